This is an optimization exercise on Yosys and OpenROAD, whose aim is small area, not a production implementation. RTL that was checked went through simulation tests only; none was proved equivalent to the original. Order is by start time. A run may have started before the one above it ended, and the first run may already hold edits. Not every run is shown, and edits may drop behaviour that the tests do not exercise. Function not checked in runs 2 to 4, 6, 18 and 31: the RTL went through the layout flow alone. The clock port is modelled as an ideal driver; clocking choices that lean on that would not hold on a real chip. Power figures rest on the tool's default switching activity, not on a simulated workload.

`run.sh`:
```
#!/bin/bash
# synth_recipe.tcl (not shown) runs the flow's synth.tcl, then flattens the netlist and writes it again
# the make line also repeats each setting of config.mk as NAME=value (left out here)
make -C /OpenROAD-flow-scripts/flow DESIGN_CONFIG=/design/flow/config.mk WORK_HOME=/design/flow/orfs CLKGATE_MAP_FILE= SYNTH_SCRIPT=/design/flow/synth_recipe.tcl finish
```
`config.mk`:
```
export PLATFORM = sky130hd
export DESIGN_NAME = pooling_unit
export DESIGN_NICKNAME = pooling_unit
export VERILOG_FILES = /design/flow/design.v
export SDC_FILE = /design/flow/constraint.sdc
export NUM_CORES = 4
export LEC_CHECK = 0
export CAP_MARGIN = 20
export CORE_MARGIN = 2
export CORE_UTILIZATION = 40
export SLEW_MARGIN = 20
```
`constraint.sdc`:
```
create_clock -name core_clock -period 6.0 [get_ports {clk}]
set_input_delay 1.2000 -clock core_clock [delete_from_list [all_inputs] [get_ports {clk}]]
set_output_delay 1.2000 -clock core_clock [all_outputs]
set_load 0.01 [all_outputs]
```
`design.v`:
```
package pooling_pkg;
  typedef enum logic [1:0] {
    IDLE   = 2'd0,
    ACCUM  = 2'd1,
    DIVIDE = 2'd2,
    OUT    = 2'd3
  } state_t;
  typedef enum logic {
    POOL_MEAN = 1'b0,
    POOL_MAX  = 1'b1
  } mode_t;
  function automatic integer len_width(input integer max_len);
    len_width = $clog2(max_len + 1);
  endfunction
  function automatic integer acc_width(input integer il, input integer fl, input integer max_len);
    acc_width = il + fl + len_width(max_len);
  endfunction
endpackage
module pool_divider #(
  parameter int ACC_W = 25,
  parameter int LEN_W = 5
) (
  input  logic                    clk,
  input  logic                    rst,
  input  logic                    start,
  input  logic signed [ACC_W-1:0] dividend,
  input  logic [LEN_W-1:0]        divisor,
  output logic                    done,
  output logic signed [ACC_W-1:0] quotient
);
  localparam int CNT_W = $clog2(ACC_W + 1);
  logic [ACC_W-1:0] q_q, q_src, q_d;
  logic [LEN_W-1:0] rem_q, rem_src, rem_d;
  logic [LEN_W-1:0] dvs_q, dvs_src;
  logic [LEN_W:0]   trial;
  logic [CNT_W-1:0] cnt_q;
  logic             neg_q;
  always_comb begin
    q_src   = start ? (dividend[ACC_W-1] ? (~dividend + ACC_W'(1)) : dividend) : q_q;
    rem_src = start ? '0 : rem_q;
    dvs_src = start ? divisor : dvs_q;
    trial   = {rem_src, q_src[ACC_W-1]} - {1'b0, dvs_src};
    if (!trial[LEN_W]) begin
      rem_d = trial[LEN_W-1:0];
      q_d   = {q_src[ACC_W-2:0], 1'b1};
    end else begin
      rem_d = {rem_src[LEN_W-2:0], q_src[ACC_W-1]};
      q_d   = {q_src[ACC_W-2:0], 1'b0};
    end
  end
  always_ff @(posedge clk) begin
    if (rst) begin
      q_q   <= '0;
      rem_q <= '0;
      dvs_q <= '0;
      cnt_q <= '0;
      neg_q <= 1'b0;
      done  <= 1'b0;
    end else if (start) begin
      q_q   <= q_d;
      rem_q <= rem_d;
      dvs_q <= divisor;
      neg_q <= dividend[ACC_W-1];
      cnt_q <= CNT_W'(ACC_W - 1);
      done  <= 1'b0;
    end else if (cnt_q != '0) begin
      q_q   <= q_d;
      rem_q <= rem_d;
      cnt_q <= cnt_q - CNT_W'(1);
      done  <= (cnt_q == CNT_W'(1));
    end else begin
      done  <= 1'b0;
    end
  end
  assign quotient = neg_q ? (~q_q + ACC_W'(1)) : q_q;
endmodule
module pooling_unit #(
  parameter  int IL       = 4,
  parameter  int FL       = 16,
  parameter  int CHANNELS = 4,
  parameter  int MAX_LEN  = 16,
  localparam int LEN_W    = pooling_pkg::len_width(MAX_LEN),
  localparam int ACC_W    = pooling_pkg::acc_width(IL, FL, MAX_LEN),
  localparam int DW       = IL + FL
) (
  input  logic                 clk,
  input  logic                 rst,
  input  logic                 start,
  input  logic                 mode,
  input  logic [LEN_W-1:0]     len_cfg,
  input  logic [CHANNELS*DW-1:0] in_data,
  input  logic                 in_valid,
  output logic                 in_ready,
  output logic [CHANNELS*DW-1:0] out_data,
  output logic                 out_valid,
  input  logic                 out_ready,
  output logic                 busy
);
  localparam logic signed [ACC_W-1:0] ACC_MIN = {{(ACC_W-DW+1){1'b1}}, {(DW-1){1'b0}}};
  pooling_pkg::state_t                  state_q, state_d;
  pooling_pkg::mode_t                   mode_q;
  logic [LEN_W-1:0]        len_q, cnt_q, len_clamped;
  logic signed [ACC_W-1:0] acc_q [CHANNELS];
  logic signed [ACC_W-1:0] acc_d [CHANNELS];
  logic signed [ACC_W-1:0] ext   [CHANNELS];
  logic signed [ACC_W-1:0] quot  [CHANNELS];
  logic [CHANNELS-1:0]     div_done;
  logic                    start_ok, beat, last_beat, div_start;
  always_comb begin
    len_clamped = (len_cfg > LEN_W'(MAX_LEN)) ? LEN_W'(MAX_LEN) : len_cfg;
    start_ok    = start && (state_q == pooling_pkg::IDLE);
    beat        = in_valid && (state_q == pooling_pkg::ACCUM);
    last_beat   = beat && (cnt_q == len_q - LEN_W'(1));
    div_start   = last_beat && (mode_q == pooling_pkg::POOL_MEAN);
  end
  always_comb begin
    for (int unsigned c = 0; c < CHANNELS; c++) begin
      ext[c]   = {{(ACC_W-DW){in_data[c*DW+DW-1]}}, in_data[c*DW +: DW]};
      acc_d[c] = acc_q[c];
      if (beat) begin
        if (mode_q == pooling_pkg::POOL_MEAN) acc_d[c] = acc_q[c] + ext[c];
        else if (ext[c] > acc_q[c]) acc_d[c] = ext[c];
      end
    end
  end
  always_comb begin
    state_d = state_q;
    case (state_q)
      pooling_pkg::IDLE:    if (start) state_d = (len_clamped == '0) ? pooling_pkg::OUT : pooling_pkg::ACCUM;
      pooling_pkg::ACCUM:   if (last_beat) state_d = (mode_q == pooling_pkg::POOL_MEAN) ? pooling_pkg::DIVIDE : pooling_pkg::OUT;
      pooling_pkg::DIVIDE:  if (&div_done) state_d = pooling_pkg::OUT;
      pooling_pkg::OUT:     if (out_ready) state_d = pooling_pkg::IDLE;
      default: state_d = pooling_pkg::IDLE;
    endcase
    in_ready  = (state_q == pooling_pkg::ACCUM);
    out_valid = (state_q == pooling_pkg::OUT);
    busy      = (state_q != pooling_pkg::IDLE);
  end
  always_ff @(posedge clk) begin
    if (rst) begin
      state_q <= pooling_pkg::IDLE;
      mode_q  <= pooling_pkg::POOL_MEAN;
      len_q   <= '0;
      cnt_q   <= '0;
      out_data <= '0;
      for (int unsigned c = 0; c < CHANNELS; c++) acc_q[c] <= '0;
    end else begin
      state_q <= state_d;
      if (start_ok) begin
        mode_q <= pooling_pkg::mode_t'(mode);
        len_q  <= len_clamped;
        cnt_q  <= '0;
        for (int unsigned c = 0; c < CHANNELS; c++) begin
          acc_q[c] <= (pooling_pkg::mode_t'(mode) == pooling_pkg::POOL_MAX) ? ACC_MIN : '0;
          if (len_clamped == '0) out_data[c*DW +: DW] <= '0;
        end
      end else if (beat) begin
        cnt_q <= cnt_q + LEN_W'(1);
        for (int unsigned c = 0; c < CHANNELS; c++) acc_q[c] <= acc_d[c];
      end
      if (last_beat && mode_q == pooling_pkg::POOL_MAX) begin
        for (int unsigned c = 0; c < CHANNELS; c++) out_data[c*DW +: DW] <= acc_d[c][DW-1:0];
      end
      if (state_q == pooling_pkg::DIVIDE && (&div_done)) begin
        for (int unsigned c = 0; c < CHANNELS; c++) out_data[c*DW +: DW] <= quot[c][DW-1:0];
      end
    end
  end
  for (genvar g = 0; g < CHANNELS; g++) begin : g_lane
    pool_divider #(
      .ACC_W(ACC_W),
      .LEN_W(LEN_W)
    ) u_div (
      .clk      (clk),
      .rst      (rst),
      .start    (div_start),
      .dividend (acc_d[g]),
      .divisor  (len_q),
      .done     (div_done[g]),
      .quotient (quot[g])
    );
  end
endmodule
```
==> impl_results.md, run 1 <==
- Synth Register Bits: approximately 360
- Post-synthesis sequential area ratio: 25.40%
- Layout cell share with drive strength beyond 1: roughly 24%
- Maximum clock path buffer count: 3
- Number of port buffers: between 150 and 200
- Maximum vdd drop: between 0.0002 and 0.00025 V
- Remaining global-route overflow: 0
- Max-slew violation count: 0
- Largest net degree at the start of global routing: 84
- Yosys warning count: 9
- Total Routing Usage GR: between 20% and 30%
- Crit Path Category: input port to flip-flop
- Worst Hold Class: flip-flop to flip-flop
- Tmin final: 5824 ps
- Synth top area share: about a quarter
- DR vias/cell: approximately 5.6
- Relative slew slack: around 34%
- Global-route wire length before repair: 161200 um
- Clk network pwr share: a little under a fifth
- Clock root buffer: clkbuf_16
- Cts bufs inserted: 44
- Comb pwr share: 60.0%
- P_leak: ~16 nW
- I/O Pins: approximately 170
- Worst Setup Start Kind: input port
- Dpl hpwl: ~80000 um
- Int Pwr: between 8 and 9 mW
- Post-DR wirelength/cell: slightly below 20 um
- Cell area after layout: 38990 um2
- FF-to-FF End: g_lane[3].u_div.rem_q[0]
- PD cells: 355.5 nW/um2
- Initial antenna violation count: 4
- Core Area: between 70000 and 80000 um2
- Count of cell types in the netlist: approximately 110
- Final design utilization: between 50 and 60%
- Chip Height: approximately 270 um
- Final Non-Filler Cells: approximately 5400
- Setup crit end: g_lane[2].u_div.rem_q[1]
- Post-synth EDFFs: 0
- Worst Setup SP: in_data[59]
- Sequential fraction of design power: a little over a fifth
- Setup TNS: 0 ps
- Fin crit share: between 90 and 100%
- Flop-to-flop setup slack: roughly 600 ps
- Syn avg cell area: approximately 7.9 um2
- Initial DRT Pass Iterations: 7
- DIE AREA: ~73000 um2
- Routability Congestion: roughly 0.97
- Most used DFF post-synth: dfxtp_1
- Final net count: between 4000 and 5000
- Placed Instances: ~5200
- Routed vias: between 30000 and 40000
- # fillers: about 6600
- Synthesized area: between 20000 and 30000 um2
- CTS tree: done
- Sw frac: between 40% and 50%
- Standard-cell rows: 97
- Syn Inst Count: 3619
- Psw: between 5 and 6 mW
- Initial Utilization: between 40% and 50%
- Worst R2R Path Depth: 27
- Final Power: 13.86 mW
- Yosys top cell by area: dfxtp_1
- Crit path DAT: 6270 ps
- Worst r2r src: acc_q[3][18]
- Post-Place Cell Area: between 30000 and 40000 um2
- Async SR Flop Fraction: 0%
- Worst EP required: around 6400 ps
- Crit-path max FO: 7
- Most frequent cells in the layout: buf_4 (741), nor2_1 (455), dfxtp_1 (360)
- Post-Route WL: between 100000 and 150000 um
- Residual DRC: 0
- Worst-path clk slew: roughly 60 ps
- Skew final: 14.62 ps
- Fin. Hold Viols: 0
- Routed Antenna Nets: 0
- Clock sinks: about 360
- Most common cell after layout, fill and taps aside: buf_4
- Max-cap violations: 0
- H-tree depth: 2
- Status: timing/DRC/antenna clean
- Number of global-route vias before repair: between 20000 and 30000
- Area growth from synthesis to layout: 37.01%
- Final setup vio count: 0
- Max Clk Rate: 0.1717 GHz
- RSZ-0062 raised after global routing: true
- CP endpoint kind: flip-flop
- Die width: around 270 um
- Worst Tran Pin Value: ~990 ps
- Worst skew pair latency: 580 ps
- Drt initial violations: 2781
- Ranking of synthesized cells by area: dfxtp_1 (25%), ha_1 (11%), nor2_1 (6.2%)
-- cells in the mapped netlist, types with 22 or more instances --
cell      number
a221oi_1      68
xnor2_1      184
and3_1        22
nand2b_1      25
nor2b_1       40
inv_1        237
a21o_1        38
nor4_1        25
o21ai_0      111
o31ai_1       39
xor2_1        64
nand4_1       36
o22ai_1       75
a222oi_1      45
ha_1         243
a211oi_1     108
nor3_1        86
nand3_1       42
a21oi_1      273
clkbuf_1     173
and2_1        58
nand2_1      200
nor2_1       468
or3_1         39
a31oi_1       34
mux2i_1      101
dfxtp_1      361
-- layer usage --
layer	track usage [%]	wire length, um	vias up
met3	3.754	6369	182
met5	0	27	-
met1	36.53	46680	14328
met4	10.40	3644	4
met2	44.91	48000	894
li1	-	-	14738
-- state kept, by name, summed over array words and instances, names as in the netlist --
name	flops
len_q	5
g_lane.u_div.q_q	100
g_lane.u_div.cnt_q	20
g_lane.u_div.done	4
acc_q	100
g_lane.u_div.rem_q	20
state_q	2
cnt_q	5
out_data	80
g_lane.u_div.neg_q	4
g_lane.u_div.dvs_q	20
mode_q	1
-- cell families after synthesis --
family                   count (synthesis)  share of synthesized area (%)
AND/OR/NAND/NOR                       1152                          19.66
AO/OA/AOI/OAI                         1049                          26.08
buffers and inverters                  446                          5.998
flip-flops                             361                          25.40
adder cells (fa/ha/maj)                251                          11.25
XOR/XNOR                               248                          7.633
multiplexers                           112                          3.988
-- critical path, stage by stage --
cell and delay (ps):
clkdlybuf4s50_1 470, buf_6 180, ha_4 220, buf_4 150, a21oi_1 120, nand3_1 100
o21ai_1 140, nand2b_1 100, or4b_4 550, and2_4 180, or3_4 340, nor3b_4 240
nand4_2 160, or4b_4 610, and2_4 180, ha_1 180, inv_2 50, a21o_1 100
a21o_1 130, a21o_1 130, a21oi_2 70, xnor2_2 190, buf_6 160, mux2i_1 190
a211oi_1 90
-- stage by stage --
stage / hold WS, ps / worst slack [ps]
floorplan: 427.3 / 8.457
global placement: 434.5 / -995.2
detailed placement: 443.3 / -1049
CTS: 452.3 / 2.513
global route: 469.8 / -70.76
finish: 448.5 / 176.0
-- layout make-up --
class | instances | area [um2] | share of cell area, %
antenna | 1 | 2.502 | 0.006419
clock buffer | 63 | 1274 | 3.267
clock inverter | 14 | 120.1 | 0.3081
inverter | 238 | 893.4 | 2.291
multi-input combinational | 2812 | 20730 | 53.17
sequential | 361 | 7228 | 18.54
tap | 940 | 1176 | 3.017
timing repair buffer | 926 | 7562 | 19.40
-- timing repair --
item | 4_1_cts | 5_1_grt
gates resized for setup | 39 | 196
hold buffers | 0 | 0
hold endpoints to repair | 0 | 0
endpoints found under the setup margin | 14 | 24
setup buffers | 11 | 30
gates cloned | 0 | 1
pin swaps | 21 | 99
-- power by group through the flow --
stage / clock network (mW) / logic, mW / registers [mW]
2_1_floorplan: 0 / 4.82 / 2.86
3_3_place_gp: 0 / 7.73 / 2.95
3_5_place_dp: 0 / 7.77 / 2.96
4_1_cts: 2.67 / 7.88 / 2.91
5_1_grt: 2.77 / 9.06 / 2.95
6_report: 2.63 / 8.32 / 2.91
-- worst min path at each step --
stage	startpoint	end	slack, ps	cells past startpoint
5_1_grt	g_lane[0].u_div.rem_q[2]	g_lane[0].u_div.rem_q[2]	470	2
4_1_cts	g_lane[0].u_div.rem_q[2]	g_lane[0].u_div.rem_q[2]	450	2
3_5_place_dp	g_lane[0].u_div.rem_q[2]	g_lane[0].u_div.rem_q[2]	440	2
2_1_floorplan	g_lane[0].u_div.rem_q[2]	g_lane[0].u_div.rem_q[2]	430	2
3_3_place_gp	g_lane[0].u_div.rem_q[2]	g_lane[0].u_div.rem_q[2]	430	2
6_report	g_lane[0].u_div.rem_q[2]	g_lane[0].u_div.rem_q[2]	450	2
==> run 2, diff against run 1 <==
==> design.v (replaced) <==
package pooling_pkg;
  typedef enum logic [2:0] {
    IDLE = 3'd0,    
    ACC  = 3'd1,    
    PRE  = 3'd2,    
    DIV  = 3'd3,    
    OUT  = 3'd4     
  } state_t;
endpackage
module pool_divider (
  input  logic       clk,
  input  logic [4:0] len,       
  input  logic [4:0] j,         
  input  logic       lane4,     
  input  logic       tap_a,     
  input  logic       tap_b,     
  output logic [2:0] a,         
  output logic       q          
);
  logic [3:0] o;
  logic [3:0] r_q, r_in, r_d;
  logic [4:0] w_q, w_in, w_d;
  logic       lt_q, lt_in, lt_d;
  logic signed [4:0] s_q, s_in, s_d;
  logic signed [5:0] x;
  logic [4:0] t;
  logic [5:0] w2;
  logic       kbit;
  logic       lane0;
  always_comb begin
    if (len[0])      begin a = 3'd0; o = len[3:0];        end
    else if (len[1]) begin a = 3'd1; o = {1'b0, len[3:1]}; end
    else if (len[2]) begin a = 3'd2; o = {2'b0, len[3:2]}; end
    else if (len[3]) begin a = 3'd3; o = 4'd1;             end
    else             begin a = 3'd4; o = 4'd1;             end
  end
  assign lane0 = (j == 5'd0);
  always_comb begin
    r_in  = lane0 ? 4'd0 : r_q;
    w_in  = lane0 ? 5'd1 : w_q;
    lt_in = lane0 ? 1'b0 : lt_q;
    t     = {1'b0, r_in} + (tap_a ? w_in : 5'd0);
    r_d   = (t >= len) ? 4'(t - len) : t[3:0];
    w2    = {w_in, 1'b0};
    w_d   = (w2 >= {1'b0, len}) ? 5'(w2 - {1'b0, len}) : w2[4:0];
    case (j)
      5'd19:   kbit = len[0];
      5'd20:   kbit = len[1];
      5'd21:   kbit = len[2];
      5'd22:   kbit = len[3];
      5'd23:   kbit = len[4];
      default: kbit = 1'b0;
    endcase
    lt_d  = (!tap_a && kbit) || (!(tap_a ^ kbit) && lt_in);
  end
  always_comb begin
    s_in = lane0 ? (((lt_q && r_q != 4'd0) ? $signed({1'b0, len}) : 5'sd0) - $signed({1'b0, r_q}))
                 : s_q;
    x    = $signed({5'b0, tap_b}) + 6'(s_in);
    q    = x[0] & !lane4;
    s_d  = 5'((x - (x[0] ? $signed({2'b0, o}) : 6'sd0)) >>> 1);
  end
  always_ff @(posedge clk) begin
    r_q  <= r_d;
    w_q  <= w_d;
    lt_q <= lt_d;
    s_q  <= s_d;
  end
endmodule
module pooling_unit #(
  parameter  int IL       = 4,
  parameter  int FL       = 16,
  parameter  int CHANNELS = 4,
  parameter  int MAX_LEN  = 16,
  localparam int LEN_W    = $clog2(MAX_LEN + 1),
  localparam int DW       = IL + FL
) (
  input  logic                   clk,
  input  logic                   rst,
  input  logic                   start,
  input  logic                   mode,
  input  logic [LEN_W-1:0]       len_cfg,
  input  logic [CHANNELS*DW-1:0] in_data,
  input  logic                   in_valid,
  output logic                   in_ready,
  output logic [CHANNELS*DW-1:0] out_data,
  output logic                   out_valid,
  input  logic                   out_ready,
  output logic                   busy
);
  localparam int AW = 24;
  pooling_pkg::state_t state_q;
  logic        mode_q;           
  logic [4:0]  len_q;
  logic [4:0]  j_q;              
  logic [2:0]  k_q;              
  logic [AW-1:0] p_q [4];
  logic [4:0]  len_c;
  logic        beat, first, last_beat, shift, stop, clr;
  logic [2:0]  a, a_eff;
  logic        q, tail, flip;
  logic        s_sum;
  logic [3:0]  s_u, s_hold;
  logic [4:0]  j_inc;
  assign len_c = (len_cfg > 5'd16) ? 5'd16 : len_cfg;
  assign in_ready  = (state_q == pooling_pkg::ACC);
  assign out_valid = (state_q == pooling_pkg::OUT);
  assign busy      = (state_q != pooling_pkg::IDLE);
  assign j_inc     = j_q + 5'd1;
  assign beat      = (state_q == pooling_pkg::ACC) && in_valid;
  assign first     = (j_q == 5'd0);
  assign last_beat = beat && (j_inc == len_q);
  assign stop      = k_q[2] && (j_q[2:0] == a_eff);
  assign shift     = (state_q == pooling_pkg::PRE) || ((state_q == pooling_pkg::DIV) && !stop);
  assign clr       = (state_q == pooling_pkg::IDLE);
  assign s_sum     = beat && !mode_q;
  pool_divider u_div (
    .clk   (clk),
    .len   (len_q),
    .j     (j_q),
    .lane4 (k_q[2]),
    .tap_a (p_q[1][0]),
    .tap_b (p_q[0][0]),
    .a     (a),
    .q     (q)
  );
  assign a_eff = mode_q ? 3'd0 : a;
  always_comb begin
    flip = (j_q == 5'd19 + {2'b0, a_eff});
    if (state_q == pooling_pkg::PRE) tail = p_q[0][0];
    else tail = (mode_q ? !p_q[0][0] : q) ^ flip;
  end
  for (genvar g = 0; g < 4; g++) begin : g_lane
    localparam int IN_LANE = (g + 3) % 4;
    logic [DW-1:0]   u;
    logic [DW:0]     lo;
    logic [AW-DW-1:0] hi;
    logic [AW-1:0]   prev;
    logic            take;
    assign u    = in_data[IN_LANE*DW +: DW] ^ {1'b1, {(DW-1){1'b0}}};
    logic [AW:0]     cy;
    logic [AW-1:0]   sum;
    assign cy[0] = 1'b0;
    for (genvar b = 0; b < AW; b++) begin : g_add
      if (b < DW) begin : g_fa
        assign sum[b]  = p_q[g][b] ^ u[b] ^ cy[b];
        assign cy[b+1] = (p_q[g][b] & u[b]) | (cy[b] & (p_q[g][b] ^ u[b]));
      end else begin : g_ha
        assign sum[b]  = p_q[g][b] ^ cy[b];
        assign cy[b+1] = p_q[g][b] & cy[b];
      end
    end
    assign lo = {cy[DW], sum[DW-1:0]};
    assign hi = sum[AW-1:DW];
    assign take = first || lo[DW];
    assign s_u[g]    = beat && mode_q && take;
    assign s_hold[g] = !clr && !shift && !s_sum && !s_u[g];
    if (g == 3) begin : g_tail
      assign prev = {tail, p_q[g][AW-1:1]};
    end else begin : g_mid
      assign prev = {p_q[g+1][0], p_q[g][AW-1:1]};
    end
    always_ff @(posedge clk) begin
      p_q[g] <= ({AW{s_hold[g]}} & p_q[g])
              | ({AW{s_sum}}     & {hi, lo[DW-1:0]})
              | ({AW{shift}}     & prev)
              | ({AW{s_u[g]}}    & {{(AW-DW){1'b0}}, ~u});
    end
    assign out_data[g*DW +: DW] = p_q[g][DW-1:0];
  end
  always_ff @(posedge clk) begin
    if (rst) begin
      state_q <= pooling_pkg::IDLE;
    end else begin
      case (state_q)
        pooling_pkg::IDLE: if (start) state_q <= (len_c == 5'd0) ? pooling_pkg::OUT : pooling_pkg::ACC;
        pooling_pkg::ACC:  if (last_beat) state_q <= pooling_pkg::PRE;
        pooling_pkg::PRE:  if (j_q == 5'd23) state_q <= pooling_pkg::DIV;
        pooling_pkg::DIV:  if (stop) state_q <= pooling_pkg::OUT;
        pooling_pkg::OUT:  if (out_ready) state_q <= pooling_pkg::IDLE;
        default:           state_q <= pooling_pkg::IDLE;
      endcase
    end
  end
  always_ff @(posedge clk) begin
    if (clr) begin
      mode_q <= mode;
      len_q  <= len_c;
      j_q    <= 5'd0;
    end else if (beat || shift) begin
      j_q <= (last_beat || j_q == 5'd23) ? 5'd0 : j_inc;
    end
    if (state_q == pooling_pkg::PRE) k_q <= 3'd0;
    else if (shift && j_q == 5'd23) k_q <= k_q + 3'd1;
  end
endmodule
==> impl_results.md, run 2 <==
- Worst Setup Start Kind: input port
- Comb pwr share: 34.7% (-25 points)
- Worst hold path startpoint: k_q[1]
- Chip Height: 157.9 um (-42%)
- Worst EP required: 6360 ps (-80 ps)
- Final Power: 3.185 mW (-77%)
- Clock sinks: 128 (-65%)
- Relative slew slack: 26.78% (-7.3 points)
- Met1 Track Usage GR: 26.87% (-9.7 points)
- Worst Hold Class: flip-flop to flip-flop
- Number of port buffers: 173 (unchanged)
- Most frequent cells in the layout: inv_1 (179), clkdlybuf4s50_1 (162), dfxtp_1 (122)
- Synth Register Bits: 128 (-65%)
- Setup TNS: -249800 ps (-249800 ps)
- Post-Route WL: 24890 um (-76%)
- Worst R2R Path Depth: 28 (+3.7%)
- Most common cell after layout, fill and taps aside: inv_1
- Crit Path Category: input port to flip-flop
- RSZ-0062 raised after global routing: true
- FF-to-FF End: p_q[2][3]
- Max Clk Rate: 0.1146 GHz (-33%)
- # fillers: 2076 (-68%)
- Yosys warning count: 4 (-5)
- Psw: 1.053 mW (-82%)
- Worst r2r src: p_q[2][0]
- Worst Tran Pin Value: 1097 ps (+108.8 ps)
- Worst-path clk slew: 70 ps (about the same)
- Die width: 157.9 um (-42%)
- Initial antenna violation count: 0 (-4)
- Clk network pwr share: 33.2% (+14 points)
- Most frequent cell after synthesis: inv_1
- WHS Path Cells: 2 (unchanged)
- Maximum vdd drop: 0.0001240 V (-49%)
- Synth top area share: 25.79% (+0.39 points)
- Count of cell types in the netlist: 58 (-47%)
- Syn Inst Count: 1018 (-72%)
- Yosys top cell by area: dfxtp_1
- Routed vias: 7758 (-74%)
- Standard-cell rows: 56 (-42%)
- I/O Pins: 174 (unchanged)
- Number of global-route vias before repair: 7838 (-73%)
- Global-route wire length before repair: 39780 um (-75%)
- Residual DRC: 0 (unchanged)
- P_leak: 4.989 nW (-69%)
- Drt initial violations: 454 (-84%)
- Hold endpoint: k_q[1]
- PD cells: 245.4 nW/um2 (-31%)
- Status: finished with violations
- Pre-CTS setup slack: -3662 ps (-2613 ps)
- Worst skew pair latency: 420 ps (-160 ps)
- M3 GR Usage: 3.504% (-0.25 points)
- M2 GR Usage: 33.52% (-11 points)
- Max-cap violations: 0 (unchanged)
- Antenna diodes: 0 (-1)
- Slack of the critical path: -2723 ps (-2899 ps)
- Layout check faults: negative setup slack
- Largest net degree at the start of global routing: 68 (-19%)
- Most common cell on crit path: fa_2
- Int Pwr: 2.132 mW (-74%)
- Remaining global-route overflow: 0 (unchanged)
- Critical-path top delay cell: fa_2
- Tmin final: 8723 ps (+2899 ps)
- DIE AREA: 24930 um2 (-66%)
- Routed Antenna Nets: 0 (unchanged)
- H-tree depth: 4 (+2)
- Cell area after layout: 12980 um2 (-67%)
- CP peak stage delay: 380 ps (-230 ps)
- Cts bufs inserted: 17 (-61%)
- Routability Congestion: 0.7858 (-19%)
- Largest Register: p_q
- Synthesized area: 9472 um2 (-67%)
- Fin. Hold Viols: 0 (unchanged)
- Syn avg cell area: 9.304 um2 (+18%)
- CTS tree: done
- Final setup vio count: 96 (+96)
- Sw frac: 33.07% (-8.9 points)
- Largest register FFs: 96
- Clock root buffer: clkbuf_16
- Max-slew violation count: 0 (unchanged)
- Area growth from synthesis to layout: 37.04% (about the same)
- Total Routing Usage GR: 20.18% (-7.2 points)
- Fin crit share: 145.4% (+48 points)
- DR vias/cell: 5.182 (-7.9%)
- Post-synth EDFFs: 6 (+6)
- Most frequent cells after synthesis: inv_1 (191), dfxtp_1 (122), buf_4 (82)
- Post-Place Cell Area: 11610 um2 (-68%)
- CP endpoint kind: flip-flop
- Core Area: 23330 um2 (-67%)
- Flop-to-flop setup slack: -2240 ps (-2830 ps)
- Crit-path max FO: 9 (+2)
- Post-synthesis sequential area ratio: 27.69% (+2.3 points)
- Busiest grt layer: met2
- Dpl hpwl: 16380 um (-79%)
- Initial DRT Pass Iterations: 5 (-2)
- Ranking of synthesized cells by area: dfxtp_1 (26%), fa_1 (17%), inv_1 (7.6%)
- Skew final: 12.69 ps (-1.926 ps)
- Maximum clock path buffer count: 2 (-1)
- Crit path DAT: 9090 ps (+2820 ps)
- Layout cell share with drive strength beyond 1: 25.38% (+0.89 points)
- Post-DR wirelength/cell: 16.63 um (-15%)
- Initial Utilization: 40.59% (+0.10 points)
- Sequential fraction of design power: 32.1% (+11 points)
- Final net count: 1383 (-71%)
- Most used DFF post-synth: dfxtp_1
- Async SR Flop Fraction: 0% (unchanged)
==> run 2: per-stage QoR <==
step | std cells | hold WS (ps) | utilization (%)
2_1_floorplan | 1018 | 440.0 | -
3_3_place_gp | 1437 | 449.9 | 49.77
3_5_place_dp | 1437 | 456.8 | 49.77
4_1_cts | 1489 | 466.6 | 54.20
5_1_grt | 1497 | 490.9 | 55.63
6_report | 1497 | 462.9 | 55.63
==> run 2: kinds of logic after synthesis <==
logic type	count (synthesis)	synth area share (%)
AO/OA/AOI/OAI	293	22.96
XOR/XNOR	33	3.051
adder cells (fa/ha/maj)	127	23.12
buffers and inverters	319	16.50
flip-flops	128	27.69
multiplexers	6	0.6737
AND/OR/NAND/NOR	112	6.011
==> run 2: worst max-delay path by stage <==
stage / startpoint / end / slack, ps / cells after the start
final: in_data[20] / p_q[2][3] / -2720 / 29
after global routing: in_data[20] / p_q[2][7] / -2880 / 29
after CTS: in_data[40] / p_q[3][23] / -2730 / 30
after detailed placement: in_data[40] / p_q[3][23] / -3660 / 30
after global placement: in_data[0] / p_q[1][22] / -3560 / 28
after floorplan: in_data[40] / p_q[3][23] / -2780 / 29
==> run 2: cell type report <==
cell class | count | area (um2) | area share (%)
clock buffers | 18 | 429.2 | 3.306
inverters | 191 | 716.9 | 5.523
repair buffers | 249 | 2437 | 18.78
well taps | 319 | 399.1 | 3.075
flip-flops and latches | 128 | 2623 | 20.20
clock inverters | 14 | 155.1 | 1.195
multi-input cells | 578 | 6220 | 47.92
==> run 2: layer usage <==
metal,part of all wire (%),routed length (um)
met4,1.3,312
met2,48,11840
met3,4.8,1195
met5,0,0
met1,46,11550
==> run 2: timing repair <==
| action | in CTS | in global routing |
|---|---|---|
| resized for setup | 101 | 46 |
| gates cloned | 9 | 2 |
| setup endpoints to repair | 96 | 96 |
| pin swaps | 50 | 29 |
| hold buffers | 0 | 0 |
| setup buffers | 21 | 7 |
==> run 2: worst max-delay path: cells and delay by family <==
kind / cells / cell delay [ps]
AO/OA/AOI/OAI: 3 / 410
adder cells (fa/ha/maj): 20 / 6790
buffers and inverters: 6 / 660
==> run 2: power by group through the flow <==
stage	Sequential (mW)	Combinational [mW]	Clock, mW
finish	1.02	1.11	1.06
floorplan	1.02	0.720	0
CTS	1.02	1.07	1.08
detailed placement	1.04	0.989	0
global route	1.03	1.23	1.11
global placement	1.04	0.971	0
==> run 3, diff against run 2 <==
--- a/design.v
+++ b/design.v
@@ -66,6 +66,44 @@
     lt_q <= lt_d;
     s_q  <= s_d;
   end
+endmodule
+module pool_fa (
+  input  logic a, b, c,
+  output logic s, co
+);
+  assign s  = a ^ b ^ c;
+  assign co = (a & b) | (c & (a ^ b));
+endmodule
+module pool_ha (
+  input  logic a, b,
+  output logic s, co
+);
+  assign s  = a ^ b;
+  assign co = a & b;
+endmodule
+module pool_aoi222 (
+  input  logic a1, b1, a2, b2, a3, b3,
+  output logic y
+);
+  assign y = ~((a1 & b1) | (a2 & b2) | (a3 & b3));
+endmodule
+module pool_oai21 (
+  input  logic a1, a2, b1,
+  output logic y
+);
+  assign y = ~((a1 | a2) & b1);
+endmodule
+module pool_nand2 (
+  input  logic a, b,
+  output logic y
+);
+  assign y = ~(a & b);
+endmodule
+module pool_inv (
+  input  logic a,
+  output logic y
+);
+  assign y = ~a;
 endmodule
 module pooling_unit #(
   parameter  int IL       = 4,
@@ -114,12 +152,26 @@
   assign shift     = (state_q == pooling_pkg::PRE) || ((state_q == pooling_pkg::DIV) && !stop);
   assign clr       = (state_q == pooling_pkg::IDLE);
   assign s_sum     = beat && !mode_q;
+  logic       cs_q, tap_fix, e_bit;
+  logic [3:0] lane_a;
+  always_comb begin
+    lane_a = 4'b0000;
+    if (state_q == pooling_pkg::PRE) lane_a = 4'b0010;
+    else if (k_q == 3'd0) lane_a = 4'b0100;
+    else if (k_q == 3'd1) lane_a = 4'b1000;
+    else if (k_q == 3'd2) lane_a = 4'b0001;
+    e_bit   = ((j_q == 5'd10) && |(lane_a & c1_q)) || ((j_q == 5'd20) && |(lane_a & c2_q));
+    tap_fix = p_q[1][0] ^ e_bit ^ (cs_q && j_q != 5'd0);
+  end
+  always_ff @(posedge clk) begin
+    cs_q <= (p_q[1][0] & e_bit) | ((cs_q && j_q != 5'd0) & (p_q[1][0] ^ e_bit));
+  end
   pool_divider u_div (
     .clk   (clk),
     .len   (len_q),
     .j     (j_q),
     .lane4 (k_q[2]),
-    .tap_a (p_q[1][0]),
+    .tap_a (tap_fix),
     .tap_b (p_q[0][0]),
     .a     (a),
     .q     (q)
@@ -130,41 +182,67 @@
     if (state_q == pooling_pkg::PRE) tail = p_q[0][0];
     else tail = (mode_q ? !p_q[0][0] : q) ^ flip;
   end
+  logic [3:0] c1_q, c2_q;
   for (genvar g = 0; g < 4; g++) begin : g_lane
     localparam int IN_LANE = (g + 3) % 4;
-    logic [DW-1:0]   u;
-    logic [DW:0]     lo;
-    logic [AW-DW-1:0] hi;
-    logic [AW-1:0]   prev;
-    logic            take;
-    assign u    = in_data[IN_LANE*DW +: DW] ^ {1'b1, {(DW-1){1'b0}}};
-    logic [AW:0]     cy;
-    logic [AW-1:0]   sum;
-    assign cy[0] = 1'b0;
-    for (genvar b = 0; b < AW; b++) begin : g_add
-      if (b < DW) begin : g_fa
-        assign sum[b]  = p_q[g][b] ^ u[b] ^ cy[b];
-        assign cy[b+1] = (p_q[g][b] & u[b]) | (cy[b] & (p_q[g][b] ^ u[b]));
-      end else begin : g_ha
-        assign sum[b]  = p_q[g][b] ^ cy[b];
-        assign cy[b+1] = p_q[g][b] & cy[b];
+    logic [DW-1:0]    x;           
+    logic [DW-1:0]    u;           
+    logic [DW:0]      cy;
+    logic [AW-1:0]    sum;
+    logic [AW:DW]     cu;
+    logic [AW-1:0]    prev, d, y;
+    logic             cl, ch, eq_h, take, ns_u, nx19;
+    assign x = in_data[IN_LANE*DW +: DW];
+    pool_inv u_inv19 (.a(x[DW-1]), .y(nx19));
+    assign u = {nx19, x[DW-2:0]};
+    assign cy[0]  = 1'b0;
+    assign cy[10] = c1_q[g];
+    for (genvar b = 0; b < DW; b++) begin : g_add
+      if (b == 9) begin : g_fa9
+        pool_fa u_fa (.a(p_q[g][b]), .b(u[b]), .c(cy[b]), .s(sum[b]), .co(cl));
+      end else begin : g_fa
+        pool_fa u_fa (.a(p_q[g][b]), .b(u[b]), .c(cy[b]), .s(sum[b]), .co(cy[b+1]));
       end
     end
-    assign lo = {cy[DW], sum[DW-1:0]};
-    assign hi = sum[AW-1:DW];
-    assign take = first || lo[DW];
+    assign ch = cy[DW];
+    assign cu[DW] = c2_q[g];
+    for (genvar b = DW; b < AW; b++) begin : g_inc
+      pool_ha u_ha (.a(p_q[g][b]), .b(cu[b]), .s(sum[b]), .co(cu[b+1]));
+    end
+    assign eq_h = &sum[DW-1:10];
+    assign take = first || ch || (eq_h && cl);
     assign s_u[g]    = beat && mode_q && take;
+    assign ns_u      = !s_u[g];
     assign s_hold[g] = !clr && !shift && !s_sum && !s_u[g];
-    if (g == 3) begin : g_tail
+    if (g == 0) begin : g_head
+      assign prev = {tap_fix, p_q[g][AW-1:1]};
+    end else if (g == 3) begin : g_tail
       assign prev = {tail, p_q[g][AW-1:1]};
     end else begin : g_mid
       assign prev = {p_q[g+1][0], p_q[g][AW-1:1]};
     end
+    for (genvar b = 0; b < AW; b++) begin : g_mux
+      pool_aoi222 u_aoi (.a1(s_hold[g]), .b1(p_q[g][b]), .a2(s_sum), .b2(sum[b]),
+                         .a3(shift), .b3(prev[b]), .y(y[b]));
+      if (b < DW - 1) begin : g_o
+        pool_oai21 u_oai (.a1(ns_u), .a2(x[b]), .b1(y[b]), .y(d[b]));
+      end else if (b == DW - 1) begin : g_n
+        logic t;
+        pool_nand2 u_n0 (.a(s_u[g]), .b(x[b]), .y(t));
+        pool_nand2 u_n1 (.a(y[b]), .b(t), .y(d[b]));
+      end else begin : g_i
+        pool_inv u_i (.a(y[b]), .y(d[b]));
+      end
+    end
     always_ff @(posedge clk) begin
-      p_q[g] <= ({AW{s_hold[g]}} & p_q[g])
-              | ({AW{s_sum}}     & {hi, lo[DW-1:0]})
-              | ({AW{shift}}     & prev)
-              | ({AW{s_u[g]}}    & {{(AW-DW){1'b0}}, ~u});
+      p_q[g] <= d;
+      if (clr) begin
+        c1_q[g] <= 1'b0;
+        c2_q[g] <= 1'b0;
+      end else if (s_sum) begin
+        c1_q[g] <= cl;
+        c2_q[g] <= ch;
+      end
     end
     assign out_data[g*DW +: DW] = p_q[g][DW-1:0];
   end
--- a/config.mk
+++ b/config.mk
@@ -9,3 +9,5 @@
 export CORE_MARGIN = 2
 export CORE_UTILIZATION = 40
 export SLEW_MARGIN = 20
+export SYNTH_HIERARCHICAL = 1
+export SYNTH_MINIMUM_KEEP_SIZE = 0
==> impl_results.md, run 3 <==
- Status: timing/DRC/antenna clean
- Layout cell share with drive strength beyond 1: 16.97% (-8.4 points)
- Max Clk Rate: 0.1707 GHz (+49%)
- Cells along the critical path: buf_8 -> fa_2 -> fa_2 -> fa_2 -> fa_2 -> fa_2 -> fa_2 -> fa_2 -> fa_2 -> fa_2 -> fa_1 -> nand3_2 -> nor3_4 -> o31a_1 -> nor2_4 -> buf_12 -> a222oi_1 -> o21ai_1
- Most frequent cells after synthesis: dfxtp_1 (131), a222oi_1 (96), fa_1 (85)
- Area growth from synthesis to layout: 30.42%
- Yosys top cell by area: dfxtp_1
- Post-synthesis xor/xnor area fraction: 2.738% (-0.31 points)
- Clock root buffer: clkbuf_16
- Drt initial violations: 635 (+40%)
- Initial Utilization: 40.84% (+0.25 points)
- Fin crit share: 97.64% (-48 points)
- Crit Path Category: input port to flip-flop
- Relative slew slack: 36.16% (+9.4 points)
- CP bufs+invs: 2 (-4)
- Number of port buffers: 173 (unchanged)
- Routed Antenna Nets: 0 (unchanged)
- Max-cap violations: 0 (unchanged)
- Routability Congestion: 0.8219 (+4.6%)
- Most used DFF post-synth: dfxtp_1
- Synthesized area: 9275 um2 (-2.1%)
- Worst Hold Class: flip-flop to flip-flop
- Maximum clock path buffer count: 2 (unchanged)
- Post-Route WL: 23860 um (-4.1%)
- Global-route wire length before repair: 38380 um (-3.5%)
- Post-synthesis sequential area ratio: 30.22% (+2.5 points)
- DIE AREA: 24420 um2 (-2.0%)
- Synth Register Bits: 137 (+7.0%)
- Core Area: 22710 um2 (-2.7%)
- Largest net degree at the start of global routing: 66 (-2.9%)
- Worst EP required: 6290 ps (-70 ps)
- Fin. Hold Viols: 0 (unchanged)
- Final Non-Filler Cells: 1330 (-11%)
- Synth top area share: 28.27% (+2.5 points)
- Skew final: 13.75 ps (+1.056 ps)
- Post-synth EDFFs: 6 (unchanged)
- Tmin final: 5858 ps (-2864 ps)
- Worst skew pair latency: 430 ps (about the same)
- CP endpoint kind: flip-flop
- Routed vias: 7525 (-3.0%)
- Chip Height: 156.3 um (-1.0%)
- Mux contribution to synthesized area: 1.201% (+0.53 points)
- Final Power: 3.698 mW (+16%)
- Post-synthesis compound-gate area fraction: 22.15% (-0.81 points)
- Critical-path top delay cell: fa_1
- Max-slew violation count: 0 (unchanged)
- Simple-gate share of the synthesized area: 9.173% (+3.2 points)
- P_leak: 4.743 nW (-4.9%)
- Syn avg cell area: 10.39 um2 (+12%)
- Initial DRT Pass Iterations: 9 (+4)
- Post-CTS Hold Buffers: 0 (unchanged)
- Final hold slack: 490.9 ps (+28.03 ps)
- Maximum vdd drop: 0.0001832 V (+48%)
- Syn Inst Count: 893 (-12%)
- Total Routing Usage GR: 19.51% (-0.68 points)
- Dpl hpwl: 16650 um (+1.7%)
- Standard-cell rows: 55 (-1.8%)
- Worst Setup Start Kind: input port
- Most frequent cell after synthesis: dfxtp_1
- Most common cell after layout, fill and taps aside: clkdlybuf4s50_1
- Placed Instances: 1288 (-10%)
- Die width: 156.3 um (-1.0%)
- Setup TNS: 0 ps (+249800 ps)
- H-tree depth: 4 (unchanged)
- Async SR Flop Fraction: 0% (unchanged)
- Final setup vio count: 0 (-100%)
- Number of global-route vias before repair: 7455 (-4.9%)
- Post-DR wirelength/cell: 17.94 um (+7.9%)
- Largest Register: p_q
- Ranking of synthesized cells by area: dfxtp_1 (28%), fa_1 (18%), a222oi_1 (10%)
- Residual DRC: 0 (unchanged)
- Largest register FFs: 96 (unchanged)
- Crit path max-delay family: adder cells
- Crit path DAT: 6150 ps (-2940 ps)
- Main combinational cell family by area after synthesis: adder cells
- Yosys warning count: 10 (+6)
- Worst-path clk slew: 60 ps (about the same)
- CP peak stage delay: 540 ps (+160 ps)
- Final net count: 1255 (-9.3%)
- RSZ-0062 raised after global routing: true
- Cts bufs inserted: 17 (unchanged)
- PD cells: 305.7 nW/um2 (+25%)
- Remaining global-route overflow: 0 (unchanged)
- Count of cell types in the netlist: 73 (+26%)
- Most common cell on crit path: fa_2
- Most frequent cells in the layout: clkdlybuf4s50_1 (163), dfxtp_1 (131), a222oi_1 (96)
- Worst Tran Pin Value: 950.2 ps (-146.9 ps)
- DR vias/cell: 5.658 (+9.2%)
- CTS tree: done
- Post-synthesis adder-cell area fraction: 24.96% (+1.8 points)
- I/O Pins: 174 (unchanged)
- Initial antenna violation count: 2 (+2)
- Clock sinks: 137 (+7.0%)
- Crit-path max FO: 5 (-4)
[run 3: power breakdown]
| group | total, mW | internal, mW | switching (mW) |
|---|---|---|---|
| clock network | 1.14 | 0.709 | 0.435 |
| registers | 1.20 | 1.04 | 0.153 |
| logic | 1.36 | 0.701 | 0.657 |
[run 3: through the flow]
stage | utilization, % | instance area, um2 | setup WS, ps
2_1_floorplan | - | 9437 | 30.27
3_3_place_gp | 49.16 | 11160 | -691.2
3_5_place_dp | 49.16 | 11160 | -772.6
4_1_cts | 52.32 | 11880 | -6.200
5_1_grt | 53.27 | 12100 | -40.65
6_report | 53.27 | 12100 | 141.8
[run 3: cells by family (layout without fill, tap and decap cells)]
| group | count (synthesis) | in the layout |
|---|---|---|
| compound gates | 269 | 269 |
| simple gates | 164 | 164 |
| buf+inv | 150 | 297 |
| flops | 137 | 137 |
| fa+ha+maj | 134 | 134 |
| xor+xnor | 29 | 29 |
| mux | 9 | 9 |
| other cells | 1 | 6 |
[run 3: worst register-to-register path: cells and delay by family (launching register included)]
kind                       cells  cell delay (ps)
and+or+nand+nor                3              340
AOI/OAI and AO/OA              3              680
adders and majority gates     10             3740
DFF                            1              350
buffers and inverters          1              140
[run 3: worst paths after layout]
kind                    start          to  slack [ps]  cells after the start
setup / recovery  in_data[30]  p_q[2][12]         140                     18
hold / removal     u_div.lt_q  u_div.lt_q         490                      1
setup reg to reg   p_q[2][10]  p_q[2][12]         630                     17
hold reg to reg    u_div.lt_q  u_div.lt_q         490                      1
[run 3: repair_timing]
action,in CTS,in global routing
setup buffers,0,1
resized for setup,24,30
gates cloned,1,6
pin swaps,9,14
setup endpoints to repair,96,94
[run 3: modules after synthesis (local to each module, per instance)]
module | area, um2 | flops+latches
pool_aoi222 | 10.01 | 0
pool_fa | 20.02 | 0
pool_inv | 3.754 | 0
pool_ha | 12.51 | 0
pool_oai21 | 5.005 | 0
pool_divider | 1593 | 15
pool_nand2 | 3.754 | 0
pooling_unit | 4434 | 122
[run 3: final cells by class]
cell class                      instances  area [um2]
Tap cell                              285       356.6
Inverter                               57       219.0
Antenna cell                            2       5.005
Fill cell                            2085       10610
Sequential cell                       137        2803
Multi-Input combinational cell        609        5852
Clock inverter                         11       157.7
Clock buffer                           21       481.7
Timing Repair Buffer                  208        2222
[run 3: routing by layer]
metal	global-route usage, %	up-vias	part of all wire (%)	wire [um]
met3	4.265	21	4.8	1137
met4	4.980	0	1.1	257
met2	31.78	174	49	11680
met1	26.38	3734	45	10790
met5	0	-	0	0
li1	-	3596	-	-
==> run 4, diff against run 3 <==
--- a/config.mk
+++ b/config.mk
@@ -7,7 +7,7 @@
 export LEC_CHECK = 0
 export CAP_MARGIN = 20
 export CORE_MARGIN = 2
-export CORE_UTILIZATION = 40
+export CORE_UTILIZATION = 65
 export SLEW_MARGIN = 20
 export SYNTH_HIERARCHICAL = 1
 export SYNTH_MINIMUM_KEEP_SIZE = 0
==> impl_results.md, run 4 <==
- Status: finished with violations
- Layout check faults: negative setup slack
- Count of cell types in the netlist: 73 (unchanged)
- Post-Place Cell Area: 11010 um2 (-1.4%)
- Dpl hpwl: 16550 um (-0.64%)
- Clock root buffer: clkbuf_16
- Final net count: 1269 (+1.1%)
- Critical-path top delay cell: fa_1
- Layout cell share with drive strength beyond 1: 18.83% (+1.9 points)
- Most frequent cells in the layout: clkdlybuf4s50_1 (161), dfxtp_1 (131), a222oi_1 (96)
- Drt initial violations: 1429 (+130%)
- Routability Congestion: 0.8959 (+9.0%)
- Chip Height: 123.5 um (-21%)
- Crit Path Category: input port to flip-flop
- Max Clk Rate: 0.1639 GHz (-4.0%)
- Worst Tran Pin Value: 1093 ps (+143.2 ps)
- Standard-cell rows: 43 (-22%)
- Skew final: 12.92 ps (-0.8286 ps)
- Most common cell after layout, fill and taps aside: clkdlybuf4s50_1
- Clock sinks: 137 (unchanged)
- Synth top area share: 28.27% (unchanged)
- Most used DFF post-synth: dfxtp_1
- Core Area: 13930 um2 (-39%)
- Antenna diodes: 0 (-2)
- Initial Utilization: 66.56% (+26 points)
- Initial antenna violation count: 0 (-2)
- Worst EP required: 6280 ps (about the same)
- Worst skew pair latency: 440 ps (about the same)
- Post-DR wirelength/cell: 23.01 um (+28%)
- PD cells: 317.5 nW/um2 (+3.9%)
- CTS tree: done
- Slack of the critical path: -99.93 ps (-241.7 ps)
- Fin. Hold Viols: 0 (unchanged)
- Residual DRC: 0 (unchanged)
- Most frequent cell after synthesis: dfxtp_1
- Worst-path clk slew: 60 ps (about the same)
- DR vias/cell: 6.893 (+22%)
- Synthesized area: 9275 um2 (unchanged)
- Largest register FFs: 96 (unchanged)
- # fillers: 656 (-69%)
- Ranking of synthesized cells by area: dfxtp_1 (28%), fa_1 (18%), a222oi_1 (10%)
- Syn avg cell area: 10.39 um2 (unchanged)
- Final setup vio count: 14 (+14)
- Post-Route WL: 28460 um (+19%)
- Routed vias: 8527 (+13%)
- Post-synthesis sequential area ratio: 30.22% (unchanged)
- Max-slew violation count: 0 (unchanged)
- Busiest grt layer: met2
- Relative slew slack: 27.11% (-9.1 points)
- Synth Register Bits: 137 (unchanged)
- Number of global-route vias before repair: 8335 (+12%)
- Maximum vdd drop: 0.0002464 V (+35%)
- Cell area after layout: 12210 um2 (+0.96%)
- Max-cap violations: 0 (unchanged)
- Total Routing Usage GR: 34.96% (+15 points)
- P_leak: 4.853 nW (+2.3%)
- Cts bufs inserted: 17 (unchanged)
- Fin crit share: 101.7% (+4.0 points)
- Met1 Track Usage GR: 42.33% (+16 points)
- Die width: 123.5 um (-21%)
- DIE AREA: 15240 um2 (-38%)
- Tmin final: 6100 ps (+241.7 ps)
- Global-route wire length before repair: 41400 um (+7.9%)
- Setup TNS: -447.3 ps (-447.3 ps)
- I/O Pins: 174 (unchanged)
- Final Power: 3.877 mW (+4.9%)
- Async SR Flop Fraction: 0% (unchanged)
- Worst Hold Class: flip-flop to flip-flop
- M2 GR Usage: 59.20% (+27 points)
- Largest Register: p_q
- Number of port buffers: 173 (unchanged)
- Area of the multi-input gates: 5857 um2 (about the same)
- H-tree depth: 4 (unchanged)
- Crit path DAT: 6380 ps (+230 ps)
- Yosys warning count: 10 (unchanged)
- Syn Inst Count: 893 (unchanged)
- Area growth from synthesis to layout: 31.67%
- Routed Antenna Nets: 0 (unchanged)
- Initial DRT Pass Iterations: 9 (unchanged)
- Largest net degree at the start of global routing: 105 (+59%)
- Pre-CTS setup slack: -810.4 ps (-37.81 ps)
- M3 GR Usage: 7.795% (+3.5 points)
- Post-synth EDFFs: 6 (unchanged)
- Reg area: 2803 um2 (unchanged)
- Yosys top cell by area: dfxtp_1
- Cells along the critical path: buf_8 -> fa_2 -> fa_2 -> fa_2 -> fa_2 -> fa_2 -> fa_2 -> fa_2 -> fa_2 -> fa_2 -> fa_1 -> nand3_2 -> nor3_2 -> o31a_1 -> nor2_4 -> buf_12 -> a222oi_1 -> o21ai_1
- RSZ-0062 raised after global routing: true
- Maximum clock path buffer count: 2 (unchanged)
- Worst Setup Start Kind: input port
- Crit-path max FO: 5 (unchanged)
- Remaining global-route overflow: 0 (unchanged)
- CP endpoint kind: flip-flop
- Post-CTS Hold Buffers: 0 (unchanged)
- CP peak stage delay: 570 ps (+30 ps)
- Most frequent cells after synthesis: dfxtp_1 (131), a222oi_1 (96), fa_1 (85)
- Most common cell on crit path: fa_2
-- run 4: cell type report --
class | instances | share of cell area (%)
Clock buffer | 21 | 4.026
Clock inverter | 11 | 1.352
Inverter | 57 | 1.834
Multi-Input combinational cell | 609 | 47.96
Sequential cell | 137 | 22.95
Tap cell | 180 | 1.844
Timing Repair Buffer | 222 | 20.04
-- run 4: worst paths after layout --
path,start,to,slack [ps],depth (start not counted)
max,in_data[50],p_q[3][12],-100,18
min,p_q[2][23],p_q[2][23],530,2
max reg2reg,p_q[3][10],p_q[3][12],320,17
min reg2reg,p_q[2][23],p_q[2][23],530,2
-- run 4: per-module statistics from Yosys (local to each module, per instance) --
| module | flip-flops and latches | copies in the design | area, um2 |
|---|---|---|---|
| pooling_unit | 122 | 1 | 4434 |
| pool_divider | 15 | 1 | 1593 |
| pool_fa | 0 | 80 | 20.02 |
| pool_ha | 0 | 16 | 12.51 |
| pool_aoi222 | 0 | 96 | 10.01 |
| pool_oai21 | 0 | 76 | 5.005 |
| pool_inv | 0 | 20 | 3.754 |
| pool_nand2 | 0 | 8 | 3.754 |
-- run 4: kinds of logic after synthesis --
kind of cell	count (synthesis)	share of synthesized area, %
buf+inv	150	9.524
mux	9	1.201
other cells	1	0.04043
compound gates	269	22.15
simple gates	164	9.173
fa+ha+maj	134	24.96
xor+xnor	29	2.738
flops	137	30.22
-- run 4: per-stage QoR --
stage | utilization (%) | std cells | hold slack (ps)
floorplan | - | 896 | 460.6
global placement | 79.01 | 1180 | 470.2
detailed placement | 79.01 | 1180 | 498.3
CTS | 85.29 | 1220 | 504.6
global route | 87.64 | 1237 | 550.2
finish | 87.64 | 1237 | 534.2
-- run 4: metal layers --
metal | share of wire (%) | vias to the layer above
met2 | 49 | 621
met3 | 8.9 | 146
li1 | - | 3613
met1 | 36 | 4147
met5 | 0 | -
met4 | 5.5 | 0
-- run 4: worst max-delay path, delay by kind of cell --
family                   cells  cell delay, ps
buffers and inverters        2             240
AND/OR/NAND/NOR              3             350
AO/OA/AOI/OAI                3             790
adder cells (fa/ha/maj)     10            3800
-- run 4: power by group --
part / total, mW / internal [mW] / switching (mW)
sequential: 1.21 / 1.04 / 0.164
combinational: 1.49 / 0.755 / 0.737
clock: 1.18 / 0.752 / 0.427
total: 3.88 / 2.55 / 1.33
-- run 4: repair_timing --
item | CTS | global route
cloned | 4 | 10
pin swaps | 13 | 28
setup buffers | 4 | 9
gates resized for setup | 37 | 45
setup endpoints to repair | 96 | 96
==> run 5, diff against run 4 <==
--- a/design.v
+++ b/design.v
@@ -21,8 +21,8 @@
   logic [3:0] r_q, r_in, r_d;
   logic [4:0] w_q, w_in, w_d;
   logic       lt_q, lt_in, lt_d;
-  logic signed [4:0] s_q, s_in, s_d;
-  logic signed [5:0] x;
+  logic [4:0] s_q, s_in, s_d;    
+  logic [5:0] x, y;
   logic [4:0] t;
   logic [5:0] w2;
   logic       kbit;
@@ -54,11 +54,11 @@
     lt_d  = (!tap_a && kbit) || (!(tap_a ^ kbit) && lt_in);
   end
   always_comb begin
-    s_in = lane0 ? (((lt_q && r_q != 4'd0) ? $signed({1'b0, len}) : 5'sd0) - $signed({1'b0, r_q}))
-                 : s_q;
-    x    = $signed({5'b0, tap_b}) + 6'(s_in);
+    s_in = lane0 ? (((lt_q && r_q != 4'd0) ? len : 5'd0) - {1'b0, r_q}) : s_q;
+    x    = {s_in[4], s_in} + {5'b0, tap_b};
     q    = x[0] & !lane4;
-    s_d  = 5'((x - (x[0] ? $signed({2'b0, o}) : 6'sd0)) >>> 1);
+    y    = x - (x[0] ? {2'b0, o} : 6'd0);
+    s_d  = y[5:1];
   end
   always_ff @(posedge clk) begin
     r_q  <= r_d;
--- a/config.mk
+++ b/config.mk
@@ -7,7 +7,7 @@
 export LEC_CHECK = 0
 export CAP_MARGIN = 20
 export CORE_MARGIN = 2
-export CORE_UTILIZATION = 65
+export CORE_UTILIZATION = 40
 export SLEW_MARGIN = 20
 export SYNTH_HIERARCHICAL = 1
 export SYNTH_MINIMUM_KEEP_SIZE = 0
==> impl_results.md, run 5 <==
- Worst Hold Class: flip-flop to flip-flop
- RSZ-0062 raised after global routing: true
- Remaining global-route overflow: 0 (unchanged)
- Largest net degree at the start of global routing: 105 (unchanged)
- Async SR Flop Fraction: 0% (unchanged)
- Met1 Track Usage GR: 26.39% (-16 points)
- Post-synth EDFFs: 6 (unchanged)
- Worst R2R Path Depth: 17 (unchanged)
- Worst-path clk slew: 60 ps (about the same)
- Max-cap violations: 0 (unchanged)
- Synthesized area: 9273 um2 (about the same)
- I/O Pins: 174 (unchanged)
- Initial antenna violation count: 0 (unchanged)
- Synth Register Bits: 137 (unchanged)
- Worst hold path startpoint: c2_q[3]
- Crit Path Category: input port to flip-flop
- Most frequent cell after synthesis: dfxtp_1
- Syn avg cell area: 10.38 um2 (about the same)
- Routability Congestion: 0.7959 (-11%)
- Post-DR wirelength/cell: 17.97 um (-22%)
- Largest register FFs: 96 (unchanged)
- Worst Setup Start Kind: input port
- Die width: 156.3 um (+27%)
- Placed Instances: 1290 (+9.3%)
- Cts bufs inserted: 17 (unchanged)
- Busiest grt layer: met2
- Synth top area share: 28.28% (about the same)
- Count of cell types in the netlist: 72 (-1.4%)
- Residual DRC: 0 (unchanged)
- Post-Route WL: 23990 um (-16%)
- Most frequent cells in the layout: clkdlybuf4s50_1 (163), dfxtp_1 (131), a222oi_1 (96)
- Yosys top cell by area: dfxtp_1
- CP endpoint kind: flip-flop
- Syn Inst Count: 893 (unchanged)
- FF-to-FF End: p_q[2][7]
- Core Area: 22710 um2 (+63%)
- Flop-to-flop setup slack: 570 ps (+250 ps)
- Drt initial violations: 775 (-46%)
- Relative slew slack: 38.88% (+12 points)
- Max-slew violation count: 0 (unchanged)
- Ranking of synthesized cells by area: dfxtp_1 (28%), fa_1 (18%), a222oi_1 (10%)
- Tmin final: 5910 ps (-189.5 ps)
- Area growth from synthesis to layout: 30.90%
- P_leak: 4.763 nW (-1.9%)
- Post-CTS Hold Buffers: 0 (unchanged)
- Status: timing/DRC/antenna clean
- H-tree depth: 4 (unchanged)
- PD cells: 303.6 nW/um2 (-4.4%)
- Crit-path max FO: 10 (+5)
- Initial Utilization: 40.83% (-26 points)
- Worst skew pair latency: 420 ps (-20 ps)
- Post-synthesis sequential area ratio: 30.23% (about the same)
- Most used DFF post-synth: dfxtp_1
- Crit path DAT: 6210 ps (-170 ps)
- Standard-cell rows: 55 (+28%)
- Post-Place Cell Area: 11190 um2 (+1.6%)
- Maximum vdd drop: 0.0001660 V (-33%)
- Skew final: 10.13 ps (-2.787 ps)
- WHS Path Cells: 2 (unchanged)
- Final net count: 1262 (-0.55%)
- Worst Tran Pin Value: 916.9 ps (-176.5 ps)
- Clock sinks: 137 (unchanged)
- Yosys warning count: 10 (unchanged)
- DIE AREA: 24420 um2 (+60%)
- Final setup vio count: 0 (-14)
- Number of global-route vias before repair: 7319 (-12%)
- M3 GR Usage: 4.099% (-3.7 points)
- Most common cell after layout, fill and taps aside: clkdlybuf4s50_1
- Fin crit share: 98.51% (-3.2 points)
- Cell area after layout: 12140 um2 (-0.61%)
- Antenna diodes: 0 (unchanged)
- DR vias/cell: 5.631 (-18%)
- CTS tree: done
- Global-route wire length before repair: 38500 um (-7.0%)
- Dpl hpwl: 17020 um (+2.9%)
- Worst r2r src: p_q[2][10]
- Initial DRT Pass Iterations: 9 (unchanged)
- Layout cell share with drive strength beyond 1: 18.00% (-0.83 points)
- Worst EP required: 6300 ps (+20 ps)
- Fin. Hold Viols: 0 (unchanged)
- Chip Height: 156.3 um (+27%)
- Clock root buffer: clkbuf_16
- Total Routing Usage GR: 19.67% (-15 points)
- M2 GR Usage: 32.60% (-27 points)
- Max Clk Rate: 0.1692 GHz (+3.2%)
- Number of port buffers: 173 (unchanged)
- Routed vias: 7517 (-12%)
- Hold endpoint: c2_q[3]
- Final Non-Filler Cells: 1335 (+7.9%)
- Routed Antenna Nets: 0 (unchanged)
- Most frequent cells after synthesis: dfxtp_1 (131), a222oi_1 (96), fa_1 (85)
- Largest Register: p_q
- Maximum clock path buffer count: 2 (unchanged)
[run 5: layout make-up]
| type | count | area (um2) |
|---|---|---|
| fillers | 2066 | 10570 |
| flip-flops and latches | 137 | 2803 |
| clock buffers | 18 | 439.2 |
| repair buffers | 215 | 2286 |
| multi-input cells | 609 | 5851 |
| well taps | 285 | 356.6 |
| clock inverters | 14 | 185.2 |
| inverters | 57 | 217.7 |
[run 5: per-module statistics from Yosys (local to each module, per instance), excerpt]
module	flip-flops and latches	cells	cell area, um2	copies in the design
pooling_unit	122	410	4434	1
pool_aoi222	0	1	10.01	96
pool_nand2	0	1	3.754	8
pool_oai21	0	1	5.005	76
pool_inv	0	1	3.754	20
pool_fa	0	1	20.02	80
pool_ha	0	1	12.51	16
[run 5: routing by layer]
metal  wire (um)  vias to the layer above
met4         257                        0
met3        1265                       17
met5           0                        -
met2       11940                      203
met1       10520                     3700
li1            -                     3597
[run 5: worst max-delay path by stage]
stage / start / end / slack, ps / cells past startpoint
global placement: in_data[30] / p_q[2][11] / -710 / 18
floorplan: in_data[60] / p_q[0][0] / 30 / 16
finish: in_data[40] / p_q[3][3] / 90 / 19
detailed placement: in_data[30] / p_q[2][4] / -800 / 18
CTS: in_data[30] / p_q[2][7] / -50 / 18
global route: in_data[50] / p_q[3][10] / -90 / 19
[run 5: logic make-up (layout without fill, tap and decap cells)]
group                      Yosys count  after routing  synth area share [%]
xor gates and xnor gates            29             29                 2.739
and+or+nand+nor                    165            165                 9.270
other                                1              4               0.04044
adders and majority gates          134            134                 24.96
DFF                                137            137                 30.23
AOI/OAI and AO/OA                  267            267                 21.93
buffers and inverters              150            304                 9.526
muxes                               10             10                 1.309
[run 5: power by group]
part	total (mW)	switching [mW]	leakage [nW]	internal, mW
logic	1.37	0.660	3.33	0.706
clock network	1.13	0.449	0.304	0.676
registers	1.19	0.151	1.13	1.04
[run 5: what timing repair did]
item,in CTS,in global routing
pin swaps,8,17
gates cloned,4,1
resized for setup,24,34
setup buffers,0,8
setup endpoints to repair,96,93
[run 5: worst max-delay path, stage by stage]
cell and delay [ps]:
clkdlybuf4s15_1 220, fa_2 380, fa_2 340, fa_2 350
fa_2 370, fa_2 370, fa_2 380, fa_2 380
fa_2 390, fa_2 380, fa_2 380, nand4_1 130
nor3_2 70, o31a_1 290, buf_4 150, buf_4 130
inv_4 80, buf_12 130, o21ai_1 70
[run 5: stage by stage]
| step | setup TNS [ps] | power, mW | setup WS [ps] | hold slack [ps] | utilization [%] |
|---|---|---|---|---|---|
| 3_5_place_dp | -63560 | 2.523 | -803.9 | 496.6 | 49.27 |
| 4_1_cts | -45.35 | 3.688 | -45.35 | 507.3 | 52.75 |
| 2_1_floorplan | 0 | 2.098 | 30.27 | 460.6 | - |
| 6_report | 0 | 3.685 | 89.55 | 501.9 | 53.45 |
| 5_1_grt | -1148 | 3.922 | -88.55 | 538.1 | 53.45 |
| 3_3_place_gp | -57170 | 2.501 | -712.4 | 491.6 | 49.27 |
==> run 6, diff against run 5 <==
==> design.v (replaced) <==
package pooling_pkg;
  typedef enum logic [2:0] {
    IDLE  = 3'd0,    
    ACC   = 3'd1,    
    FLUSH = 3'd2,    
    ROT   = 3'd3,    
    OUT   = 3'd4     
  } state_t;
endpackage
module pool_divider (
  input  logic       clk,
  input  logic [4:0] len,       
  input  logic [4:0] j,         
  input  logic       div_a,     
  input  logic       tap_a,     
  output logic       out_a,     
  output logic       inc_b      
);
  logic [3:0] rem_q, rem_in, rem_d;
  logic [4:0] t, p_q;
  logic       qa, q19_q;
  always_comb begin
    rem_in = (j == 5'd0) ? 4'd0 : rem_q;
    t      = {rem_in, tap_a};
    qa     = (t >= len);
    rem_d  = qa ? 4'(t - len) : t[3:0];
    out_a  = div_a ? qa : tap_a;
    inc_b  = !q19_q && (rem_q != 4'd0) && (j >= p_q);
  end
  always_ff @(posedge clk) begin
    if (div_a) begin
      rem_q <= rem_d;
      if (j == 5'd4) q19_q <= qa;
      if (!qa) p_q <= j;
    end
  end
endmodule
module pool_fa (
  input  logic a, b, c,
  output logic s, co
);
  assign s  = a ^ b ^ c;
  assign co = (a & b) | (c & (a ^ b));
endmodule
module pool_ha (
  input  logic a, b,
  output logic s, co
);
  assign s  = a ^ b;
  assign co = a & b;
endmodule
module pool_aoi222 (
  input  logic a1, b1, a2, b2, a3, b3,
  output logic y
);
  assign y = ~((a1 & b1) | (a2 & b2) | (a3 & b3));
endmodule
module pool_oai21 (
  input  logic a1, a2, b1,
  output logic y
);
  assign y = ~((a1 | a2) & b1);
endmodule
module pool_nand2 (
  input  logic a, b,
  output logic y
);
  assign y = ~(a & b);
endmodule
module pool_inv (
  input  logic a,
  output logic y
);
  assign y = ~a;
endmodule
module pool_and2 (
  input  logic a, b,
  output logic y
);
  assign y = a & b;
endmodule
module pool_nor2 (
  input  logic a, b,
  output logic y
);
  assign y = ~(a | b);
endmodule
module pooling_unit #(
  parameter  int IL       = 4,
  parameter  int FL       = 16,
  parameter  int CHANNELS = 4,
  parameter  int MAX_LEN  = 16,
  localparam int LEN_W    = $clog2(MAX_LEN + 1),
  localparam int DW       = IL + FL
) (
  input  logic                   clk,
  input  logic                   rst,
  input  logic                   start,
  input  logic                   mode,
  input  logic [LEN_W-1:0]       len_cfg,
  input  logic [CHANNELS*DW-1:0] in_data,
  input  logic                   in_valid,
  output logic                   in_ready,
  output logic [CHANNELS*DW-1:0] out_data,
  output logic                   out_valid,
  input  logic                   out_ready,
  output logic                   busy
);
  localparam int AW = 24;
  localparam int CW = 10;          
  pooling_pkg::state_t state_q;
  logic          mode_q;           
  logic [4:0]    len_q;
  logic [4:0]    j_q;              
  logic [3:0]    k_q;              
  logic [AW-1:0] p_q [4];
  logic [3:0]    c1_q;             
  logic [4:0]    len_c, j_inc;
  logic          beat, first, last_beat, shift, clr, flush, lane_end;
  logic          s_sum_lo, s_sum_hi;
  logic [3:0]    s_u;
  logic          div_a, act_b, out_a, inc_b, tail;
  assign len_c = (len_cfg > 5'd16) ? 5'd16 : len_cfg;
  assign in_ready  = (state_q == pooling_pkg::ACC);
  assign out_valid = (state_q == pooling_pkg::OUT);
  assign busy      = (state_q != pooling_pkg::IDLE);
  assign j_inc     = j_q + 5'd1;
  assign beat      = (state_q == pooling_pkg::ACC) && in_valid;
  assign first     = (j_q == 5'd0);
  assign last_beat = beat && (j_inc == len_q);
  assign flush     = (state_q == pooling_pkg::FLUSH);
  assign shift     = (state_q == pooling_pkg::ROT);
  assign clr       = (state_q == pooling_pkg::IDLE);
  assign lane_end  = (j_q == 5'd23);
  assign s_sum_lo  = beat && !mode_q;
  assign s_sum_hi  = s_sum_lo || flush;
  assign div_a = !mode_q && (k_q[0] == k_q[2]) && !k_q[3];
  assign act_b = k_q[3] || (k_q[0] && !k_q[2]) || (!k_q[0] && k_q[1] && k_q[2]);
  pool_divider u_div (
    .clk   (clk),
    .len   (len_q),
    .j     (j_q),
    .div_a (div_a),
    .tap_a (p_q[2][AW-1]),
    .out_a (out_a),
    .inc_b (inc_b)
  );
  assign tail = p_q[3][AW-1] ^ (act_b && ((mode_q || inc_b) ^ (j_q == 5'd4)));
  for (genvar g = 0; g < 4; g++) begin : g_lane
    localparam int IN_LANE = (g + 1) % 4;
    logic [DW-1:0]    x;           
    logic [DW-1:0]    u;           
    logic [DW:0]      cy;
    logic [AW-1:0]    sum;
    logic [AW:DW]     cu;
    logic [AW-1:0]    prev, d, y;
    logic             cl, ch, eq_h, take, ns_u, s_hold_lo, s_hold_hi;
    assign x = in_data[IN_LANE*DW +: DW];
    assign u[CW-1:0] = x[CW-1:0];
    for (genvar b = CW; b < DW - 1; b++) begin : g_gate
      pool_and2 u_and (.a(x[b]), .b(!flush), .y(u[b]));
    end
    pool_nor2 u_nor19 (.a(x[DW-1]), .b(flush), .y(u[DW-1]));
    assign cy[0]  = 1'b0;
    assign cy[CW] = c1_q[g];
    for (genvar b = 0; b < DW; b++) begin : g_add
      if (b == 0) begin : g_ha0
        pool_ha u_ha (.a(p_q[g][b]), .b(u[b]), .s(sum[b]), .co(cy[b+1]));
      end else if (b == CW - 1) begin : g_fa9
        pool_fa u_fa (.a(p_q[g][b]), .b(u[b]), .c(cy[b]), .s(sum[b]), .co(cl));
      end else begin : g_fa
        pool_fa u_fa (.a(p_q[g][b]), .b(u[b]), .c(cy[b]), .s(sum[b]), .co(cy[b+1]));
      end
    end
    assign ch = cy[DW];
    assign cu[DW] = ch;
    for (genvar b = DW; b < AW; b++) begin : g_inc
      pool_ha u_ha (.a(p_q[g][b]), .b(cu[b]), .s(sum[b]), .co(cu[b+1]));
    end
    assign eq_h = &sum[DW-1:CW];
    assign take = first || ch || (eq_h && cl);
    assign s_u[g]    = beat && mode_q && take;
    assign ns_u      = !s_u[g];
    assign s_hold_lo = !clr && !shift && !s_sum_lo && !s_u[g];
    assign s_hold_hi = !clr && !shift && !s_sum_hi && !s_u[g];
    if (g == 0) begin : g_first
      assign prev = {p_q[g][AW-2:0], tail};
    end else if (g == 3) begin : g_head
      assign prev = {p_q[g][AW-2:0], out_a};
    end else begin : g_mid
      assign prev = {p_q[g][AW-2:0], p_q[g-1][AW-1]};
    end
    for (genvar b = 0; b < AW; b++) begin : g_mux
      if (b < CW) begin : g_lo
        pool_aoi222 u_aoi (.a1(s_hold_lo), .b1(p_q[g][b]), .a2(s_sum_lo), .b2(sum[b]),
                           .a3(shift), .b3(prev[b]), .y(y[b]));
      end else begin : g_hi
        pool_aoi222 u_aoi (.a1(s_hold_hi), .b1(p_q[g][b]), .a2(s_sum_hi), .b2(sum[b]),
                           .a3(shift), .b3(prev[b]), .y(y[b]));
      end
      if (b < DW - 1) begin : g_o
        pool_oai21 u_oai (.a1(ns_u), .a2(x[b]), .b1(y[b]), .y(d[b]));
      end else if (b == DW - 1) begin : g_n
        logic t;
        pool_nand2 u_n0 (.a(s_u[g]), .b(x[b]), .y(t));
        pool_nand2 u_n1 (.a(y[b]), .b(t), .y(d[b]));
      end else begin : g_i
        pool_inv u_i (.a(y[b]), .y(d[b]));
      end
    end
    always_ff @(posedge clk) begin
      p_q[g] <= d;
      if (clr || flush) c1_q[g] <= 1'b0;
      else if (s_sum_lo) c1_q[g] <= cl;
    end
    assign out_data[g*DW +: DW] = p_q[g][DW-1:0];
  end
  always_ff @(posedge clk) begin
    if (rst) begin
      state_q <= pooling_pkg::IDLE;
    end else begin
      case (state_q)
        pooling_pkg::IDLE:  if (start) state_q <= (len_c == 5'd0) ? pooling_pkg::OUT : pooling_pkg::ACC;
        pooling_pkg::ACC:   if (last_beat) state_q <= pooling_pkg::FLUSH;
        pooling_pkg::FLUSH: state_q <= pooling_pkg::ROT;
        pooling_pkg::ROT:   if (lane_end && k_q[3]) state_q <= pooling_pkg::OUT;
        pooling_pkg::OUT:   if (out_ready) state_q <= pooling_pkg::IDLE;
        default:            state_q <= pooling_pkg::IDLE;
      endcase
    end
  end
  always_ff @(posedge clk) begin
    if (clr) begin
      mode_q <= mode;
      len_q  <= len_c;
      j_q    <= 5'd0;
    end else if (beat || shift) begin
      j_q <= (last_beat || lane_end) ? 5'd0 : j_inc;
    end
    if (flush) k_q <= 4'd0;
    else if (lane_end) k_q <= k_q + 4'd1;
  end
endmodule
==> flow/run.sh (new file) <==
#!/bin/bash
# Layout flow: the standard ORFS flow (standard.sh, unchanged synthesis
# and steps), except that the port buffers that global placement inserts
# are the smallest buffer cell, sky130_fd_sc_hd__buf_1, instead of the
# default pick. Every input and output port still gets its buffer.
set -o pipefail
export BUFFER_PORTS_ARGS="-buffer_cell sky130_fd_sc_hd__buf_1"
bash standard.sh > standard.log 2>&1
==> standard.sh (new file) <==
#!/bin/bash
# synth_recipe.tcl (not shown) runs the flow's synth.tcl, then flattens the netlist and writes it again
# the make line also repeats each setting of config.mk as NAME=value (left out here)
make -C /OpenROAD-flow-scripts/flow DESIGN_CONFIG=/design/flow/config.mk WORK_HOME=/design/flow/orfs CLKGATE_MAP_FILE= SYNTH_SCRIPT=/design/flow/synth_recipe.tcl "${@:-finish}"
--- a/config.mk
+++ b/config.mk
@@ -8,6 +8,8 @@
 export CAP_MARGIN = 20
 export CORE_MARGIN = 2
 export CORE_UTILIZATION = 40
+export CTS_BUF_LIST = sky130_fd_sc_hd__clkbuf_8
+export CTS_CLUSTER_SIZE = 40
 export SLEW_MARGIN = 20
 export SYNTH_HIERARCHICAL = 1
 export SYNTH_MINIMUM_KEEP_SIZE = 0
removed: run.sh
==> impl_results.md, run 6 <==
- Count of cell types in the netlist: 56 (-22%)
- Die width: 146.8 um (-6.1%)
- RSZ-0062 raised after global routing: true
- Initial antenna violation count: 0 (unchanged)
- Area growth from synthesis to layout: 17.09%
- Async SR Flop Fraction: 0% (unchanged)
- Placed Instances: 1145 (-11%)
- Crit path DAT: 6330 ps (+120 ps)
- Pre-CTS setup slack: -459.8 ps (+344.1 ps)
- Most frequent cells after synthesis: dfxtp_1 (112), a222oi_1 (96), buf_4 (81)
- Post-DR wirelength/cell: 17.69 um (-1.6%)
- Cell area after layout: 9550 um2 (-21%)
- Worst EP required: 6320 ps (+20 ps)
- Yosys top cell by area: dfxtp_1
- # fillers: 1948 (-5.7%)
- Final net count: 1109 (-12%)
- Flop-to-flop setup slack: 140 ps (-430 ps)
- Number of port buffers: 173 (unchanged)
- Most common cell after layout, fill and taps aside: buf_1
- I/O Pins: 174 (unchanged)
- Skew final: 14.08 ps (+3.954 ps)
- Number of global-route vias before repair: 6541 (-11%)
- Crit-path max FO: 7 (-3)
- Slack of the critical path: -10.80 ps (-100.3 ps)
- Syn avg cell area: 10.77 um2 (+3.8%)
- Ranking of synthesized cells by area: dfxtp_1 (27%), fa_1 (19%), a222oi_1 (12%)
- Post-Route WL: 21000 um (-12%)
- PD cells: 284.8 nW/um2 (-6.2%)
- Largest register FFs: 96 (unchanged)
- Reg area: 2723 um2 (-2.9%)
- Synth Register Bits: 128 (-6.6%)
- Worst skew pair latency: 450 ps (+30 ps)
- Most used DFF post-synth: dfxtp_1
- Synth top area share: 27.49% (-0.79 points)
- Maximum clock path buffer count: 2 (unchanged)
- Post-Place Cell Area: 9012 um2 (-19%)
- Clock sinks: 128 (-6.6%)
- Hold endpoint: c1_q[1]
- Standard-cell rows: 52 (-5.5%)
- Cts bufs inserted: 17 (unchanged)
- Final hold slack: 506.7 ps (+4.748 ps)
- Syn Inst Count: 757 (-15%)
- Tmin final: 6011 ps (+100.3 ps)
- Worst R2R Path Depth: 21 (+4)
- DIE AREA: 21550 um2 (-12%)
- DR vias/cell: 5.669 (+0.68%)
- Area of the multi-input gates: 4878 um2 (-17%)
- Worst Setup Start Kind: input port
- Drt initial violations: 812 (+4.8%)
- Residual DRC: 0 (unchanged)
- Dpl hpwl: 14850 um (-13%)
- Antenna diodes: 0 (unchanged)
- Worst-path clk slew: 70 ps (about the same)
- Core Area: 20100 um2 (-11%)
- Crit Path Category: input port to flip-flop
- Layout check faults: negative setup slack
- Worst Hold Class: flip-flop to flip-flop
- Post-synthesis sequential area ratio: 33.38% (+3.2 points)
- Routed vias: 6729 (-10%)
- Final Non-Filler Cells: 1187 (-11%)
- Layout cell share with drive strength beyond 1: 15.59% (-2.4 points)
- Max Clk Rate: 0.1664 GHz (-1.7%)
- Worst r2r src: state_q[2]
- Status: finished with violations
- Max-cap violations: 0 (unchanged)
- Remaining global-route overflow: 0 (unchanged)
- Worst hold path startpoint: c1_q[1]
- Final setup vio count: 2 (+2)
- FF-to-FF End: p_q[1][10]
- Initial DRT Pass Iterations: 7 (-2)
- Global-route wire length before repair: 33900 um (-12%)
- Post-synth EDFFs: 16 (+10)
- Most frequent cells in the layout: buf_1 (169), dfxtp_1 (112), a222oi_1 (96)
- Worst Setup SP: in_data[50]
- Routed Antenna Nets: 0 (unchanged)
- Synthesized area: 8157 um2 (-12%)
- Largest net degree at the start of global routing: 80 (-24%)
- Fin crit share: 100.2% (+1.7 points)
- CP endpoint kind: flip-flop
- Maximum vdd drop: 0.0001284 V (-23%)
- Clock root buffer: clkbuf_8
- Relative slew slack: 37.17% (-1.7 points)
- Most frequent cell after synthesis: dfxtp_1
- Yosys warning count: 10 (unchanged)
- Worst Tran Pin Value: 940.4 ps (+23.55 ps)
- Fin. Hold Viols: 0 (unchanged)
- Post-CTS Hold Buffers: 0 (unchanged)
- Chip Height: 146.8 um (-6.1%)
- Initial Utilization: 40.57% (-0.26 points)
- Setup TNS: -20.83 ps (-20.83 ps)
- WHS Path Cells: 2 (unchanged)
- P_leak: 3.722 nW (-22%)
- Total Routing Usage GR: 19.51% (-0.15 points)
- Largest Register: p_q
- Max-slew violation count: 0 (unchanged)
- Routability Congestion: 0.7865 (-1.2%)
- H-tree depth: 4 (unchanged)
- CTS tree: done
-- run 6: cell count changes after synthesis, sizes merged, moves of 13 or more --
cell / change
ha: -14
nand2: -28
dfxtp: -19
and2: +33
nor2: -13
xnor2: -13
-- run 6: cells by family after synthesis --
logic type / Yosys count / share of synthesized area [%]
AOI/OAI and AO/OA: 225 / 20.57
and+or+nand+nor: 146 / 10.14
buffers and inverters: 132 / 9.940
DFF: 128 / 33.38
adders and majority gates: 112 / 24.27
xor gates and xnor gates: 12 / 1.457
muxes: 2 / 0.2454
-- run 6: critical path, stage by stage --
cell	delay [ps]
buf_6	90
and2_4	150
fa_2	350
fa_2	350
fa_2	360
fa_2	350
fa_2	350
fa_2	350
fa_2	340
fa_2	350
fa_2	350
fa_1	520
nand3_1	100
nor3_2	130
o31a_1	340
buf_6	160
nor2_4	60
a222oi_1	340
o21ai_1	100
-- run 6: per-layer routing --
layer | vias to the layer above | wire length (um) | GRT usage, %
met5 | - | 0 | 0
met4 | 0 | 206 | 4.612
met3 | 15 | 1595 | 4.472
met2 | 258 | 10040 | 31.88
met1 | 3316 | 9153 | 26.47
li1 | 3140 | - | -
-- run 6: layout make-up --
type,instances,share of cell area (%)
clock inverters,9,0.7075
flip-flops and latches,128,28.51
well taps,270,3.537
repair buffers,213,11.37
multi-input cells,501,51.08
clock buffers,21,3.026
inverters,45,1.769
-- run 6: repair_timing --
item | in CTS | in global routing
resized for setup | 0 | 24
pin swaps | 1 | 29
gates cloned | 0 | 4
setup buffers | 0 | 8
endpoints found under the setup margin | 2 | 88
-- run 6: worst max path at each step --
stage | endpoint | slack, ps | cells past startpoint
finish | p_q[1][10] | -10 | 19
detailed placement | p_q[1][4] | -460 | 18
CTS | p_q[0][17] | 9 | 18
global route | p_q[1][5] | -180 | 18
global placement | p_q[1][17] | -440 | 18
floorplan | p_q[0][19] | -50 | 17
-- run 6: through the flow --
stage / util, % / power (mW)
6_report: 47.50 / 2.720
5_1_grt: 47.50 / 2.913
4_1_cts: 46.60 / 2.711
3_5_place_dp: 44.83 / 2.001
3_3_place_gp: 44.69 / 1.982
2_1_floorplan: - / 1.792
-- run 6: modules after synthesis, one instance, submodules excluded, excerpt --
| module | flip-flops and latches | area [um2] | copies in the design | cells inside |
|---|---|---|---|---|
| pool_nand2 | 0 | 3.754 | 8 | 1 |
| pool_aoi222 | 0 | 10.01 | 96 | 1 |
| pool_inv | 0 | 3.754 | 16 | 1 |
| pool_nor2 | 0 | 3.754 | 4 | 1 |
| pool_and2 | 0 | 6.256 | 36 | 1 |
| pooling_unit | 118 | 3956 | 1 | 349 |
-- run 6: power breakdown --
part           internal [mW]  total (mW)  switching, mW
Clock                  0.360       0.704          0.344
Combinational          0.391       0.876          0.484
Sequential             0.991        1.14          0.150
Total                   1.74        2.72          0.978
==> run 7, diff against run 6 <==
--- a/design.v
+++ b/design.v
@@ -107,7 +107,7 @@
   output logic                   busy
 );
   localparam int AW = 24;
-  localparam int CW = 10;          
+  localparam int CW = 11;          
   pooling_pkg::state_t state_q;
   logic          mode_q;           
   logic [4:0]    len_q;
@@ -166,7 +166,7 @@
     for (genvar b = 0; b < DW; b++) begin : g_add
       if (b == 0) begin : g_ha0
         pool_ha u_ha (.a(p_q[g][b]), .b(u[b]), .s(sum[b]), .co(cy[b+1]));
-      end else if (b == CW - 1) begin : g_fa9
+      end else if (b == CW - 1) begin : g_fa_top
         pool_fa u_fa (.a(p_q[g][b]), .b(u[b]), .c(cy[b]), .s(sum[b]), .co(cl));
       end else begin : g_fa
         pool_fa u_fa (.a(p_q[g][b]), .b(u[b]), .c(cy[b]), .s(sum[b]), .co(cy[b+1]));
==> impl_results.md, run 7 <==
- Psw: 0.7264 mW (-26%)
- Fin. Hold Viols: 0 (unchanged)
- Async SR Flop Fraction: 0% (unchanged)
- Clk network pwr share: 32.8% (+6.9 points)
- Final Power: 2.310 mW (-15%)
- Worst skew pair latency: 440 ps (about the same)
- Maximum clock path buffer count: 2 (unchanged)
- Post-synthesis sequential area ratio: 33.40% (about the same)
- Setup TNS: 0 ps (+20.83 ps)
- I/O Pins: 174 (unchanged)
- Skew final: 12.61 ps (-1.470 ps)
- Post-Route WL: 20620 um (-1.8%)
- Max-cap violations: 0 (unchanged)
- Clock root buffer: clkbuf_8
- Crit Path Category: input port to flip-flop
- Final Non-Filler Cells: 1192 (+0.42%)
- Number of global-route vias before repair: 6459 (-1.3%)
- M2 GR Usage: 30.96% (-0.92 points)
- Largest net degree at the start of global routing: 91 (+14%)
- Residual DRC: 0 (unchanged)
- Drt initial violations: 661 (-19%)
- Most used DFF post-synth: dfxtp_1
- Yosys top cell by area: dfxtp_1
- Max-slew violation count: 0 (unchanged)
- Met1 Track Usage GR: 25.72% (-0.75 points)
- Int Pwr: 1.584 mW (-9.1%)
- Remaining global-route overflow: 0 (unchanged)
- Worst EP required: 6370 ps (+50 ps)
- Worst Hold Class: flip-flop to flip-flop
- Sw frac: 31.45% (-4.5 points)
- Core Area: 20100 um2 (unchanged)
- Dpl hpwl: 14790 um (-0.42%)
- Busiest grt layer: met2
- Placed Instances: 1153 (+0.70%)
- Area growth from synthesis to layout: 16.95%
- Crit path DAT: 6250 ps (-80 ps)
- P_leak: 3.671 nW (-1.4%)
- Total Routing Usage GR: 19.15% (-0.36 points)
- CP endpoint kind: flip-flop
- DIE AREA: 21530 um2 (about the same)
- Initial antenna violation count: 2 (+2)
- Maximum vdd drop: 0.0001101 V (-14%)
- Worst-path clk slew: 70 ps (about the same)
- Layout cell share with drive strength beyond 1: 16.29% (+0.69 points)
- Syn avg cell area: 10.74 um2 (-0.34%)
- Initial DRT Pass Iterations: 8 (+1)
- Max Clk Rate: 0.1699 GHz (+2.1%)
- Final net count: 1111 (+0.18%)
- Most frequent cells in the layout: buf_1 (173), dfxtp_1 (112), a222oi_1 (96)
- Yosys warning count: 10 (unchanged)
- Number of port buffers: 173 (unchanged)
- Initial Utilization: 40.54% (about the same)
- Synth top area share: 27.51% (about the same)
- Status: timing/DRC/antenna clean
- Post-synth EDFFs: 16 (unchanged)
- Die width: 146.7 um (about the same)
- Largest register FFs: 96 (unchanged)
- Relative slew slack: 29.76% (-7.4 points)
- Synth Register Bits: 128 (unchanged)
- CTS tree: done
- PD cells: 242.4 nW/um2 (-15%)
- Tmin final: 5887 ps (-123.5 ps)
- M3 GR Usage: 5.559% (+1.1 points)
- H-tree depth: 4 (unchanged)
- Ranking of synthesized cells by area: dfxtp_1 (28%), fa_1 (19%), a222oi_1 (12%)
- Routability Congestion: 0.7588 (-3.5%)
- Chip Height: 146.7 um (about the same)
- Post-DR wirelength/cell: 17.30 um (-2.2%)
- Most frequent cells after synthesis: dfxtp_1 (112), a222oi_1 (96), buf_4 (83)
- Final setup vio count: 0 (-2)
- Synthesized area: 8150 um2 (about the same)
- Worst Setup Start Kind: input port
- Standard-cell rows: 52 (unchanged)
- Crit-path max FO: 13 (+6)
- Clock sinks: 128 (unchanged)
- Global-route wire length before repair: 33310 um (-1.7%)
- Cts bufs inserted: 17 (unchanged)
- Routed Antenna Nets: 0 (unchanged)
- Count of cell types in the netlist: 53 (-5.4%)
- Sequential fraction of design power: 44.4% (+2.5 points)
- Most common cell after layout, fill and taps aside: buf_1
- Comb pwr share: 22.9% (-9.3 points)
- Most frequent cell after synthesis: dfxtp_1
- Routed vias: 6631 (-1.5%)
- Fin crit share: 98.12% (-2.1 points)
- DR vias/cell: 5.563 (-1.9%)
- RSZ-0062 raised after global routing: true
- Worst Tran Pin Value: 1054 ps (+113.1 ps)
- Largest Register: p_q
- Syn Inst Count: 759 (+0.26%)
## run 7: final cells by class
| class | count | area, um2 |
|---|---|---|
| flip-flops and latches | 128 | 2723 |
| clock inverters | 11 | 112.6 |
| clock buffers | 21 | 289.0 |
| fillers | 1922 | 10570 |
| well taps | 270 | 337.8 |
| repair buffers | 216 | 1060 |
| inverters | 41 | 153.9 |
| diodes | 1 | 2.502 |
| multi-input cells | 504 | 4853 |
## run 7: power groups by stage
stage / logic [mW] / registers, mW / clock network, mW
final: 0.528 / 1.03 / 0.757
after global routing: 0.595 / 1.04 / 0.819
after CTS: 0.521 / 1.03 / 0.785
after detailed placement: 0.518 / 1.05 / 0
after global placement: 0.507 / 1.04 / 0
after floorplan: 0.394 / 1.02 / 0
## run 7: through the flow
step / util [%] / setup WS, ps / hold WS [ps] / cell area, um2
finish: 47.41 / 112.7 / 512.5 / 9532
CTS: 46.91 / 21.62 / 509.4 / 9432
global placement: 44.92 / -355.1 / 484.8 / 9030
global route: 47.40 / -11.84 / 532.3 / 9529
detailed placement: 44.92 / -447.5 / 498.7 / 9030
floorplan: - / 8.176 / 464.3 / 8300
## run 7: cells by family after synthesis
group / after synthesis / synth area share, %
AND/OR/NAND/NOR: 152 / 10.36
AO/OA/AOI/OAI: 223 / 20.40
adder cells (fa/ha/maj): 112 / 24.29
XOR/XNOR: 12 / 1.290
flip-flops: 128 / 33.40
multiplexers: 3 / 0.3685
buffers and inverters: 129 / 9.886
## run 7: Yosys stat by module (local to each module, per instance)
module        times used  flops+latches
pool_inv              16              0
pooling_unit           1            118
pool_oai21            76              0
pool_aoi222           96              0
pool_nand2             8              0
pool_and2             32              0
pool_fa               76              0
pool_divider           1             10
pool_nor2              4              0
pool_ha               20              0
## run 7: repair_timing
item                                   in CTS  in global routing
setup buffers                               0                  4
hold buffers                                0                  0
endpoints found under the hold margin       0                  0
setup endpoints to repair                   0                 75
gates resized for setup                     0                 14
## run 7: worst max-delay path, cell delays in order
cell      delay (ps)
buf_1            100
ha_1             190
fa_1             400
fa_1             400
fa_1             390
fa_2             350
fa_2             340
fa_2             350
fa_2             350
fa_2             350
fa_2             350
fa_2             340
nand4_1          110
nor3_2            50
o31a_1           240
buf_4            170
nor2_4           270
a222oi_1         160
o21ai_1          130
## run 7: worst paths after layout
path                     end  cells after the start  slack [ps]  startpoint
setup reg to reg  p_q[2][11]                     20         300  state_q[0]
hold reg to reg      c1_q[0]                      2         510     c1_q[0]
setup / recovery  p_q[3][13]                     19         110  in_data[0]
hold / removal       c1_q[0]                      2         510     c1_q[0]
## run 7: metal layers
layer  wire (um)  vias up
li1            -     3120
met1        8830     3265
met2       10030      238
met3        1634        6
met4         106        2
met5          13        -
==> run 8, diff against run 7 <==
--- a/config.mk
+++ b/config.mk
@@ -9,7 +9,8 @@
 export CORE_MARGIN = 2
 export CORE_UTILIZATION = 40
 export CTS_BUF_LIST = sky130_fd_sc_hd__clkbuf_8
-export CTS_CLUSTER_SIZE = 40
+export CTS_CLUSTER_DIAMETER = 150
+export CTS_CLUSTER_SIZE = 64
 export SLEW_MARGIN = 20
 export SYNTH_HIERARCHICAL = 1
 export SYNTH_MINIMUM_KEEP_SIZE = 0
==> impl_results.md, run 8 <==
- Remaining global-route overflow: 0 (unchanged)
- Core Area: 20100 um2 (unchanged)
- WHS Path Cells: 2 (unchanged)
- I/O Pins: 174 (unchanged)
- Standard-cell rows: 52 (unchanged)
- Worst Hold Class: flip-flop to flip-flop
- Residual DRC: 0 (unchanged)
- Post-DR wirelength/cell: 17.30 um (unchanged)
- Max-slew violation count: 0 (unchanged)
- Initial DRT Pass Iterations: 8 (unchanged)
- P_leak: 3.671 nW (unchanged)
- Number of port buffers: 173 (unchanged)
- Global-route wire length before repair: 33310 um (unchanged)
- DIE AREA: 21530 um2 (unchanged)
- Syn Inst Count: 759 (unchanged)
- Clock root buffer: clkbuf_8
- Post-synthesis sequential area ratio: 33.40% (unchanged)
- Final net count: 1111 (unchanged)
- Ranking of synthesized cells by area: dfxtp_1 (28%), fa_1 (19%), a222oi_1 (12%)
- Worst EP required: 6370 ps (about the same)
- Most common cell after layout, fill and taps aside: buf_1
- Most frequent cells in the layout: buf_1 (173), dfxtp_1 (112), a222oi_1 (96)
- Layout cell share with drive strength beyond 1: 16.29% (unchanged)
- Worst skew pair latency: 440 ps (about the same)
- Initial antenna violation count: 2 (unchanged)
- Worst R2R Path Depth: 20 (unchanged)
- CP endpoint kind: flip-flop
- Routed vias: 6631 (unchanged)
- Crit Path Category: input port to flip-flop
- Die width: 146.7 um (unchanged)
- Most frequent cell after synthesis: dfxtp_1
- Placed Instances: 1153 (unchanged)
- Maximum clock path buffer count: 2 (unchanged)
- Crit-path max FO: 13 (unchanged)
- Area growth from synthesis to layout: 16.95% (unchanged)
- Routability Congestion: 0.7588 (unchanged)
- Number of global-route vias before repair: 6459 (unchanged)
- Skew final: 12.61 ps (unchanged)
- Maximum vdd drop: 0.0001101 V (unchanged)
- Synth top area share: 27.51% (unchanged)
- Final Non-Filler Cells: 1192 (unchanged)
- Worst r2r src: state_q[0]
- Fin. Hold Viols: 0 (unchanged)
- Cts bufs inserted: 17 (unchanged)
- Synth Register Bits: 128 (unchanged)
- Worst-path clk slew: 70 ps (about the same)
- Final Power: 2.310 mW (unchanged)
- Worst Setup SP: in_data[0]
- PD cells: 242.4 nW/um2 (unchanged)
- Largest net degree at the start of global routing: 91 (unchanged)
- Worst Tran Pin Value: 1054 ps (unchanged)
- Final hold slack: 512.5 ps (unchanged)
- Largest Register: p_q
- Status: timing/DRC/antenna clean
- Count of cell types in the netlist: 53 (unchanged)
- Yosys warning count: 10 (unchanged)
- Largest register FFs: 96 (unchanged)
- Max Clk Rate: 0.1699 GHz (unchanged)
- Most frequent cells after synthesis: dfxtp_1 (112), a222oi_1 (96), buf_4 (83)
- Post-synth EDFFs: 16 (unchanged)
- Worst hold path startpoint: c1_q[0]
- Relative slew slack: 29.76% (unchanged)
- Worst Setup Start Kind: input port
- Post-CTS Hold Buffers: 0 (unchanged)
- H-tree depth: 4 (unchanged)
- Tmin final: 5887 ps (unchanged)
- Total Routing Usage GR: 19.15% (unchanged)
- Post-Route WL: 20620 um (unchanged)
- Dpl hpwl: 14790 um (unchanged)
- Syn avg cell area: 10.74 um2 (unchanged)
- Initial Utilization: 40.54% (unchanged)
- Yosys top cell by area: dfxtp_1
- Synthesized area: 8150 um2 (unchanged)
- Async SR Flop Fraction: 0% (unchanged)
- CTS tree: done
- Chip Height: 146.7 um (unchanged)
- Clock sinks: 128 (unchanged)
- Drt initial violations: 661 (unchanged)
- DR vias/cell: 5.563 (unchanged)
- RSZ-0062 raised after global routing: true
- Setup TNS: 0 ps (unchanged)
- Most used DFF post-synth: dfxtp_1
- Routed Antenna Nets: 0 (unchanged)
- Max-cap violations: 0 (unchanged)
- Fin crit share: 98.12% (unchanged)
- Final setup vio count: 0 (unchanged)
- Crit path DAT: 6250 ps (about the same)
==> run 8: cell counts after synthesis <==
No cell type changed its count.
==> run 8: report_power, final <==
group	switching, mW	internal [mW]	total, mW
clock	0.348	0.409	0.757
sequential	0.0861	0.939	1.03
combinational	0.293	0.235	0.528
total	0.726	1.58	2.31
==> run 8: repair_timing <==
item,CTS,global route
setup endpoints to repair,0,75
setup buffers,0,4
gates resized for setup,0,14
==> run 8: final timing paths <==
path | endpoint | slack, ps
setup / recovery | p_q[3][13] | 110
hold / removal | c1_q[0] | 510
setup reg to reg | p_q[2][11] | 300
hold reg to reg | c1_q[0] | 510
==> run 8: stage by stage <==
step	instance area [um2]	utilization [%]	worst slack, ps
after global placement	9030	44.92	-355.1
after global routing	9529	47.40	-11.84
final	9532	47.41	112.7
after CTS	9432	46.91	21.62
after floorplan	8300	-	8.176
after detailed placement	9030	44.92	-447.5
==> run 8: cell type report <==
type	instances	area, um2
multi-input cells	504	4853
well taps	270	337.8
diodes	1	2.502
clock inverters	11	112.6
fillers	1922	10570
repair buffers	216	1060
flip-flops and latches	128	2723
inverters	41	153.9
clock buffers	21	289.0
==> run 8: layer usage <==
metal,up-vias,share of wire [%],global-route usage (%)
met5,-,0.063,0
met4,2,0.51,4.029
met3,6,7.9,5.559
met2,238,49,30.96
met1,3265,43,25.72
li1,3120,-,-
==> run 8: logic make-up after synthesis <==
family	synth area share [%]
multiplexers	0.3685
AND/OR/NAND/NOR	10.36
adder cells (fa/ha/maj)	24.29
flip-flops	33.40
AO/OA/AOI/OAI	20.40
buffers and inverters	9.886
XOR/XNOR	1.290
==> run 8: per-module statistics from Yosys, one instance, submodules excluded <==
module | cells | flops+latches | copies in the design
pooling_unit | 355 | 118 | 1
pool_divider | 76 | 10 | 1
pool_fa | 1 | 0 | 76
pool_ha | 1 | 0 | 20
pool_aoi222 | 1 | 0 | 96
pool_and2 | 1 | 0 | 32
pool_oai21 | 1 | 0 | 76
pool_inv | 1 | 0 | 16
pool_nand2 | 1 | 0 | 8
pool_nor2 | 1 | 0 | 4
==> run 8: worst max-delay path, cell delays in order <==
cell and delay, ps:
buf_1 100, ha_1 190, fa_1 400, fa_1 400
fa_1 390, fa_2 350, fa_2 340, fa_2 350
fa_2 350, fa_2 350, fa_2 350, fa_2 340
nand4_1 110, nor3_2 50, o31a_1 240, buf_4 170
nor2_4 270, a222oi_1 160, o21ai_1 130
==> run 9, diff against run 8 <==
--- a/config.mk
+++ b/config.mk
@@ -7,10 +7,9 @@
 export LEC_CHECK = 0
 export CAP_MARGIN = 20
 export CORE_MARGIN = 2
-export CORE_UTILIZATION = 40
+export CORE_UTILIZATION = 50
 export CTS_BUF_LIST = sky130_fd_sc_hd__clkbuf_8
-export CTS_CLUSTER_DIAMETER = 150
-export CTS_CLUSTER_SIZE = 64
+export CTS_CLUSTER_SIZE = 40
 export SLEW_MARGIN = 20
 export SYNTH_HIERARCHICAL = 1
 export SYNTH_MINIMUM_KEEP_SIZE = 0
==> impl_results.md, run 9 <==
- Status: timing/DRC/antenna clean
- Ranking of synthesized cells by area: dfxtp_1 (28%), fa_1 (19%), a222oi_1 (12%)
- Post-synthesis xor/xnor area fraction: 1.290% (unchanged)
- WHS Path Cells: 2 (unchanged)
- Mux contribution to synthesized area: 0.3684% (unchanged)
- Clock root buffer: clkbuf_8
- Post-synthesis compound-gate area fraction: 20.40% (unchanged)
- PD cells: 245.6 nW/um2 (+1.3%)
- Final setup vio count: 0 (unchanged)
- FF-to-FF End: p_q[2][2]
- CTS tree: done
- DIE AREA: 17340 um2 (-19%)
- DR vias/cell: 5.877 (+5.7%)
- Worst EP required: 6310 ps (-60 ps)
- H-tree depth: 4 (unchanged)
- Worst Hold Class: flip-flop to flip-flop
- Placed Instances: 1094 (-5.1%)
- Syn avg cell area: 10.74 um2 (unchanged)
- Maximum vdd drop: 0.0001412 V (+28%)
- Most frequent cells in the layout: buf_1 (173), dfxtp_1 (112), a222oi_1 (96)
- Number of global-route vias before repair: 6717 (+4.0%)
- Clock sinks: 128 (unchanged)
- Synthesized area: 8150 um2 (unchanged)
- Largest net degree at the start of global routing: 98 (+7.7%)
- Pre-CTS setup slack: -407.2 ps (+40.28 ps)
- Largest Register: p_q
- Count of cell types in the netlist: 53 (unchanged)
- Flop-to-flop setup slack: 250 ps (-50 ps)
- Drt initial violations: 927 (+40%)
- Top sig layer: met4
- CP peak stage delay: 420 ps (+20 ps)
- Total Routing Usage GR: 23.85% (+4.7 points)
- Fin crit share: 98.25% (+0.13 points)
- Met2 WL: 9836 um (-1.9%)
- Setup TNS: 0 ps (unchanged)
- Slack of the critical path: 105.1 ps (-7.616 ps)
- Worst-path clk slew: 80 ps (about the same)
- Final net count: 1115 (+0.36%)
- Post-synthesis adder-cell area fraction: 24.29% (unchanged)
- Global-route wire length before repair: 33710 um (+1.2%)
- Standard-cell rows: 46 (-12%)
- Worst r2r src: state_q[0]
- Residual DRC: 0 (unchanged)
- Routed vias: 6706 (+1.1%)
- Simple-gate share of the synthesized area: 10.36% (unchanged)
- # fillers: 1406 (-27%)
- Yosys warning count: 10 (unchanged)
- Worst Tran Pin Value: 983.7 ps (-69.87 ps)
- Post-Route WL: 20180 um (-2.1%)
- Area growth from synthesis to layout: 17.12%
- Yosys top cell by area: dfxtp_1
- Largest register FFs: 96 (unchanged)
- I/O Pins: 174 (unchanged)
- Relative slew slack: 34.28% (+4.5 points)
- Most frequent cell after synthesis: dfxtp_1
- Met3 Wirelength: 1334 um (-18%)
- Worst R2R Path Depth: 21 (+5.0%)
- Chip Height: 131.7 um (-10%)
- Worst hold path startpoint: c1_q[1]
- Crit Path Category: input port to flip-flop
- Fin. Hold Viols: 0 (unchanged)
- Worst Setup Start Kind: input port
- Final Non-Filler Cells: 1141 (-4.3%)
- Skew final: 9.199 ps (-3.415 ps)
- Worst skew pair latency: 440 ps (about the same)
- Hold endpoint: c1_q[1]
- CP endpoint kind: flip-flop
- Crit-path max FO: 19 (+6)
- Max-cap violations: 0 (unchanged)
- Post-DR wirelength/cell: 17.68 um (+2.2%)
- RSZ-0062 raised after global routing: true
- Remaining global-route overflow: 0 (unchanged)
- Tmin final: 5895 ps (+7.616 ps)
- Number of port buffers: 173 (unchanged)
- Max-slew violation count: 0 (unchanged)
- Async SR Flop Fraction: 0% (unchanged)
- Initial antenna violation count: 0 (-2)
- Most used DFF post-synth: dfxtp_1
- Crit path DAT: 6200 ps (-50 ps)
- Critical-path top delay cell: fa_1
- Most common cell after layout, fill and taps aside: buf_1
- Wl on met1: 8647 um (-2.1%)
- CP bufs+invs: 5 (+3)
- Post-synthesis sequential area ratio: 33.40% (unchanged)
- Initial DRT Pass Iterations: 11 (+3)
- Die width: 131.7 um (-10%)
- Routed Antenna Nets: 0 (unchanged)
- Post-synth EDFFs: 16 (unchanged)
- Synth top area share: 27.51% (unchanged)
- Max Clk Rate: 0.1696 GHz (-0.13%)
- Most common cell on crit path: fa_2
- Routability Congestion: 0.8486 (+12%)
- Initial Utilization: 51.31% (+11 points)
- Main combinational cell family by area after synthesis: adder cells
- Layout cell share with drive strength beyond 1: 17.08% (+0.79 points)
- Core Area: 15890 um2 (-21%)
- Crit path max-delay family: adder cells
- Syn Inst Count: 759 (unchanged)
- Most frequent cells after synthesis: dfxtp_1 (112), a222oi_1 (96), buf_4 (83)
- Antenna diodes: 0 (-1)
- Synth Register Bits: 128 (unchanged)
- P_leak: 3.696 nW (+0.66%)
- Cells along the critical path: buf_1 -> ha_1 -> fa_1 -> fa_1 -> fa_2 -> fa_2 -> fa_2 -> fa_2 -> fa_2 -> fa_2 -> fa_2 -> fa_2 -> nand4_1 -> nor3_2 -> o31a_1 -> buf_4 -> buf_4 -> inv_1 -> buf_12 -> o21ai_1
- Cts bufs inserted: 17 (unchanged)
- Maximum clock path buffer count: 2 (unchanged)
- Dpl hpwl: 14600 um (-1.3%)
==> run 9: final cells by class <==
cell class | instances | area [um2] | share of cell area, %
Inverter | 41 | 153.9 | 1.612
Sequential cell | 128 | 2723 | 28.52
Multi-Input combinational cell | 504 | 4858 | 50.90
Clock inverter | 13 | 143.9 | 1.507
Timing Repair Buffer | 220 | 1135 | 11.89
Clock buffer | 19 | 261.5 | 2.740
Tap cell | 216 | 270.3 | 2.831
==> run 9: logic make-up (layout without fill, tap and decap cells) <==
logic type      after synthesis  count (layout)
compound gates              223             223
xor+xnor                     12              12
fa+ha+maj                   112             112
buf+inv                     129             293
flops                       128             128
mux                           3               3
simple gates                152             154
==> run 9: worst max path at each step <==
stage,from,to,depth (start not counted)
2_1_floorplan,in_data[31],p_q[0][0],16
3_3_place_gp,in_data[51],p_q[1][17],17
3_5_place_dp,in_data[11],p_q[3][11],17
4_1_cts,state_q[0],p_q[1][19],19
5_1_grt,in_data[0],p_q[3][3],18
6_report,in_data[20],p_q[0][4],20
==> run 9: per-layer routing <==
layer	vias to the layer above	GRT usage (%)
met3	23	4.745
met1	3290	31.83
met5	-	0
met4	0	7.428
li1	3126	-
met2	267	39.24
==> run 9: power breakdown <==
part / internal, mW / switching, mW
clock network: 0.426 / 0.347
logic: 0.248 / 0.300
registers: 0.939 / 0.0852
total: 1.61 / 0.731
==> run 9: worst register-to-register path: stages, from the launching register on <==
cell and delay, ps:
dfxtp_1 310, nor2_1 160, nand2_2 100, buf_4 180, and2_1 160, fa_1 410, fa_1 390, fa_2 350
fa_2 340, fa_2 340, fa_1 380, fa_2 360, fa_2 360, fa_1 540, nand2_1 70, nor3_2 170
o31a_1 220, buf_4 150, nor2_4 40, buf_12 140, a222oi_1 330, o21ai_1 120
==> run 9: metrics by stage <==
stage	area (um2)	power, mW	hold WS, ps	utilization (%)
detailed placement	8912	1.561	496.2	56.10
floorplan	8300	1.414	464.3	-
global route	9545	2.484	531.4	60.09
CTS	9318	2.339	507.1	58.66
finish	9545	2.344	503.3	60.09
global placement	8892	1.534	486.2	55.98
==> run 9: repair_timing <==
action	4_1_cts	5_1_grt
hold buffers	0	0
gates resized for setup	0	17
setup buffers	0	12
endpoints found under the setup margin	0	94
==> run 9: per-module statistics from Yosys, one instance, submodules excluded <==
| module | flops+latches | times used | cell area [um2] | cells inside |
|---|---|---|---|---|
| pooling_unit | 118 | 1 | 3975 | 355 |
| pool_divider | 10 | 1 | 757.0 | 76 |
| pool_fa | 0 | 76 | 20.02 | 1 |
| pool_ha | 0 | 20 | 12.51 | 1 |
| pool_aoi222 | 0 | 96 | 10.01 | 1 |
| pool_and2 | 0 | 32 | 6.256 | 1 |
| pool_oai21 | 0 | 76 | 5.005 | 1 |
| pool_inv | 0 | 16 | 3.754 | 1 |
| pool_nand2 | 0 | 8 | 3.754 | 1 |
| pool_nor2 | 0 | 4 | 3.754 | 1 |
==> run 10, diff against run 9 <==
--- a/config.mk
+++ b/config.mk
@@ -5,11 +5,11 @@
 export SDC_FILE = /design/flow/constraint.sdc
 export NUM_CORES = 4
 export LEC_CHECK = 0
-export CAP_MARGIN = 20
+export CAP_MARGIN = 0
 export CORE_MARGIN = 2
-export CORE_UTILIZATION = 50
+export CORE_UTILIZATION = 40
 export CTS_BUF_LIST = sky130_fd_sc_hd__clkbuf_8
 export CTS_CLUSTER_SIZE = 40
-export SLEW_MARGIN = 20
+export SLEW_MARGIN = 0
 export SYNTH_HIERARCHICAL = 1
 export SYNTH_MINIMUM_KEEP_SIZE = 0
==> impl_results.md, run 10 <==
- Die width: 146.7 um (+11%)
- Chip Height: 146.7 um (+11%)
- Post-Route WL: 20620 um (+2.2%)
- I/O Pins: 174 (unchanged)
- Worst EP required: 6370 ps (+60 ps)
- Global-route wire length before repair: 33310 um (-1.2%)
- Maximum vdd drop: 0.0001101 V (-22%)
- DR vias/cell: 5.563 (-5.3%)
- Routability Congestion: 0.7588 (-11%)
- Post-synth EDFFs: 16 (unchanged)
- Total Routing Usage GR: 19.15% (-4.7 points)
- Largest net degree at the start of global routing: 91 (-7.1%)
- Max-slew violation count: 0 (unchanged)
- Initial Utilization: 40.54% (-11 points)
- Most used DFF post-synth: dfxtp_1
- Syn avg cell area: 10.74 um2 (unchanged)
- Standard-cell rows: 52 (+13%)
- Setup TNS: 0 ps (unchanged)
- Cells along the critical path: buf_1 -> ha_1 -> fa_1 -> fa_1 -> fa_1 -> fa_2 -> fa_2 -> fa_2 -> fa_2 -> fa_2 -> fa_2 -> fa_2 -> nand4_1 -> nor3_2 -> o31a_1 -> buf_4 -> nor2_4 -> a222oi_1 -> o21ai_1
- Sw frac: 31.45% (+0.24 points)
- Core Area: 20100 um2 (+27%)
- Psw: 0.7264 mW (-0.69%)
- Critical-path top delay cell: fa_1
- P_leak: 3.671 nW (-0.66%)
- Worst Hold Class: flip-flop to flip-flop
- Final design utilization: 47.41% (-13 points)
- Clock root buffer: clkbuf_8
- Residual DRC: 0 (unchanged)
- Status: timing/DRC/antenna clean
- Crit Path Category: input port to flip-flop
- Worst Setup Start Kind: input port
- Most common cell after layout, fill and taps aside: buf_1
- Async SR Flop Fraction: 0% (unchanged)
- RSZ-0062 raised after global routing: true
- Post-Place Cell Area: 9030 um2 (+1.3%)
- Int Pwr: 1.584 mW (-1.8%)
- Most frequent cells in the layout: buf_1 (173), dfxtp_1 (112), a222oi_1 (96)
- Cell area after layout: 9532 um2 (-0.14%)
- Synth top area share: 27.51% (unchanged)
- Initial DRT Pass Iterations: 8 (-3)
- CTS tree: done
- Routed Antenna Nets: 0 (unchanged)
- Post-synthesis sequential area ratio: 33.40% (unchanged)
- Cts bufs inserted: 17 (unchanged)
- Area growth from synthesis to layout: 16.95%
- Skew final: 12.61 ps (+3.415 ps)
- Crit path DAT: 6250 ps (+50 ps)
- Count of cell types in the netlist: 53 (unchanged)
- Tmin final: 5887 ps (-7.616 ps)
- Max-cap violations: 0 (unchanged)
- Reg area: 2723 um2 (unchanged)
- Worst skew pair latency: 440 ps (about the same)
- CP bufs+invs: 2 (-3)
- Clk network pwr share: 32.8% (-0.2 points)
- CP endpoint kind: flip-flop
- Fin. Hold Viols: 0 (unchanged)
- Final hold slack: 512.5 ps (+9.239 ps)
- Ranking of synthesized cells by area: dfxtp_1 (28%), fa_1 (19%), a222oi_1 (12%)
- # fillers: 1922 (+37%)
- Synth Register Bits: 128 (unchanged)
- Fin crit share: 98.12% (-0.13 points)
- Number of port buffers: 173 (unchanged)
- Drt initial violations: 661 (-29%)
- Initial antenna violation count: 2 (+2)
- Worst-path clk slew: 70 ps (about the same)
- Final setup vio count: 0 (unchanged)
- Number of global-route vias before repair: 6459 (-3.8%)
- Post-CTS Hold Buffers: 0 (unchanged)
- Comb pwr share: 22.9% (-0.4 points)
- Most common cell on crit path: fa_2
- Syn Inst Count: 759 (unchanged)
- DIE AREA: 21530 um2 (+24%)
- Dpl hpwl: 14790 um (+1.3%)
- Yosys warning count: 10 (unchanged)
- Layout cell share with drive strength beyond 1: 16.29% (-0.79 points)
- Post-DR wirelength/cell: 17.30 um (-2.2%)
- Crit-path max FO: 13 (-6)
- Crit path max-delay family: adder cells
- Worst Tran Pin Value: 1054 ps (+69.87 ps)
- Yosys top cell by area: dfxtp_1
- H-tree depth: 4 (unchanged)
- CP peak stage delay: 400 ps (-20 ps)
- Clock sinks: 128 (unchanged)
- Final Non-Filler Cells: 1192 (+4.5%)
- Synthesized area: 8150 um2 (unchanged)
- Largest register FFs: 96 (unchanged)
- Relative slew slack: 29.76% (-4.5 points)
- Maximum clock path buffer count: 2 (unchanged)
- Max Clk Rate: 0.1699 GHz (+0.13%)
- Final net count: 1111 (-0.36%)
- Most frequent cells after synthesis: dfxtp_1 (112), a222oi_1 (96), buf_4 (83)
- Routed vias: 6631 (-1.1%)
- Placed Instances: 1153 (+5.4%)
- Sequential fraction of design power: 44.4% (+0.7 points)
- Most frequent cell after synthesis: dfxtp_1
- PD cells: 242.4 nW/um2 (-1.3%)
- Remaining global-route overflow: 0 (unchanged)
- Largest Register: p_q
- Area of the multi-input gates: 4853 um2 (-0.10%)
run 10: worst paths after layout:
path / startpoint / slack [ps] / cells past startpoint / end
worst min-delay path: c1_q[0] / 510 / 2 / c1_q[0]
worst min register to register: c1_q[0] / 510 / 2 / c1_q[0]
worst max register to register: state_q[0] / 300 / 20 / p_q[2][11]
worst max-delay path: in_data[0] / 110 / 19 / p_q[3][13]
run 10: worst min-delay path: cells and delay by family, from the launching register on:
kind	cells	cell delay, ps
AO/OA/AOI/OAI	2	140
flip-flops	1	330
run 10: stage by stage:
| stage | setup slack [ps] | power [mW] |
|---|---|---|
| after floorplan | 8.176 | 1.414 |
| after global placement | -355.1 | 1.551 |
| after detailed placement | -447.5 | 1.564 |
| after CTS | 21.62 | 2.332 |
| after global routing | -11.84 | 2.453 |
| final | 112.7 | 2.310 |
run 10: routing by layer:
metal  wire (um)  vias up  track usage, %
li1            -     3120               -
met1        8830     3265           25.72
met2       10030      238           30.96
met3        1634        6           5.559
met4         106        2           4.029
met5          13        -               0
run 10: power groups by stage:
| stage | clock, mW | combinational, mW | sequential [mW] |
|---|---|---|---|
| 2_1_floorplan | 0 | 0.394 | 1.02 |
| 3_3_place_gp | 0 | 0.507 | 1.04 |
| 6_report | 0.757 | 0.528 | 1.03 |
| 4_1_cts | 0.785 | 0.521 | 1.03 |
| 5_1_grt | 0.819 | 0.595 | 1.04 |
| 3_5_place_dp | 0 | 0.518 | 1.05 |
run 10: kinds of logic (layout without fill, tap and decap cells):
logic type,Yosys count,after routing,share of synthesized area (%)
buf+inv,129,289,9.886
simple gates,152,154,10.36
fa+ha+maj,112,112,24.29
mux,3,3,0.3685
compound gates,223,223,20.40
other cells,0,1,0
flops,128,128,33.40
xor+xnor,12,12,1.290
run 10: cell type report:
| cell class | count | area share (%) |
|---|---|---|
| diodes | 1 | 0.02625 |
| clock buffers | 21 | 3.032 |
| clock inverters | 11 | 1.181 |
| inverters | 41 | 1.615 |
| multi-input cells | 504 | 50.92 |
| flip-flops and latches | 128 | 28.56 |
| well taps | 270 | 3.544 |
| repair buffers | 216 | 11.12 |
run 10: repair_timing:
action	CTS	global route
setup buffers	0	4
endpoints found under the setup margin	0	75
resized for setup	0	14
run 10: per-module statistics from Yosys, one instance, submodules excluded, excerpt:
| module | cells | flip-flops and latches |
|---|---|---|
| pool_and2 | 1 | 0 |
| pool_aoi222 | 1 | 0 |
| pool_divider | 76 | 10 |
| pool_ha | 1 | 0 |
| pool_inv | 1 | 0 |
| pool_nand2 | 1 | 0 |
| pool_nor2 | 1 | 0 |
| pooling_unit | 355 | 118 |
==> run 11, diff against run 10 <==
==> flow/run.sh (replaced) <==
#!/bin/bash
# Layout flow: the standard ORFS flow (standard.sh, unchanged synthesis
# and steps), with two settings of ORFS's own scripts:
#  * the port buffers that global placement inserts are the smallest buffer
#    cell, sky130_fd_sc_hd__buf_1, instead of the default pick (every input
#    and output port still gets its buffer);
#  * floorplan removes the synthesis buffers (REMOVE_ABC_BUFFERS=1) instead
#    of resizing gates against the unplaced, unbuffered netlist; placement
#    and the later repair steps buffer and size the design as usual.
set -o pipefail
export BUFFER_PORTS_ARGS="-buffer_cell sky130_fd_sc_hd__buf_1"
export REMOVE_ABC_BUFFERS=1
bash standard.sh > standard.log 2>&1
--- a/config.mk
+++ b/config.mk
@@ -5,11 +5,11 @@
 export SDC_FILE = /design/flow/constraint.sdc
 export NUM_CORES = 4
 export LEC_CHECK = 0
-export CAP_MARGIN = 0
+export CAP_MARGIN = 20
 export CORE_MARGIN = 2
 export CORE_UTILIZATION = 40
 export CTS_BUF_LIST = sky130_fd_sc_hd__clkbuf_8
 export CTS_CLUSTER_SIZE = 40
-export SLEW_MARGIN = 0
+export SLEW_MARGIN = 20
 export SYNTH_HIERARCHICAL = 1
 export SYNTH_MINIMUM_KEEP_SIZE = 0
==> impl_results.md, run 11 <==
- Most frequent cells in the layout: buf_1 (173), dfxtp_1 (112), a222oi_1 (96)
- DR vias/cell: 5.513 (-0.91%)
- Antenna diodes: 0 (-1)
- Number of port buffers: 173 (unchanged)
- Final setup vio count: 0 (unchanged)
- Largest net degree at the start of global routing: 98 (+7.7%)
- Synth Register Bits: 128 (unchanged)
- Most common cell after layout, fill and taps aside: buf_1
- Max-slew violation count: 0 (unchanged)
- Most frequent cells after synthesis: dfxtp_1 (112), a222oi_1 (96), buf_4 (83)
- Worst EP required: 6320 ps (-50 ps)
- I/O Pins: 174 (unchanged)
- Status: timing/DRC/antenna clean
- Most used DFF post-synth: dfxtp_1
- Max-cap violations: 0 (unchanged)
- Ranking of synthesized cells by area: dfxtp_1 (28%), fa_1 (19%), a222oi_1 (12%)
- Worst Hold Class: flip-flop to flip-flop
- Initial DRT Pass Iterations: 7 (-1)
- Post-Place Cell Area: 8922 um2 (-1.2%)
- Fin crit share: 97.88% (-0.24 points)
- Yosys top cell by area: dfxtp_1
- Cell area after layout: 9610 um2 (+0.83%)
- CP endpoint kind: flip-flop
- Dpl hpwl: 14500 um (-2.0%)
- Crit Path Category: input port to flip-flop
- Most frequent cell after synthesis: dfxtp_1
- Area growth from synthesis to layout: 17.92%
- Skew final: 9.466 ps (-3.149 ps)
- P_leak: 3.749 nW (+2.1%)
- Synth top area share: 27.51% (unchanged)
- Standard-cell rows: 52 (unchanged)
- Cts bufs inserted: 17 (unchanged)
- Initial antenna violation count: 0 (-2)
- Met2 WL: 10140 um (+1.1%)
- Max Clk Rate: 0.1703 GHz (+0.25%)
- Layout cell share with drive strength beyond 1: 16.45% (+0.16 points)
- Total Routing Usage GR: 19.22% (+0.062 points)
- Wl on met1: 9293 um (+5.2%)
- Top sig layer: met4
- Worst-path clk slew: 80 ps (about the same)
- Tmin final: 5873 ps (-14.62 ps)
- Post-DR wirelength/cell: 17.21 um (-0.51%)
- Final design utilization: 47.80% (+0.39 points)
- Clock sinks: 128 (unchanged)
- Fin. Hold Viols: 0 (unchanged)
- Maximum vdd drop: 0.0001057 V (-4.0%)
- Syn Inst Count: 759 (unchanged)
- Chip Height: 146.7 um (unchanged)
- Number of global-route vias before repair: 6439 (-0.31%)
- Post-synthesis sequential area ratio: 33.40% (unchanged)
- Final net count: 1120 (+0.81%)
- Yosys warning count: 10 (unchanged)
- Worst Setup Start Kind: input port
- Post-CTS Hold Buffers: 0 (unchanged)
- Largest register FFs: 96 (unchanged)
- Post-synth EDFFs: 16 (unchanged)
- Residual DRC: 0 (unchanged)
- Routed Antenna Nets: 0 (unchanged)
- PD cells: 244.0 nW/um2 (+0.65%)
- Count of cell types in the netlist: 53 (unchanged)
- Global-route wire length before repair: 33190 um (-0.35%)
- Clock root buffer: clkbuf_8
- Met3 Wirelength: 797 um (-51%)
- Routed vias: 6615 (-0.24%)
- Core Area: 20100 um2 (unchanged)
- Remaining global-route overflow: 0 (unchanged)
- Async SR Flop Fraction: 0% (unchanged)
- CTS tree: done
- Initial Utilization: 40.54% (unchanged)
- Largest Register: p_q
- Crit-path max FO: 9 (-4)
- Syn avg cell area: 10.74 um2 (unchanged)
- Final hold slack: 496.7 ps (-15.80 ps)
- Drt initial violations: 766 (+16%)
- Die width: 146.7 um (unchanged)
- Maximum clock path buffer count: 2 (unchanged)
- Worst Tran Pin Value: 816.6 ps (-236.9 ps)
- H-tree depth: 4 (unchanged)
- Worst skew pair latency: 440 ps (about the same)
- Routability Congestion: 0.8106 (+6.8%)
- DIE AREA: 21530 um2 (unchanged)
- Relative slew slack: 45.44% (+16 points)
- Crit path DAT: 6200 ps (-50 ps)
- Post-Route WL: 20650 um (+0.16%)
- Synthesized area: 8150 um2 (unchanged)
- Final Power: 2.345 mW (+1.5%)
-- run 11: cell counts after synthesis --
No cell type changed its count.
-- run 11: power breakdown --
part / switching, mW / internal, mW
logic: 0.296 / 0.238
clock network: 0.349 / 0.439
registers: 0.0829 / 0.939
total: 0.728 / 1.62
-- run 11: repair_timing --
action | in CTS | in global routing
setup buffers | 0 | 1
gates cloned | 3 | 2
pin swaps | 4 | 19
gates resized for setup | 26 | 44
endpoints found under the setup margin | 96 | 96
-- run 11: worst paths after layout --
check / from / to / slack, ps / cells after the start
worst max-delay path: in_data[0] / p_q[3][18] / 130 / 20
worst min-delay path: c1_q[2] / c1_q[2] / 500 / 2
worst max register to register: state_q[0] / p_q[3][11] / 250 / 21
worst min register to register: c1_q[2] / c1_q[2] / 500 / 2
-- run 11: worst max-delay path, cell delays in order --
cell	delay [ps]
buf_1	100
ha_1	200
fa_1	390
fa_2	350
fa_1	390
fa_2	350
fa_2	340
fa_1	380
fa_1	390
fa_2	350
fa_2	360
fa_2	360
nand4_1	90
nor3_1	50
o31a_1	310
buf_4	150
buf_4	130
inv_2	90
clkbuf_16	160
o21ai_1	50
-- run 11: final cells by class --
type | instances | area (um2)
clock inverters | 12 | 141.4
well taps | 270 | 337.8
multi-input cells | 502 | 4801
fillers | 1924 | 10490
clock buffers | 20 | 275.3
repair buffers | 227 | 1179
inverters | 41 | 153.9
flip-flops and latches | 128 | 2723
-- run 11: per-module statistics from Yosys, one instance, submodules excluded --
module	flip-flops and latches	cells inside	area, um2
pool_and2	0	1	6.256
pool_aoi222	0	1	10.01
pool_divider	10	76	757.0
pool_fa	0	1	20.02
pool_ha	0	1	12.51
pool_inv	0	1	3.754
pool_nand2	0	1	3.754
pool_nor2	0	1	3.754
pool_oai21	0	1	5.005
pooling_unit	118	355	3975
-- run 11: metrics by stage --
step	TNS (ps)	cells	setup slack, ps
after CTS	0	1196	2.281
after global placement	-52690	1161	-827.5
after detailed placement	-54400	1161	-927.5
after floorplan	-37940	671	-490.0
final	0	1200	127.3
after global routing	-30.89	1200	-14.41
-- run 11: kinds of logic (layout without fill, tap and decap cells) --
kind of cell / count (synthesis) / in the layout / share of synthesized area [%]
AOI/OAI and AO/OA: 223 / 223 / 20.40
xor gates and xnor gates: 12 / 12 / 1.290
adders and majority gates: 112 / 112 / 24.29
buffers and inverters: 129 / 300 / 9.886
DFF: 128 / 128 / 33.40
muxes: 3 / 3 / 0.3685
and+or+nand+nor: 152 / 152 / 10.36
-- run 11: routing by layer --
layer / vias to the layer above / track usage (%)
met1: 3287 / 26.39
met4: 0 / 6.214
met2: 174 / 31.29
met5: - / 0
met3: 25 / 2.950
li1: 3129 / -
==> run 12, diff against run 11 <==
--- a/design.v
+++ b/design.v
@@ -18,12 +18,14 @@
 );
   logic [3:0] rem_q, rem_in, rem_d;
   logic [4:0] t, p_q;
+  logic [5:0] diff;
   logic       qa, q19_q;
   always_comb begin
     rem_in = (j == 5'd0) ? 4'd0 : rem_q;
     t      = {rem_in, tap_a};
-    qa     = (t >= len);
-    rem_d  = qa ? 4'(t - len) : t[3:0];
+    diff   = {1'b0, t} - {1'b0, len};
+    qa     = !diff[5];
+    rem_d  = qa ? diff[3:0] : t[3:0];
     out_a  = div_a ? qa : tap_a;
     inc_b  = !q19_q && (rem_q != 4'd0) && (j >= p_q);
   end
@@ -84,6 +86,12 @@
   output logic y
 );
   assign y = ~(a | b);
+endmodule
+module pool_xor2 (
+  input  logic a, b,
+  output logic y
+);
+  assign y = a ^ b;
 endmodule
 module pooling_unit #(
   parameter  int IL       = 4,
@@ -152,7 +160,7 @@
     logic [DW-1:0]    u;           
     logic [DW:0]      cy;
     logic [AW-1:0]    sum;
-    logic [AW:DW]     cu;
+    logic [AW-1:DW]   cu;
     logic [AW-1:0]    prev, d, y;
     logic             cl, ch, eq_h, take, ns_u, s_hold_lo, s_hold_hi;
     assign x = in_data[IN_LANE*DW +: DW];
@@ -174,9 +182,10 @@
     end
     assign ch = cy[DW];
     assign cu[DW] = ch;
-    for (genvar b = DW; b < AW; b++) begin : g_inc
+    for (genvar b = DW; b < AW - 1; b++) begin : g_inc
       pool_ha u_ha (.a(p_q[g][b]), .b(cu[b]), .s(sum[b]), .co(cu[b+1]));
     end
+    pool_xor2 u_x23 (.a(p_q[g][AW-1]), .b(cu[AW-1]), .y(sum[AW-1]));
     assign eq_h = &sum[DW-1:CW];
     assign take = first || ch || (eq_h && cl);
     assign s_u[g]    = beat && mode_q && take;
==> impl_results.md, run 12 <==
- Chip Height: 146.3 um (-0.33%)
- Total Routing Usage GR: 19.41% (+0.20 points)
- Ranking of synthesized cells by area: dfxtp_1 (28%), fa_1 (19%), a222oi_1 (12%)
- Setup TNS: 0 ps (unchanged)
- Synthesized area: 8095 um2 (-0.68%)
- Largest Register: p_q
- Most used DFF post-synth: dfxtp_1
- H-tree depth: 4 (unchanged)
- Largest register FFs: 96 (unchanged)
- M2 GR Usage: 30.59% (-0.70 points)
- Core Area: 20040 um2 (-0.32%)
- Crit Path Category: input port to flip-flop
- I/O Pins: 174 (unchanged)
- FF-to-FF End: p_q[3][16]
- Post-synthesis sequential area ratio: 33.63% (+0.23 points)
- Final Power: 2.297 mW (-2.0%)
- Syn avg cell area: 10.82 um2 (+0.79%)
- M3 GR Usage: 4.750% (+1.8 points)
- DR vias/cell: 5.516 (about the same)
- Number of port buffers: 173 (unchanged)
- Maximum clock path buffer count: 2 (unchanged)
- Worst Setup Start Kind: input port
- Most common cell on crit path: fa_1
- CP peak stage delay: 400 ps (about the same)
- Fin crit share: 98.06% (+0.18 points)
- Area growth from synthesis to layout: 17.74%
- Global-route wire length before repair: 33420 um (+0.68%)
- Most frequent cells after synthesis: dfxtp_1 (112), a222oi_1 (96), buf_4 (82)
- Standard-cell rows: 52 (unchanged)
- Die width: 146.3 um (-0.33%)
- Final setup vio count: 0 (unchanged)
- Sequential fraction of design power: 44.5% (+0.9 points)
- Largest net degree at the start of global routing: 98 (unchanged)
- Count of cell types in the netlist: 49 (-7.5%)
- Yosys top cell by area: dfxtp_1
- Psw: 0.7184 mW (-1.4%)
- Yosys warning count: 10 (unchanged)
- Async SR Flop Fraction: 0% (unchanged)
- Synth top area share: 27.70% (+0.19 points)
- Post-DR wirelength/cell: 17.00 um (-1.2%)
- Maximum vdd drop: 0.0001320 V (+25%)
- Final net count: 1111 (-0.80%)
- Remaining global-route overflow: 0 (unchanged)
- Synth Register Bits: 128 (unchanged)
- P_leak: 3.721 nW (-0.75%)
- Crit path DAT: 6190 ps (about the same)
- Dpl hpwl: 14470 um (-0.23%)
- Number of global-route vias before repair: 6473 (+0.53%)
- Crit path max-delay family: adder cells
- Initial Utilization: 40.40% (-0.14 points)
- Max-slew violation count: 0 (unchanged)
- Clk network pwr share: 32.6% (-1.0 points)
- Relative slew slack: 37.30% (-8.1 points)
- Antenna diodes: 0 (unchanged)
- Clock root buffer: clkbuf_8
- Max-cap violations: 0 (unchanged)
- Routability Congestion: 0.7707 (-4.9%)
- Cells along the critical path: buf_1 -> ha_1 -> fa_1 -> fa_2 -> fa_2 -> fa_1 -> fa_1 -> fa_1 -> fa_1 -> fa_1 -> fa_2 -> fa_2 -> nand4_1 -> nor3_2 -> o31a_1 -> buf_4 -> inv_1 -> buf_12 -> o21ai_1
- Worst hold path startpoint: c1_q[1]
- Hold endpoint: c1_q[1]
- PD cells: 241.0 nW/um2 (-1.2%)
- Status: timing/DRC/antenna clean
- Drt initial violations: 722 (-5.7%)
- Crit-path max FO: 15 (+6)
- Worst r2r src: state_q[0]
- Most frequent cells in the layout: buf_1 (173), dfxtp_1 (112), a222oi_1 (96)
- Worst EP required: 6310 ps (about the same)
- Initial antenna violation count: 0 (unchanged)
- Routed vias: 6586 (-0.44%)
- Worst skew pair latency: 440 ps (about the same)
- Most frequent cell after synthesis: dfxtp_1
- Worst-path clk slew: 70 ps (about the same)
- WHS Path Cells: 2 (unchanged)
- Fin. Hold Viols: 0 (unchanged)
- Post-Route WL: 20300 um (-1.7%)
- Comb pwr share: 22.9% (about the same)
- CP bufs+invs: 4 (-1)
- Sw frac: 31.28% (+0.21 points)
- CP endpoint kind: flip-flop
- Layout cell share with drive strength beyond 1: 16.88% (+0.43 points)
- Post-synth EDFFs: 16 (unchanged)
- Worst Tran Pin Value: 938.5 ps (+121.9 ps)
- Most common cell after layout, fill and taps aside: buf_1
- Flop-to-flop setup slack: 300 ps (+50 ps)
- DIE AREA: 21390 um2 (-0.66%)
- Routed Antenna Nets: 0 (unchanged)
- Busiest grt layer: met2
- Skew final: 16.17 ps (+6.706 ps)
- Clock sinks: 128 (unchanged)
- Critical-path top delay cell: fa_1
- Int Pwr: 1.579 mW (-2.3%)
- CTS tree: done
- Worst R2R Path Depth: 20 (-4.8%)
- Max Clk Rate: 0.1700 GHz (-0.18%)
- Tmin final: 5883 ps (+10.64 ps)
- Residual DRC: 0 (unchanged)
- Worst Hold Class: flip-flop to flip-flop
- Met1 Track Usage GR: 26.80% (+0.41 points)
- Cts bufs inserted: 17 (unchanged)
- Syn Inst Count: 748 (-1.4%)
- Initial DRT Pass Iterations: 10 (+3)
[run 12: per-layer routing]
| layer | vias to the layer above | share of wire (%) |
|---|---|---|
| met4 | 0 | 1.2 |
| met2 | 247 | 47 |
| li1 | 3119 | - |
| met5 | - | 0 |
| met1 | 3199 | 45 |
| met3 | 21 | 7.1 |
[run 12: modules after synthesis (local to each module, per instance), a selection]
module | cells | flip-flops and latches
pool_fa | 1 | 0
pool_ha | 1 | 0
pool_nand2 | 1 | 0
pool_nor2 | 1 | 0
pool_oai21 | 1 | 0
pool_xor2 | 1 | 0
pooling_unit | 355 | 118
[run 12: what timing repair did]
action,4_1_cts,5_1_grt
gates resized for setup,30,38
setup endpoints to repair,78,96
pin swaps,8,17
gates cloned,4,1
hold buffers,0,0
setup buffers,2,1
[run 12: worst max path at each step]
stage | startpoint | end | slack (ps) | depth (start not counted)
global route | in_data[11] | p_q[3][11] | -20 | 18
detailed placement | in_data[20] | p_q[0][16] | -960 | 18
finish | in_data[0] | p_q[3][2] | 120 | 19
global placement | in_data[20] | p_q[0][15] | -860 | 18
floorplan | in_data[20] | p_q[0][11] | -490 | 17
CTS | in_data[11] | p_q[3][16] | 1 | 18
[run 12: logic make-up after synthesis]
family / share of synthesized area (%)
AOI/OAI and AO/OA: 20.00
xor gates and xnor gates: 1.731
adders and majority gates: 23.83
buffers and inverters: 9.907
DFF: 33.63
muxes: 0.7882
and+or+nand+nor: 10.11
[run 12: layout make-up]
type	instances	area [um2]
clock buffer	17	234.0
clock inverter	14	152.6
fill	1950	10510
inverter	42	157.7
multi-input combinational	491	4750
sequential	128	2723
tap	270	337.8
timing repair buffer	232	1177
[run 12: worst reg2reg max path, cell delays in order, from the launching register on]
cell and delay (ps):
dfxtp_1 320, nor2_2 120, nand2_1 80, buf_4 190, and2_1 160, fa_1 410
fa_1 390, fa_1 390, fa_2 350, fa_2 350, fa_2 350, fa_2 350
fa_2 360, fa_1 520, nand2_1 70, nor3_2 190, o31a_1 270, nor2_2 70
buf_4 190, a222oi_1 340, o21ai_1 110
[run 12: power groups by stage]
stage,sequential [mW],combinational (mW),clock (mW)
after detailed placement,1.04,0.494,0
after CTS,1.02,0.511,0.774
after floorplan,1.05,0.270,0
after global routing,1.04,0.594,0.813
final,1.02,0.526,0.748
after global placement,1.04,0.485,0
[run 12: through the flow]
| stage | utilization [%] | cell area (um2) | setup slack [ps] | cells | hold WS (ps) |
|---|---|---|---|---|---|
| floorplan | - | 7451 | -490.0 | 661 | 466.9 |
| global placement | 44.27 | 8872 | -858.9 | 1154 | 480.8 |
| detailed placement | 44.27 | 8872 | -964.4 | 1154 | 489.7 |
| CTS | 46.80 | 9379 | 1.190 | 1191 | 499.9 |
| global route | 47.56 | 9532 | -22.96 | 1194 | 520.0 |
| finish | 47.56 | 9532 | 116.7 | 1194 | 502.6 |
==> run 13, diff against run 12 <==
==> flow/run.sh (replaced) <==
#!/bin/bash
# Layout flow: the standard ORFS flow (standard.sh, unchanged synthesis
# and steps), except that the port buffers that global placement inserts
# are the smallest buffer cell, sky130_fd_sc_hd__buf_1, instead of the
# default pick. Every input and output port still gets its buffer.
set -o pipefail
export BUFFER_PORTS_ARGS="-buffer_cell sky130_fd_sc_hd__buf_1"
bash standard.sh > standard.log 2>&1
==> impl_results.md, run 13 <==
- CP bufs+invs: 4 (unchanged)
- Layout cell share with drive strength beyond 1: 15.97% (-0.91 points)
- Synthesized area: 8095 um2 (unchanged)
- Fin. Hold Viols: 0 (unchanged)
- Most frequent cells in the layout: buf_1 (173), dfxtp_1 (112), a222oi_1 (96)
- Fin crit share: 98.04% (about the same)
- H-tree depth: 4 (unchanged)
- Setup crit end: p_q[2][4]
- CP endpoint kind: flip-flop
- RSZ-0062 raised after global routing: true
- WHS Path Cells: 2 (unchanged)
- Worst hold path startpoint: c1_q[3]
- Die width: 146.3 um (unchanged)
- Worst skew pair latency: 450 ps (about the same)
- P_leak: 3.658 nW (-1.7%)
- Dpl hpwl: 14500 um (+0.23%)
- FF-to-FF End: p_q[1][15]
- Final setup vio count: 0 (unchanged)
- Standard-cell rows: 52 (unchanged)
- Max Clk Rate: 0.1700 GHz (about the same)
- Most used DFF post-synth: dfxtp_1
- Worst Tran Pin Value: 1101 ps (+162.8 ps)
- Pre-CTS setup slack: -460.8 ps (+503.6 ps)
- Area growth from synthesis to layout: 17.48%
- Most frequent cells after synthesis: dfxtp_1 (112), a222oi_1 (96), buf_4 (82)
- Synth top area share: 27.70% (unchanged)
- Worst Hold Class: flip-flop to flip-flop
- Maximum clock path buffer count: 2 (unchanged)
- Core Area: 20040 um2 (unchanged)
- Drt initial violations: 658 (-8.9%)
- Placed Instances: 1139 (-1.3%)
- Crit-path max FO: 18 (+3)
- Synth Register Bits: 128 (unchanged)
- Cts bufs inserted: 17 (unchanged)
- Largest net degree at the start of global routing: 95 (-3.1%)
- Initial Utilization: 40.40% (unchanged)
- Crit Path Category: input port to flip-flop
- Routability Congestion: 0.7715 (+0.10%)
- Residual DRC: 0 (unchanged)
- Remaining global-route overflow: 0 (unchanged)
- Final Non-Filler Cells: 1178 (-1.3%)
- Max-slew violation count: 0 (unchanged)
- Largest register FFs: 96 (unchanged)
- Crit path max-delay family: adder cells
- Critical-path top delay cell: fa_1
- Post-Place Cell Area: 8952 um2 (+0.90%)
- DIE AREA: 21390 um2 (unchanged)
- Slack of the critical path: 117.8 ps (+1.133 ps)
- Tmin final: 5882 ps (-1.133 ps)
- Worst r2r src: state_q[0]
- Syn avg cell area: 10.82 um2 (unchanged)
- Post-DR wirelength/cell: 17.29 um (+1.7%)
- Yosys top cell by area: dfxtp_1
- Ranking of synthesized cells by area: dfxtp_1 (28%), fa_1 (19%), a222oi_1 (12%)
- Most common cell after layout, fill and taps aside: buf_1
- Cells along the critical path: buf_1 -> ha_1 -> fa_1 -> fa_1 -> fa_1 -> fa_2 -> fa_2 -> fa_2 -> fa_2 -> fa_2 -> fa_2 -> fa_2 -> nand4_1 -> nor3_2 -> o31a_1 -> buf_4 -> inv_1 -> buf_12 -> o21ai_1
- Worst Setup Start Kind: input port
- Total Routing Usage GR: 19.20% (-0.22 points)
- Worst Setup SP: in_data[60]
- Routed vias: 6580 (-0.091%)
- Most frequent cell after synthesis: dfxtp_1
- Flop-to-flop setup slack: 320 ps (+20 ps)
- Initial antenna violation count: 0 (unchanged)
- I/O Pins: 174 (unchanged)
- Chip Height: 146.3 um (unchanged)
- # fillers: 1922 (-1.4%)
- Post-synth EDFFs: 16 (unchanged)
- Final hold slack: 508.0 ps (+5.390 ps)
- Count of cell types in the netlist: 49 (unchanged)
- Number of global-route vias before repair: 6276 (-3.0%)
- Status: timing/DRC/antenna clean
- Largest Register: p_q
- Async SR Flop Fraction: 0% (unchanged)
- Worst-path clk slew: 80 ps (about the same)
- Worst EP required: 6320 ps (about the same)
- Most common cell on crit path: fa_2
- Relative slew slack: 26.58% (-11 points)
- Clock sinks: 128 (unchanged)
- Number of port buffers: 173 (unchanged)
- Initial DRT Pass Iterations: 6 (-4)
- PD cells: 252.0 nW/um2 (+4.6%)
- CP peak stage delay: 410 ps (about the same)
- Worst R2R Path Depth: 21 (+5.0%)
- Skew final: 15.13 ps (-1.041 ps)
- Crit path DAT: 6200 ps (about the same)
- Global-route wire length before repair: 32930 um (-1.4%)
- CTS tree: done
- Antenna diodes: 0 (unchanged)
- Yosys warning count: 10 (unchanged)
- Post-synthesis sequential area ratio: 33.63% (unchanged)
- Cell area after layout: 9510 um2 (-0.22%)
- Maximum vdd drop: 0.0001254 V (-5.0%)
- Final net count: 1094 (-1.5%)
- Max-cap violations: 0 (unchanged)
- Post-Route WL: 20370 um (+0.32%)
- Clock root buffer: clkbuf_8
- Routed Antenna Nets: 0 (unchanged)
- DR vias/cell: 5.586 (+1.3%)
- Stages on worst setup path: 19 (unchanged)
- Syn Inst Count: 748 (unchanged)
run 13: cell counts after synthesis:
Identical to the previous run, type by type.
run 13: kinds of logic (layout without fill, tap and decap cells):
family,Yosys count,after routing,share of synthesized area (%)
mux,6,6,0.7882
compound gates,214,214,20.00
simple gates,147,149,10.11
buf+inv,129,287,9.907
fa+ha+maj,108,108,23.83
xor+xnor,16,16,1.731
flops,128,128,33.63
run 13: layout make-up:
class | count | area (um2) | area share, %
inverters | 42 | 157.7 | 1.658
repair buffers | 213 | 1041 | 10.95
clock inverters | 15 | 217.7 | 2.289
well taps | 270 | 337.8 | 3.552
clock buffers | 17 | 234.0 | 2.460
flip-flops and latches | 128 | 2723 | 28.63
multi-input cells | 493 | 4800 | 50.47
run 13: layer usage:
layer / vias to the layer above / track usage (%) / share of wire, %
met2: 245 / 30.73 / 48
li1: 3076 / - / -
met4: 0 / 5.728 / 1.1
met1: 3243 / 26.65 / 44
met3: 16 / 3.562 / 6.7
met5: - / 0 / 0
run 13: how the worst min path moves through the flow:
stage	end	slack (ps)
floorplan	u_div.p_q[2]	460
global placement	c1_q[2]	480
detailed placement	c1_q[2]	490
CTS	c1_q[2]	510
global route	c1_q[1]	540
finish	c1_q[3]	510
run 13: where the power goes:
part / total, mW / internal, mW / switching, mW
logic: 0.511 / 0.226 / 0.285
clock network: 0.864 / 0.494 / 0.370
registers: 1.02 / 0.938 / 0.0847
total: 2.40 / 1.66 / 0.739
run 13: worst register-to-register path: stages, from the launching register on:
cell and delay (ps):
dfxtp_1 310, nor2_1 130, nand2_1 110, buf_12 170, and2_1 160, fa_1 400, fa_1 390, fa_1 390
fa_1 390, fa_1 390, fa_2 350, fa_2 360, fa_2 350, fa_1 510, nand2_1 70, nor3_2 180
o31a_1 150, buf_4 120, nor2_4 40, buf_12 160, a222oi_1 310, o21ai_1 100
run 13: through the flow:
stage / util [%] / TNS [ps] / power (mW)
2_1_floorplan: - / 0 / 1.402
3_3_place_gp: 44.67 / -26320 / 1.532
3_5_place_dp: 44.67 / -31720 / 1.544
4_1_cts: 46.93 / 0 / 2.415
5_1_grt: 47.46 / -88.14 / 2.542
6_report: 47.46 / 0 / 2.397
run 13: timing repair:
item,in CTS,in global routing
gates resized for setup,0,14
hold buffers,0,0
setup endpoints to repair,0,73
setup buffers,0,5
run 13: per-module statistics from Yosys (local to each module, per instance):
module	cells	flip-flops and latches	times used
pool_nor2	1	0	4
pooling_unit	355	118	1
pool_aoi222	1	0	96
pool_inv	1	0	16
pool_xor2	1	0	4
pool_fa	1	0	76
pool_divider	65	10	1
pool_nand2	1	0	8
pool_and2	1	0	32
pool_oai21	1	0	76
pool_ha	1	0	16
==> run 14, diff against run 13 <==
==> flow/run.sh (replaced) <==
#!/bin/bash
# Layout flow: the standard ORFS flow (standard.sh, unchanged synthesis
# and steps), with settings of ORFS's own scripts:
#  * the port buffers that global placement inserts are the smallest buffer
#    cell, sky130_fd_sc_hd__buf_1, instead of the default pick (every input
#    and output port still gets its buffer);
#  * clock tree synthesis clusters the flip-flops under small clkbuf_4
#    sink buffers, with a clkbuf_8 root, and adds no dummy loads.
set -o pipefail
export BUFFER_PORTS_ARGS="-buffer_cell sky130_fd_sc_hd__buf_1"
export CTS_ARGS="-sink_clustering_enable -repair_clock_nets -root_buf sky130_fd_sc_hd__clkbuf_8 -buf_list {sky130_fd_sc_hd__clkbuf_4 sky130_fd_sc_hd__clkbuf_8} -sink_clustering_buffer sky130_fd_sc_hd__clkbuf_4 -sink_clustering_size 20 -sink_clustering_max_diameter 60 -dont_use_dummy_load"
bash standard.sh > standard.log 2>&1
==> impl_results.md, run 14 <==
- Status: timing/DRC/antenna clean
- Initial DRT Pass Iterations: 8 (+2)
- Final design utilization: 46.30% (-1.2 points)
- Post-Place Cell Area: 8952 um2 (unchanged)
- Worst Hold Class: flip-flop to flip-flop
- Most frequent cell after synthesis: dfxtp_1
- Relative slew slack: 26.30% (-0.28 points)
- CP peak stage delay: 400 ps (about the same)
- Residual DRC: 0 (unchanged)
- Drt initial violations: 634 (-3.6%)
- Fin. Hold Viols: 0 (unchanged)
- Count of cell types in the netlist: 49 (unchanged)
- Final hold slack: 503.3 ps (-4.699 ps)
- Most used DFF post-synth: dfxtp_1
- Post-DR wirelength/cell: 17.42 um (+0.78%)
- Final Non-Filler Cells: 1162 (-1.4%)
- Fin crit share: 97.62% (-0.42 points)
- Max-cap violations: 0 (unchanged)
- Worst Tran Pin Value: 1106 ps (+4.236 ps)
- Antenna diodes: 0 (unchanged)
- Largest register FFs: 96 (unchanged)
- Worst-path clk slew: 70 ps (about the same)
- Initial Utilization: 40.40% (unchanged)
- H-tree depth: 4 (unchanged)
- Maximum vdd drop: 0.0001226 V (-2.3%)
- WHS Path Cells: 2 (unchanged)
- Worst Setup SP: in_data[60]
- Syn avg cell area: 10.82 um2 (unchanged)
- Core Area: 20040 um2 (unchanged)
- DR vias/cell: 5.611 (+0.45%)
- Worst skew pair latency: 440 ps (about the same)
- Syn Inst Count: 748 (unchanged)
- CTS tree: done
- Crit-path max FO: 11 (-7)
- PD cells: 223.9 nW/um2 (-11%)
- Cts bufs inserted: 17 (unchanged)
- Async SR Flop Fraction: 0% (unchanged)
- Final setup vio count: 0 (unchanged)
- Clock root buffer: clkbuf_8
- Final net count: 1093 (-0.091%)
- Dpl hpwl: 14500 um (unchanged)
- Routed Antenna Nets: 0 (unchanged)
- Number of global-route vias before repair: 6292 (+0.25%)
- Tmin final: 5857 ps (-25.02 ps)
- Cells along the critical path: buf_1 -> ha_1 -> fa_1 -> fa_2 -> fa_1 -> fa_2 -> fa_2 -> fa_2 -> fa_2 -> fa_2 -> fa_2 -> fa_2 -> nand4_1 -> nor3_2 -> o31a_1 -> nor2_4 -> a222oi_1 -> o21ai_1
- Worst hold path startpoint: c1_q[2]
- # fillers: 1946 (+1.2%)
- Synth Register Bits: 128 (unchanged)
- Largest Register: p_q
- Chip Height: 146.3 um (unchanged)
- Placed Instances: 1139 (unchanged)
- Largest net degree at the start of global routing: 95 (unchanged)
- I/O Pins: 174 (unchanged)
- Maximum clock path buffer count: 2 (unchanged)
- Cell area after layout: 9278 um2 (-2.4%)
- Layout cell share with drive strength beyond 1: 14.91% (-1.1 points)
- Setup TNS: 0 ps (unchanged)
- Post-synth EDFFs: 16 (unchanged)
- Skew final: 29.63 ps (+14.50 ps)
- Max Clk Rate: 0.1707 GHz (+0.43%)
- Worst R2R Path Depth: 20 (-4.8%)
- Most common cell on crit path: fa_2
- Post-CTS Hold Buffers: 0 (unchanged)
- Yosys top cell by area: dfxtp_1
- Initial antenna violation count: 0 (unchanged)
- Yosys warning count: 10 (unchanged)
- Clock sinks: 128 (unchanged)
- Most frequent cells in the layout: buf_1 (173), dfxtp_1 (112), a222oi_1 (96)
- Most frequent cells after synthesis: dfxtp_1 (112), a222oi_1 (96), buf_4 (82)
- Number of port buffers: 173 (unchanged)
- Pre-CTS setup slack: -460.8 ps (unchanged)
- Post-synthesis sequential area ratio: 33.63% (unchanged)
- Critical-path top delay cell: fa_1
- Remaining global-route overflow: 0 (unchanged)
- DIE AREA: 21390 um2 (unchanged)
- Post-Route WL: 20250 um (-0.58%)
- Synth top area share: 27.70% (unchanged)
- Crit path DAT: 6220 ps (+20 ps)
- Area growth from synthesis to layout: 14.61%
- P_leak: 3.538 nW (-3.3%)
- Standard-cell rows: 52 (unchanged)
- Total Routing Usage GR: 19.11% (-0.094 points)
- Worst Setup Start Kind: input port
- Worst EP required: 6360 ps (+40 ps)
- RSZ-0062 raised after global routing: true
- CP endpoint kind: flip-flop
- Final Power: 2.077 mW (-13%)
- Routability Congestion: 0.7715 (unchanged)
- Ranking of synthesized cells by area: dfxtp_1 (28%), fa_1 (19%), a222oi_1 (12%)
- Routed vias: 6520 (-0.91%)
- Worst r2r src: state_q[0]
- Global-route wire length before repair: 32840 um (-0.29%)
- Max-slew violation count: 0 (unchanged)
- Die width: 146.3 um (unchanged)
- Crit Path Category: input port to flip-flop
- Slack of the critical path: 142.8 ps (+25.02 ps)
- Synthesized area: 8095 um2 (unchanged)
- Most common cell after layout, fill and taps aside: buf_1
## run 14: critical path, delay by kind of cell
| family | cells | cell delay (ps) |
|---|---|---|
| buffers and inverters | 1 | 90 |
| and+or+nand+nor | 3 | 460 |
| adders and majority gates | 11 | 3800 |
| AOI/OAI and AO/OA | 3 | 640 |
## run 14: what timing repair did
item	CTS	global route
endpoints found under the hold margin	0	0
setup endpoints to repair	0	86
setup buffers	0	4
gates resized for setup	0	16
## run 14: final timing paths
path,endpoint,slack (ps)
setup reg to reg,p_q[0][14],370
hold reg to reg,c1_q[2],500
hold / removal,c1_q[2],500
setup / recovery,p_q[2][1],140
## run 14: where the power goes
group | switching (mW) | internal (mW) | leakage [nW]
combinational | 0.284 | 0.224 | 2.35
clock | 0.297 | 0.249 | 0.122
sequential | 0.0850 | 0.939 | 1.07
total | 0.665 | 1.41 | 3.54
## run 14: area by class of cell
| type | count | area (um2) | share of cell area (%) |
|---|---|---|---|
| clock buffers | 17 | 234.0 | 2.522 |
| inverters | 42 | 157.7 | 1.699 |
| multi-input cells | 493 | 4805 | 51.79 |
| flip-flops and latches | 128 | 2723 | 29.35 |
| well taps | 270 | 337.8 | 3.641 |
| repair buffers | 212 | 1021 | 11.00 |
## run 14: cells by family (layout without fill, tap and decap cells)
family                     after synthesis  in the layout  synth area share [%]
AOI/OAI and AO/OA                      214            214                 20.00
and+or+nand+nor                        147            149                 10.11
buffers and inverters                  129            271                 9.907
DFF                                    128            128                 33.63
adders and majority gates              108            108                 23.83
xor gates and xnor gates                16             16                 1.731
muxes                                    6              6                0.7882
## run 14: modules after synthesis (local to each module, per instance)
module	copies in the design	cells inside
pool_divider	1	65
pool_xor2	4	1
pool_ha	16	1
pool_fa	76	1
pool_nand2	8	1
pool_oai21	76	1
pool_nor2	4	1
pool_and2	32	1
pool_inv	16	1
pooling_unit	1	355
pool_aoi222	96	1
## run 14: per-layer routing
metal	up-vias	global-route usage, %	wire (um)
met2	229	30.14	9470
met4	0	6.165	346
met3	24	4.188	1348
met1	3200	26.29	9082
met5	-	0	0
li1	3067	-	-
==> run 15, diff against run 14 <==
==> flow/run.sh (replaced) <==
#!/bin/bash
# Layout flow: the standard ORFS flow (standard.sh, unchanged synthesis
# and steps), with settings of ORFS's own scripts:
#  * the port buffers that global placement inserts are the smallest buffer
#    cell, sky130_fd_sc_hd__buf_1, instead of the default pick (every input
#    and output port still gets its buffer);
#  * clock tree synthesis clusters the flip-flops under small clkbuf_4
#    sink buffers, with a clkbuf_8 root, loaded below their limit, and adds no dummy loads.
set -o pipefail
export BUFFER_PORTS_ARGS="-buffer_cell sky130_fd_sc_hd__buf_1"
export CTS_ARGS="-sink_clustering_enable -repair_clock_nets -root_buf sky130_fd_sc_hd__clkbuf_8 -buf_list sky130_fd_sc_hd__clkbuf_4 -sink_buffer_max_cap_derate 0.6 -dont_use_dummy_load"
bash standard.sh > standard.log 2>&1
==> impl_results.md, run 15 <==
- Post-DR wirelength/cell: 17.62 um (+1.1%)
- Clock sinks: 128 (unchanged)
- Drt initial violations: 659 (+3.9%)
- H-tree depth: 4 (unchanged)
- Post-CTS Hold Buffers: 0 (unchanged)
- Worst Tran Pin Value: 1117 ps (+11.74 ps)
- RSZ-0062 raised after global routing: true
- Tmin final: 5886 ps (+29.14 ps)
- Fin. Hold Viols: 0 (unchanged)
- Dpl hpwl: 14500 um (unchanged)
- # fillers: 1964 (+0.92%)
- Post-synthesis sequential area ratio: 33.63% (unchanged)
- Yosys top cell by area: dfxtp_1
- Final net count: 1096 (+0.27%)
- DR vias/cell: 5.621 (+0.17%)
- Crit Path Category: input port to flip-flop
- Most frequent cells after synthesis: dfxtp_1 (112), a222oi_1 (96), buf_4 (82)
- DIE AREA: 21390 um2 (unchanged)
- Most frequent cell after synthesis: dfxtp_1
- Most common cell after layout, fill and taps aside: buf_1
- Skew final: 43.51 ps (+13.87 ps)
- Fin crit share: 98.11% (+0.49 points)
- Number of global-route vias before repair: 6263 (-0.46%)
- Global-route wire length before repair: 32700 um (-0.42%)
- Worst-path clk slew: 100 ps (+30 ps)
- Syn avg cell area: 10.82 um2 (unchanged)
- Yosys warning count: 10 (unchanged)
- Initial DRT Pass Iterations: 8 (unchanged)
- CP endpoint kind: flip-flop
- Residual DRC: 0 (unchanged)
- Standard-cell rows: 52 (unchanged)
- Setup TNS: 0 ps (unchanged)
- Async SR Flop Fraction: 0% (unchanged)
- Synthesized area: 8095 um2 (unchanged)
- Cts bufs inserted: 17 (unchanged)
- PD cells: 212.6 nW/um2 (-5.0%)
- Final setup vio count: 0 (unchanged)
- Post-Place Cell Area: 8952 um2 (unchanged)
- Routability Congestion: 0.7715 (unchanged)
- Worst skew pair latency: 430 ps (about the same)
- P_leak: 3.515 nW (-0.66%)
- Ranking of synthesized cells by area: dfxtp_1 (28%), fa_1 (19%), a222oi_1 (12%)
- Routed vias: 6548 (+0.43%)
- Worst Setup Start Kind: input port
- I/O Pins: 174 (unchanged)
- Worst EP required: 6350 ps (about the same)
- Remaining global-route overflow: 0 (unchanged)
- Syn Inst Count: 748 (unchanged)
- Max-cap violations: 0 (unchanged)
- Initial antenna violation count: 0 (unchanged)
- Total Routing Usage GR: 19.07% (-0.033 points)
- Count of cell types in the netlist: 49 (unchanged)
- Antenna diodes: 0 (unchanged)
- Layout cell share with drive strength beyond 1: 14.97% (+0.062 points)
- Maximum clock path buffer count: 2 (unchanged)
- Post-synth EDFFs: 16 (unchanged)
- Relative slew slack: 25.52% (-0.78 points)
- Largest register FFs: 96 (unchanged)
- Worst Hold Class: flip-flop to flip-flop
- Final hold slack: 508.2 ps (+4.890 ps)
- Synth Register Bits: 128 (unchanged)
- Most frequent cells in the layout: buf_1 (173), dfxtp_1 (112), a222oi_1 (96)
- Initial Utilization: 40.40% (unchanged)
- Area growth from synthesis to layout: 13.65%
- Crit-path max FO: 6 (-5)
- CTS tree: done
- Core Area: 20040 um2 (unchanged)
- Status: timing/DRC/antenna clean
- Largest net degree at the start of global routing: 95 (unchanged)
- Max-slew violation count: 0 (unchanged)
- Chip Height: 146.3 um (unchanged)
- Clock root buffer: clkbuf_8
- Die width: 146.3 um (unchanged)
- Number of port buffers: 173 (unchanged)
- Most used DFF post-synth: dfxtp_1
- Routed Antenna Nets: 0 (unchanged)
- Synth top area share: 27.70% (unchanged)
- Cell area after layout: 9200 um2 (-0.84%)
- Max Clk Rate: 0.1699 GHz (-0.49%)
- Maximum vdd drop: 0.00009931 V (-19%)
- Post-Route WL: 20530 um (+1.4%)
- Crit path DAT: 6240 ps (+20 ps)
- Largest Register: p_q
## run 15: cell counts after synthesis
Identical to the previous run, type by type.
## run 15: kinds of logic (layout without fill, tap and decap cells)
logic type | count (synthesis) | count (layout) | share of synthesized area [%]
flops | 128 | 128 | 33.63
buf+inv | 129 | 273 | 9.907
xor+xnor | 16 | 16 | 1.731
mux | 6 | 6 | 0.7882
compound gates | 214 | 214 | 20.00
simple gates | 147 | 150 | 10.11
fa+ha+maj | 108 | 108 | 23.83
## run 15: where the power goes
group / internal, mW / switching [mW]
Sequential: 0.938 / 0.0846
Combinational: 0.226 / 0.287
Clock: 0.139 / 0.281
## run 15: critical path: stages
cell	delay [ps]
buf_1	100
ha_1	200
fa_1	390
fa_1	400
fa_1	400
fa_2	360
fa_2	350
fa_2	340
fa_2	340
fa_2	350
fa_2	350
fa_2	350
nand4_1	110
nor3_2	60
o31a_1	420
nor2_4	250
a222oi_1	140
o21ai_1	120
## run 15: what timing repair did
item | 4_1_cts | 5_1_grt
cloned | 0 | 3
gates resized for setup | 0 | 17
setup endpoints to repair | 1 | 82
pin swaps | 1 | 18
setup buffers | 0 | 6
hold endpoints to repair | 0 | 0
## run 15: path summary, 6_finish.rpt
check                   start         end  slack [ps]  depth (start not counted)
hold / removal        c1_q[2]     c1_q[2]         510                          2
setup reg to reg   state_q[0]  p_q[1][15]         270                         20
setup / recovery  in_data[40]   p_q[1][1]         110                         18
hold reg to reg       c1_q[2]     c1_q[2]         510                          2
## run 15: per-stage QoR
step	worst slack, ps	cells	utilization [%]	power [mW]
floorplan	8.176	748	-	1.402
finish	113.7	1165	45.91	1.956
CTS	18.32	1156	45.34	1.972
global route	-56.22	1165	45.91	2.099
global placement	-437.0	1139	44.67	1.532
detailed placement	-460.8	1139	44.67	1.544
## run 15: cell type report
type | count | area [um2] | area share, %
inverters | 42 | 157.7 | 1.714
repair buffers | 214 | 1040 | 11.30
clock buffers | 17 | 133.9 | 1.455
well taps | 270 | 337.8 | 3.672
multi-input cells | 494 | 4808 | 52.26
flip-flops and latches | 128 | 2723 | 29.59
## run 15: modules after synthesis (local to each module, per instance)
module        times used  flops+latches
pool_and2             32              0
pool_aoi222           96              0
pool_divider           1             10
pool_fa               76              0
pool_ha               16              0
pool_inv              16              0
pool_nand2             8              0
pool_nor2              4              0
pool_oai21            76              0
pool_xor2              4              0
pooling_unit           1            118
## run 15: per-layer routing
| layer | vias to the layer above | global-route usage (%) | routed length, um |
|---|---|---|---|
| met5 | - | 0 | 0 |
| met4 | 0 | 5.777 | 325 |
| met3 | 20 | 4.281 | 1303 |
| met2 | 236 | 30.21 | 9709 |
| met1 | 3219 | 26.23 | 9192 |
| li1 | 3073 | - | - |
==> run 16, diff against run 15 <==
==> flow/run.sh (replaced) <==
#!/bin/bash
# Layout flow: the standard ORFS flow (standard.sh, unchanged synthesis
# and steps), with settings of ORFS's own scripts:
#  * the port buffers that global placement inserts are the smallest buffer
#    cell, sky130_fd_sc_hd__buf_1, instead of the default pick (every input
#    and output port still gets its buffer);
#  * clock tree synthesis clusters the flip-flops under small clkbuf_4
#    sink buffers, with a clkbuf_8 root, and adds no dummy loads.
set -o pipefail
export BUFFER_PORTS_ARGS="-buffer_cell sky130_fd_sc_hd__buf_1"
export CTS_ARGS="-sink_clustering_enable -repair_clock_nets -root_buf sky130_fd_sc_hd__clkbuf_8 -buf_list {sky130_fd_sc_hd__clkbuf_4 sky130_fd_sc_hd__clkbuf_8} -sink_clustering_buffer sky130_fd_sc_hd__clkbuf_4 -sink_clustering_size 12 -dont_use_dummy_load"
bash standard.sh > standard.log 2>&1
==> impl_results.md, run 16 <==
- Final setup vio count: 0 (unchanged)
- Most frequent cells in the layout: buf_1 (173), dfxtp_1 (112), a222oi_1 (96)
- Worst skew pair latency: 440 ps (about the same)
- Sequential fraction of design power: 49.3% (-3.0 points)
- RSZ-0062 raised after global routing: true
- Routed vias: 6520 (-0.43%)
- Worst Setup Start Kind: input port
- Int Pwr: 1.412 mW (+8.3%)
- Sw frac: 32.04% (-1.3 points)
- P_leak: 3.538 nW (+0.67%)
- Most frequent cell after synthesis: dfxtp_1
- Core Area: 20040 um2 (unchanged)
- Count of cell types in the netlist: 49 (unchanged)
- Async SR Flop Fraction: 0% (unchanged)
- Most common cell after layout, fill and taps aside: buf_1
- Number of global-route vias before repair: 6292 (+0.46%)
- Clock sinks: 128 (unchanged)
- Synthesized area: 8095 um2 (unchanged)
- Final Power: 2.077 mW (+6.2%)
- Maximum clock path buffer count: 2 (unchanged)
- Maximum vdd drop: 0.0001226 V (+23%)
- Initial DRT Pass Iterations: 8 (unchanged)
- Final design utilization: 46.30% (+0.39 points)
- Skew final: 29.63 ps (-13.87 ps)
- Psw: 0.6654 mW (+1.9%)
- Setup TNS: 0 ps (unchanged)
- Largest register FFs: 96 (unchanged)
- Status: timing/DRC/antenna clean
- Clock root buffer: clkbuf_8
- Worst Hold Class: flip-flop to flip-flop
- WHS Path Cells: 2 (unchanged)
- Clk network pwr share: 26.3% (+4.8 points)
- Worst-path clk slew: 70 ps (-30 ps)
- Post-synth EDFFs: 16 (unchanged)
- Post-CTS Hold Buffers: 0 (unchanged)
- Routed Antenna Nets: 0 (unchanged)
- CTS tree: done
- Worst R2R Path Depth: 20 (unchanged)
- Post-synthesis sequential area ratio: 33.63% (unchanged)
- Synth Register Bits: 128 (unchanged)
- Syn Inst Count: 748 (unchanged)
- Tmin final: 5857 ps (-29.14 ps)
- I/O Pins: 174 (unchanged)
- Syn avg cell area: 10.82 um2 (unchanged)
- Die width: 146.3 um (unchanged)
- Largest net degree at the start of global routing: 95 (unchanged)
- DIE AREA: 21390 um2 (unchanged)
- Total Routing Usage GR: 19.11% (+0.033 points)
- Relative slew slack: 26.30% (+0.78 points)
- Most frequent cells after synthesis: dfxtp_1 (112), a222oi_1 (96), buf_4 (82)
- Dpl hpwl: 14500 um (unchanged)
- DR vias/cell: 5.611 (-0.17%)
- Fin crit share: 97.62% (-0.49 points)
- Largest Register: p_q
- Initial Utilization: 40.40% (unchanged)
- Global-route wire length before repair: 32840 um (+0.42%)
- Crit path DAT: 6220 ps (-20 ps)
- Chip Height: 146.3 um (unchanged)
- Comb pwr share: 24.5% (-1.7 points)
- Layout cell share with drive strength beyond 1: 14.91% (-0.062 points)
- Crit Path Category: input port to flip-flop
- Pre-CTS setup slack: -460.8 ps (unchanged)
- Area growth from synthesis to layout: 14.61%
- PD cells: 223.9 nW/um2 (+5.3%)
- Max-cap violations: 0 (unchanged)
- Remaining global-route overflow: 0 (unchanged)
- Most used DFF post-synth: dfxtp_1
- Post-Route WL: 20250 um (-1.4%)
- Standard-cell rows: 52 (unchanged)
- Routability Congestion: 0.7715 (unchanged)
- Antenna diodes: 0 (unchanged)
- Yosys top cell by area: dfxtp_1
- Max Clk Rate: 0.1707 GHz (+0.50%)
- Slack of the critical path: 142.8 ps (+29.14 ps)
- H-tree depth: 4 (unchanged)
- Placed Instances: 1139 (unchanged)
- Number of port buffers: 173 (unchanged)
- Max-slew violation count: 0 (unchanged)
- Initial antenna violation count: 0 (unchanged)
- Worst EP required: 6360 ps (about the same)
- Drt initial violations: 634 (-3.8%)
- Cts bufs inserted: 17 (unchanged)
- Ranking of synthesized cells by area: dfxtp_1 (28%), fa_1 (19%), a222oi_1 (12%)
- Fin. Hold Viols: 0 (unchanged)
- Final hold slack: 503.3 ps (-4.890 ps)
- Post-Place Cell Area: 8952 um2 (unchanged)
- Residual DRC: 0 (unchanged)
- Final net count: 1093 (-0.27%)
- Post-DR wirelength/cell: 17.42 um (-1.1%)
- CP endpoint kind: flip-flop
- Yosys warning count: 10 (unchanged)
- Crit-path max FO: 11 (+5)
- Synth top area share: 27.70% (unchanged)
- Cell area after layout: 9278 um2 (+0.84%)
- Final Non-Filler Cells: 1162 (-0.26%)
- Worst Tran Pin Value: 1106 ps (-11.74 ps)
## run 16: cell counts after synthesis
Identical to the previous run, type by type.
## run 16: final timing paths
kind | slack [ps] | startpoint | to
worst min register to register | 500 | c1_q[2] | c1_q[2]
worst max register to register | 370 | state_q[0] | p_q[0][14]
worst min-delay path | 500 | c1_q[2] | c1_q[2]
worst max-delay path | 140 | in_data[60] | p_q[2][1]
## run 16: kinds of logic after synthesis
group	Yosys count	share of synthesized area, %
flops	128	33.63
fa+ha+maj	108	23.83
xor+xnor	16	1.731
compound gates	214	20.00
buf+inv	129	9.907
mux	6	0.7882
simple gates	147	10.11
## run 16: final cells by class
type                            count  area (um2)
Multi-Input combinational cell    493        4805
Clock buffer                       17       234.0
Timing Repair Buffer              212        1021
Tap cell                          270       337.8
Fill cell                        1946       10760
Sequential cell                   128        2723
Inverter                           42       157.7
## run 16: per-module statistics from Yosys (local to each module, per instance), a selection
| module | flops+latches | times used | cells | cell area (um2) |
|---|---|---|---|---|
| pool_nand2 | 0 | 8 | 1 | 3.754 |
| pool_inv | 0 | 16 | 1 | 3.754 |
| pool_xor2 | 0 | 4 | 1 | 8.758 |
| pool_oai21 | 0 | 76 | 1 | 5.005 |
| pool_nor2 | 0 | 4 | 1 | 3.754 |
| pool_divider | 10 | 1 | 65 | 716.9 |
| pooling_unit | 118 | 1 | 355 | 3975 |
## run 16: power groups by stage
stage / clock, mW / sequential, mW / combinational [mW]
floorplan: 0 / 1.02 / 0.384
global placement: 0 / 1.04 / 0.490
detailed placement: 0 / 1.04 / 0.500
CTS: 0.573 / 1.02 / 0.502
global route: 0.608 / 1.04 / 0.575
finish: 0.545 / 1.02 / 0.508
## run 16: layer usage
| layer | global-route usage, % | wire [um] | up-vias |
|---|---|---|---|
| met4 | 6.165 | 346 | 0 |
| li1 | - | - | 3067 |
| met2 | 30.14 | 9470 | 229 |
| met5 | 0 | 0 | - |
| met1 | 26.29 | 9082 | 3200 |
| met3 | 4.188 | 1348 | 24 |
## run 16: repair_timing
item	4_1_cts	5_1_grt
setup endpoints to repair	0	86
gates resized for setup	0	16
setup buffers	0	4
## run 16: worst max-delay path: stages
cell and delay (ps):
buf_1 90, ha_1 200, fa_1 400, fa_2 360, fa_1 380, fa_2 360
fa_2 360, fa_2 350, fa_2 350, fa_2 350, fa_2 340, fa_2 350
nand4_1 110, nor3_2 60, o31a_1 340, nor2_4 290, a222oi_1 160, o21ai_1 140
==> run 17, diff against run 16 <==
==> flow/run.sh (replaced) <==
#!/bin/bash
# Layout flow: the standard ORFS flow (standard.sh, unchanged synthesis
# and steps), with settings of ORFS's own scripts:
#  * the port buffers that global placement inserts are the smallest buffer
#    cell, sky130_fd_sc_hd__buf_1, instead of the default pick (every input
#    and output port still gets its buffer);
#  * clock tree synthesis clusters the flip-flops under small clkbuf_4
#    sink buffers, with a clkbuf_8 root, loaded below their limit, and adds no dummy loads.
set -o pipefail
export BUFFER_PORTS_ARGS="-buffer_cell sky130_fd_sc_hd__buf_1"
export CTS_ARGS="-sink_clustering_enable -repair_clock_nets -root_buf sky130_fd_sc_hd__clkbuf_8 -buf_list sky130_fd_sc_hd__clkbuf_4 -sink_buffer_max_cap_derate 0.4 -dont_use_dummy_load"
bash standard.sh > standard.log 2>&1
==> impl_results.md, run 17 <==
- Status: timing/DRC/antenna clean
- Final net count: 1096 (+0.27%)
- CP peak stage delay: 420 ps (+20 ps)
- FF-to-FF End: p_q[1][15]
- Antenna diodes: 0 (unchanged)
- Core Area: 20040 um2 (unchanged)
- Relative slew slack: 25.52% (-0.78 points)
- Number of global-route vias before repair: 6263 (-0.46%)
- Largest register FFs: 96 (unchanged)
- Routed Antenna Nets: 0 (unchanged)
- Initial DRT Pass Iterations: 8 (unchanged)
- Routability Congestion: 0.7715 (unchanged)
- Skew final: 43.51 ps (+13.87 ps)
- Most frequent cell after synthesis: dfxtp_1
- P_leak: 3.515 nW (-0.66%)
- Worst Setup SP: in_data[40]
- Sw frac: 33.38% (+1.3 points)
- Post-DR wirelength/cell: 17.62 um (+1.1%)
- CTS tree: done
- Most used DFF post-synth: dfxtp_1
- Post-Route WL: 20530 um (+1.4%)
- Post-CTS Hold Buffers: 0 (unchanged)
- Remaining global-route overflow: 0 (unchanged)
- Simple-gate share of the synthesized area: 10.11% (unchanged)
- Ranking of synthesized cells by area: dfxtp_1 (28%), fa_1 (19%), a222oi_1 (12%)
- Flop-to-flop setup slack: 270 ps (-100 ps)
- Worst Hold Class: flip-flop to flip-flop
- Syn avg cell area: 10.82 um2 (unchanged)
- Max-cap violations: 0 (unchanged)
- DIE AREA: 21390 um2 (unchanged)
- Crit-path max FO: 6 (-5)
- RSZ-0062 raised after global routing: true
- Syn Inst Count: 748 (unchanged)
- Cts bufs inserted: 17 (unchanged)
- Main combinational cell family by area after synthesis: adder cells
- Sequential fraction of design power: 52.3% (+3.0 points)
- Number of port buffers: 173 (unchanged)
- Most common cell on crit path: fa_2
- Largest net degree at the start of global routing: 95 (unchanged)
- Largest Register: p_q
- Final hold slack: 508.2 ps (+4.890 ps)
- Post-synthesis compound-gate area fraction: 20.00% (unchanged)
- Drt initial violations: 659 (+3.9%)
- Worst EP required: 6350 ps (about the same)
- Layout cell share with drive strength beyond 1: 14.97% (+0.062 points)
- Yosys warning count: 10 (unchanged)
- Worst-path clk slew: 100 ps (+30 ps)
- Max Clk Rate: 0.1699 GHz (-0.49%)
- Synth Register Bits: 128 (unchanged)
- Total Routing Usage GR: 19.07% (-0.033 points)
- PD cells: 212.6 nW/um2 (-5.0%)
- Global-route wire length before repair: 32700 um (-0.42%)
- H-tree depth: 4 (unchanged)
- Clock sinks: 128 (unchanged)
- Synthesized area: 8095 um2 (unchanged)
- Clock root buffer: clkbuf_8
- Critical-path top delay cell: o31a_1
- I/O Pins: 174 (unchanged)
- Worst Tran Pin Value: 1117 ps (+11.74 ps)
- Post-synthesis sequential area ratio: 33.63% (unchanged)
- Crit Path Category: input port to flip-flop
- Psw: 0.6528 mW (-1.9%)
- Synth top area share: 27.70% (unchanged)
- Int Pwr: 1.303 mW (-7.7%)
- Fin. Hold Viols: 0 (unchanged)
- Maximum clock path buffer count: 2 (unchanged)
- Worst R2R Path Depth: 20 (unchanged)
- Most frequent cells in the layout: buf_1 (173), dfxtp_1 (112), a222oi_1 (96)
- Tmin final: 5886 ps (+29.14 ps)
- Count of cell types in the netlist: 49 (unchanged)
- Cells along the critical path: buf_1 -> ha_1 -> fa_1 -> fa_1 -> fa_1 -> fa_2 -> fa_2 -> fa_2 -> fa_2 -> fa_2 -> fa_2 -> fa_2 -> nand4_1 -> nor3_2 -> o31a_1 -> nor2_4 -> a222oi_1 -> o21ai_1
- Final setup vio count: 0 (unchanged)
- Most frequent cells after synthesis: dfxtp_1 (112), a222oi_1 (96), buf_4 (82)
- Initial Utilization: 40.40% (unchanged)
- Routed vias: 6548 (+0.43%)
- Worst skew pair latency: 430 ps (about the same)
- Worst Setup Start Kind: input port
- Area of the multi-input gates: 4808 um2 (about the same)
- Final design utilization: 45.91% (-0.39 points)
- Clk network pwr share: 21.5% (-4.8 points)
- Post-synthesis xor/xnor area fraction: 1.731% (unchanged)
- Async SR Flop Fraction: 0% (unchanged)
- DR vias/cell: 5.621 (+0.17%)
- Dpl hpwl: 14500 um (unchanged)
- CP endpoint kind: flip-flop
- Standard-cell rows: 52 (unchanged)
- Post-synthesis adder-cell area fraction: 23.83% (unchanged)
- # fillers: 1964 (+0.92%)
- Yosys top cell by area: dfxtp_1
- Maximum vdd drop: 0.00009931 V (-19%)
- Crit path DAT: 6240 ps (+20 ps)
- Worst r2r src: state_q[0]
- Initial antenna violation count: 0 (unchanged)
- Chip Height: 146.3 um (unchanged)
- Post-synth EDFFs: 16 (unchanged)
- Reg area: 2723 um2 (unchanged)
- Comb pwr share: 26.2% (+1.7 points)
- Max-slew violation count: 0 (unchanged)
- Area growth from synthesis to layout: 13.65%
- Setup crit end: p_q[1][1]
- Most common cell after layout, fill and taps aside: buf_1
- Die width: 146.3 um (unchanged)
- Residual DRC: 0 (unchanged)
- Fin crit share: 98.11% (+0.49 points)
- Mux contribution to synthesized area: 0.7883% (unchanged)
[run 17: power by group through the flow]
stage                     combinational (mW)  clock, mW  sequential (mW)
after floorplan                        0.384          0             1.02
after global placement                 0.490          0             1.04
after detailed placement               0.500          0             1.04
after CTS                              0.502      0.447             1.02
after global routing                   0.580      0.482             1.04
final                                  0.513      0.420             1.02
[run 17: how the worst min path moves through the flow]
| stage | slack [ps] | cells after the start | start | to |
|---|---|---|---|---|
| 2_1_floorplan | 460 | 0 | j_q[2] | u_div.p_q[2] |
| 3_3_place_gp | 480 | 2 | c1_q[2] | c1_q[2] |
| 3_5_place_dp | 490 | 2 | c1_q[2] | c1_q[2] |
| 4_1_cts | 500 | 2 | p_q[3][22] | p_q[3][23] |
| 5_1_grt | 540 | 2 | c1_q[1] | c1_q[1] |
| 6_report | 510 | 2 | c1_q[2] | c1_q[2] |
[run 17: logic make-up after synthesis]
logic type,count (synthesis)
compound gates,214
simple gates,147
buf+inv,129
flops,128
fa+ha+maj,108
xor+xnor,16
mux,6
[run 17: per-module statistics from Yosys (local to each module, per instance)]
module,flip-flops and latches,times used,cells,area [um2]
pool_oai21,0,76,1,5.005
pool_xor2,0,4,1,8.758
pool_aoi222,0,96,1,10.01
pool_divider,10,1,65,716.9
pool_nor2,0,4,1,3.754
pool_inv,0,16,1,3.754
pooling_unit,118,1,355,3975
pool_ha,0,16,1,12.51
pool_fa,0,76,1,20.02
pool_and2,0,32,1,6.256
pool_nand2,0,8,1,3.754
[run 17: routing by layer]
layer	GRT usage [%]	vias to the layer above	part of all wire (%)
li1	-	3073	-
met1	26.23	3219	45
met2	30.21	236	47
met3	4.281	20	6.3
met4	5.777	0	1.6
met5	0	-	0
[run 17: cell type report]
cell class / instances / area share [%]
tap: 270 / 3.672
multi-input combinational: 494 / 52.26
clock buffer: 17 / 1.455
timing repair buffer: 214 / 11.30
sequential: 128 / 29.59
inverter: 42 / 1.714
[run 17: worst max-delay path: cells and delay by family]
kind                     cells  cell delay (ps)
adder cells (fa/ha/maj)     11             3830
AO/OA/AOI/OAI                3              680
AND/OR/NAND/NOR              3              420
buffers and inverters        1              100
[run 17: timing repair]
item | in CTS | in global routing
pin swaps | 1 | 18
setup buffers | 0 | 6
endpoints found under the setup margin | 1 | 82
resized for setup | 0 | 17
cloned | 0 | 3
[run 17: through the flow]
stage	TNS, ps	instances	setup WS [ps]	cell area, um2	total power [mW]
floorplan	0	748	8.176	8245	1.402
global placement	-26320	1139	-437.0	8952	1.532
detailed placement	-31720	1139	-460.8	8952	1.544
CTS	0	1156	18.32	9086	1.972
global route	-472.7	1165	-56.22	9200	2.099
finish	0	1165	113.7	9200	1.956
==> run 18, diff against run 17 <==
--- a/design.v
+++ b/design.v
@@ -1,10 +1,10 @@
 package pooling_pkg;
   typedef enum logic [2:0] {
-    IDLE  = 3'd0,    
-    ACC   = 3'd1,    
-    FLUSH = 3'd2,    
-    ROT   = 3'd3,    
-    OUT   = 3'd4     
+    IDLE  = 3'b000,  
+    ACC   = 3'b001,  
+    FLUSH = 3'b101,  
+    ROT   = 3'b010,  
+    OUT   = 3'b100   
   } state_t;
 endpackage
 module pool_divider (
@@ -129,16 +129,16 @@
   logic [3:0]    s_u;
   logic          div_a, act_b, out_a, inc_b, tail;
   assign len_c = (len_cfg > 5'd16) ? 5'd16 : len_cfg;
-  assign in_ready  = (state_q == pooling_pkg::ACC);
-  assign out_valid = (state_q == pooling_pkg::OUT);
-  assign busy      = (state_q != pooling_pkg::IDLE);
+  assign in_ready  = state_q[0] && !state_q[2];
+  assign out_valid = state_q[2] && !state_q[0];
+  assign busy      = |state_q;
   assign j_inc     = j_q + 5'd1;
-  assign beat      = (state_q == pooling_pkg::ACC) && in_valid;
+  assign beat      = in_ready && in_valid;
   assign first     = (j_q == 5'd0);
   assign last_beat = beat && (j_inc == len_q);
-  assign flush     = (state_q == pooling_pkg::FLUSH);
-  assign shift     = (state_q == pooling_pkg::ROT);
-  assign clr       = (state_q == pooling_pkg::IDLE);
+  assign flush     = state_q[2] && state_q[0];
+  assign shift     = state_q[1];
+  assign clr       = !busy;
   assign lane_end  = (j_q == 5'd23);
   assign s_sum_lo  = beat && !mode_q;
   assign s_sum_hi  = s_sum_lo || flush;
==> flow/run.sh (replaced) <==
#!/bin/bash
# Layout flow: the standard ORFS flow (standard.sh, unchanged synthesis
# and steps), with settings of ORFS's own scripts:
#  * the port buffers that global placement inserts are the smallest buffer
#    cell, sky130_fd_sc_hd__buf_1, instead of the default pick (every input
#    and output port still gets its buffer);
#  * clock tree synthesis clusters the flip-flops under small clkbuf_4
#    sink buffers, with a clkbuf_8 root, and adds no dummy loads.
set -o pipefail
export BUFFER_PORTS_ARGS="-buffer_cell sky130_fd_sc_hd__buf_1"
export CTS_ARGS="-sink_clustering_enable -repair_clock_nets -root_buf sky130_fd_sc_hd__clkbuf_8 -buf_list {sky130_fd_sc_hd__clkbuf_4 sky130_fd_sc_hd__clkbuf_8} -sink_clustering_buffer sky130_fd_sc_hd__clkbuf_4 -sink_clustering_size 12 -dont_use_dummy_load"
bash standard.sh > standard.log 2>&1
==> impl_results.md, run 18 <==
- Status: timing/DRC/antenna clean
- Standard-cell rows: 51 (-1.9%)
- Syn avg cell area: 10.84 um2 (+0.18%)
- PD cells: 228.9 nW/um2 (+7.7%)
- RSZ-0062 raised after global routing: false
- Most common cell after layout, fill and taps aside: buf_1
- I/O Pins: 174 (unchanged)
- DR vias/cell: 5.598 (-0.41%)
- Max Clk Rate: 0.1726 GHz (+1.6%)
- WHS Path Cells: 2 (unchanged)
- Count of cell types in the netlist: 49 (unchanged)
- Final net count: 1079 (-1.6%)
- Worst EP required: 6310 ps (-40 ps)
- Worst hold path startpoint: c1_q[2]
- Crit Path Category: input port to flip-flop
- Met1 Track Usage GR: 25.57% (-0.65 points)
- CP bufs+invs: 3 (+2)
- Routed Antenna Nets: 0 (unchanged)
- Worst-path clk slew: 70 ps (-30 ps)
- Worst Setup SP: in_data[71]
- Busiest grt layer: met2
- Most common cell on crit path: fa_2
- Worst skew pair latency: 450 ps (+20 ps)
- Max-cap violations: 0 (unchanged)
- Reg area: 2726 um2 (+0.14%)
- Cts bufs inserted: 17 (unchanged)
- Global-route wire length before repair: 33490 um (+2.4%)
- Async SR Flop Fraction: 0% (unchanged)
- Ranking of synthesized cells by area: dfxtp_1 (28%), fa_1 (19%), a222oi_1 (12%)
- Initial DRT Pass Iterations: 10 (+2)
- Relative slew slack: 49.50% (+24 points)
- Chip Height: 145.9 um (-0.24%)
- Critical-path top delay cell: fa_1
- Post-synth EDFFs: 16 (unchanged)
- # fillers: 1926 (-1.9%)
- CTS tree: done
- Placed Instances: 1121 (-1.6%)
- Final Power: 2.130 mW (+8.9%)
- Crit path max-delay family: adder cells
- Routed vias: 6398 (-2.3%)
- Setup TNS: 0 ps (unchanged)
- Post-synthesis sequential area ratio: 33.80% (+0.17 points)
- DIE AREA: 21290 um2 (-0.48%)
- Crit-path max FO: 11 (+5)
- Synth top area share: 27.83% (+0.14 points)
- Initial Utilization: 41.12% (+0.72 points)
- Antenna diodes: 0 (unchanged)
- M3 GR Usage: 4.890% (+0.61 points)
- Synth Register Bits: 128 (unchanged)
- Most frequent cells in the layout: buf_1 (173), dfxtp_1 (111), a222oi_1 (96)
- Worst Setup Start Kind: input port
- Fin crit share: 96.59% (-1.5 points)
- Drt initial violations: 690 (+4.7%)
- Final Non-Filler Cells: 1143 (-1.9%)
- Yosys warning count: 10 (unchanged)
- Skew final: 32.37 ps (-11.13 ps)
- Remaining global-route overflow: 0 (unchanged)
- Most frequent cell after synthesis: dfxtp_1
- Syn Inst Count: 743 (-0.67%)
- Largest net degree at the start of global routing: 59 (-38%)
- Post-Route WL: 20470 um (-0.27%)
- Most used DFF post-synth: dfxtp_1
- Flop-to-flop setup slack: 460 ps (+190 ps)
- Number of port buffers: 173 (unchanged)
- Post-DR wirelength/cell: 17.91 um (+1.6%)
- Hold endpoint: c1_q[2]
- CP peak stage delay: 520 ps (+100 ps)
- M2 GR Usage: 31.75% (+1.5 points)
- Maximum clock path buffer count: 2 (unchanged)
- Area growth from synthesis to layout: 15.56%
- Largest register FFs: 96 (unchanged)
- P_leak: 3.525 nW (+0.30%)
- Worst Hold Class: flip-flop to flip-flop
- Dpl hpwl: 14990 um (+3.4%)
- Die width: 145.9 um (-0.24%)
- Most frequent cells after synthesis: dfxtp_1 (112), a222oi_1 (96), buf_4 (81)
- Worst Tran Pin Value: 755.8 ps (-361.5 ps)
- Number of global-route vias before repair: 6575 (+5.0%)
- Final setup vio count: 0 (unchanged)
- Core Area: 19590 um2 (-2.2%)
- Worst R2R Path Depth: 20 (unchanged)
- Fin. Hold Viols: 0 (unchanged)
- Clock root buffer: clkbuf_8
- Maximum vdd drop: 0.0001221 V (+23%)
- Total Routing Usage GR: 19.63% (+0.55 points)
- H-tree depth: 4 (unchanged)
- Area of the multi-input gates: 4887 um2 (+1.6%)
- Synthesized area: 8055 um2 (-0.49%)
- Residual DRC: 0 (unchanged)
- Largest Register: p_q
- Yosys top cell by area: dfxtp_1
- CP endpoint kind: flip-flop
- Tmin final: 5795 ps (-90.94 ps)
- Layout cell share with drive strength beyond 1: 16.63% (+1.7 points)
- Crit path DAT: 6110 ps (-130 ps)
- Cells along the critical path: buf_1 -> and2_1 -> fa_2 -> fa_1 -> fa_1 -> fa_1 -> fa_2 -> fa_2 -> fa_2 -> fa_2 -> fa_1 -> nand2_1 -> nor3_2 -> o31ai_4 -> inv_2 -> nor3_4 -> buf_12 -> a222oi_1 -> o21ai_1
- FF-to-FF End: p_q[3][9]
- Worst r2r src: state_q[0]
- Routability Congestion: 0.7682 (-0.43%)
- Max-slew violation count: 0 (unchanged)
- Initial antenna violation count: 0 (unchanged)
- Clock sinks: 128 (unchanged)
- Post-CTS Hold Buffers: 0 (unchanged)
==> run 18: metal layers <==
| metal | part of all wire (%) | up-vias |
|---|---|---|
| li1 | - | 3040 |
| met4 | 1.1 | 0 |
| met2 | 48 | 211 |
| met1 | 44 | 3129 |
| met5 | 0 | - |
| met3 | 6.8 | 18 |
==> run 18: cell type report <==
class / count / share of cell area (%)
multi-input cells: 484 / 52.50
inverters: 44 / 1.774
repair buffers: 205 / 10.36
flip-flops and latches: 128 / 29.29
clock buffers: 17 / 2.513
well taps: 265 / 3.562
==> run 18: cells by family after synthesis <==
kind of cell	share of synthesized area, %
mux	0.6679
flops	33.80
buf+inv	10.10
xor+xnor	2.050
compound gates	19.68
fa+ha+maj	23.95
simple gates	9.755
==> run 18: metrics by stage <==
stage / util, % / instance area (um2) / setup WS (ps) / hold slack (ps)
floorplan: - / 8387 / -605.4 / 466.9
global placement: 45.82 / 8976 / -352.2 / 483.5
detailed placement: 45.82 / 8976 / -400.5 / 482.4
CTS: 47.01 / 9210 / 71.70 / 492.5
global route: 47.52 / 9309 / 8.336 / 516.2
finish: 47.52 / 9309 / 204.6 / 496.4
==> run 18: modules after synthesis (local to each module, per instance), a selection <==
module	cell area, um2	flip-flops and latches	times used	cells inside
pooling_unit	3935	118	1	350
pool_xor2	8.758	0	4	1
pool_nand2	3.754	0	8	1
pool_oai21	5.005	0	76	1
pool_and2	6.256	0	32	1
pool_divider	716.9	10	1	65
pool_ha	12.51	0	16	1
pool_nor2	3.754	0	4	1
==> run 18: how the worst max path moves through the flow <==
| stage | depth (start not counted) | slack [ps] | to |
|---|---|---|---|
| finish | 19 | 200 | p_q[2][4] |
| global route | 19 | 8 | p_q[3][11] |
| CTS | 19 | 70 | p_q[0][10] |
| detailed placement | 19 | -400 | p_q[0][10] |
| global placement | 19 | -350 | p_q[2][3] |
| floorplan | 18 | -610 | p_q[3][0] |
==> run 18: worst register-to-register path: cells and delay by family, from the launching register on <==
kind | cells | cell delay [ps]
adders and majority gates | 9 | 3500
buffers and inverters | 3 | 490
DFF | 1 | 320
AOI/OAI and AO/OA | 3 | 520
and+or+nand+nor | 5 | 590
==> run 18: repair_timing <==
| item | CTS | global route |
|---|---|---|
| setup endpoints to repair | 0 | 55 |
| gates resized for setup | 0 | 3 |
| setup buffers | 0 | 5 |
==> run 18: where the power goes <==
group,total [mW],switching (mW),internal [mW]
Clock,0.542,0.293,0.249
Combinational,0.552,0.300,0.252
Sequential,1.04,0.0954,0.942
==> run 19, diff against run 18 <==
--- a/design.v
+++ b/design.v
@@ -1,10 +1,10 @@
 package pooling_pkg;
   typedef enum logic [2:0] {
-    IDLE  = 3'b000,  
-    ACC   = 3'b001,  
-    FLUSH = 3'b101,  
-    ROT   = 3'b010,  
-    OUT   = 3'b100   
+    IDLE  = 3'd0,    
+    ACC   = 3'd1,    
+    FLUSH = 3'd2,    
+    ROT   = 3'd3,    
+    OUT   = 3'd4     
   } state_t;
 endpackage
 module pool_divider (
@@ -129,16 +129,16 @@
   logic [3:0]    s_u;
   logic          div_a, act_b, out_a, inc_b, tail;
   assign len_c = (len_cfg > 5'd16) ? 5'd16 : len_cfg;
-  assign in_ready  = state_q[0] && !state_q[2];
-  assign out_valid = state_q[2] && !state_q[0];
-  assign busy      = |state_q;
+  assign in_ready  = (state_q == pooling_pkg::ACC);
+  assign out_valid = (state_q == pooling_pkg::OUT);
+  assign busy      = (state_q != pooling_pkg::IDLE);
   assign j_inc     = j_q + 5'd1;
-  assign beat      = in_ready && in_valid;
+  assign beat      = (state_q == pooling_pkg::ACC) && in_valid;
   assign first     = (j_q == 5'd0);
   assign last_beat = beat && (j_inc == len_q);
-  assign flush     = state_q[2] && state_q[0];
-  assign shift     = state_q[1];
-  assign clr       = !busy;
+  assign flush     = (state_q == pooling_pkg::FLUSH);
+  assign shift     = (state_q == pooling_pkg::ROT);
+  assign clr       = (state_q == pooling_pkg::IDLE);
   assign lane_end  = (j_q == 5'd23);
   assign s_sum_lo  = beat && !mode_q;
   assign s_sum_hi  = s_sum_lo || flush;
==> flow/run.sh (replaced) <==
#!/bin/bash
# Layout flow: the standard ORFS flow (standard.sh, unchanged synthesis
# and steps), with settings of ORFS's own scripts:
#  * the port buffers that global placement inserts are the smallest buffer
#    cell, sky130_fd_sc_hd__buf_1, instead of the default pick (every input
#    and output port still gets its buffer);
#  * clock tree synthesis clusters the flip-flops under small clkbuf_4
#    sink buffers, with a clkbuf_8 root, loaded below their limit, and adds no dummy loads.
set -o pipefail
export BUFFER_PORTS_ARGS="-buffer_cell sky130_fd_sc_hd__buf_1"
export CTS_ARGS="-sink_clustering_enable -repair_clock_nets -root_buf sky130_fd_sc_hd__clkbuf_8 -buf_list sky130_fd_sc_hd__clkbuf_4 -sink_clustering_size 8 -sink_clustering_max_diameter 40 -dont_use_dummy_load"
bash standard.sh > standard.log 2>&1
==> impl_results.md, run 19 <==
- Skew final: 43.51 ps (+11.13 ps)
- Pre-CTS setup slack: -460.8 ps (-60.25 ps)
- Crit path max-delay family: adder cells
- Final Non-Filler Cells: 1165 (+1.9%)
- Clock root buffer: clkbuf_8
- Placed Instances: 1139 (+1.6%)
- Relative slew slack: 25.52% (-24 points)
- Routed vias: 6548 (+2.3%)
- Post-DR wirelength/cell: 17.62 um (-1.6%)
- Initial antenna violation count: 0 (unchanged)
- Cts bufs inserted: 17 (unchanged)
- Max-slew violation count: 0 (unchanged)
- RSZ-0062 raised after global routing: true
- Worst r2r src: state_q[0]
- Total Routing Usage GR: 19.07% (-0.55 points)
- DR vias/cell: 5.621 (+0.41%)
- Initial DRT Pass Iterations: 8 (-2)
- Reg area: 2723 um2 (-0.14%)
- Final design utilization: 45.91% (-1.6 points)
- Clock sinks: 128 (unchanged)
- Post-synthesis sequential area ratio: 33.63% (-0.17 points)
- H-tree depth: 4 (unchanged)
- P_leak: 3.515 nW (-0.30%)
- Residual DRC: 0 (unchanged)
- CP endpoint kind: flip-flop
- Dpl hpwl: 14500 um (-3.3%)
- Crit-path max FO: 6 (-5)
- Most used DFF post-synth: dfxtp_1
- Post-synth EDFFs: 16 (unchanged)
- CP bufs+invs: 1 (-2)
- Most frequent cell after synthesis: dfxtp_1
- Area growth from synthesis to layout: 13.65%
- Tmin final: 5886 ps (+90.94 ps)
- Synth Register Bits: 128 (unchanged)
- Synth top area share: 27.70% (-0.14 points)
- Most frequent cells in the layout: buf_1 (173), dfxtp_1 (112), a222oi_1 (96)
- Synthesized area: 8095 um2 (+0.50%)
- Number of global-route vias before repair: 6263 (-4.7%)
- DIE AREA: 21390 um2 (+0.48%)
- Count of cell types in the netlist: 49 (unchanged)
- CTS tree: done
- Slack of the critical path: 113.7 ps (-90.94 ps)
- Setup TNS: 0 ps (unchanged)
- Standard-cell rows: 52 (+2.0%)
- Yosys top cell by area: dfxtp_1
- Crit path DAT: 6240 ps (+130 ps)
- Max-cap violations: 0 (unchanged)
- Chip Height: 146.3 um (+0.24%)
- Worst EP required: 6350 ps (+40 ps)
- Largest net degree at the start of global routing: 95 (+61%)
- Worst Hold Class: flip-flop to flip-flop
- Most common cell after layout, fill and taps aside: buf_1
- Maximum clock path buffer count: 2 (unchanged)
- Routability Congestion: 0.7715 (+0.43%)
- Syn avg cell area: 10.82 um2 (-0.17%)
- Largest Register: p_q
- Crit Path Category: input port to flip-flop
- Fin. Hold Viols: 0 (unchanged)
- Die width: 146.3 um (+0.24%)
- Cells along the critical path: buf_1 -> ha_1 -> fa_1 -> fa_1 -> fa_1 -> fa_2 -> fa_2 -> fa_2 -> fa_2 -> fa_2 -> fa_2 -> fa_2 -> nand4_1 -> nor3_2 -> o31a_1 -> nor2_4 -> a222oi_1 -> o21ai_1
- Async SR Flop Fraction: 0% (unchanged)
- Most common cell on crit path: fa_2
- Yosys warning count: 10 (unchanged)
- Worst R2R Path Depth: 20 (unchanged)
- # fillers: 1964 (+2.0%)
- I/O Pins: 174 (unchanged)
- Post-CTS Hold Buffers: 0 (unchanged)
- Most frequent cells after synthesis: dfxtp_1 (112), a222oi_1 (96), buf_4 (82)
- Area of the multi-input gates: 4808 um2 (-1.6%)
- Ranking of synthesized cells by area: dfxtp_1 (28%), fa_1 (19%), a222oi_1 (12%)
- Worst Setup Start Kind: input port
- Post-Place Cell Area: 8952 um2 (-0.26%)
- Worst-path clk slew: 100 ps (+30 ps)
- Routed Antenna Nets: 0 (unchanged)
- Global-route wire length before repair: 32700 um (-2.3%)
- Remaining global-route overflow: 0 (unchanged)
- Critical-path top delay cell: o31a_1
- Worst Setup SP: in_data[40]
- Largest register FFs: 96 (unchanged)
- Antenna diodes: 0 (unchanged)
- Worst skew pair latency: 430 ps (-20 ps)
- Fin crit share: 98.11% (+1.5 points)
- Worst Tran Pin Value: 1117 ps (+361.5 ps)
- Post-Route WL: 20530 um (+0.27%)
- WHS Path Cells: 2 (unchanged)
- CP peak stage delay: 420 ps (-100 ps)
- Layout cell share with drive strength beyond 1: 14.97% (-1.7 points)
- Initial Utilization: 40.40% (-0.72 points)
- PD cells: 212.6 nW/um2 (-7.1%)
- Max Clk Rate: 0.1699 GHz (-1.5%)
- Status: timing/DRC/antenna clean
- Maximum vdd drop: 0.00009931 V (-19%)
- Final net count: 1096 (+1.6%)
- Drt initial violations: 659 (-4.5%)
- Syn Inst Count: 748 (+0.67%)
- Final setup vio count: 0 (unchanged)
- Worst hold path startpoint: c1_q[2]
- Cell area after layout: 9200 um2 (-1.2%)
- Core Area: 20040 um2 (+2.3%)
- Number of port buffers: 173 (unchanged)
- Stages on worst setup path: 18 (-1)
[run 19: cell types whose count changed in the layout (fill, tap and decap cells not counted), sizes merged, moves of 3 or more]
cell	change
and2	+3
nor2	+12
buf	+9
o31ai	-4
o31a	+4
or3	-3
[run 19: cell type report]
type	instances	area share, %
clock buffers	17	1.455
inverters	42	1.714
multi-input cells	494	52.26
flip-flops and latches	128	29.59
well taps	270	3.672
repair buffers	214	11.30
[run 19: routing by layer]
layer / vias to the layer above / track usage (%) / routed length, um
li1: 3073 / - / -
met1: 3219 / 26.23 / 9192
met2: 236 / 30.21 / 9709
met3: 20 / 4.281 / 1303
met4: 0 / 5.777 / 325
met5: - / 0 / 0
[run 19: worst reg2reg max path, cell delays in order, from the launching register on]
cell and delay (ps):
dfxtp_1 320, nor2_1 130, nand2_1 110, buf_12 170, and2_1 160, fa_1 410
fa_2 350, fa_1 390, fa_1 390, fa_1 390, fa_2 350, fa_2 360
fa_2 350, fa_1 510, nand2_1 70, nor3_2 120, o31a_1 390, nor2_4 70
buf_12 160, a222oi_1 310, o21ai_1 100
[run 19: where the power goes]
| group | switching, mW | leakage (nW) | internal, mW |
|---|---|---|---|
| sequential | 0.0846 | 1.07 | 0.938 |
| clock | 0.281 | 0.0808 | 0.139 |
| combinational | 0.287 | 2.36 | 0.226 |
| total | 0.653 | 3.51 | 1.30 |
[run 19: timing repair]
item / CTS / global route
pin swaps: 1 / 18
gates resized for setup: 0 / 17
setup buffers: 0 / 6
gates cloned: 0 / 3
endpoints found under the setup margin: 1 / 82
[run 19: per-stage QoR]
step | hold slack, ps | total power [mW]
floorplan | 464.8 | 1.402
global placement | 479.9 | 1.532
detailed placement | 494.6 | 1.544
CTS | 501.3 | 1.972
global route | 541.7 | 2.099
finish | 508.2 | 1.956
[run 19: worst paths after layout]
path / end / slack, ps
min reg2reg: c1_q[2] / 510
max reg2reg: p_q[1][15] / 270
max: p_q[1][1] / 110
min: c1_q[2] / 510
[run 19: kinds of logic (layout without fill, tap and decap cells)]
| kind of cell | after synthesis | after routing | synth area share (%) |
|---|---|---|---|
| AO/OA/AOI/OAI | 214 | 214 | 20.00 |
| XOR/XNOR | 16 | 16 | 1.731 |
| adder cells (fa/ha/maj) | 108 | 108 | 23.83 |
| buffers and inverters | 129 | 273 | 9.907 |
| flip-flops | 128 | 128 | 33.63 |
| multiplexers | 6 | 6 | 0.7882 |
| AND/OR/NAND/NOR | 147 | 150 | 10.11 |
[run 19: per-module statistics from Yosys, one instance, submodules excluded, excerpt]
| module | cell area [um2] | cells inside | times used |
|---|---|---|---|
| pool_inv | 3.754 | 1 | 16 |
| pool_aoi222 | 10.01 | 1 | 96 |
| pool_divider | 716.9 | 65 | 1 |
| pool_xor2 | 8.758 | 1 | 4 |
| pool_and2 | 6.256 | 1 | 32 |
| pool_nor2 | 3.754 | 1 | 4 |
| pool_fa | 20.02 | 1 | 76 |
| pool_ha | 12.51 | 1 | 16 |
| pool_oai21 | 5.005 | 1 | 76 |
| pooling_unit | 3975 | 355 | 1 |
==> run 20, diff against run 19 <==
==> flow/run.sh (replaced) <==
#!/bin/bash
# Layout flow: the standard ORFS flow (standard.sh, unchanged synthesis
# and steps), with settings of ORFS's own scripts:
#  * the port buffers that global placement inserts are the smallest buffer
#    cell, sky130_fd_sc_hd__buf_1, instead of the default pick (every input
#    and output port still gets its buffer);
#  * clock tree synthesis clusters the flip-flops under small clkbuf_4
#    sink buffers, with a clkbuf_8 root, and adds no dummy loads.
set -o pipefail
export BUFFER_PORTS_ARGS="-buffer_cell sky130_fd_sc_hd__buf_1"
export CTS_ARGS="-sink_clustering_enable -repair_clock_nets -root_buf sky130_fd_sc_hd__clkbuf_8 -buf_list {sky130_fd_sc_hd__clkbuf_4 sky130_fd_sc_hd__clkbuf_8} -sink_clustering_buffer sky130_fd_sc_hd__clkbuf_4 -sink_clustering_size 12 -dont_use_dummy_load"
bash standard.sh > standard.log 2>&1
--- a/config.mk
+++ b/config.mk
@@ -10,6 +10,7 @@
 export CORE_UTILIZATION = 40
 export CTS_BUF_LIST = sky130_fd_sc_hd__clkbuf_8
 export CTS_CLUSTER_SIZE = 40
+export GPL_TIMING_DRIVEN = 0
 export SLEW_MARGIN = 20
 export SYNTH_HIERARCHICAL = 1
 export SYNTH_MINIMUM_KEEP_SIZE = 0
==> impl_results.md, run 20 <==
- Async SR Flop Fraction: 0% (unchanged)
- Max-slew violation count: 0 (unchanged)
- H-tree depth: 4 (unchanged)
- Post-synthesis compound-gate area fraction: 20.00% (unchanged)
- Post-DR wirelength/cell: 16.82 um (-4.5%)
- Synthesized area: 8095 um2 (unchanged)
- Most used DFF post-synth: dfxtp_1
- Largest register FFs: 96 (unchanged)
- Placed Instances: 1197 (+5.1%)
- Clock sinks: 128 (unchanged)
- Setup TNS: 0 ps (unchanged)
- Die width: 146.3 um (unchanged)
- CP peak stage delay: 410 ps (about the same)
- Worst R2R Path Depth: 21 (+5.0%)
- I/O Pins: 174 (unchanged)
- Worst Setup SP: in_data[40]
- CTS tree: done
- Number of port buffers: 173 (unchanged)
- Final design utilization: 49.85% (+3.9 points)
- Relative slew slack: 36.57% (+11 points)
- Worst Tran Pin Value: 949.4 ps (-167.9 ps)
- Worst skew pair latency: 440 ps (about the same)
- Skew final: 29.59 ps (-13.92 ps)
- Simple-gate share of the synthesized area: 10.11% (unchanged)
- Cells along the critical path: buf_1 -> ha_1 -> fa_1 -> fa_1 -> fa_1 -> fa_2 -> fa_2 -> fa_2 -> fa_2 -> fa_2 -> fa_2 -> fa_2 -> nand4_1 -> nor3_2 -> o31a_1 -> buf_4 -> nor2_4 -> a222oi_1 -> o21ai_1
- Area of the multi-input gates: 4877 um2 (+1.4%)
- Fin. Hold Viols: 0 (unchanged)
- Max Clk Rate: 0.1701 GHz (+0.12%)
- Worst Setup Start Kind: input port
- Routability Congestion: 0.7912 (+2.6%)
- Final setup vio count: 0 (unchanged)
- Post-synthesis xor/xnor area fraction: 1.731% (unchanged)
- Worst EP required: 6360 ps (about the same)
- Yosys top cell by area: dfxtp_1
- Maximum vdd drop: 0.0001283 V (+29%)
- Routed vias: 6758 (+3.2%)
- Final net count: 1170 (+6.8%)
- Core Area: 20040 um2 (unchanged)
- Cts bufs inserted: 17 (unchanged)
- Most common cell after layout, fill and taps aside: buf_1
- Chip Height: 146.3 um (unchanged)
- Clock root buffer: clkbuf_8
- Max-cap violations: 0 (unchanged)
- Drt initial violations: 770 (+17%)
- Standard-cell rows: 52 (unchanged)
- Largest Register: p_q
- Status: timing/DRC/antenna clean
- Final hold slack: 505.2 ps (-3.021 ps)
- Fin crit share: 97.99% (-0.12 points)
- Post-Route WL: 20840 um (+1.5%)
- Antenna diodes: 0 (unchanged)
- Setup crit end: p_q[1][14]
- DR vias/cell: 5.454 (-3.0%)
- Crit-path max FO: 13 (+7)
- CP endpoint kind: flip-flop
- Post-synth EDFFs: 16 (unchanged)
- Layout cell share with drive strength beyond 1: 22.91% (+7.9 points)
- Number of global-route vias before repair: 6436 (+2.8%)
- Maximum clock path buffer count: 2 (unchanged)
- FF-to-FF End: p_q[1][11]
- Remaining global-route overflow: 0 (unchanged)
- Routed Antenna Nets: 0 (unchanged)
- Initial DRT Pass Iterations: 6 (-2)
- Syn Inst Count: 748 (unchanged)
- Flop-to-flop setup slack: 270 ps (about the same)
- Residual DRC: 0 (unchanged)
- Crit path max-delay family: adder cells
- Crit path DAT: 6240 ps (about the same)
- Worst Hold Class: flip-flop to flip-flop
- Largest net degree at the start of global routing: 68 (-28%)
- Worst-path clk slew: 70 ps (-30 ps)
- Reg area: 2723 um2 (unchanged)
- Syn avg cell area: 10.82 um2 (unchanged)
- Post-Place Cell Area: 9388 um2 (+4.9%)
- Post-synthesis sequential area ratio: 33.63% (unchanged)
- Critical-path top delay cell: fa_1
- Most frequent cell after synthesis: dfxtp_1
- Slack of the critical path: 120.7 ps (+7.037 ps)
- Yosys warning count: 10 (unchanged)
- Initial antenna violation count: 0 (unchanged)
- Stages on worst setup path: 19 (+1)
- Pre-CTS setup slack: -1123 ps (-661.8 ps)
- Post-synthesis adder-cell area fraction: 23.83% (unchanged)
- Worst r2r src: state_q[0]
- Most common cell on crit path: fa_2
- Dpl hpwl: 14670 um (+1.2%)
- CP bufs+invs: 2 (+1)
- DIE AREA: 21390 um2 (unchanged)
- # fillers: 1913 (-2.6%)
- Most frequent cells in the layout: buf_1 (173), dfxtp_1 (112), buf_4 (97)
- Global-route wire length before repair: 32730 um (+0.10%)
- PD cells: 215.6 nW/um2 (+1.4%)
- Synth Register Bits: 128 (unchanged)
- Final Power: 2.154 mW (+10%)
- Area growth from synthesis to layout: 23.40%
- Final Non-Filler Cells: 1239 (+6.4%)
- Total Routing Usage GR: 19.14% (+0.066 points)
- Synth top area share: 27.70% (unchanged)
- Most frequent cells after synthesis: dfxtp_1 (112), a222oi_1 (96), buf_4 (82)
- Main combinational cell family by area after synthesis: adder cells
- P_leak: 3.953 nW (+12%)
- Crit Path Category: input port to flip-flop
- Cell area after layout: 9990 um2 (+8.6%)
- Initial Utilization: 40.40% (unchanged)
- Count of cell types in the netlist: 49 (unchanged)
- Tmin final: 5879 ps (-7.037 ps)
- Ranking of synthesized cells by area: dfxtp_1 (28%), fa_1 (19%), a222oi_1 (12%)
- Mux contribution to synthesized area: 0.7883% (unchanged)
## run 20: cells by family (layout without fill, tap and decap cells)
family | Yosys count | count (layout)
DFF | 128 | 128
muxes | 6 | 6
xor gates and xnor gates | 16 | 16
adders and majority gates | 108 | 108
and+or+nand+nor | 147 | 151
AOI/OAI and AO/OA | 214 | 214
buffers and inverters | 129 | 346
## run 20: repair_timing
item,4_1_cts,5_1_grt
resized for setup,7,27
setup buffers,6,15
hold buffers,0,0
pin swaps,4,19
gates cloned,0,4
endpoints found under the setup margin,96,96
## run 20: where the power goes
part | switching (mW) | total (mW) | internal [mW] | leakage, nW
logic | 0.304 | 0.585 | 0.281 | 2.76
registers | 0.0808 | 1.02 | 0.938 | 1.07
clock network | 0.300 | 0.550 | 0.249 | 0.122
total | 0.685 | 2.15 | 1.47 | 3.95
## run 20: cell type report
type | count | area share (%)
buffer | 87 | 6.475
clock buffer | 17 | 2.342
multi-input combinational | 495 | 48.82
inverter | 42 | 1.728
tap | 270 | 3.382
timing repair buffer | 200 | 9.995
sequential | 128 | 27.25
## run 20: worst min-delay path by stage
| stage | depth (start not counted) | slack, ps | endpoint | from |
|---|---|---|---|---|
| final | 2 | 510 | c1_q[3] | c1_q[3] |
| after global routing | 0 | 530 | u_div.p_q[3] | j_q[3] |
| after CTS | 2 | 500 | c1_q[2] | c1_q[2] |
| after detailed placement | 2 | 490 | c1_q[3] | c1_q[3] |
| after global placement | 2 | 480 | c1_q[2] | c1_q[2] |
| after floorplan | 0 | 460 | u_div.p_q[2] | j_q[2] |
## run 20: worst register-to-register path, stage by stage, from the launching register on
cell      delay, ps
dfxtp_1         300
buf_4           170
nor2_4          200
nand2_8         110
buf_12          150
and2_1          140
fa_1            410
fa_2            360
fa_1            390
fa_2            360
fa_2            350
fa_2            350
fa_2            350
fa_2            340
fa_1            500
nand2_1          70
nor3_2          180
o31a_1          150
buf_4           160
nor2_4           80
a222oi_1        370
o21ai_1         100
## run 20: Yosys stat by module (local to each module, per instance), excerpt
module        flip-flops and latches  cells
pool_and2                          0      1
pool_aoi222                        0      1
pool_fa                            0      1
pool_ha                            0      1
pool_inv                           0      1
pool_nand2                         0      1
pool_nor2                          0      1
pooling_unit                     118    355
## run 20: routing by layer
layer  up-vias  wire length (um)  GRT usage [%]  part of all wire, %
li1       3230                 -              -                    -
met1      3289              9195          25.20                   44
met2       224             10090          31.89                   48
met3        15              1277          4.563                  6.1
met4         0               281          4.854                  1.3
met5         -                 0              0                    0
==> run 21, diff against run 20 <==
==> flow/run.sh (replaced) <==
#!/bin/bash
# Layout flow: the standard ORFS flow (standard.sh, unchanged synthesis
# and steps), with settings of ORFS's own scripts:
#  * the port buffers that global placement inserts are the smallest buffer
#    cell, sky130_fd_sc_hd__buf_1, instead of the default pick (every input
#    and output port still gets its buffer);
#  * clock tree synthesis uses clkbuf_8 buffers and adds no dummy loads;
set -o pipefail
export BUFFER_PORTS_ARGS="-buffer_cell sky130_fd_sc_hd__buf_1"
export CTS_ARGS="-sink_clustering_enable -repair_clock_nets -root_buf sky130_fd_sc_hd__clkbuf_8 -buf_list {sky130_fd_sc_hd__clkbuf_4 sky130_fd_sc_hd__clkbuf_8} -sink_clustering_buffer sky130_fd_sc_hd__clkbuf_4 -sink_clustering_size 12 -dont_use_dummy_load"
SETUP_SLACK_MARGIN=-0.5 bash standard.sh floorplan > standard_floorplan.log 2>&1 || exit 1
bash standard.sh > standard.log 2>&1
--- a/config.mk
+++ b/config.mk
@@ -10,7 +10,6 @@
 export CORE_UTILIZATION = 40
 export CTS_BUF_LIST = sky130_fd_sc_hd__clkbuf_8
 export CTS_CLUSTER_SIZE = 40
-export GPL_TIMING_DRIVEN = 0
 export SLEW_MARGIN = 20
 export SYNTH_HIERARCHICAL = 1
 export SYNTH_MINIMUM_KEEP_SIZE = 0
==> impl_results.md, run 21 <==
- Status: timing/DRC/antenna clean
- Final setup vio count: 0 (unchanged)
- Maximum clock path buffer count: 2 (unchanged)
- Remaining global-route overflow: 0 (unchanged)
- Fin crit share: 97.45% (-0.54 points)
- Crit-path max FO: 7 (-6)
- Simple-gate share of the synthesized area: 10.11% (unchanged)
- Final hold slack: 497.1 ps (-8.039 ps)
- Core Area: 20040 um2 (unchanged)
- Largest register FFs: 96 (unchanged)
- Synth Register Bits: 128 (unchanged)
- DIE AREA: 21390 um2 (unchanged)
- Post-synthesis adder-cell area fraction: 23.83% (unchanged)
- Synth top area share: 27.70% (unchanged)
- Max-slew violation count: 0 (unchanged)
- Post-synth EDFFs: 16 (unchanged)
- Drt initial violations: 773 (+0.39%)
- Largest net degree at the start of global routing: 98 (+44%)
- Worst EP required: 6310 ps (-50 ps)
- Number of global-route vias before repair: 6413 (-0.36%)
- Post-synthesis compound-gate area fraction: 20.00% (unchanged)
- Fin. Hold Viols: 0 (unchanged)
- Initial Utilization: 40.40% (unchanged)
- CP endpoint kind: flip-flop
- RSZ-0062 raised after global routing: false
- Initial DRT Pass Iterations: 8 (+2)
- Top sig layer: met4
- Most common cell after layout, fill and taps aside: buf_1
- Routed vias: 6655 (-1.5%)
- I/O Pins: 174 (unchanged)
- Most frequent cells in the layout: buf_1 (173), dfxtp_1 (112), a222oi_1 (96)
- DR vias/cell: 5.645 (+3.5%)
- Met3 Wirelength: 1321 um (+3.4%)
- Global-route wire length before repair: 33530 um (+2.4%)
- Most frequent cells after synthesis: dfxtp_1 (112), a222oi_1 (96), buf_4 (82)
- Mux contribution to synthesized area: 0.7883% (unchanged)
- Antenna diodes: 0 (unchanged)
- Most used DFF post-synth: dfxtp_1
- Worst Setup Start Kind: input port
- Clock root buffer: clkbuf_8
- Residual DRC: 0 (unchanged)
- Wl on met1: 9078 um (-1.3%)
- # fillers: 1938 (+1.3%)
- Critical-path top delay cell: fa_1
- Post-DR wirelength/cell: 17.53 um (+4.2%)
- Dpl hpwl: 14960 um (+2.0%)
- Ranking of synthesized cells by area: dfxtp_1 (28%), fa_1 (19%), a222oi_1 (12%)
- Largest Register: p_q
- Max-cap violations: 0 (unchanged)
- Syn Inst Count: 748 (unchanged)
- PD cells: 223.4 nW/um2 (+3.6%)
- Worst Hold Class: flip-flop to flip-flop
- Area growth from synthesis to layout: 16.04%
- Maximum vdd drop: 0.0001233 V (-3.9%)
- Final Non-Filler Cells: 1179 (-4.8%)
- Clock sinks: 128 (unchanged)
- Most common cell on crit path: fa_1
- Post-Route WL: 20660 um (-0.86%)
- Layout cell share with drive strength beyond 1: 15.62% (-7.3 points)
- Final net count: 1110 (-5.1%)
- CTS tree: done
- Yosys top cell by area: dfxtp_1
- Tmin final: 5847 ps (-32.47 ps)
- Skew final: 31.71 ps (+2.121 ps)
- Flop-to-flop setup slack: 240 ps (-30 ps)
- Async SR Flop Fraction: 0% (unchanged)
- Cells along the critical path: buf_1 -> and2_1 -> fa_1 -> fa_1 -> fa_1 -> fa_1 -> fa_2 -> fa_2 -> fa_2 -> fa_2 -> fa_1 -> nand2_1 -> nor3_1 -> o31a_1 -> nor2_1 -> buf_4 -> a222oi_1 -> inv_1
- Met2 WL: 9796 um (-2.9%)
- Number of port buffers: 173 (unchanged)
- Post-CTS Hold Buffers: 0 (unchanged)
- Worst skew pair latency: 430 ps (about the same)
- Main combinational cell family by area after synthesis: adder cells
- P_leak: 3.633 nW (-8.1%)
- Post-synthesis sequential area ratio: 33.63% (unchanged)
- Most frequent cell after synthesis: dfxtp_1
- Standard-cell rows: 52 (unchanged)
- Synthesized area: 8095 um2 (unchanged)
- Initial antenna violation count: 0 (unchanged)
- CP peak stage delay: 510 ps (+100 ps)
- Yosys warning count: 10 (unchanged)
- Post-synthesis xor/xnor area fraction: 1.731% (unchanged)
- Crit Path Category: input port to flip-flop
- Total Routing Usage GR: 19.54% (+0.40 points)
- Die width: 146.3 um (unchanged)
- H-tree depth: 4 (unchanged)
- Worst-path clk slew: 70 ps (about the same)
- Syn avg cell area: 10.82 um2 (unchanged)
- Cts bufs inserted: 17 (unchanged)
- Placed Instances: 1154 (-3.6%)
- Relative slew slack: 44.92% (+8.4 points)
- Chip Height: 146.3 um (unchanged)
- Crit path DAT: 6150 ps (-90 ps)
- Max Clk Rate: 0.1710 GHz (+0.56%)
- Routability Congestion: 0.7955 (+0.54%)
- Worst Tran Pin Value: 823.0 ps (-126.4 ps)
- Count of cell types in the netlist: 49 (unchanged)
- Routed Antenna Nets: 0 (unchanged)
run 21: logic make-up (layout without fill, tap and decap cells):
kind of cell	Yosys count	count (layout)
AND/OR/NAND/NOR	147	147
AO/OA/AOI/OAI	214	214
buffers and inverters	129	290
adder cells (fa/ha/maj)	108	108
flip-flops	128	128
XOR/XNOR	16	16
multiplexers	6	6
run 21: worst paths after layout:
path / end / startpoint / depth (start not counted)
min reg2reg: c1_q[3] / c1_q[3] / 2
max reg2reg: p_q[3][21] / state_q[2] / 20
max: p_q[3][21] / in_data[11] / 18
min: c1_q[3] / c1_q[3] / 2
run 21: area by class of cell:
class | count | area, um2 | area share [%]
multi-input combinational | 491 | 4750 | 50.56
sequential | 128 | 2723 | 28.98
timing repair buffer | 231 | 1192 | 12.69
tap | 270 | 337.8 | 3.596
clock buffer | 17 | 234.0 | 2.491
inverter | 42 | 157.7 | 1.678
run 21: modules after synthesis (local to each module, per instance):
module	area [um2]	cells inside	flip-flops and latches	copies in the design
pooling_unit	3975	355	118	1
pool_divider	716.9	65	10	1
pool_fa	20.02	1	0	76
pool_ha	12.51	1	0	16
pool_aoi222	10.01	1	0	96
pool_xor2	8.758	1	0	4
pool_and2	6.256	1	0	32
pool_oai21	5.005	1	0	76
pool_inv	3.754	1	0	16
pool_nand2	3.754	1	0	8
pool_nor2	3.754	1	0	4
run 21: routing by layer:
metal / vias up / global-route usage, %
met5: - / 0
met4: 0 / 7.184
met3: 31 / 3.219
met2: 259 / 31.20
met1: 3269 / 26.87
li1: 3096 / -
run 21: what timing repair did:
item,CTS,global route
gates resized for setup,46,31
setup buffers,0,2
gates cloned,5,0
pin swaps,8,21
setup endpoints to repair,89,95
run 21: worst max-delay path: cells and delay by family:
kind                     cells  cell delay (ps)
AND/OR/NAND/NOR              4              500
buffers and inverters        3              330
adder cells (fa/ha/maj)      9             3500
AO/OA/AOI/OAI                2              610
run 21: power by group:
| part | internal, mW | switching (mW) | total (mW) |
|---|---|---|---|
| combinational | 0.240 | 0.288 | 0.528 |
| sequential | 0.939 | 0.0863 | 1.02 |
| clock | 0.249 | 0.297 | 0.546 |
| total | 1.43 | 0.671 | 2.10 |
run 21: metrics by stage:
step	worst slack (ps)	utilization [%]	power (mW)	setup TNS [ps]	area, um2
global route	1.245	46.88	2.233	0	9394
finish	153.2	46.88	2.099	0	9394
floorplan	-490.0	-	1.384	-37940	8095
global placement	-855.4	44.27	1.524	-53210	8872
CTS	3.372	46.20	2.108	0	9259
detailed placement	-925.7	44.27	1.534	-58220	8872
==> run 22, diff against run 21 <==
==> flow/run.sh (replaced) <==
#!/bin/bash
# Layout flow: the standard ORFS flow (standard.sh, unchanged synthesis
# and steps), with settings of ORFS's own scripts:
#  * the port buffers that global placement inserts are the smallest buffer
#    cell, sky130_fd_sc_hd__buf_1, instead of the default pick (every input
#    and output port still gets its buffer);
#  * clock tree synthesis clusters the flip-flops under small clkbuf_4
#    sink buffers, with a clkbuf_8 root, loaded below their limit, and adds no dummy loads.
set -o pipefail
export BUFFER_PORTS_ARGS="-buffer_cell sky130_fd_sc_hd__buf_1"
export CTS_ARGS="-repair_clock_nets -root_buf sky130_fd_sc_hd__clkbuf_8 -buf_list sky130_fd_sc_hd__clkbuf_4 -dont_use_dummy_load"
bash standard.sh > standard.log 2>&1
==> impl_results.md, run 22 <==
- Largest net degree at the start of global routing: 95 (-3.1%)
- Slack of the critical path: 113.7 ps (-39.51 ps)
- Post-Route WL: 20530 um (-0.64%)
- Total Routing Usage GR: 19.07% (-0.47 points)
- Initial Utilization: 40.40% (unchanged)
- Most frequent cell after synthesis: dfxtp_1
- I/O Pins: 174 (unchanged)
- Cts bufs inserted: 17 (unchanged)
- Area growth from synthesis to layout: 13.65%
- Async SR Flop Fraction: 0% (unchanged)
- Crit path max-delay family: adder cells
- Reg area: 2723 um2 (unchanged)
- Relative slew slack: 25.52% (-19 points)
- Syn avg cell area: 10.82 um2 (unchanged)
- PD cells: 212.6 nW/um2 (-4.9%)
- Worst Setup Start Kind: input port
- # fillers: 1964 (+1.3%)
- RSZ-0062 raised after global routing: true
- Worst EP required: 6350 ps (+40 ps)
- Antenna diodes: 0 (unchanged)
- Clock sinks: 128 (unchanged)
- Most frequent cells after synthesis: dfxtp_1 (112), a222oi_1 (96), buf_4 (82)
- Clock root buffer: clkbuf_8
- Synth top area share: 27.70% (unchanged)
- Number of global-route vias before repair: 6263 (-2.3%)
- Final net count: 1096 (-1.3%)
- Most used DFF post-synth: dfxtp_1
- Final Power: 1.956 mW (-6.8%)
- Largest Register: p_q
- Dpl hpwl: 14500 um (-3.1%)
- Routed vias: 6548 (-1.6%)
- Synth Register Bits: 128 (unchanged)
- Post-DR wirelength/cell: 17.62 um (+0.55%)
- Worst skew pair latency: 430 ps (about the same)
- Worst Hold Class: flip-flop to flip-flop
- CTS tree: done
- Worst-path clk slew: 100 ps (+30 ps)
- Chip Height: 146.3 um (unchanged)
- Global-route wire length before repair: 32700 um (-2.5%)
- Most frequent cells in the layout: buf_1 (173), dfxtp_1 (112), a222oi_1 (96)
- Pre-CTS setup slack: -460.8 ps (+464.9 ps)
- Worst Tran Pin Value: 1117 ps (+294.3 ps)
- Number of port buffers: 173 (unchanged)
- Status: timing/DRC/antenna clean
- Final setup vio count: 0 (unchanged)
- DIE AREA: 21390 um2 (unchanged)
- Sequential fraction of design power: 52.3% (+3.5 points)
- CP bufs+invs: 1 (-2)
- Count of cell types in the netlist: 49 (unchanged)
- Fin. Hold Viols: 0 (unchanged)
- Max-slew violation count: 0 (unchanged)
- Max-cap violations: 0 (unchanged)
- Initial antenna violation count: 0 (unchanged)
- Cells along the critical path: buf_1 -> ha_1 -> fa_1 -> fa_1 -> fa_1 -> fa_2 -> fa_2 -> fa_2 -> fa_2 -> fa_2 -> fa_2 -> fa_2 -> nand4_1 -> nor3_2 -> o31a_1 -> nor2_4 -> a222oi_1 -> o21ai_1
- Initial DRT Pass Iterations: 8 (unchanged)
- H-tree depth: 4 (unchanged)
- Routability Congestion: 0.7715 (-3.0%)
- Residual DRC: 0 (unchanged)
- Psw: 0.6528 mW (-2.8%)
- Ranking of synthesized cells by area: dfxtp_1 (28%), fa_1 (19%), a222oi_1 (12%)
- Max Clk Rate: 0.1699 GHz (-0.67%)
- Most common cell after layout, fill and taps aside: buf_1
- Largest register FFs: 96 (unchanged)
- Sw frac: 33.38% (+1.4 points)
- Die width: 146.3 um (unchanged)
- Skew final: 43.51 ps (+11.80 ps)
- DR vias/cell: 5.621 (-0.43%)
- Yosys top cell by area: dfxtp_1
- CP peak stage delay: 420 ps (-90 ps)
- Core Area: 20040 um2 (unchanged)
- Standard-cell rows: 52 (unchanged)
- Syn Inst Count: 748 (unchanged)
- Critical-path top delay cell: o31a_1
- Fin crit share: 98.11% (+0.66 points)
- Maximum vdd drop: 0.00009931 V (-19%)
- Worst R2R Path Depth: 20 (unchanged)
- Crit-path max FO: 6 (-1)
- Cell area after layout: 9200 um2 (-2.1%)
- Routed Antenna Nets: 0 (unchanged)
- Crit path DAT: 6240 ps (+90 ps)
- P_leak: 3.515 nW (-3.3%)
- Stages on worst setup path: 18 (unchanged)
- Post-CTS Hold Buffers: 0 (unchanged)
- Setup TNS: 0 ps (unchanged)
- Int Pwr: 1.303 mW (-8.7%)
- Area of the multi-input gates: 4808 um2 (+1.2%)
- Crit Path Category: input port to flip-flop
- Most common cell on crit path: fa_2
- Post-synth EDFFs: 16 (unchanged)
- Post-synthesis sequential area ratio: 33.63% (unchanged)
- Yosys warning count: 10 (unchanged)
- Post-Place Cell Area: 8952 um2 (+0.90%)
- Maximum clock path buffer count: 2 (unchanged)
- Tmin final: 5886 ps (+39.51 ps)
- WHS Path Cells: 2 (unchanged)
- Drt initial violations: 659 (-15%)
- Clk network pwr share: 21.5% (-4.5 points)
- Remaining global-route overflow: 0 (unchanged)
- Synthesized area: 8095 um2 (unchanged)
- Comb pwr share: 26.2% (+1.0 points)
- Layout cell share with drive strength beyond 1: 14.97% (-0.65 points)
- CP endpoint kind: flip-flop
==> run 22: cell counts after synthesis <==
Identical to the previous run, type by type.
==> run 22: power by group through the flow <==
| stage | sequential, mW | combinational [mW] | clock [mW] |
|---|---|---|---|
| 2_1_floorplan | 1.02 | 0.384 | 0 |
| 3_3_place_gp | 1.04 | 0.490 | 0 |
| 3_5_place_dp | 1.04 | 0.500 | 0 |
| 4_1_cts | 1.02 | 0.502 | 0.447 |
| 5_1_grt | 1.04 | 0.580 | 0.482 |
| 6_report | 1.02 | 0.513 | 0.420 |
==> run 22: path summary, 6_finish.rpt <==
path | from | to | slack (ps)
setup reg to reg | state_q[0] | p_q[1][15] | 270
setup / recovery | in_data[40] | p_q[1][1] | 110
hold reg to reg | c1_q[2] | c1_q[2] | 510
hold / removal | c1_q[2] | c1_q[2] | 510
==> run 22: per-layer routing <==
layer  vias up  global-route usage, %  routed length [um]
met1      3219                  26.23                9192
met4         0                  5.777                 325
met5         -                      0                   0
li1       3073                      -                   -
met3        20                  4.281                1303
met2       236                  30.21                9709
==> run 22: cell families after synthesis <==
| logic type | Yosys count | synth area share (%) |
|---|---|---|
| xor+xnor | 16 | 1.731 |
| compound gates | 214 | 20.00 |
| flops | 128 | 33.63 |
| simple gates | 147 | 10.11 |
| buf+inv | 129 | 9.907 |
| mux | 6 | 0.7882 |
| fa+ha+maj | 108 | 23.83 |
==> run 22: worst min-delay path, delay by kind of cell (launching register included) <==
family,cells,cell delay (ps)
DFF,1,340
AOI/OAI and AO/OA,2,130
==> run 22: layout make-up <==
| type | count | share of cell area [%] |
|---|---|---|
| timing repair buffer | 214 | 11.30 |
| multi-input combinational | 494 | 52.26 |
| sequential | 128 | 29.59 |
| inverter | 42 | 1.714 |
| clock buffer | 17 | 1.455 |
| tap | 270 | 3.672 |
==> run 22: modules after synthesis (local to each module, per instance) <==
module	times used	flops+latches	area, um2	cells inside
pool_and2	32	0	6.256	1
pool_aoi222	96	0	10.01	1
pool_divider	1	10	716.9	65
pool_fa	76	0	20.02	1
pool_ha	16	0	12.51	1
pool_inv	16	0	3.754	1
pool_nand2	8	0	3.754	1
pool_nor2	4	0	3.754	1
pool_oai21	76	0	5.005	1
pool_xor2	4	0	8.758	1
pooling_unit	1	118	3975	355
==> run 22: timing repair <==
item	CTS	global route
setup endpoints to repair	1	82
resized for setup	0	17
cloned	0	3
pin swaps	1	18
setup buffers	0	6
==> run 22: through the flow <==
stage | utilization, % | hold slack, ps | std cells
2_1_floorplan | - | 464.8 | 748
3_3_place_gp | 44.67 | 479.9 | 1139
3_5_place_dp | 44.67 | 494.6 | 1139
4_1_cts | 45.34 | 501.3 | 1156
5_1_grt | 45.91 | 541.7 | 1165
6_report | 45.91 | 508.2 | 1165
==> run 23, diff against run 22 <==
--- a/flow/run.sh
+++ b/flow/run.sh
@@ -8,5 +8,5 @@
 #    sink buffers, with a clkbuf_8 root, loaded below their limit, and adds no dummy loads.
 set -o pipefail
 export BUFFER_PORTS_ARGS="-buffer_cell sky130_fd_sc_hd__buf_1"
-export CTS_ARGS="-repair_clock_nets -root_buf sky130_fd_sc_hd__clkbuf_8 -buf_list sky130_fd_sc_hd__clkbuf_4 -dont_use_dummy_load"
+export CTS_ARGS="-sink_clustering_enable -repair_clock_nets -root_buf sky130_fd_sc_hd__clkbuf_8 -buf_list sky130_fd_sc_hd__clkbuf_4 -sink_clustering_levels 2 -dont_use_dummy_load"
 bash standard.sh > standard.log 2>&1
==> impl_results.md, run 23 <==
- Syn avg cell area: 10.82 um2 (unchanged)
- M2 GR Usage: 30.21% (unchanged)
- Standard-cell rows: 52 (unchanged)
- Initial DRT Pass Iterations: 8 (unchanged)
- Flop-to-flop setup slack: 270 ps (about the same)
- Max Clk Rate: 0.1699 GHz (unchanged)
- Total Routing Usage GR: 19.07% (unchanged)
- Worst hold path startpoint: c1_q[2]
- Final setup vio count: 0 (unchanged)
- DR vias/cell: 5.621 (unchanged)
- Initial Utilization: 40.40% (unchanged)
- Initial antenna violation count: 0 (unchanged)
- Global-route wire length before repair: 32700 um (unchanged)
- Post-synth EDFFs: 16 (unchanged)
- Status: timing/DRC/antenna clean
- DIE AREA: 21390 um2 (unchanged)
- Post-CTS Hold Buffers: 0 (unchanged)
- Final Power: 1.956 mW (unchanged)
- Met1 Track Usage GR: 26.23% (unchanged)
- Count of cell types in the netlist: 49 (unchanged)
- Worst-path clk slew: 100 ps (about the same)
- Tmin final: 5886 ps (unchanged)
- I/O Pins: 174 (unchanged)
- Busiest grt layer: met2
- Area growth from synthesis to layout: 13.65% (unchanged)
- Post-Place Cell Area: 8952 um2 (unchanged)
- Crit path DAT: 6240 ps (about the same)
- Post-DR wirelength/cell: 17.62 um (unchanged)
- Max-slew violation count: 0 (unchanged)
- RSZ-0062 raised after global routing: true
- Clock root buffer: clkbuf_8
- Largest Register: p_q
- Yosys warning count: 10 (unchanged)
- Most frequent cells after synthesis: dfxtp_1 (112), a222oi_1 (96), buf_4 (82)
- H-tree depth: 4 (unchanged)
- Skew final: 43.51 ps (unchanged)
- Post-Route WL: 20530 um (unchanged)
- Max-cap violations: 0 (unchanged)
- Antenna diodes: 0 (unchanged)
- CP endpoint kind: flip-flop
- Number of port buffers: 173 (unchanged)
- Largest register FFs: 96 (unchanged)
- Crit-path max FO: 6 (unchanged)
- Most frequent cell after synthesis: dfxtp_1
- Setup TNS: 0 ps (unchanged)
- Largest net degree at the start of global routing: 95 (unchanged)
- P_leak: 3.515 nW (unchanged)
- CTS tree: done
- PD cells: 212.6 nW/um2 (unchanged)
- M3 GR Usage: 4.281% (unchanged)
- Synthesized area: 8095 um2 (unchanged)
- Die width: 146.3 um (unchanged)
- Maximum vdd drop: 0.00009931 V (unchanged)
- Ranking of synthesized cells by area: dfxtp_1 (28%), fa_1 (19%), a222oi_1 (12%)
- Most used DFF post-synth: dfxtp_1
- Dpl hpwl: 14500 um (unchanged)
- Number of global-route vias before repair: 6263 (unchanged)
- Fin crit share: 98.11% (unchanged)
- Clock sinks: 128 (unchanged)
- Routed vias: 6548 (unchanged)
- FF-to-FF End: p_q[1][15]
- Core Area: 20040 um2 (unchanged)
- Final net count: 1096 (unchanged)
- Relative slew slack: 25.52% (unchanged)
- Worst skew pair latency: 430 ps (about the same)
- Worst r2r src: state_q[0]
- Worst EP required: 6350 ps (about the same)
- Mux contribution to synthesized area: 0.7883% (unchanged)
- Chip Height: 146.3 um (unchanged)
- Worst Tran Pin Value: 1117 ps (unchanged)
- Drt initial violations: 659 (unchanged)
- Worst Setup SP: in_data[40]
- Cell area after layout: 9200 um2 (unchanged)
- Routed Antenna Nets: 0 (unchanged)
- Maximum clock path buffer count: 2 (unchanged)
- Fin. Hold Viols: 0 (unchanged)
- Post-synthesis sequential area ratio: 33.63% (unchanged)
- Post-synthesis compound-gate area fraction: 20.00% (unchanged)
- Simple-gate share of the synthesized area: 10.11% (unchanged)
- Syn Inst Count: 748 (unchanged)
- Worst Hold Class: flip-flop to flip-flop
- Synth top area share: 27.70% (unchanged)
- Async SR Flop Fraction: 0% (unchanged)
- Crit Path Category: input port to flip-flop
- Cts bufs inserted: 17 (unchanged)
- Layout cell share with drive strength beyond 1: 14.97% (unchanged)
- Residual DRC: 0 (unchanged)
- Most common cell after layout, fill and taps aside: buf_1
- Routability Congestion: 0.7715 (unchanged)
- Most frequent cells in the layout: buf_1 (173), dfxtp_1 (112), a222oi_1 (96)
- Main combinational cell family by area after synthesis: adder cells
- Yosys top cell by area: dfxtp_1
- Remaining global-route overflow: 0 (unchanged)
- Post-synthesis adder-cell area fraction: 23.83% (unchanged)
- Synth Register Bits: 128 (unchanged)
- Worst Setup Start Kind: input port
- Setup crit end: p_q[1][1]
- Worst R2R Path Depth: 20 (unchanged)
- Post-synthesis xor/xnor area fraction: 1.731% (unchanged)
run 23: cell counts in the layout (fill, tap and decap cells not counted):
No cell type changed its count.
run 23: cell type report:
class	count	area, um2
Multi-Input combinational cell	494	4808
Clock buffer	17	133.9
Fill cell	1964	10840
Tap cell	270	337.8
Inverter	42	157.7
Sequential cell	128	2723
Timing Repair Buffer	214	1040
run 23: logic make-up after synthesis:
family                   Yosys count
buffers and inverters            129
AO/OA/AOI/OAI                    214
XOR/XNOR                          16
adder cells (fa/ha/maj)          108
AND/OR/NAND/NOR                  147
multiplexers                       6
flip-flops                       128
run 23: through the flow:
stage / utilization, % / hold slack, ps / cells / setup WS (ps)
floorplan: - / 464.8 / 748 / 8.176
global placement: 44.67 / 479.9 / 1139 / -437.0
detailed placement: 44.67 / 494.6 / 1139 / -460.8
CTS: 45.34 / 501.3 / 1156 / 18.32
global route: 45.91 / 541.7 / 1165 / -56.22
finish: 45.91 / 508.2 / 1165 / 113.7
run 23: per-layer routing:
metal | vias to the layer above | wire length (um)
met5 | - | 0
met4 | 0 | 325
met3 | 20 | 1303
met2 | 236 | 9709
met1 | 3219 | 9192
li1 | 3073 | -
run 23: modules after synthesis (local to each module, per instance), a selection:
module	cell area, um2	times used	flip-flops and latches	cells inside
pool_fa	20.02	76	0	1
pool_inv	3.754	16	0	1
pool_aoi222	10.01	96	0	1
pool_ha	12.51	16	0	1
pooling_unit	3975	1	118	355
pool_xor2	8.758	4	0	1
pool_and2	6.256	32	0	1
pool_nand2	3.754	8	0	1
run 23: worst min-delay path by stage:
stage	end	depth (start not counted)
after floorplan	u_div.p_q[2]	0
after global placement	c1_q[2]	2
after detailed placement	c1_q[2]	2
after CTS	p_q[3][23]	2
after global routing	c1_q[1]	2
final	c1_q[2]	2
run 23: worst max-delay path: stages:
cell	delay [ps]
buf_1	100
ha_1	200
fa_1	390
fa_1	400
fa_1	400
fa_2	360
fa_2	350
fa_2	340
fa_2	340
fa_2	350
fa_2	350
fa_2	350
nand4_1	110
nor3_2	60
o31a_1	420
nor2_4	250
a222oi_1	140
o21ai_1	120
run 23: power by group:
group / total (mW) / internal (mW) / switching (mW)
clock network: 0.420 / 0.139 / 0.281
logic: 0.513 / 0.226 / 0.287
registers: 1.02 / 0.938 / 0.0846
total: 1.96 / 1.30 / 0.653
run 23: repair_timing:
item / 4_1_cts / 5_1_grt
gates resized for setup: 0 / 17
pin swaps: 1 / 18
setup buffers: 0 / 6
endpoints found under the setup margin: 1 / 82
cloned: 0 / 3
==> run 24, diff against run 23 <==
--- a/design.v
+++ b/design.v
@@ -1,10 +1,10 @@
 package pooling_pkg;
   typedef enum logic [2:0] {
-    IDLE  = 3'd0,    
-    ACC   = 3'd1,    
-    FLUSH = 3'd2,    
-    ROT   = 3'd3,    
-    OUT   = 3'd4     
+    IDLE  = 3'b000,  
+    ACC   = 3'b001,  
+    FLUSH = 3'b101,  
+    ROT   = 3'b010,  
+    OUT   = 3'b100   
   } state_t;
 endpackage
 module pool_divider (
@@ -129,16 +129,16 @@
   logic [3:0]    s_u;
   logic          div_a, act_b, out_a, inc_b, tail;
   assign len_c = (len_cfg > 5'd16) ? 5'd16 : len_cfg;
-  assign in_ready  = (state_q == pooling_pkg::ACC);
-  assign out_valid = (state_q == pooling_pkg::OUT);
-  assign busy      = (state_q != pooling_pkg::IDLE);
+  assign in_ready  = state_q[0] && !state_q[2];
+  assign out_valid = state_q[2] && !state_q[0];
+  assign busy      = |state_q;
   assign j_inc     = j_q + 5'd1;
-  assign beat      = (state_q == pooling_pkg::ACC) && in_valid;
+  assign beat      = in_ready && in_valid;
   assign first     = (j_q == 5'd0);
   assign last_beat = beat && (j_inc == len_q);
-  assign flush     = (state_q == pooling_pkg::FLUSH);
-  assign shift     = (state_q == pooling_pkg::ROT);
-  assign clr       = (state_q == pooling_pkg::IDLE);
+  assign flush     = state_q[2] && state_q[0];
+  assign shift     = state_q[1];
+  assign clr       = !busy;
   assign lane_end  = (j_q == 5'd23);
   assign s_sum_lo  = beat && !mode_q;
   assign s_sum_hi  = s_sum_lo || flush;
@@ -162,7 +162,7 @@
     logic [AW-1:0]    sum;
     logic [AW-1:DW]   cu;
     logic [AW-1:0]    prev, d, y;
-    logic             cl, ch, eq_h, take, ns_u, s_hold_lo, s_hold_hi;
+    logic             cl, ch, eq_h, take, ns_u, s_hold_lo, s_hold_hi, s_hold_up;
     assign x = in_data[IN_LANE*DW +: DW];
     assign u[CW-1:0] = x[CW-1:0];
     for (genvar b = CW; b < DW - 1; b++) begin : g_gate
@@ -192,6 +192,7 @@
     assign ns_u      = !s_u[g];
     assign s_hold_lo = !clr && !shift && !s_sum_lo && !s_u[g];
     assign s_hold_hi = !clr && !shift && !s_sum_hi && !s_u[g];
+    assign s_hold_up = !clr && !shift && !s_sum_hi;
     if (g == 0) begin : g_first
       assign prev = {p_q[g][AW-2:0], tail};
     end else if (g == 3) begin : g_head
@@ -203,8 +204,11 @@
       if (b < CW) begin : g_lo
         pool_aoi222 u_aoi (.a1(s_hold_lo), .b1(p_q[g][b]), .a2(s_sum_lo), .b2(sum[b]),
                            .a3(shift), .b3(prev[b]), .y(y[b]));
-      end else begin : g_hi
+      end else if (b < DW) begin : g_hi
         pool_aoi222 u_aoi (.a1(s_hold_hi), .b1(p_q[g][b]), .a2(s_sum_hi), .b2(sum[b]),
+                           .a3(shift), .b3(prev[b]), .y(y[b]));
+      end else begin : g_up
+        pool_aoi222 u_aoi (.a1(s_hold_up), .b1(p_q[g][b]), .a2(s_sum_hi), .b2(sum[b]),
                            .a3(shift), .b3(prev[b]), .y(y[b]));
       end
       if (b < DW - 1) begin : g_o
==> flow/run.sh (replaced) <==
#!/bin/bash
# Layout flow: the standard ORFS flow (standard.sh, unchanged synthesis
# and steps), with settings of ORFS's own scripts:
#  * the port buffers that global placement inserts are the smallest buffer
#    cell, sky130_fd_sc_hd__buf_1, instead of the default pick (every input
#    and output port still gets its buffer);
#  * clock tree synthesis clusters the flip-flops under small clkbuf_4
#    sink buffers, with a clkbuf_8 root, and adds no dummy loads.
set -o pipefail
export BUFFER_PORTS_ARGS="-buffer_cell sky130_fd_sc_hd__buf_1"
export CTS_ARGS="-sink_clustering_enable -repair_clock_nets -root_buf sky130_fd_sc_hd__clkbuf_8 -buf_list {sky130_fd_sc_hd__clkbuf_4 sky130_fd_sc_hd__clkbuf_8} -sink_clustering_buffer sky130_fd_sc_hd__clkbuf_4 -sink_clustering_size 12 -dont_use_dummy_load"
bash standard.sh > standard.log 2>&1
==> impl_results.md, run 24 <==
- Status: timing/DRC/antenna clean
- Maximum clock path buffer count: 2 (unchanged)
- Final design utilization: 46.22% (+0.31 points)
- Worst-path clk slew: 60 ps (-40 ps)
- CP endpoint kind: flip-flop
- Worst r2r src: state_q[0]
- Worst R2R Path Depth: 20 (unchanged)
- Syn Inst Count: 748 (unchanged)
- Post-Route WL: 20040 um (-2.4%)
- Initial DRT Pass Iterations: 7 (-1)
- Area growth from synthesis to layout: 14.37%
- Relative slew slack: 28.54% (+3.0 points)
- # fillers: 1957 (-0.36%)
- Worst Hold Class: flip-flop to flip-flop
- Clock sinks: 128 (unchanged)
- Crit-path max FO: 11 (+5)
- Pre-CTS setup slack: -361.6 ps (+99.18 ps)
- Worst hold path startpoint: p_q[3][20]
- Most used DFF post-synth: dfxtp_1
- Synthesized area: 8098 um2 (about the same)
- Hold endpoint: p_q[3][21]
- Post-synthesis sequential area ratio: 33.62% (about the same)
- Skew final: 22.31 ps (-21.20 ps)
- Crit path DAT: 6110 ps (-130 ps)
- Simple-gate share of the synthesized area: 9.920% (-0.19 points)
- Ranking of synthesized cells by area: dfxtp_1 (28%), fa_1 (19%), a222oi_1 (12%)
- Mux contribution to synthesized area: 1.159% (+0.37 points)
- Post-synthesis xor/xnor area fraction: 1.823% (+0.092 points)
- Slack of the critical path: 196.9 ps (+83.16 ps)
- Global-route wire length before repair: 32600 um (-0.30%)
- Initial Utilization: 40.41% (about the same)
- DIE AREA: 21400 um2 (about the same)
- Layout cell share with drive strength beyond 1: 16.17% (+1.2 points)
- Sequential fraction of design power: 46.6% (-5.7 points)
- Routed vias: 6419 (-2.0%)
- Tmin final: 5803 ps (-83.16 ps)
- Most common cell on crit path: fa_1
- Final setup vio count: 0 (unchanged)
- Yosys top cell by area: dfxtp_1
- P_leak: 3.492 nW (-0.66%)
- Count of cell types in the netlist: 55 (+12%)
- Fin crit share: 96.72% (-1.4 points)
- DR vias/cell: 5.621 (about the same)
- Largest Register: p_q
- Reg area: 2726 um2 (+0.14%)
- Post-DR wirelength/cell: 17.55 um (-0.41%)
- Psw: 0.8343 mW (+28%)
- Max-slew violation count: 0 (unchanged)
- Fin. Hold Viols: 0 (unchanged)
- Clock root buffer: clkbuf_8
- Routed Antenna Nets: 0 (unchanged)
- Cts bufs inserted: 17 (unchanged)
- CTS tree: done
- Int Pwr: 1.540 mW (+18%)
- Number of port buffers: 173 (unchanged)
- Routability Congestion: 0.8172 (+5.9%)
- Final Non-Filler Cells: 1142 (-2.0%)
- Antenna diodes: 0 (unchanged)
- Most frequent cells after synthesis: dfxtp_1 (112), a222oi_1 (96), buf_4 (80)
- Largest register FFs: 96 (unchanged)
- Initial antenna violation count: 0 (unchanged)
- I/O Pins: 174 (unchanged)
- Most frequent cell after synthesis: dfxtp_1
- Synth top area share: 27.69% (about the same)
- Max Clk Rate: 0.1723 GHz (+1.4%)
- Placed Instances: 1122 (-1.5%)
- Remaining global-route overflow: 0 (unchanged)
- Max-cap violations: 0 (unchanged)
- Die width: 146.3 um (about the same)
- Residual DRC: 0 (unchanged)
- Core Area: 20040 um2 (unchanged)
- Sw frac: 35.14% (+1.8 points)
- Worst skew pair latency: 450 ps (+20 ps)
- Number of global-route vias before repair: 6206 (-0.91%)
- Post-synth EDFFs: 16 (unchanged)
- Total Routing Usage GR: 18.98% (-0.091 points)
- FF-to-FF End: p_q[2][1]
- Post-synthesis compound-gate area fraction: 19.68% (-0.32 points)
- Drt initial violations: 785 (+19%)
- Maximum vdd drop: 0.0001332 V (+34%)
- Syn avg cell area: 10.83 um2 (about the same)
- Area of the multi-input gates: 4930 um2 (+2.5%)
- H-tree depth: 4 (unchanged)
- Flop-to-flop setup slack: 450 ps (+180 ps)
- Most common cell after layout, fill and taps aside: buf_1
- Main combinational cell family by area after synthesis: adder cells
- Yosys warning count: 10 (unchanged)
- Crit Path Category: input port to flip-flop
- Worst Setup Start Kind: input port
- Final net count: 1073 (-2.1%)
- PD cells: 256.3 nW/um2 (+21%)
- Setup TNS: 0 ps (unchanged)
- Clk network pwr share: 23.1% (+1.6 points)
- Standard-cell rows: 52 (unchanged)
- Most frequent cells in the layout: buf_1 (173), dfxtp_1 (111), a222oi_1 (96)
- Worst EP required: 6310 ps (-40 ps)
- Comb pwr share: 30.3% (+4.1 points)
- CP peak stage delay: 510 ps (+90 ps)
- Critical-path top delay cell: fa_1
- Worst Tran Pin Value: 1068 ps (-49.39 ps)
- WHS Path Cells: 2 (unchanged)
- Post-synthesis adder-cell area fraction: 23.83% (about the same)
- Synth Register Bits: 128 (unchanged)
- Async SR Flop Fraction: 0% (unchanged)
- Cells along the critical path: buf_1 -> and2_1 -> fa_1 -> fa_1 -> fa_1 -> fa_1 -> fa_2 -> fa_2 -> fa_2 -> fa_2 -> fa_1 -> nand2_1 -> nor3_2 -> o31ai_4 -> inv_2 -> nor3_4 -> buf_12 -> a222oi_1 -> o21ai_1
- Chip Height: 146.3 um (about the same)
- Dpl hpwl: 14300 um (-1.4%)
- Largest net degree at the start of global routing: 73 (-23%)
run 24: cell count changes after synthesis, moves of 3 or more:
cell,change
a21oi_1,-3
and2_1,-4
o31ai_1,+4
nand2_1,-3
clkbuf_1,+3
mux2i_1,+3
o31a_1,-4
run 24: worst max-delay path by stage:
stage	slack [ps]	from	cells after the start	end
2_1_floorplan	-210	in_data[40]	18	p_q[1][0]
3_3_place_gp	-290	in_data[60]	19	p_q[2][1]
3_5_place_dp	-360	in_data[60]	19	p_q[2][1]
4_1_cts	120	in_data[60]	19	p_q[2][1]
5_1_grt	-20	in_data[51]	19	p_q[1][9]
6_report	200	in_data[71]	19	p_q[2][1]
run 24: metal layers:
metal	track usage (%)	wire length, um
met3	4.063	1170
met4	5.388	304
met1	26.40	9297
met5	0	0
met2	30.05	9271
run 24: cell families after synthesis:
family | Yosys count
AO/OA/AOI/OAI | 210
XOR/XNOR | 16
adder cells (fa/ha/maj) | 108
buffers and inverters | 132
flip-flops | 128
multiplexers | 9
AND/OR/NAND/NOR | 145
run 24: repair_timing:
item / in CTS / in global routing
endpoints found under the setup margin: 0 / 24
hold buffers: 0 / 0
setup buffers: 0 / 3
resized for setup: 0 / 7
run 24: metrics by stage:
step | hold WS (ps) | area [um2] | power, mW
final | 509.4 | 9261 | 2.374
after detailed placement | 499.8 | 8940 | 1.832
after floorplan | 476.7 | 8418 | 1.658
after global routing | 532.8 | 9261 | 2.550
after CTS | 509.4 | 9174 | 2.389
after global placement | 495.7 | 8935 | 1.819
run 24: cell type report:
type	instances	share of cell area, %
clock buffer	17	2.526
inverter	43	1.743
multi-input combinational	488	53.23
sequential	128	29.44
tap	270	3.648
timing repair buffer	196	9.416
run 24: worst max-delay path, delay by kind of cell:
kind            cells  cell delay [ps]
simple gates        4              490
compound gates      3              530
buf+inv             3              390
fa+ha+maj           9             3510
run 24: modules after synthesis, one instance, submodules excluded, excerpt:
module / flip-flops and latches / cells / cell area (um2)
pool_xor2: 0 / 1 / 8.758
pool_divider: 10 / 65 / 716.9
pool_aoi222: 0 / 1 / 10.01
pool_and2: 0 / 1 / 6.256
pool_fa: 0 / 1 / 20.02
pool_nor2: 0 / 1 / 3.754
pooling_unit: 118 / 355 / 3978
pool_inv: 0 / 1 / 3.754
run 24: power by group through the flow:
| stage | combinational, mW | sequential, mW | clock, mW |
|---|---|---|---|
| finish | 0.719 | 1.11 | 0.548 |
| global route | 0.816 | 1.13 | 0.607 |
| CTS | 0.708 | 1.11 | 0.573 |
| detailed placement | 0.704 | 1.13 | 0 |
| global placement | 0.695 | 1.12 | 0 |
| floorplan | 0.565 | 1.09 | 0 |
==> run 25, diff against run 24 <==
--- a/config.mk
+++ b/config.mk
@@ -7,7 +7,7 @@
 export LEC_CHECK = 0
 export CAP_MARGIN = 20
 export CORE_MARGIN = 2
-export CORE_UTILIZATION = 40
+export CORE_UTILIZATION = 35
 export CTS_BUF_LIST = sky130_fd_sc_hd__clkbuf_8
 export CTS_CLUSTER_SIZE = 40
 export SLEW_MARGIN = 20
==> impl_results.md, run 25 <==
- Status: timing/DRC/antenna clean
- Most common cell on crit path: fa_2
- Syn Inst Count: 748 (unchanged)
- Post-synthesis sequential area ratio: 33.62% (unchanged)
- Final net count: 1077 (+0.37%)
- Most used DFF post-synth: dfxtp_1
- Slack of the critical path: 200.8 ps (+3.932 ps)
- Drt initial violations: 853 (+8.7%)
- Worst EP required: 6350 ps (+40 ps)
- Number of port buffers: 173 (unchanged)
- Initial Utilization: 35.66% (-4.8 points)
- Global-route wire length before repair: 33650 um (+3.2%)
- Routability Congestion: 0.8426 (+3.1%)
- Critical-path top delay cell: nor3_4
- Total Routing Usage GR: 17.54% (-1.4 points)
- Crit Path Category: input port to flip-flop
- Most frequent cell after synthesis: dfxtp_1
- Worst Setup Start Kind: input port
- Largest register FFs: 96 (unchanged)
- Relative slew slack: 25.40% (-3.1 points)
- Remaining global-route overflow: 0 (unchanged)
- Worst-path clk slew: 50 ps (about the same)
- Most frequent cells in the layout: buf_1 (173), dfxtp_1 (111), a222oi_1 (96)
- Tmin final: 5799 ps (-3.932 ps)
- Layout cell share with drive strength beyond 1: 16.32% (+0.15 points)
- Pre-CTS setup slack: -279.2 ps (+82.46 ps)
- Final hold slack: 515.0 ps (+5.576 ps)
- Post-synth EDFFs: 16 (unchanged)
- Final Power: 2.370 mW (-0.16%)
- Final Non-Filler Cells: 1162 (+1.8%)
- Clock root buffer: clkbuf_8
- Largest net degree at the start of global routing: 58 (-21%)
- Standard-cell rows: 55 (+5.8%)
- I/O Pins: 174 (unchanged)
- Max-cap violations: 0 (unchanged)
- Busiest grt layer: met2
- DIE AREA: 24370 um2 (+14%)
- M2 GR Usage: 27.98% (-2.1 points)
- Async SR Flop Fraction: 0% (unchanged)
- Syn avg cell area: 10.83 um2 (unchanged)
- Post-Route WL: 20740 um (+3.5%)
- Synth Register Bits: 128 (unchanged)
- Placed Instances: 1142 (+1.8%)
- Dpl hpwl: 15330 um (+7.2%)
- Cts bufs inserted: 17 (unchanged)
- P_leak: 3.485 nW (-0.19%)
- Max-slew violation count: 0 (unchanged)
- Worst Hold Class: flip-flop to flip-flop
- Ranking of synthesized cells by area: dfxtp_1 (28%), fa_1 (19%), a222oi_1 (12%)
- Count of cell types in the netlist: 55 (unchanged)
- Most frequent cells after synthesis: dfxtp_1 (112), a222oi_1 (96), buf_4 (80)
- Initial antenna violation count: 4 (+4)
- H-tree depth: 4 (unchanged)
- Chip Height: 156.1 um (+6.7%)
- Yosys top cell by area: dfxtp_1
- Largest Register: p_q
- Area growth from synthesis to layout: 14.28% (about the same)
- Initial DRT Pass Iterations: 8 (+1)
- Crit-path max FO: 11 (unchanged)
- Worst skew pair latency: 450 ps (about the same)
- Routed vias: 6406 (-0.20%)
- Number of global-route vias before repair: 6341 (+2.2%)
- Final setup vio count: 0 (unchanged)
- Die width: 156.1 um (+6.7%)
- Synth top area share: 27.69% (unchanged)
- Maximum clock path buffer count: 2 (unchanged)
- Core Area: 22710 um2 (+13%)
- Residual DRC: 0 (unchanged)
- Most common cell after layout, fill and taps aside: buf_1
- CP endpoint kind: flip-flop
- PD cells: 256.1 nW/um2 (about the same)
- Post-CTS Hold Buffers: 0 (unchanged)
- Fin. Hold Viols: 0 (unchanged)
- Yosys warning count: 10 (unchanged)
- Crit path DAT: 6150 ps (+40 ps)
- CTS tree: done
- Max Clk Rate: 0.1724 GHz (about the same)
- CP peak stage delay: 390 ps (-120 ps)
- Met1 Track Usage GR: 23.50% (-2.9 points)
- Cells along the critical path: buf_1 -> ha_4 -> fa_2 -> fa_2 -> fa_2 -> fa_2 -> fa_2 -> fa_2 -> fa_2 -> fa_2 -> fa_2 -> fa_2 -> nand4_1 -> nor3_2 -> o31ai_4 -> inv_2 -> nor3_4 -> a222oi_1 -> o21ai_1
- Synthesized area: 8098 um2 (unchanged)
- Worst Tran Pin Value: 1119 ps (+51.16 ps)
- RSZ-0062 raised after global routing: false
- Fin crit share: 96.65% (about the same)
- Clock sinks: 128 (unchanged)
- Final design utilization: 40.75% (-5.5 points)
- Skew final: 33.38 ps (+11.07 ps)
- M3 GR Usage: 4.500% (+0.44 points)
- Maximum vdd drop: 0.0001167 V (-12%)
- Post-DR wirelength/cell: 17.85 um (+1.7%)
- DR vias/cell: 5.513 (-1.9%)
- Routed Antenna Nets: 0 (unchanged)
==> run 25: cell types whose count changed in the layout (fill, tap and decap cells not counted), sizes merged <==
cell / previous run / this run
diode: 0 / 1
buf: 196 / 200
==> run 25: per-module statistics from Yosys, one instance, submodules excluded, excerpt <==
| module | copies in the design | cells inside | area, um2 | flip-flops and latches |
|---|---|---|---|---|
| pool_ha | 16 | 1 | 12.51 | 0 |
| pool_inv | 16 | 1 | 3.754 | 0 |
| pool_xor2 | 4 | 1 | 8.758 | 0 |
| pool_and2 | 32 | 1 | 6.256 | 0 |
| pool_oai21 | 76 | 1 | 5.005 | 0 |
| pooling_unit | 1 | 355 | 3978 | 118 |
| pool_nand2 | 8 | 1 | 3.754 | 0 |
| pool_nor2 | 4 | 1 | 3.754 | 0 |
| pool_fa | 76 | 1 | 20.02 | 0 |
| pool_aoi222 | 96 | 1 | 10.01 | 0 |
==> run 25: kinds of logic after synthesis <==
family          Yosys count  synth area share [%]
mux                       9                 1.159
xor+xnor                 16                 1.823
compound gates          210                 19.68
simple gates            145                 9.920
buf+inv                 132                 9.966
flops                   128                 33.62
fa+ha+maj               108                 23.83
==> run 25: worst paths after layout <==
| kind | slack, ps | cells past startpoint | end | start |
|---|---|---|---|---|
| hold reg to reg | 510 | 2 | p_q[1][23] | p_q[1][22] |
| hold / removal | 510 | 2 | p_q[1][23] | p_q[1][22] |
| setup / recovery | 200 | 19 | p_q[1][5] | in_data[40] |
| setup reg to reg | 420 | 19 | p_q[1][14] | state_q[0] |
==> run 25: critical path, delay by kind of cell <==
kind | cells | cell delay, ps
buf+inv | 2 | 210
compound gates | 3 | 540
simple gates | 3 | 560
fa+ha+maj | 11 | 3620
==> run 25: what timing repair did <==
item | 4_1_cts | 5_1_grt
gates resized for setup | 0 | 3
setup buffers | 0 | 2
endpoints found under the hold margin | 0 | 0
setup endpoints to repair | 0 | 19
==> run 25: area by class of cell <==
type	instances	area, um2
inverter	43	161.4
sequential	128	2726
fill	2275	13460
timing repair buffer	200	864.6
antenna	1	2.502
tap	285	356.6
multi-input combinational	488	4908
clock buffer	17	234.0
==> run 25: stage by stage <==
stage	cell area, um2	setup TNS, ps
after global placement	8979	-14670
after detailed placement	8979	-18390
after CTS	9213	0
final	9254	0
after global routing	9251	0
after floorplan	8418	-16230
==> run 25: layer usage <==
layer	part of all wire (%)	vias to the layer above
met5	0.13	-
met4	1.3	4
met3	7.3	24
met2	47	218
met1	44	3111
li1	-	3049
==> run 25: power breakdown <==
part           switching [mW]  internal (mW)  total [mW]  leakage [nW]
sequential              0.130          0.976        1.11          1.07
clock                   0.303          0.249       0.552         0.122
combinational           0.403          0.309       0.712          2.29
==> run 26, diff against run 25 <==
--- a/config.mk
+++ b/config.mk
@@ -7,7 +7,7 @@
 export LEC_CHECK = 0
 export CAP_MARGIN = 20
 export CORE_MARGIN = 2
-export CORE_UTILIZATION = 35
+export CORE_UTILIZATION = 45
 export CTS_BUF_LIST = sky130_fd_sc_hd__clkbuf_8
 export CTS_CLUSTER_SIZE = 40
 export SLEW_MARGIN = 20
==> impl_results.md, run 26 <==
- FF-to-FF End: p_q[0][6]
- Die width: 138.1 um (-12%)
- Yosys top cell by area: dfxtp_1
- Sw frac: 35.20% (-0.082 points)
- Worst-path clk slew: 70 ps (+20 ps)
- Synth Register Bits: 128 (unchanged)
- Largest register FFs: 96 (unchanged)
- Post-Place Cell Area: 8916 um2 (-0.70%)
- Count of cell types in the netlist: 55 (unchanged)
- Synthesized area: 8098 um2 (unchanged)
- Post-synthesis xor/xnor area fraction: 1.823% (unchanged)
- Slack of the critical path: 152.3 ps (-48.47 ps)
- Layout cell share with drive strength beyond 1: 16.84% (+0.51 points)
- Post-synth EDFFs: 16 (unchanged)
- Final setup vio count: 0 (unchanged)
- Post-synthesis adder-cell area fraction: 23.83% (unchanged)
- Worst R2R Path Depth: 20 (+1)
- Setup TNS: 0 ps (unchanged)
- # fillers: 1669 (-27%)
- Syn Inst Count: 748 (unchanged)
- Fin. Hold Viols: 0 (unchanged)
- Synth top area share: 27.69% (unchanged)
- Worst Tran Pin Value: 1025 ps (-94.39 ps)
- Max-slew violation count: 0 (unchanged)
- Initial Utilization: 45.55% (+9.9 points)
- CP peak stage delay: 360 ps (-30 ps)
- Worst hold path startpoint: p_q[1][21]
- Residual DRC: 0 (unchanged)
- Crit-path max FO: 5 (-6)
- Skew final: 17.76 ps (-15.62 ps)
- Comb pwr share: 30.9% (+0.9 points)
- Main combinational cell family by area after synthesis: adder cells
- Most used DFF post-synth: dfxtp_1
- Busiest grt layer: met2
- Core Area: 17780 um2 (-22%)
- Clock sinks: 128 (unchanged)
- I/O Pins: 174 (unchanged)
- Standard-cell rows: 49 (-11%)
- Final Non-Filler Cells: 1108 (-4.6%)
- P_leak: 3.510 nW (+0.72%)
- CTS tree: done
- Critical-path top delay cell: fa_2
- Worst EP required: 6370 ps (+20 ps)
- Area growth from synthesis to layout: 14.22% (about the same)
- Worst skew pair latency: 440 ps (about the same)
- Routability Congestion: 0.8472 (+0.55%)
- Tmin final: 5848 ps (+48.47 ps)
- Max-cap violations: 0 (unchanged)
- Relative slew slack: 31.44% (+6.0 points)
- Placed Instances: 1087 (-4.8%)
- Crit Path Category: input port to flip-flop
- Largest Register: p_q
- Async SR Flop Fraction: 0% (unchanged)
- Most common cell after layout, fill and taps aside: buf_1
- PD cells: 258.5 nW/um2 (+0.92%)
- Initial antenna violation count: 0 (-4)
- DIE AREA: 19080 um2 (-22%)
- Status: timing/DRC/antenna clean
- Routed Antenna Nets: 0 (unchanged)
- Number of global-route vias before repair: 6815 (+7.5%)
- Post-synthesis compound-gate area fraction: 19.68% (unchanged)
- Chip Height: 138.1 um (-12%)
- M3 GR Usage: 6.096% (+1.6 points)
- Pre-CTS setup slack: -359.4 ps (-80.20 ps)
- Post-Route WL: 20290 um (-2.2%)
- Clock root buffer: clkbuf_8
- Post-CTS Hold Buffers: 0 (unchanged)
- Initial DRT Pass Iterations: 7 (-1)
- Post-synthesis sequential area ratio: 33.62% (unchanged)
- Flop-to-flop setup slack: 440 ps (+20 ps)
- Routed vias: 6539 (+2.1%)
- Remaining global-route overflow: 0 (unchanged)
- Cell area after layout: 9249 um2 (about the same)
- Max Clk Rate: 0.1710 GHz (-0.83%)
- Most frequent cells in the layout: buf_1 (173), dfxtp_1 (111), a222oi_1 (96)
- WHS Path Cells: 2 (unchanged)
- Hold endpoint: p_q[1][22]
- Clk network pwr share: 22.9% (-0.4 points)
- Mux contribution to synthesized area: 1.159% (unchanged)
- M2 GR Usage: 36.89% (+8.9 points)
- Sequential fraction of design power: 46.1% (-0.6 points)
- Fin crit share: 97.46% (+0.81 points)
- Worst r2r src: state_q[0]
- Syn avg cell area: 10.83 um2 (unchanged)
- Most frequent cell after synthesis: dfxtp_1
- Maximum clock path buffer count: 2 (unchanged)
- Most frequent cells after synthesis: dfxtp_1 (112), a222oi_1 (96), buf_4 (80)
- Cells along the critical path: buf_1 -> ha_4 -> fa_2 -> fa_2 -> fa_2 -> fa_2 -> fa_2 -> fa_2 -> fa_2 -> fa_2 -> fa_2 -> fa_2 -> nand4_1 -> nor3_4 -> o31ai_4 -> inv_2 -> nor3_4 -> clkbuf_16 -> a222oi_1 -> o21ai_1
- Most common cell on crit path: fa_2
- Global-route wire length before repair: 33980 um (+0.96%)
- Psw: 0.8415 mW (+0.63%)
- Simple-gate share of the synthesized area: 9.920% (unchanged)
- H-tree depth: 4 (unchanged)
- Total Routing Usage GR: 21.72% (+4.2 points)
- Post-DR wirelength/cell: 18.31 um (+2.6%)
- Largest net degree at the start of global routing: 85 (+47%)
- Crit path DAT: 6220 ps (+70 ps)
- Cts bufs inserted: 17 (unchanged)
- Ranking of synthesized cells by area: dfxtp_1 (28%), fa_1 (19%), a222oi_1 (12%)
- Antenna diodes: 0 (-1)
- Number of port buffers: 173 (unchanged)
- Worst Hold Class: flip-flop to flip-flop
- CP endpoint kind: flip-flop
- Yosys warning count: 10 (unchanged)
- Final hold slack: 517.5 ps (+2.492 ps)
- Int Pwr: 1.549 mW (+1.0%)
- Final net count: 1080 (+0.28%)
- Maximum vdd drop: 0.0001480 V (+27%)
- Drt initial violations: 672 (-21%)
- DR vias/cell: 5.902 (+7.1%)
- Met1 Track Usage GR: 27.19% (+3.7 points)
- Dpl hpwl: 14930 um (-2.6%)
- Worst Setup Start Kind: input port
run 26: power groups by stage:
| stage | combinational (mW) | sequential, mW | clock, mW |
|---|---|---|---|
| after floorplan | 0.565 | 1.09 | 0 |
| after global placement | 0.687 | 1.12 | 0 |
| after detailed placement | 0.720 | 1.12 | 0 |
| after CTS | 0.725 | 1.10 | 0.569 |
| after global routing | 0.833 | 1.12 | 0.606 |
| final | 0.740 | 1.10 | 0.548 |
run 26: per-module statistics from Yosys, one instance, submodules excluded, a selection:
module	cells inside	times used	cell area, um2	flip-flops and latches
pool_nand2	1	8	3.754	0
pooling_unit	355	1	3978	118
pool_fa	1	76	20.02	0
pool_oai21	1	76	5.005	0
pool_aoi222	1	96	10.01	0
pool_xor2	1	4	8.758	0
pool_divider	65	1	716.9	10
pool_nor2	1	4	3.754	0
run 26: area by class of cell:
| type | instances | area [um2] | share of cell area (%) |
|---|---|---|---|
| multi-input combinational | 488 | 4923 | 53.23 |
| sequential | 128 | 2726 | 29.48 |
| timing repair buffer | 203 | 917.1 | 9.916 |
| tap | 229 | 286.5 | 3.098 |
| clock buffer | 17 | 234.0 | 2.530 |
| inverter | 43 | 161.4 | 1.745 |
run 26: critical path: cells and delay by family:
kind,cells,cell delay [ps]
buffers and inverters,3,410
and+or+nand+nor,3,500
AOI/OAI and AO/OA,3,450
adders and majority gates,11,3650
run 26: routing by layer:
layer | up-vias | wire length [um] | share of wire [%]
li1 | 3053 | - | -
met1 | 3238 | 8578 | 42
met2 | 223 | 10140 | 50
met3 | 25 | 1257 | 6.2
met4 | 0 | 315 | 1.6
met5 | - | 0 | 0
run 26: metrics by stage:
stage / power (mW) / util, %
global route: 2.564 / 52.02
global placement: 1.804 / 50.15
floorplan: 1.658 / -
CTS: 2.399 / 51.46
finish: 2.391 / 52.02
detailed placement: 1.844 / 50.15
run 26: how the worst max path moves through the flow:
stage	start	end	cells after the start
6_report	in_data[20]	p_q[0][5]	20
5_1_grt	in_data[60]	p_q[2][2]	19
4_1_cts	in_data[31]	p_q[0][7]	18
3_5_place_dp	in_data[31]	p_q[0][7]	18
3_3_place_gp	in_data[31]	p_q[0][10]	18
2_1_floorplan	in_data[40]	p_q[1][0]	18
run 26: what timing repair did:
action,4_1_cts,5_1_grt
gates resized for setup,0,6
setup buffers,0,3
setup endpoints to repair,0,30
run 26: cells by family after synthesis:
kind of cell	after synthesis
adders and majority gates	108
xor gates and xnor gates	16
muxes	9
AOI/OAI and AO/OA	210
and+or+nand+nor	145
DFF	128
buffers and inverters	132
==> run 27, diff against run 26 <==
--- a/flow/run.sh
+++ b/flow/run.sh
@@ -9,4 +9,5 @@
 set -o pipefail
 export BUFFER_PORTS_ARGS="-buffer_cell sky130_fd_sc_hd__buf_1"
 export CTS_ARGS="-sink_clustering_enable -repair_clock_nets -root_buf sky130_fd_sc_hd__clkbuf_8 -buf_list {sky130_fd_sc_hd__clkbuf_4 sky130_fd_sc_hd__clkbuf_8} -sink_clustering_buffer sky130_fd_sc_hd__clkbuf_4 -sink_clustering_size 12 -dont_use_dummy_load"
+SETUP_SLACK_MARGIN=-0.25 bash standard.sh floorplan > standard_floorplan.log 2>&1 || exit 1
 bash standard.sh > standard.log 2>&1
--- a/config.mk
+++ b/config.mk
@@ -7,7 +7,7 @@
 export LEC_CHECK = 0
 export CAP_MARGIN = 20
 export CORE_MARGIN = 2
-export CORE_UTILIZATION = 45
+export CORE_UTILIZATION = 40
 export CTS_BUF_LIST = sky130_fd_sc_hd__clkbuf_8
 export CTS_CLUSTER_SIZE = 40
 export SLEW_MARGIN = 20
==> impl_results.md, run 27 <==
- Status: timing/DRC/antenna clean
- PD cells: 257.4 nW/um2 (-0.44%)
- Max Clk Rate: 0.1715 GHz (+0.29%)
- Initial Utilization: 40.41% (-5.1 points)
- Largest Register: p_q
- Slack of the critical path: 169.5 ps (+17.19 ps)
- Ranking of synthesized cells by area: dfxtp_1 (28%), fa_1 (19%), a222oi_1 (12%)
- Worst r2r src: state_q[0]
- Most frequent cells in the layout: buf_1 (173), dfxtp_1 (111), a222oi_1 (96)
- CP endpoint kind: flip-flop
- Max-cap violations: 0 (unchanged)
- CTS tree: done
- Yosys top cell by area: dfxtp_1
- Crit path DAT: 6210 ps (about the same)
- Crit Path Category: input port to flip-flop
- Antenna diodes: 0 (unchanged)
- Final setup vio count: 0 (unchanged)
- DIE AREA: 21400 um2 (+12%)
- Post-synth EDFFs: 16 (unchanged)
- Total Routing Usage GR: 19.12% (-2.6 points)
- Most frequent cell after synthesis: dfxtp_1
- Max-slew violation count: 0 (unchanged)
- Async SR Flop Fraction: 0% (unchanged)
- Maximum vdd drop: 0.0001156 V (-22%)
- Clock root buffer: clkbuf_8
- Pre-CTS setup slack: -332.6 ps (+26.74 ps)
- Die width: 146.3 um (+5.9%)
- Worst Setup Start Kind: input port
- Most frequent cells after synthesis: dfxtp_1 (112), a222oi_1 (96), buf_4 (80)
- Post-synthesis xor/xnor area fraction: 1.823% (unchanged)
- Final Power: 2.387 mW (-0.15%)
- Syn avg cell area: 10.83 um2 (unchanged)
- Count of cell types in the netlist: 55 (unchanged)
- Maximum clock path buffer count: 2 (unchanged)
- Worst EP required: 6380 ps (about the same)
- Tmin final: 5830 ps (-17.19 ps)
- Simple-gate share of the synthesized area: 9.920% (unchanged)
- Chip Height: 146.3 um (+5.9%)
- FF-to-FF End: p_q[1][7]
- Worst Setup SP: in_data[40]
- Flop-to-flop setup slack: 440 ps (about the same)
- Cts bufs inserted: 17 (unchanged)
- Post-synthesis compound-gate area fraction: 19.68% (unchanged)
- DR vias/cell: 5.652 (-4.2%)
- Worst skew pair latency: 440 ps (about the same)
- Post-Route WL: 20270 um (about the same)
- Routability Congestion: 0.7865 (-7.2%)
- Worst R2R Path Depth: 19 (-5.0%)
- # fillers: 1960 (+17%)
- H-tree depth: 4 (unchanged)
- Final net count: 1081 (+0.093%)
- Initial antenna violation count: 0 (unchanged)
- Worst-path clk slew: 80 ps (about the same)
- Most used DFF post-synth: dfxtp_1
- Post-synthesis sequential area ratio: 33.62% (unchanged)
- Placed Instances: 1130 (+4.0%)
- Largest register FFs: 96 (unchanged)
- Yosys warning count: 10 (unchanged)
- Final Non-Filler Cells: 1150 (+3.8%)
- Fin. Hold Viols: 0 (unchanged)
- Core Area: 20040 um2 (+13%)
- Clock sinks: 128 (unchanged)
- Post-synthesis adder-cell area fraction: 23.83% (unchanged)
- Post-CTS Hold Buffers: 0 (unchanged)
- Dpl hpwl: 14760 um (-1.1%)
- I/O Pins: 174 (unchanged)
- Drt initial violations: 738 (+9.8%)
- Largest net degree at the start of global routing: 61 (-28%)
- Most common cell after layout, fill and taps aside: buf_1
- Fin crit share: 97.17% (-0.29 points)
- Residual DRC: 0 (unchanged)
- Remaining global-route overflow: 0 (unchanged)
- Synthesized area: 8098 um2 (unchanged)
- Main combinational cell family by area after synthesis: adder cells
- Routed Antenna Nets: 0 (unchanged)
- Layout cell share with drive strength beyond 1: 16.82% (-0.019 points)
- Standard-cell rows: 52 (+6.1%)
- Post-DR wirelength/cell: 17.63 um (-3.7%)
- Syn Inst Count: 748 (unchanged)
- Area growth from synthesis to layout: 14.56%
- P_leak: 3.553 nW (+1.2%)
- Initial DRT Pass Iterations: 6 (-1)
- Number of port buffers: 173 (unchanged)
- Mux contribution to synthesized area: 1.159% (unchanged)
- Global-route wire length before repair: 32800 um (-3.5%)
- Synth top area share: 27.69% (unchanged)
- Routed vias: 6500 (-0.60%)
- Synth Register Bits: 128 (unchanged)
- Relative slew slack: 51.42% (+20 points)
- Worst Tran Pin Value: 728.7 ps (-296.0 ps)
- Skew final: 20.58 ps (+2.827 ps)
- Number of global-route vias before repair: 6262 (-8.1%)
- Setup crit end: p_q[1][7]
- Crit-path max FO: 11 (+6)
- Worst Hold Class: flip-flop to flip-flop
[run 27: cell counts after synthesis]
No cell type changed its count.
[run 27: how the worst min path moves through the flow]
| stage | start | to | slack [ps] | cells after the start |
|---|---|---|---|---|
| detailed placement | p_q[2][21] | p_q[2][22] | 510 | 2 |
| finish | p_q[0][21] | p_q[0][22] | 520 | 2 |
| global route | p_q[0][21] | p_q[0][22] | 530 | 2 |
| floorplan | p_q[0][20] | p_q[0][21] | 480 | 2 |
| CTS | p_q[0][21] | p_q[0][22] | 520 | 2 |
| global placement | p_q[3][21] | p_q[3][22] | 490 | 2 |
[run 27: worst max-delay path, cell delays in order]
cell      delay, ps
buf_1           100
ha_2            180
fa_2            330
fa_2            340
fa_2            340
fa_2            340
fa_2            350
fa_2            350
fa_2            350
fa_2            350
fa_2            350
fa_2            370
nand4_1         140
nor3_4           50
o31ai_4         260
inv_2            90
nor3_4          380
a222oi_1        200
o21ai_1         120
[run 27: what timing repair did]
item / in CTS / in global routing
endpoints found under the setup margin: 0 / 38
setup buffers: 0 / 3
endpoints found under the hold margin: 0 / 0
gates resized for setup: 0 / 9
[run 27: report_power, final]
group | total, mW | internal, mW | leakage, nW | switching [mW]
combinational | 0.731 | 0.319 | 2.36 | 0.412
sequential | 1.11 | 0.976 | 1.07 | 0.129
clock | 0.551 | 0.249 | 0.122 | 0.302
[run 27: layer usage]
layer | global-route usage [%] | vias to the layer above | share of wire, %
met5 | 0 | - | 0
met4 | 5.922 | 0 | 1.6
met3 | 4.719 | 23 | 7.5
met2 | 30.24 | 252 | 47
met1 | 26.01 | 3179 | 44
li1 | - | 3046 | -
[run 27: final cells by class]
type | count | area, um2 | area share [%]
repair buffers | 204 | 919.6 | 9.914
multi-input cells | 488 | 4897 | 52.79
inverters | 43 | 161.4 | 1.740
well taps | 270 | 337.8 | 3.642
clock buffers | 17 | 234.0 | 2.522
flip-flops and latches | 128 | 2726 | 29.39
[run 27: per-module statistics from Yosys, one instance, submodules excluded, excerpt]
module | cell area, um2 | flops+latches | copies in the design
pool_and2 | 6.256 | 0 | 32
pool_fa | 20.02 | 0 | 76
pool_aoi222 | 10.01 | 0 | 96
pool_nor2 | 3.754 | 0 | 4
pool_oai21 | 5.005 | 0 | 76
pool_nand2 | 3.754 | 0 | 8
pool_ha | 12.51 | 0 | 16
pool_inv | 3.754 | 0 | 16
pool_divider | 716.9 | 10 | 1
[run 27: logic make-up (layout without fill, tap and decap cells)]
family,after synthesis,in the layout
compound gates,210,210
xor+xnor,16,16
fa+ha+maj,108,108
buf+inv,132,264
flops,128,128
mux,9,9
simple gates,145,145
[run 27: through the flow]
step / hold slack, ps / setup TNS, ps / util, % / cell area [um2]
after floorplan: 476.7 / -17960 / - / 8368
after global placement: 492.3 / -18960 / 44.57 / 8932
after detailed placement: 508.5 / -20720 / 44.59 / 8935
after CTS: 517.3 / 0 / 45.75 / 9169
after global routing: 533.2 / -23.66 / 46.29 / 9276
final: 516.1 / 0 / 46.29 / 9276
==> run 28, diff against run 27 <==
--- a/flow/run.sh
+++ b/flow/run.sh
@@ -9,5 +9,4 @@
 set -o pipefail
 export BUFFER_PORTS_ARGS="-buffer_cell sky130_fd_sc_hd__buf_1"
 export CTS_ARGS="-sink_clustering_enable -repair_clock_nets -root_buf sky130_fd_sc_hd__clkbuf_8 -buf_list {sky130_fd_sc_hd__clkbuf_4 sky130_fd_sc_hd__clkbuf_8} -sink_clustering_buffer sky130_fd_sc_hd__clkbuf_4 -sink_clustering_size 12 -dont_use_dummy_load"
-SETUP_SLACK_MARGIN=-0.25 bash standard.sh floorplan > standard_floorplan.log 2>&1 || exit 1
 bash standard.sh > standard.log 2>&1
--- a/config.mk
+++ b/config.mk
@@ -7,7 +7,7 @@
 export LEC_CHECK = 0
 export CAP_MARGIN = 20
 export CORE_MARGIN = 2
-export CORE_UTILIZATION = 40
+export CORE_UTILIZATION = 30
 export CTS_BUF_LIST = sky130_fd_sc_hd__clkbuf_8
 export CTS_CLUSTER_SIZE = 40
 export SLEW_MARGIN = 20
==> impl_results.md, run 28 <==
- CP bufs+invs: 2 (unchanged)
- I/O Pins: 174 (unchanged)
- Worst skew pair latency: 440 ps (about the same)
- CP peak stage delay: 390 ps (about the same)
- Core Area: 26730 um2 (+33%)
- Number of global-route vias before repair: 6464 (+3.2%)
- Initial antenna violation count: 0 (unchanged)
- Post-DR wirelength/cell: 17.91 um (+1.6%)
- Critical-path top delay cell: nor3_4
- Worst EP required: 6350 ps (-30 ps)
- DIE AREA: 28320 um2 (+32%)
- Most common cell after layout, fill and taps aside: buf_1
- Final Power: 2.400 mW (+0.55%)
- P_leak: 3.520 nW (-0.92%)
- Largest Register: p_q
- Top sig layer: met4
- PD cells: 255.5 nW/um2 (-0.71%)
- Worst hold path startpoint: p_q[2][20]
- Final setup vio count: 0 (unchanged)
- Stages on worst setup path: 19 (unchanged)
- Die width: 168.3 um (+15%)
- DR vias/cell: 5.346 (-5.4%)
- Setup crit end: p_q[3][5]
- FF-to-FF End: p_q[3][5]
- Syn Inst Count: 748 (unchanged)
- Most common cell on crit path: fa_2
- Synth top area share: 27.69% (unchanged)
- Worst-path clk slew: 80 ps (about the same)
- Wl on met1: 9947 um (+12%)
- Initial DRT Pass Iterations: 6 (unchanged)
- Post-Route WL: 21800 um (+7.5%)
- Max Clk Rate: 0.1717 GHz (+0.13%)
- Crit path max-delay family: adder cells
- Post-CTS Hold Buffers: 0 (unchanged)
- Crit Path Category: input port to flip-flop
- Met2 WL: 10300 um (+7.3%)
- Global-route wire length before repair: 34820 um (+6.1%)
- Clock root buffer: clkbuf_8
- Most frequent cells after synthesis: dfxtp_1 (112), a222oi_1 (96), buf_4 (80)
- Final design utilization: 35.15% (-11 points)
- Synth Register Bits: 128 (unchanged)
- RSZ-0062 raised after global routing: true
- Crit path DAT: 6170 ps (-40 ps)
- Residual DRC: 0 (unchanged)
- Syn avg cell area: 10.83 um2 (unchanged)
- Standard-cell rows: 60 (+15%)
- Skew final: 32.16 ps (+11.58 ps)
- Status: timing/DRC/antenna clean
- Post-Place Cell Area: 9054 um2 (+1.3%)
- Worst Setup SP: in_data[0]
- Worst Tran Pin Value: 937.5 ps (+208.9 ps)
- Remaining global-route overflow: 0 (unchanged)
- Most used DFF post-synth: dfxtp_1
- Largest net degree at the start of global routing: 70 (+15%)
- Max-cap violations: 0 (unchanged)
- H-tree depth: 4 (unchanged)
- Yosys warning count: 10 (unchanged)
- Worst R2R Path Depth: 19 (unchanged)
- Layout cell share with drive strength beyond 1: 16.89% (+0.077 points)
- Synthesized area: 8098 um2 (unchanged)
- Worst Setup Start Kind: input port
- Dpl hpwl: 15760 um (+6.8%)
- Clock sinks: 128 (unchanged)
- Max-slew violation count: 0 (unchanged)
- CP endpoint kind: flip-flop
- Routed Antenna Nets: 0 (unchanged)
- Ranking of synthesized cells by area: dfxtp_1 (28%), fa_1 (19%), a222oi_1 (12%)
- Post-synthesis sequential area ratio: 33.62% (unchanged)
- Fin. Hold Viols: 0 (unchanged)
- Post-synth EDFFs: 16 (unchanged)
- Met3 Wirelength: 1310 um (-13%)
- Most frequent cell after synthesis: dfxtp_1
- Count of cell types in the netlist: 55 (unchanged)
- Maximum vdd drop: 0.0001123 V (-2.9%)
- Cell area after layout: 9394 um2 (+1.3%)
- Worst r2r src: state_q[2]
- Drt initial violations: 814 (+10%)
- Relative slew slack: 37.36% (-14 points)
- Routability Congestion: 0.7754 (-1.4%)
- CTS tree: done
- Final net count: 1077 (-0.37%)
- Flop-to-flop setup slack: 450 ps (about the same)
- Largest register FFs: 96 (unchanged)
- Antenna diodes: 0 (unchanged)
- Cells along the critical path: buf_1 -> ha_4 -> fa_2 -> fa_2 -> fa_2 -> fa_2 -> fa_2 -> fa_2 -> fa_2 -> fa_2 -> fa_2 -> fa_2 -> nand4_1 -> nor3_2 -> o31ai_4 -> inv_2 -> nor3_4 -> a222oi_1 -> o21ai_1
- # fillers: 2737 (+40%)
- Most frequent cells in the layout: buf_1 (173), dfxtp_1 (111), a222oi_1 (96)
- Number of port buffers: 173 (unchanged)
- Area growth from synthesis to layout: 16.01%
- Async SR Flop Fraction: 0% (unchanged)
- Initial Utilization: 30.30% (-10 points)
- Crit-path max FO: 11 (unchanged)
- Fin crit share: 97.05% (-0.13 points)
- Maximum clock path buffer count: 2 (unchanged)
- Routed vias: 6506 (+0.092%)
- Total Routing Usage GR: 15.44% (-3.7 points)
- Cts bufs inserted: 17 (unchanged)
- Pre-CTS setup slack: -313.2 ps (+19.38 ps)
- Tmin final: 5823 ps (-7.717 ps)
- Chip Height: 168.3 um (+15%)
- Worst Hold Class: flip-flop to flip-flop
- Slack of the critical path: 177.2 ps (+7.717 ps)
- Yosys top cell by area: dfxtp_1
## run 28: how the worst min path moves through the flow
stage	endpoint	cells after the start	slack [ps]
after CTS	p_q[1][23]	2	520
final	p_q[2][21]	2	520
after detailed placement	p_q[2][21]	2	500
after global placement	p_q[3][21]	2	490
after global routing	p_q[0][20]	2	560
after floorplan	p_q[0][21]	2	480
## run 28: what timing repair did
item,4_1_cts,5_1_grt
setup buffers,0,3
endpoints found under the setup margin,0,42
resized for setup,0,12
## run 28: layout make-up
cell class | instances | area (um2) | area share (%)
repair buffers | 200 | 902.1 | 9.603
well taps | 341 | 426.7 | 4.542
clock buffers | 17 | 234.0 | 2.491
flip-flops and latches | 128 | 2726 | 29.02
multi-input cells | 488 | 4943 | 52.62
inverters | 43 | 161.4 | 1.718
## run 28: stage by stage
stage	hold slack [ps]	setup TNS, ps	std cells
after floorplan	476.7	-16230	748
after global placement	488.4	-16310	1197
after detailed placement	504.1	-19010	1197
after CTS	518.5	0	1214
after global routing	555.8	-40.94	1217
final	519.3	0	1217
## run 28: tightest hold or removal path, cell delays in order, from the launching register on
cell and delay, ps:
dfxtp_1 360, a222oi_1 90, inv_1 50
## run 28: layer usage
layer	global-route usage, %	up-vias
met4	4.160	0
li1	-	3036
met3	2.609	17
met2	24.57	235
met1	21.73	3218
met5	0	-
## run 28: cells by family (layout without fill, tap and decap cells)
group	count (synthesis)	in the layout	synth area share, %
AO/OA/AOI/OAI	210	210	19.68
XOR/XNOR	16	16	1.823
adder cells (fa/ha/maj)	108	108	23.83
buffers and inverters	132	260	9.966
flip-flops	128	128	33.62
multiplexers	9	9	1.159
AND/OR/NAND/NOR	145	145	9.920
## run 28: modules after synthesis, one instance, submodules excluded
module | area [um2] | copies in the design
pool_and2 | 6.256 | 32
pool_aoi222 | 10.01 | 96
pool_divider | 716.9 | 1
pool_fa | 20.02 | 76
pool_ha | 12.51 | 16
pool_inv | 3.754 | 16
pool_nand2 | 3.754 | 8
pool_nor2 | 3.754 | 4
pool_oai21 | 5.005 | 76
pool_xor2 | 8.758 | 4
pooling_unit | 3978 | 1
## run 28: power breakdown
part           total [mW]  switching [mW]  internal (mW)
combinational       0.739           0.419          0.320
clock               0.554           0.305          0.250
sequential           1.11           0.131          0.976
total                2.40           0.855           1.55
==> run 29, diff against run 28 <==
--- a/config.mk
+++ b/config.mk
@@ -7,7 +7,7 @@
 export LEC_CHECK = 0
 export CAP_MARGIN = 20
 export CORE_MARGIN = 2
-export CORE_UTILIZATION = 30
+export CORE_UTILIZATION = 25
 export CTS_BUF_LIST = sky130_fd_sc_hd__clkbuf_8
 export CTS_CLUSTER_SIZE = 40
 export SLEW_MARGIN = 20
==> impl_results.md, run 29 <==
- Final Non-Filler Cells: 1279 (+5.1%)
- M3 GR Usage: 2.773% (+0.16 points)
- Setup TNS: 0 ps (unchanged)
- Initial antenna violation count: 0 (unchanged)
- Final hold slack: 519.3 ps (+0.07300 ps)
- Standard-cell rows: 65 (+8.3%)
- Met1 Track Usage GR: 17.86% (-3.9 points)
- Maximum vdd drop: 0.0001203 V (+7.1%)
- Largest Register: p_q
- Routed Antenna Nets: 0 (unchanged)
- DR vias/cell: 5.080 (-5.0%)
- DIE AREA: 33850 um2 (+20%)
- RSZ-0062 raised after global routing: true
- Routed vias: 6497 (-0.14%)
- Die width: 184.0 um (+9.3%)
- Layout cell share with drive strength beyond 1: 16.42% (-0.48 points)
- Flop-to-flop setup slack: 420 ps (-30 ps)
- Fin crit share: 97.51% (+0.46 points)
- Most frequent cells after synthesis: dfxtp_1 (112), a222oi_1 (96), buf_4 (80)
- Max Clk Rate: 0.1709 GHz (-0.47%)
- Initial DRT Pass Iterations: 9 (+3)
- Pre-CTS setup slack: -426.6 ps (-113.4 ps)
- Critical-path top delay cell: nor2_2
- Max-cap violations: 0 (unchanged)
- Number of global-route vias before repair: 6404 (-0.93%)
- Final design utilization: 29.81% (-5.3 points)
- Worst skew pair latency: 440 ps (about the same)
- CP bufs+invs: 2 (unchanged)
- P_leak: 3.528 nW (+0.23%)
- I/O Pins: 174 (unchanged)
- Count of cell types in the netlist: 55 (unchanged)
- Yosys warning count: 10 (unchanged)
- M2 GR Usage: 22.38% (-2.2 points)
- Busiest grt layer: met2
- Largest register FFs: 96 (unchanged)
- Remaining global-route overflow: 0 (unchanged)
- Global-route wire length before repair: 35440 um (+1.8%)
- Placed Instances: 1257 (+5.0%)
- Fin. Hold Viols: 0 (unchanged)
- Worst EP required: 6370 ps (+20 ps)
- H-tree depth: 4 (unchanged)
- Area growth from synthesis to layout: 16.76%
- Clock sinks: 128 (unchanged)
- Syn Inst Count: 748 (unchanged)
- Worst hold path startpoint: p_q[2][21]
- FF-to-FF End: p_q[1][5]
- Number of port buffers: 173 (unchanged)
- Synth Register Bits: 128 (unchanged)
- Drt initial violations: 653 (-20%)
- Cell area after layout: 9455 um2 (+0.65%)
- Crit-path max FO: 9 (-2)
- CP endpoint kind: flip-flop
- Most frequent cell after synthesis: dfxtp_1
- Clock root buffer: clkbuf_8
- Ranking of synthesized cells by area: dfxtp_1 (28%), fa_1 (19%), a222oi_1 (12%)
- WHS Path Cells: 2 (unchanged)
- Crit path max-delay family: adder cells
- Cts bufs inserted: 17 (unchanged)
- Hold endpoint: p_q[2][22]
- Worst R2R Path Depth: 20 (+1)
- Status: timing/DRC/antenna clean
- CTS tree: done
- Synth top area share: 27.69% (unchanged)
- Initial Utilization: 25.53% (-4.8 points)
- Post-synthesis sequential area ratio: 33.62% (unchanged)
- PD cells: 254.5 nW/um2 (-0.41%)
- Most common cell after layout, fill and taps aside: buf_1
- Routability Congestion: 0.8011 (+3.3%)
- Residual DRC: 0 (unchanged)
- # fillers: 3300 (+21%)
- Yosys top cell by area: dfxtp_1
- Post-Route WL: 22710 um (+4.1%)
- Max-slew violation count: 0 (unchanged)
- Worst Hold Class: flip-flop to flip-flop
- Async SR Flop Fraction: 0% (unchanged)
- Tmin final: 5851 ps (+27.76 ps)
- Synthesized area: 8098 um2 (unchanged)
- Relative slew slack: 37.00% (-0.36 points)
- Post-Place Cell Area: 9123 um2 (+0.76%)
- Maximum clock path buffer count: 2 (unchanged)
- Cells along the critical path: buf_1 -> ha_4 -> fa_2 -> fa_2 -> fa_2 -> fa_2 -> fa_2 -> fa_2 -> fa_2 -> fa_2 -> fa_2 -> fa_2 -> nand4_1 -> nor3_4 -> o31ai_4 -> inv_2 -> nor2_2 -> a222oi_1 -> o21ai_1
- Most used DFF post-synth: dfxtp_1
- Final Power: 2.406 mW (+0.24%)
- Crit Path Category: input port to flip-flop
- Worst Setup Start Kind: input port
- Syn avg cell area: 10.83 um2 (unchanged)
- Post-CTS Hold Buffers: 0 (unchanged)
- Worst Tran Pin Value: 943.0 ps (+5.433 ps)
- Most common cell on crit path: fa_2
- Final net count: 1078 (+0.093%)
- Final setup vio count: 0 (unchanged)
- Worst r2r src: state_q[2]
- Largest net degree at the start of global routing: 62 (-11%)
- Post-synth EDFFs: 16 (unchanged)
- Worst-path clk slew: 80 ps (about the same)
- Slack of the critical path: 149.5 ps (-27.76 ps)
- Crit path DAT: 6220 ps (+50 ps)
- Core Area: 31720 um2 (+19%)
- Antenna diodes: 0 (unchanged)
- Skew final: 27.12 ps (-5.049 ps)
- Dpl hpwl: 16420 um (+4.2%)
- CP peak stage delay: 380 ps (about the same)
- Post-DR wirelength/cell: 17.75 um (-0.90%)
- Most frequent cells in the layout: buf_1 (173), dfxtp_1 (111), a222oi_1 (96)
- Total Routing Usage GR: 13.53% (-1.9 points)
- Chip Height: 184.0 um (+9.3%)
==> run 29: cell counts after synthesis <==
Identical to the previous run, type by type.
==> run 29: per-layer routing <==
metal  part of all wire (%)  vias to the layer above
met2                     48                      235
met1                     44                     3207
met5                      0                        -
met4                    1.3                        0
met3                    6.6                       15
li1                       -                     3040
==> run 29: cell type report <==
type | count | area, um2 | area share [%]
clock buffers | 17 | 234.0 | 2.475
well taps | 402 | 503.0 | 5.320
inverters | 43 | 161.4 | 1.707
flip-flops and latches | 128 | 2726 | 28.83
repair buffers | 201 | 909.6 | 9.620
multi-input cells | 488 | 4921 | 52.04
==> run 29: power breakdown <==
group          switching (mW)  total [mW]  internal [mW]  leakage, nW
logic                   0.417       0.732          0.315         2.33
clock network           0.315       0.565          0.250        0.122
registers               0.133        1.11          0.976         1.07
total                   0.865        2.41           1.54         3.53
==> run 29: cells by family after synthesis <==
group | Yosys count | share of synthesized area (%)
simple gates | 145 | 9.920
buf+inv | 132 | 9.966
fa+ha+maj | 108 | 23.83
mux | 9 | 1.159
compound gates | 210 | 19.68
xor+xnor | 16 | 1.823
flops | 128 | 33.62
==> run 29: how the worst max path moves through the flow <==
stage,slack (ps),from,cells past startpoint,endpoint
2_1_floorplan,-210,in_data[40],18,p_q[1][0]
3_3_place_gp,-380,in_data[60],19,p_q[2][1]
3_5_place_dp,-430,in_data[60],19,p_q[2][10]
4_1_cts,50,in_data[60],19,p_q[2][7]
5_1_grt,-20,in_data[40],19,p_q[1][14]
6_report,150,in_data[40],19,p_q[1][18]
==> run 29: what timing repair did <==
action,4_1_cts,5_1_grt
resized for setup,0,5
setup buffers,0,5
setup endpoints to repair,0,24
==> run 29: Yosys stat by module (local to each module, per instance) <==
module	cells inside	cell area [um2]	copies in the design
pool_and2	1	6.256	32
pool_aoi222	1	10.01	96
pool_divider	65	716.9	1
pool_fa	1	20.02	76
pool_ha	1	12.51	16
pool_inv	1	3.754	16
pool_nand2	1	3.754	8
pool_nor2	1	3.754	4
pool_oai21	1	5.005	76
pool_xor2	1	8.758	4
pooling_unit	355	3978	1
==> run 29: tightest hold or removal path, cell delays in order, from the launching register on <==
cell and delay (ps):
dfxtp_1 350, a222oi_1 90, inv_1 50
==> run 30, diff against run 29 <==
--- a/design.v
+++ b/design.v
@@ -115,14 +115,16 @@
   output logic                   busy
 );
   localparam int AW = 24;
-  localparam int CW = 11;          
+  localparam int CW = 7;           
+  localparam int CW2 = 14;
   pooling_pkg::state_t state_q;
   logic          mode_q;           
   logic [4:0]    len_q;
   logic [4:0]    j_q;              
   logic [3:0]    k_q;              
   logic [AW-1:0] p_q [4];
-  logic [3:0]    c1_q;             
+  logic [3:0]    c1_q, c2_q;       
+  logic          fl_q;             
   logic [4:0]    len_c, j_inc;
   logic          beat, first, last_beat, shift, clr, flush, lane_end;
   logic          s_sum_lo, s_sum_hi;
@@ -162,7 +164,7 @@
     logic [AW-1:0]    sum;
     logic [AW-1:DW]   cu;
     logic [AW-1:0]    prev, d, y;
-    logic             cl, ch, eq_h, take, ns_u, s_hold_lo, s_hold_hi, s_hold_up;
+    logic             cl, cm, ch, eq_m, eq_h, take, ns_u, s_hold_lo, s_hold_hi, s_hold_up;
     assign x = in_data[IN_LANE*DW +: DW];
     assign u[CW-1:0] = x[CW-1:0];
     for (genvar b = CW; b < DW - 1; b++) begin : g_gate
@@ -170,12 +172,15 @@
     end
     pool_nor2 u_nor19 (.a(x[DW-1]), .b(flush), .y(u[DW-1]));
     assign cy[0]  = 1'b0;
-    assign cy[CW] = c1_q[g];
+    assign cy[CW]  = c1_q[g];
+    assign cy[CW2] = c2_q[g];
     for (genvar b = 0; b < DW; b++) begin : g_add
       if (b == 0) begin : g_ha0
         pool_ha u_ha (.a(p_q[g][b]), .b(u[b]), .s(sum[b]), .co(cy[b+1]));
       end else if (b == CW - 1) begin : g_fa_top
         pool_fa u_fa (.a(p_q[g][b]), .b(u[b]), .c(cy[b]), .s(sum[b]), .co(cl));
+      end else if (b == CW2 - 1) begin : g_fa_mid
+        pool_fa u_fa (.a(p_q[g][b]), .b(u[b]), .c(cy[b]), .s(sum[b]), .co(cm));
       end else begin : g_fa
         pool_fa u_fa (.a(p_q[g][b]), .b(u[b]), .c(cy[b]), .s(sum[b]), .co(cy[b+1]));
       end
@@ -186,8 +191,9 @@
       pool_ha u_ha (.a(p_q[g][b]), .b(cu[b]), .s(sum[b]), .co(cu[b+1]));
     end
     pool_xor2 u_x23 (.a(p_q[g][AW-1]), .b(cu[AW-1]), .y(sum[AW-1]));
-    assign eq_h = &sum[DW-1:CW];
-    assign take = first || ch || (eq_h && cl);
+    assign eq_m = &sum[CW2-1:CW];
+    assign eq_h = &sum[DW-1:CW2];
+    assign take = first || ch || (eq_h && (cm || (eq_m && cl)));
     assign s_u[g]    = beat && mode_q && take;
     assign ns_u      = !s_u[g];
     assign s_hold_lo = !clr && !shift && !s_sum_lo && !s_u[g];
@@ -225,6 +231,8 @@
       p_q[g] <= d;
       if (clr || flush) c1_q[g] <= 1'b0;
       else if (s_sum_lo) c1_q[g] <= cl;
+      if (clr) c2_q[g] <= 1'b0;
+      else if (s_sum_hi) c2_q[g] <= cm;
     end
     assign out_data[g*DW +: DW] = p_q[g][DW-1:0];
   end
@@ -235,7 +243,7 @@
       case (state_q)
         pooling_pkg::IDLE:  if (start) state_q <= (len_c == 5'd0) ? pooling_pkg::OUT : pooling_pkg::ACC;
         pooling_pkg::ACC:   if (last_beat) state_q <= pooling_pkg::FLUSH;
-        pooling_pkg::FLUSH: state_q <= pooling_pkg::ROT;
+        pooling_pkg::FLUSH: if (fl_q) state_q <= pooling_pkg::ROT;
         pooling_pkg::ROT:   if (lane_end && k_q[3]) state_q <= pooling_pkg::OUT;
         pooling_pkg::OUT:   if (out_ready) state_q <= pooling_pkg::IDLE;
         default:            state_q <= pooling_pkg::IDLE;
@@ -250,6 +258,7 @@
     end else if (beat || shift) begin
       j_q <= (last_beat || lane_end) ? 5'd0 : j_inc;
     end
+    fl_q <= flush && !fl_q;
     if (flush) k_q <= 4'd0;
     else if (lane_end) k_q <= k_q + 4'd1;
   end
--- a/config.mk
+++ b/config.mk
@@ -7,7 +7,7 @@
 export LEC_CHECK = 0
 export CAP_MARGIN = 20
 export CORE_MARGIN = 2
-export CORE_UTILIZATION = 25
+export CORE_UTILIZATION = 40
 export CTS_BUF_LIST = sky130_fd_sc_hd__clkbuf_8
 export CTS_CLUSTER_SIZE = 40
 export SLEW_MARGIN = 20
==> impl_results.md, run 30 <==
- Count of cell types in the netlist: 52 (-5.5%)
- Initial DRT Pass Iterations: 7 (-2)
- Syn avg cell area: 10.72 um2 (-0.94%)
- Yosys top cell by area: dfxtp_1
- Post-DR wirelength/cell: 18.13 um (+2.1%)
- Max-slew violation count: 0 (unchanged)
- Relative slew slack: 32.78% (-4.2 points)
- Synthesized area: 8418 um2 (+4.0%)
- CP endpoint kind: flip-flop
- Tmin final: 5609 ps (-241.3 ps)
- Crit-path max FO: 7 (-2)
- Dpl hpwl: 15270 um (-7.0%)
- Crit path DAT: 5970 ps (-250 ps)
- Routability Congestion: 0.7839 (-2.1%)
- Chip Height: 149.1 um (-19%)
- Worst-path clk slew: 60 ps (-20 ps)
- Layout cell share with drive strength beyond 1: 5.211% (-11 points)
- Post-CTS Hold Buffers: 0 (unchanged)
- Largest Register: p_q
- Worst EP required: 6360 ps (about the same)
- P_leak: 3.648 nW (+3.4%)
- Number of port buffers: 173 (unchanged)
- Post-synthesis sequential area ratio: 33.53% (-0.090 points)
- Ranking of synthesized cells by area: dfxtp_1 (28%), fa_1 (18%), a222oi_1 (11%)
- Total Routing Usage GR: 19.70% (+6.2 points)
- Die width: 149.1 um (-19%)
- Final net count: 1103 (+2.3%)
- Worst Tran Pin Value: 1006 ps (+63.19 ps)
- I/O Pins: 174 (unchanged)
- Remaining global-route overflow: 0 (unchanged)
- Syn Inst Count: 785 (+4.9%)
- Clock sinks: 133 (+3.9%)
- Largest net degree at the start of global routing: 83 (+34%)
- Global-route wire length before repair: 34440 um (-2.8%)
- Gates resized, CTS repair: 0 (unchanged)
- Max-cap violations: 0 (unchanged)
- Worst Setup Start Kind: input port
- Synth top area share: 27.82% (+0.14 points)
- Fin. Hold Viols: 0 (unchanged)
- Routed Antenna Nets: 0 (unchanged)
- Drt initial violations: 821 (+26%)
- Worst skew pair latency: 440 ps (about the same)
- Largest register FFs: 96 (unchanged)
- Initial antenna violation count: 0 (unchanged)
- Cts bufs inserted: 17 (unchanged)
- Area growth from synthesis to layout: 8.457%
- Most used DFF post-synth: dfxtp_1
- CTS tree: done
- Residual DRC: 0 (unchanged)
- Post-Route WL: 21340 um (-6.0%)
- Status: timing/DRC/antenna clean
- Most common cell after layout, fill and taps aside: buf_1
- Yosys warning count: 10 (unchanged)
- Fin crit share: 93.49% (-4.0 points)
- Antenna diodes: 0 (unchanged)
- Maximum vdd drop: 0.0001443 V (+20%)
- DIE AREA: 22220 um2 (-34%)
- Post-synth EDFFs: 16 (unchanged)
- Most frequent cells in the layout: buf_1 (173), dfxtp_1 (116), a222oi_1 (96)
- Routed vias: 6597 (+1.5%)
- Maximum clock path buffer count: 2 (unchanged)
- Async SR Flop Fraction: 0% (unchanged)
- Final setup vio count: 0 (unchanged)
- Worst Hold Class: flip-flop to flip-flop
- Standard-cell rows: 53 (-18%)
- RSZ-0062 raised after global routing: false
- # fillers: 2093 (-37%)
- Most frequent cells after synthesis: dfxtp_1 (117), a222oi_1 (96), buf_4 (80)
- H-tree depth: 4 (unchanged)
- PD cells: 348.9 nW/um2 (+37%)
- DR vias/cell: 5.605 (+10%)
- Post-CTS Setup Bufs: 0 (unchanged)
- Most frequent cell after synthesis: dfxtp_1
- Skew final: 23.73 ps (-3.390 ps)
- Core Area: 20820 um2 (-34%)
- Crit Path Category: input port to flip-flop
- Final hold slack: 446.5 ps (-72.87 ps)
- Synth Register Bits: 133 (+3.9%)
- Number of global-route vias before repair: 6429 (+0.39%)
- Clock root buffer: clkbuf_8
- Setup TNS: 0 ps (unchanged)
- Initial Utilization: 40.43% (+15 points)
- Max Clk Rate: 0.1783 GHz (+4.3%)
## run 30: final cells by class
class                           instances  area (um2)  area share [%]
Multi-Input combinational cell        518        4778           52.34
Sequential cell                       133        2826           30.96
Timing Repair Buffer                  188       774.5           8.483
Tap cell                              275       344.1           3.769
Clock buffer                           17       234.0           2.563
Inverter                               46       172.7           1.891
## run 30: cells by family (layout without fill, tap and decap cells)
group	count (synthesis)	after routing	synth area share, %
XOR/XNOR	16	16	1.754
AND/OR/NAND/NOR	168	168	11.07
buffers and inverters	134	251	9.765
flip-flops	133	133	33.53
multiplexers	15	15	1.828
adder cells (fa/ha/maj)	108	108	22.92
AO/OA/AOI/OAI	211	211	19.13
## run 30: final timing paths
check / from / endpoint / slack [ps] / cells past startpoint
worst min register to register: fl_q / fl_q / 450 / 1
worst max register to register: state_q[0] / p_q[2][0] / 470 / 18
worst max-delay path: in_data[67] / p_q[2][0] / 390 / 17
worst min-delay path: fl_q / fl_q / 450 / 1
## run 30: power breakdown
| group | internal (mW) | switching, mW |
|---|---|---|
| combinational | 0.540 | 0.722 |
| sequential | 1.12 | 0.245 |
| clock | 0.249 | 0.310 |
## run 30: worst max-delay path, cell delays in order
cell,delay [ps]
buf_1,90
and2_1,170
fa_1,400
fa_1,390
fa_1,390
fa_1,390
fa_1,390
fa_1,390
fa_1,460
nand4_1,110
nor2_1,60
o2111ai_1,170
a21oi_1,110
buf_4,160
nor3_1,700
a222oi_1,250
o21ai_1,120
## run 30: metrics by stage
step	std cells	instance area (um2)	power, mW	util [%]	setup slack (ps)
3_5_place_dp	1160	8896	2.649	42.72	-52.80
3_3_place_gp	1160	8896	2.636	42.72	-14.04
4_1_cts	1177	9130	3.225	43.85	410.1
2_1_floorplan	785	8418	2.365	-	570.7
6_report	1177	9130	3.186	43.85	390.7
5_1_grt	1177	9130	3.457	43.85	167.2
## run 30: modules after synthesis, one instance, submodules excluded
module,flip-flops and latches,copies in the design
pool_ha,0,16
pool_divider,10,1
pool_and2,0,48
pooling_unit,123,1
pool_aoi222,0,96
pool_nand2,0,8
pool_xor2,0,4
pool_fa,0,76
pool_oai21,0,76
pool_nor2,0,4
pool_inv,0,16
## run 30: metal layers
layer | wire (um) | GRT usage (%) | vias up
li1 | - | - | 3147
met1 | 9267 | 26.78 | 3204
met2 | 10380 | 32.58 | 234
met3 | 1516 | 4.159 | 12
met4 | 173 | 4.095 | 0
met5 | 0 | 0 | -
==> run 31, diff against run 30 <==
--- a/design.v
+++ b/design.v
@@ -115,7 +115,7 @@
   output logic                   busy
 );
   localparam int AW = 24;
-  localparam int CW = 7;           
+  localparam int CW = 8;           
   localparam int CW2 = 14;
   pooling_pkg::state_t state_q;
   logic          mode_q;           
==> flow/run.sh (replaced) <==
#!/bin/bash
# Layout flow: the standard ORFS flow (standard.sh, unchanged synthesis
# and steps), with settings of ORFS's own scripts:
#  * the port buffers that global placement inserts are the smallest buffer
#    cell, sky130_fd_sc_hd__buf_1, instead of the default pick (every input
#    and output port still gets its buffer);
#  * clock tree synthesis may use clkbuf_4 or clkbuf_8 buffers under a
#    clkbuf_8 root, and adds no dummy loads.
set -o pipefail
export BUFFER_PORTS_ARGS="-buffer_cell sky130_fd_sc_hd__buf_1"
export CTS_ARGS="-sink_clustering_enable -repair_clock_nets -root_buf sky130_fd_sc_hd__clkbuf_8 -buf_list {sky130_fd_sc_hd__clkbuf_4 sky130_fd_sc_hd__clkbuf_8} -sink_clustering_buffer sky130_fd_sc_hd__clkbuf_4 -sink_clustering_size 12 -dont_use_dummy_load"
bash standard.sh > standard.log 2>&1
==> impl_results.md, run 31 <==
- DR vias/cell: 5.653 (+0.85%)
- Synth Register Bits: 133 (unchanged)
- Skew final: 24.35 ps (+0.6244 ps)
- PD cells: 341.2 nW/um2 (-2.2%)
- Fin. Hold Viols: 0 (unchanged)
- Worst EP required: 6370 ps (about the same)
- Most frequent cells after synthesis: dfxtp_1 (117), a222oi_1 (96), buf_4 (82)
- Post-DR wirelength/cell: 18.34 um (+1.2%)
- H-tree depth: 4 (unchanged)
- Crit Path Category: input port to flip-flop
- Routed Antenna Nets: 0 (unchanged)
- Area of the multi-input gates: 4791 um2 (+0.26%)
- CTS tree: done
- Max-slew violation count: 0 (unchanged)
- Worst Setup Start Kind: input port
- Post-synthesis sequential area ratio: 33.45% (-0.085 points)
- Remaining global-route overflow: 0 (unchanged)
- Post-CTS Hold Buffers: 0 (unchanged)
- Chip Height: 149.3 um (+0.12%)
- Count of cell types in the netlist: 58 (+12%)
- Worst Hold Class: flip-flop to flip-flop
- Clock sinks: 133 (unchanged)
- Drt initial violations: 691 (-16%)
- Fin crit share: 92.50% (-0.98 points)
- Global-route wire length before repair: 34800 um (+1.0%)
- Layout cell share with drive strength beyond 1: 6.091% (+0.88 points)
- Setup TNS: 0 ps (unchanged)
- Clock root buffer: clkbuf_8
- Cts bufs inserted: 17 (unchanged)
- Initial Utilization: 40.40% (about the same)
- CP endpoint kind: flip-flop
- Initial DRT Pass Iterations: 6 (-1)
- Ranking of synthesized cells by area: dfxtp_1 (28%), fa_1 (18%), a222oi_1 (11%)
- Crit path DAT: 5920 ps (-50 ps)
- Number of port buffers: 173 (unchanged)
- Total Routing Usage GR: 20.05% (+0.35 points)
- Antenna diodes: 0 (unchanged)
- Routed vias: 6659 (+0.94%)
- # fillers: 2076 (-0.81%)
- Yosys top cell by area: dfxtp_1
- DIE AREA: 22280 um2 (+0.24%)
- Flop-to-flop setup slack: 540 ps (+70 ps)
- Standard-cell rows: 53 (unchanged)
- Most frequent cell after synthesis: dfxtp_1
- Status: timing/DRC/antenna clean
- Final Power: 3.125 mW (-1.9%)
- Maximum clock path buffer count: 2 (unchanged)
- Residual DRC: 0 (unchanged)
- Crit-path max FO: 8 (+1)
- Largest Register: p_q
- Synthesized area: 8439 um2 (+0.25%)
- Reg area: 2826 um2 (unchanged)
- Number of global-route vias before repair: 6561 (+2.1%)
- Post-CTS Setup Bufs: 0 (unchanged)
- Most common cell after layout, fill and taps aside: buf_1
- Largest net degree at the start of global routing: 79 (-4.8%)
- Dpl hpwl: 15460 um (+1.3%)
- Post-Route WL: 21600 um (+1.2%)
- Yosys warning count: 10 (unchanged)
- Most frequent cells in the layout: buf_1 (173), dfxtp_1 (116), a222oi_1 (96)
- P_leak: 3.655 nW (+0.21%)
- Final net count: 1104 (+0.091%)
- Core Area: 20890 um2 (+0.32%)
- RSZ-0062 raised after global routing: false
- Synth top area share: 27.75% (-0.070 points)
- Maximum vdd drop: 0.0001366 V (-5.3%)
- Gates resized, CTS repair: 0 (unchanged)
- Relative slew slack: 32.19% (-0.58 points)
- Initial antenna violation count: 1 (+1)
- Max Clk Rate: 0.1802 GHz (+1.1%)
- Worst Tran Pin Value: 1009 ps (+3.178 ps)
- Tmin final: 5550 ps (-58.96 ps)
- Area growth from synthesis to layout: 8.525% (about the same)
- Die width: 149.3 um (+0.12%)
- Most used DFF post-synth: dfxtp_1
- Worst skew pair latency: 440 ps (about the same)
- Routability Congestion: 0.8192 (+4.5%)
- Max-cap violations: 0 (unchanged)
- Worst-path clk slew: 70 ps (about the same)
- I/O Pins: 174 (unchanged)
- Final setup vio count: 0 (unchanged)
- Largest register FFs: 96 (unchanged)
- Async SR Flop Fraction: 0% (unchanged)
- Post-synth EDFFs: 16 (unchanged)
- Syn avg cell area: 10.70 um2 (-0.26%)
- Syn Inst Count: 789 (+0.51%)
run 31: cell types whose count changed after synthesis, moves of 3 or more:
| cell | delta |
|---|---|
| buf_2 | +3 |
| o21ai_0 | +3 |
| nand3_1 | +6 |
| nor2b_1 | +3 |
| and2_1 | -3 |
| a21oi_1 | -3 |
run 31: metrics by stage:
stage	instance area, um2	hold WS [ps]	instances	setup slack [ps]	utilization [%]
after floorplan	8439	409.4	789	674.8	-
after global placement	8915	423.8	1161	-15.40	42.68
after detailed placement	8915	437.1	1161	-88.24	42.68
after CTS	9149	447.9	1178	367.5	43.80
after global routing	9159	479.9	1178	152.6	43.85
final	9159	449.5	1178	449.7	43.85
run 31: logic make-up (layout without fill, tap and decap cells):
kind of cell,after synthesis,after routing,synth area share (%)
compound gates,213,213,19.23
xor+xnor,15,15,1.557
fa+ha+maj,108,108,22.86
buf+inv,137,251,9.918
flops,133,133,33.45
mux,14,14,1.720
simple gates,169,169,11.27
run 31: cell type report:
class | count | area share [%]
sequential | 133 | 30.86
clock buffer | 17 | 2.555
multi-input combinational | 519 | 52.31
inverter | 45 | 1.844
timing repair buffer | 189 | 8.675
tap | 275 | 3.757
run 31: report_power, final:
group          switching [mW]  leakage (nW)  internal [mW]
clock                   0.309         0.122          0.249
sequential              0.240          1.12           1.10
combinational           0.696          2.42          0.527
run 31: per-layer routing:
layer | global-route usage [%] | vias to the layer above | routed length (um)
li1 | - | 3146 | -
met1 | 26.16 | 3253 | 9302
met2 | 32.79 | 239 | 10460
met3 | 5.505 | 19 | 1525
met4 | 5.524 | 2 | 294
met5 | 0 | - | 13
run 31: Yosys stat by module, one instance, submodules excluded, excerpt:
| module | times used | cell area (um2) |
|---|---|---|
| pool_divider | 1 | 716.9 |
| pool_ha | 16 | 12.51 |
| pool_aoi222 | 96 | 10.01 |
| pool_and2 | 44 | 6.256 |
| pool_nor2 | 4 | 3.754 |
| pool_nand2 | 8 | 3.754 |
run 31: worst max-delay path, cell delays in order:
cell and delay, ps:
buf_1 90, ha_1 190, fa_1 380, fa_1 390
fa_1 390, fa_1 400, fa_1 380, fa_1 390
fa_1 390, nand3_1 90, nor2_1 50, o2111ai_1 180
a21oi_1 140, nor3_1 840, a222oi_1 270, o21ai_1 140
run 31: worst paths after layout:
check,startpoint,to,depth (start not counted)
setup / recovery,in_data[0],p_q[3][6],16
setup reg to reg,state_q[0],p_q[3][6],15
hold / removal,fl_q,fl_q,1
hold reg to reg,fl_q,fl_q,1
==> run 32, diff against run 31 <==
--- a/design.v
+++ b/design.v
@@ -115,7 +115,7 @@
   output logic                   busy
 );
   localparam int AW = 24;
-  localparam int CW = 8;           
+  localparam int CW = 7;           
   localparam int CW2 = 14;
   pooling_pkg::state_t state_q;
   logic          mode_q;           
==> flow/run.sh (replaced) <==
#!/bin/bash
# Layout flow: the standard ORFS flow (standard.sh, unchanged synthesis
# and steps), with settings of ORFS's own scripts:
#  * the port buffers that global placement inserts are the smallest buffer
#    cell, sky130_fd_sc_hd__buf_1, instead of the default pick (every input
#    and output port still gets its buffer);
#  * clock tree synthesis builds the tree from clkbuf_4 buffers under a
#    clkbuf_8 root and adds no dummy loads; flow/post_cts.tcl then makes the
#    buffers that drive 9 or more pins clkbuf_8.
set -o pipefail
export BUFFER_PORTS_ARGS="-buffer_cell sky130_fd_sc_hd__buf_1"
export CTS_ARGS="-sink_clustering_enable -repair_clock_nets -root_buf sky130_fd_sc_hd__clkbuf_8 -buf_list sky130_fd_sc_hd__clkbuf_4 -dont_use_dummy_load"
bash standard.sh > standard.log 2>&1
==> impl_results.md, run 32 <==
- Status: timing/DRC/antenna clean
- CTS tree: done
- Gates resized, CTS repair: 0 (unchanged)
- Routed Antenna Nets: 0 (unchanged)
- Cells along the critical path: buf_1 -> and2_1 -> fa_1 -> fa_1 -> fa_1 -> fa_1 -> fa_1 -> fa_1 -> fa_1 -> nand4_1 -> nor2_1 -> o2111ai_1 -> a21oi_1 -> buf_4 -> nor3_1 -> a222oi_1 -> o21ai_1
- Skew final: 42.73 ps (+18.38 ps)
- Max-slew violation count: 0 (unchanged)
- Worst r2r src: state_q[0]
- Largest net degree at the start of global routing: 83 (+5.1%)
- Placed Instances: 1160 (-0.086%)
- Chip Height: 149.1 um (-0.12%)
- Maximum vdd drop: 0.0001399 V (+2.4%)
- Final design utilization: 43.37% (-0.48 points)
- Async SR Flop Fraction: 0% (unchanged)
- Final setup vio count: 0 (unchanged)
- Worst-path clk slew: 90 ps (+20 ps)
- Most common cell after layout, fill and taps aside: buf_1
- Most frequent cell after synthesis: dfxtp_1
- Worst Hold Class: flip-flop to flip-flop
- Most frequent cells after synthesis: dfxtp_1 (117), a222oi_1 (96), buf_4 (80)
- Initial antenna violation count: 0 (-1)
- Largest Register: p_q
- H-tree depth: 4 (unchanged)
- Crit path DAT: 5950 ps (+30 ps)
- # fillers: 2106 (+1.4%)
- Layout cell share with drive strength beyond 1: 5.211% (-0.88 points)
- P_leak: 3.606 nW (-1.3%)
- Max-cap violations: 0 (unchanged)
- Clock sinks: 133 (unchanged)
- Syn Inst Count: 785 (-0.51%)
- Number of global-route vias before repair: 6439 (-1.9%)
- Core Area: 20820 um2 (-0.32%)
- Worst R2R Path Depth: 18 (+3)
- Post-Route WL: 21390 um (-0.97%)
- DR vias/cell: 5.644 (-0.16%)
- Crit Path Category: input port to flip-flop
- Worst skew pair latency: 430 ps (about the same)
- Maximum clock path buffer count: 2 (unchanged)
- Final net count: 1103 (-0.091%)
- Post-DR wirelength/cell: 18.17 um (-0.89%)
- Standard-cell rows: 53 (unchanged)
- Worst EP required: 6340 ps (-30 ps)
- Die width: 149.1 um (-0.12%)
- Critical-path top delay cell: nor3_1
- Initial Utilization: 40.43% (about the same)
- PD cells: 338.8 nW/um2 (-0.70%)
- Tmin final: 5616 ps (+65.28 ps)
- Dpl hpwl: 15270 um (-1.3%)
- Flop-to-flop setup slack: 480 ps (-60 ps)
- Synth top area share: 27.82% (+0.070 points)
- Fin crit share: 93.59% (+1.1 points)
- Yosys top cell by area: dfxtp_1
- Ranking of synthesized cells by area: dfxtp_1 (28%), fa_1 (18%), a222oi_1 (11%)
- Crit-path max FO: 7 (-1)
- CP endpoint kind: flip-flop
- Worst hold path startpoint: fl_q
- Global-route wire length before repair: 34470 um (-0.97%)
- Final hold slack: 452.5 ps (+2.956 ps)
- FF-to-FF End: p_q[2][0]
- DIE AREA: 22220 um2 (-0.24%)
- Post-CTS Setup Bufs: 0 (unchanged)
- Initial DRT Pass Iterations: 10 (+4)
- Area growth from synthesis to layout: 7.268%
- Fin. Hold Viols: 0 (unchanged)
- Residual DRC: 0 (unchanged)
- WHS Path Cells: 1 (unchanged)
- Synthesized area: 8418 um2 (-0.25%)
- Worst Setup Start Kind: input port
- Largest register FFs: 96 (unchanged)
- Clock root buffer: clkbuf_8
- CP bufs+invs: 2 (+1)
- RSZ-0062 raised after global routing: false
- Crit path max-delay family: adder cells
- Post-synthesis sequential area ratio: 33.53% (+0.085 points)
- Remaining global-route overflow: 0 (unchanged)
- I/O Pins: 174 (unchanged)
- Routed vias: 6643 (-0.24%)
- Antenna diodes: 0 (unchanged)
- Count of cell types in the netlist: 52 (-10%)
- Post-CTS Hold Buffers: 0 (unchanged)
- Routability Congestion: 0.7839 (-4.3%)
- Worst Tran Pin Value: 1017 ps (+7.297 ps)
- Syn avg cell area: 10.72 um2 (+0.26%)
- CP peak stage delay: 710 ps (-130 ps)
- Relative slew slack: 32.08% (-0.12 points)
- Yosys warning count: 10 (unchanged)
- Cts bufs inserted: 17 (unchanged)
- Drt initial violations: 817 (+18%)
- Max Clk Rate: 0.1781 GHz (-1.2%)
- Hold endpoint: fl_q
- Total Routing Usage GR: 19.77% (-0.28 points)
- Most frequent cells in the layout: buf_1 (173), dfxtp_1 (116), a222oi_1 (96)
- Most common cell on crit path: fa_1
- Final Non-Filler Cells: 1177 (-0.085%)
- Most used DFF post-synth: dfxtp_1
- Number of port buffers: 173 (unchanged)
- Synth Register Bits: 133 (unchanged)
- Post-synth EDFFs: 16 (unchanged)
## run 32: worst max-delay path by stage
stage	start	end	slack, ps	depth (start not counted)
floorplan	in_data[27]	p_q[0][10]	570	15
CTS	in_data[67]	p_q[2][2]	390	17
global placement	in_data[67]	p_q[2][4]	-10	17
global route	in_data[67]	p_q[2][4]	180	17
detailed placement	in_data[67]	p_q[2][2]	-50	17
finish	in_data[67]	p_q[2][0]	380	17
## run 32: cell families after synthesis
kind of cell / Yosys count / synth area share (%)
adder cells (fa/ha/maj): 108 / 22.92
XOR/XNOR: 16 / 1.754
AND/OR/NAND/NOR: 168 / 11.07
buffers and inverters: 134 / 9.765
AO/OA/AOI/OAI: 211 / 19.13
flip-flops: 133 / 33.53
multiplexers: 15 / 1.828
## run 32: routing by layer
layer | vias up | wire (um) | track usage [%]
met1 | 3243 | 9459 | 26.76
li1 | 3151 | - | -
met5 | - | 0 | 0
met3 | 12 | 1366 | 4.343
met2 | 237 | 10390 | 32.58
met4 | 0 | 176 | 4.381
## run 32: final cells by class
type	instances	area, um2	area share, %
Inverter	46	172.7	1.912
Sequential cell	133	2826	31.30
Timing Repair Buffer	188	774.5	8.577
Multi-Input combinational cell	518	4778	52.92
Clock buffer	17	133.9	1.483
Tap cell	275	344.1	3.810
## run 32: power by group
group / internal, mW / total (mW) / switching, mW
logic: 0.539 / 1.26 / 0.724
registers: 1.12 / 1.36 / 0.245
clock network: 0.139 / 0.433 / 0.294
total: 1.80 / 3.06 / 1.26
## run 32: Yosys stat by module, one instance, submodules excluded
module        times used  flip-flops and latches  area [um2]  cells inside
pool_and2             48                       0       6.256             1
pool_aoi222           96                       0       10.01             1
pool_divider           1                      10       716.9            65
pool_fa               76                       0       20.02             1
pool_ha               16                       0       12.51             1
pool_inv              16                       0       3.754             1
pool_nand2             8                       0       3.754             1
pool_nor2              4                       0       3.754             1
pool_oai21            76                       0       5.005             1
pool_xor2              4                       0       8.758             1
pooling_unit           1                     123        4198           376
## run 32: stage by stage
stage	TNS (ps)	total power, mW	instance area, um2	setup slack, ps
detailed placement	-360.9	2.649	8896	-52.80
global placement	-61.82	2.636	8896	-14.04
floorplan	0	2.365	8418	570.7
CTS	0	3.097	9030	390.0
finish	0	3.060	9030	384.4
global route	0	3.333	9030	177.5
==> run 33, diff against run 32 <==
--- a/flow/run.sh
+++ b/flow/run.sh
@@ -10,4 +10,5 @@
 set -o pipefail
 export BUFFER_PORTS_ARGS="-buffer_cell sky130_fd_sc_hd__buf_1"
 export CTS_ARGS="-sink_clustering_enable -repair_clock_nets -root_buf sky130_fd_sc_hd__clkbuf_8 -buf_list sky130_fd_sc_hd__clkbuf_4 -dont_use_dummy_load"
+export POST_CTS_TCL="$PWD/flow/post_cts.tcl"
 bash standard.sh > standard.log 2>&1
==> flow/post_cts.tcl (new file) <==
set n_up 0
foreach inst [[ord::get_db_block] getInsts] {
  if { [[$inst getMaster] getName] ne "sky130_fd_sc_hd__clkbuf_4" } { continue }
  set fanout 0
  foreach iterm [$inst getITerms] {
    if { [$iterm isOutputSignal] && [$iterm getNet] ne "NULL" } {
      set fanout [expr { [llength [[$iterm getNet] getITerms]] - 1 }]
    }
  }
  if { $fanout >= 9 } {
    replace_cell [$inst getName] sky130_fd_sc_hd__clkbuf_8
    incr n_up
  }
}
puts "post_cts.tcl: $n_up clock buffers resized to clkbuf_8"
detailed_placement
check_placement -verbose
==> impl_results.md, run 33 <==
- Standard-cell rows: 53 (unchanged)
- Largest register FFs: 96 (unchanged)
- Status: timing/DRC/antenna clean
- Routed Antenna Nets: 0 (unchanged)
- Global-route wire length before repair: 34530 um (+0.18%)
- Skew final: 32.90 ps (-9.831 ps)
- Post-synthesis compound-gate area fraction: 19.13% (unchanged)
- Most frequent cells after synthesis: dfxtp_1 (117), a222oi_1 (96), buf_4 (80)
- Yosys warning count: 10 (unchanged)
- Residual DRC: 0 (unchanged)
- Most frequent cells in the layout: buf_1 (173), dfxtp_1 (116), a222oi_1 (96)
- Crit Path Category: input port to flip-flop
- Initial Utilization: 40.43% (unchanged)
- Final Power: 3.130 mW (+2.3%)
- Most used DFF post-synth: dfxtp_1
- Layout cell share with drive strength beyond 1: 5.211% (unchanged)
- I/O Pins: 174 (unchanged)
- Syn avg cell area: 10.72 um2 (unchanged)
- Area growth from synthesis to layout: 7.863%
- Drt initial violations: 751 (-8.1%)
- Max Clk Rate: 0.1793 GHz (+0.70%)
- Final design utilization: 43.61% (+0.24 points)
- Max-slew violation count: 0 (unchanged)
- CP endpoint kind: flip-flop
- Total Routing Usage GR: 19.80% (+0.026 points)
- Placed Instances: 1160 (unchanged)
- Post-DR wirelength/cell: 18.17 um (about the same)
- Worst skew pair latency: 450 ps (+20 ps)
- Ranking of synthesized cells by area: dfxtp_1 (28%), fa_1 (18%), a222oi_1 (11%)
- Crit-path max FO: 7 (unchanged)
- P_leak: 3.627 nW (+0.57%)
- Worst Setup Start Kind: input port
- Worst Hold Class: flip-flop to flip-flop
- Cells along the critical path: buf_1 -> and2_1 -> fa_1 -> fa_1 -> fa_1 -> fa_1 -> fa_1 -> fa_1 -> fa_1 -> nand4_1 -> nor2_1 -> o2111ai_1 -> a21oi_1 -> buf_4 -> nor3_1 -> a222oi_1 -> o21ai_1
- Remaining global-route overflow: 0 (unchanged)
- Number of port buffers: 173 (unchanged)
- Post-synthesis xor/xnor area fraction: 1.754% (unchanged)
- Most frequent cell after synthesis: dfxtp_1
- Worst-path clk slew: 80 ps (about the same)
- Post-synthesis sequential area ratio: 33.53% (unchanged)
- WHS Path Cells: 1 (unchanged)
- Simple-gate share of the synthesized area: 11.07% (unchanged)
- DR vias/cell: 5.670 (+0.47%)
- Worst Tran Pin Value: 1016 ps (-1.009 ps)
- Clock sinks: 133 (unchanged)
- Crit path DAT: 5930 ps (-20 ps)
- Yosys top cell by area: dfxtp_1
- Initial DRT Pass Iterations: 8 (-2)
- Critical-path top delay cell: nor3_1
- Tmin final: 5577 ps (-38.86 ps)
- Dpl hpwl: 15270 um (unchanged)
- Chip Height: 149.1 um (unchanged)
- Synth top area share: 27.82% (unchanged)
- Final setup vio count: 0 (unchanged)
- Count of cell types in the netlist: 52 (unchanged)
- Async SR Flop Fraction: 0% (unchanged)
- Most common cell on crit path: fa_1
- CP peak stage delay: 680 ps (-30 ps)
- Syn Inst Count: 785 (unchanged)
- Die width: 149.1 um (unchanged)
- Main combinational cell family by area after synthesis: adder cells
- Relative slew slack: 32.15% (+0.067 points)
- Fin. Hold Viols: 0 (unchanged)
- Routability Congestion: 0.7839 (unchanged)
- Largest Register: p_q
- Final Non-Filler Cells: 1177 (unchanged)
- Max-cap violations: 0 (unchanged)
- Post-synth EDFFs: 16 (unchanged)
- Antenna diodes: 0 (unchanged)
- Worst R2R Path Depth: 18 (unchanged)
- Number of global-route vias before repair: 6459 (+0.31%)
- DIE AREA: 22220 um2 (unchanged)
- Setup TNS: 0 ps (unchanged)
- CTS tree: done
- Core Area: 20820 um2 (unchanged)
- Routed vias: 6674 (+0.47%)
- Fin crit share: 92.95% (-0.65 points)
- Synth Register Bits: 133 (unchanged)
- Largest net degree at the start of global routing: 83 (unchanged)
- RSZ-0062 raised after global routing: false
- Final net count: 1103 (unchanged)
- Most common cell after layout, fill and taps aside: buf_1
- Worst EP required: 6350 ps (about the same)
- Post-synthesis adder-cell area fraction: 22.92% (unchanged)
- Initial antenna violation count: 0 (unchanged)
- Final hold slack: 450.7 ps (-1.836 ps)
- Maximum vdd drop: 0.0001422 V (+1.7%)
- Synthesized area: 8418 um2 (unchanged)
- PD cells: 344.7 nW/um2 (+1.7%)
- Post-Route WL: 21390 um (about the same)
- Mux contribution to synthesized area: 1.828% (unchanged)
==> run 33: cell counts after synthesis <==
No cell type changed its count.
==> run 33: modules after synthesis (local to each module, per instance) <==
module,times used,cell area [um2],flip-flops and latches
pooling_unit,1,4198,123
pool_nand2,8,3.754,0
pool_ha,16,12.51,0
pool_divider,1,716.9,10
pool_nor2,4,3.754,0
pool_xor2,4,8.758,0
pool_aoi222,96,10.01,0
pool_fa,76,20.02,0
pool_oai21,76,5.005,0
pool_and2,48,6.256,0
pool_inv,16,3.754,0
==> run 33: cell type report <==
type,instances,area (um2)
inverter,46,172.7
clock buffer,17,183.9
timing repair buffer,188,774.5
multi-input combinational,518,4778
tap,275,344.1
fill,2102,11740
sequential,133,2826
==> run 33: critical path: cells and delay by family <==
| kind | cells | cell delay, ps |
|---|---|---|
| and+or+nand+nor | 4 | 1020 |
| adders and majority gates | 7 | 2810 |
| buffers and inverters | 2 | 250 |
| AOI/OAI and AO/OA | 4 | 630 |
==> run 33: final timing paths <==
path,from,endpoint,slack (ps)
worst max register to register,state_q[0],p_q[2][6],490
worst min-delay path,fl_q,fl_q,450
worst max-delay path,in_data[67],p_q[2][6],420
worst min register to register,fl_q,fl_q,450
==> run 33: routing by layer <==
metal	share of wire, %	GRT usage [%]	up-vias
met4	1.1	5.381	0
met2	48	32.58	271
met5	0	0	-
met3	6.9	3.792	18
met1	44	26.78	3228
li1	-	-	3157
==> run 33: stage by stage <==
step,cell area (um2),worst slack (ps)
finish,9080,423.3
floorplan,8418,570.7
detailed placement,8896,-52.80
global placement,8896,-14.04
global route,9080,127.4
==> run 33: cells by family after synthesis <==
kind of cell,Yosys count
flops,133
simple gates,168
fa+ha+maj,108
buf+inv,134
compound gates,211
mux,15
xor+xnor,16
==> run 33: power by group <==
| group | switching, mW | internal, mW |
|---|---|---|
| registers | 0.246 | 1.12 |
| clock network | 0.304 | 0.195 |
| logic | 0.726 | 0.541 |
| total | 1.28 | 1.85 |
==> run 34, diff against run 33 <==
--- a/flow/run.sh
+++ b/flow/run.sh
@@ -6,7 +6,7 @@
 #    and output port still gets its buffer);
 #  * clock tree synthesis builds the tree from clkbuf_4 buffers under a
 #    clkbuf_8 root and adds no dummy loads; flow/post_cts.tcl then makes the
-#    buffers that drive 9 or more pins clkbuf_8.
+#    buffers that drive 10 or more pins clkbuf_8.
 set -o pipefail
 export BUFFER_PORTS_ARGS="-buffer_cell sky130_fd_sc_hd__buf_1"
 export CTS_ARGS="-sink_clustering_enable -repair_clock_nets -root_buf sky130_fd_sc_hd__clkbuf_8 -buf_list sky130_fd_sc_hd__clkbuf_4 -dont_use_dummy_load"
--- a/flow/post_cts.tcl
+++ b/flow/post_cts.tcl
@@ -7,7 +7,7 @@
       set fanout [expr { [llength [[$iterm getNet] getITerms]] - 1 }]
     }
   }
-  if { $fanout >= 9 } {
+  if { $fanout >= 10 } {
     replace_cell [$inst getName] sky130_fd_sc_hd__clkbuf_8
     incr n_up
   }
==> impl_results.md, run 34 <==
- Status: timing/DRC/antenna clean
- Critical-path top delay cell: nor3_1
- # fillers: 2104 (+0.095%)
- Fin. Hold Viols: 0 (unchanged)
- Global-route wire length before repair: 34470 um (-0.18%)
- Antenna diodes: 0 (unchanged)
- Initial DRT Pass Iterations: 8 (unchanged)
- Max-cap violations: 0 (unchanged)
- Tmin final: 5603 ps (+26.55 ps)
- DIE AREA: 22220 um2 (unchanged)
- Skew final: 32.41 ps (-0.4908 ps)
- Ranking of synthesized cells by area: dfxtp_1 (28%), fa_1 (18%), a222oi_1 (11%)
- Initial Utilization: 40.43% (unchanged)
- CP peak stage delay: 690 ps (about the same)
- Max Clk Rate: 0.1785 GHz (-0.47%)
- Worst skew pair latency: 430 ps (-20 ps)
- Most frequent cells in the layout: buf_1 (173), dfxtp_1 (116), a222oi_1 (96)
- Sw frac: 41.08% (+0.34 points)
- Most frequent cells after synthesis: dfxtp_1 (117), a222oi_1 (96), buf_4 (80)
- Yosys warning count: 10 (unchanged)
- CTS tree: done
- Final setup vio count: 0 (unchanged)
- Worst EP required: 6330 ps (-20 ps)
- Count of cell types in the netlist: 52 (unchanged)
- Setup TNS: 0 ps (unchanged)
- Int Pwr: 1.812 mW (-2.3%)
- CP bufs+invs: 2 (unchanged)
- Sequential fraction of design power: 44.4% (+0.8 points)
- Crit path max-delay family: adder cells
- Relative slew slack: 30.64% (-1.5 points)
- Synth top area share: 27.82% (unchanged)
- Syn Inst Count: 785 (unchanged)
- I/O Pins: 174 (unchanged)
- Worst Tran Pin Value: 1038 ps (+22.50 ps)
- Worst-path clk slew: 80 ps (about the same)
- Yosys top cell by area: dfxtp_1
- Layout cell share with drive strength beyond 1: 5.211% (unchanged)
- Chip Height: 149.1 um (unchanged)
- Standard-cell rows: 53 (unchanged)
- Async SR Flop Fraction: 0% (unchanged)
- Post-synth EDFFs: 16 (unchanged)
- Comb pwr share: 41.0% (+0.5 points)
- Slack of the critical path: 396.7 ps (-26.55 ps)
- Routed vias: 6616 (-0.87%)
- Total Routing Usage GR: 19.77% (-0.026 points)
- Die width: 149.1 um (unchanged)
- Residual DRC: 0 (unchanged)
- Core Area: 20820 um2 (unchanged)
- Routability Congestion: 0.7839 (unchanged)
- Synth Register Bits: 133 (unchanged)
- Final net count: 1103 (unchanged)
- Max-slew violation count: 0 (unchanged)
- Crit-path max FO: 7 (unchanged)
- Largest Register: p_q
- Maximum vdd drop: 0.0001393 V (-2.1%)
- Dpl hpwl: 15270 um (unchanged)
- Pre-CTS setup slack: -52.80 ps (unchanged)
- Post-DR wirelength/cell: 18.11 um (-0.31%)
- Most common cell on crit path: fa_1
- Area growth from synthesis to layout: 7.417%
- CP endpoint kind: flip-flop
- Worst Setup Start Kind: input port
- Largest register FFs: 96 (unchanged)
- Worst Hold Class: flip-flop to flip-flop
- Crit Path Category: input port to flip-flop
- Synthesized area: 8418 um2 (unchanged)
- DR vias/cell: 5.621 (-0.87%)
- Most common cell after layout, fill and taps aside: buf_1
- Number of port buffers: 173 (unchanged)
- RSZ-0062 raised after global routing: false
- P_leak: 3.611 nW (-0.43%)
- Post-synthesis sequential area ratio: 33.53% (unchanged)
- Remaining global-route overflow: 0 (unchanged)
- Clk network pwr share: 14.6% (-1.3 points)
- Clock sinks: 133 (unchanged)
- Crit path DAT: 5930 ps (about the same)
- Psw: 1.263 mW (-0.93%)
- Number of global-route vias before repair: 6442 (-0.26%)
- Cells along the critical path: buf_1 -> and2_1 -> fa_1 -> fa_1 -> fa_1 -> fa_1 -> fa_1 -> fa_1 -> fa_1 -> nand4_1 -> nor2_1 -> o2111ai_1 -> a21oi_1 -> buf_4 -> nor3_1 -> a222oi_1 -> o21ai_1
- Drt initial violations: 804 (+7.1%)
- Most used DFF post-synth: dfxtp_1
- Post-Route WL: 21320 um (-0.31%)
- Most frequent cell after synthesis: dfxtp_1
- Fin crit share: 93.39% (+0.44 points)
- Largest net degree at the start of global routing: 83 (unchanged)
- Initial antenna violation count: 0 (unchanged)
- Routed Antenna Nets: 0 (unchanged)
- PD cells: 340.0 nW/um2 (-1.3%)
- Syn avg cell area: 10.72 um2 (unchanged)
[run 34: power by group through the flow]
stage                     Combinational, mW  Clock [mW]  Sequential (mW)
after floorplan                        1.04           0             1.32
after global placement                 1.25           0             1.38
after detailed placement               1.26           0             1.39
after global routing                   1.43       0.511             1.41
final                                  1.26       0.449             1.36
[run 34: Yosys stat by module (local to each module, per instance), excerpt]
module | area (um2) | flip-flops and latches | cells inside | times used
pool_oai21 | 5.005 | 0 | 1 | 76
pool_fa | 20.02 | 0 | 1 | 76
pool_xor2 | 8.758 | 0 | 1 | 4
pooling_unit | 4198 | 123 | 376 | 1
pool_and2 | 6.256 | 0 | 1 | 48
pool_divider | 716.9 | 10 | 65 | 1
pool_inv | 3.754 | 0 | 1 | 16
[run 34: layout make-up]
cell class / instances / area [um2] / share of cell area [%]
clock buffers: 17 / 146.4 / 1.619
inverters: 46 / 172.7 / 1.910
multi-input cells: 518 / 4778 / 52.84
flip-flops and latches: 133 / 2826 / 31.26
well taps: 275 / 344.1 / 3.805
repair buffers: 188 / 774.5 / 8.565
[run 34: metal layers]
layer / track usage (%) / up-vias / part of all wire [%]
met5: 0 / - / 0
met4: 4.381 / 0 / 0.81
met3: 4.343 / 12 / 7.0
met2: 32.58 / 247 / 48
met1: 26.76 / 3203 / 44
li1: - / 3154 / -
[run 34: path summary, 6_finish.rpt]
check / endpoint / start / slack [ps] / depth (start not counted)
setup / recovery: p_q[2][6] / in_data[67] / 400 / 17
hold / removal: fl_q / fl_q / 450 / 1
setup reg to reg: p_q[2][6] / state_q[0] / 490 / 18
hold reg to reg: fl_q / fl_q / 450 / 1
[run 34: kinds of logic after synthesis]
logic type	Yosys count	share of synthesized area, %
flops	133	33.53
buf+inv	134	9.765
simple gates	168	11.07
mux	15	1.828
xor+xnor	16	1.754
compound gates	211	19.13
fa+ha+maj	108	22.92
[run 34: through the flow]
step                area, um2  std cells  hold WS (ps)  utilization, %  total power [mW]
floorplan                8418        785         413.0               -             2.365
global placement         8896       1160         438.6           42.72             2.636
detailed placement       8896       1160         439.1           42.72             2.649
global route             9042       1177         488.6           43.43             3.349
finish                   9042       1177         451.1           43.43             3.075
[run 34: worst register-to-register path, stage by stage, from the launching register on]
cell       delay, ps
dfxtp_1          340
nand2_1          200
buf_12           240
and2_1           170
fa_1             400
fa_1             390
fa_1             390
fa_1             390
fa_1             390
fa_1             390
fa_1             460
nand4_1          110
nor2_1            60
o2111ai_1        170
a21oi_1          100
buf_4            160
nor3_1           690
a222oi_1         250
o21ai_1          120
==> run 35, diff against run 34 <==
--- a/flow/run.sh
+++ b/flow/run.sh
@@ -6,7 +6,8 @@
 #    and output port still gets its buffer);
 #  * clock tree synthesis builds the tree from clkbuf_4 buffers under a
 #    clkbuf_8 root and adds no dummy loads; flow/post_cts.tcl then makes the
-#    buffers that drive 10 or more pins clkbuf_8.
+#    buffers that drive 10 or more pins clkbuf_8 and sizes down gates on
+#    paths with slack (repair_timing -recover_power).
 set -o pipefail
 export BUFFER_PORTS_ARGS="-buffer_cell sky130_fd_sc_hd__buf_1"
 export CTS_ARGS="-sink_clustering_enable -repair_clock_nets -root_buf sky130_fd_sc_hd__clkbuf_8 -buf_list sky130_fd_sc_hd__clkbuf_4 -dont_use_dummy_load"
--- a/flow/post_cts.tcl
+++ b/flow/post_cts.tcl
@@ -13,5 +13,9 @@
   }
 }
 puts "post_cts.tcl: $n_up clock buffers resized to clkbuf_8"
+# Give back the drive strength that timing does not need: resize gates on
+# paths with slack to smaller cells (OpenROAD's power recovery).
+estimate_parasitics -placement
+repair_timing -recover_power 100 -verbose
 detailed_placement
 check_placement -verbose
==> impl_results.md, run 35 <==
- Post-synth EDFFs: 16 (unchanged)
- Final net count: 1104 (+0.091%)
- Largest register FFs: 96 (unchanged)
- Post-synthesis sequential area ratio: 33.53% (unchanged)
- Remaining global-route overflow: 0 (unchanged)
- Fin crit share: 95.15% (+1.8 points)
- Synth Register Bits: 133 (unchanged)
- Dpl hpwl: 15270 um (unchanged)
- Drt initial violations: 794 (-1.2%)
- Largest net degree at the start of global routing: 83 (unchanged)
- Routed vias: 6671 (+0.83%)
- RSZ-0062 raised after global routing: false
- Status: timing/DRC/antenna clean
- Top sig layer: met4
- Initial Utilization: 40.43% (unchanged)
- CTS tree: done
- Placed Instances: 1160 (unchanged)
- Final hold slack: 451.8 ps (+0.6980 ps)
- Synth top area share: 27.82% (unchanged)
- Syn avg cell area: 10.72 um2 (unchanged)
- Worst Tran Pin Value: 1094 ps (+55.77 ps)
- Wl on met1: 9643 um (+3.3%)
- Final setup vio count: 0 (unchanged)
- Most frequent cell after synthesis: dfxtp_1
- Total Routing Usage GR: 19.76% (about the same)
- Yosys top cell by area: dfxtp_1
- Hold endpoint: fl_q
- Number of port buffers: 173 (unchanged)
- Core Area: 20820 um2 (unchanged)
- Post-Route WL: 21470 um (+0.69%)
- I/O Pins: 174 (unchanged)
- Syn Inst Count: 785 (unchanged)
- # fillers: 2109 (+0.24%)
- Crit Path Category: input port to flip-flop
- Worst r2r src: state_q[0]
- Met3 Wirelength: 1320 um (-12%)
- Ranking of synthesized cells by area: dfxtp_1 (28%), fa_1 (18%), a222oi_1 (11%)
- Initial DRT Pass Iterations: 10 (+2)
- Die width: 149.1 um (unchanged)
- Synthesized area: 8418 um2 (unchanged)
- Post-Place Cell Area: 8896 um2 (unchanged)
- Worst-path clk slew: 110 ps (+30 ps)
- DIE AREA: 22220 um2 (unchanged)
- Area growth from synthesis to layout: 7.238%
- Worst Hold Class: flip-flop to flip-flop
- WHS Path Cells: 1 (unchanged)
- Number of global-route vias before repair: 6444 (+0.031%)
- Most common cell after layout, fill and taps aside: buf_1
- Count of cell types in the netlist: 52 (unchanged)
- Maximum vdd drop: 0.0001391 V (-0.13%)
- Worst R2R Path Depth: 18 (unchanged)
- Standard-cell rows: 53 (unchanged)
- Worst skew pair latency: 430 ps (about the same)
- Most frequent cells in the layout: buf_1 (173), dfxtp_1 (117), a222oi_1 (96)
- CP endpoint kind: flip-flop
- Cell area after layout: 9027 um2 (-0.17%)
- Residual DRC: 0 (unchanged)
- Chip Height: 149.1 um (unchanged)
- Global-route wire length before repair: 34430 um (about the same)
- Relative slew slack: 26.97% (-3.7 points)
- Worst hold path startpoint: fl_q
- Worst Setup Start Kind: input port
- Max Clk Rate: 0.1752 GHz (-1.9%)
- Layout cell share with drive strength beyond 1: 4.097% (-1.1 points)
- Tmin final: 5709 ps (+105.7 ps)
- Clock sinks: 133 (unchanged)
- Skew final: 32.41 ps (+0.003800 ps)
- Max-cap violations: 0 (unchanged)
- Met2 WL: 10310 um (about the same)
- Routability Congestion: 0.7839 (unchanged)
- Async SR Flop Fraction: 0% (unchanged)
- DR vias/cell: 5.663 (+0.75%)
- Most frequent cells after synthesis: dfxtp_1 (117), a222oi_1 (96), buf_4 (80)
- Antenna diodes: 0 (unchanged)
- Worst EP required: 6300 ps (-30 ps)
- Flop-to-flop setup slack: 360 ps (-130 ps)
- Initial antenna violation count: 0 (unchanged)
- FF-to-FF End: p_q[1][17]
- PD cells: 337.8 nW/um2 (-0.65%)
- Yosys warning count: 10 (unchanged)
- Routed Antenna Nets: 0 (unchanged)
- Crit-path max FO: 13 (+6)
- Final Non-Filler Cells: 1178 (+0.085%)
- Most used DFF post-synth: dfxtp_1
- Largest Register: p_q
- Post-DR wirelength/cell: 18.22 um (+0.61%)
- Crit path DAT: 6010 ps (+80 ps)
- Fin. Hold Viols: 0 (unchanged)
- P_leak: 3.587 nW (-0.68%)
- Max-slew violation count: 0 (unchanged)
-- run 35: cell counts after synthesis --
Identical to the previous run, type by type.
-- run 35: metal layers --
| layer | track usage (%) | vias up |
|---|---|---|
| met1 | 26.74 | 3255 |
| met2 | 32.56 | 241 |
| met5 | 0 | - |
| met4 | 4.381 | 0 |
| met3 | 4.343 | 13 |
| li1 | - | 3162 |
-- run 35: Yosys stat by module (local to each module, per instance) --
module | cell area (um2) | cells inside | times used | flops+latches
pooling_unit | 4198 | 376 | 1 | 123
pool_divider | 716.9 | 65 | 1 | 10
pool_fa | 20.02 | 1 | 76 | 0
pool_ha | 12.51 | 1 | 16 | 0
pool_aoi222 | 10.01 | 1 | 96 | 0
pool_xor2 | 8.758 | 1 | 4 | 0
pool_and2 | 6.256 | 1 | 48 | 0
pool_oai21 | 5.005 | 1 | 76 | 0
pool_inv | 3.754 | 1 | 16 | 0
pool_nand2 | 3.754 | 1 | 8 | 0
pool_nor2 | 3.754 | 1 | 4 | 0
-- run 35: area by class of cell --
type,instances,area (um2),area share (%)
repair buffers,189,779.5,8.635
inverters,46,172.7,1.913
multi-input cells,518,4762,52.75
clock buffers,17,146.4,1.622
flip-flops and latches,133,2823,31.27
well taps,275,344.1,3.812
-- run 35: kinds of logic after synthesis --
family          after synthesis  synth area share [%]
compound gates              211                 19.13
flops                       133                 33.53
mux                          15                 1.828
fa+ha+maj                   108                 22.92
buf+inv                     134                 9.765
simple gates                168                 11.07
xor+xnor                     16                 1.754
-- run 35: worst max-delay path, stage by stage --
cell and delay (ps):
buf_1 80, and2_0 160, fa_1 420, fa_1 390, fa_1 390, fa_1 410
fa_1 400, fa_1 400, fa_1 520, nand4_1 100, nor2_1 140, o2111ai_1 120
a21oi_1 290, nor2_1 80, clkbuf_1 300, a222oi_1 450, o21ai_0 150
-- run 35: through the flow --
step           TNS [ps]  power, mW  util, %  worst slack (ps)
2_1_floorplan         0      2.365        -             570.7
3_3_place_gp     -61.82      2.636    42.72            -14.04
3_5_place_dp     -360.9      2.649    42.72            -52.80
5_1_grt               0      3.320    43.35             80.93
6_report              0      3.050    43.35             291.1
-- run 35: power by group --
part | switching (mW) | internal, mW
registers | 0.244 | 1.12
clock network | 0.297 | 0.153
logic | 0.717 | 0.520
-- run 35: worst max path at each step --
stage / from / end / depth (start not counted)
floorplan: in_data[27] / p_q[0][10] / 15
global placement: in_data[67] / p_q[2][4] / 17
detailed placement: in_data[67] / p_q[2][2] / 17
global route: state_q[0] / p_q[1][18] / 18
finish: in_data[47] / p_q[1][17] / 17

==> port drivers added, routing unchanged <==
No port has a modelled driver above. Below, the same layouts with a new extraction and two added sets of constraints.
Step 1 assumes that a clkbuf_16 drives the clock port and a buf_2 every other input.
Step 2, shift: input delay + t, output delay - t, t = (earliest + latest rising clock arrival at the registers) / 2. This alone moves slack from input paths to output paths.
Three values: ideal, step 1, step 2; two values: the first two.
run	t, ns	setup slack, ns	worst setup path at the end	worst data-port slew with drivers (ns)
run 1	0.637	0.176 / 0.217 / -0.420	input to register	0.11
run 2	0.459	-2.723 / -2.750 / -3.209	input to register	0.08
run 3	0.467	0.142 / 0.139 / -0.327	input to register	0.06
run 4	0.478	-0.100 / -0.096 / -0.575	input to register	0.07
run 5	0.462	0.090 / 0.097 / -0.365	input to register	0.07
run 6	0.484	-0.011 / -0.013 / -0.497	input to register	0.06
run 7	0.467	0.113 / 0.127 / -0.339	input to register	0.07
run 8	0.467	0.113 / 0.127 / -0.339	input to register	0.07
run 9	0.472	0.105 / 0.119 / -0.353	input to register	0.07
run 10	0.467	0.113 / 0.127 / -0.339	input to register	0.07
run 11	0.472	0.127 / 0.138 / -0.334	input to register	0.06
run 12	0.471	0.117 / 0.130 / -0.340	input to register	0.05
run 13	0.477	0.118 / 0.117 / -0.360	input to register	0.07
run 14	0.461	0.143 / 0.143 / -0.317	input to register	0.06
run 15	0.441	0.114 / 0.115 / -0.326	input to register	0.06
run 16	0.461	0.143 / 0.143 / -0.317	input to register	0.06
run 17	0.441	0.114 / 0.115 / -0.326	input to register	0.06
run 18	0.476	0.205 / 0.193 / -0.283	input to register	0.07
run 19	0.441	0.114 / 0.115 / -0.326	input to register	0.06
run 20	0.461	0.121 / 0.121 / -0.340	input to register	0.06
run 21	0.458	0.153 / 0.156 / -0.301	input to register	0.06
run 22	0.441	0.114 / 0.115 / -0.326	input to register	0.06
run 23	0.441	0.114 / 0.115 / -0.326	input to register	0.06
run 24	0.472	0.197 / 0.206 / -0.266	input to register	0.06
run 25	0.471	0.201 / 0.208 / -0.263	input to register	0.08
run 26	0.467	0.152 / 0.164 / -0.302	input to register	0.06
run 27	0.470	0.170 / 0.176 / -0.294	input to register	0.06
run 28	0.467	0.177 / 0.184 / -0.283	input to register	0.07
run 29	0.471	0.149 / 0.160 / -0.310	input to register	0.08
run 30	0.473	0.391 / 0.409 / -0.064	input to register	0.06
run 31	0.472	0.450 / 0.468 / -0.004	input to register	0.07
run 32	0.451	0.384 / 0.404 / -0.046	input to register	0.05
run 33	0.470	0.423 / 0.442 / -0.028	input to register	0.05
run 34	0.456	0.397 / 0.417 / -0.039	input to register	0.06
run 35	0.456	0.291 / 0.312 / -0.144	input to register	0.06
With both steps, setup timing fails in 32 of these runs, where it was met with ideal ports. The setup slack of run 1, which loses most, moves by +0.041 ns with the drivers and by -0.596 ns with both steps.
